Source: an optimization exercise on an open RTL-to-GDS flow (aim: small area and a short achievable clock period). Production flows keep margins and buffers that such runs may drop. RTL that was checked went through simulation tests only; none was proved equivalent to the original. Order is by start time. A run may have started before the one above it ended, and the first run may already hold edits. Some runs may be left out. An edit can pass the tests and still lose a function that they never use. No functional check of the RTL was part of runs 2, 3, 14 and 19. Power and IR drop assume default switching activity. The clock port is modelled as an ideal driver; clocking choices that lean on that would not hold on a real chip.

`design/flow/design.v`:
```
package dandy_pkg;
   localparam logic [7:0] HDR_BYTE = 8'hA5;
   localparam logic [7:0] DAC_MID  = 8'h80;
   typedef struct packed {
      logic [7:0] x;
      logic [7:0] y;
   } point_t;
endpackage
module xy_point_bank (
   input  logic        clk,
   input  logic        en_i,      
   input  logic        load_i,    
   input  logic [15:0] wdata_i,
   input  logic        one_i,     
   input  logic        two_i,     
   input  logic [5:0]  inc_i,     
   output logic [15:0] head_o,
   output logic [15:0] p1_o
);
   logic [15:0] h_q, p1_q, t_q;
   logic [29:0][15:0] sa_q;
   logic [15:0][15:0] s16_q;
   logic [7:0][15:0]  s8_q;
   logic [3:0][15:0]  s4_q;
   logic [1:0][15:0]  s2_q;
   logic [15:0] s1_q;
   logic [15:0] tin, c0, c1, c2, c3, c4, c5, c6;
   assign tin = load_i ? wdata_i : h_q;
   assign c0 = t_q;
   assign c1 = inc_i[0] ? sa_q[0]  : c0;
   assign c2 = inc_i[1] ? s16_q[0] : c1;
   assign c3 = inc_i[2] ? s8_q[0]  : c2;
   assign c4 = inc_i[3] ? s4_q[0]  : c3;
   assign c5 = inc_i[4] ? s2_q[0]  : c4;
   assign c6 = inc_i[5] ? s1_q     : c5;
   always_ff @(posedge clk)
      if (en_i) begin
         h_q  <= one_i ? tin : p1_q;
         p1_q <= two_i ? tin : c6;
         t_q  <= tin;
         for (int i = 0; i < 29; i++) sa_q[i]  <= sa_q[i+1];
         sa_q[29]  <= c0;
         for (int i = 0; i < 15; i++) s16_q[i] <= s16_q[i+1];
         s16_q[15] <= c1;
         for (int i = 0; i < 7; i++)  s8_q[i]  <= s8_q[i+1];
         s8_q[7]   <= c2;
         for (int i = 0; i < 3; i++)  s4_q[i]  <= s4_q[i+1];
         s4_q[3]   <= c3;
         s2_q[0]   <= s2_q[1];
         s2_q[1]   <= c4;
         s1_q      <= c5;
      end
   assign head_o = h_q;
   assign p1_o   = p1_q;
endmodule
module xy_frame_sequencer
#(
   parameter int          DEPTH   = 64,
   parameter int          DWELL   = 2,
   parameter logic [15:0] TIMEOUT = 16'd50000
) (
   input  logic       clk,
   input  logic       reset,
   input  logic       enable,
   input  logic       step,
   input  logic       rx_valid,
   input  logic [7:0] rx_data,
   output logic [7:0] xdac,
   output logic [7:0] ydac,
   output logic       frame_start,
   output logic       loading,
   output logic       load_err
);
   logic       st_c_q, st_x_q, st_y_q, busy_q, err_q;
   logic [6:0] n_q;             
   logic [6:0] rem_q;           
   logic       last_q;          
   logic [7:0] x_q;
   logic       hdr, cnt_ok, wr_en, ld_done;
   logic [15:0] wdata;
   assign hdr     = (rx_data == dandy_pkg::HDR_BYTE);
   assign cnt_ok  = (rx_data != 8'd0) && (rx_data <= 8'd64);
   assign wr_en   = rx_valid && st_y_q;
   assign ld_done = wr_en && last_q;
   assign wdata   = {x_q, rx_data};
   always_ff @(posedge clk)
      if (reset) begin
         st_c_q <= 1'b0;
         st_x_q <= 1'b0;
         st_y_q <= 1'b0;
         busy_q <= 1'b0;
         err_q  <= 1'b0;
      end else if (rx_valid) begin
         st_c_q <= !busy_q && hdr;
         st_x_q <= (st_c_q && cnt_ok) || (st_y_q && !last_q);
         st_y_q <= st_x_q;
         busy_q <= (!busy_q && hdr) || (st_c_q && cnt_ok) || st_x_q || (st_y_q && !last_q);
         if (st_c_q) err_q <= !cnt_ok;
      end
   always_ff @(posedge clk)
      if (rx_valid) begin
         if (st_c_q) begin
            n_q    <= rx_data[6:0];
            rem_q  <= rx_data[6:0];
            last_q <= (rx_data == 8'd1);
         end
         if (st_x_q) x_q <= rx_data;
         if (st_y_q) begin
            rem_q  <= rem_q - 7'd1;
            last_q <= (rem_q == 7'd2);
         end
      end
   logic [6:0] s3, rem5;
   logic       cf_one, cf_two, cf_big;
   logic [5:0] cf_inc, cf_lidx;
   assign cf_one  = (n_q == 7'd1);
   assign cf_two  = (n_q == 7'd2);
   assign s3      = n_q - 7'd3;
   assign cf_big  = !cf_one && !cf_two && (s3 >= 7'd30);
   assign rem5    = cf_big ? s3 - 7'd30 : s3;
   assign cf_inc  = {rem5[0], rem5[1], rem5[2], rem5[3], rem5[4], cf_big};
   assign cf_lidx = 6'(n_q - 7'd1);
   logic       one_q [2];
   logic       two_q [2];
   logic [5:0] inc_q [2];
   logic [5:0] lidx_q[2];       
   logic        run_q, dwell_q, act_q, swp_q, fs_q, rot_q, have_q;
   logic [5:0]  idx_q;
   logic [15:0] rdata_q;
   logic [15:0] head [2];
   logic [15:0] p1   [2];
   logic        last_pt, adv, wrap, swap_w, swap_i, start, rd_en;
   logic        act_n;
   assign act_n   = ~act_q;
   assign last_pt = (idx_q == lidx_q[act_q]);
   assign start   = !run_q && enable && have_q;
   assign adv     = run_q && enable && step && dwell_q;
   assign wrap    = adv && last_pt;
   assign swap_w  = wrap && (swp_q || ld_done) && (!(st_x_q || st_y_q) || ld_done);
   assign swap_i  = ld_done && !have_q;
   assign rd_en   = start || adv;
   always_ff @(posedge clk)
      if (rx_valid && st_x_q) begin
         one_q[act_n]  <= cf_one;
         two_q[act_n]  <= cf_two;
         inc_q[act_n]  <= cf_inc;
         lidx_q[act_n] <= cf_lidx;
      end
   always_ff @(posedge clk)
      if (reset) begin
         run_q   <= 1'b0;
         dwell_q <= 1'b0;
         idx_q   <= '0;
         act_q   <= 1'b0;
         swp_q   <= 1'b0;
         fs_q    <= 1'b0;
         rot_q   <= 1'b0;
         have_q  <= 1'b0;
         rdata_q <= {dandy_pkg::DAC_MID, dandy_pkg::DAC_MID};
      end else begin
         fs_q   <= start || wrap;
         rot_q  <= rd_en;
         have_q <= have_q || ld_done;
         if (start) run_q <= 1'b1;
         if (start)                          dwell_q <= 1'b0;
         else if (run_q && enable && step)   dwell_q <= !dwell_q;
         if (start || wrap) idx_q <= '0;
         else if (adv)      idx_q <= idx_q + 6'd1;
         if (swap_i || swap_w) act_q <= act_n;
         if (swap_w)                 swp_q <= 1'b0;
         else if (ld_done && have_q) swp_q <= 1'b1;
         if (swap_w) rdata_q <= !ld_done ? head[act_n] : one_q[act_n] ? wdata : p1[act_n];
         else if (rd_en) rdata_q <= head[act_q];
      end
   for (genvar b = 0; b < 2; b++) begin : g_bank
      logic en, ld;
      assign ld = (act_q != 1'(b));
      assign en = ld ? wr_en : rot_q;
      xy_point_bank u_bank (
         .clk     (clk),
         .en_i    (en),
         .load_i  (ld),
         .wdata_i (wdata),
         .one_i   (one_q[b]),
         .two_i   (two_q[b]),
         .inc_i   (inc_q[b]),
         .head_o  (head[b]),
         .p1_o    (p1[b])
      );
   end
   assign xdac        = rdata_q[15:8];
   assign ydac        = rdata_q[7:0];
   assign frame_start = fs_q;
   assign loading     = busy_q;
   assign load_err    = err_q;
endmodule
```
`design/flow/run.sh`:
```
#!/bin/bash
# synth_recipe.tcl (not shown) runs the flow's synth.tcl, then flattens the netlist and writes it again
# the make line also repeats each setting of config.mk as NAME=value (left out here)
make -C /OpenROAD-flow-scripts/flow DESIGN_CONFIG=/design/flow/config.mk WORK_HOME=/design/flow/orfs CLKGATE_MAP_FILE= SYNTH_SCRIPT=/design/flow/synth_recipe.tcl finish
```
`design/flow/config.mk`:
```
export PLATFORM = sky130hd
export DESIGN_NAME = xy_frame_sequencer
export DESIGN_NICKNAME = xy_frame_sequencer
export VERILOG_FILES = /design/flow/design.v
export SDC_FILE = /design/flow/constraint.sdc
export NUM_CORES = 4
export LEC_CHECK = 0
export CAP_MARGIN = 20
export CORE_MARGIN = 2
export CORE_UTILIZATION = 40
export SLEW_MARGIN = 20
```
`design/flow/constraint.sdc`:
```
create_clock -name core_clock -period 9.0 [get_ports {clk}]
set_input_delay 1.8000 -clock core_clock [delete_from_list [all_inputs] [get_ports {clk}]]
set_output_delay 1.8000 -clock core_clock [all_outputs]
set_load 0.01 [all_outputs]
```
==> flow_metrics.py, run 1 <==
metrics = {
    "timing": {
        "period_needed_ns": 4.28,
        "final_critical_path_setup_slack_ns": 4.72,
        "holdWs_ns": 0.378,
        "hold_viol_final": 0,
        "setup_viol": 0,
        "rsz0062_at_grt": "no",
        "timing.fmax_mhz": 234,
        "final.setup.tns_ns": 0,
        "min_period_over_period_pct": 47.5,
        "slew_violations": 0,
        "fin_worst_skew_ns": 0.0397,
        "timing.slew.headroom_pct": 29.3,
        "worst_pin_slew_ns": 1.06,
    },
    "placed_design": {
        "buffer_ports.inserted": 31,
        "dpl-instance-area_mm2": 0.0730,
        "routabilityCongestion": 0.803,
        "detailed_place_hpwl_um": 54500,
        "place_worst_setup_slack_ns": 3.88,
    },
    "outcome": {
        "run_status": "timing/DRC/antenna clean",
    },
    "clock_tree": {
        "post_cts_resize_count": 0,
        "cts.hold.buffers_added": 0,
        "postCtsSetupBuffers": 0,
        "tritoncts.num_buffers": 196,
        "clk_path_buf_depth": 3,
        "clk_transition_reported_paths_ns": 0.06,
        "ctsRootBufferMaster": "sky130_fd_sc_hd__clkbuf_16",
        "cts_htree_levels": 4,
        "tritoncts_num_sinks": 2132,
        "clk-insertion-delay-late_ns": 0.80,
        "cts_tree": "built",
    },
    "drt": {
        "via_count": 27403,
        "wl_per_cell_um": 17.5,
        "viasPerCell": 4.70,
        "wirelength_um": 102000,
        "initialDrtViolationCount": 3053,
        "detailedRoute.firstPassIterationCount": 5,
        "drc": 0,
        "ant_nets": 0,
    },
    "floorplan": {
        "die_width_um": 422,
        "fp.dieArea_mm2": 0.178,
        "core-area_mm2": 0.174,
        "rows": 153,
        "dieHeight_um": 422,
        "design.portCount": 32,
        "floorplan.initialDensity_pct": 40.2,
    },
    "global_routing": {
        "grtUsageTotal_pct": 11.2,
        "first_global_vias": 26089,
        "antenna_violations_before_repair": 7,
        "grt_pass1_wl_um": 156000,
        "globalRouteOverflowTotal": 0,
        "grt_max_degree": 196,
    },
    "setup_path": {
        "crit_cells": 5,
        "critPathArrivalTime_ns": 4.70,
        "critical_path.cell_chain": "clkdlybuf4s50_1 > nand2_4 > o21ai_4 > buf_4 > buf_4",
        "worstSetupStartpoint": "rx_valid",
        "worst-setup-path-type": "in2reg",
        "critical_path.reg2reg.endpoint": "g_bank[0].u_bank.sa_q[187]$_DFFE_PP_",
        "worstSetupEndpoint": "g_bank[1].u_bank.sa_q[286]$_DFFE_PP_",
        "critPathMaxStageDelay_ns": 0.75,
        "crit_path_start_kind": "input port",
        "cp_num_buf_inv": 3,
        "critical_path.slowest_cell": "sky130_fd_sc_hd__clkdlybuf4s50_1",
        "timing.critical_path.required_ns": 9.42,
        "rrSetupSlack_ns": 5.40,
        "endpoint_kind": "flop",
        "crit_fanout": 63,
        "cp_top_family": "buffers and inverters",
        "cells_on_worst_reg2reg_path": 5,
        "crit_top_cell": "sky130_fd_sc_hd__buf_4",
        "worstReg2RegStart": "act_q$_SDFFE_PP0P_",
    },
    "logic_synthesis": {
        "yosys.cell_types.count": 57,
        "post_synth_top_cells": "2097 x sky130_fd_sc_hd__edfxtp_1, 188 x sky130_fd_sc_hd__nand2_1, 175 x sky130_fd_sc_hd__a21oi_1",
        "seq_area_frac_synth_pct": 91.3,
        "synth_seq_cells": 2132,
        "synthesis.area_mm2": 0.0698,
        "yosysWarnings": 4,
        "synth_enable_flop_cells": 2097,
        "netlist_top_cells_area": "sky130_fd_sc_hd__edfxtp_1 90%, sky130_fd_sc_hd__a21oi_1 1.3%, sky130_fd_sc_hd__nand2_1 1.0%",
        "synth.most_common_cell": "sky130_fd_sc_hd__edfxtp_1",
        "synthesis.area_per_instance_um2": 22.1,
        "synth_nets": 3177,
        "synth_top_flop_cell": "sky130_fd_sc_hd__edfxtp_1",
        "netlist_instances": 3155,
        "postSynth.asyncResetShare_pct": 0,
        "synth_top_area_share_pct": 90.3,
        "synth_top_cell_by_area": "sky130_fd_sc_hd__edfxtp_1",
    },
    "final_layout": {
        "finalNetCount": 3362,
        "post_route_cell_area_mm2": 0.0796,
        "drive_above_1_share_pct": 11.0,
        "area_delta_synth_final_pct": 14.1,
    },
    "pwr": {
        "clock_power_share_pct": 43.1,
        "reg_power_share_pct": 56.3,
        "vdd_ir_drop_max_v": 0.000156,
        "power_leakage_nw": 25.0,
        "swShare_pct": 18.9,
        "p_int_mw": 15.6,
        "power_switching_mw": 3.64,
        "cell_pwr_density_mw_per_mm2": 242,
        "power.share.combinational_pct": 0.6,
        "post_layout_power_mw": 19.3,
    },
    "job": {
        "timing.max_cap.violations": 0,
    },
    "worst_hold_path": {
        "hold_path.class": "reg2reg",
    },
}
worst reg2reg max path, stage by stage, from the launching register on:
cell	delay (ns)
sky130_fd_sc_hd__dfxtp_4	0.66
sky130_fd_sc_hd__buf_4	0.62
sky130_fd_sc_hd__nand3_1	0.25
sky130_fd_sc_hd__o21ai_4	0.14
sky130_fd_sc_hd__buf_12	0.51
sky130_fd_sc_hd__buf_4	0.95
worst min path at each step:
stage	from	to	slack, ns	cells after the start
floorplan	g_bank[0].u_bank.s16_q[16]$_DFFE_PP_	g_bank[0].u_bank.s16_q[0]$_DFFE_PP_	0.40	0
global placement	g_bank[0].u_bank.s8_q[108]$_DFFE_PP_	g_bank[0].u_bank.s8_q[92]$_DFFE_PP_	0.40	0
detailed placement	g_bank[0].u_bank.s16_q[134]$_DFFE_PP_	g_bank[0].u_bank.s16_q[118]$_DFFE_PP_	0.40	0
CTS	g_bank[0].u_bank.sa_q[106]$_DFFE_PP_	g_bank[0].u_bank.sa_q[90]$_DFFE_PP_	0.37	0
global route	g_bank[0].u_bank.sa_q[451]$_DFFE_PP_	g_bank[0].u_bank.sa_q[435]$_DFFE_PP_	0.39	0
finish	g_bank[0].u_bank.sa_q[106]$_DFFE_PP_	g_bank[0].u_bank.sa_q[90]$_DFFE_PP_	0.38	0
state kept, by name, summed over array words and instances (netlist names), 2 cells and up, named ones only:
signal	cells
g_bank.u_bank.h_q	32
g_bank.u_bank.p1_q	32
g_bank.u_bank.s16_q	512
g_bank.u_bank.s1_q	32
g_bank.u_bank.s2_q	64
g_bank.u_bank.s4_q	128
g_bank.u_bank.s8_q	256
g_bank.u_bank.sa_q	960
g_bank.u_bank.t_q	32
idx_q	6
inc_q	10
lidx_q	12
n_q	7
one_q	2
rdata_q	16
rem_q	7
two_q	2
x_q	8
stage by stage:
stage / utilization, % / std cells
2_1_floorplan: - / 3155
3_3_place_gp: 42.1 / 5466
3_5_place_dp: 42.1 / 5466
4_1_cts: 45.8 / 5825
5_1_grt: 45.8 / 5827
6_report: 45.8 / 5829
layout make-up:
cell class | count | area (um2)
Timing Repair Buffer | 63 | 683
Inverter | 61 | 229
Sequential cell | 2132 | 63700
Clock buffer | 238 | 5080
Fill cell | 14353 | 94000
Antenna cell | 3 | 7.51
Multi-Input combinational cell | 886 | 5560
Clock inverter | 121 | 1460
Tap cell | 2325 | 2910
cells by family after synthesis:
| family | Yosys count | share of synthesized area, % |
|---|---|---|
| flops | 2132 | 91.3 |
| simple gates | 433 | 3.00 |
| compound gates | 347 | 3.03 |
| buf+inv | 137 | 0.796 |
| mux | 75 | 1.43 |
| xor+xnor | 22 | 0.298 |
| fa+ha+maj | 9 | 0.161 |
cell usage in the layout, fill, tap and decap left out, types with 38 or more instances in the layout:
master and instances:
sky130_fd_sc_hd__a21oi_1 175, sky130_fd_sc_hd__clkbuf_1 41, sky130_fd_sc_hd__clkbuf_16 197, sky130_fd_sc_hd__clkinv_1 45
sky130_fd_sc_hd__edfxtp_1 2097, sky130_fd_sc_hd__inv_1 61, sky130_fd_sc_hd__nand2_1 187, sky130_fd_sc_hd__nand2b_1 71
sky130_fd_sc_hd__nor2_1 67, sky130_fd_sc_hd__nor2b_1 50, sky130_fd_sc_hd__o211ai_1 38
power by group through the flow:
stage / combinational (mW) / sequential [mW] / clock (mW)
3_5_place_dp: 0.111 / 11.1 / 0
3_3_place_gp: 0.108 / 11.1 / 0
5_1_grt: 0.121 / 10.8 / 8.97
4_1_cts: 0.111 / 10.8 / 8.60
6_report: 0.109 / 10.9 / 8.32
2_1_floorplan: 0.0720 / 11.1 / 0
metal layers:
| layer | vias up | wire length, um | track usage (%) |
|---|---|---|---|
| met5 | - | 23 | 0 |
| met4 | 6 | 2790 | 4.03 |
| met3 | 210 | 5090 | 2.61 |
| met2 | 560 | 43300 | 15.3 |
| met1 | 13941 | 51000 | 17.6 |
| li1 | 12686 | - | - |
==> run 2: changes to the inputs <==
--- a/design/flow/design.v
+++ b/design/flow/design.v
@@ -133,2 +133,5 @@
    logic        act_n;
+   logic        wr_q, wb_q, lag_q;
+   logic [15:0] wd_q;
+   logic [15:0] lhead [2];      
    assign act_n   = ~act_q;
@@ -157,2 +160,3 @@
          rot_q   <= 1'b0;
+         lag_q   <= 1'b0;
          have_q  <= 1'b0;
@@ -162,2 +166,3 @@
          rot_q  <= rd_en;
+         lag_q  <= (rot_q || lag_q) && wr_q && (wb_q == act_q);
          have_q <= have_q || ld_done;
@@ -171,9 +176,19 @@
          else if (ld_done && have_q) swp_q <= 1'b1;
-         if (swap_w) rdata_q <= !ld_done ? head[act_n] : one_q[act_n] ? wdata : p1[act_n];
-         else if (rd_en) rdata_q <= head[act_q];
-      end
+         if (swap_w) rdata_q <= !ld_done ? lhead[act_n] : one_q[act_n] ? wdata : p1[act_n];
+         else if (rd_en) rdata_q <= lhead[act_q];
+      end
+   always_ff @(posedge clk) begin
+      wr_q <= wr_en;
+      if (wr_en) begin
+         wb_q <= act_n;
+         wd_q <= wdata;
+      end
+   end
    for (genvar b = 0; b < 2; b++) begin : g_bank
-      logic en, ld;
-      assign ld = (act_q != 1'(b));
-      assign en = ld ? wr_en : rot_q;
+      logic en, ld, rot, sel1;
+      assign ld   = wr_q && (wb_q == 1'(b));
+      assign rot  = (rot_q || lag_q) && (act_q == 1'(b));
+      assign en   = ld || rot;
+      assign sel1 = ld || (lag_q && (act_q == 1'(b)));
+      assign lhead[b] = !sel1 ? head[b] : !one_q[b] ? p1[b] : ld ? wd_q : head[b];
       xy_point_bank u_bank (
@@ -182,3 +197,3 @@
          .load_i  (ld),
-         .wdata_i (wdata),
+         .wdata_i (wd_q),
          .one_i   (one_q[b]),
==> run 2 against run 1 <==
Net effect: sequential power about the same; clock skew up 0.0022 ns; global-route usage up 0.75 points; clock-buffer cell count up 9; largest power group unchanged; wire length up 7.0%; clock power down 1%; sequential share of layout area down 0.64 points.
==> flow_metrics.py, run 2 <==
metrics = {
    "logic_synthesis": {
        "seq_area_frac_synth_pct": 90.2,
        "netlist_top_cells_area": "sky130_fd_sc_hd__edfxtp_1 89%, sky130_fd_sc_hd__mux2i_1 1.4%, sky130_fd_sc_hd__nor2_1 1.0%",
        "synth_enable_flop_cells": 2114,
        "netlist_instances": 3278,
        "yosys.cell_types.count": 62,
        "post_synth_top_cells": "2114 x sky130_fd_sc_hd__edfxtp_1, 198 x sky130_fd_sc_hd__nor2_1, 122 x sky130_fd_sc_hd__nand2_1",
        "synth_top_area_share_pct": 89.2,
        "synth.most_common_cell": "sky130_fd_sc_hd__edfxtp_1",
        "yosysWarnings": 6,
        "synth_nets": 3300,
        "postSynth.asyncResetShare_pct": 0,
        "synth_top_cell_by_area": "sky130_fd_sc_hd__edfxtp_1",
        "synthesis.area_mm2": 0.0712,
        "synth_seq_cells": 2151,
        "synth_top_flop_cell": "sky130_fd_sc_hd__edfxtp_1",
        "synthesis.area_per_instance_um2": 21.7,
    },
    "final_layout": {
        "most-common-layout-cells": "2114 x sky130_fd_sc_hd__edfxtp_1, 200 x sky130_fd_sc_hd__clkbuf_16, 197 x sky130_fd_sc_hd__nor2_1",
        "final.fill_count": 14707,
        "post_route_cell_area_mm2": 0.0809,
        "largestRegisters": "g_bank.u_bank.sa_q (960), g_bank.u_bank.s16_q (512), g_bank.u_bank.s8_q (256)",
        "final_common_cell": "sky130_fd_sc_hd__edfxtp_1",
        "largest_register_ffs": 960,
        "area_delta_synth_final_pct": 13.7,
        "finalNetCount": 3473,
        "post-route-util_pct": 45.9,
        "drive_above_1_share_pct": 11.6,
        "largest_register": "g_bank.u_bank.sa_q",
    },
    "setup_path": {
        "rrSetupSlack_ns": 5.24,
        "worst-setup-path-type": "reg2out",
        "worstReg2RegStart": "wb_q$_DFFE_PP_",
        "cp_top_family": "flip-flops",
        "endpoint_kind": "output pin",
        "cp_num_buf_inv": 1,
        "critPathMaxStageDelay_ns": 0.67,
        "cells_on_worst_reg2reg_path": 6,
        "critical_path.reg2reg.endpoint": "g_bank[0].u_bank.s16_q[133]$_DFFE_PP_",
        "critical_path.cell_chain": "clkdlybuf4s50_1",
        "crit_path_start_kind": "flop",
        "critical_path.slowest_cell": "sky130_fd_sc_hd__dfxtp_1",
        "timing.critical_path.required_ns": 7.20,
        "critPathArrivalTime_ns": 2.12,
        "crit_fanout": 2,
    },
    "clock_tree": {
        "cts.hold.buffers_added": 0,
        "clk-insertion-delay-late_ns": 0.83,
        "postCtsSetupBuffers": 0,
        "tritoncts.num_buffers": 200,
        "post_cts_resize_count": 0,
        "ctsRootBufferMaster": "sky130_fd_sc_hd__clkbuf_16",
        "cts_tree": "built",
        "clk_path_buf_depth": 3,
        "tritoncts_num_sinks": 2151,
        "clk_transition_reported_paths_ns": 0.06,
        "cts_htree_levels": 4,
    },
    "placed_design": {
        "place_worst_setup_slack_ns": 4.38,
        "routabilityCongestion": 0.858,
        "dpl-instance-area_mm2": 0.0744,
        "detailed_place_hpwl_um": 61200,
        "buffer_ports.inserted": 31,
    },
    "timing": {
        "rsz0062_at_grt": "no",
        "period_needed_ns": 3.92,
        "setup_viol": 0,
        "fin_worst_skew_ns": 0.0418,
        "worst_pin_slew_ns": 1.12,
        "final_critical_path_setup_slack_ns": 5.08,
        "min_period_over_period_pct": 43.5,
        "slew_violations": 0,
        "final.setup.tns_ns": 0,
        "timing.fmax_mhz": 255,
        "timing.slew.headroom_pct": 25.5,
        "hold_viol_final": 0,
    },
    "pwr": {
        "vdd_ir_drop_max_v": 0.000166,
        "post_layout_power_mw": 19.3,
        "cell_pwr_density_mw_per_mm2": 238,
        "power_leakage_nw": 25.7,
    },
    "worst_hold_path": {
        "hp-start": "g_bank[0].u_bank.s8_q[65]$_DFFE_PP_",
        "hold_path.class": "reg2reg",
        "hold_depth": 0,
        "hold-path-endpoint": "g_bank[0].u_bank.s8_q[49]$_DFFE_PP_",
    },
    "global_routing": {
        "grtUsageTotal_pct": 12.0,
        "grt_max_degree": 198,
        "grt_pass1_wl_um": 167000,
        "antenna_violations_before_repair": 5,
        "globalRouteOverflowTotal": 0,
        "first_global_vias": 27544,
    },
    "drt": {
        "via_count": 28573,
        "drc": 0,
        "viasPerCell": 4.80,
        "ant_nets": 0,
        "wirelength_um": 109000,
        "detailedRoute.firstPassIterationCount": 6,
        "initialDrtViolationCount": 3063,
        "wl_per_cell_um": 18.4,
    },
    "job": {
        "timing.max_cap.violations": 0,
    },
    "floorplan": {
        "core-area_mm2": 0.176,
        "die_width_um": 426,
        "fp.dieArea_mm2": 0.181,
        "rows": 154,
        "floorplan.initialDensity_pct": 40.3,
        "design.portCount": 32,
        "dieHeight_um": 426,
    },
    "outcome": {
        "run_status": "timing/DRC/antenna clean",
    },
}
## run 2: how the worst max path moves through the flow
stage               slack (ns)  depth (start not counted)                                   end                     from
floorplan                -8.60                          3     g_bank[0].u_bank.h_q[0]$_DFFE_PP_       act_q$_SDFFE_PP0P_
global placement          4.41                          6               rdata_q[7]$_SDFFE_PP1P_                 rx_valid
detailed placement        4.38                          6              rdata_q[15]$_SDFFE_PP1P_                 rx_valid
CTS                       5.04                          1                               ydac[6]  rdata_q[6]$_SDFFE_PP0P_
global route              5.01                          6  g_bank[0].u_bank.sa_q[354]$_DFFE_PP_           wb_q$_DFFE_PP_
finish                    5.08                          1                               ydac[3]  rdata_q[3]$_SDFFE_PP0P_
## run 2: kinds of logic after synthesis
group	share of synthesized area (%)
xor+xnor	0.357
mux	2.53
flops	90.2
buf+inv	1.03
fa+ha+maj	0.158
compound gates	3.27
simple gates	2.43
## run 2: metal layers
metal  vias to the layer above  share of wire, %  global-route usage, %
li1                      13210                 -                      -
met1                     14597                49                   18.2
met2                       565                43                   16.8
met3                       201               4.2                   2.64
met4                         0               3.3                   4.84
met5                         -                 0                      0
## run 2: through the flow
| stage | hold slack, ns | cells |
|---|---|---|
| final | 0.391 | 5958 |
| after global routing | 0.400 | 5954 |
| after CTS | 0.388 | 5953 |
| after detailed placement | 0.405 | 5588 |
| after global placement | 0.400 | 5588 |
| after floorplan | 0.400 | 3278 |
## run 2: area by class of cell
class,count,area (um2),area share (%)
clock inverters,118,1310,1.62
diodes,4,10.0,0.0124
flip-flops and latches,2151,64200,79.4
inverters,75,282,0.348
repair buffers,70,748,0.924
multi-input cells,953,6240,7.71
well taps,2340,2930,3.62
clock buffers,247,5190,6.41
## run 2: worst register-to-register path: cells and delay by family (launching register included)
kind                   cells  cell delay [ns]
flip-flops                 1             0.60
buffers and inverters      4             2.21
AND/OR/NAND/NOR            1             0.24
AO/OA/AOI/OAI              1             0.31
## run 2: power by group
group | leakage (nW) | switching [mW] | internal, mW
sequential | 19.3 | 0.0216 | 10.9
clock | 3.12 | 3.59 | 4.65
combinational | 3.19 | 0.0788 | 0.0302
total | 25.7 | 3.69 | 15.6
==> run 3: changes to the inputs <==
==> design/flow/flow/run.sh (new file) <==
#!/bin/bash
# Standard ORFS layout (standard.sh, standard synthesis unchanged) with
# a few layout knobs passed to make:
#  - footprint matching off, so timing repair may resize the port buffers;
#  - port buffers start as buf_2 rather than a delay cell;
#  - setup repair aims at a tighter slack margin;
#  - CTS without dummy loads and with larger sink clusters.
set -euo pipefail
bash standard.sh \
  MATCH_CELL_FOOTPRINT=0 \
  SETUP_SLACK_MARGIN=6 \
  "BUFFER_PORTS_ARGS=-buffer_cell sky130_fd_sc_hd__buf_2" \
  "CTS_ARGS=-sink_clustering_enable -repair_clock_nets -sink_clustering_size 30 -sink_clustering_max_diameter 80 -buf_list sky130_fd_sc_hd__clkbuf_16 -dont_use_dummy_load" \
  finish > make_finish.log 2>&1
==> design/flow/standard.sh (new file) <==
#!/bin/bash
# synth_recipe.tcl (not shown) runs the flow's synth.tcl, then flattens the netlist and writes it again
# the make line also repeats each setting of config.mk as NAME=value (left out here)
make -C /OpenROAD-flow-scripts/flow DESIGN_CONFIG=/design/flow/config.mk WORK_HOME=/design/flow/orfs CLKGATE_MAP_FILE= SYNTH_SCRIPT=/design/flow/synth_recipe.tcl "${@:-finish}"
--- a/design/flow/config.mk
+++ b/design/flow/config.mk
@@ -9,3 +9,3 @@
 export CORE_MARGIN = 2
-export CORE_UTILIZATION = 40
+export CORE_UTILIZATION = 55
 export SLEW_MARGIN = 20
removed: design/flow/run.sh
==> run 3 against run 2 <==
Net effect: total power is 19% lower; still clean on timing, DRC and antenna; clock power is 45% lower; sequential share of layout area is 4.8 points higher; largest cell class unchanged.
==> flow_metrics.py, run 3 <==
metrics = {
    "outcome": {
        "run_status": "timing/DRC/antenna clean",
    },
    "job": {
        "timing.max_cap.violations": 0,
    },
    "setup_path": {
        "critical_path.slowest_cell": "sky130_fd_sc_hd__dfxtp_4",
        "cp_top_family": "flip-flops",
        "endpoint_kind": "output pin",
        "worstReg2RegStart": "wr_q$_DFF_P_",
        "cp_num_buf_inv": 1,
        "critical_path.cell_chain": "buf_6",
        "worstSetupStartpoint": "rdata_q[15]$_SDFFE_PP1P_",
        "critPathMaxStageDelay_ns": 0.41,
        "timing.critical_path.required_ns": 7.20,
        "cells_on_worst_reg2reg_path": 7,
        "crit_path_start_kind": "flop",
        "critical_path.reg2reg.endpoint": "rdata_q[7]$_SDFFE_PP1P_",
        "crit_fanout": 2,
        "rrSetupSlack_ns": 6.20,
        "worst-setup-path-type": "reg2out",
        "crit_cells": 1,
        "critPathArrivalTime_ns": 1.22,
    },
    "worst_hold_path": {
        "hold_depth": 0,
        "hold_path.class": "reg2reg",
        "hp-start": "g_bank[0].u_bank.sa_q[353]$_DFFE_PP_",
        "hold-path-endpoint": "g_bank[0].u_bank.sa_q[337]$_DFFE_PP_",
    },
    "drt": {
        "wirelength_um": 111000,
        "initialDrtViolationCount": 3107,
        "via_count": 28145,
        "wl_per_cell_um": 21.9,
        "ant_nets": 0,
        "viasPerCell": 5.53,
        "drc": 0,
        "detailedRoute.firstPassIterationCount": 7,
    },
    "logic_synthesis": {
        "yosysWarnings": 6,
        "postSynth.asyncResetShare_pct": 0,
        "synth_seq_cells": 2151,
        "synth_nets": 3300,
        "synth_top_flop_cell": "sky130_fd_sc_hd__edfxtp_1",
        "yosys.cell_types.count": 62,
        "synth_top_area_share_pct": 89.2,
        "netlist_top_cells_area": "sky130_fd_sc_hd__edfxtp_1 89%, sky130_fd_sc_hd__mux2i_1 1.4%, sky130_fd_sc_hd__nor2_1 1.0%",
        "synthesis.area_per_instance_um2": 21.7,
        "synth_top_cell_by_area": "sky130_fd_sc_hd__edfxtp_1",
        "post_synth_top_cells": "2114 x sky130_fd_sc_hd__edfxtp_1, 198 x sky130_fd_sc_hd__nor2_1, 122 x sky130_fd_sc_hd__nand2_1",
        "synthesis.area_mm2": 0.0712,
        "seq_area_frac_synth_pct": 90.2,
        "synth_enable_flop_cells": 2114,
        "netlist_instances": 3278,
        "synth.most_common_cell": "sky130_fd_sc_hd__edfxtp_1",
    },
    "placed_design": {
        "detailed_place_hpwl_um": 62400,
        "routabilityCongestion": 0.841,
        "placed_cells": 4977,
        "buffer_ports.inserted": 31,
    },
    "timing": {
        "final.setup.tns_ns": 0,
        "worst_pin_slew_ns": 0.879,
        "timing.fmax_mhz": 332,
        "period_needed_ns": 3.02,
        "hold_viol_final": 0,
        "min_period_over_period_pct": 33.5,
        "holdWs_ns": 0.375,
        "timing.slew.headroom_pct": 41.3,
        "setup_viol": 0,
        "fin_worst_skew_ns": 0.0715,
        "rsz0062_at_grt": "yes",
        "slew_violations": 0,
    },
    "global_routing": {
        "antenna_violations_before_repair": 11,
        "first_global_vias": 26878,
        "grtUsageTotal_pct": 16.7,
        "grt_pass1_wl_um": 167000,
        "grt_max_degree": 195,
        "globalRouteOverflowTotal": 0,
    },
    "final_layout": {
        "finalNetCount": 3385,
        "final.fill_count": 9012,
        "most-common-layout-cells": "2114 x sky130_fd_sc_hd__edfxtp_1, 196 x sky130_fd_sc_hd__nor2_1, 122 x sky130_fd_sc_hd__nand2_1",
        "largestRegisters": "g_bank.u_bank.sa_q (960), g_bank.u_bank.s16_q (512), g_bank.u_bank.s8_q (256)",
        "largest_register_ffs": 960,
        "post-route-util_pct": 59.6,
        "largest_register": "g_bank.u_bank.sa_q",
        "drive_above_1_share_pct": 9.22,
        "area_delta_synth_final_pct": 7.26,
        "final_common_cell": "sky130_fd_sc_hd__edfxtp_1",
        "post_layout_nonfiller_instances": 5093,
    },
    "floorplan": {
        "fp.dieArea_mm2": 0.132,
        "design.portCount": 32,
        "core-area_mm2": 0.128,
        "die_width_um": 364,
        "floorplan.initialDensity_pct": 55.6,
        "rows": 131,
        "dieHeight_um": 364,
    },
    "clock_tree": {
        "clk_path_buf_depth": 3,
        "tritoncts.num_buffers": 92,
        "tritoncts_num_sinks": 2151,
        "cts_htree_levels": 3,
        "cts_tree": "built",
        "cts.hold.buffers_added": 0,
        "clk-insertion-delay-late_ns": 0.73,
        "ctsRootBufferMaster": "sky130_fd_sc_hd__clkbuf_16",
        "clk_transition_reported_paths_ns": 0.10,
    },
    "pwr": {
        "vdd_ir_drop_max_v": 0.000151,
        "post_layout_power_mw": 15.6,
        "cell_pwr_density_mw_per_mm2": 204,
        "power_leakage_nw": 23.9,
    },
}
## run 3: cell counts after synthesis
Identical to the previous run, type by type.
## run 3: cell families (layout without fill, tap and decap cells)
| logic type | count (synthesis) | in the layout | synth area share [%] |
|---|---|---|---|
| AO/OA/AOI/OAI | 347 | 347 | 3.27 |
| XOR/XNOR | 29 | 29 | 0.357 |
| adder cells (fa/ha/maj) | 9 | 9 | 0.158 |
| buffers and inverters | 174 | 257 | 1.03 |
| flip-flops | 2151 | 2151 | 90.2 |
| multiplexers | 159 | 159 | 2.53 |
| other | 0 | 3 | 0 |
| AND/OR/NAND/NOR | 409 | 409 | 2.43 |
## run 3: through the flow
| stage | setup slack (ns) | area (um2) |
|---|---|---|
| 2_1_floorplan | -8.55 | 71200 |
| 3_3_place_gp | 4.91 | 73400 |
| 3_5_place_dp | 4.88 | 73400 |
| 4_1_cts | 5.76 | 76200 |
| 5_1_grt | 5.92 | 76300 |
| 6_report | 5.98 | 76300 |
## run 3: worst max path at each step
stage,end,slack (ns)
5_1_grt,ydac[0],5.92
4_1_cts,g_bank[1].u_bank.sa_q[175]$_DFFE_PP_,5.76
3_3_place_gp,rdata_q[15]$_SDFFE_PP1P_,4.91
6_report,xdac[7],5.98
3_5_place_dp,rdata_q[7]$_SDFFE_PP1P_,4.88
2_1_floorplan,g_bank[0].u_bank.h_q[0]$_DFFE_PP_,-8.55
## run 3: timing repair
action / CTS / global route
setup buffers: 8 / 4
gates resized for setup: 108 / 24
pin swaps: 0 / 2
cloned: 6 / 1
endpoints found under the setup margin: 1635 / 919
## run 3: layout make-up
class | instances | area [um2] | area share [%]
sequential | 2151 | 64300 | 84.2
multi-input combinational | 953 | 6260 | 8.21
clock buffer | 92 | 2300 | 3.02
tap | 1729 | 2160 | 2.83
timing repair buffer | 89 | 1050 | 1.37
inverter | 75 | 285 | 0.374
timing repair inverter | 1 | 7.51 | 0.00983
antenna | 3 | 7.51 | 0.00983
## run 3: routing by layer
layer	up-vias	global-route usage, %	wire (um)
met2	574	23.5	48100
li1	12823	-	-
met4	12	4.38	2640
met5	-	0	75
met3	155	3.59	6290
met1	14581	26.9	54200
## run 3: power breakdown
group	switching [mW]	total (mW)	internal (mW)
Sequential	0.0206	10.9	10.9
Combinational	0.0822	0.112	0.0298
Clock	2.68	4.52	1.83
==> run 4: changes to the inputs <==
--- a/design/flow/design.v
+++ b/design/flow/design.v
@@ -13,39 +13,29 @@
    input  logic [15:0] wdata_i,
-   input  logic        one_i,     
-   input  logic        two_i,     
    input  logic [5:0]  inc_i,     
    output logic [15:0] head_o,
-   output logic [15:0] p1_o
+   output logic [15:0] next_o
 );
-   logic [15:0] h_q, p1_q, t_q;
-   logic [29:0][15:0] sa_q;
-   logic [15:0][15:0] s16_q;
-   logic [7:0][15:0]  s8_q;
-   logic [3:0][15:0]  s4_q;
-   logic [1:0][15:0]  s2_q;
-   logic [15:0] s1_q;
-   logic [15:0] tin, c0, c1, c2, c3, c4, c5, c6;
-   assign tin = load_i ? wdata_i : h_q;
-   assign c0 = t_q;
-   assign c1 = inc_i[0] ? sa_q[0]  : c0;
-   assign c2 = inc_i[1] ? s16_q[0] : c1;
-   assign c3 = inc_i[2] ? s8_q[0]  : c2;
-   assign c4 = inc_i[3] ? s4_q[0]  : c3;
-   assign c5 = inc_i[4] ? s2_q[0]  : c4;
-   assign c6 = inc_i[5] ? s1_q     : c5;
+   logic [15:0]        h_q;
+   logic [31:0][15:0]  s32_q;
+   logic [15:0][15:0]  s16_q;
+   logic [7:0][15:0]   s8_q;
+   logic [3:0][15:0]   s4_q;
+   logic [1:0][15:0]   s2_q;
+   logic [15:0]        s1_q;
+   logic [15:0]        c0, c1, c2, c3, c4, c5, c6;
+   assign c0 = load_i ? wdata_i : h_q;
+   assign c1 = inc_i[5] ? s32_q[0] : c0;
+   assign c2 = inc_i[4] ? s16_q[0] : c1;
+   assign c3 = inc_i[3] ? s8_q[0]  : c2;
+   assign c4 = inc_i[2] ? s4_q[0]  : c3;
+   assign c5 = inc_i[1] ? s2_q[0]  : c4;
+   assign c6 = inc_i[0] ? s1_q     : c5;
    always_ff @(posedge clk)
       if (en_i) begin
-         h_q  <= one_i ? tin : p1_q;
-         p1_q <= two_i ? tin : c6;
-         t_q  <= tin;
-         for (int i = 0; i < 29; i++) sa_q[i]  <= sa_q[i+1];
-         sa_q[29]  <= c0;
-         for (int i = 0; i < 15; i++) s16_q[i] <= s16_q[i+1];
-         s16_q[15] <= c1;
-         for (int i = 0; i < 7; i++)  s8_q[i]  <= s8_q[i+1];
-         s8_q[7]   <= c2;
-         for (int i = 0; i < 3; i++)  s4_q[i]  <= s4_q[i+1];
-         s4_q[3]   <= c3;
-         s2_q[0]   <= s2_q[1];
-         s2_q[1]   <= c4;
+         h_q       <= c6;
+         s32_q     <= {c0, s32_q[31:1]};
+         s16_q     <= {c1, s16_q[15:1]};
+         s8_q      <= {c2, s8_q[7:1]};
+         s4_q      <= {c3, s4_q[3:1]};
+         s2_q      <= {c4, s2_q[1]};
          s1_q      <= c5;
@@ -53,3 +43,3 @@
    assign head_o = h_q;
-   assign p1_o   = p1_q;
+   assign next_o = c6;
 endmodule
@@ -112,15 +102,3 @@
       end
-   logic [6:0] s3, rem5;
-   logic       cf_one, cf_two, cf_big;
-   logic [5:0] cf_inc, cf_lidx;
-   assign cf_one  = (n_q == 7'd1);
-   assign cf_two  = (n_q == 7'd2);
-   assign s3      = n_q - 7'd3;
-   assign cf_big  = !cf_one && !cf_two && (s3 >= 7'd30);
-   assign rem5    = cf_big ? s3 - 7'd30 : s3;
-   assign cf_inc  = {rem5[0], rem5[1], rem5[2], rem5[3], rem5[4], cf_big};
-   assign cf_lidx = 6'(n_q - 7'd1);
-   logic       one_q [2];
-   logic       two_q [2];
-   logic [5:0] inc_q [2];
+   logic       one_q [2];       
    logic [5:0] lidx_q[2];       
@@ -130,3 +108,3 @@
    logic [15:0] head [2];
-   logic [15:0] p1   [2];
+   logic [15:0] nxt  [2];
    logic        last_pt, adv, wrap, swap_w, swap_i, start, rd_en;
@@ -146,6 +124,4 @@
       if (rx_valid && st_x_q) begin
-         one_q[act_n]  <= cf_one;
-         two_q[act_n]  <= cf_two;
-         inc_q[act_n]  <= cf_inc;
-         lidx_q[act_n] <= cf_lidx;
+         one_q[act_n]  <= (n_q == 7'd1);
+         lidx_q[act_n] <= 6'(n_q - 7'd1);
       end
@@ -176,3 +152,3 @@
          else if (ld_done && have_q) swp_q <= 1'b1;
-         if (swap_w) rdata_q <= !ld_done ? lhead[act_n] : one_q[act_n] ? wdata : p1[act_n];
+         if (swap_w) rdata_q <= !ld_done ? lhead[act_n] : one_q[act_n] ? wdata : nxt[act_n];
          else if (rd_en) rdata_q <= lhead[act_q];
@@ -192,3 +168,3 @@
       assign sel1 = ld || (lag_q && (act_q == 1'(b)));
-      assign lhead[b] = !sel1 ? head[b] : !one_q[b] ? p1[b] : ld ? wd_q : head[b];
+      assign lhead[b] = sel1 ? nxt[b] : head[b];
       xy_point_bank u_bank (
@@ -198,7 +174,5 @@
          .wdata_i (wd_q),
-         .one_i   (one_q[b]),
-         .two_i   (two_q[b]),
-         .inc_i   (inc_q[b]),
+         .inc_i   (lidx_q[b]),
          .head_o  (head[b]),
-         .p1_o    (p1[b])
+         .next_o  (nxt[b])
       );
==> run 4 against run 3 <==
Net effect: sequential share of layout area fell by 0.51 points; clock power is 1% lower; setup slack lost 0.049 ns; maximum frequency shrank 1.6%; via count grew 3.0%; first-iteration DRC count fell by 0.87%; clock-buffer cell count decreased by 2; sequential power about the same; wire length up 8.4%; flip-flop and latch count shrank 12; total power is 0.63% lower; register-to-register slack worse by 0.15 ns; largest cell class unchanged; largest power group unchanged; highest routed layer is now met4.
==> flow_metrics.py, run 4 <==
metrics = {
    "logic_synthesis": {
        "synth_nets": 3349,
        "synth_top_area_share_pct": 88.9,
        "synth_top_cell_by_area": "sky130_fd_sc_hd__edfxtp_1",
        "synth.most_common_cell": "sky130_fd_sc_hd__edfxtp_1",
        "synth_fa_ha_area_share_pct": 0.0882,
        "yosys.cell_types.count": 88,
        "netlist_top_cells_area": "sky130_fd_sc_hd__edfxtp_1 89%, sky130_fd_sc_hd__nand2_1 1.1%, sky130_fd_sc_hd__dfxtp_1 1.0%",
        "synth_mux_area_share_pct": 0.843,
        "synth-compound-area-share_pct": 4.46,
        "netlist_instances": 3331,
        "post_synth_top_cells": "2102 x sky130_fd_sc_hd__edfxtp_1, 215 x sky130_fd_sc_hd__nand2_1, 153 x sky130_fd_sc_hd__nor2_1",
        "synth_comb_area_leader": "compound AO/OA/AOI/OAI gates",
        "synth-xor-area-share_pct": 0.284,
        "synth_simple_gate_area_share_pct": 3.40,
        "yosysWarnings": 6,
        "seq_area_frac_synth_pct": 90.0,
        "synthesis.area_mm2": 0.0710,
        "postSynth.asyncResetShare_pct": 0,
        "synth_top_flop_cell": "sky130_fd_sc_hd__edfxtp_1",
        "synthesis.area_per_instance_um2": 21.3,
        "synth_seq_cells": 2139,
        "synth_enable_flop_cells": 2102,
    },
    "drt": {
        "drc": 0,
        "viasPerCell": 5.68,
        "wl_per_cell_um": 23.6,
        "initialDrtViolationCount": 3080,
        "ant_nets": 0,
        "via_count": 28997,
        "wirelength_um": 121000,
        "detailedRoute.firstPassIterationCount": 8,
    },
    "pwr": {
        "power_leakage_nw": 23.9,
        "post_layout_power_mw": 15.5,
        "vdd_ir_drop_max_v": 0.000155,
        "power.share.combinational_pct": 0.8,
        "clock_power_share_pct": 28.9,
        "cell_pwr_density_mw_per_mm2": 202,
        "swShare_pct": 18.0,
        "reg_power_share_pct": 70.3,
        "p_int_mw": 12.7,
        "power_switching_mw": 2.78,
    },
    "final_layout": {
        "largest_register_ffs": 1024,
        "seqCellArea_mm2": 0.0639,
        "largest_register": "g_bank.u_bank.s32_q",
        "final.fill_count": 9049,
        "multi_input_area_mm2": 0.00667,
        "area_delta_synth_final_pct": 7.65,
        "drive_above_1_share_pct": 10.3,
        "most-common-layout-cells": "2102 x sky130_fd_sc_hd__edfxtp_1, 211 x sky130_fd_sc_hd__nand2_1, 148 x sky130_fd_sc_hd__nor2_1",
        "largestRegisters": "g_bank.u_bank.s32_q (1024), g_bank.u_bank.s16_q (512), g_bank.u_bank.s8_q (256)",
        "final_common_cell": "sky130_fd_sc_hd__edfxtp_1",
        "finalNetCount": 3458,
    },
    "setup_path": {
        "timing.critical_path.required_ns": 7.20,
        "crit_path_start_kind": "flop",
        "worst-setup-path-type": "reg2out",
        "cp_num_buf_inv": 1,
        "worstReg2RegStart": "wr_q$_DFF_P_",
        "cells_on_worst_reg2reg_path": 9,
        "critPathArrivalTime_ns": 1.26,
        "critical_path.reg2reg.endpoint": "rdata_q[10]$_SDFFE_PP0P_",
        "critical_path.cell_chain": "buf_6",
        "rrSetupSlack_ns": 6.05,
        "critPathMaxStageDelay_ns": 0.44,
        "endpoint_kind": "output pin",
        "critical_path.slowest_cell": "sky130_fd_sc_hd__dfxtp_4",
        "cp_top_family": "flip-flops",
        "crit_fanout": 2,
    },
    "timing": {
        "min_period_over_period_pct": 34.0,
        "fin_worst_skew_ns": 0.0691,
        "slew_violations": 0,
        "timing.slew.headroom_pct": 24.9,
        "period_needed_ns": 3.06,
        "setup_viol": 0,
        "worst_pin_slew_ns": 1.13,
        "final.setup.tns_ns": 0,
        "hold_viol_final": 0,
        "rsz0062_at_grt": "yes",
        "timing.fmax_mhz": 326,
    },
    "clock_tree": {
        "tritoncts.num_buffers": 90,
        "cts_htree_levels": 3,
        "cts.hold.buffers_added": 0,
        "clk-insertion-delay-late_ns": 0.73,
        "tritoncts_num_sinks": 2139,
        "ctsRootBufferMaster": "sky130_fd_sc_hd__clkbuf_16",
        "cts_tree": "built",
        "clk_transition_reported_paths_ns": 0.10,
        "clk_path_buf_depth": 3,
    },
    "floorplan": {
        "design.portCount": 32,
        "floorplan.initialDensity_pct": 55.5,
        "core-area_mm2": 0.128,
        "die_width_um": 363,
        "rows": 131,
        "dieHeight_um": 363,
        "fp.dieArea_mm2": 0.132,
    },
    "global_routing": {
        "grt_max_degree": 208,
        "first_global_vias": 27868,
        "globalRouteOverflowTotal": 0,
        "grt_pass1_wl_um": 178000,
        "antenna_violations_before_repair": 3,
        "grtUsageTotal_pct": 18.2,
    },
    "outcome": {
        "run_status": "timing/DRC/antenna clean",
    },
    "worst_hold_path": {
        "hold_path.class": "reg2reg",
        "hold_depth": 0,
        "hold-path-endpoint": "g_bank[0].u_bank.s4_q[8]$_DFFE_PP_",
        "hp-start": "g_bank[0].u_bank.s4_q[24]$_DFFE_PP_",
    },
    "placed_design": {
        "buffer_ports.inserted": 31,
        "routabilityCongestion": 0.842,
        "detailed_place_hpwl_um": 69900,
    },
    "job": {
        "timing.max_cap.violations": 0,
    },
}
## run 4: cell count changes after synthesis, sizes merged, moves of 23 or more
cell    before  now
a21oi       77   47
a22o        33    0
o211ai      40   15
mux2i       96   17
a21o         1   26
o21a         0   23
nor2       198  153
o31ai        5   28
nand2      125  215
## run 4: cell type report
type | count | share of cell area, %
Multi-Input combinational cell | 1038 | 8.72
Timing Repair inverter | 1 | 0.00655
Clock buffer | 90 | 2.95
Timing Repair Buffer | 113 | 1.62
Inverter | 57 | 0.305
Sequential cell | 2139 | 83.7
Antenna cell | 2 | 0.00655
Tap cell | 1662 | 2.72
## run 4: worst max path at each step
stage / start / end / slack (ns) / depth (start not counted)
global route: rdata_q[2]$_SDFFE_PP0P_ / ydac[2] / 5.89 / 1
CTS: rdata_q[2]$_SDFFE_PP0P_ / ydac[2] / 5.87 / 1
global placement: rx_valid / rdata_q[12]$_SDFFE_PP0P_ / 4.20 / 7
finish: rdata_q[2]$_SDFFE_PP0P_ / ydac[2] / 5.94 / 1
detailed placement: rx_valid / rdata_q[12]$_SDFFE_PP0P_ / 4.08 / 7
floorplan: act_q$_SDFFE_PP0P_ / g_bank[0].u_bank.h_q[0]$_DFFE_PP_ / -8.79 / 5
## run 4: kinds of logic after synthesis
family | after synthesis
DFF | 2139
AOI/OAI and AO/OA | 427
adders and majority gates | 5
and+or+nand+nor | 526
muxes | 55
xor gates and xnor gates | 23
buffers and inverters | 156
## run 4: timing repair
action,CTS,global route
setup endpoints to repair,1385,35
cloned,9,1
resized for setup,126,34
setup buffers,12,18
pin swaps,3,4
hold endpoints to repair,0,0
## run 4: layer usage
metal	part of all wire, %	GRT usage [%]	vias up
li1	-	-	13147
met1	49	29.5	15141
met2	44	26.1	568
met3	4.4	2.28	141
met4	2.5	5.53	0
met5	0	0	-
## run 4: power by group through the flow
| stage | Sequential (mW) | Clock, mW | Combinational, mW |
|---|---|---|---|
| 2_1_floorplan | 11.1 | 0 | 0.0723 |
| 3_3_place_gp | 11.1 | 0 | 0.118 |
| 3_5_place_dp | 11.1 | 0 | 0.121 |
| 4_1_cts | 10.9 | 4.67 | 0.127 |
| 5_1_grt | 10.9 | 4.98 | 0.139 |
| 6_report | 10.9 | 4.46 | 0.129 |
## run 4: stage by stage
stage,setup slack [ns],instance area [um2],util (%),std cells,hold slack [ns]
6_report,5.94,76400,59.8,5102,0.365
5_1_grt,5.89,76400,59.8,5100,0.387
4_1_cts,5.87,76100,59.5,5081,0.368
3_5_place_dp,4.08,73200,57.3,4970,0.405
3_3_place_gp,4.20,73200,57.3,4970,0.400
2_1_floorplan,-8.79,71000,-,3331,0.400
==> run 5: changes to the inputs <==
--- a/design/flow/design.v
+++ b/design/flow/design.v
@@ -68,3 +68,4 @@
    logic [7:0] x_q;
-   logic       hdr, cnt_ok, wr_en, ld_done;
+   logic       hdr, cnt_ok, wr_en;
+   logic       ld_done;
    logic [15:0] wdata;
@@ -73,3 +74,2 @@
    assign wr_en   = rx_valid && st_y_q;
-   assign ld_done = wr_en && last_q;
    assign wdata   = {x_q, rx_data};
@@ -105,2 +105,6 @@
    logic        run_q, dwell_q, act_q, swp_q, fs_q, rot_q, have_q;
+   logic        a_q;            
+   logic        w_q;            
+   logic        i_q;            
+   logic        d_q;            
    logic [5:0]  idx_q;
@@ -109,3 +113,3 @@
    logic [15:0] nxt  [2];
-   logic        last_pt, adv, wrap, swap_w, swap_i, start, rd_en;
+   logic        last_pt, es, adv, wrap, swap_ok, swap_w, swap_i, start, rd_en;
    logic        act_n;
@@ -114,10 +118,17 @@
    logic [15:0] lhead [2];      
+   logic [15:0] c_act, c_new, c_done;
    assign act_n   = ~act_q;
    assign last_pt = (idx_q == lidx_q[act_q]);
-   assign start   = !run_q && enable && have_q;
-   assign adv     = run_q && enable && step && dwell_q;
-   assign wrap    = adv && last_pt;
-   assign swap_w  = wrap && (swp_q || ld_done) && (!(st_x_q || st_y_q) || ld_done);
+   assign es      = enable && step;
+   assign start   = enable && i_q;
+   assign adv     = es && a_q;
+   assign wrap    = es && w_q;
+   assign swap_ok = swp_q && !(st_x_q || st_y_q);
+   assign ld_done = rx_valid && d_q;
+   assign swap_w  = wrap && (swap_ok || ld_done);
    assign swap_i  = ld_done && !have_q;
    assign rd_en   = start || adv;
+   assign c_act   = lhead[act_q];
+   assign c_new   = lhead[act_n];
+   assign c_done  = one_q[act_n] ? wdata : nxt[act_n];
    always_ff @(posedge clk)
@@ -131,2 +142,6 @@
          dwell_q <= 1'b0;
+         a_q     <= 1'b0;
+         w_q     <= 1'b0;
+         i_q     <= 1'b0;
+         d_q     <= 1'b0;
          idx_q   <= '0;
@@ -144,5 +159,11 @@
          have_q <= have_q || ld_done;
+         i_q    <= !run_q && (have_q ? !enable : ld_done);
+         if (rx_valid) d_q <= st_x_q && last_q;
          if (start) run_q <= 1'b1;
-         if (start)                          dwell_q <= 1'b0;
-         else if (run_q && enable && step)   dwell_q <= !dwell_q;
+         if (start)              dwell_q <= 1'b0;
+         else if (run_q && es)   dwell_q <= !dwell_q;
+         if (run_q && es) begin
+            a_q <= !dwell_q;
+            w_q <= !dwell_q && last_pt;
+         end
          if (start || wrap) idx_q <= '0;
@@ -152,4 +173,5 @@
          else if (ld_done && have_q) swp_q <= 1'b1;
-         if (swap_w) rdata_q <= !ld_done ? lhead[act_n] : one_q[act_n] ? wdata : nxt[act_n];
-         else if (rd_en) rdata_q <= lhead[act_q];
+         if (wrap && ld_done)       rdata_q <= c_done;
+         else if (wrap && swap_ok)  rdata_q <= c_new;
+         else if (rd_en)            rdata_q <= c_act;
       end
--- a/design/flow/flow/run.sh
+++ b/design/flow/flow/run.sh
@@ -10,5 +10,5 @@
   MATCH_CELL_FOOTPRINT=0 \
-  SETUP_SLACK_MARGIN=6 \
+  SETUP_SLACK_MARGIN=6.3 \
   "BUFFER_PORTS_ARGS=-buffer_cell sky130_fd_sc_hd__buf_2" \
-  "CTS_ARGS=-sink_clustering_enable -repair_clock_nets -sink_clustering_size 30 -sink_clustering_max_diameter 80 -buf_list sky130_fd_sc_hd__clkbuf_16 -dont_use_dummy_load" \
+  "CTS_ARGS=-sink_clustering_enable -repair_clock_nets -sink_clustering_size 20 -sink_clustering_max_diameter 60 -buf_list sky130_fd_sc_hd__clkbuf_16 -dont_use_dummy_load" \
   finish > make_finish.log 2>&1
==> run 5 against run 4 <==
Net effect: clock power rose by 27%; wire length fell by 5.6%; synthesized cell count shrank 4.4%; sequential power about the same; largest power group unchanged; final area is 2.2% higher; first-iteration DRC count shrank 1.8%; total power grew 8.1%; worst hold slack worse by 0.0023 ns; die area decreased by 0.64%; critical endpoint is now ydac[1]; still clean on timing, DRC and antenna.
==> flow_metrics.py, run 5 <==
metrics = {
    "outcome": {
        "run_status": "timing/DRC/antenna clean",
    },
    "setup_path": {
        "cp_top_family": "flip-flops",
        "critical_path.cell_chain": "buf_6",
        "critPathArrivalTime_ns": 1.28,
        "critPathMaxStageDelay_ns": 0.41,
        "cp_num_buf_inv": 1,
        "crit_fanout": 2,
        "crit_path_start_kind": "flop",
        "rrSetupSlack_ns": 6.32,
        "critical_path.slowest_cell": "sky130_fd_sc_hd__dfxtp_4",
        "endpoint_kind": "output pin",
        "timing.critical_path.required_ns": 7.20,
        "worst-setup-path-type": "reg2out",
    },
    "clock_tree": {
        "cts_tree": "built",
        "ctsRootBufferMaster": "sky130_fd_sc_hd__clkbuf_16",
        "cts_htree_levels": 4,
        "clk_path_buf_depth": 3,
        "clk_transition_reported_paths_ns": 0.08,
        "clk-insertion-delay-late_ns": 0.79,
        "tritoncts.num_buffers": 141,
        "tritoncts_num_sinks": 2143,
    },
    "logic_synthesis": {
        "synth_top_cell_by_area": "sky130_fd_sc_hd__edfxtp_1",
        "synth.most_common_cell": "sky130_fd_sc_hd__edfxtp_1",
        "synthesis.area_per_instance_um2": 22.1,
        "seq_area_frac_synth_pct": 90.7,
        "synthesis.area_mm2": 0.0705,
        "yosysWarnings": 6,
        "synth_enable_flop_cells": 2102,
        "postSynth.asyncResetShare_pct": 0,
        "post_synth_top_cells": "2102 x sky130_fd_sc_hd__edfxtp_1, 174 x sky130_fd_sc_hd__nand2_1, 98 x sky130_fd_sc_hd__nor2_1",
        "synth_top_area_share_pct": 89.5,
        "yosys.cell_types.count": 79,
        "synth_top_flop_cell": "sky130_fd_sc_hd__edfxtp_1",
        "netlist_instances": 3186,
        "synth_nets": 3204,
        "netlist_top_cells_area": "sky130_fd_sc_hd__edfxtp_1 90%, sky130_fd_sc_hd__dfxtp_1 1.2%, sky130_fd_sc_hd__nand2_1 0.93%",
        "synth_seq_cells": 2143,
    },
    "timing": {
        "timing.slew.headroom_pct": 31.4,
        "worst_pin_slew_ns": 1.03,
        "slew_violations": 0,
        "final.setup.tns_ns": 0,
        "period_needed_ns": 3.08,
        "min_period_over_period_pct": 34.2,
        "fin_worst_skew_ns": 0.103,
        "hold_viol_final": 0,
        "setup_viol": 0,
        "rsz0062_at_grt": "yes",
        "timing.fmax_mhz": 325,
    },
    "final_layout": {
        "drive_above_1_share_pct": 13.7,
        "area_delta_synth_final_pct": 10.7,
        "largest_register": "g_bank.u_bank.s32_q",
        "finalNetCount": 3396,
        "largestRegisters": "g_bank.u_bank.s32_q (1024), g_bank.u_bank.s16_q (512), g_bank.u_bank.s8_q (256)",
        "post-route-util_pct": 61.3,
        "largest_register_ffs": 1024,
        "final_common_cell": "sky130_fd_sc_hd__edfxtp_1",
        "most-common-layout-cells": "2102 x sky130_fd_sc_hd__edfxtp_1, 170 x sky130_fd_sc_hd__nand2_1, 153 x sky130_fd_sc_hd__clkbuf_16",
    },
    "placed_design": {
        "routabilityCongestion": 0.830,
        "detailed_place_hpwl_um": 61700,
        "buffer_ports.inserted": 31,
    },
    "floorplan": {
        "rows": 131,
        "design.portCount": 32,
        "die_width_um": 362,
        "core-area_mm2": 0.127,
        "dieHeight_um": 362,
        "fp.dieArea_mm2": 0.131,
        "floorplan.initialDensity_pct": 55.4,
    },
    "drt": {
        "wl_per_cell_um": 22.6,
        "ant_nets": 0,
        "initialDrtViolationCount": 3024,
        "detailedRoute.firstPassIterationCount": 7,
        "viasPerCell": 5.62,
        "wirelength_um": 114000,
        "via_count": 28334,
        "drc": 0,
    },
    "global_routing": {
        "grt_pass1_wl_um": 171000,
        "antenna_violations_before_repair": 5,
        "first_global_vias": 27527,
        "globalRouteOverflowTotal": 0,
        "grt_max_degree": 213,
        "grtUsageTotal_pct": 17.3,
    },
    "pwr": {
        "power_leakage_nw": 24.5,
        "cell_pwr_density_mw_per_mm2": 214,
        "vdd_ir_drop_max_v": 0.000166,
    },
    "worst_hold_path": {
        "hold_path.class": "reg2reg",
    },
    "job": {
        "timing.max_cap.violations": 0,
    },
}
[run 5: cell count changes in the layout (fill, tap and decap cells not counted), sizes merged, moves of 20 or more]
cell,previous run,this run
o31ai,28,48
o22ai,2,25
clkbuf,97,154
o21ai,115,63
mux2i,17,37
nor2,153,106
a21o,26,5
nand2,215,176
mux2,38,14
[run 5: cell families (layout without fill, tap and decap cells)]
family,after synthesis,count (layout),synth area share (%)
AO/OA/AOI/OAI,352,353,4.05
buffers and inverters,137,322,0.866
XOR/XNOR,24,24,0.298
multiplexers,51,51,0.765
other,0,3,0
flip-flops,2143,2143,90.7
adder cells (fa/ha/maj),5,5,0.0887
AND/OR/NAND/NOR,474,478,3.24
[run 5: cell type report]
| cell class | instances | area [um2] |
|---|---|---|
| Sequential cell | 2143 | 64000 |
| Fill cell | 8642 | 49300 |
| Multi-Input combinational cell | 911 | 6590 |
| Clock buffer | 141 | 3530 |
| Tap cell | 1662 | 2080 |
| Timing Repair Buffer | 133 | 1650 |
| Inverter | 48 | 184 |
| Antenna cell | 3 | 7.51 |
[run 5: metrics by stage]
step	setup slack [ns]	area, um2	hold WS (ns)	instances	total power [mW]
5_1_grt	5.87	78000	0.368	5038	17.3
6_report	5.92	78000	0.362	5041	16.7
2_1_floorplan	-8.55	70500	0.400	3186	11.3
4_1_cts	5.87	77400	0.356	5009	16.9
3_5_place_dp	4.41	72700	0.405	4826	11.3
3_3_place_gp	4.43	72700	0.400	4826	11.3
[run 5: what timing repair did]
action,4_1_cts,5_1_grt
setup buffers,31,21
cloned,11,7
pin swaps,29,28
setup endpoints to repair,1609,440
gates resized for setup,159,65
hold buffers,0,0
[run 5: routing by layer]
| layer | vias to the layer above | wire [um] | GRT usage [%] |
|---|---|---|---|
| li1 | 12805 | - | - |
| met1 | 14629 | 54700 | 27.2 |
| met2 | 676 | 50100 | 24.9 |
| met3 | 224 | 5570 | 3.07 |
| met4 | 0 | 3410 | 5.56 |
| met5 | - | 0 | 0 |
[run 5: final timing paths]
path | start | to | cells after the start
worst min register to register | g_bank[0].u_bank.s32_q[280]$_DFFE_PP_ | g_bank[0].u_bank.s32_q[264]$_DFFE_PP_ | 0
worst min-delay path | g_bank[0].u_bank.s32_q[280]$_DFFE_PP_ | g_bank[0].u_bank.s32_q[264]$_DFFE_PP_ | 0
worst max register to register | wb_q$_DFFE_PP_ | rdata_q[14]$_SDFFE_PP0P_ | 10
worst max-delay path | rdata_q[1]$_SDFFE_PP0P_ | ydac[1] | 1
[run 5: report_power, final]
part | internal, mW | switching [mW] | leakage (nW)
Clock | 2.77 | 2.88 | 1.74
Combinational | 0.0390 | 0.106 | 3.46
Sequential | 10.9 | 0.0269 | 19.3
Total | 13.7 | 3.02 | 24.5
==> run 6: changes to the inputs <==
--- a/design/flow/flow/run.sh
+++ b/design/flow/flow/run.sh
@@ -10,5 +10,5 @@
   MATCH_CELL_FOOTPRINT=0 \
-  SETUP_SLACK_MARGIN=6.3 \
+  SETUP_SLACK_MARGIN=6 \
   "BUFFER_PORTS_ARGS=-buffer_cell sky130_fd_sc_hd__buf_2" \
-  "CTS_ARGS=-sink_clustering_enable -repair_clock_nets -sink_clustering_size 20 -sink_clustering_max_diameter 60 -buf_list sky130_fd_sc_hd__clkbuf_16 -dont_use_dummy_load" \
+  "CTS_ARGS=-sink_clustering_enable -repair_clock_nets -sink_clustering_size 30 -sink_clustering_max_diameter 80 -buf_list sky130_fd_sc_hd__clkbuf_16 -dont_use_dummy_load" \
   finish > make_finish.log 2>&1
==> run 6 against run 5 <==
Net effect: still clean on timing, DRC and antenna; global-route usage fell by 0.60 points; worst hold slack improved by 0.0029 ns; clock power fell by 22%; sequential share of layout area increased by 2.4 points; final area fell by 2.9%; highest routed layer unchanged; sequential power is essentially flat; setup slack better by 0.053 ns; die area unchanged; synthesized cell count did not move.
==> flow_metrics.py, run 6 <==
metrics = {
    "logic_synthesis": {
        "synth_seq_cells": 2143,
        "synthesis.area_mm2": 0.0705,
        "yosys.cell_types.count": 79,
        "synthesis.area_per_instance_um2": 22.1,
        "seq_area_frac_synth_pct": 90.7,
        "synth_nets": 3204,
        "netlist_instances": 3186,
        "yosysWarnings": 6,
        "synth_top_cell_by_area": "sky130_fd_sc_hd__edfxtp_1",
        "synth_enable_flop_cells": 2102,
        "synth_top_flop_cell": "sky130_fd_sc_hd__edfxtp_1",
        "postSynth.asyncResetShare_pct": 0,
        "post_synth_top_cells": "2102 x sky130_fd_sc_hd__edfxtp_1, 174 x sky130_fd_sc_hd__nand2_1, 98 x sky130_fd_sc_hd__nor2_1",
        "synth_top_area_share_pct": 89.5,
        "netlist_top_cells_area": "sky130_fd_sc_hd__edfxtp_1 90%, sky130_fd_sc_hd__dfxtp_1 1.2%, sky130_fd_sc_hd__nand2_1 0.93%",
        "synth.most_common_cell": "sky130_fd_sc_hd__edfxtp_1",
    },
    "setup_path": {
        "crit_fanout": 2,
        "timing.critical_path.required_ns": 7.20,
        "worst-setup-path-type": "reg2out",
        "critical_path.slowest_cell": "sky130_fd_sc_hd__dfxtp_4",
        "critPathMaxStageDelay_ns": 0.41,
        "critPathArrivalTime_ns": 1.23,
        "rrSetupSlack_ns": 6.11,
        "endpoint_kind": "output pin",
        "cp_num_buf_inv": 1,
        "critical_path.cell_chain": "buf_6",
        "crit_path_start_kind": "flop",
        "cp_top_family": "flip-flops",
    },
    "final_layout": {
        "largest_register_ffs": 1024,
        "largest_register": "g_bank.u_bank.s32_q",
        "final_common_cell": "sky130_fd_sc_hd__edfxtp_1",
        "drive_above_1_share_pct": 10.0,
        "largestRegisters": "g_bank.u_bank.s32_q (1024), g_bank.u_bank.s16_q (512), g_bank.u_bank.s8_q (256)",
        "finalNetCount": 3306,
        "post-route-util_pct": 59.5,
        "area_delta_synth_final_pct": 7.48,
        "most-common-layout-cells": "2102 x sky130_fd_sc_hd__edfxtp_1, 173 x sky130_fd_sc_hd__nand2_1, 96 x sky130_fd_sc_hd__nor2_1",
    },
    "pwr": {
        "p_int_mw": 12.7,
        "vdd_ir_drop_max_v": 0.000150,
        "clock_power_share_pct": 28.6,
        "swShare_pct": 17.9,
        "reg_power_share_pct": 70.5,
        "cell_pwr_density_mw_per_mm2": 204,
        "power_leakage_nw": 23.5,
        "power.share.combinational_pct": 0.9,
        "power_switching_mw": 2.77,
    },
    "timing": {
        "worst_pin_slew_ns": 1.13,
        "final.setup.tns_ns": 0,
        "period_needed_ns": 3.03,
        "slew_violations": 0,
        "rsz0062_at_grt": "yes",
        "timing.fmax_mhz": 330,
        "holdWs_ns": 0.365,
        "hold_viol_final": 0,
        "fin_worst_skew_ns": 0.0801,
        "setup_viol": 0,
        "min_period_over_period_pct": 33.6,
        "final_critical_path_setup_slack_ns": 5.97,
        "timing.slew.headroom_pct": 24.1,
    },
    "floorplan": {
        "design.portCount": 32,
        "floorplan.initialDensity_pct": 55.4,
        "die_width_um": 362,
        "dieHeight_um": 362,
        "rows": 131,
        "core-area_mm2": 0.127,
        "fp.dieArea_mm2": 0.131,
    },
    "clock_tree": {
        "clk_path_buf_depth": 3,
        "tritoncts_num_sinks": 2143,
        "clk_transition_reported_paths_ns": 0.11,
        "cts_htree_levels": 3,
        "tritoncts.num_buffers": 89,
        "cts.hold.buffers_added": 0,
        "cts_tree": "built",
        "ctsRootBufferMaster": "sky130_fd_sc_hd__clkbuf_16",
        "clk-insertion-delay-late_ns": 0.72,
    },
    "global_routing": {
        "antenna_violations_before_repair": 6,
        "globalRouteOverflowTotal": 0,
        "grtUsageTotal_pct": 16.7,
        "grt_max_degree": 213,
        "grt_pass1_wl_um": 166000,
        "first_global_vias": 26708,
    },
    "drt": {
        "ant_nets": 0,
        "detailedRoute.firstPassIterationCount": 8,
        "wirelength_um": 110000,
        "drc": 0,
        "wl_per_cell_um": 22.2,
        "initialDrtViolationCount": 3134,
        "viasPerCell": 5.59,
        "via_count": 27663,
    },
    "job": {
        "timing.max_cap.violations": 0,
    },
    "outcome": {
        "run_status": "timing/DRC/antenna clean",
    },
    "placed_design": {
        "detailed_place_hpwl_um": 61700,
        "routabilityCongestion": 0.830,
        "place_worst_setup_slack_ns": 4.41,
        "buffer_ports.inserted": 31,
    },
    "worst_hold_path": {
        "hold_path.class": "reg2reg",
    },
}
==> run 6: cell counts after synthesis <==
Identical to the previous run, type by type.
==> run 6: area by class of cell <==
type	count	area, um2
Tap cell	1662	2080
Sequential cell	2143	64000
Antenna cell	1	2.50
Clock buffer	89	2230
Inverter	48	180
Multi-Input combinational cell	909	6220
Fill cell	8833	51600
Timing Repair Buffer	97	1070
==> run 6: kinds of logic (layout without fill, tap and decap cells) <==
logic type / after synthesis / in the layout / share of synthesized area (%)
and+or+nand+nor: 474 / 476 / 3.24
other: 0 / 1 / 0
DFF: 2143 / 2143 / 90.7
buffers and inverters: 137 / 234 / 0.866
AOI/OAI and AO/OA: 352 / 353 / 4.05
muxes: 51 / 51 / 0.765
adders and majority gates: 5 / 5 / 0.0887
xor gates and xnor gates: 24 / 24 / 0.298
==> run 6: through the flow <==
step	area, um2	instances	power, mW
2_1_floorplan	70500	3186	11.3
3_3_place_gp	72700	4826	11.3
3_5_place_dp	72700	4826	11.3
4_1_cts	75500	4933	15.7
5_1_grt	75800	4948	16.0
6_report	75800	4949	15.5
==> run 6: worst reg2reg max path, stage by stage, from the launching register on <==
cell,delay (ns)
sky130_fd_sc_hd__edfxtp_1,0.42
sky130_fd_sc_hd__buf_6,0.28
sky130_fd_sc_hd__nand2b_2,0.22
sky130_fd_sc_hd__buf_8,0.29
sky130_fd_sc_hd__mux2_4,0.36
sky130_fd_sc_hd__mux2i_1,0.28
sky130_fd_sc_hd__o221ai_2,0.24
sky130_fd_sc_hd__o22a_1,0.31
sky130_fd_sc_hd__o221ai_1,0.19
sky130_fd_sc_hd__a31oi_1,0.10
==> run 6: final timing paths <==
| kind | from | to | cells after the start |
|---|---|---|---|
| max | rdata_q[10]$_SDFFE_PP0P_ | xdac[2] | 1 |
| min | g_bank[1].u_bank.s4_q[34]$_DFFE_PP_ | g_bank[1].u_bank.s4_q[18]$_DFFE_PP_ | 0 |
| max reg2reg | wb_q$_DFFE_PP_ | rdata_q[1]$_SDFFE_PP0P_ | 9 |
| min reg2reg | g_bank[1].u_bank.s4_q[34]$_DFFE_PP_ | g_bank[1].u_bank.s4_q[18]$_DFFE_PP_ | 0 |
==> run 6: what timing repair did <==
item	CTS	global route
endpoints found under the hold margin	0	0
setup buffers	11	14
resized for setup	104	20
setup endpoints to repair	1266	540
cloned	7	0
pin swaps	4	6
==> run 6: metal layers <==
layer / wire [um] / vias up / share of wire (%) / track usage (%)
met5: 0 / - / 0 / 0
met4: 2920 / 0 / 2.7 / 4.78
met3: 4480 / 166 / 4.1 / 2.45
met2: 48800 / 588 / 44 / 24.1
met1: 53500 / 14310 / 49 / 26.8
li1: - / 12599 / - / -
==> run 6: power groups by stage <==
stage               sequential (mW)  combinational (mW)  clock, mW
global placement               11.1               0.125          0
global route                   10.9               0.147       4.96
floorplan                      11.2              0.0811          0
finish                         10.9               0.135       4.42
detailed placement             11.1               0.130          0
CTS                            10.9               0.134       4.64
==> run 7: changes to the inputs <==
--- a/design/flow/flow/run.sh
+++ b/design/flow/flow/run.sh
@@ -10,3 +10,3 @@
   MATCH_CELL_FOOTPRINT=0 \
-  SETUP_SLACK_MARGIN=6 \
+  SETUP_SLACK_MARGIN=6.2 \
   "BUFFER_PORTS_ARGS=-buffer_cell sky130_fd_sc_hd__buf_2" \
==> run 7 against run 6 <==
Net effect: total power barely moved; final cell count up 0.38%; utilization up 0.49 points; largest power group unchanged; final area is 0.82% higher; first-iteration DRC count up 0.45%; non-clock buffer count grew 17; clock skew is 0.00093 ns higher.
==> flow_metrics.py, run 7 <==
metrics = {
    "timing": {
        "min_period_over_period_pct": 33.7,
        "fin_worst_skew_ns": 0.0811,
        "setup_viol": 0,
        "hold_viol_final": 0,
        "slew_violations": 0,
        "period_needed_ns": 3.03,
        "rsz0062_at_grt": "yes",
        "worst_pin_slew_ns": 1.02,
        "holdWs_ns": 0.362,
        "timing.slew.headroom_pct": 31.8,
        "final.setup.tns_ns": 0,
        "timing.fmax_mhz": 330,
    },
    "clock_tree": {
        "cts_htree_levels": 3,
        "clk_path_buf_depth": 3,
        "clk_transition_reported_paths_ns": 0.11,
        "clk-insertion-delay-late_ns": 0.72,
        "tritoncts.num_buffers": 89,
        "ctsRootBufferMaster": "sky130_fd_sc_hd__clkbuf_16",
        "cts_tree": "built",
        "tritoncts_num_sinks": 2143,
    },
    "setup_path": {
        "crit_path_start_kind": "flop",
        "critical_path.cell_chain": "buf_6",
        "worstSetupStartpoint": "rdata_q[10]$_SDFFE_PP0P_",
        "critical_path.reg2reg.endpoint": "rdata_q[3]$_SDFFE_PP0P_",
        "worstReg2RegStart": "wb_q$_DFFE_PP_",
        "worst-setup-path-type": "reg2out",
        "crit_fanout": 2,
        "critPathArrivalTime_ns": 1.23,
        "critical_path.slowest_cell": "sky130_fd_sc_hd__dfxtp_4",
        "cp_num_buf_inv": 1,
        "endpoint_kind": "output pin",
        "cp_top_family": "flip-flops",
        "rrSetupSlack_ns": 6.25,
        "critPathMaxStageDelay_ns": 0.41,
        "cells_on_worst_reg2reg_path": 10,
        "timing.critical_path.required_ns": 7.20,
    },
    "pwr": {
        "vdd_ir_drop_max_v": 0.000149,
        "power_leakage_nw": 23.7,
        "cell_pwr_density_mw_per_mm2": 202,
    },
    "floorplan": {
        "design.portCount": 32,
        "dieHeight_um": 362,
        "core-area_mm2": 0.127,
        "fp.dieArea_mm2": 0.131,
        "die_width_um": 362,
        "floorplan.initialDensity_pct": 55.4,
        "rows": 131,
    },
    "worst_hold_path": {
        "hold-path-endpoint": "g_bank[1].u_bank.s4_q[18]$_DFFE_PP_",
        "hp-start": "g_bank[1].u_bank.s4_q[34]$_DFFE_PP_",
        "hold_depth": 0,
        "hold_path.class": "reg2reg",
    },
    "logic_synthesis": {
        "seq_area_frac_synth_pct": 90.7,
        "yosys.cell_types.count": 79,
        "synth_top_area_share_pct": 89.5,
        "synth.most_common_cell": "sky130_fd_sc_hd__edfxtp_1",
        "postSynth.asyncResetShare_pct": 0,
        "netlist_top_cells_area": "sky130_fd_sc_hd__edfxtp_1 90%, sky130_fd_sc_hd__dfxtp_1 1.2%, sky130_fd_sc_hd__nand2_1 0.93%",
        "synth_top_cell_by_area": "sky130_fd_sc_hd__edfxtp_1",
        "synth_enable_flop_cells": 2102,
        "post_synth_top_cells": "2102 x sky130_fd_sc_hd__edfxtp_1, 174 x sky130_fd_sc_hd__nand2_1, 98 x sky130_fd_sc_hd__nor2_1",
        "yosysWarnings": 6,
        "synthesis.area_mm2": 0.0705,
        "synth_top_flop_cell": "sky130_fd_sc_hd__edfxtp_1",
        "synth_seq_cells": 2143,
        "netlist_instances": 3186,
        "synth_nets": 3204,
        "synthesis.area_per_instance_um2": 22.1,
    },
    "placed_design": {
        "routabilityCongestion": 0.830,
        "detailed_place_hpwl_um": 61700,
        "buffer_ports.inserted": 31,
        "dpl-instance-area_mm2": 0.0727,
    },
    "final_layout": {
        "area_delta_synth_final_pct": 8.36,
        "most-common-layout-cells": "2102 x sky130_fd_sc_hd__edfxtp_1, 171 x sky130_fd_sc_hd__nand2_1, 97 x sky130_fd_sc_hd__clkbuf_16",
        "final_common_cell": "sky130_fd_sc_hd__edfxtp_1",
        "largest_register_ffs": 1024,
        "drive_above_1_share_pct": 11.5,
        "largest_register": "g_bank.u_bank.s32_q",
        "post_route_cell_area_mm2": 0.0764,
        "finalNetCount": 3325,
        "largestRegisters": "g_bank.u_bank.s32_q (1024), g_bank.u_bank.s16_q (512), g_bank.u_bank.s8_q (256)",
    },
    "global_routing": {
        "grtUsageTotal_pct": 16.8,
        "globalRouteOverflowTotal": 0,
        "first_global_vias": 26868,
        "grt_max_degree": 213,
        "antenna_violations_before_repair": 6,
        "grt_pass1_wl_um": 167000,
    },
    "drt": {
        "via_count": 27908,
        "viasPerCell": 5.62,
        "drc": 0,
        "initialDrtViolationCount": 3148,
        "wl_per_cell_um": 22.4,
        "ant_nets": 0,
        "detailedRoute.firstPassIterationCount": 5,
        "wirelength_um": 111000,
    },
    "job": {
        "timing.max_cap.violations": 0,
    },
    "outcome": {
        "run_status": "timing/DRC/antenna clean",
    },
}
[run 7: worst max-delay path by stage]
stage	end	slack, ns	depth (start not counted)
2_1_floorplan	g_bank[0].u_bank.h_q[0]$_DFFE_PP_	-8.55	3
4_1_cts	xdac[2]	5.90	1
5_1_grt	xdac[2]	5.91	1
3_5_place_dp	rdata_q[3]$_SDFFE_PP0P_	4.41	6
3_3_place_gp	rdata_q[3]$_SDFFE_PP0P_	4.43	6
6_report	xdac[2]	5.97	1
[run 7: repair_timing]
item,in CTS,in global routing
endpoints found under the setup margin,1306,287
cloned,9,4
hold buffers,0,0
pin swaps,13,31
resized for setup,135,64
setup buffers,24,14
[run 7: logic make-up (layout without fill, tap and decap cells)]
| group | after synthesis | in the layout | synth area share [%] |
|---|---|---|---|
| buffers and inverters | 137 | 251 | 0.866 |
| multiplexers | 51 | 51 | 0.765 |
| adder cells (fa/ha/maj) | 5 | 5 | 0.0887 |
| XOR/XNOR | 24 | 24 | 0.298 |
| other | 0 | 1 | 0 |
| flip-flops | 2143 | 2143 | 90.7 |
| AO/OA/AOI/OAI | 352 | 353 | 4.05 |
| AND/OR/NAND/NOR | 474 | 478 | 3.24 |
[run 7: final cells by class]
cell class                      instances  area, um2
Clock buffer                           89       2230
Fill cell                            8780      51000
Sequential cell                      2143      64000
Multi-Input combinational cell        911       6550
Antenna cell                            1       2.50
Tap cell                             1662       2080
Timing Repair Buffer                  114       1360
Inverter                               48        180
[run 7: through the flow]
| step | cells | worst slack (ns) | total power [mW] | utilization [%] |
|---|---|---|---|---|
| 2_1_floorplan | 3186 | -8.55 | 11.3 | - |
| 3_3_place_gp | 4826 | 4.43 | 11.3 | 57.1 |
| 3_5_place_dp | 4826 | 4.41 | 11.3 | 57.1 |
| 4_1_cts | 4948 | 5.90 | 15.7 | 59.6 |
| 5_1_grt | 4967 | 5.91 | 16.0 | 60.0 |
| 6_report | 4968 | 5.97 | 15.5 | 60.0 |
[run 7: layer usage]
layer	up-vias	wire length, um	GRT usage (%)
met2	606	49500	24.4
met1	14494	53700	26.9
li1	12646	-	-
met4	0	3100	4.77
met5	-	0	0
met3	162	5040	2.42
[run 7: report_power, final]
part           internal (mW)  leakage, nW  total, mW  switching [mW]
clock network           1.78         1.10       4.42            2.64
logic                 0.0359         3.29      0.141           0.105
registers               10.9         19.3       10.9          0.0269
total                   12.7         23.7       15.5            2.77
==> run 8: changes to the inputs <==
--- a/design/flow/flow/run.sh
+++ b/design/flow/flow/run.sh
@@ -1,4 +1,6 @@
 #!/bin/bash
-# Standard ORFS layout (standard.sh, standard synthesis unchanged) with
-# a few layout knobs passed to make:
+# Standard ORFS layout (standard.sh) with these changes:
+#  - synthesis is the standard synthesis script, except that ABC maps the
+#    logic with an area-oriented script (flow/area.abc); registers are not
+#    touched by ABC, so they come out as in the standard synthesis;
 #  - footprint matching off, so timing repair may resize the port buffers;
@@ -8,5 +10,19 @@
 set -euo pipefail
+here=$(pwd)
+export MY_ABC_SCRIPT=$here/flow/area.abc
+{
+  head -n 1 synth_recipe.tcl
+  cat <<'TCL'
+proc abc {args} {
+  set i [lsearch -exact $args -script]
+  if {$i >= 0} { lset args [expr {$i + 1}] $::env(MY_ABC_SCRIPT) }
+  yosys abc {*}$args
+}
+TCL
+  tail -n +2 synth_recipe.tcl
+} > area_synth.tcl
 bash standard.sh \
+  SYNTH_SCRIPT=$here/area_synth.tcl \
   MATCH_CELL_FOOTPRINT=0 \
-  SETUP_SLACK_MARGIN=6.2 \
+  SETUP_SLACK_MARGIN=6 \
   "BUFFER_PORTS_ARGS=-buffer_cell sky130_fd_sc_hd__buf_2" \
==> design/flow/flow/area.abc (new file) <==
strash
dch -f
amap
topo
==> run 8 against run 7 <==
Net effect: critical endpoint is now rdata_q[11]$_SDFFE_PP0P_; highest routed layer unchanged; final cell count down 7.6%; synthesized cell count down 14%; global-route usage down 0.50 points; largest cell class unchanged; die area down 3.7%; wire length down 6.0%; worst hold slack better by 0.024 ns.
==> flow_metrics.py, run 8 <==
metrics = {
    "global_routing": {
        "first_global_vias": 25050,
        "grt_use_met3_pct": 2.61,
        "grt_busiest_layer": "met1",
        "globalRouteOverflowTotal": 0,
        "grt_pass1_wl_um": 156000,
        "grtUsageTotal_pct": 16.3,
        "grt_max_degree": 190,
        "grtUsageMet1_pct": 27.3,
        "use_met2_pct": 22.6,
        "antenna_violations_before_repair": 6,
    },
    "floorplan": {
        "die_width_um": 355,
        "fp.dieArea_mm2": 0.126,
        "core-area_mm2": 0.122,
        "floorplan.initialDensity_pct": 55.6,
        "design.portCount": 32,
        "dieHeight_um": 355,
        "rows": 128,
    },
    "final_layout": {
        "final_common_cell": "sky130_fd_sc_hd__edfxtp_1",
        "largest_register_ffs": 1024,
        "drive_above_1_share_pct": 11.9,
        "post_route_cell_area_mm2": 0.0741,
        "largestRegisters": "g_bank.u_bank.s32_q (1024), g_bank.u_bank.s16_q (512), g_bank.u_bank.s8_q (256)",
        "post-route-util_pct": 60.7,
        "largest_register": "g_bank.u_bank.s32_q",
        "post_layout_nonfiller_instances": 4591,
        "most-common-layout-cells": "2102 x sky130_fd_sc_hd__edfxtp_1, 97 x sky130_fd_sc_hd__o22a_1, 92 x sky130_fd_sc_hd__clkbuf_16",
        "area_delta_synth_final_pct": 9.18,
        "finalNetCount": 2985,
    },
    "clock_tree": {
        "clk-insertion-delay-late_ns": 0.69,
        "cts.hold.buffers_added": 0,
        "clk_transition_reported_paths_ns": 0.11,
        "tritoncts_num_sinks": 2143,
        "clk_path_buf_depth": 3,
        "tritoncts.num_buffers": 85,
        "ctsRootBufferMaster": "sky130_fd_sc_hd__clkbuf_16",
        "cts_htree_levels": 3,
        "cts_tree": "built",
    },
    "placed_design": {
        "detailed_place_hpwl_um": 56400,
        "buffer_ports.inserted": 31,
        "routabilityCongestion": 0.860,
        "dpl-instance-area_mm2": 0.0704,
        "placed_cells": 4434,
    },
    "logic_synthesis": {
        "yosys.cell_types.count": 37,
        "synth_nets": 2767,
        "synth_mux_area_share_pct": 0,
        "synth-compound-area-share_pct": 4.42,
        "synth_top_area_share_pct": 93.0,
        "synth_comb_area_leader": "compound AO/OA/AOI/OAI gates",
        "synth_top_cell_by_area": "sky130_fd_sc_hd__edfxtp_1",
        "post_synth_top_cells": "2102 x sky130_fd_sc_hd__edfxtp_1, 106 x sky130_fd_sc_hd__clkinv_1, 97 x sky130_fd_sc_hd__o22a_1",
        "synthesis.area_mm2": 0.0679,
        "yosysWarnings": 6,
        "synth_top_flop_cell": "sky130_fd_sc_hd__edfxtp_1",
        "synth-xor-area-share_pct": 0.0258,
        "synth.most_common_cell": "sky130_fd_sc_hd__edfxtp_1",
        "postSynth.asyncResetShare_pct": 0,
        "synth_fa_ha_area_share_pct": 0.0922,
        "netlist_instances": 2749,
        "netlist_top_cells_area": "sky130_fd_sc_hd__edfxtp_1 93%, sky130_fd_sc_hd__o22a_1 1.3%, sky130_fd_sc_hd__dfxtp_1 1.2%",
        "synth_seq_cells": 2143,
        "seq_area_frac_synth_pct": 94.2,
        "synth_enable_flop_cells": 2102,
        "synthesis.area_per_instance_um2": 24.7,
        "synth_simple_gate_area_share_pct": 0.634,
    },
    "job": {
        "timing.max_cap.violations": 0,
    },
    "drt": {
        "initialDrtViolationCount": 2786,
        "wirelength_um": 105000,
        "viasPerCell": 5.71,
        "ant_nets": 0,
        "drc": 0,
        "via_count": 26192,
        "detailedRoute.firstPassIterationCount": 5,
        "wl_per_cell_um": 22.8,
    },
    "setup_path": {
        "crit_fanout": 4,
        "endpoint_kind": "flop",
        "timing.critical_path.required_ns": 9.52,
        "crit_path_start_kind": "flop",
        "worst-setup-path-type": "reg2reg",
        "critPathArrivalTime_ns": 3.99,
    },
    "timing": {
        "final.setup.tns_ns": 0,
        "timing.fmax_mhz": 288,
        "rsz0062_at_grt": "yes",
        "timing.slew.headroom_pct": 43.3,
        "min_period_over_period_pct": 38.6,
        "slew_violations": 0,
        "hold_viol_final": 0,
        "setup_viol": 0,
        "period_needed_ns": 3.47,
        "worst_pin_slew_ns": 0.850,
        "fin_worst_skew_ns": 0.0698,
    },
    "outcome": {
        "run_status": "timing/DRC/antenna clean",
    },
    "worst_hold_path": {
        "hold_path.class": "reg2reg",
    },
}
## run 8: changes by cell type in the layout (fill, tap and decap cells not counted), moves of 25 or more
| cell | previous run | this run |
|---|---|---|
| sky130_fd_sc_hd__mux2i_1 | 27 | 0 |
| sky130_fd_sc_hd__nand2_1 | 171 | 17 |
| sky130_fd_sc_hd__a21oi_1 | 41 | 16 |
| sky130_fd_sc_hd__clkinv_1 | 0 | 73 |
| sky130_fd_sc_hd__o22ai_1 | 25 | 52 |
| sky130_fd_sc_hd__nor2_1 | 96 | 44 |
| sky130_fd_sc_hd__o22a_1 | 3 | 97 |
| sky130_fd_sc_hd__a22o_1 | 2 | 64 |
| sky130_fd_sc_hd__nand2b_1 | 39 | 0 |
| sky130_fd_sc_hd__o21a_1 | 28 | 0 |
| sky130_fd_sc_hd__inv_1 | 47 | 0 |
## run 8: per-stage QoR
stage / hold slack [ns] / worst slack [ns]
after floorplan: 0.400 / -8.94
after global placement: 0.400 / 3.58
after detailed placement: 0.405 / 3.57
after CTS: 0.384 / 5.54
after global routing: 0.383 / 5.41
final: 0.386 / 5.53
## run 8: what timing repair did
item | in CTS | in global routing
pin swaps | 22 | 7
gates cloned | 5 | 4
gates resized for setup | 204 | 37
setup buffers | 47 | 15
endpoints found under the setup margin | 2184 | 1205
## run 8: cell type report
cell class / count / area [um2]
multi-input combinational: 500 / 4090
timing repair buffer: 130 / 1380
inverter: 106 / 447
tap: 1625 / 2030
sequential: 2143 / 64000
clock buffer: 85 / 2130
antenna: 1 / 2.50
timing repair inverter: 1 / 5.00
fill: 8371 / 48000
## run 8: logic make-up (layout without fill, tap and decap cells)
kind of cell | Yosys count | count (layout)
and+or+nand+nor | 100 | 101
AOI/OAI and AO/OA | 392 | 392
adders and majority gates | 5 | 5
DFF | 2143 | 2143
other | 0 | 1
xor gates and xnor gates | 2 | 2
buffers and inverters | 107 | 322
## run 8: routing by layer
layer | share of wire (%) | wire length, um | vias to the layer above
li1 | - | - | 11606
met1 | 50 | 52400 | 13818
met2 | 43 | 45000 | 607
met3 | 4.7 | 4940 | 161
met4 | 2.3 | 2380 | 0
met5 | 0 | 0 | -
## run 8: final timing paths
path         cells past startpoint                                     to                                   from  slack [ns]
min reg2reg                      0  g_bank[0].u_bank.s32_q[159]$_DFFE_PP_  g_bank[0].u_bank.s32_q[175]$_DFFE_PP_        0.39
max                             15               rdata_q[11]$_SDFFE_PP0P_                         wb_q$_DFFE_PP_        5.53
min                              0  g_bank[0].u_bank.s32_q[159]$_DFFE_PP_  g_bank[0].u_bank.s32_q[175]$_DFFE_PP_        0.39
max reg2reg                     15               rdata_q[11]$_SDFFE_PP0P_                         wb_q$_DFFE_PP_        5.53
## run 8: worst max-delay path, cell delays in order (launching register included)
cell and delay (ns):
sky130_fd_sc_hd__edfxtp_1 0.36, sky130_fd_sc_hd__buf_4 0.13, sky130_fd_sc_hd__clkinvlp_4 0.19, sky130_fd_sc_hd__buf_6 0.19, sky130_fd_sc_hd__buf_6 0.11, sky130_fd_sc_hd__a32o_2 0.28, sky130_fd_sc_hd__o22a_1 0.23, sky130_fd_sc_hd__o22a_1 0.22
sky130_fd_sc_hd__o22a_1 0.22, sky130_fd_sc_hd__a22o_1 0.23, sky130_fd_sc_hd__a22o_1 0.25, sky130_fd_sc_hd__o22ai_2 0.21, sky130_fd_sc_hd__inv_2 0.07, sky130_fd_sc_hd__a221oi_2 0.27, sky130_fd_sc_hd__o32ai_2 0.11, sky130_fd_sc_hd__o221a_1 0.22
Power of run 8 is not shown: the default activity estimate is doubtful for this run.
==> run 9: changes to the inputs <==
--- a/design/flow/design.v
+++ b/design/flow/design.v
@@ -13,2 +13,4 @@
    input  logic [15:0] wdata_i,
+   input  logic        one_i,     
+   input  logic        two_i,     
    input  logic [5:0]  inc_i,     
@@ -17,4 +19,4 @@
 );
-   logic [15:0]        h_q;
-   logic [31:0][15:0]  s32_q;
+   logic [15:0]        h_q, p1_q;
+   logic [30:0][15:0]  s31_q;
    logic [15:0][15:0]  s16_q;
@@ -26,3 +28,3 @@
    assign c0 = load_i ? wdata_i : h_q;
-   assign c1 = inc_i[5] ? s32_q[0] : c0;
+   assign c1 = inc_i[5] ? s31_q[0] : c0;
    assign c2 = inc_i[4] ? s16_q[0] : c1;
@@ -32,6 +34,8 @@
    assign c6 = inc_i[0] ? s1_q     : c5;
+   assign next_o = one_i ? c0 : p1_q;
    always_ff @(posedge clk)
       if (en_i) begin
-         h_q       <= c6;
-         s32_q     <= {c0, s32_q[31:1]};
+         h_q       <= next_o;
+         p1_q      <= two_i ? c0 : c6;
+         s31_q     <= {c0, s31_q[30:1]};
          s16_q     <= {c1, s16_q[15:1]};
@@ -43,3 +47,2 @@
    assign head_o = h_q;
-   assign next_o = c6;
 endmodule
@@ -64,6 +67,6 @@
    logic       st_c_q, st_x_q, st_y_q, busy_q, err_q;
-   logic [6:0] n_q;             
-   logic [6:0] rem_q;           
+   logic [5:0] rem_q;           
    logic       last_q;          
-   logic [7:0] x_q;
+   logic       fx_q;            
+   logic [15:0] wd_q;           
    logic       hdr, cnt_ok, wr_en;
@@ -74,3 +77,3 @@
    assign wr_en   = rx_valid && st_y_q;
-   assign wdata   = {x_q, rx_data};
+   assign wdata   = {wd_q[15:8], rx_data};
    always_ff @(posedge clk)
@@ -92,14 +95,21 @@
          if (st_c_q) begin
-            n_q    <= rx_data[6:0];
-            rem_q  <= rx_data[6:0];
+            rem_q  <= 6'(rx_data - 8'd1);
             last_q <= (rx_data == 8'd1);
+            fx_q   <= 1'b1;
          end
-         if (st_x_q) x_q <= rx_data;
          if (st_y_q) begin
-            rem_q  <= rem_q - 7'd1;
-            last_q <= (rem_q == 7'd2);
+            rem_q  <= rem_q - 6'd1;
+            last_q <= (rem_q == 6'd1);
+            fx_q   <= 1'b0;
          end
       end
-   logic       one_q [2];       
-   logic [5:0] lidx_q[2];       
+   logic       one_q [2];
+   logic [5:0] inc_q [2];
+   logic       two   [2];
+   logic [5:0] lidx  [2];       
+   for (genvar b = 0; b < 2; b++) begin : g_shape
+      assign two[b]  = !one_q[b] && (inc_q[b] == 6'd0);
+      assign lidx[b] = one_q[b]    ? 6'd0 :
+                       inc_q[b][5] ? {1'b1, inc_q[b][4:0]} : {1'b0, inc_q[b][4:0] + 5'd1};
+   end
    logic        run_q, dwell_q, act_q, swp_q, fs_q, rot_q, have_q;
@@ -116,3 +126,2 @@
    logic        wr_q, wb_q, lag_q;
-   logic [15:0] wd_q;
    logic [15:0] lhead [2];      
@@ -120,3 +129,3 @@
    assign act_n   = ~act_q;
-   assign last_pt = (idx_q == lidx_q[act_q]);
+   assign last_pt = (idx_q == lidx[act_q]);
    assign es      = enable && step;
@@ -134,5 +143,5 @@
    always_ff @(posedge clk)
-      if (rx_valid && st_x_q) begin
-         one_q[act_n]  <= (n_q == 7'd1);
-         lidx_q[act_n] <= 6'(n_q - 7'd1);
+      if (rx_valid && st_x_q && fx_q) begin
+         one_q[act_n] <= (rem_q == 6'd0);
+         inc_q[act_n] <= {rem_q[5], rem_q[5] ? rem_q[4:0] : rem_q[4:0] - 5'd1};
       end
@@ -179,6 +188,5 @@
       wr_q <= wr_en;
-      if (wr_en) begin
-         wb_q <= act_n;
-         wd_q <= wdata;
-      end
+      if (wr_en) wb_q <= act_n;
+      if (rx_valid && st_x_q) wd_q[15:8] <= rx_data;
+      if (wr_en)              wd_q[7:0]  <= rx_data;
    end
@@ -196,3 +204,5 @@
          .wdata_i (wd_q),
-         .inc_i   (lidx_q[b]),
+         .one_i   (one_q[b]),
+         .two_i   (two[b]),
+         .inc_i   (inc_q[b]),
          .head_o  (head[b]),
==> design/flow/flow/run.sh (replaced) <==
#!/bin/bash
# Standard ORFS layout (standard.sh, standard synthesis unchanged) with
# a few layout knobs passed to make:
#  - footprint matching off, so timing repair may resize the port buffers;
#  - port buffers start as buf_2 rather than a delay cell;
#  - setup repair aims at a tighter slack margin;
#  - CTS without dummy loads and with larger sink clusters.
set -euo pipefail
bash standard.sh \
  MATCH_CELL_FOOTPRINT=0 \
  SETUP_SLACK_MARGIN=6 \
  "BUFFER_PORTS_ARGS=-buffer_cell sky130_fd_sc_hd__buf_2" \
  "CTS_ARGS=-sink_clustering_enable -repair_clock_nets -sink_clustering_size 30 -sink_clustering_max_diameter 80 -buf_list sky130_fd_sc_hd__clkbuf_16 -dont_use_dummy_load" \
  finish > make_finish.log 2>&1
removed: design/flow/flow/area.abc
==> run 9 against run 8 <==
Net effect: final cell count rose by 7.7%; final area rose by 0.89%; clock-buffer cell count rose by 3; worst hold slack got worse by 0.011 ns; largest cell class unchanged.
==> flow_metrics.py, run 9 <==
metrics = {
    "outcome": {
        "run_status": "timing/DRC/antenna clean",
    },
    "drt": {
        "viasPerCell": 5.56,
        "wl_per_cell_um": 21.8,
        "drc": 0,
        "route.layer.met1.wl_um": 52400,
        "route.met3.wl_um": 5240,
        "via_count": 27472,
        "initialDrtViolationCount": 3109,
        "wirelength_um": 108000,
        "dr_wl_met2_um": 47500,
        "route.top_layer_used": "met4",
        "ant_nets": 0,
        "detailedRoute.firstPassIterationCount": 5,
    },
    "final_layout": {
        "largest_register_ffs": 992,
        "post_route_cell_area_mm2": 0.0747,
        "largestRegisters": "g_bank.u_bank.s31_q (992), g_bank.u_bank.s16_q (512), g_bank.u_bank.s8_q (256)",
        "area_delta_synth_final_pct": 7.32,
        "final.fill_count": 8887,
        "finalNetCount": 3315,
        "final_common_cell": "sky130_fd_sc_hd__edfxtp_1",
        "most-common-layout-cells": "2087 x sky130_fd_sc_hd__edfxtp_1, 186 x sky130_fd_sc_hd__nor2_1, 97 x sky130_fd_sc_hd__o21ai_0",
        "drive_above_1_share_pct": 6.93,
        "largest_register": "g_bank.u_bank.s31_q",
    },
    "clock_tree": {
        "cts_tree": "built",
        "tritoncts.num_buffers": 88,
        "ctsRootBufferMaster": "sky130_fd_sc_hd__clkbuf_16",
        "clk-insertion-delay-late_ns": 0.73,
        "clk_transition_reported_paths_ns": 0.11,
        "clk_path_buf_depth": 3,
        "cts_htree_levels": 3,
        "tritoncts_num_sinks": 2127,
    },
    "pwr": {
        "power_switching_mw": 2.77,
        "p_int_mw": 12.6,
        "reg_power_share_pct": 70.5,
        "power_leakage_nw": 23.4,
        "clock_power_share_pct": 28.7,
        "swShare_pct": 18.0,
        "power.share.combinational_pct": 0.8,
        "vdd_ir_drop_max_v": 0.000147,
        "post_layout_power_mw": 15.3,
        "cell_pwr_density_mw_per_mm2": 205,
    },
    "global_routing": {
        "first_global_vias": 26316,
        "grtUsageTotal_pct": 16.5,
        "grt_max_degree": 208,
        "antenna_violations_before_repair": 4,
        "grt_pass1_wl_um": 162000,
        "globalRouteOverflowTotal": 0,
    },
    "timing": {
        "hold_viol_final": 0,
        "timing.slew.headroom_pct": 27.0,
        "slew_violations": 0,
        "final_critical_path_setup_slack_ns": 5.99,
        "rsz0062_at_grt": "yes",
        "min_period_over_period_pct": 33.5,
        "period_needed_ns": 3.01,
        "timing.fmax_mhz": 332,
        "fin_worst_skew_ns": 0.0607,
        "worst_pin_slew_ns": 1.09,
        "final.setup.tns_ns": 0,
        "setup_viol": 0,
    },
    "setup_path": {
        "crit_fanout": 2,
        "critPathMaxStageDelay_ns": 0.38,
        "critical_path.cell_chain": "buf_6",
        "timing.critical_path.required_ns": 7.20,
        "critPathArrivalTime_ns": 1.21,
        "endpoint_kind": "output pin",
        "critical_path.slowest_cell": "sky130_fd_sc_hd__dfxtp_4",
        "cp_top_family": "flip-flops",
        "crit_cells": 1,
        "cells_on_worst_reg2reg_path": 5,
        "crit_path_start_kind": "flop",
        "worst-setup-path-type": "reg2out",
        "cp_num_buf_inv": 1,
    },
    "logic_synthesis": {
        "post_synth_top_cells": "2087 x sky130_fd_sc_hd__edfxtp_1, 189 x sky130_fd_sc_hd__nor2_1, 99 x sky130_fd_sc_hd__o21ai_0",
        "synthesis.area_mm2": 0.0696,
        "synth_seq_cells": 2127,
        "synthesis.area_per_instance_um2": 21.7,
        "seq_area_frac_synth_pct": 91.1,
        "yosysWarnings": 10,
        "synth_top_flop_cell": "sky130_fd_sc_hd__edfxtp_1",
        "postSynth.asyncResetShare_pct": 0,
        "synth.most_common_cell": "sky130_fd_sc_hd__edfxtp_1",
        "netlist_top_cells_area": "sky130_fd_sc_hd__edfxtp_1 90%, sky130_fd_sc_hd__dfxtp_1 1.1%, sky130_fd_sc_hd__nor2_1 1.0%",
        "yosys.cell_types.count": 53,
        "netlist_instances": 3212,
        "synth_enable_flop_cells": 2087,
        "synth_top_cell_by_area": "sky130_fd_sc_hd__edfxtp_1",
        "synth_nets": 3235,
        "synth_top_area_share_pct": 90.0,
    },
    "placed_design": {
        "dpl-instance-area_mm2": 0.0719,
        "detailed_place_hpwl_um": 61000,
        "place_worst_setup_slack_ns": 4.95,
        "routabilityCongestion": 0.850,
        "buffer_ports.inserted": 31,
    },
    "floorplan": {
        "fp.dieArea_mm2": 0.129,
        "die_width_um": 360,
        "floorplan.initialDensity_pct": 55.5,
        "rows": 130,
        "design.portCount": 32,
        "core-area_mm2": 0.126,
        "dieHeight_um": 360,
    },
    "job": {
        "timing.max_cap.violations": 0,
    },
    "worst_hold_path": {
        "hold_depth": 0,
        "hold_path.class": "reg2reg",
    },
}
run 9: cell types whose count changed in the layout (fill, tap and decap cells not counted), moves of 30 or more:
cell / delta
sky130_fd_sc_hd__nor2_1: +142
sky130_fd_sc_hd__o22a_1: -97
sky130_fd_sc_hd__inv_1: +90
sky130_fd_sc_hd__a21oi_1: +74
sky130_fd_sc_hd__clkinv_1: -73
sky130_fd_sc_hd__o21ai_0: +72
sky130_fd_sc_hd__a22o_1: -64
sky130_fd_sc_hd__mux2i_1: +61
sky130_fd_sc_hd__nand2_1: +59
sky130_fd_sc_hd__o22ai_1: -45
sky130_fd_sc_hd__buf_4: -35
sky130_fd_sc_hd__o31ai_1: +32
sky130_fd_sc_hd__a221o_1: +30
run 9: power groups by stage:
stage	combinational [mW]	clock (mW)	sequential, mW
global placement	0.117	0	11.0
floorplan	0.0769	0	11.1
finish	0.127	4.41	10.8
detailed placement	0.121	0	11.0
CTS	0.126	4.61	10.8
global route	0.140	4.93	10.8
run 9: final cells by class:
class                           instances  area (um2)  share of cell area, %
Antenna cell                            4        10.0                 0.0134
Inverter                               94         357                  0.477
Multi-Input combinational cell        893        5550                   7.42
Clock buffer                           88        2200                   2.95
Sequential cell                      2127       63500                   85.0
Tap cell                             1650        2060                   2.76
Timing Repair Buffer                   88        1030                   1.37
run 9: repair_timing:
item	in CTS	in global routing
setup endpoints to repair	1517	593
setup buffers	5	4
hold buffers	0	0
pin swaps	2	2
gates resized for setup	82	22
cloned	6	1
run 9: routing by layer:
metal / vias up / GRT usage [%]
li1: 12542 / -
met1: 14205 / 26.5
met2: 577 / 23.6
met3: 148 / 2.82
met4: 0 / 4.61
met5: - / 0
run 9: logic make-up (layout without fill, tap and decap cells):
family | Yosys count | after routing | share of synthesized area [%]
flops | 2127 | 2127 | 91.1
simple gates | 411 | 411 | 2.70
compound gates | 365 | 365 | 3.42
buf+inv | 192 | 270 | 1.09
mux | 73 | 73 | 1.05
xor+xnor | 34 | 34 | 0.428
fa+ha+maj | 10 | 10 | 0.180
other cells | 0 | 4 | 0
run 9: final timing paths:
check / slack (ns) / from / end
max reg2reg: 6.14 / wr_q$_DFF_P_ / g_bank[0].u_bank.s31_q[434]$_DFFE_PP_
max: 5.99 / rdata_q[5]$_SDFFE_PP0P_ / ydac[5]
min: 0.37 / g_bank[0].u_bank.s2_q[27]$_DFFE_PP_ / g_bank[0].u_bank.s2_q[11]$_DFFE_PP_
min reg2reg: 0.37 / g_bank[0].u_bank.s2_q[27]$_DFFE_PP_ / g_bank[0].u_bank.s2_q[11]$_DFFE_PP_
run 9: stage by stage:
stage          instances  utilization [%]  hold slack, ns
3_5_place_dp        4834             57.2           0.405
3_3_place_gp        4833             57.2           0.400
4_1_cts             4933             59.4           0.380
2_1_floorplan       3212                -           0.400
5_1_grt             4940             59.5           0.375
6_report            4944             59.5           0.375
==> run 10: changes to the inputs <==
--- a/design/flow/flow/run.sh
+++ b/design/flow/flow/run.sh
@@ -1,4 +1,6 @@
 #!/bin/bash
-# Standard ORFS layout (standard.sh, standard synthesis unchanged) with
-# a few layout knobs passed to make:
+# Standard ORFS layout (standard.sh) with these changes:
+#  - synthesis is the standard synthesis script, except that ABC maps the
+#    logic with an area-oriented script (flow/area.abc); registers are not
+#    touched by ABC, so they come out as in the standard synthesis;
 #  - footprint matching off, so timing repair may resize the port buffers;
@@ -8,5 +10,19 @@
 set -euo pipefail
+here=$(pwd)
+export MY_ABC_SCRIPT=$here/flow/area.abc
+{
+  head -n 1 synth_recipe.tcl
+  cat <<'TCL'
+proc abc {args} {
+  set i [lsearch -exact $args -script]
+  if {$i >= 0} { lset args [expr {$i + 1}] $::env(MY_ABC_SCRIPT) }
+  yosys abc {*}$args
+}
+TCL
+  tail -n +2 synth_recipe.tcl
+} > area_synth.tcl
 bash standard.sh \
+  SYNTH_SCRIPT=$here/area_synth.tcl \
   MATCH_CELL_FOOTPRINT=0 \
-  SETUP_SLACK_MARGIN=6 \
+  SETUP_SLACK_MARGIN=5.8 \
   "BUFFER_PORTS_ARGS=-buffer_cell sky130_fd_sc_hd__buf_2" \
==> design/flow/flow/area.abc (new file) <==
strash
dch -f
amap
topo
==> run 10 against run 9 <==
Net effect: still clean on timing, DRC and antenna; critical path depth rose by 14; die area fell by 2.2%; area after synthesis fell by 2.3%; via count fell by 0.50%; utilization rose by 0.32 points; clock-buffer cell count rose by 1; non-clock buffer count rose by 29; final area fell by 1.3%.
==> flow_metrics.py, run 10 <==
metrics = {
    "global_routing": {
        "grt_max_degree": 215,
        "first_global_vias": 26051,
        "globalRouteOverflowTotal": 0,
        "antenna_violations_before_repair": 6,
        "grt_pass1_wl_um": 166000,
        "grtUsageTotal_pct": 17.7,
    },
    "drt": {
        "wl_per_cell_um": 23.9,
        "drc": 0,
        "detailedRoute.firstPassIterationCount": 5,
        "initialDrtViolationCount": 3111,
        "wirelength_um": 113000,
        "viasPerCell": 5.76,
        "via_count": 27335,
        "ant_nets": 0,
    },
    "logic_synthesis": {
        "synth_top_flop_cell": "sky130_fd_sc_hd__edfxtp_1",
        "synthesis.area_per_instance_um2": 23.5,
        "seq_area_frac_synth_pct": 93.3,
        "netlist_instances": 2894,
        "yosysWarnings": 10,
        "synth.most_common_cell": "sky130_fd_sc_hd__edfxtp_1",
        "synth_nets": 2917,
        "synth_enable_flop_cells": 2087,
        "netlist_top_cells_area": "sky130_fd_sc_hd__edfxtp_1 92%, sky130_fd_sc_hd__dfxtp_1 1.2%, sky130_fd_sc_hd__o22a_1 0.99%",
        "post_synth_top_cells": "2087 x sky130_fd_sc_hd__edfxtp_1, 123 x sky130_fd_sc_hd__nor2_1, 107 x sky130_fd_sc_hd__clkinv_1",
        "synth_top_area_share_pct": 92.1,
        "synth_seq_cells": 2127,
        "synthesis.area_mm2": 0.0681,
        "postSynth.asyncResetShare_pct": 0,
        "synth_top_cell_by_area": "sky130_fd_sc_hd__edfxtp_1",
        "yosys.cell_types.count": 35,
    },
    "final_layout": {
        "largest_register_ffs": 992,
        "drive_above_1_share_pct": 8.63,
        "area_delta_synth_final_pct": 8.43,
        "post_route_cell_area_mm2": 0.0738,
        "largest_register": "g_bank.u_bank.s31_q",
        "largestRegisters": "g_bank.u_bank.s31_q (992), g_bank.u_bank.s16_q (512), g_bank.u_bank.s8_q (256)",
        "final_common_cell": "sky130_fd_sc_hd__edfxtp_1",
        "most-common-layout-cells": "2087 x sky130_fd_sc_hd__edfxtp_1, 120 x sky130_fd_sc_hd__nor2_1, 92 x sky130_fd_sc_hd__clkbuf_16",
        "post_layout_nonfiller_instances": 4743,
        "finalNetCount": 3130,
    },
    "setup_path": {
        "endpoint_kind": "flop",
        "critPathArrivalTime_ns": 3.51,
        "timing.critical_path.required_ns": 9.39,
        "cells_on_worst_reg2reg_path": 15,
        "crit_fanout": 11,
        "crit_path_start_kind": "flop",
        "worst-setup-path-type": "reg2reg",
    },
    "floorplan": {
        "design.portCount": 32,
        "floorplan.initialDensity_pct": 55.2,
        "die_width_um": 356,
        "dieHeight_um": 356,
        "rows": 129,
        "fp.dieArea_mm2": 0.127,
        "core-area_mm2": 0.123,
    },
    "timing": {
        "timing.fmax_mhz": 320,
        "timing.slew.headroom_pct": 24.2,
        "min_period_over_period_pct": 34.7,
        "hold_viol_final": 0,
        "rsz0062_at_grt": "yes",
        "fin_worst_skew_ns": 0.0733,
        "holdWs_ns": 0.363,
        "worst_pin_slew_ns": 1.14,
        "final.setup.tns_ns": 0,
        "slew_violations": 0,
        "period_needed_ns": 3.12,
        "setup_viol": 0,
    },
    "placed_design": {
        "dpl-instance-area_mm2": 0.0708,
        "routabilityCongestion": 0.832,
        "detailed_place_hpwl_um": 63600,
        "buffer_ports.inserted": 31,
        "placed_cells": 4613,
    },
    "clock_tree": {
        "tritoncts_num_sinks": 2127,
        "clk-insertion-delay-late_ns": 0.71,
        "cts_htree_levels": 3,
        "ctsRootBufferMaster": "sky130_fd_sc_hd__clkbuf_16",
        "cts_tree": "built",
        "tritoncts.num_buffers": 89,
        "clk_transition_reported_paths_ns": 0.11,
        "clk_path_buf_depth": 3,
        "cts.hold.buffers_added": 0,
    },
    "worst_hold_path": {
        "hold_depth": 0,
        "hold_path.class": "reg2reg",
    },
    "job": {
        "timing.max_cap.violations": 0,
    },
    "outcome": {
        "run_status": "timing/DRC/antenna clean",
    },
}
-- run 10: changes by cell type in the layout (fill, tap and decap cells not counted), sizes merged, moves of 38 or more --
cell    change
mux2i      -70
o22a       +77
o21ai      -63
inv        -90
clkinv     +90
a22o       +52
nand2      -44
o22ai      +87
nor2       -66
a22oi      +38
-- run 10: logic make-up (layout without fill, tap and decap cells) --
logic type	count (synthesis)	count (layout)	share of synthesized area (%)
and+or+nand+nor	189	189	1.13
AOI/OAI and AO/OA	461	463	4.84
buffers and inverters	107	316	0.590
adders and majority gates	10	10	0.184
other	0	1	0
DFF	2127	2127	93.3
-- run 10: layout make-up --
class | instances | area [um2]
clock buffer | 89 | 2230
multi-input combinational | 662 | 4490
timing repair inverter | 3 | 20.0
tap | 1637 | 2050
inverter | 107 | 454
sequential | 2127 | 63500
timing repair buffer | 117 | 1070
antenna | 1 | 2.50
fill | 8689 | 49500
-- run 10: worst paths after layout --
check / start / to / slack (ns)
setup / recovery: wb_q$_DFFE_PP_ / g_bank[1].u_bank.p1_q[1]$_DFFE_PP_ / 5.88
hold / removal: g_bank[0].u_bank.s2_q[25]$_DFFE_PP_ / g_bank[0].u_bank.s2_q[9]$_DFFE_PP_ / 0.36
setup reg to reg: wb_q$_DFFE_PP_ / g_bank[1].u_bank.p1_q[1]$_DFFE_PP_ / 5.88
hold reg to reg: g_bank[0].u_bank.s2_q[25]$_DFFE_PP_ / g_bank[0].u_bank.s2_q[9]$_DFFE_PP_ / 0.36
-- run 10: repair_timing --
| action | 4_1_cts | 5_1_grt |
|---|---|---|
| setup buffers | 20 | 11 |
| setup endpoints to repair | 2084 | 98 |
| pin swaps | 3 | 4 |
| resized for setup | 69 | 22 |
| gates cloned | 7 | 1 |
-- run 10: worst max-delay path, stage by stage (launching register included) --
cell,delay [ns]
sky130_fd_sc_hd__edfxtp_1,0.40
sky130_fd_sc_hd__clkinv_1,0.10
sky130_fd_sc_hd__nor2_1,0.12
sky130_fd_sc_hd__buf_6,0.19
sky130_fd_sc_hd__clkinvlp_4,0.18
sky130_fd_sc_hd__buf_4,0.20
sky130_fd_sc_hd__buf_4,0.14
sky130_fd_sc_hd__o22ai_1,0.15
sky130_fd_sc_hd__buf_4,0.19
sky130_fd_sc_hd__a21oi_1,0.11
sky130_fd_sc_hd__o22a_1,0.28
sky130_fd_sc_hd__o22a_1,0.24
sky130_fd_sc_hd__o22ai_1,0.21
sky130_fd_sc_hd__o21ai_0,0.15
sky130_fd_sc_hd__nor2_1,0.11
sky130_fd_sc_hd__o32ai_1,0.07
-- run 10: metrics by stage --
step | setup slack, ns | util (%)
after floorplan | -8.95 | -
after global placement | 3.57 | 57.4
after detailed placement | 3.63 | 57.4
after CTS | 5.76 | 59.7
after global routing | 5.74 | 59.8
final | 5.88 | 59.8
-- run 10: routing by layer --
layer | GRT usage, % | part of all wire [%] | up-vias
met3 | 2.81 | 5.5 | 179
met5 | 0 | 0 | -
met4 | 5.70 | 2.7 | 0
met2 | 24.8 | 44 | 726
met1 | 28.8 | 48 | 14315
li1 | - | - | 12115
Power of run 10 is not shown: the default activity estimate is doubtful for this run.
==> run 11: changes to the inputs <==
--- a/design/flow/flow/run.sh
+++ b/design/flow/flow/run.sh
@@ -26,3 +26,3 @@
   MATCH_CELL_FOOTPRINT=0 \
-  SETUP_SLACK_MARGIN=5.8 \
+  SETUP_SLACK_MARGIN=5.5 \
   "BUFFER_PORTS_ARGS=-buffer_cell sky130_fd_sc_hd__buf_2" \
==> run 11 against run 10 <==
Net effect: via count is 0.50% lower; critical endpoint is now rdata_q[7]$_SDFFE_PP1P_; area after synthesis stayed put; non-clock buffer count is 17 lower; still clean; register-to-register slack worse by 0.33 ns; wire length is 0.60% lower; clock-buffer cell count stayed put.
==> flow_metrics.py, run 11 <==
metrics = {
    "setup_path": {
        "crit_fanout": 27,
        "endpoint_kind": "flop",
        "timing.critical_path.required_ns": 9.54,
        "critPathArrivalTime_ns": 4.00,
        "crit_path_start_kind": "flop",
        "worst-setup-path-type": "reg2reg",
    },
    "clock_tree": {
        "ctsRootBufferMaster": "sky130_fd_sc_hd__clkbuf_16",
        "clk_path_buf_depth": 3,
        "cts_tree": "built",
        "cts.hold.buffers_added": 0,
        "tritoncts.num_buffers": 89,
        "cts_htree_levels": 3,
        "clk_transition_reported_paths_ns": 0.11,
        "tritoncts_num_sinks": 2127,
        "clk-insertion-delay-late_ns": 0.71,
    },
    "logic_synthesis": {
        "synth_nets": 2917,
        "synth_simple_gate_area_share_pct": 1.13,
        "synth_top_area_share_pct": 92.1,
        "synth-compound-area-share_pct": 4.84,
        "synth_comb_area_leader": "compound AO/OA/AOI/OAI gates",
        "seq_area_frac_synth_pct": 93.3,
        "synth_seq_cells": 2127,
        "synth-xor-area-share_pct": 0,
        "synthesis.area_per_instance_um2": 23.5,
        "post_synth_top_cells": "2087 x sky130_fd_sc_hd__edfxtp_1, 123 x sky130_fd_sc_hd__nor2_1, 107 x sky130_fd_sc_hd__clkinv_1",
        "netlist_top_cells_area": "sky130_fd_sc_hd__edfxtp_1 92%, sky130_fd_sc_hd__dfxtp_1 1.2%, sky130_fd_sc_hd__o22a_1 0.99%",
        "postSynth.asyncResetShare_pct": 0,
        "synth_mux_area_share_pct": 0,
        "synth.most_common_cell": "sky130_fd_sc_hd__edfxtp_1",
        "yosysWarnings": 10,
        "synth_enable_flop_cells": 2087,
        "synth_fa_ha_area_share_pct": 0.184,
        "yosys.cell_types.count": 35,
        "synth_top_flop_cell": "sky130_fd_sc_hd__edfxtp_1",
        "synthesis.area_mm2": 0.0681,
        "synth_top_cell_by_area": "sky130_fd_sc_hd__edfxtp_1",
        "netlist_instances": 2894,
    },
    "drt": {
        "wirelength_um": 113000,
        "detailedRoute.firstPassIterationCount": 7,
        "ant_nets": 0,
        "wl_per_cell_um": 23.8,
        "initialDrtViolationCount": 2993,
        "drc": 0,
        "via_count": 27199,
        "viasPerCell": 5.76,
    },
    "global_routing": {
        "grt_busiest_layer": "met1",
        "grt_use_met3_pct": 2.82,
        "first_global_vias": 25998,
        "grtUsageTotal_pct": 17.5,
        "grt_pass1_wl_um": 165000,
        "grtUsageMet1_pct": 28.6,
        "grt_max_degree": 215,
        "antenna_violations_before_repair": 7,
        "use_met2_pct": 24.4,
        "globalRouteOverflowTotal": 0,
    },
    "placed_design": {
        "routabilityCongestion": 0.832,
        "place_worst_setup_slack_ns": 3.63,
        "detailed_place_hpwl_um": 63600,
        "buffer_ports.inserted": 31,
    },
    "final_layout": {
        "most-common-layout-cells": "2087 x sky130_fd_sc_hd__edfxtp_1, 121 x sky130_fd_sc_hd__nor2_1, 96 x sky130_fd_sc_hd__clkinv_1",
        "finalNetCount": 3112,
        "area_delta_synth_final_pct": 7.98,
        "largest_register_ffs": 992,
        "antenna-diode-count": 0,
        "largest_register": "g_bank.u_bank.s31_q",
        "largestRegisters": "g_bank.u_bank.s31_q (992), g_bank.u_bank.s16_q (512), g_bank.u_bank.s8_q (256)",
        "seqCellArea_mm2": 0.0635,
        "multi_input_area_mm2": 0.00436,
        "final.fill_count": 8706,
        "drive_above_1_share_pct": 7.42,
        "post-route-util_pct": 59.6,
        "final_common_cell": "sky130_fd_sc_hd__edfxtp_1",
    },
    "timing": {
        "final.setup.tns_ns": 0,
        "min_period_over_period_pct": 38.4,
        "slew_violations": 0,
        "worst_pin_slew_ns": 1.13,
        "timing.slew.headroom_pct": 24.4,
        "rsz0062_at_grt": "yes",
        "holdWs_ns": 0.362,
        "setup_viol": 0,
        "period_needed_ns": 3.46,
        "final_critical_path_setup_slack_ns": 5.54,
        "hold_viol_final": 0,
        "timing.fmax_mhz": 289,
        "fin_worst_skew_ns": 0.0754,
    },
    "outcome": {
        "run_status": "timing/DRC/antenna clean",
    },
    "worst_hold_path": {
        "hold_path.class": "reg2reg",
    },
    "floorplan": {
        "floorplan.initialDensity_pct": 55.2,
        "core-area_mm2": 0.123,
        "fp.dieArea_mm2": 0.127,
        "rows": 129,
        "die_width_um": 356,
        "design.portCount": 32,
        "dieHeight_um": 356,
    },
    "job": {
        "timing.max_cap.violations": 0,
    },
}
[run 11: worst max-delay path, stage by stage (launching register included)]
cell	delay (ns)
sky130_fd_sc_hd__dfxtp_4	0.65
sky130_fd_sc_hd__clkinvlp_4	0.52
sky130_fd_sc_hd__o21ai_0	0.30
sky130_fd_sc_hd__buf_4	0.31
sky130_fd_sc_hd__clkinvlp_4	0.44
sky130_fd_sc_hd__o21ai_0	0.59
sky130_fd_sc_hd__o22ai_1	0.13
sky130_fd_sc_hd__o22a_1	0.19
sky130_fd_sc_hd__o221ai_1	0.18
[run 11: per-stage QoR]
| step | cell area, um2 | std cells |
|---|---|---|
| 2_1_floorplan | 68100 | 2894 |
| 3_3_place_gp | 70800 | 4613 |
| 3_5_place_dp | 70800 | 4613 |
| 4_1_cts | 73300 | 4716 |
| 5_1_grt | 73500 | 4724 |
| 6_report | 73500 | 4724 |
[run 11: kinds of logic (layout without fill, tap and decap cells)]
family          Yosys count  in the layout
flops                  2127           2127
compound gates          461            462
fa+ha+maj                10             10
buf+inv                 107            299
simple gates            189            189
[run 11: path summary, 6_finish.rpt]
path | startpoint | to | slack (ns) | cells past startpoint
max | act_q$_SDFFE_PP0P_ | rdata_q[7]$_SDFFE_PP1P_ | 5.54 | 8
max reg2reg | act_q$_SDFFE_PP0P_ | rdata_q[7]$_SDFFE_PP1P_ | 5.54 | 8
min | g_bank[0].u_bank.s2_q[25]$_DFFE_PP_ | g_bank[0].u_bank.s2_q[9]$_DFFE_PP_ | 0.36 | 0
min reg2reg | g_bank[0].u_bank.s2_q[25]$_DFFE_PP_ | g_bank[0].u_bank.s2_q[9]$_DFFE_PP_ | 0.36 | 0
[run 11: per-layer routing]
layer  share of wire (%)  vias to the layer above
li1                    -                    12057
met1                  48                    14236
met2                  43                      721
met3                 5.4                      185
met4                 3.2                        0
met5                   0                        -
[run 11: cell type report]
type	instances	area share [%]
Multi-Input combinational cell	661	5.93
Tap cell	1637	2.79
Timing Repair inverter	3	0.0238
Sequential cell	2127	86.4
Timing Repair Buffer	100	1.26
Clock buffer	89	3.03
Inverter	107	0.598
[run 11: timing repair]
| item | 4_1_cts | 5_1_grt |
|---|---|---|
| setup buffers | 9 | 5 |
| gates cloned | 5 | 2 |
| setup endpoints to repair | 940 | 429 |
| pin swaps | 1 | 0 |
| resized for setup | 35 | 13 |
Power of run 11 is not shown: the default activity estimate is doubtful for this run.
==> run 12: changes to the inputs <==
--- a/design/flow/flow/run.sh
+++ b/design/flow/flow/run.sh
@@ -26,3 +26,3 @@
   MATCH_CELL_FOOTPRINT=0 \
-  SETUP_SLACK_MARGIN=5.5 \
+  SETUP_SLACK_MARGIN=6 \
   "BUFFER_PORTS_ARGS=-buffer_cell sky130_fd_sc_hd__buf_2" \
==> run 12 against run 11 <==
Net effect: area after synthesis unchanged; global-route usage is 0.35 points higher; setup slack improved by 0.45 ns; critical path depth decreased by 7; register-to-register slack better by 0.53 ns; maximum frequency grew 15%.
==> flow_metrics.py, run 12 <==
metrics = {
    "outcome": {
        "run_status": "timing/DRC/antenna clean",
    },
    "final_layout": {
        "finalNetCount": 3185,
        "most-common-layout-cells": "2087 x sky130_fd_sc_hd__edfxtp_1, 118 x sky130_fd_sc_hd__nor2_1, 99 x sky130_fd_sc_hd__buf_4",
        "largest_register_ffs": 992,
        "post-route-util_pct": 60.6,
        "area_delta_synth_final_pct": 9.77,
        "largestRegisters": "g_bank.u_bank.s31_q (992), g_bank.u_bank.s16_q (512), g_bank.u_bank.s8_q (256)",
        "seqCellArea_mm2": 0.0635,
        "final.fill_count": 8623,
        "largest_register": "g_bank.u_bank.s31_q",
        "multi_input_area_mm2": 0.00475,
        "final_common_cell": "sky130_fd_sc_hd__edfxtp_1",
        "drive_above_1_share_pct": 12.1,
    },
    "global_routing": {
        "grt_use_met3_pct": 2.90,
        "grt_max_degree": 215,
        "first_global_vias": 26183,
        "grt_busiest_layer": "met1",
        "grtUsageTotal_pct": 17.9,
        "use_met2_pct": 25.1,
        "grtUsageMet1_pct": 29.1,
        "grt_pass1_wl_um": 168000,
        "antenna_violations_before_repair": 6,
        "globalRouteOverflowTotal": 0,
    },
    "timing": {
        "hold_viol_final": 0,
        "slew_violations": 0,
        "final_critical_path_setup_slack_ns": 6.00,
        "min_period_over_period_pct": 33.4,
        "timing.slew.headroom_pct": 21.9,
        "period_needed_ns": 3.00,
        "timing.fmax_mhz": 333,
        "worst_pin_slew_ns": 1.17,
        "holdWs_ns": 0.361,
        "final.setup.tns_ns": 0,
        "fin_worst_skew_ns": 0.0751,
        "setup_viol": 0,
        "rsz0062_at_grt": "yes",
    },
    "setup_path": {
        "critPathArrivalTime_ns": 1.20,
        "crit_path_start_kind": "flop",
        "critical_path.cell_chain": "buf_6",
        "cp_top_family": "flip-flops",
        "critPathMaxStageDelay_ns": 0.43,
        "endpoint_kind": "output pin",
        "cp_num_buf_inv": 1,
        "critical_path.slowest_cell": "sky130_fd_sc_hd__dfxtp_4",
        "crit_fanout": 2,
        "crit_cells": 1,
        "worst-setup-path-type": "reg2out",
        "cells_on_worst_reg2reg_path": 14,
        "timing.critical_path.required_ns": 7.20,
    },
    "clock_tree": {
        "cts_htree_levels": 3,
        "clk_path_buf_depth": 3,
        "tritoncts_num_sinks": 2127,
        "cts.hold.buffers_added": 0,
        "tritoncts.num_buffers": 89,
        "cts_tree": "built",
        "clk_transition_reported_paths_ns": 0.11,
        "clk-insertion-delay-late_ns": 0.71,
        "ctsRootBufferMaster": "sky130_fd_sc_hd__clkbuf_16",
    },
    "placed_design": {
        "routabilityCongestion": 0.832,
        "detailed_place_hpwl_um": 63600,
        "place_worst_setup_slack_ns": 3.63,
        "buffer_ports.inserted": 31,
    },
    "floorplan": {
        "floorplan.initialDensity_pct": 55.2,
        "die_width_um": 356,
        "dieHeight_um": 356,
        "rows": 129,
        "core-area_mm2": 0.123,
        "fp.dieArea_mm2": 0.127,
        "design.portCount": 32,
    },
    "logic_synthesis": {
        "postSynth.asyncResetShare_pct": 0,
        "seq_area_frac_synth_pct": 93.3,
        "synth_top_area_share_pct": 92.1,
        "netlist_top_cells_area": "sky130_fd_sc_hd__edfxtp_1 92%, sky130_fd_sc_hd__dfxtp_1 1.2%, sky130_fd_sc_hd__o22a_1 0.99%",
        "netlist_instances": 2894,
        "synth.most_common_cell": "sky130_fd_sc_hd__edfxtp_1",
        "synthesis.area_per_instance_um2": 23.5,
        "synthesis.area_mm2": 0.0681,
        "synth_seq_cells": 2127,
        "synth_top_flop_cell": "sky130_fd_sc_hd__edfxtp_1",
        "yosys.cell_types.count": 35,
        "synth_enable_flop_cells": 2087,
        "synth_top_cell_by_area": "sky130_fd_sc_hd__edfxtp_1",
        "post_synth_top_cells": "2087 x sky130_fd_sc_hd__edfxtp_1, 123 x sky130_fd_sc_hd__nor2_1, 107 x sky130_fd_sc_hd__clkinv_1",
        "synth_nets": 2917,
        "yosysWarnings": 10,
    },
    "drt": {
        "viasPerCell": 5.76,
        "detailedRoute.firstPassIterationCount": 5,
        "drc": 0,
        "ant_nets": 0,
        "initialDrtViolationCount": 3097,
        "via_count": 27641,
        "wl_per_cell_um": 24.0,
        "wirelength_um": 115000,
    },
    "worst_hold_path": {
        "hold_depth": 0,
        "hold_path.class": "reg2reg",
    },
    "job": {
        "timing.max_cap.violations": 0,
    },
}
[run 12: per-stage QoR]
stage | std cells | instance area (um2)
after global placement | 4613 | 70800
after floorplan | 2894 | 68100
final | 4798 | 74700
after detailed placement | 4613 | 70800
after global routing | 4797 | 74700
after CTS | 4747 | 73900
[run 12: cell type report]
| cell class | instances | area share, % |
|---|---|---|
| antenna | 1 | 0.00335 |
| clock buffer | 89 | 2.98 |
| inverter | 107 | 0.628 |
| multi-input combinational | 662 | 6.36 |
| sequential | 2127 | 85.0 |
| tap | 1637 | 2.74 |
| timing repair buffer | 171 | 2.22 |
| timing repair inverter | 4 | 0.0335 |
[run 12: metal layers]
metal,up-vias,routed length [um]
met5,-,0
met4,0,3550
met3,205,6050
met2,719,50300
met1,14491,55000
li1,12226,-
[run 12: final timing paths]
path	startpoint	endpoint	slack [ns]
worst max-delay path	rdata_q[1]$_SDFFE_PP0P_	ydac[1]	6.00
worst min-delay path	g_bank[0].u_bank.s2_q[25]$_DFFE_PP_	g_bank[0].u_bank.s2_q[9]$_DFFE_PP_	0.36
worst max register to register	wb_q$_DFFE_PP_	g_bank[1].u_bank.p1_q[5]$_DFFE_PP_	6.07
worst min register to register	g_bank[0].u_bank.s2_q[25]$_DFFE_PP_	g_bank[0].u_bank.s2_q[9]$_DFFE_PP_	0.36
[run 12: kinds of logic (layout without fill, tap and decap cells)]
| group | Yosys count | count (layout) | share of synthesized area (%) |
|---|---|---|---|
| other cells | 0 | 1 | 0 |
| compound gates | 461 | 463 | 4.84 |
| buf+inv | 107 | 371 | 0.590 |
| flops | 2127 | 2127 | 93.3 |
| fa+ha+maj | 10 | 10 | 0.184 |
| simple gates | 189 | 189 | 1.13 |
[run 12: timing repair]
action	CTS	global route
resized for setup	133	72
cloned	8	1
setup endpoints to repair	2182	516
setup buffers	37	48
pin swaps	7	28
Power of run 12 is not shown: the default activity estimate is doubtful for this run.
==> run 13: changes to the inputs <==
--- a/design/flow/config.mk
+++ b/design/flow/config.mk
@@ -7,5 +7,5 @@
 export LEC_CHECK = 0
-export CAP_MARGIN = 20
+export CAP_MARGIN = 0
 export CORE_MARGIN = 2
 export CORE_UTILIZATION = 55
-export SLEW_MARGIN = 20
+export SLEW_MARGIN = 0
==> run 13 against run 12 <==
Net effect: clock skew down 0.00071 ns; highest routed layer unchanged; critical path depth unchanged; flip-flop and latch count unchanged; via count down 0.37%; first-iteration DRC count up 1.8%.
==> flow_metrics.py, run 13 <==
metrics = {
    "setup_path": {
        "crit_path_start_kind": "flop",
        "endpoint_kind": "output pin",
        "cp_top_family": "flip-flops",
        "worst-setup-path-type": "reg2out",
        "crit_fanout": 2,
        "cp_num_buf_inv": 1,
        "critical_path.cell_chain": "buf_6",
        "critPathArrivalTime_ns": 1.20,
        "critPathMaxStageDelay_ns": 0.43,
        "timing.critical_path.required_ns": 7.20,
        "critical_path.slowest_cell": "sky130_fd_sc_hd__dfxtp_4",
    },
    "logic_synthesis": {
        "synth_enable_flop_cells": 2087,
        "synthesis.area_per_instance_um2": 23.5,
        "netlist_top_cells_area": "sky130_fd_sc_hd__edfxtp_1 92%, sky130_fd_sc_hd__dfxtp_1 1.2%, sky130_fd_sc_hd__o22a_1 0.99%",
        "synth_top_cell_by_area": "sky130_fd_sc_hd__edfxtp_1",
        "netlist_instances": 2894,
        "synth_top_flop_cell": "sky130_fd_sc_hd__edfxtp_1",
        "synth_seq_cells": 2127,
        "synth_mux_area_share_pct": 0,
        "synth_simple_gate_area_share_pct": 1.13,
        "synth_fa_ha_area_share_pct": 0.184,
        "postSynth.asyncResetShare_pct": 0,
        "synth_comb_area_leader": "compound AO/OA/AOI/OAI gates",
        "seq_area_frac_synth_pct": 93.3,
        "post_synth_top_cells": "2087 x sky130_fd_sc_hd__edfxtp_1, 123 x sky130_fd_sc_hd__nor2_1, 107 x sky130_fd_sc_hd__clkinv_1",
        "synth_top_area_share_pct": 92.1,
        "synth.most_common_cell": "sky130_fd_sc_hd__edfxtp_1",
        "yosysWarnings": 10,
        "synth-xor-area-share_pct": 0,
        "synth_nets": 2917,
        "yosys.cell_types.count": 35,
        "synth-compound-area-share_pct": 4.84,
        "synthesis.area_mm2": 0.0681,
    },
    "clock_tree": {
        "tritoncts.num_buffers": 89,
        "clk_path_buf_depth": 3,
        "tritoncts_num_sinks": 2127,
        "clk-insertion-delay-late_ns": 0.71,
        "cts.hold.buffers_added": 0,
        "ctsRootBufferMaster": "sky130_fd_sc_hd__clkbuf_16",
        "cts_tree": "built",
        "clk_transition_reported_paths_ns": 0.11,
        "cts_htree_levels": 3,
    },
    "placed_design": {
        "detailed_place_hpwl_um": 63600,
        "buffer_ports.inserted": 31,
        "dpl-instance-area_mm2": 0.0708,
        "routabilityCongestion": 0.832,
    },
    "worst_hold_path": {
        "hold_path.class": "reg2reg",
    },
    "floorplan": {
        "rows": 129,
        "dieHeight_um": 356,
        "core-area_mm2": 0.123,
        "floorplan.initialDensity_pct": 55.2,
        "die_width_um": 356,
        "design.portCount": 32,
        "fp.dieArea_mm2": 0.127,
    },
    "final_layout": {
        "area_delta_synth_final_pct": 9.74,
        "drive_above_1_share_pct": 12.1,
        "final.fill_count": 8626,
        "multi_input_area_mm2": 0.00476,
        "final_common_cell": "sky130_fd_sc_hd__edfxtp_1",
        "largest_register_ffs": 992,
        "post_route_cell_area_mm2": 0.0747,
        "most-common-layout-cells": "2087 x sky130_fd_sc_hd__edfxtp_1, 119 x sky130_fd_sc_hd__nor2_1, 99 x sky130_fd_sc_hd__buf_4",
        "finalNetCount": 3184,
        "largest_register": "g_bank.u_bank.s31_q",
        "antenna-diode-count": 0,
        "seqCellArea_mm2": 0.0635,
        "largestRegisters": "g_bank.u_bank.s31_q (992), g_bank.u_bank.s16_q (512), g_bank.u_bank.s8_q (256)",
    },
    "timing": {
        "worst_pin_slew_ns": 1.20,
        "fin_worst_skew_ns": 0.0744,
        "rsz0062_at_grt": "yes",
        "timing.fmax_mhz": 333,
        "hold_viol_final": 0,
        "holdWs_ns": 0.359,
        "min_period_over_period_pct": 33.4,
        "slew_violations": 0,
        "setup_viol": 0,
        "final.setup.tns_ns": 0,
        "period_needed_ns": 3.00,
        "timing.slew.headroom_pct": 20.0,
    },
    "drt": {
        "initialDrtViolationCount": 3154,
        "wirelength_um": 115000,
        "drc": 0,
        "viasPerCell": 5.74,
        "via_count": 27540,
        "wl_per_cell_um": 24.0,
        "detailedRoute.firstPassIterationCount": 8,
        "ant_nets": 0,
    },
    "global_routing": {
        "grtUsageTotal_pct": 17.9,
        "grt_max_degree": 215,
        "antenna_violations_before_repair": 6,
        "first_global_vias": 26183,
        "grt_pass1_wl_um": 168000,
        "globalRouteOverflowTotal": 0,
    },
    "job": {
        "timing.max_cap.violations": 0,
    },
    "outcome": {
        "run_status": "timing/DRC/antenna clean",
    },
}
-- run 13: metrics by stage --
step | utilization [%] | cells | setup WS, ns
6_report | 60.6 | 4796 | 6.00
4_1_cts | 60.0 | 4747 | 5.93
3_5_place_dp | 57.4 | 4613 | 3.63
2_1_floorplan | - | 2894 | -8.95
3_3_place_gp | 57.4 | 4613 | 3.57
5_1_grt | 60.6 | 4796 | 5.93
-- run 13: cell type report --
| type | count | area share, % |
|---|---|---|
| clock buffer | 89 | 2.98 |
| inverter | 107 | 0.628 |
| multi-input combinational | 662 | 6.37 |
| sequential | 2127 | 85.1 |
| tap | 1637 | 2.74 |
| timing repair buffer | 170 | 2.19 |
| timing repair inverter | 4 | 0.0335 |
-- run 13: path summary, 6_finish.rpt --
| path | from | to | slack [ns] | cells after the start |
|---|---|---|---|---|
| setup / recovery | rdata_q[1]$_SDFFE_PP0P_ | ydac[1] | 6.00 | 1 |
| hold / removal | g_bank[0].u_bank.s2_q[25]$_DFFE_PP_ | g_bank[0].u_bank.s2_q[9]$_DFFE_PP_ | 0.36 | 0 |
| setup reg to reg | wb_q$_DFFE_PP_ | g_bank[1].u_bank.p1_q[5]$_DFFE_PP_ | 6.06 | 14 |
| hold reg to reg | g_bank[0].u_bank.s2_q[25]$_DFFE_PP_ | g_bank[0].u_bank.s2_q[9]$_DFFE_PP_ | 0.36 | 0 |
-- run 13: kinds of logic (layout without fill, tap and decap cells) --
| group | after synthesis | count (layout) |
|---|---|---|
| AND/OR/NAND/NOR | 189 | 189 |
| flip-flops | 2127 | 2127 |
| buffers and inverters | 107 | 370 |
| AO/OA/AOI/OAI | 461 | 463 |
| adder cells (fa/ha/maj) | 10 | 10 |
-- run 13: what timing repair did --
item	4_1_cts	5_1_grt
setup endpoints to repair	2182	516
pin swaps	7	27
gates cloned	8	1
gates resized for setup	133	74
setup buffers	37	48
-- run 13: layer usage --
| layer | GRT usage, % | vias to the layer above | wire length (um) |
|---|---|---|---|
| met5 | 0 | - | 0 |
| met4 | 5.81 | 0 | 3540 |
| met3 | 2.90 | 193 | 5900 |
| met2 | 25.1 | 679 | 50200 |
| met1 | 29.1 | 14453 | 55200 |
| li1 | - | 12215 | - |
Power of run 13 is not shown: the default activity estimate is doubtful for this run.
==> run 14: changes to the inputs <==
--- a/design/flow/design.v
+++ b/design/flow/design.v
@@ -70,2 +70,3 @@
    logic       fx_q;            
+   logic       cfg_q;           
    logic [15:0] wd_q;           
@@ -92,2 +93,4 @@
       end
+   always_ff @(posedge clk)
+      cfg_q <= rx_valid && st_x_q && fx_q;
    always_ff @(posedge clk)
@@ -139,7 +142,10 @@
    assign rd_en   = start || adv;
+   logic [15:0] y_es, y_e;
    assign c_act   = lhead[act_q];
    assign c_new   = lhead[act_n];
-   assign c_done  = one_q[act_n] ? wdata : nxt[act_n];
-   always_ff @(posedge clk)
-      if (rx_valid && st_x_q && fx_q) begin
+   assign y_es    = w_q ? (swap_ok ? c_new : c_act) : (a_q || i_q) ? c_act : rdata_q;
+   assign y_e     = i_q ? c_act : rdata_q;
+   assign c_done  = fx_q ? wdata : nxt[act_n];
+   always_ff @(posedge clk)
+      if (cfg_q) begin
          one_q[act_n] <= (rem_q == 6'd0);
@@ -182,5 +188,3 @@
          else if (ld_done && have_q) swp_q <= 1'b1;
-         if (wrap && ld_done)       rdata_q <= c_done;
-         else if (wrap && swap_ok)  rdata_q <= c_new;
-         else if (rd_en)            rdata_q <= c_act;
+         if (enable) rdata_q <= !step ? y_e : (rx_valid && w_q && d_q) ? c_done : y_es;
       end
--- a/design/flow/config.mk
+++ b/design/flow/config.mk
@@ -7,5 +7,5 @@
 export LEC_CHECK = 0
-export CAP_MARGIN = 0
+export CAP_MARGIN = 20
 export CORE_MARGIN = 2
 export CORE_UTILIZATION = 55
-export SLEW_MARGIN = 0
+export SLEW_MARGIN = 20
==> run 14 against run 13 <==
Net effect: clock skew shrank 0.015 ns; synthesized cell count grew 2.3%; final area shrank 0.21%; worst hold slack gained 0.021 ns; non-clock buffer count shrank 16; register-to-register slack gained 0.02 ns; wire length shrank 0.35%.
==> flow_metrics.py, run 14 <==
metrics = {
    "logic_synthesis": {
        "synth_enable_flop_cells": 2087,
        "synth_top_cell_by_area": "sky130_fd_sc_hd__edfxtp_1",
        "postSynth.asyncResetShare_pct": 0,
        "synthesis.area_mm2": 0.0683,
        "synth.most_common_cell": "sky130_fd_sc_hd__edfxtp_1",
        "post_synth_top_cells": "2087 x sky130_fd_sc_hd__edfxtp_1, 134 x sky130_fd_sc_hd__o22ai_1, 132 x sky130_fd_sc_hd__clkinv_1",
        "seq_area_frac_synth_pct": 92.9,
        "synthesis.area_per_instance_um2": 23.1,
        "synth_top_area_share_pct": 91.7,
        "synth_seq_cells": 2128,
        "netlist_top_cells_area": "sky130_fd_sc_hd__edfxtp_1 92%, sky130_fd_sc_hd__o22ai_1 1.2%, sky130_fd_sc_hd__dfxtp_1 1.2%",
        "yosysWarnings": 10,
        "netlist_instances": 2962,
        "synth_top_flop_cell": "sky130_fd_sc_hd__edfxtp_1",
        "synth_nets": 2985,
        "yosys.cell_types.count": 35,
    },
    "final_layout": {
        "finalNetCount": 3229,
        "final.fill_count": 8606,
        "most-common-layout-cells": "2087 x sky130_fd_sc_hd__edfxtp_1, 119 x sky130_fd_sc_hd__nor2_1, 111 x sky130_fd_sc_hd__clkinv_1",
        "drive_above_1_share_pct": 10.0,
        "largest_register_ffs": 992,
        "largestRegisters": "g_bank.u_bank.s31_q (992), g_bank.u_bank.s16_q (512), g_bank.u_bank.s8_q (256)",
        "final_common_cell": "sky130_fd_sc_hd__edfxtp_1",
        "largest_register": "g_bank.u_bank.s31_q",
        "area_delta_synth_final_pct": 9.05,
    },
    "clock_tree": {
        "clk_transition_reported_paths_ns": 0.10,
        "clk-insertion-delay-late_ns": 0.70,
        "clk_path_buf_depth": 3,
        "ctsRootBufferMaster": "sky130_fd_sc_hd__clkbuf_16",
        "tritoncts_num_sinks": 2128,
        "cts_htree_levels": 3,
        "tritoncts.num_buffers": 86,
        "cts_tree": "built",
    },
    "timing": {
        "period_needed_ns": 3.00,
        "hold_viol_final": 0,
        "timing.slew.headroom_pct": 29.6,
        "final_critical_path_setup_slack_ns": 6.00,
        "final.setup.tns_ns": 0,
        "min_period_over_period_pct": 33.3,
        "slew_violations": 0,
        "rsz0062_at_grt": "yes",
        "fin_worst_skew_ns": 0.0594,
        "worst_pin_slew_ns": 1.05,
        "timing.fmax_mhz": 333,
        "setup_viol": 0,
        "holdWs_ns": 0.381,
    },
    "setup_path": {
        "crit_fanout": 2,
        "critPathMaxStageDelay_ns": 0.41,
        "cp_num_buf_inv": 1,
        "cp_top_family": "flip-flops",
        "critical_path.cell_chain": "buf_6",
        "crit_path_start_kind": "flop",
        "worst-setup-path-type": "reg2out",
        "timing.critical_path.required_ns": 7.20,
        "critical_path.slowest_cell": "sky130_fd_sc_hd__dfxtp_4",
        "critPathArrivalTime_ns": 1.20,
        "endpoint_kind": "output pin",
    },
    "floorplan": {
        "die_width_um": 357,
        "design.portCount": 32,
        "dieHeight_um": 357,
        "core-area_mm2": 0.123,
        "fp.dieArea_mm2": 0.127,
        "floorplan.initialDensity_pct": 55.4,
        "rows": 129,
    },
    "drt": {
        "drc": 0,
        "via_count": 27688,
        "initialDrtViolationCount": 3098,
        "wirelength_um": 114000,
        "wl_per_cell_um": 23.6,
        "ant_nets": 0,
        "detailedRoute.firstPassIterationCount": 5,
        "viasPerCell": 5.71,
    },
    "placed_design": {
        "routabilityCongestion": 0.857,
        "buffer_ports.inserted": 31,
        "detailed_place_hpwl_um": 62500,
        "place_worst_setup_slack_ns": 4.08,
    },
    "global_routing": {
        "grtUsageTotal_pct": 17.9,
        "antenna_violations_before_repair": 10,
        "grt_max_degree": 194,
        "globalRouteOverflowTotal": 0,
        "first_global_vias": 26383,
        "grt_pass1_wl_um": 170000,
    },
    "worst_hold_path": {
        "hold_path.class": "reg2reg",
    },
    "pwr": {
        "cell_pwr_density_mw_per_mm2": 207,
        "vdd_ir_drop_max_v": 0.000234,
        "power_leakage_nw": 22.7,
    },
    "job": {
        "timing.max_cap.violations": 0,
    },
    "outcome": {
        "run_status": "timing/DRC/antenna clean",
    },
}
-- run 14: final timing paths --
check        slack, ns  cells past startpoint                           startpoint                                  to
max               6.00                      1                   err_q$_SDFFE_PP0P_                            load_err
min               0.38                      0  g_bank[1].u_bank.s2_q[21]$_DFFE_PP_  g_bank[1].u_bank.s2_q[5]$_DFFE_PP_
max reg2reg       6.08                     11                  st_y_q$_SDFFE_PP0P_            rdata_q[15]$_SDFFE_PP1P_
min reg2reg       0.38                      0  g_bank[1].u_bank.s2_q[21]$_DFFE_PP_  g_bank[1].u_bank.s2_q[5]$_DFFE_PP_
-- run 14: area by class of cell --
class | count | area (um2) | area share (%)
timing repair buffer | 154 | 1580 | 2.12
timing repair inverter | 1 | 7.51 | 0.0101
antenna | 4 | 10.0 | 0.0134
tap | 1637 | 2050 | 2.75
clock buffer | 86 | 2150 | 2.89
inverter | 132 | 563 | 0.755
multi-input combinational | 703 | 4650 | 6.24
sequential | 2128 | 63500 | 85.2
-- run 14: cell families after synthesis --
group,count (synthesis),synth area share [%]
flops,2128,92.9
fa+ha+maj,10,0.183
buf+inv,132,0.725
compound gates,501,5.06
xor+xnor,1,0.0128
simple gates,190,1.13
-- run 14: metrics by stage --
step / cell area, um2 / std cells / util [%] / power, mW
CTS: 74200 / 4822 / 60.1 / 15.6
global route: 74500 / 4841 / 60.4 / 15.9
detailed placement: 71100 / 4686 / 57.6 / 11.3
floorplan: 68400 / 2962 / - / 11.3
global placement: 71100 / 4685 / 57.6 / 11.3
finish: 74500 / 4845 / 60.4 / 15.4
-- run 14: repair_timing --
action / in CTS / in global routing
pin swaps: 4 / 11
hold buffers: 0 / 0
setup endpoints to repair: 2210 / 437
resized for setup: 112 / 31
setup buffers: 40 / 17
cloned: 10 / 2
-- run 14: where the power goes --
group          switching (mW)  internal, mW  total (mW)
Sequential             0.0342          10.9        10.9
Combinational           0.136        0.0447       0.180
Clock                    2.62          1.72        4.34
-- run 14: per-layer routing --
layer,GRT usage [%],wire [um]
met1,30.8,59000
met2,24.3,47400
met3,2.55,5300
met4,4.51,2710
met5,0,40
==> run 15: changes to the inputs <==
--- a/design/flow/design.v
+++ b/design/flow/design.v
@@ -70,3 +70,2 @@
    logic       fx_q;            
-   logic       cfg_q;           
    logic [15:0] wd_q;           
@@ -93,4 +92,2 @@
       end
-   always_ff @(posedge clk)
-      cfg_q <= rx_valid && st_x_q && fx_q;
    always_ff @(posedge clk)
@@ -142,10 +139,7 @@
    assign rd_en   = start || adv;
-   logic [15:0] y_es, y_e;
    assign c_act   = lhead[act_q];
    assign c_new   = lhead[act_n];
-   assign y_es    = w_q ? (swap_ok ? c_new : c_act) : (a_q || i_q) ? c_act : rdata_q;
-   assign y_e     = i_q ? c_act : rdata_q;
-   assign c_done  = fx_q ? wdata : nxt[act_n];
-   always_ff @(posedge clk)
-      if (cfg_q) begin
+   assign c_done  = one_q[act_n] ? wdata : nxt[act_n];
+   always_ff @(posedge clk)
+      if (rx_valid && st_x_q && fx_q) begin
          one_q[act_n] <= (rem_q == 6'd0);
@@ -188,3 +182,5 @@
          else if (ld_done && have_q) swp_q <= 1'b1;
-         if (enable) rdata_q <= !step ? y_e : (rx_valid && w_q && d_q) ? c_done : y_es;
+         if (wrap && ld_done)       rdata_q <= c_done;
+         else if (wrap && swap_ok)  rdata_q <= c_new;
+         else if (rd_en)            rdata_q <= c_act;
       end
--- a/design/flow/flow/run.sh
+++ b/design/flow/flow/run.sh
@@ -28,3 +28,3 @@
   "BUFFER_PORTS_ARGS=-buffer_cell sky130_fd_sc_hd__buf_2" \
-  "CTS_ARGS=-sink_clustering_enable -repair_clock_nets -sink_clustering_size 30 -sink_clustering_max_diameter 80 -buf_list sky130_fd_sc_hd__clkbuf_16 -dont_use_dummy_load" \
+  "CTS_ARGS=-sink_clustering_enable -repair_clock_nets -sink_clustering_size 20 -sink_clustering_max_diameter 60 -buf_list sky130_fd_sc_hd__clkbuf_8 -dont_use_dummy_load" \
   finish > make_finish.log 2>&1
==> run 15 against run 14 <==
Net effect: clock-buffer cell count grew 53; utilization is 0.21 points lower; worst hold slack lost 0.0058 ns; area after synthesis down 0.42%; critical path depth is the same; highest routed layer is now met4; setup slack lost 0.15 ns; first-iteration DRC count increased by 2.4%; critical path type unchanged; sequential share of layout area rose by 0.43 points; final cell count shrank 0.29%; die area is 0.41% lower; non-clock buffer count fell by 3.
==> flow_metrics.py, run 15 <==
metrics = {
    "setup_path": {
        "crit_cells": 1,
        "critical_path.slowest_cell": "sky130_fd_sc_hd__dfxtp_4",
        "rrSetupSlack_ns": 6.06,
        "cp_num_buf_inv": 1,
        "critPathArrivalTime_ns": 1.35,
        "endpoint_kind": "output pin",
        "crit_path_start_kind": "flop",
        "timing.critical_path.required_ns": 7.20,
        "worst-setup-path-type": "reg2out",
        "crit_fanout": 2,
        "cells_on_worst_reg2reg_path": 14,
        "cp_top_family": "flip-flops",
        "critical_path.cell_chain": "buf_6",
        "critPathMaxStageDelay_ns": 0.43,
    },
    "final_layout": {
        "post_route_cell_area_mm2": 0.0742,
        "most-common-layout-cells": "2087 x sky130_fd_sc_hd__edfxtp_1, 139 x sky130_fd_sc_hd__clkbuf_8, 119 x sky130_fd_sc_hd__nor2_1",
        "final_common_cell": "sky130_fd_sc_hd__edfxtp_1",
        "post-route-util_pct": 60.2,
        "drive_above_1_share_pct": 12.5,
        "largest_register_ffs": 992,
        "largest_register": "g_bank.u_bank.s31_q",
        "largestRegisters": "g_bank.u_bank.s31_q (992), g_bank.u_bank.s16_q (512), g_bank.u_bank.s8_q (256)",
        "finalNetCount": 3215,
        "area_delta_synth_final_pct": 8.98,
    },
    "global_routing": {
        "grt_max_degree": 215,
        "antenna_violations_before_repair": 8,
        "grtUsageTotal_pct": 18.2,
        "grt_pass1_wl_um": 170000,
        "first_global_vias": 26653,
        "globalRouteOverflowTotal": 0,
    },
    "clock_tree": {
        "clk_path_buf_depth": 3,
        "cts_tree": "built",
        "clk_transition_reported_paths_ns": 0.12,
        "tritoncts_num_sinks": 2127,
        "tritoncts.num_buffers": 139,
        "ctsRootBufferMaster": "sky130_fd_sc_hd__clkbuf_8",
        "cts_htree_levels": 4,
        "clk-insertion-delay-late_ns": 0.86,
    },
    "placed_design": {
        "detailed_place_hpwl_um": 63600,
        "buffer_ports.inserted": 31,
        "dpl-instance-area_mm2": 0.0708,
        "routabilityCongestion": 0.832,
    },
    "timing": {
        "setup_viol": 0,
        "min_period_over_period_pct": 35.0,
        "worst_pin_slew_ns": 1.15,
        "timing.slew.headroom_pct": 23.1,
        "rsz0062_at_grt": "yes",
        "fin_worst_skew_ns": 0.0978,
        "hold_viol_final": 0,
        "slew_violations": 0,
        "timing.fmax_mhz": 318,
        "period_needed_ns": 3.15,
        "final.setup.tns_ns": 0,
    },
    "floorplan": {
        "dieHeight_um": 356,
        "rows": 129,
        "design.portCount": 32,
        "floorplan.initialDensity_pct": 55.2,
        "fp.dieArea_mm2": 0.127,
        "core-area_mm2": 0.123,
        "die_width_um": 356,
    },
    "logic_synthesis": {
        "seq_area_frac_synth_pct": 93.3,
        "yosys.cell_types.count": 35,
        "synth_top_flop_cell": "sky130_fd_sc_hd__edfxtp_1",
        "synth.most_common_cell": "sky130_fd_sc_hd__edfxtp_1",
        "synthesis.area_per_instance_um2": 23.5,
        "synthesis.area_mm2": 0.0681,
        "netlist_top_cells_area": "sky130_fd_sc_hd__edfxtp_1 92%, sky130_fd_sc_hd__dfxtp_1 1.2%, sky130_fd_sc_hd__o22a_1 0.99%",
        "synth_nets": 2917,
        "synth_enable_flop_cells": 2087,
        "post_synth_top_cells": "2087 x sky130_fd_sc_hd__edfxtp_1, 123 x sky130_fd_sc_hd__nor2_1, 107 x sky130_fd_sc_hd__clkinv_1",
        "synth_top_area_share_pct": 92.1,
        "synth_top_cell_by_area": "sky130_fd_sc_hd__edfxtp_1",
        "synth_seq_cells": 2127,
        "netlist_instances": 2894,
        "yosysWarnings": 10,
        "postSynth.asyncResetShare_pct": 0,
    },
    "drt": {
        "viasPerCell": 5.74,
        "wl_per_cell_um": 23.9,
        "via_count": 27753,
        "initialDrtViolationCount": 3172,
        "ant_nets": 0,
        "drc": 0,
        "wirelength_um": 116000,
        "detailedRoute.firstPassIterationCount": 5,
    },
    "job": {
        "timing.max_cap.violations": 0,
    },
    "outcome": {
        "run_status": "timing/DRC/antenna clean",
    },
    "worst_hold_path": {
        "hold_depth": 0,
        "hold_path.class": "reg2reg",
    },
}
[run 15: worst paths after layout]
path / from / to
min: g_bank[0].u_bank.s4_q[63]$_DFFE_PP_ / g_bank[0].u_bank.s4_q[47]$_DFFE_PP_
max reg2reg: wb_q$_DFFE_PP_ / g_bank[1].u_bank.p1_q[7]$_DFFE_PP_
max: rdata_q[1]$_SDFFE_PP0P_ / ydac[1]
min reg2reg: g_bank[0].u_bank.s4_q[63]$_DFFE_PP_ / g_bank[0].u_bank.s4_q[47]$_DFFE_PP_
[run 15: cells by family (layout without fill, tap and decap cells)]
family          Yosys count  in the layout  synth area share [%]
flops                  2127           2127                  93.3
compound gates          461            463                  4.84
simple gates            189            189                  1.13
buf+inv                 107            401                 0.590
fa+ha+maj                10             10                 0.184
other cells               0              4                     0
[run 15: routing by layer]
layer	track usage (%)	up-vias	part of all wire [%]
met5	0	-	0
met4	6.85	0	3.3
met3	3.65	220	6.1
met2	24.8	828	43
met1	29.3	14449	47
li1	-	12256	-
[run 15: cell type report]
class                   instances  area, um2
multi-input cells             662       4630
flip-flops and latches       2127      63500
clock buffers                 139       1910
repair inverters                4       22.5
inverters                     107        469
well taps                    1637       2050
repair buffers                151       1550
fillers                      8659      49100
diodes                          4       10.0
[run 15: stage by stage]
stage	hold slack, ns	setup WS [ns]	instances
floorplan	0.400	-8.95	2894
global placement	0.400	3.57	4613
detailed placement	0.405	3.63	4613
CTS	0.371	5.73	4801
global route	0.361	5.75	4830
finish	0.375	5.85	4831
[run 15: repair_timing]
item                                    4_1_cts  5_1_grt
endpoints found under the setup margin     2180      459
hold buffers                                  0        0
pin swaps                                    11       16
resized for setup                           135       51
gates cloned                                  8        2
setup buffers                                41       23
Power of run 15 is not shown: the default activity estimate is doubtful for this run.
==> run 16: changes to the inputs <==
--- a/design/flow/flow/run.sh
+++ b/design/flow/flow/run.sh
@@ -28,3 +28,3 @@
   "BUFFER_PORTS_ARGS=-buffer_cell sky130_fd_sc_hd__buf_2" \
-  "CTS_ARGS=-sink_clustering_enable -repair_clock_nets -sink_clustering_size 20 -sink_clustering_max_diameter 60 -buf_list sky130_fd_sc_hd__clkbuf_8 -dont_use_dummy_load" \
+  "CTS_ARGS=-sink_clustering_enable -repair_clock_nets -sink_clustering_size 30 -sink_clustering_max_diameter 80 -buf_list sky130_fd_sc_hd__clkbuf_16 -dont_use_dummy_load" \
   finish > make_finish.log 2>&1
--- a/design/flow/config.mk
+++ b/design/flow/config.mk
@@ -9,3 +9,4 @@
 export CORE_MARGIN = 2
-export CORE_UTILIZATION = 55
+export CORE_UTILIZATION = 68
+export PLACE_DENSITY = 0.76
 export SLEW_MARGIN = 20
==> run 16 against run 15 <==
Net effect: still clean on timing, DRC and antenna; clock skew fell by 0.027 ns; global-route usage up 4.6 points; final area decreased by 0.24%; register-to-register slack lost 0.12 ns; first-iteration DRC count grew 2.3%; final cell count is 8.1% lower; wire length is 1.6% higher; critical path depth up 12; utilization increased by 14 points; synthesized cell count is the same.
==> flow_metrics.py, run 16 <==
metrics = {
    "global_routing": {
        "grt_use_met3_pct": 3.44,
        "grtUsageTotal_pct": 22.8,
        "globalRouteOverflowTotal": 0,
        "grt_busiest_layer": "met2",
        "antenna_violations_before_repair": 6,
        "grt_max_degree": 227,
        "first_global_vias": 26489,
        "grtUsageMet1_pct": 33.5,
        "use_met2_pct": 37.2,
        "grt_pass1_wl_um": 171000,
    },
    "job": {
        "timing.max_cap.violations": 0,
    },
    "floorplan": {
        "dieHeight_um": 320,
        "design.portCount": 32,
        "core-area_mm2": 0.0997,
        "rows": 116,
        "fp.dieArea_mm2": 0.103,
        "die_width_um": 320,
        "floorplan.initialDensity_pct": 68.3,
    },
    "setup_path": {
        "crit_path_start_kind": "flop",
        "critPathMaxStageDelay_ns": 0.41,
        "cp_num_buf_inv": 4,
        "critPathArrivalTime_ns": 3.48,
        "endpoint_kind": "flop",
        "crit_fanout": 7,
        "critical_path.slowest_cell": "sky130_fd_sc_hd__edfxtp_1",
        "cp_top_family": "compound AO/OA/AOI/OAI gates",
        "worst-setup-path-type": "reg2reg",
        "critical_path.cell_chain": "nor2_1 > buf_6 > clkinvlp_4 > buf_4 > o22ai_1 > buf_4 > a21oi_1 > o22a_1 > o22a_1 > a22o_1 > a22o_1 > a22oi_1 > o22ai_1",
        "timing.critical_path.required_ns": 9.42,
    },
    "logic_synthesis": {
        "synthesis.area_mm2": 0.0681,
        "postSynth.asyncResetShare_pct": 0,
        "netlist_instances": 2894,
        "synth_top_flop_cell": "sky130_fd_sc_hd__edfxtp_1",
        "yosys.cell_types.count": 35,
        "post_synth_top_cells": "2087 x sky130_fd_sc_hd__edfxtp_1, 123 x sky130_fd_sc_hd__nor2_1, 107 x sky130_fd_sc_hd__clkinv_1",
        "seq_area_frac_synth_pct": 93.3,
        "synth_top_cell_by_area": "sky130_fd_sc_hd__edfxtp_1",
        "synth.most_common_cell": "sky130_fd_sc_hd__edfxtp_1",
        "yosysWarnings": 10,
        "synth_enable_flop_cells": 2087,
        "synth_top_area_share_pct": 92.1,
        "synth_seq_cells": 2127,
        "netlist_top_cells_area": "sky130_fd_sc_hd__edfxtp_1 92%, sky130_fd_sc_hd__dfxtp_1 1.2%, sky130_fd_sc_hd__o22a_1 0.99%",
        "synth_nets": 2917,
        "synthesis.area_per_instance_um2": 23.5,
    },
    "placed_design": {
        "buffer_ports.inserted": 31,
        "routabilityCongestion": 0.839,
        "detailed_place_hpwl_um": 63300,
        "dpl-instance-area_mm2": 0.0703,
    },
    "final_layout": {
        "drive_above_1_share_pct": 11.0,
        "largest_register_ffs": 992,
        "largest_register": "g_bank.u_bank.s31_q",
        "post_route_cell_area_mm2": 0.0740,
        "post-route-util_pct": 74.2,
        "finalNetCount": 3166,
        "area_delta_synth_final_pct": 8.72,
        "final_common_cell": "sky130_fd_sc_hd__edfxtp_1",
        "most-common-layout-cells": "2087 x sky130_fd_sc_hd__edfxtp_1, 120 x sky130_fd_sc_hd__nor2_1, 96 x sky130_fd_sc_hd__buf_4",
        "largestRegisters": "g_bank.u_bank.s31_q (992), g_bank.u_bank.s16_q (512), g_bank.u_bank.s8_q (256)",
    },
    "timing": {
        "fin_worst_skew_ns": 0.0705,
        "timing.slew.headroom_pct": 34.3,
        "timing.fmax_mhz": 327,
        "period_needed_ns": 3.06,
        "setup_viol": 0,
        "slew_violations": 0,
        "holdWs_ns": 0.387,
        "final.setup.tns_ns": 0,
        "min_period_over_period_pct": 34.0,
        "worst_pin_slew_ns": 0.985,
        "rsz0062_at_grt": "yes",
        "hold_viol_final": 0,
    },
    "worst_hold_path": {
        "hold_path.class": "reg2reg",
    },
    "clock_tree": {
        "cts_htree_levels": 3,
        "cts_tree": "built",
        "ctsRootBufferMaster": "sky130_fd_sc_hd__clkbuf_16",
        "clk-insertion-delay-late_ns": 0.69,
        "tritoncts.num_buffers": 82,
        "tritoncts_num_sinks": 2127,
        "clk_path_buf_depth": 3,
        "clk_transition_reported_paths_ns": 0.11,
    },
    "drt": {
        "viasPerCell": 6.18,
        "wl_per_cell_um": 26.5,
        "detailedRoute.firstPassIterationCount": 6,
        "wirelength_um": 117000,
        "ant_nets": 0,
        "drc": 0,
        "via_count": 27450,
        "initialDrtViolationCount": 3246,
    },
    "outcome": {
        "run_status": "timing/DRC/antenna clean",
    },
}
run 16: changes by cell type in the layout (fill, tap and decap cells not counted), sizes merged:
cell / delta
clkinvlp: -2
clkinv: +5
buf: +12
o21ai: -2
clkbuf: -59
inv: -3
diode: -1
run 16: final cells by class:
| class | instances | area [um2] |
|---|---|---|
| Antenna cell | 3 | 7.51 |
| Fill cell | 5287 | 25700 |
| Sequential cell | 2127 | 63500 |
| Timing Repair inverter | 4 | 25.0 |
| Inverter | 107 | 462 |
| Timing Repair Buffer | 161 | 1600 |
| Multi-Input combinational cell | 660 | 4690 |
| Tap cell | 1298 | 1620 |
| Clock buffer | 82 | 2050 |
run 16: cell families after synthesis:
| family | Yosys count | share of synthesized area (%) |
|---|---|---|
| flops | 2127 | 93.3 |
| compound gates | 461 | 4.84 |
| simple gates | 189 | 1.13 |
| buf+inv | 107 | 0.590 |
| fa+ha+maj | 10 | 0.184 |
run 16: final timing paths:
| kind | startpoint | end | slack (ns) | cells past startpoint |
|---|---|---|---|---|
| worst max-delay path | wb_q$_DFFE_PP_ | g_bank[0].u_bank.p1_q[6]$_DFFE_PP_ | 5.94 | 13 |
| worst min-delay path | g_bank[1].u_bank.s2_q[22]$_DFFE_PP_ | g_bank[1].u_bank.s2_q[6]$_DFFE_PP_ | 0.39 | 0 |
| worst min register to register | g_bank[1].u_bank.s2_q[22]$_DFFE_PP_ | g_bank[1].u_bank.s2_q[6]$_DFFE_PP_ | 0.39 | 0 |
| worst max register to register | wb_q$_DFFE_PP_ | g_bank[0].u_bank.p1_q[6]$_DFFE_PP_ | 5.94 | 13 |
run 16: routing by layer:
| metal | vias to the layer above | part of all wire, % |
|---|---|---|
| met5 | - | 0.037 |
| met4 | 6 | 2.0 |
| met3 | 156 | 5.5 |
| met2 | 900 | 49 |
| met1 | 14227 | 43 |
| li1 | 12161 | - |
run 16: what timing repair did:
action                     4_1_cts  5_1_grt
pin swaps                       15       13
cloned                           5        1
setup endpoints to repair     1581      646
setup buffers                   54       24
resized for setup              134       58
hold buffers                     0        0
run 16: per-stage QoR:
step	worst slack, ns	std cells
detailed placement	3.72	4270
global route	5.76	4440
CTS	5.89	4411
finish	5.94	4442
global placement	3.67	4270
floorplan	-8.95	2894
Power of run 16 is not shown: the default activity estimate is doubtful for this run.
==> run 17: changes to the inputs <==
--- a/design/flow/config.mk
+++ b/design/flow/config.mk
@@ -9,4 +9,4 @@
 export CORE_MARGIN = 2
-export CORE_UTILIZATION = 68
-export PLACE_DENSITY = 0.76
+export CORE_UTILIZATION = 62
+export PLACE_DENSITY = 0.7
 export SLEW_MARGIN = 20
==> run 17 against run 16 <==
Net effect: still clean; worst hold slack improved by 0.015 ns; critical path depth decreased by 8; clock-buffer cell count increased by 1; die area grew 9.6%; wire length decreased by 2.6%; first-iteration DRC count is 0.59% higher; largest cell class unchanged.
==> flow_metrics.py, run 17 <==
metrics = {
    "outcome": {
        "run_status": "timing/DRC/antenna clean",
    },
    "timing": {
        "final.setup.tns_ns": 0,
        "fin_worst_skew_ns": 0.0672,
        "min_period_over_period_pct": 33.5,
        "worst_pin_slew_ns": 0.979,
        "hold_viol_final": 0,
        "timing.slew.headroom_pct": 34.2,
        "slew_violations": 0,
        "timing.fmax_mhz": 332,
        "period_needed_ns": 3.02,
        "setup_viol": 0,
        "rsz0062_at_grt": "yes",
    },
    "logic_synthesis": {
        "post_synth_top_cells": "2087 x sky130_fd_sc_hd__edfxtp_1, 123 x sky130_fd_sc_hd__nor2_1, 107 x sky130_fd_sc_hd__clkinv_1",
        "synth_mux_area_share_pct": 0,
        "netlist_instances": 2894,
        "synth-compound-area-share_pct": 4.84,
        "synthesis.area_per_instance_um2": 23.5,
        "seq_area_frac_synth_pct": 93.3,
        "synth-xor-area-share_pct": 0,
        "yosysWarnings": 10,
        "postSynth.asyncResetShare_pct": 0,
        "synth_fa_ha_area_share_pct": 0.184,
        "yosys.cell_types.count": 35,
        "synth_seq_cells": 2127,
        "netlist_top_cells_area": "sky130_fd_sc_hd__edfxtp_1 92%, sky130_fd_sc_hd__dfxtp_1 1.2%, sky130_fd_sc_hd__o22a_1 0.99%",
        "synth_top_cell_by_area": "sky130_fd_sc_hd__edfxtp_1",
        "synthesis.area_mm2": 0.0681,
        "synth.most_common_cell": "sky130_fd_sc_hd__edfxtp_1",
        "synth_simple_gate_area_share_pct": 1.13,
        "synth_comb_area_leader": "compound AO/OA/AOI/OAI gates",
        "synth_top_area_share_pct": 92.1,
        "synth_nets": 2917,
        "synth_top_flop_cell": "sky130_fd_sc_hd__edfxtp_1",
        "synth_enable_flop_cells": 2087,
    },
    "placed_design": {
        "detailed_place_hpwl_um": 64000,
        "buffer_ports.inserted": 31,
        "routabilityCongestion": 0.895,
    },
    "final_layout": {
        "final_common_cell": "sky130_fd_sc_hd__edfxtp_1",
        "finalNetCount": 3170,
        "largest_register_ffs": 992,
        "largest_register": "g_bank.u_bank.s31_q",
        "drive_above_1_share_pct": 11.3,
        "most-common-layout-cells": "2087 x sky130_fd_sc_hd__edfxtp_1, 119 x sky130_fd_sc_hd__nor2_1, 100 x sky130_fd_sc_hd__buf_4",
        "area_delta_synth_final_pct": 9.05,
        "largestRegisters": "g_bank.u_bank.s31_q (992), g_bank.u_bank.s16_q (512), g_bank.u_bank.s8_q (256)",
    },
    "clock_tree": {
        "ctsRootBufferMaster": "sky130_fd_sc_hd__clkbuf_16",
        "tritoncts.num_buffers": 83,
        "clk_path_buf_depth": 3,
        "tritoncts_num_sinks": 2127,
        "cts_htree_levels": 3,
        "cts.hold.buffers_added": 0,
        "clk_transition_reported_paths_ns": 0.10,
        "clk-insertion-delay-late_ns": 0.71,
        "cts_tree": "built",
    },
    "setup_path": {
        "critPathArrivalTime_ns": 3.31,
        "crit_fanout": 7,
        "rrSetupSlack_ns": 6.05,
        "crit_path_start_kind": "input port",
        "endpoint_kind": "flop",
        "worst-setup-path-type": "in2reg",
        "timing.critical_path.required_ns": 9.30,
    },
    "floorplan": {
        "core-area_mm2": 0.109,
        "die_width_um": 335,
        "rows": 121,
        "design.portCount": 32,
        "dieHeight_um": 335,
        "floorplan.initialDensity_pct": 62.5,
        "fp.dieArea_mm2": 0.112,
    },
    "drt": {
        "viasPerCell": 6.02,
        "via_count": 27471,
        "drc": 0,
        "ant_nets": 0,
        "initialDrtViolationCount": 3265,
        "detailedRoute.firstPassIterationCount": 5,
        "wirelength_um": 114000,
        "wl_per_cell_um": 25.1,
    },
    "global_routing": {
        "grt_max_degree": 212,
        "first_global_vias": 26284,
        "grt_pass1_wl_um": 168000,
        "antenna_violations_before_repair": 13,
        "grtUsageTotal_pct": 20.3,
        "globalRouteOverflowTotal": 0,
    },
    "job": {
        "timing.max_cap.violations": 0,
    },
    "worst_hold_path": {
        "hold_path.class": "reg2reg",
    },
}
run 17: stage by stage:
| stage | cell area [um2] | utilization [%] | hold slack (ns) | cells | setup WS, ns |
|---|---|---|---|---|---|
| 2_1_floorplan | 68100 | - | 0.400 | 2894 | -8.95 |
| 3_3_place_gp | 70500 | 64.7 | 0.400 | 4387 | 3.79 |
| 3_5_place_dp | 70500 | 64.7 | 0.405 | 4387 | 3.80 |
| 4_1_cts | 73600 | 67.6 | 0.414 | 4528 | 5.94 |
| 5_1_grt | 74200 | 68.2 | 0.403 | 4560 | 5.88 |
| 6_report | 74200 | 68.2 | 0.402 | 4563 | 5.98 |
run 17: kinds of logic (layout without fill, tap and decap cells):
group,Yosys count,in the layout
flops,2127,2127
compound gates,461,461
simple gates,189,189
buf+inv,107,358
fa+ha+maj,10,10
other cells,0,4
run 17: worst max-delay path, cell delays in order:
cell                       delay, ns
sky130_fd_sc_hd__buf_2          0.15
sky130_fd_sc_hd__clkinv_1       0.19
sky130_fd_sc_hd__nor2_1         0.24
sky130_fd_sc_hd__clkinv_1       0.13
sky130_fd_sc_hd__nor3_1         0.80
run 17: layout make-up:
class,count,area [um2]
clock buffer,83,2080
multi-input combinational,660,4720
antenna,4,10.0
timing repair buffer,164,1620
timing repair inverter,4,27.5
inverter,107,480
tap,1414,1770
sequential,2127,63500
fill,6571,34600
run 17: final timing paths:
path	from	endpoint	cells past startpoint
max reg2reg	inc_q[0][1]$_DFFE_PP_	w_q$_SDFFE_PP0P_	10
max	rx_valid	inc_q[0][2]$_DFFE_PP_	5
min reg2reg	g_bank[0].u_bank.s31_q[232]$_DFFE_PP_	g_bank[0].u_bank.s31_q[216]$_DFFE_PP_	0
min	g_bank[0].u_bank.s31_q[232]$_DFFE_PP_	g_bank[0].u_bank.s31_q[216]$_DFFE_PP_	0
run 17: timing repair:
action	4_1_cts	5_1_grt
gates cloned	10	1
endpoints found under the setup margin	2081	420
pin swaps	5	21
setup buffers	48	29
resized for setup	141	60
run 17: per-layer routing:
metal	part of all wire (%)	track usage (%)	vias to the layer above	wire length, um
met5	0.048	0	-	55
met4	2.8	5.91	8	3220
met3	6.7	3.72	187	7640
met2	44	28.7	881	50200
met1	47	33.1	14218	53400
li1	-	-	12177	-
Power of run 17 is not shown: the default activity estimate is doubtful for this run.
==> run 18: changes to the inputs <==
--- a/design/flow/config.mk
+++ b/design/flow/config.mk
@@ -9,4 +9,3 @@
 export CORE_MARGIN = 2
-export CORE_UTILIZATION = 62
-export PLACE_DENSITY = 0.7
+export CORE_UTILIZATION = 48
 export SLEW_MARGIN = 20
==> run 18 against run 17 <==
Net effect: still clean; clock-buffer cell count is 14 higher; die area rose by 29%; clock skew shrank 0.0031 ns; maximum frequency shrank 0.32%; synthesized cell count did not move; worst hold slack got worse by 0.050 ns; first-iteration DRC count down 7.0%; final area increased by 0.99%; sequential share of layout area fell by 0.81 points; critical path type is now reg2out.
==> flow_metrics.py, run 18 <==
metrics = {
    "drt": {
        "initialDrtViolationCount": 3038,
        "ant_nets": 0,
        "wirelength_um": 117000,
        "detailedRoute.firstPassIterationCount": 7,
        "via_count": 27575,
        "wl_per_cell_um": 23.3,
        "viasPerCell": 5.47,
        "drc": 0,
    },
    "logic_synthesis": {
        "synth_nets": 2917,
        "netlist_instances": 2894,
        "postSynth.asyncResetShare_pct": 0,
        "netlist_top_cells_area": "sky130_fd_sc_hd__edfxtp_1 92%, sky130_fd_sc_hd__dfxtp_1 1.2%, sky130_fd_sc_hd__o22a_1 0.99%",
        "synth_top_area_share_pct": 92.1,
        "post_synth_top_cells": "2087 x sky130_fd_sc_hd__edfxtp_1, 123 x sky130_fd_sc_hd__nor2_1, 107 x sky130_fd_sc_hd__clkinv_1",
        "yosys.cell_types.count": 35,
        "synth.most_common_cell": "sky130_fd_sc_hd__edfxtp_1",
        "seq_area_frac_synth_pct": 93.3,
        "synth_enable_flop_cells": 2087,
        "synth_top_flop_cell": "sky130_fd_sc_hd__edfxtp_1",
        "synthesis.area_per_instance_um2": 23.5,
        "synth_seq_cells": 2127,
        "synth_top_cell_by_area": "sky130_fd_sc_hd__edfxtp_1",
        "yosysWarnings": 10,
        "synthesis.area_mm2": 0.0681,
    },
    "placed_design": {
        "detailed_place_hpwl_um": 63800,
        "routabilityCongestion": 0.844,
        "buffer_ports.inserted": 31,
    },
    "global_routing": {
        "first_global_vias": 26594,
        "grt_pass1_wl_um": 173000,
        "grtUsageTotal_pct": 15.8,
        "globalRouteOverflowTotal": 0,
        "antenna_violations_before_repair": 5,
        "grt_max_degree": 180,
    },
    "clock_tree": {
        "ctsRootBufferMaster": "sky130_fd_sc_hd__clkbuf_16",
        "tritoncts.num_buffers": 97,
        "tritoncts_num_sinks": 2127,
        "clk-insertion-delay-late_ns": 0.74,
        "cts_htree_levels": 3,
        "clk_path_buf_depth": 3,
        "clk_transition_reported_paths_ns": 0.10,
        "cts_tree": "built",
    },
    "timing": {
        "hold_viol_final": 0,
        "final.setup.tns_ns": 0,
        "slew_violations": 0,
        "fin_worst_skew_ns": 0.0641,
        "setup_viol": 0,
        "timing.fmax_mhz": 330,
        "period_needed_ns": 3.03,
        "min_period_over_period_pct": 33.6,
        "rsz0062_at_grt": "yes",
        "timing.slew.headroom_pct": 43.8,
        "worst_pin_slew_ns": 0.843,
    },
    "setup_path": {
        "endpoint_kind": "output pin",
        "crit_path_start_kind": "flop",
        "rrSetupSlack_ns": 5.99,
        "critical_path.cell_chain": "buf_6",
        "timing.critical_path.required_ns": 7.20,
        "worst-setup-path-type": "reg2out",
        "cp_num_buf_inv": 1,
        "cp_top_family": "flip-flops",
        "critPathMaxStageDelay_ns": 0.39,
        "critPathArrivalTime_ns": 1.23,
        "critical_path.slowest_cell": "sky130_fd_sc_hd__dfxtp_4",
        "crit_fanout": 2,
    },
    "worst_hold_path": {
        "hold_path.class": "reg2reg",
    },
    "final_layout": {
        "finalNetCount": 3178,
        "most-common-layout-cells": "2087 x sky130_fd_sc_hd__edfxtp_1, 120 x sky130_fd_sc_hd__nor2_1, 104 x sky130_fd_sc_hd__clkbuf_16",
        "drive_above_1_share_pct": 11.2,
        "largest_register": "g_bank.u_bank.s31_q",
        "seqCellArea_mm2": 0.0635,
        "area_delta_synth_final_pct": 10.1,
        "final.fill_count": 10660,
        "final_common_cell": "sky130_fd_sc_hd__edfxtp_1",
        "largest_register_ffs": 992,
        "multi_input_area_mm2": 0.00457,
        "largestRegisters": "g_bank.u_bank.s31_q (992), g_bank.u_bank.s16_q (512), g_bank.u_bank.s8_q (256)",
        "antenna-diode-count": 0,
    },
    "floorplan": {
        "fp.dieArea_mm2": 0.145,
        "dieHeight_um": 381,
        "core-area_mm2": 0.141,
        "design.portCount": 32,
        "die_width_um": 381,
        "floorplan.initialDensity_pct": 48.2,
        "rows": 138,
    },
    "outcome": {
        "run_status": "timing/DRC/antenna clean",
    },
    "job": {
        "timing.max_cap.violations": 0,
    },
}
## run 18: layout make-up
type | count | share of cell area, %
multi-input cells | 660 | 6.10
clock buffers | 97 | 3.24
well taps | 1890 | 3.15
inverters | 107 | 0.631
flip-flops and latches | 2127 | 84.8
repair buffers | 159 | 2.07
repair inverters | 3 | 0.0234
## run 18: cells by family after synthesis
logic type,synth area share [%]
fa+ha+maj,0.184
buf+inv,0.590
compound gates,4.84
simple gates,1.13
flops,93.3
## run 18: metal layers
metal / wire length [um] / vias up / global-route usage, %
met4: 3150 / 0 / 4.50
met1: 56800 / 14559 / 24.9
met2: 51600 / 658 / 22.9
met3: 5830 / 170 / 2.65
li1: - / 12188 / -
met5: 0 / - / 0
## run 18: what timing repair did
item / 4_1_cts / 5_1_grt
pin swaps: 3 / 6
setup buffers: 46 / 17
resized for setup: 136 / 52
hold buffers: 0 / 0
setup endpoints to repair: 1797 / 510
cloned: 7 / 3
## run 18: stage by stage
stage | setup WS, ns | area [um2] | hold slack, ns | util, % | cells
finish | 5.97 | 75000 | 0.352 | 53.1 | 5043
global route | 5.85 | 75000 | 0.347 | 53.1 | 5043
CTS | 5.91 | 74500 | 0.353 | 52.8 | 5023
detailed placement | 3.75 | 71200 | 0.405 | 50.4 | 4873
global placement | 3.78 | 71200 | 0.400 | 50.4 | 4873
floorplan | -8.95 | 68100 | 0.400 | - | 2894
## run 18: path summary, 6_finish.rpt
path | from | to | depth (start not counted)
worst max register to register | wr_q$_DFF_P_ | g_bank[0].u_bank.p1_q[9]$_DFFE_PP_ | 14
worst max-delay path | rdata_q[10]$_SDFFE_PP0P_ | xdac[2] | 1
worst min-delay path | g_bank[0].u_bank.s16_q[181]$_DFFE_PP_ | g_bank[0].u_bank.s16_q[165]$_DFFE_PP_ | 0
worst min register to register | g_bank[0].u_bank.s16_q[181]$_DFFE_PP_ | g_bank[0].u_bank.s16_q[165]$_DFFE_PP_ | 0
Power of run 18 is not shown: the default activity estimate is doubtful for this run.
==> run 19: changes to the inputs <==
--- a/design/flow/design.v
+++ b/design/flow/design.v
@@ -70,2 +70,3 @@
    logic       fx_q;            
+   logic       cfg_q;           
    logic [15:0] wd_q;           
@@ -92,2 +93,4 @@
       end
+   always_ff @(posedge clk)
+      cfg_q <= rx_valid && st_x_q && fx_q;
    always_ff @(posedge clk)
@@ -123,3 +126,3 @@
    logic [15:0] nxt  [2];
-   logic        last_pt, es, adv, wrap, swap_ok, swap_w, swap_i, start, rd_en;
+   logic        lp_q, l0_act, l0_new, l_inc, es, adv, wrap, swap_ok, swap_w, swap_i, start, rd_en;
    logic        act_n;
@@ -129,3 +132,5 @@
    assign act_n   = ~act_q;
-   assign last_pt = (idx_q == lidx[act_q]);
+   assign l0_act  = (lidx[act_q] == 6'd0);
+   assign l0_new  = (lidx[act_n] == 6'd0);
+   assign l_inc   = (idx_q + 6'd1 == lidx[act_q]);
    assign es      = enable && step;
@@ -139,7 +144,10 @@
    assign rd_en   = start || adv;
+   logic [15:0] y_es, y_e;
    assign c_act   = lhead[act_q];
    assign c_new   = lhead[act_n];
-   assign c_done  = one_q[act_n] ? wdata : nxt[act_n];
-   always_ff @(posedge clk)
-      if (rx_valid && st_x_q && fx_q) begin
+   assign y_es    = w_q ? (swap_ok ? c_new : c_act) : (a_q || i_q) ? c_act : rdata_q;
+   assign y_e     = i_q ? c_act : rdata_q;
+   assign c_done  = fx_q ? wdata : nxt[act_n];
+   always_ff @(posedge clk)
+      if (cfg_q) begin
          one_q[act_n] <= (rem_q == 6'd0);
@@ -153,2 +161,3 @@
          w_q     <= 1'b0;
+         lp_q    <= 1'b0;
          i_q     <= 1'b0;
@@ -175,4 +184,7 @@
             a_q <= !dwell_q;
-            w_q <= !dwell_q && last_pt;
+            w_q <= !dwell_q && lp_q;
          end
+         if (start)     lp_q <= l0_act;
+         else if (wrap) lp_q <= (rx_valid && d_q) ? fx_q : swap_ok ? l0_new : l0_act;
+         else if (adv)  lp_q <= l_inc;
          if (start || wrap) idx_q <= '0;
@@ -182,5 +194,3 @@
          else if (ld_done && have_q) swp_q <= 1'b1;
-         if (wrap && ld_done)       rdata_q <= c_done;
-         else if (wrap && swap_ok)  rdata_q <= c_new;
-         else if (rd_en)            rdata_q <= c_act;
+         if (enable) rdata_q <= !step ? y_e : (rx_valid && w_q && d_q) ? c_done : y_es;
       end
--- a/design/flow/config.mk
+++ b/design/flow/config.mk
@@ -9,3 +9,3 @@
 export CORE_MARGIN = 2
-export CORE_UTILIZATION = 48
+export CORE_UTILIZATION = 55
 export SLEW_MARGIN = 20
==> run 19 against run 18 <==
Net effect: flip-flop and latch count up 2; clock-buffer cell count decreased by 8; final cell count is 4.4% lower; maximum frequency increased by 2.1%; worst hold slack improved by 0.034 ns; non-clock buffer count up 1; sequential share of layout area rose by 0.22 points; utilization grew 7.3 points; setup slack better by 0.063 ns; still clean on timing, DRC and antenna; critical endpoint is now load_err.
==> flow_metrics.py, run 19 <==
metrics = {
    "outcome": {
        "run_status": "timing/DRC/antenna clean",
    },
    "clock_tree": {
        "clk_path_buf_depth": 3,
        "clk_transition_reported_paths_ns": 0.10,
        "cts_htree_levels": 3,
        "tritoncts.num_buffers": 89,
        "cts_tree": "built",
        "clk-insertion-delay-late_ns": 0.70,
        "ctsRootBufferMaster": "sky130_fd_sc_hd__clkbuf_16",
        "tritoncts_num_sinks": 2129,
    },
    "timing": {
        "setup_viol": 0,
        "holdWs_ns": 0.386,
        "rsz0062_at_grt": "yes",
        "fin_worst_skew_ns": 0.0650,
        "min_period_over_period_pct": 32.9,
        "worst_pin_slew_ns": 1.03,
        "hold_viol_final": 0,
        "final.setup.tns_ns": 0,
        "timing.fmax_mhz": 337,
        "slew_violations": 0,
        "final_critical_path_setup_slack_ns": 6.04,
        "timing.slew.headroom_pct": 31.3,
        "period_needed_ns": 2.96,
    },
    "drt": {
        "wl_per_cell_um": 24.1,
        "drc": 0,
        "detailedRoute.firstPassIterationCount": 5,
        "ant_nets": 0,
        "wirelength_um": 116000,
        "via_count": 27872,
        "viasPerCell": 5.78,
        "initialDrtViolationCount": 3314,
    },
    "setup_path": {
        "crit_path_start_kind": "flop",
        "cp_top_family": "flip-flops",
        "critPathMaxStageDelay_ns": 0.35,
        "critPathArrivalTime_ns": 1.16,
        "timing.critical_path.required_ns": 7.20,
        "critical_path.slowest_cell": "sky130_fd_sc_hd__dfxtp_2",
        "crit_fanout": 2,
        "critical_path.cell_chain": "buf_6",
        "worst-setup-path-type": "reg2out",
        "endpoint_kind": "output pin",
        "cp_num_buf_inv": 1,
    },
    "logic_synthesis": {
        "post_synth_top_cells": "2087 x sky130_fd_sc_hd__edfxtp_1, 117 x sky130_fd_sc_hd__nor2_1, 114 x sky130_fd_sc_hd__o22ai_1",
        "synthesis.area_per_instance_um2": 23.3,
        "postSynth.asyncResetShare_pct": 0,
        "synth_nets": 2956,
        "synthesis.area_mm2": 0.0684,
        "synth_enable_flop_cells": 2087,
        "synth_top_flop_cell": "sky130_fd_sc_hd__edfxtp_1",
        "seq_area_frac_synth_pct": 92.8,
        "yosys.cell_types.count": 32,
        "synth_top_cell_by_area": "sky130_fd_sc_hd__edfxtp_1",
        "synth_comb_area_leader": "compound AO/OA/AOI/OAI gates",
        "synth.most_common_cell": "sky130_fd_sc_hd__edfxtp_1",
        "synth_fa_ha_area_share_pct": 0.201,
        "netlist_top_cells_area": "sky130_fd_sc_hd__edfxtp_1 92%, sky130_fd_sc_hd__dfxtp_1 1.2%, sky130_fd_sc_hd__o22ai_1 1.0%",
        "synth-compound-area-share_pct": 5.38,
        "synth_seq_cells": 2129,
        "synth_mux_area_share_pct": 0,
        "synth_simple_gate_area_share_pct": 1.04,
        "yosysWarnings": 10,
        "synth_top_area_share_pct": 91.6,
        "synth-xor-area-share_pct": 0,
        "netlist_instances": 2932,
    },
    "placed_design": {
        "placed_cells": 4657,
        "routabilityCongestion": 0.920,
        "place_worst_setup_slack_ns": 4.51,
        "buffer_ports.inserted": 31,
        "dpl-instance-area_mm2": 0.0712,
        "detailed_place_hpwl_um": 63100,
    },
    "floorplan": {
        "core-area_mm2": 0.124,
        "design.portCount": 32,
        "fp.dieArea_mm2": 0.127,
        "floorplan.initialDensity_pct": 55.3,
        "die_width_um": 357,
        "dieHeight_um": 357,
        "rows": 129,
    },
    "final_layout": {
        "final.fill_count": 8699,
        "multi_input_area_mm2": 0.00493,
        "largest_register": "g_bank.u_bank.s31_q",
        "finalNetCount": 3208,
        "antenna-diode-count": 0,
        "largestRegisters": "g_bank.u_bank.s31_q (992), g_bank.u_bank.s16_q (512), g_bank.u_bank.s8_q (256)",
        "largest_register_ffs": 992,
        "seqCellArea_mm2": 0.0635,
        "drive_above_1_share_pct": 10.6,
        "most-common-layout-cells": "2087 x sky130_fd_sc_hd__edfxtp_1, 111 x sky130_fd_sc_hd__nor2_1, 98 x sky130_fd_sc_hd__clkbuf_16",
        "area_delta_synth_final_pct": 9.26,
        "post_route_cell_area_mm2": 0.0748,
        "post-route-util_pct": 60.5,
        "final_common_cell": "sky130_fd_sc_hd__edfxtp_1",
        "post_layout_nonfiller_instances": 4819,
    },
    "job": {
        "timing.max_cap.violations": 0,
    },
    "worst_hold_path": {
        "hold_path.class": "reg2reg",
    },
    "pwr": {
        "cell_pwr_density_mw_per_mm2": 206,
        "vdd_ir_drop_max_v": 0.000175,
        "post_layout_power_mw": 15.4,
        "power_leakage_nw": 22.8,
    },
    "global_routing": {
        "grt_max_degree": 143,
        "globalRouteOverflowTotal": 0,
        "grtUsageTotal_pct": 18.3,
        "first_global_vias": 26966,
        "grt_pass1_wl_um": 173000,
        "antenna_violations_before_repair": 8,
    },
}
run 19: changes by cell type in the layout (fill, tap and decap cells not counted), moves of 14 or more:
| cell | change |
|---|---|
| sky130_fd_sc_hd__o221ai_1 | +17 |
| sky130_fd_sc_hd__dfxtp_4 | -15 |
| sky130_fd_sc_hd__a221oi_1 | -14 |
| sky130_fd_sc_hd__buf_6 | -15 |
| sky130_fd_sc_hd__a31oi_1 | +16 |
run 19: cells by family (layout without fill, tap and decap cells):
family,count (synthesis),in the layout
fa+ha+maj,11,11
compound gates,519,519
simple gates,173,173
buf+inv,100,350
flops,2129,2129
run 19: repair_timing:
| item | CTS | global route |
|---|---|---|
| gates resized for setup | 111 | 50 |
| setup buffers | 42 | 21 |
| cloned | 9 | 1 |
| setup endpoints to repair | 2191 | 359 |
| pin swaps | 9 | 7 |
| hold buffers | 0 | 0 |
run 19: area by class of cell:
cell class                 count  share of cell area [%]
sequential                  2129                    85.0
multi-input combinational    703                    6.59
clock buffer                  89                    2.98
tap                         1637                    2.74
timing repair buffer         160                    2.10
inverter                     100                   0.582
timing repair inverter         1                  0.0100
run 19: routing by layer:
layer / vias to the layer above / routed length [um] / global-route usage, %
met5: - / 52 / 0
li1: 12393 / - / -
met1: 14601 / 57900 / 30.5
met4: 8 / 2790 / 5.03
met2: 708 / 48600 / 25.0
met3: 162 / 6610 / 3.10
run 19: final timing paths:
| kind | start | to | slack, ns | cells past startpoint |
|---|---|---|---|---|
| worst max-delay path | err_q$_SDFFE_PP0P_ | load_err | 6.04 | 1 |
| worst min-delay path | g_bank[1].u_bank.s2_q[26]$_DFFE_PP_ | g_bank[1].u_bank.s2_q[10]$_DFFE_PP_ | 0.39 | 0 |
| worst max register to register | fx_q$_SDFFCE_PP0P_ | rdata_q[0]$_SDFFE_PP0P_ | 6.04 | 4 |
| worst min register to register | g_bank[1].u_bank.s2_q[26]$_DFFE_PP_ | g_bank[1].u_bank.s2_q[10]$_DFFE_PP_ | 0.39 | 0 |
run 19: power breakdown:
group | internal [mW] | switching [mW] | total, mW | leakage [nW]
combinational | 0.0395 | 0.112 | 0.151 | 2.52
sequential | 10.8 | 0.0241 | 10.8 | 19.1
clock | 1.78 | 2.65 | 4.42 | 1.10
total | 12.6 | 2.78 | 15.4 | 22.8
==> run 20: changes to the inputs <==
--- a/design/flow/design.v
+++ b/design/flow/design.v
@@ -70,3 +70,2 @@
    logic       fx_q;            
-   logic       cfg_q;           
    logic [15:0] wd_q;           
@@ -93,4 +92,2 @@
       end
-   always_ff @(posedge clk)
-      cfg_q <= rx_valid && st_x_q && fx_q;
    always_ff @(posedge clk)
@@ -126,3 +123,3 @@
    logic [15:0] nxt  [2];
-   logic        lp_q, l0_act, l0_new, l_inc, es, adv, wrap, swap_ok, swap_w, swap_i, start, rd_en;
+   logic        last_pt, es, adv, wrap, swap_ok, swap_w, swap_i, start, rd_en;
    logic        act_n;
@@ -132,5 +129,3 @@
    assign act_n   = ~act_q;
-   assign l0_act  = (lidx[act_q] == 6'd0);
-   assign l0_new  = (lidx[act_n] == 6'd0);
-   assign l_inc   = (idx_q + 6'd1 == lidx[act_q]);
+   assign last_pt = (idx_q == lidx[act_q]);
    assign es      = enable && step;
@@ -144,10 +139,7 @@
    assign rd_en   = start || adv;
-   logic [15:0] y_es, y_e;
    assign c_act   = lhead[act_q];
    assign c_new   = lhead[act_n];
-   assign y_es    = w_q ? (swap_ok ? c_new : c_act) : (a_q || i_q) ? c_act : rdata_q;
-   assign y_e     = i_q ? c_act : rdata_q;
-   assign c_done  = fx_q ? wdata : nxt[act_n];
-   always_ff @(posedge clk)
-      if (cfg_q) begin
+   assign c_done  = one_q[act_n] ? wdata : nxt[act_n];
+   always_ff @(posedge clk)
+      if (rx_valid && st_x_q && fx_q) begin
          one_q[act_n] <= (rem_q == 6'd0);
@@ -161,3 +153,2 @@
          w_q     <= 1'b0;
-         lp_q    <= 1'b0;
          i_q     <= 1'b0;
@@ -184,7 +175,4 @@
             a_q <= !dwell_q;
-            w_q <= !dwell_q && lp_q;
+            w_q <= !dwell_q && last_pt;
          end
-         if (start)     lp_q <= l0_act;
-         else if (wrap) lp_q <= (rx_valid && d_q) ? fx_q : swap_ok ? l0_new : l0_act;
-         else if (adv)  lp_q <= l_inc;
          if (start || wrap) idx_q <= '0;
@@ -194,3 +182,5 @@
          else if (ld_done && have_q) swp_q <= 1'b1;
-         if (enable) rdata_q <= !step ? y_e : (rx_valid && w_q && d_q) ? c_done : y_es;
+         if (wrap && ld_done)       rdata_q <= c_done;
+         else if (wrap && swap_ok)  rdata_q <= c_new;
+         else if (rd_en)            rdata_q <= c_act;
       end
--- a/design/flow/config.mk
+++ b/design/flow/config.mk
@@ -11 +11,2 @@
 export SLEW_MARGIN = 20
+export TNS_END_PERCENT = 20
==> run 20 against run 19 <==
Net effect: highest routed layer unchanged; maximum frequency is 6.2% lower; clock skew is 0.0019 ns lower; flip-flop and latch count is 2 lower; still clean on timing, DRC and antenna; utilization is 0.18 points lower.
==> flow_metrics.py, run 20 <==
metrics = {
    "drt": {
        "wl_per_cell_um": 24.1,
        "initialDrtViolationCount": 3451,
        "detailedRoute.firstPassIterationCount": 5,
        "ant_nets": 0,
        "viasPerCell": 5.68,
        "drc": 0,
        "via_count": 27122,
        "wirelength_um": 115000,
    },
    "logic_synthesis": {
        "synth.most_common_cell": "sky130_fd_sc_hd__edfxtp_1",
        "yosys.cell_types.count": 35,
        "postSynth.asyncResetShare_pct": 0,
        "synth_seq_cells": 2127,
        "synth_top_cell_by_area": "sky130_fd_sc_hd__edfxtp_1",
        "synth_top_flop_cell": "sky130_fd_sc_hd__edfxtp_1",
        "synthesis.area_per_instance_um2": 23.5,
        "seq_area_frac_synth_pct": 93.3,
        "synth_nets": 2917,
        "synth_enable_flop_cells": 2087,
        "yosysWarnings": 10,
        "netlist_top_cells_area": "sky130_fd_sc_hd__edfxtp_1 92%, sky130_fd_sc_hd__dfxtp_1 1.2%, sky130_fd_sc_hd__o22a_1 0.99%",
        "synthesis.area_mm2": 0.0681,
        "netlist_instances": 2894,
        "post_synth_top_cells": "2087 x sky130_fd_sc_hd__edfxtp_1, 123 x sky130_fd_sc_hd__nor2_1, 107 x sky130_fd_sc_hd__clkinv_1",
        "synth_top_area_share_pct": 92.1,
    },
    "clock_tree": {
        "cts.hold.buffers_added": 0,
        "clk_transition_reported_paths_ns": 0.10,
        "cts_tree": "built",
        "tritoncts_num_sinks": 2127,
        "cts_htree_levels": 3,
        "clk_path_buf_depth": 3,
        "ctsRootBufferMaster": "sky130_fd_sc_hd__clkbuf_16",
        "tritoncts.num_buffers": 86,
        "clk-insertion-delay-late_ns": 0.69,
    },
    "final_layout": {
        "area_delta_synth_final_pct": 9.22,
        "largestRegisters": "g_bank.u_bank.s31_q (992), g_bank.u_bank.s16_q (512), g_bank.u_bank.s8_q (256)",
        "seqCellArea_mm2": 0.0635,
        "post_layout_nonfiller_instances": 4772,
        "largest_register": "g_bank.u_bank.s31_q",
        "multi_input_area_mm2": 0.00473,
        "drive_above_1_share_pct": 10.9,
        "post_route_cell_area_mm2": 0.0743,
        "most-common-layout-cells": "2087 x sky130_fd_sc_hd__edfxtp_1, 118 x sky130_fd_sc_hd__nor2_1, 92 x sky130_fd_sc_hd__clkbuf_16",
        "finalNetCount": 3157,
        "post-route-util_pct": 60.3,
        "final.fill_count": 8633,
        "largest_register_ffs": 992,
        "final_common_cell": "sky130_fd_sc_hd__edfxtp_1",
    },
    "global_routing": {
        "grtUsageTotal_pct": 18.1,
        "globalRouteOverflowTotal": 0,
        "grt_max_degree": 187,
        "antenna_violations_before_repair": 7,
        "first_global_vias": 26022,
        "grt_pass1_wl_um": 170000,
        "grtUsageMet1_pct": 29.0,
        "use_met2_pct": 26.3,
        "grt_use_met3_pct": 3.14,
        "grt_busiest_layer": "met1",
    },
    "timing": {
        "worst_pin_slew_ns": 0.992,
        "setup_viol": 0,
        "final.setup.tns_ns": 0,
        "period_needed_ns": 3.16,
        "min_period_over_period_pct": 35.1,
        "timing.fmax_mhz": 316,
        "fin_worst_skew_ns": 0.0631,
        "slew_violations": 0,
        "rsz0062_at_grt": "yes",
        "hold_viol_final": 0,
        "timing.slew.headroom_pct": 33.6,
    },
    "placed_design": {
        "placed_cells": 4608,
        "buffer_ports.inserted": 31,
        "dpl-instance-area_mm2": 0.0708,
        "detailed_place_hpwl_um": 64300,
        "routabilityCongestion": 0.824,
    },
    "floorplan": {
        "dieHeight_um": 356,
        "rows": 129,
        "floorplan.initialDensity_pct": 55.2,
        "design.portCount": 32,
        "fp.dieArea_mm2": 0.127,
        "die_width_um": 356,
        "core-area_mm2": 0.123,
    },
    "setup_path": {
        "cp_top_family": "flip-flops",
        "timing.critical_path.required_ns": 7.20,
        "critical_path.slowest_cell": "sky130_fd_sc_hd__dfxtp_1",
        "crit_path_start_kind": "flop",
        "critPathMaxStageDelay_ns": 0.51,
        "worst-setup-path-type": "reg2out",
        "endpoint_kind": "output pin",
        "cp_num_buf_inv": 1,
        "critPathArrivalTime_ns": 1.36,
        "critical_path.cell_chain": "buf_2",
        "crit_fanout": 2,
    },
    "job": {
        "timing.max_cap.violations": 0,
    },
    "outcome": {
        "run_status": "timing/DRC/antenna clean",
    },
    "worst_hold_path": {
        "hold_path.class": "reg2reg",
    },
}
## run 20: cell count changes after synthesis, moves of 13 or more
| cell | before | now |
|---|---|---|
| sky130_fd_sc_hd__a31oi_1 | 20 | 4 |
| sky130_fd_sc_hd__a221oi_1 | 3 | 21 |
| sky130_fd_sc_hd__o221ai_1 | 25 | 8 |
| sky130_fd_sc_hd__a22o_1 | 65 | 52 |
| sky130_fd_sc_hd__o22ai_1 | 114 | 94 |
| sky130_fd_sc_hd__a221o_1 | 20 | 7 |
## run 20: final timing paths
| kind | startpoint | end | slack, ns | depth (start not counted) |
|---|---|---|---|---|
| min | g_bank[0].u_bank.s31_q[269]$_DFFE_PP_ | g_bank[0].u_bank.s31_q[253]$_DFFE_PP_ | 0.39 | 0 |
| min reg2reg | g_bank[0].u_bank.s31_q[269]$_DFFE_PP_ | g_bank[0].u_bank.s31_q[253]$_DFFE_PP_ | 0.39 | 0 |
| max | rdata_q[6]$_SDFFE_PP0P_ | ydac[6] | 5.84 | 1 |
| max reg2reg | wb_q$_DFFE_PP_ | g_bank[0].u_bank.p1_q[6]$_DFFE_PP_ | 5.95 | 12 |
## run 20: through the flow
step / hold WS, ns / worst slack, ns
global route: 0.398 / 5.78
CTS: 0.399 / 5.76
floorplan: 0.400 / -8.95
global placement: 0.400 / 3.77
finish: 0.395 / 5.84
detailed placement: 0.405 / 3.78
## run 20: area by class of cell
type / instances / share of cell area, %
Clock buffer: 86 / 2.89
Tap cell: 1637 / 2.76
Sequential cell: 2127 / 85.4
Timing Repair inverter: 3 / 0.0236
Antenna cell: 3 / 0.0101
Inverter: 107 / 0.636
Multi-Input combinational cell: 660 / 6.36
Timing Repair Buffer: 149 / 1.92
## run 20: metal layers
layer  share of wire, %  wire length [um]
met2                 45             51300
met5              0.023                26
met3                5.5              6350
met4                2.3              2610
met1                 48             54700
## run 20: what timing repair did
item / 4_1_cts / 5_1_grt
endpoints found under the setup margin: 1605 / 950
pin swaps: 13 / 23
resized for setup: 110 / 52
setup buffers: 37 / 29
gates cloned: 7 / 2
## run 20: logic make-up after synthesis
logic type | Yosys count | share of synthesized area, %
flops | 2127 | 93.3
compound gates | 461 | 4.84
simple gates | 189 | 1.13
buf+inv | 107 | 0.590
fa+ha+maj | 10 | 0.184
Power of run 20 is not shown: the default activity estimate is doubtful for this run.
==> run 21: changes to the inputs <==
--- a/design/flow/config.mk
+++ b/design/flow/config.mk
@@ -11,2 +11,2 @@
 export SLEW_MARGIN = 20
-export TNS_END_PERCENT = 20
+export TNS_END_PERCENT = 5
==> run 21 against run 20 <==
Net effect: critical path type unchanged; flip-flop and latch count is the same; clock-buffer cell count stayed put; sequential share of layout area is 0.18 points higher; highest routed layer unchanged; clock skew up 0.0028 ns; register-to-register slack got worse by 0.07 ns.
==> flow_metrics.py, run 21 <==
metrics = {
    "setup_path": {
        "worstReg2RegStart": "wb_q$_DFFE_PP_",
        "critPathMaxStageDelay_ns": 0.50,
        "endpoint_kind": "output pin",
        "worst-setup-path-type": "reg2out",
        "timing.critical_path.required_ns": 7.20,
        "cp_top_family": "flip-flops",
        "critical_path.slowest_cell": "sky130_fd_sc_hd__dfxtp_1",
        "crit_path_start_kind": "flop",
        "critPathArrivalTime_ns": 1.35,
        "critical_path.cell_chain": "buf_2",
        "crit_fanout": 2,
        "cp_num_buf_inv": 1,
        "worstSetupStartpoint": "rdata_q[6]$_SDFFE_PP0P_",
    },
    "final_layout": {
        "final.fill_count": 8652,
        "post_layout_nonfiller_instances": 4765,
        "most-common-layout-cells": "2087 x sky130_fd_sc_hd__edfxtp_1, 121 x sky130_fd_sc_hd__nor2_1, 90 x sky130_fd_sc_hd__clkbuf_16",
        "largest_register_ffs": 992,
        "final_common_cell": "sky130_fd_sc_hd__edfxtp_1",
        "largestRegisters": "g_bank.u_bank.s31_q (992), g_bank.u_bank.s16_q (512), g_bank.u_bank.s8_q (256)",
        "drive_above_1_share_pct": 10.2,
        "largest_register": "g_bank.u_bank.s31_q",
        "finalNetCount": 3149,
        "post_route_cell_area_mm2": 0.0742,
        "area_delta_synth_final_pct": 8.99,
    },
    "floorplan": {
        "dieHeight_um": 356,
        "die_width_um": 356,
        "core-area_mm2": 0.123,
        "design.portCount": 32,
        "fp.dieArea_mm2": 0.127,
        "rows": 129,
        "floorplan.initialDensity_pct": 55.2,
    },
    "drt": {
        "via_count": 27107,
        "detailedRoute.firstPassIterationCount": 6,
        "wl_per_cell_um": 24.0,
        "ant_nets": 0,
        "viasPerCell": 5.69,
        "wirelength_um": 114000,
        "initialDrtViolationCount": 3391,
        "drc": 0,
    },
    "clock_tree": {
        "tritoncts_num_sinks": 2127,
        "tritoncts.num_buffers": 86,
        "clk_path_buf_depth": 3,
        "cts_tree": "built",
        "clk_transition_reported_paths_ns": 0.10,
        "cts_htree_levels": 3,
        "ctsRootBufferMaster": "sky130_fd_sc_hd__clkbuf_16",
        "clk-insertion-delay-late_ns": 0.69,
    },
    "global_routing": {
        "grt_max_degree": 187,
        "first_global_vias": 26023,
        "grt_pass1_wl_um": 169000,
        "globalRouteOverflowTotal": 0,
        "antenna_violations_before_repair": 7,
        "grtUsageTotal_pct": 18.0,
    },
    "logic_synthesis": {
        "netlist_instances": 2894,
        "synth_top_flop_cell": "sky130_fd_sc_hd__edfxtp_1",
        "synth.most_common_cell": "sky130_fd_sc_hd__edfxtp_1",
        "synth_top_cell_by_area": "sky130_fd_sc_hd__edfxtp_1",
        "synthesis.area_per_instance_um2": 23.5,
        "synth_nets": 2917,
        "synthesis.area_mm2": 0.0681,
        "postSynth.asyncResetShare_pct": 0,
        "seq_area_frac_synth_pct": 93.3,
        "yosysWarnings": 10,
        "synth_seq_cells": 2127,
        "synth_top_area_share_pct": 92.1,
        "post_synth_top_cells": "2087 x sky130_fd_sc_hd__edfxtp_1, 123 x sky130_fd_sc_hd__nor2_1, 107 x sky130_fd_sc_hd__clkinv_1",
        "netlist_top_cells_area": "sky130_fd_sc_hd__edfxtp_1 92%, sky130_fd_sc_hd__dfxtp_1 1.2%, sky130_fd_sc_hd__o22a_1 0.99%",
        "yosys.cell_types.count": 35,
        "synth_enable_flop_cells": 2087,
    },
    "timing": {
        "timing.slew.headroom_pct": 31.9,
        "setup_viol": 0,
        "slew_violations": 0,
        "min_period_over_period_pct": 34.9,
        "final.setup.tns_ns": 0,
        "hold_viol_final": 0,
        "fin_worst_skew_ns": 0.0660,
        "worst_pin_slew_ns": 1.02,
        "timing.fmax_mhz": 318,
        "period_needed_ns": 3.15,
        "holdWs_ns": 0.395,
        "rsz0062_at_grt": "yes",
    },
    "worst_hold_path": {
        "hp-start": "g_bank[0].u_bank.s31_q[269]$_DFFE_PP_",
        "hold_path.class": "reg2reg",
    },
    "job": {
        "timing.max_cap.violations": 0,
    },
    "placed_design": {
        "buffer_ports.inserted": 31,
        "dpl-instance-area_mm2": 0.0708,
        "placed_cells": 4608,
        "detailed_place_hpwl_um": 64300,
        "routabilityCongestion": 0.824,
    },
    "outcome": {
        "run_status": "timing/DRC/antenna clean",
    },
}
run 21: per-layer routing:
metal,vias to the layer above,share of wire (%),track usage (%)
met5,-,0.023,0
met4,4,2.4,4.50
met3,143,5.8,3.29
met2,628,44,26.2
met1,14198,47,28.8
li1,12134,-,-
run 21: per-stage QoR:
step	worst slack, ns	util [%]
final	5.85	60.2
after global routing	5.74	60.2
after CTS	5.76	59.8
after detailed placement	3.78	57.4
after global placement	3.77	57.4
after floorplan	-8.95	-
run 21: worst paths after layout:
path,endpoint,slack [ns],depth (start not counted)
min reg2reg,g_bank[0].u_bank.s31_q[253]$_DFFE_PP_,0.39,0
max,ydac[6],5.85,1
max reg2reg,g_bank[0].u_bank.p1_q[9]$_DFFE_PP_,5.88,13
min,g_bank[0].u_bank.s31_q[253]$_DFFE_PP_,0.39,0
run 21: logic make-up (layout without fill, tap and decap cells):
family,Yosys count,count (layout),share of synthesized area [%]
fa+ha+maj,10,10,0.184
other cells,0,4,0
compound gates,461,461,4.84
buf+inv,107,337,0.590
simple gates,189,189,1.13
flops,2127,2127,93.3
run 21: cell type report:
| cell class | instances | area (um2) | share of cell area [%] |
|---|---|---|---|
| Sequential cell | 2127 | 63500 | 85.6 |
| Multi-Input combinational cell | 660 | 4690 | 6.32 |
| Clock buffer | 86 | 2150 | 2.90 |
| Tap cell | 1637 | 2050 | 2.76 |
| Timing Repair Buffer | 141 | 1310 | 1.76 |
| Inverter | 107 | 473 | 0.638 |
| Timing Repair inverter | 3 | 17.5 | 0.0236 |
| Antenna cell | 4 | 10.0 | 0.0135 |
run 21: timing repair:
| item | in CTS | in global routing |
|---|---|---|
| resized for setup | 102 | 45 |
| hold buffers | 0 | 0 |
| setup buffers | 35 | 25 |
| pin swaps | 12 | 13 |
| setup endpoints to repair | 1605 | 950 |
| gates cloned | 6 | 1 |
Power of run 21 is not shown: the default activity estimate is doubtful for this run.
==> run 22: changes to the inputs <==
--- a/design/flow/flow/run.sh
+++ b/design/flow/flow/run.sh
@@ -28,3 +28,3 @@
   "BUFFER_PORTS_ARGS=-buffer_cell sky130_fd_sc_hd__buf_2" \
-  "CTS_ARGS=-sink_clustering_enable -repair_clock_nets -sink_clustering_size 30 -sink_clustering_max_diameter 80 -buf_list sky130_fd_sc_hd__clkbuf_16 -dont_use_dummy_load" \
+  "CTS_ARGS=-sink_clustering_enable -repair_clock_nets -sink_clustering_size 36 -sink_clustering_max_diameter 70 -buf_list sky130_fd_sc_hd__clkbuf_16 -dont_use_dummy_load" \
   finish > make_finish.log 2>&1
--- a/design/flow/config.mk
+++ b/design/flow/config.mk
@@ -11,2 +11 @@
 export SLEW_MARGIN = 20
-export TNS_END_PERCENT = 5
==> run 22 against run 21 <==
Net effect: global-route usage shrank 0.097 points; first-iteration DRC count is 4.0% lower; sequential share of layout area is 0.81 points lower; setup slack improved by 0.12 ns; critical path type unchanged; critical path depth is the same; register-to-register slack gained 0.18 ns; final area rose by 1.0%.
==> flow_metrics.py, run 22 <==
metrics = {
    "outcome": {
        "run_status": "timing/DRC/antenna clean",
    },
    "floorplan": {
        "design.portCount": 32,
        "core-area_mm2": 0.123,
        "die_width_um": 356,
        "dieHeight_um": 356,
        "fp.dieArea_mm2": 0.127,
        "rows": 129,
        "floorplan.initialDensity_pct": 55.2,
    },
    "timing": {
        "slew_violations": 0,
        "timing.fmax_mhz": 331,
        "fin_worst_skew_ns": 0.0937,
        "worst_pin_slew_ns": 1.19,
        "timing.slew.headroom_pct": 20.5,
        "rsz0062_at_grt": "yes",
        "hold_viol_final": 0,
        "setup_viol": 0,
        "min_period_over_period_pct": 33.6,
        "final.setup.tns_ns": 0,
        "period_needed_ns": 3.02,
    },
    "logic_synthesis": {
        "synth_top_cell_by_area": "sky130_fd_sc_hd__edfxtp_1",
        "postSynth.asyncResetShare_pct": 0,
        "synth_top_area_share_pct": 92.1,
        "synth-compound-area-share_pct": 4.84,
        "synth_nets": 2917,
        "synth.most_common_cell": "sky130_fd_sc_hd__edfxtp_1",
        "post_synth_top_cells": "2087 x sky130_fd_sc_hd__edfxtp_1, 123 x sky130_fd_sc_hd__nor2_1, 107 x sky130_fd_sc_hd__clkinv_1",
        "netlist_top_cells_area": "sky130_fd_sc_hd__edfxtp_1 92%, sky130_fd_sc_hd__dfxtp_1 1.2%, sky130_fd_sc_hd__o22a_1 0.99%",
        "synthesis.area_mm2": 0.0681,
        "synth_fa_ha_area_share_pct": 0.184,
        "synth_mux_area_share_pct": 0,
        "yosysWarnings": 10,
        "netlist_instances": 2894,
        "yosys.cell_types.count": 35,
        "synth_comb_area_leader": "compound AO/OA/AOI/OAI gates",
        "synthesis.area_per_instance_um2": 23.5,
        "synth_seq_cells": 2127,
        "synth-xor-area-share_pct": 0,
        "seq_area_frac_synth_pct": 93.3,
        "synth_simple_gate_area_share_pct": 1.13,
        "synth_enable_flop_cells": 2087,
        "synth_top_flop_cell": "sky130_fd_sc_hd__edfxtp_1",
    },
    "placed_design": {
        "detailed_place_hpwl_um": 63600,
        "routabilityCongestion": 0.832,
        "buffer_ports.inserted": 31,
        "placed_cells": 4613,
        "dpl-instance-area_mm2": 0.0708,
    },
    "final_layout": {
        "most-common-layout-cells": "2087 x sky130_fd_sc_hd__edfxtp_1, 118 x sky130_fd_sc_hd__nor2_1, 112 x sky130_fd_sc_hd__clkbuf_16",
        "final.fill_count": 8595,
        "largestRegisters": "g_bank.u_bank.s31_q (992), g_bank.u_bank.s16_q (512), g_bank.u_bank.s8_q (256)",
        "post-route-util_pct": 60.8,
        "post_layout_nonfiller_instances": 4792,
        "finalNetCount": 3180,
        "drive_above_1_share_pct": 11.6,
        "final_common_cell": "sky130_fd_sc_hd__edfxtp_1",
        "largest_register_ffs": 992,
        "post_route_cell_area_mm2": 0.0750,
        "largest_register": "g_bank.u_bank.s31_q",
        "area_delta_synth_final_pct": 10.1,
        "antenna-diode-count": 0,
    },
    "setup_path": {
        "timing.critical_path.required_ns": 7.20,
        "worstReg2RegStart": "wb_q$_DFFE_PP_",
        "worstSetupStartpoint": "rdata_q[7]$_SDFFE_PP1P_",
        "endpoint_kind": "output pin",
        "critPathArrivalTime_ns": 1.22,
        "critical_path.reg2reg.endpoint": "g_bank[1].u_bank.p1_q[2]$_DFFE_PP_",
        "rrSetupSlack_ns": 6.06,
        "cp_num_buf_inv": 1,
        "cp_top_family": "flip-flops",
        "crit_path_start_kind": "flop",
        "critPathMaxStageDelay_ns": 0.43,
        "crit_fanout": 2,
        "worst-setup-path-type": "reg2out",
        "cells_on_worst_reg2reg_path": 14,
        "critical_path.slowest_cell": "sky130_fd_sc_hd__dfxtp_4",
        "critical_path.cell_chain": "buf_6",
    },
    "clock_tree": {
        "clk-insertion-delay-late_ns": 0.73,
        "clk_transition_reported_paths_ns": 0.12,
        "cts_htree_levels": 3,
        "tritoncts_num_sinks": 2127,
        "clk_path_buf_depth": 3,
        "ctsRootBufferMaster": "sky130_fd_sc_hd__clkbuf_16",
        "cts_tree": "built",
        "tritoncts.num_buffers": 108,
        "cts.hold.buffers_added": 0,
    },
    "drt": {
        "initialDrtViolationCount": 3257,
        "wl_per_cell_um": 24.0,
        "ant_nets": 0,
        "wirelength_um": 115000,
        "via_count": 27686,
        "drc": 0,
        "viasPerCell": 5.78,
        "detailedRoute.firstPassIterationCount": 6,
    },
    "job": {
        "timing.max_cap.violations": 0,
    },
    "global_routing": {
        "first_global_vias": 26407,
        "grt_max_degree": 215,
        "antenna_violations_before_repair": 5,
        "use_met2_pct": 25.0,
        "grt_use_met3_pct": 2.82,
        "globalRouteOverflowTotal": 0,
        "grtUsageMet1_pct": 29.3,
        "grtUsageTotal_pct": 17.9,
        "grt_pass1_wl_um": 169000,
        "grt_busiest_layer": "met1",
    },
    "worst_hold_path": {
        "hold_depth": 0,
        "hold-path-endpoint": "g_bank[0].u_bank.s8_q[35]$_DFFE_PP_",
        "hp-start": "g_bank[0].u_bank.s8_q[51]$_DFFE_PP_",
        "hold_path.class": "reg2reg",
    },
}
## run 22: cell counts after synthesis
Identical to the previous run, type by type.
## run 22: cells by family (layout without fill, tap and decap cells)
logic type / count (synthesis) / after routing
flops: 2127 / 2127
compound gates: 461 / 463
simple gates: 189 / 189
buf+inv: 107 / 366
fa+ha+maj: 10 / 10
## run 22: stage by stage
step	setup slack, ns	hold slack (ns)
after CTS	5.90	0.364
after global routing	5.90	0.369
after detailed placement	3.63	0.405
final	5.98	0.362
after floorplan	-8.95	0.400
after global placement	3.57	0.400
## run 22: how the worst max path moves through the flow
stage	end	slack (ns)	cells after the start
floorplan	g_bank[1].u_bank.h_q[0]$_DFFE_PP_	-8.95	2
global placement	rdata_q[4]$_SDFFE_PP0P_	3.57	9
detailed placement	rdata_q[7]$_SDFFE_PP1P_	3.63	9
CTS	g_bank[0].u_bank.p1_q[6]$_DFFE_PP_	5.90	13
global route	inc_q[1][3]$_DFFE_PP_	5.90	5
finish	ydac[7]	5.98	1
## run 22: cell type report
class | count | area (um2) | share of cell area, %
clock buffers | 108 | 2700 | 3.61
flip-flops and latches | 2127 | 63500 | 84.8
well taps | 1637 | 2050 | 2.73
repair inverters | 4 | 25.0 | 0.0334
multi-input cells | 662 | 4680 | 6.25
repair buffers | 147 | 1490 | 1.99
inverters | 107 | 469 | 0.626
## run 22: layer usage
| metal | routed length [um] | part of all wire (%) |
|---|---|---|
| met5 | 0 | 0 |
| met2 | 50100 | 44 |
| met1 | 55100 | 48 |
| met3 | 6360 | 5.5 |
| met4 | 3240 | 2.8 |
## run 22: what timing repair did
item | in CTS | in global routing
endpoints found under the setup margin | 2181 | 570
pin swaps | 7 | 19
gates resized for setup | 134 | 55
setup buffers | 32 | 28
gates cloned | 8 | 2
Power of run 22 is not shown: the default activity estimate is doubtful for this run.
==> run 23: changes to the inputs <==
--- a/design/flow/flow/run.sh
+++ b/design/flow/flow/run.sh
@@ -28,3 +28,3 @@
   "BUFFER_PORTS_ARGS=-buffer_cell sky130_fd_sc_hd__buf_2" \
-  "CTS_ARGS=-sink_clustering_enable -repair_clock_nets -sink_clustering_size 36 -sink_clustering_max_diameter 70 -buf_list sky130_fd_sc_hd__clkbuf_16 -dont_use_dummy_load" \
+  "CTS_ARGS=-sink_clustering_enable -repair_clock_nets -sink_clustering_size 30 -sink_clustering_max_diameter 55 -buf_list sky130_fd_sc_hd__clkbuf_16 -dont_use_dummy_load" \
   finish > make_finish.log 2>&1
==> run 23 against run 22 <==
Net effect: wire length up 0.81%; clock-buffer cell count up 32; die area unchanged; synthesized cell count unchanged; maximum frequency down 2.3%; via count up 0.34%; non-clock buffer count up 11; sequential share of layout area down 0.92 points; area after synthesis unchanged; final area up 1.1%; critical endpoint is now ydac[1].
==> flow_metrics.py, run 23 <==
metrics = {
    "global_routing": {
        "grt_pass1_wl_um": 170000,
        "grt_max_degree": 215,
        "globalRouteOverflowTotal": 0,
        "grtUsageTotal_pct": 18.3,
        "first_global_vias": 26672,
        "antenna_violations_before_repair": 5,
    },
    "logic_synthesis": {
        "postSynth.asyncResetShare_pct": 0,
        "synth_enable_flop_cells": 2087,
        "netlist_instances": 2894,
        "synth_top_flop_cell": "sky130_fd_sc_hd__edfxtp_1",
        "yosysWarnings": 10,
        "synth_nets": 2917,
        "synthesis.area_per_instance_um2": 23.5,
        "synth_top_area_share_pct": 92.1,
        "netlist_top_cells_area": "sky130_fd_sc_hd__edfxtp_1 92%, sky130_fd_sc_hd__dfxtp_1 1.2%, sky130_fd_sc_hd__o22a_1 0.99%",
        "synth_seq_cells": 2127,
        "synth_top_cell_by_area": "sky130_fd_sc_hd__edfxtp_1",
        "synth.most_common_cell": "sky130_fd_sc_hd__edfxtp_1",
        "post_synth_top_cells": "2087 x sky130_fd_sc_hd__edfxtp_1, 123 x sky130_fd_sc_hd__nor2_1, 107 x sky130_fd_sc_hd__clkinv_1",
        "yosys.cell_types.count": 35,
        "seq_area_frac_synth_pct": 93.3,
        "synthesis.area_mm2": 0.0681,
    },
    "floorplan": {
        "dieHeight_um": 356,
        "core-area_mm2": 0.123,
        "die_width_um": 356,
        "fp.dieArea_mm2": 0.127,
        "design.portCount": 32,
        "rows": 129,
        "floorplan.initialDensity_pct": 55.2,
    },
    "setup_path": {
        "timing.critical_path.required_ns": 7.20,
        "critPathMaxStageDelay_ns": 0.42,
        "crit_path_start_kind": "flop",
        "cp_num_buf_inv": 1,
        "endpoint_kind": "output pin",
        "cp_top_family": "flip-flops",
        "critPathArrivalTime_ns": 1.29,
        "critical_path.cell_chain": "buf_6",
        "worst-setup-path-type": "reg2out",
        "crit_fanout": 2,
        "critical_path.slowest_cell": "sky130_fd_sc_hd__dfxtp_4",
    },
    "timing": {
        "hold_viol_final": 0,
        "fin_worst_skew_ns": 0.0773,
        "timing.fmax_mhz": 323,
        "holdWs_ns": 0.374,
        "period_needed_ns": 3.09,
        "rsz0062_at_grt": "yes",
        "final.setup.tns_ns": 0,
        "timing.slew.headroom_pct": 22.1,
        "slew_violations": 0,
        "setup_viol": 0,
        "min_period_over_period_pct": 34.3,
        "worst_pin_slew_ns": 1.17,
    },
    "placed_design": {
        "detailed_place_hpwl_um": 63600,
        "routabilityCongestion": 0.832,
        "buffer_ports.inserted": 31,
    },
    "final_layout": {
        "finalNetCount": 3223,
        "largestRegisters": "g_bank.u_bank.s31_q (992), g_bank.u_bank.s16_q (512), g_bank.u_bank.s8_q (256)",
        "final.fill_count": 8491,
        "antenna-diode-count": 0,
        "area_delta_synth_final_pct": 11.3,
        "multi_input_area_mm2": 0.00463,
        "seqCellArea_mm2": 0.0635,
        "drive_above_1_share_pct": 12.7,
        "largest_register_ffs": 992,
        "largest_register": "g_bank.u_bank.s31_q",
        "most-common-layout-cells": "2087 x sky130_fd_sc_hd__edfxtp_1, 144 x sky130_fd_sc_hd__clkbuf_16, 119 x sky130_fd_sc_hd__nor2_1",
        "final_common_cell": "sky130_fd_sc_hd__edfxtp_1",
    },
    "clock_tree": {
        "tritoncts.num_buffers": 140,
        "ctsRootBufferMaster": "sky130_fd_sc_hd__clkbuf_16",
        "cts_tree": "built",
        "tritoncts_num_sinks": 2127,
        "clk-insertion-delay-late_ns": 0.79,
        "clk_transition_reported_paths_ns": 0.09,
        "cts_htree_levels": 4,
        "clk_path_buf_depth": 3,
    },
    "drt": {
        "via_count": 27779,
        "ant_nets": 0,
        "wl_per_cell_um": 23.9,
        "wirelength_um": 116000,
        "viasPerCell": 5.75,
        "detailedRoute.firstPassIterationCount": 6,
        "drc": 0,
        "initialDrtViolationCount": 3119,
    },
    "outcome": {
        "run_status": "timing/DRC/antenna clean",
    },
    "worst_hold_path": {
        "hold_path.class": "reg2reg",
    },
    "job": {
        "timing.max_cap.violations": 0,
    },
}
-- run 23: changes by cell type in the layout (fill, tap and decap cells not counted), sizes merged --
cell / before / now
clkinvlp: 22 / 21
inv: 4 / 5
clkbuf: 112 / 144
buf: 143 / 154
-- run 23: kinds of logic (layout without fill, tap and decap cells) --
family / after synthesis / after routing / synth area share [%]
flip-flops: 2127 / 2127 / 93.3
AO/OA/AOI/OAI: 461 / 463 / 4.84
AND/OR/NAND/NOR: 189 / 189 / 1.13
buffers and inverters: 107 / 409 / 0.590
adder cells (fa/ha/maj): 10 / 10 / 0.184
-- run 23: final cells by class --
type	instances	share of cell area, %
clock buffer	140	4.62
inverter	107	0.614
tap	1637	2.70
sequential	2127	83.8
timing repair buffer	158	2.08
multi-input combinational	662	6.11
timing repair inverter	4	0.0297
-- run 23: routing by layer --
layer	share of wire (%)	vias to the layer above	wire, um	GRT usage [%]
met1	48	14452	55400	29.3
met4	3.1	0	3580	6.62
li1	-	12306	-	-
met5	0	-	0	0
met3	5.6	216	6530	3.63
met2	43	805	50300	25.3
-- run 23: worst paths after layout --
path                                                               to  depth (start not counted)  slack (ns)                             startpoint
worst max-delay path                                          ydac[1]                          1        5.91                rdata_q[1]$_SDFFE_PP0P_
worst min-delay path            g_bank[1].u_bank.s16_q[202]$_DFFE_PP_                          0        0.37  g_bank[1].u_bank.s16_q[218]$_DFFE_PP_
worst max register to register     g_bank[1].u_bank.p1_q[7]$_DFFE_PP_                         14        6.05                         wb_q$_DFFE_PP_
worst min register to register  g_bank[1].u_bank.s16_q[202]$_DFFE_PP_                          0        0.37  g_bank[1].u_bank.s16_q[218]$_DFFE_PP_
-- run 23: timing repair --
action                                  4_1_cts  5_1_grt
endpoints found under the setup margin     2178      706
hold buffers                                  0        0
pin swaps                                     7       21
resized for setup                           130       50
endpoints found under the hold margin         0        0
setup buffers                                34       37
cloned                                        8        2
-- run 23: worst register-to-register path, delay by kind of cell (launching register included) --
family          cells  cell delay, ns
compound gates      8            1.58
buf+inv             5            0.64
flops               1            0.40
simple gates        1            0.11
-- run 23: through the flow --
step                cells  setup slack, ns  utilization [%]  instance area [um2]
floorplan            2894            -8.95                -                68100
detailed placement   4613             3.63             57.4                70800
global placement     4613             3.57             57.4                70800
finish               4835             5.91             61.5                75800
global route         4835             5.84             61.5                75800
CTS                  4795             5.83             61.0                75200
Power of run 23 is not shown: the default activity estimate is doubtful for this run.
==> run 24: changes to the inputs <==
--- a/design/flow/design.v
+++ b/design/flow/design.v
@@ -70,2 +70,3 @@
    logic       fx_q;            
+   logic       cfg_q;           
    logic [15:0] wd_q;           
@@ -92,2 +93,4 @@
       end
+   always_ff @(posedge clk)
+      cfg_q <= rx_valid && st_x_q && fx_q;
    always_ff @(posedge clk)
@@ -123,5 +126,7 @@
    logic [15:0] nxt  [2];
-   logic        last_pt, es, adv, wrap, swap_ok, swap_w, swap_i, start, rd_en;
+   logic        lp_q, l0_act, l0_new, l_inc, es, adv, wrap, swap_ok, swap_w, swap_i, start, rd_en;
    logic        act_n;
-   logic        wr_q, wb_q, lag_q;
+   logic        lag_q, lag_d, act_d;
+   logic        ld_q [2];       
+   logic        en_q [2];       
    logic [15:0] lhead [2];      
@@ -129,3 +134,5 @@
    assign act_n   = ~act_q;
-   assign last_pt = (idx_q == lidx[act_q]);
+   assign l0_act  = (lidx[act_q] == 6'd0);
+   assign l0_new  = (lidx[act_n] == 6'd0);
+   assign l_inc   = (idx_q + 6'd1 == lidx[act_q]);
    assign es      = enable && step;
@@ -139,7 +146,12 @@
    assign rd_en   = start || adv;
+   assign act_d   = act_q ^ (swap_i || swap_w);
+   assign lag_d   = (rot_q || lag_q) && ld_q[act_q];
+   logic [15:0] y_es, y_e;
    assign c_act   = lhead[act_q];
    assign c_new   = lhead[act_n];
-   assign c_done  = one_q[act_n] ? wdata : nxt[act_n];
-   always_ff @(posedge clk)
-      if (rx_valid && st_x_q && fx_q) begin
+   assign y_es    = w_q ? (swap_ok ? c_new : c_act) : (a_q || i_q) ? c_act : rdata_q;
+   assign y_e     = i_q ? c_act : rdata_q;
+   assign c_done  = fx_q ? wdata : nxt[act_n];
+   always_ff @(posedge clk)
+      if (cfg_q) begin
          one_q[act_n] <= (rem_q == 6'd0);
@@ -153,2 +165,3 @@
          w_q     <= 1'b0;
+         lp_q    <= 1'b0;
          i_q     <= 1'b0;
@@ -166,3 +179,3 @@
          rot_q  <= rd_en;
-         lag_q  <= (rot_q || lag_q) && wr_q && (wb_q == act_q);
+         lag_q  <= lag_d;
          have_q <= have_q || ld_done;
@@ -175,16 +188,15 @@
             a_q <= !dwell_q;
-            w_q <= !dwell_q && last_pt;
+            w_q <= !dwell_q && lp_q;
          end
+         if (start)     lp_q <= l0_act;
+         else if (wrap) lp_q <= (rx_valid && d_q) ? fx_q : swap_ok ? l0_new : l0_act;
+         else if (adv)  lp_q <= l_inc;
          if (start || wrap) idx_q <= '0;
          else if (adv)      idx_q <= idx_q + 6'd1;
-         if (swap_i || swap_w) act_q <= act_n;
+         act_q  <= act_d;
          if (swap_w)                 swp_q <= 1'b0;
          else if (ld_done && have_q) swp_q <= 1'b1;
-         if (wrap && ld_done)       rdata_q <= c_done;
-         else if (wrap && swap_ok)  rdata_q <= c_new;
-         else if (rd_en)            rdata_q <= c_act;
+         if (enable) rdata_q <= !step ? y_e : (rx_valid && w_q && d_q) ? c_done : y_es;
       end
    always_ff @(posedge clk) begin
-      wr_q <= wr_en;
-      if (wr_en) wb_q <= act_n;
       if (rx_valid && st_x_q) wd_q[15:8] <= rx_data;
@@ -193,7 +205,9 @@
    for (genvar b = 0; b < 2; b++) begin : g_bank
-      logic en, ld, rot, sel1;
-      assign ld   = wr_q && (wb_q == 1'(b));
-      assign rot  = (rot_q || lag_q) && (act_q == 1'(b));
-      assign en   = ld || rot;
-      assign sel1 = ld || (lag_q && (act_q == 1'(b)));
+      logic ld_d, sel1;
+      assign ld_d = wr_en && (act_n == 1'(b));
+      always_ff @(posedge clk) begin
+         ld_q[b] <= ld_d;
+         en_q[b] <= ld_d || (!reset && (rd_en || lag_d) && (act_d == 1'(b)));
+      end
+      assign sel1 = ld_q[b] || (lag_q && (act_q == 1'(b)));
       assign lhead[b] = sel1 ? nxt[b] : head[b];
@@ -201,4 +215,4 @@
          .clk     (clk),
-         .en_i    (en),
-         .load_i  (ld),
+         .en_i    (en_q[b]),
+         .load_i  (ld_q[b]),
          .wdata_i (wd_q),
==> design/flow/flow/run.sh (replaced) <==
#!/bin/bash
# Standard ORFS layout (standard.sh, standard synthesis unchanged) with
# a few layout knobs passed to make:
#  - footprint matching off, so timing repair may resize the port buffers;
#  - port buffers start as buf_2 rather than a delay cell;
#  - setup repair aims at a tighter slack margin;
#  - CTS without dummy loads and with larger sink clusters.
set -euo pipefail
bash standard.sh \
  MATCH_CELL_FOOTPRINT=0 \
  SETUP_SLACK_MARGIN=6 \
  "BUFFER_PORTS_ARGS=-buffer_cell sky130_fd_sc_hd__buf_2" \
  "CTS_ARGS=-sink_clustering_enable -repair_clock_nets -sink_clustering_size 30 -sink_clustering_max_diameter 80 -buf_list sky130_fd_sc_hd__clkbuf_16 -dont_use_dummy_load" \
  finish > make_finish.log 2>&1
removed: design/flow/flow/area.abc
==> run 24 against run 23 <==
Net effect: critical endpoint is now ydac[6]; sequential share of layout area rose by 0.27 points; maximum frequency rose by 1.4%; critical path depth is the same; clock skew grew 0.013 ns; non-clock buffer count fell by 76.
==> flow_metrics.py, run 24 <==
metrics = {
    "logic_synthesis": {
        "synth_top_flop_cell": "sky130_fd_sc_hd__edfxtp_1",
        "synthesis.area_per_instance_um2": 22.5,
        "yosys.cell_types.count": 54,
        "synth_top_cell_by_area": "sky130_fd_sc_hd__edfxtp_1",
        "seq_area_frac_synth_pct": 90.0,
        "postSynth.asyncResetShare_pct": 0,
        "netlist_top_cells_area": "sky130_fd_sc_hd__edfxtp_1 89%, sky130_fd_sc_hd__mux2_2 2.7%, sky130_fd_sc_hd__dfxtp_1 1.3%",
        "netlist_instances": 3132,
        "post_synth_top_cells": "2086 x sky130_fd_sc_hd__edfxtp_1, 172 x sky130_fd_sc_hd__mux2_2, 101 x sky130_fd_sc_hd__nor2_1",
        "synthesis.area_mm2": 0.0706,
        "synth_nets": 3156,
        "synth.most_common_cell": "sky130_fd_sc_hd__edfxtp_1",
        "synth_seq_cells": 2131,
        "synth_top_area_share_pct": 88.8,
        "synth_enable_flop_cells": 2086,
        "yosysWarnings": 14,
    },
    "global_routing": {
        "grtUsageMet1_pct": 26.3,
        "grt_use_met3_pct": 2.59,
        "grt_pass1_wl_um": 161000,
        "antenna_violations_before_repair": 10,
        "first_global_vias": 26364,
        "grtUsageTotal_pct": 16.1,
        "grt_busiest_layer": "met1",
        "use_met2_pct": 22.7,
        "grt_max_degree": 211,
        "globalRouteOverflowTotal": 0,
    },
    "clock_tree": {
        "tritoncts_num_sinks": 2131,
        "tritoncts.num_buffers": 92,
        "ctsRootBufferMaster": "sky130_fd_sc_hd__clkbuf_16",
        "cts_tree": "built",
        "clk-insertion-delay-late_ns": 0.72,
        "cts_htree_levels": 3,
        "clk_path_buf_depth": 3,
        "clk_transition_reported_paths_ns": 0.11,
    },
    "timing": {
        "setup_viol": 0,
        "slew_violations": 0,
        "timing.slew.headroom_pct": 25.5,
        "min_period_over_period_pct": 33.9,
        "rsz0062_at_grt": "yes",
        "fin_worst_skew_ns": 0.0906,
        "holdWs_ns": 0.371,
        "timing.fmax_mhz": 328,
        "worst_pin_slew_ns": 1.12,
        "hold_viol_final": 0,
        "final.setup.tns_ns": 0,
        "period_needed_ns": 3.05,
    },
    "setup_path": {
        "critical_path.cell_chain": "buf_6",
        "crit_path_start_kind": "flop",
        "critPathArrivalTime_ns": 1.25,
        "cp_num_buf_inv": 1,
        "cp_top_family": "flip-flops",
        "timing.critical_path.required_ns": 7.20,
        "critical_path.slowest_cell": "sky130_fd_sc_hd__dfxtp_4",
        "crit_fanout": 2,
        "endpoint_kind": "output pin",
        "critPathMaxStageDelay_ns": 0.44,
        "worst-setup-path-type": "reg2out",
    },
    "final_layout": {
        "largest_register": "g_bank.u_bank.s31_q",
        "finalNetCount": 3237,
        "largestRegisters": "g_bank.u_bank.s31_q (992), g_bank.u_bank.s16_q (512), g_bank.u_bank.s8_q (256)",
        "drive_above_1_share_pct": 13.2,
        "final_common_cell": "sky130_fd_sc_hd__edfxtp_1",
        "most-common-layout-cells": "2086 x sky130_fd_sc_hd__edfxtp_1, 169 x sky130_fd_sc_hd__mux2_2, 99 x sky130_fd_sc_hd__nor2_1",
        "area_delta_synth_final_pct": 7.14,
        "largest_register_ffs": 992,
    },
    "placed_design": {
        "detailed_place_hpwl_um": 59000,
        "routabilityCongestion": 0.796,
        "buffer_ports.inserted": 31,
    },
    "pwr": {
        "power_leakage_nw": 23.5,
        "post_layout_power_mw": 15.4,
        "clock_power_share_pct": 29.2,
        "vdd_ir_drop_max_v": 0.000167,
        "p_int_mw": 12.7,
        "power_switching_mw": 2.77,
        "power.share.combinational_pct": 0.7,
        "cell_pwr_density_mw_per_mm2": 204,
        "swShare_pct": 18.0,
        "reg_power_share_pct": 70.1,
    },
    "drt": {
        "wl_per_cell_um": 22.0,
        "drc": 0,
        "ant_nets": 0,
        "initialDrtViolationCount": 2951,
        "wirelength_um": 107000,
        "detailedRoute.firstPassIterationCount": 5,
        "via_count": 27203,
        "viasPerCell": 5.58,
    },
    "floorplan": {
        "dieHeight_um": 362,
        "rows": 131,
        "design.portCount": 32,
        "die_width_um": 362,
        "core-area_mm2": 0.128,
        "floorplan.initialDensity_pct": 55.3,
        "fp.dieArea_mm2": 0.131,
    },
    "worst_hold_path": {
        "hold_path.class": "reg2reg",
    },
    "outcome": {
        "run_status": "timing/DRC/antenna clean",
    },
    "job": {
        "timing.max_cap.violations": 0,
    },
}
==> run 24: per-layer routing <==
metal  wire length [um]  share of wire, %
met4               2440               2.3
met2              46500                43
met5                  0                 0
met1              53400                50
met3               4990               4.7
==> run 24: final timing paths <==
path / start / to / slack [ns] / cells past startpoint
setup / recovery: rdata_q[6]$_SDFFE_PP0P_ / ydac[6] / 5.95 / 1
setup reg to reg: ld_q[1]$_DFF_P_ / g_bank[1].u_bank.p1_q[7]$_DFFE_PP_ / 6.09 / 8
hold / removal: g_bank[0].u_bank.s8_q[46]$_DFFE_PP_ / g_bank[0].u_bank.s8_q[30]$_DFFE_PP_ / 0.37 / 0
hold reg to reg: g_bank[0].u_bank.s8_q[46]$_DFFE_PP_ / g_bank[0].u_bank.s8_q[30]$_DFFE_PP_ / 0.37 / 0
==> run 24: area by class of cell <==
class | count | area [um2]
clock buffers | 92 | 2300
flip-flops and latches | 2131 | 63600
fillers | 9002 | 51900
diodes | 1 | 2.50
multi-input cells | 856 | 6510
inverters | 50 | 191
repair buffers | 82 | 928
well taps | 1662 | 2080
==> run 24: timing repair <==
action | 4_1_cts | 5_1_grt
hold buffers | 0 | 0
setup endpoints to repair | 164 | 758
setup buffers | 2 | 7
cloned | 0 | 5
resized for setup | 61 | 18
==> run 24: kinds of logic after synthesis <==
logic type,share of synthesized area [%]
multiplexers,4.26
XOR/XNOR,0.484
flip-flops,90.0
AO/OA/AOI/OAI,2.58
buffers and inverters,0.817
adder cells (fa/ha/maj),0.195
AND/OR/NAND/NOR,1.62
==> run 24: metrics by stage <==
step | std cells | area [um2] | setup WS, ns | util, %
3_5_place_dp | 4766 | 72800 | 5.32 | 57.1
5_1_grt | 4873 | 75600 | 5.91 | 59.3
4_1_cts | 4860 | 75300 | 5.91 | 59.1
6_report | 4874 | 75600 | 5.95 | 59.3
3_3_place_gp | 4764 | 72800 | 4.94 | 57.1
2_1_floorplan | 3132 | 70600 | 1.26 | -
==> run 24: power groups by stage <==
stage | clock (mW) | combinational [mW] | sequential (mW)
after CTS | 4.72 | 0.111 | 10.8
after detailed placement | 0 | 0.109 | 11.1
after global placement | 0 | 0.105 | 11.1
after global routing | 5.04 | 0.123 | 10.8
after floorplan | 0 | 0.0457 | 11.1
final | 4.50 | 0.112 | 10.8
==> run 25: changes to the inputs <==
--- a/design/flow/flow/run.sh
+++ b/design/flow/flow/run.sh
@@ -1,4 +1,6 @@
 #!/bin/bash
-# Standard ORFS layout (standard.sh, standard synthesis unchanged) with
-# a few layout knobs passed to make:
+# Standard ORFS layout (standard.sh) with these changes:
+#  - synthesis is the standard synthesis script, except that ABC maps the
+#    logic with an area-oriented script (flow/area.abc); registers are not
+#    touched by ABC, so they come out as in the standard synthesis;
 #  - footprint matching off, so timing repair may resize the port buffers;
@@ -8,3 +10,17 @@
 set -euo pipefail
+here=$(pwd)
+export MY_ABC_SCRIPT=$here/flow/area.abc
+{
+  head -n 1 synth_recipe.tcl
+  cat <<'TCL'
+proc abc {args} {
+  set i [lsearch -exact $args -script]
+  if {$i >= 0} { lset args [expr {$i + 1}] $::env(MY_ABC_SCRIPT) }
+  yosys abc {*}$args
+}
+TCL
+  tail -n +2 synth_recipe.tcl
+} > area_synth.tcl
 bash standard.sh \
+  SYNTH_SCRIPT=$here/area_synth.tcl \
   MATCH_CELL_FOOTPRINT=0 \
==> design/flow/flow/area.abc (new file) <==
strash
dch -f
amap
topo
==> run 25 against run 24 <==
Net effect: global-route usage up 0.83 points; setup slack gained 0.019 ns; final cell count down 0.80%; critical path type unchanged; largest cell class unchanged; clock skew shrank 0.0096 ns; still clean on timing, DRC and antenna; worst hold slack improved by 0.023 ns; largest power group unchanged.
==> flow_metrics.py, run 25 <==
metrics = {
    "outcome": {
        "run_status": "timing/DRC/antenna clean",
    },
    "setup_path": {
        "critical_path.slowest_cell": "sky130_fd_sc_hd__dfxtp_2",
        "worst-setup-path-type": "reg2out",
        "crit_path_start_kind": "flop",
        "critical_path.cell_chain": "buf_2",
        "critPathArrivalTime_ns": 1.23,
        "cp_top_family": "flip-flops",
        "crit_fanout": 2,
        "timing.critical_path.required_ns": 7.20,
        "critPathMaxStageDelay_ns": 0.42,
        "cp_num_buf_inv": 1,
        "endpoint_kind": "output pin",
    },
    "global_routing": {
        "grtUsageTotal_pct": 17.0,
        "antenna_violations_before_repair": 15,
        "globalRouteOverflowTotal": 0,
        "grt_pass1_wl_um": 163000,
        "grt_max_degree": 214,
        "first_global_vias": 26249,
    },
    "pwr": {
        "reg_power_share_pct": 70.7,
        "power_leakage_nw": 22.6,
        "swShare_pct": 18.0,
        "post_layout_power_mw": 15.3,
        "power_switching_mw": 2.76,
        "vdd_ir_drop_max_v": 0.000186,
        "clock_power_share_pct": 28.5,
        "power.share.combinational_pct": 0.9,
        "p_int_mw": 12.6,
        "cell_pwr_density_mw_per_mm2": 206,
    },
    "timing": {
        "min_period_over_period_pct": 33.7,
        "fin_worst_skew_ns": 0.0810,
        "timing.fmax_mhz": 330,
        "hold_viol_final": 0,
        "final.setup.tns_ns": 0,
        "setup_viol": 0,
        "slew_violations": 0,
        "rsz0062_at_grt": "yes",
        "period_needed_ns": 3.03,
        "timing.slew.headroom_pct": 25.4,
        "worst_pin_slew_ns": 1.12,
    },
    "final_layout": {
        "largestRegisters": "g_bank.u_bank.s31_q (992), g_bank.u_bank.s16_q (512), g_bank.u_bank.s8_q (256)",
        "post-route-util_pct": 60.2,
        "post_layout_nonfiller_instances": 4835,
        "drive_above_1_share_pct": 9.74,
        "largest_register": "g_bank.u_bank.s31_q",
        "final_common_cell": "sky130_fd_sc_hd__edfxtp_1",
        "area_delta_synth_final_pct": 8.60,
        "multi_input_area_mm2": 0.00472,
        "most-common-layout-cells": "2086 x sky130_fd_sc_hd__edfxtp_1, 140 x sky130_fd_sc_hd__o22ai_1, 121 x sky130_fd_sc_hd__o22a_1",
        "largest_register_ffs": 992,
        "seqCellArea_mm2": 0.0636,
        "finalNetCount": 3220,
        "final.fill_count": 8698,
    },
    "logic_synthesis": {
        "synth_top_flop_cell": "sky130_fd_sc_hd__edfxtp_1",
        "synth_nets": 2983,
        "synth.most_common_cell": "sky130_fd_sc_hd__edfxtp_1",
        "postSynth.asyncResetShare_pct": 0,
        "synth_enable_flop_cells": 2086,
        "yosys.cell_types.count": 32,
        "synth_simple_gate_area_share_pct": 1.06,
        "post_synth_top_cells": "2086 x sky130_fd_sc_hd__edfxtp_1, 151 x sky130_fd_sc_hd__o22ai_1, 123 x sky130_fd_sc_hd__nor2_1",
        "yosysWarnings": 14,
        "synth_comb_area_leader": "compound AO/OA/AOI/OAI gates",
        "synthesis.area_mm2": 0.0685,
        "netlist_top_cells_area": "sky130_fd_sc_hd__edfxtp_1 91%, sky130_fd_sc_hd__o22a_1 1.5%, sky130_fd_sc_hd__o22ai_1 1.4%",
        "synth_top_cell_by_area": "sky130_fd_sc_hd__edfxtp_1",
        "synth-compound-area-share_pct": 5.38,
        "synth_seq_cells": 2131,
        "synth_top_area_share_pct": 91.4,
        "synth_fa_ha_area_share_pct": 0.201,
        "netlist_instances": 2959,
        "synthesis.area_per_instance_um2": 23.2,
        "seq_area_frac_synth_pct": 92.7,
        "synth_mux_area_share_pct": 0,
        "synth-xor-area-share_pct": 0,
    },
    "drt": {
        "wirelength_um": 110000,
        "detailedRoute.firstPassIterationCount": 6,
        "via_count": 27453,
        "wl_per_cell_um": 22.7,
        "ant_nets": 0,
        "drc": 0,
        "initialDrtViolationCount": 3351,
        "viasPerCell": 5.68,
    },
    "clock_tree": {
        "clk_path_buf_depth": 3,
        "clk-insertion-delay-late_ns": 0.71,
        "cts_htree_levels": 3,
        "tritoncts.num_buffers": 86,
        "tritoncts_num_sinks": 2131,
        "clk_transition_reported_paths_ns": 0.10,
        "cts_tree": "built",
        "ctsRootBufferMaster": "sky130_fd_sc_hd__clkbuf_16",
    },
    "placed_design": {
        "buffer_ports.inserted": 31,
        "placed_cells": 4669,
        "routabilityCongestion": 0.834,
        "detailed_place_hpwl_um": 60900,
    },
    "worst_hold_path": {
        "hold_path.class": "reg2reg",
    },
    "floorplan": {
        "design.portCount": 32,
        "fp.dieArea_mm2": 0.127,
        "die_width_um": 357,
        "floorplan.initialDensity_pct": 55.4,
        "core-area_mm2": 0.124,
        "rows": 129,
        "dieHeight_um": 357,
    },
    "job": {
        "timing.max_cap.violations": 0,
    },
}
==> run 25: worst paths after layout <==
| check | to | slack (ns) | depth (start not counted) | start |
|---|---|---|---|---|
| max | xdac[3] | 5.97 | 1 | rdata_q[11]$_SDFFE_PP0P_ |
| min reg2reg | g_bank[0].u_bank.s16_q[159]$_DFFE_PP_ | 0.39 | 0 | g_bank[0].u_bank.s16_q[175]$_DFFE_PP_ |
| min | g_bank[0].u_bank.s16_q[159]$_DFFE_PP_ | 0.39 | 0 | g_bank[0].u_bank.s16_q[175]$_DFFE_PP_ |
| max reg2reg | lp_q$_SDFFE_PP0P_ | 6.02 | 15 | inc_q[0][0]$_DFFE_PP_ |
==> run 25: stage by stage <==
| step | hold WS, ns | setup WS (ns) | area (um2) |
|---|---|---|---|
| floorplan | 0.400 | 1.26 | 68600 |
| global placement | 0.401 | 4.83 | 71200 |
| detailed placement | 0.405 | 4.87 | 71200 |
| CTS | 0.396 | 5.77 | 73800 |
| global route | 0.400 | 5.84 | 74400 |
| finish | 0.393 | 5.97 | 74400 |
==> run 25: layer usage <==
layer | track usage, % | wire length, um
met2 | 23.7 | 47300
met4 | 4.49 | 2340
met1 | 28.2 | 54600
met5 | 0 | 72
met3 | 2.61 | 5600
==> run 25: cell type report <==
| cell class | instances | share of cell area, % |
|---|---|---|
| antenna | 4 | 0.0134 |
| clock buffer | 86 | 2.89 |
| sequential | 2131 | 85.5 |
| inverter | 121 | 0.721 |
| tap | 1637 | 2.75 |
| timing repair buffer | 144 | 1.78 |
| timing repair inverter | 5 | 0.0437 |
| multi-input combinational | 707 | 6.34 |
==> run 25: kinds of logic after synthesis <==
group                    after synthesis
AND/OR/NAND/NOR                      177
flip-flops                          2131
adder cells (fa/ha/maj)               11
AO/OA/AOI/OAI                        519
buffers and inverters                121
==> run 25: timing repair <==
item / CTS / global route
endpoints found under the setup margin: 768 / 636
hold buffers: 0 / 0
setup buffers: 23 / 46
pin swaps: 0 / 2
gates resized for setup: 82 / 49
cloned: 1 / 6
==> run 25: power by group through the flow <==
stage	logic, mW	registers [mW]	clock network [mW]
3_5_place_dp	0.123	11.1	0
3_3_place_gp	0.120	11.1	0
2_1_floorplan	0.0471	11.1	0
5_1_grt	0.147	10.8	4.89
6_report	0.134	10.8	4.36
4_1_cts	0.129	10.8	4.57
==> run 26: changes to the inputs <==
--- a/design/flow/config.mk
+++ b/design/flow/config.mk
@@ -10,2 +10,3 @@
 export CORE_UTILIZATION = 55
+export PLACE_DENSITY = 0.66
 export SLEW_MARGIN = 20
==> run 26 against run 25 <==
Net effect: final area is essentially flat; maximum frequency shrank 0.14%; sequential share of layout area is essentially flat; setup slack lost 0.0043 ns; first-iteration DRC count shrank 8.1%; wire length shrank 4.4%; final cell count shrank 0.48%; register-to-register slack lost 0.06 ns; clock skew shrank 0.0064 ns; die area is the same; critical endpoint is now lp_q$_SDFFE_PP0P_; worst hold slack lost 0.043 ns; utilization is essentially flat.
==> flow_metrics.py, run 26 <==
metrics = {
    "floorplan": {
        "floorplan.initialDensity_pct": 55.4,
        "rows": 129,
        "core-area_mm2": 0.124,
        "fp.dieArea_mm2": 0.127,
        "dieHeight_um": 357,
        "die_width_um": 357,
        "design.portCount": 32,
    },
    "setup_path": {
        "worst-setup-path-type": "reg2reg",
        "timing.critical_path.required_ns": 9.63,
        "crit_fanout": 18,
        "critical_path.slowest_cell": "sky130_fd_sc_hd__or4_1",
        "crit_top_cell": "sky130_fd_sc_hd__nor2_1",
        "worstReg2RegStart": "inc_q[0][0]$_DFFE_PP_",
        "cp_top_family": "simple AND/OR/NAND/NOR gates",
        "crit_path_start_kind": "flop",
        "cells_on_worst_reg2reg_path": 14,
        "critical_path.cell_chain": "buf_4 > ha_1 > nand2_1 > nor2_1 > a211oi_2 > o22a_1 > o21ai_0 > or4_1 > nor4_1 > nor2_1 > o22ai_1 > nor2b_1 > a21oi_1 > nor2_1",
        "cp_num_buf_inv": 1,
        "critical_path.reg2reg.endpoint": "lp_q$_SDFFE_PP0P_",
        "critPathArrivalTime_ns": 3.66,
        "endpoint_kind": "flop",
        "critPathMaxStageDelay_ns": 0.52,
        "rrSetupSlack_ns": 5.96,
    },
    "logic_synthesis": {
        "synth_fa_ha_area_share_pct": 0.201,
        "synth_top_area_share_pct": 91.4,
        "synth_mux_area_share_pct": 0,
        "seq_area_frac_synth_pct": 92.7,
        "yosys.cell_types.count": 32,
        "synth-xor-area-share_pct": 0,
        "synth_simple_gate_area_share_pct": 1.06,
        "synth_seq_cells": 2131,
        "netlist_top_cells_area": "sky130_fd_sc_hd__edfxtp_1 91%, sky130_fd_sc_hd__o22a_1 1.5%, sky130_fd_sc_hd__o22ai_1 1.4%",
        "synth-compound-area-share_pct": 5.38,
        "post_synth_top_cells": "2086 x sky130_fd_sc_hd__edfxtp_1, 151 x sky130_fd_sc_hd__o22ai_1, 123 x sky130_fd_sc_hd__nor2_1",
        "yosysWarnings": 14,
        "synth.most_common_cell": "sky130_fd_sc_hd__edfxtp_1",
        "synth_top_cell_by_area": "sky130_fd_sc_hd__edfxtp_1",
        "synth_enable_flop_cells": 2086,
        "postSynth.asyncResetShare_pct": 0,
        "netlist_instances": 2959,
        "synth_comb_area_leader": "compound AO/OA/AOI/OAI gates",
        "synthesis.area_per_instance_um2": 23.2,
        "synthesis.area_mm2": 0.0685,
        "synth_top_flop_cell": "sky130_fd_sc_hd__edfxtp_1",
        "synth_nets": 2983,
    },
    "worst_hold_path": {
        "hold_depth": 0,
        "hold_path.class": "reg2reg",
        "hp-start": "g_bank[0].u_bank.s31_q[183]$_DFFE_PP_",
        "hold-path-endpoint": "g_bank[0].u_bank.s31_q[167]$_DFFE_PP_",
    },
    "timing": {
        "final.setup.tns_ns": 0,
        "min_period_over_period_pct": 33.7,
        "timing.slew.headroom_pct": 28.6,
        "holdWs_ns": 0.351,
        "setup_viol": 0,
        "timing.fmax_mhz": 329,
        "hold_viol_final": 0,
        "final_critical_path_setup_slack_ns": 5.96,
        "period_needed_ns": 3.04,
        "fin_worst_skew_ns": 0.0746,
        "worst_pin_slew_ns": 1.07,
        "slew_violations": 0,
        "rsz0062_at_grt": "yes",
    },
    "final_layout": {
        "finalNetCount": 3196,
        "most-common-layout-cells": "2086 x sky130_fd_sc_hd__edfxtp_1, 126 x sky130_fd_sc_hd__o22ai_1, 121 x sky130_fd_sc_hd__o22a_1",
        "area_delta_synth_final_pct": 8.59,
        "drive_above_1_share_pct": 9.34,
        "largest_register": "g_bank.u_bank.s31_q",
        "largest_register_ffs": 992,
        "final_common_cell": "sky130_fd_sc_hd__edfxtp_1",
        "post_route_cell_area_mm2": 0.0744,
        "largestRegisters": "g_bank.u_bank.s31_q (992), g_bank.u_bank.s16_q (512), g_bank.u_bank.s8_q (256)",
    },
    "drt": {
        "wl_per_cell_um": 21.8,
        "via_count": 27311,
        "viasPerCell": 5.68,
        "initialDrtViolationCount": 3078,
        "dr_wl_met2_um": 45100,
        "drc": 0,
        "wirelength_um": 105000,
        "route.layer.met1.wl_um": 52400,
        "detailedRoute.firstPassIterationCount": 6,
        "route.top_layer_used": "met5",
        "ant_nets": 0,
        "route.met3.wl_um": 5190,
    },
    "global_routing": {
        "first_global_vias": 26052,
        "grt_pass1_wl_um": 158000,
        "globalRouteOverflowTotal": 0,
        "grt_max_degree": 228,
        "antenna_violations_before_repair": 11,
        "grtUsageTotal_pct": 16.3,
    },
    "placed_design": {
        "routabilityCongestion": 0.819,
        "detailed_place_hpwl_um": 58200,
        "buffer_ports.inserted": 31,
        "place_worst_setup_slack_ns": 3.91,
        "dpl-instance-area_mm2": 0.0711,
    },
    "pwr": {
        "vdd_ir_drop_max_v": 0.000176,
        "power_leakage_nw": 22.5,
        "power_switching_mw": 2.73,
        "p_int_mw": 12.6,
        "reg_power_share_pct": 70.7,
        "cell_pwr_density_mw_per_mm2": 206,
        "swShare_pct": 17.8,
        "clock_power_share_pct": 28.5,
        "power.share.combinational_pct": 0.9,
        "post_layout_power_mw": 15.3,
    },
    "clock_tree": {
        "clk_path_buf_depth": 3,
        "cts_tree": "built",
        "clk_transition_reported_paths_ns": 0.10,
        "tritoncts_num_sinks": 2131,
        "cts.hold.buffers_added": 0,
        "ctsRootBufferMaster": "sky130_fd_sc_hd__clkbuf_16",
        "clk-insertion-delay-late_ns": 0.70,
        "cts_htree_levels": 3,
        "tritoncts.num_buffers": 88,
    },
    "outcome": {
        "run_status": "timing/DRC/antenna clean",
    },
    "job": {
        "timing.max_cap.violations": 0,
    },
}
-- run 26: cell counts after synthesis --
Identical to the previous run, type by type.
-- run 26: cell type report --
type | instances | area, um2
sequential | 2131 | 63600
fill | 8599 | 49200
multi-input combinational | 707 | 4800
clock buffer | 88 | 2200
tap | 1637 | 2050
timing repair buffer | 119 | 1200
inverter | 121 | 537
timing repair inverter | 4 | 22.5
antenna | 5 | 12.5
-- run 26: worst max-delay path by stage --
stage / from / end / slack [ns] / cells past startpoint
detailed placement: step / rdata_q[13]$_SDFFE_PP0P_ / 3.91 / 10
finish: inc_q[0][0]$_DFFE_PP_ / lp_q$_SDFFE_PP0P_ / 5.96 / 14
floorplan: en_q[0]$_DFF_P_ / g_bank[0].u_bank.h_q[0]$_DFFE_PP_ / 1.26 / 0
CTS: rdata_q[2]$_SDFFE_PP0P_ / ydac[2] / 5.94 / 1
global placement: step / rdata_q[0]$_SDFFE_PP0P_ / 3.37 / 10
global route: inc_q[1][0]$_DFFE_PP_ / lp_q$_SDFFE_PP0P_ / 5.79 / 14
-- run 26: power groups by stage --
stage	Sequential (mW)	Combinational (mW)	Clock (mW)
3_3_place_gp	11.1	0.116	0
4_1_cts	10.8	0.129	4.58
3_5_place_dp	11.1	0.119	0
5_1_grt	10.8	0.144	4.88
2_1_floorplan	11.1	0.0471	0
6_report	10.8	0.132	4.37
-- run 26: metrics by stage --
step / std cells / util (%)
after floorplan: 2959 / -
after global placement: 4655 / 57.5
after detailed placement: 4656 / 57.5
after CTS: 4795 / 60.0
after global routing: 4809 / 60.2
final: 4812 / 60.2
-- run 26: kinds of logic (layout without fill, tap and decap cells) --
family | count (synthesis) | count (layout)
flip-flops | 2131 | 2131
adder cells (fa/ha/maj) | 11 | 11
buffers and inverters | 121 | 332
AND/OR/NAND/NOR | 177 | 177
AO/OA/AOI/OAI | 519 | 519
other | 0 | 5
-- run 26: repair_timing --
action	in CTS	in global routing
cloned	4	1
setup buffers	47	9
endpoints found under the setup margin	459	361
resized for setup	110	27
endpoints found under the hold margin	0	0
pin swaps	1	1
-- run 26: per-layer routing --
layer  GRT usage [%]  vias up
met5               0        -
met4            3.92       14
met3            2.93      153
met2            22.6      598
met1            27.0    14176
li1                -    12370
==> run 27: changes to the inputs <==
--- a/design/flow/flow/run.sh
+++ b/design/flow/flow/run.sh
@@ -28,3 +28,3 @@
   "BUFFER_PORTS_ARGS=-buffer_cell sky130_fd_sc_hd__buf_2" \
-  "CTS_ARGS=-sink_clustering_enable -repair_clock_nets -sink_clustering_size 30 -sink_clustering_max_diameter 80 -buf_list sky130_fd_sc_hd__clkbuf_16 -dont_use_dummy_load" \
+  "CTS_ARGS=-sink_clustering_enable -repair_clock_nets -sink_clustering_size 30 -sink_clustering_max_diameter 120 -buf_list sky130_fd_sc_hd__clkbuf_16 -dont_use_dummy_load" \
   finish > make_finish.log 2>&1
--- a/design/flow/config.mk
+++ b/design/flow/config.mk
@@ -10,3 +10,2 @@
 export CORE_UTILIZATION = 55
-export PLACE_DENSITY = 0.66
 export SLEW_MARGIN = 20
==> run 27 against run 26 <==
Net effect: utilization down 0.13 points; worst hold slack better by 0.022 ns; sequential share of layout area is 0.18 points higher; clock power decreased by 3%; setup slack got worse by 0.063 ns; clock-buffer cell count fell by 7; first-iteration DRC count grew 10%; maximum frequency decreased by 2.0%; synthesized cell count stayed put; sequential power hardly changed; final cell count increased by 0.31%; via count rose by 0.45%; highest routed layer unchanged.
==> flow_metrics.py, run 27 <==
metrics = {
    "drt": {
        "ant_nets": 0,
        "wirelength_um": 110000,
        "viasPerCell": 5.68,
        "initialDrtViolationCount": 3391,
        "dr_wl_met2_um": 47000,
        "drc": 0,
        "wl_per_cell_um": 22.7,
        "route.top_layer_used": "met5",
        "route.layer.met1.wl_um": 54700,
        "detailedRoute.firstPassIterationCount": 5,
        "route.met3.wl_um": 5370,
        "via_count": 27435,
    },
    "final_layout": {
        "largest_register_ffs": 992,
        "finalNetCount": 3212,
        "area_delta_synth_final_pct": 8.36,
        "final.fill_count": 8718,
        "largestRegisters": "g_bank.u_bank.s31_q (992), g_bank.u_bank.s16_q (512), g_bank.u_bank.s8_q (256)",
        "drive_above_1_share_pct": 9.23,
        "largest_register": "g_bank.u_bank.s31_q",
        "most-common-layout-cells": "2086 x sky130_fd_sc_hd__edfxtp_1, 140 x sky130_fd_sc_hd__o22ai_1, 121 x sky130_fd_sc_hd__o22a_1",
        "final_common_cell": "sky130_fd_sc_hd__edfxtp_1",
        "post_layout_nonfiller_instances": 4827,
    },
    "setup_path": {
        "timing.critical_path.required_ns": 7.20,
        "critPathMaxStageDelay_ns": 0.45,
        "crit_cells": 1,
        "crit_fanout": 2,
        "critical_path.cell_chain": "buf_2",
        "cp_num_buf_inv": 1,
        "worst-setup-path-type": "reg2out",
        "cp_top_family": "flip-flops",
        "endpoint_kind": "output pin",
        "crit_path_start_kind": "flop",
        "critPathArrivalTime_ns": 1.30,
        "cells_on_worst_reg2reg_path": 14,
        "critical_path.slowest_cell": "sky130_fd_sc_hd__dfxtp_2",
    },
    "floorplan": {
        "die_width_um": 357,
        "rows": 129,
        "dieHeight_um": 357,
        "core-area_mm2": 0.124,
        "fp.dieArea_mm2": 0.127,
        "design.portCount": 32,
        "floorplan.initialDensity_pct": 55.4,
    },
    "logic_synthesis": {
        "synth_top_flop_cell": "sky130_fd_sc_hd__edfxtp_1",
        "synth_nets": 2983,
        "post_synth_top_cells": "2086 x sky130_fd_sc_hd__edfxtp_1, 151 x sky130_fd_sc_hd__o22ai_1, 123 x sky130_fd_sc_hd__nor2_1",
        "yosysWarnings": 14,
        "netlist_instances": 2959,
        "synthesis.area_per_instance_um2": 23.2,
        "synth_seq_cells": 2131,
        "synth_top_cell_by_area": "sky130_fd_sc_hd__edfxtp_1",
        "synth_top_area_share_pct": 91.4,
        "synthesis.area_mm2": 0.0685,
        "netlist_top_cells_area": "sky130_fd_sc_hd__edfxtp_1 91%, sky130_fd_sc_hd__o22a_1 1.5%, sky130_fd_sc_hd__o22ai_1 1.4%",
        "synth_enable_flop_cells": 2086,
        "yosys.cell_types.count": 32,
        "synth.most_common_cell": "sky130_fd_sc_hd__edfxtp_1",
        "seq_area_frac_synth_pct": 92.7,
        "postSynth.asyncResetShare_pct": 0,
    },
    "pwr": {
        "power_leakage_nw": 22.5,
        "clock_power_share_pct": 27.9,
        "p_int_mw": 12.5,
        "reg_power_share_pct": 71.3,
        "cell_pwr_density_mw_per_mm2": 205,
        "swShare_pct": 17.9,
        "power.share.combinational_pct": 0.9,
        "vdd_ir_drop_max_v": 0.000186,
        "power_switching_mw": 2.73,
        "post_layout_power_mw": 15.2,
    },
    "global_routing": {
        "grt_max_degree": 214,
        "globalRouteOverflowTotal": 0,
        "antenna_violations_before_repair": 14,
        "grt_pass1_wl_um": 162000,
        "grtUsageTotal_pct": 16.9,
        "first_global_vias": 26204,
    },
    "clock_tree": {
        "clk_path_buf_depth": 3,
        "clk_transition_reported_paths_ns": 0.12,
        "cts_tree": "built",
        "tritoncts.num_buffers": 81,
        "cts_htree_levels": 3,
        "ctsRootBufferMaster": "sky130_fd_sc_hd__clkbuf_16",
        "tritoncts_num_sinks": 2131,
        "clk-insertion-delay-late_ns": 0.69,
    },
    "timing": {
        "timing.slew.headroom_pct": 23.7,
        "period_needed_ns": 3.10,
        "final.setup.tns_ns": 0,
        "rsz0062_at_grt": "yes",
        "timing.fmax_mhz": 323,
        "worst_pin_slew_ns": 1.14,
        "setup_viol": 0,
        "fin_worst_skew_ns": 0.0497,
        "slew_violations": 0,
        "min_period_over_period_pct": 34.4,
        "holdWs_ns": 0.372,
        "hold_viol_final": 0,
    },
    "placed_design": {
        "routabilityCongestion": 0.834,
        "buffer_ports.inserted": 31,
        "placed_cells": 4669,
        "detailed_place_hpwl_um": 60900,
    },
    "worst_hold_path": {
        "hold_depth": 0,
        "hold_path.class": "reg2reg",
    },
    "outcome": {
        "run_status": "timing/DRC/antenna clean",
    },
    "job": {
        "timing.max_cap.violations": 0,
    },
}
[run 27: cell types whose count changed in the layout (fill, tap and decap cells not counted), sizes merged]
cell and delta:
clkinvlp +3, clkinv +1, buf +21, clkbuf -6, inv -3, diode -1
[run 27: layout make-up]
cell class | count | area, um2 | area share, %
sequential | 2131 | 63600 | 85.6
multi-input combinational | 707 | 4680 | 6.30
tap | 1637 | 2050 | 2.76
clock buffer | 81 | 2030 | 2.73
timing repair buffer | 141 | 1330 | 1.80
inverter | 121 | 537 | 0.723
timing repair inverter | 5 | 32.5 | 0.0438
antenna | 4 | 10.0 | 0.0135
[run 27: power groups by stage]
stage                     combinational [mW]  sequential (mW)  clock [mW]
after floorplan                       0.0471             11.1           0
after global placement                 0.120             11.1           0
after detailed placement               0.123             11.1           0
after CTS                              0.129             10.8        4.45
after global routing                   0.147             10.8        4.75
final                                  0.134             10.8        4.23
[run 27: path summary, 6_finish.rpt]
path	startpoint	endpoint	slack, ns
worst min register to register	g_bank[0].u_bank.s31_q[341]$_DFFE_PP_	g_bank[0].u_bank.s31_q[325]$_DFFE_PP_	0.37
worst max-delay path	rdata_q[11]$_SDFFE_PP0P_	xdac[3]	5.90
worst min-delay path	g_bank[0].u_bank.s31_q[341]$_DFFE_PP_	g_bank[0].u_bank.s31_q[325]$_DFFE_PP_	0.37
worst max register to register	inc_q[0][0]$_DFFE_PP_	lp_q$_SDFFE_PP0P_	5.98
[run 27: stage by stage]
| stage | setup slack [ns] | utilization [%] | instance area, um2 |
|---|---|---|---|
| global placement | 4.83 | 57.6 | 71200 |
| CTS | 5.77 | 59.6 | 73700 |
| floorplan | 1.26 | - | 68600 |
| detailed placement | 4.87 | 57.6 | 71200 |
| global route | 5.82 | 60.1 | 74300 |
| finish | 5.90 | 60.1 | 74300 |
[run 27: metal layers]
metal / up-vias / global-route usage, %
li1: 12430 / -
met1: 14259 / 28.2
met2: 584 / 23.6
met3: 150 / 2.51
met4: 12 / 4.43
met5: - / 0
[run 27: logic make-up (layout without fill, tap and decap cells)]
group / Yosys count / in the layout / synth area share (%)
compound gates: 519 / 519 / 5.38
fa+ha+maj: 11 / 11 / 0.201
buf+inv: 121 / 348 / 0.663
flops: 2131 / 2131 / 92.7
other cells: 0 / 4 / 0
simple gates: 177 / 177 / 1.06
[run 27: repair_timing]
action	CTS	global route
hold buffers	0	0
gates resized for setup	89	26
setup buffers	25	41
setup endpoints to repair	875	643
pin swaps	0	1
gates cloned	2	5
[run 27: worst register-to-register path: stages, from the launching register on]
cell and delay [ns]:
sky130_fd_sc_hd__edfxtp_1 0.40, sky130_fd_sc_hd__buf_4 0.17, sky130_fd_sc_hd__clkinvlp_4 0.13, sky130_fd_sc_hd__nor2_2 0.06, sky130_fd_sc_hd__nor2_1 0.25, sky130_fd_sc_hd__o21ai_0 0.28, sky130_fd_sc_hd__o22ai_1 0.34, sky130_fd_sc_hd__a21oi_1 0.12
sky130_fd_sc_hd__or4_1 0.51, sky130_fd_sc_hd__nor4_1 0.27, sky130_fd_sc_hd__nor2_1 0.07, sky130_fd_sc_hd__o22ai_1 0.14, sky130_fd_sc_hd__nor2b_1 0.14, sky130_fd_sc_hd__a21oi_1 0.05, sky130_fd_sc_hd__nor2_1 0.07
==> run 28: changes to the inputs <==
--- a/design/flow/flow/run.sh
+++ b/design/flow/flow/run.sh
@@ -28,3 +28,3 @@
   "BUFFER_PORTS_ARGS=-buffer_cell sky130_fd_sc_hd__buf_2" \
-  "CTS_ARGS=-sink_clustering_enable -repair_clock_nets -sink_clustering_size 30 -sink_clustering_max_diameter 120 -buf_list sky130_fd_sc_hd__clkbuf_16 -dont_use_dummy_load" \
+  "CTS_ARGS=-sink_clustering_enable -repair_clock_nets -sink_clustering_size 60 -sink_clustering_max_diameter 60 -buf_list sky130_fd_sc_hd__clkbuf_16 -dont_use_dummy_load" \
   finish > make_finish.log 2>&1
==> run 28 against run 27 <==
Net effect: setup slack improved by 0.034 ns; critical path depth unchanged; final area rose by 1.8%; sequential share of layout area is 1.5 points lower; non-clock buffer count is 9 lower; clock power increased by 31%; critical endpoint is now xdac[7]; largest cell class unchanged; largest power group unchanged.
==> flow_metrics.py, run 28 <==
metrics = {
    "setup_path": {
        "cells_on_worst_reg2reg_path": 15,
        "endpoint_kind": "output pin",
        "worstReg2RegStart": "inc_q[0][0]$_DFFE_PP_",
        "critical_path.slowest_cell": "sky130_fd_sc_hd__dfxtp_4",
        "critical_path.cell_chain": "buf_6",
        "worstSetupStartpoint": "rdata_q[15]$_SDFFE_PP1P_",
        "timing.critical_path.required_ns": 7.20,
        "worst-setup-path-type": "reg2out",
        "critPathArrivalTime_ns": 1.26,
        "cp_num_buf_inv": 1,
        "crit_path_start_kind": "flop",
        "crit_cells": 1,
        "critical_path.reg2reg.endpoint": "lp_q$_SDFFE_PP0P_",
        "critPathMaxStageDelay_ns": 0.41,
        "crit_fanout": 2,
        "rrSetupSlack_ns": 6.01,
        "cp_top_family": "flip-flops",
    },
    "global_routing": {
        "first_global_vias": 26811,
        "grt_max_degree": 214,
        "grtUsageTotal_pct": 17.4,
        "grt_pass1_wl_um": 165000,
        "globalRouteOverflowTotal": 0,
        "antenna_violations_before_repair": 16,
    },
    "timing": {
        "worst_pin_slew_ns": 1.10,
        "fin_worst_skew_ns": 0.0570,
        "slew_violations": 0,
        "period_needed_ns": 3.06,
        "final_critical_path_setup_slack_ns": 5.94,
        "rsz0062_at_grt": "yes",
        "timing.fmax_mhz": 326,
        "holdWs_ns": 0.373,
        "final.setup.tns_ns": 0,
        "setup_viol": 0,
        "min_period_over_period_pct": 34.0,
        "hold_viol_final": 0,
        "timing.slew.headroom_pct": 26.5,
    },
    "final_layout": {
        "largestRegisters": "g_bank.u_bank.s31_q (992), g_bank.u_bank.s16_q (512), g_bank.u_bank.s8_q (256)",
        "largest_register_ffs": 992,
        "most-common-layout-cells": "2086 x sky130_fd_sc_hd__edfxtp_1, 140 x sky130_fd_sc_hd__o22ai_1, 139 x sky130_fd_sc_hd__clkbuf_16",
        "finalNetCount": 3261,
        "largest_register": "g_bank.u_bank.s31_q",
        "area_delta_synth_final_pct": 10.3,
        "drive_above_1_share_pct": 10.6,
        "final_common_cell": "sky130_fd_sc_hd__edfxtp_1",
        "final.fill_count": 8580,
    },
    "placed_design": {
        "routabilityCongestion": 0.834,
        "detailed_place_hpwl_um": 60900,
        "buffer_ports.inserted": 31,
        "place_worst_setup_slack_ns": 4.87,
    },
    "logic_synthesis": {
        "synth_nets": 2983,
        "synth_top_flop_cell": "sky130_fd_sc_hd__edfxtp_1",
        "seq_area_frac_synth_pct": 92.7,
        "postSynth.asyncResetShare_pct": 0,
        "synth_top_area_share_pct": 91.4,
        "yosys.cell_types.count": 32,
        "synth_seq_cells": 2131,
        "post_synth_top_cells": "2086 x sky130_fd_sc_hd__edfxtp_1, 151 x sky130_fd_sc_hd__o22ai_1, 123 x sky130_fd_sc_hd__nor2_1",
        "synth_top_cell_by_area": "sky130_fd_sc_hd__edfxtp_1",
        "synth_enable_flop_cells": 2086,
        "netlist_top_cells_area": "sky130_fd_sc_hd__edfxtp_1 91%, sky130_fd_sc_hd__o22a_1 1.5%, sky130_fd_sc_hd__o22ai_1 1.4%",
        "yosysWarnings": 14,
        "synthesis.area_per_instance_um2": 23.2,
        "netlist_instances": 2959,
        "synthesis.area_mm2": 0.0685,
        "synth.most_common_cell": "sky130_fd_sc_hd__edfxtp_1",
    },
    "drt": {
        "ant_nets": 0,
        "wl_per_cell_um": 22.7,
        "via_count": 27830,
        "initialDrtViolationCount": 3381,
        "drc": 0,
        "wirelength_um": 111000,
        "viasPerCell": 5.71,
        "detailedRoute.firstPassIterationCount": 6,
    },
    "floorplan": {
        "die_width_um": 357,
        "floorplan.initialDensity_pct": 55.4,
        "rows": 129,
        "core-area_mm2": 0.124,
        "dieHeight_um": 357,
        "fp.dieArea_mm2": 0.127,
        "design.portCount": 32,
    },
    "clock_tree": {
        "tritoncts.num_buffers": 138,
        "cts_htree_levels": 4,
        "clk-insertion-delay-late_ns": 0.76,
        "cts_tree": "built",
        "tritoncts_num_sinks": 2131,
        "clk_path_buf_depth": 3,
        "ctsRootBufferMaster": "sky130_fd_sc_hd__clkbuf_16",
        "clk_transition_reported_paths_ns": 0.08,
    },
    "worst_hold_path": {
        "hold-path-endpoint": "g_bank[1].u_bank.s31_q[336]$_DFFE_PP_",
        "hold_path.class": "reg2reg",
        "hp-start": "g_bank[1].u_bank.s31_q[352]$_DFFE_PP_",
        "hold_depth": 0,
    },
    "outcome": {
        "run_status": "timing/DRC/antenna clean",
    },
    "pwr": {
        "vdd_ir_drop_max_v": 0.000201,
        "cell_pwr_density_mw_per_mm2": 218,
        "power_leakage_nw": 23.1,
    },
    "job": {
        "timing.max_cap.violations": 0,
    },
}
[run 28: changes by cell type in the layout (fill, tap and decap cells not counted), sizes merged]
cell | previous run | this run
buf | 138 | 130
clkbuf | 84 | 140
clkinvlp | 27 | 28
[run 28: cell type report]
type,instances,area (um2),area share (%)
Clock buffer,138,3450,4.57
Multi-Input combinational cell,707,4680,6.19
Antenna cell,4,10.0,0.0132
Sequential cell,2131,63600,84.1
Inverter,121,537,0.710
Timing Repair inverter,6,37.5,0.0496
Tap cell,1637,2050,2.71
Timing Repair Buffer,132,1240,1.64
[run 28: timing repair]
item | CTS | global route
gates cloned | 2 | 5
pin swaps | 0 | 1
setup endpoints to repair | 472 | 563
hold buffers | 0 | 0
setup buffers | 28 | 30
gates resized for setup | 92 | 33
[run 28: stage by stage]
step,instances,utilization (%),power [mW],cell area (um2)
2_1_floorplan,2959,-,11.1,68600
3_3_place_gp,4669,57.6,11.2,71200
3_5_place_dp,4669,57.6,11.2,71200
4_1_cts,4837,60.8,16.7,75200
5_1_grt,4874,61.2,17.1,75600
6_report,4876,61.2,16.5,75600
[run 28: kinds of logic (layout without fill, tap and decap cells)]
group | Yosys count | count (layout) | share of synthesized area, %
buffers and inverters | 121 | 397 | 0.663
flip-flops | 2131 | 2131 | 92.7
AO/OA/AOI/OAI | 519 | 519 | 5.38
adder cells (fa/ha/maj) | 11 | 11 | 0.201
other | 0 | 4 | 0
AND/OR/NAND/NOR | 177 | 177 | 1.06
[run 28: worst max path at each step]
stage	end	slack [ns]
2_1_floorplan	g_bank[0].u_bank.h_q[0]$_DFFE_PP_	1.26
3_3_place_gp	rdata_q[8]$_SDFFE_PP0P_	4.83
3_5_place_dp	rem_q[3]$_DFFE_PP_	4.87
4_1_cts	lp_q$_SDFFE_PP0P_	5.79
5_1_grt	lp_q$_SDFFE_PP0P_	5.80
6_report	xdac[7]	5.94
[run 28: per-layer routing]
metal,vias to the layer above,share of wire [%],global-route usage (%),wire length [um]
li1,12541,-,-,-
met1,14454,50,28.6,55000
met2,636,42,23.6,46900
met3,187,5.3,3.39,5860
met4,12,2.6,5.32,2820
met5,-,0.060,0,66
[run 28: power breakdown]
part	leakage (nW)	internal [mW]	total, mW	switching, mW
Clock	1.70	2.71	5.55	2.83
Combinational	2.27	0.0355	0.133	0.0975
Sequential	19.2	10.8	10.8	0.0259
==> run 29: changes to the inputs <==
--- a/design/flow/design.v
+++ b/design/flow/design.v
@@ -122,3 +122,3 @@
    logic        d_q;            
-   logic [5:0]  idx_q;
+   logic [5:0]  pr_q;           
    logic [15:0] rdata_q;
@@ -134,5 +134,5 @@
    assign act_n   = ~act_q;
-   assign l0_act  = (lidx[act_q] == 6'd0);
-   assign l0_new  = (lidx[act_n] == 6'd0);
-   assign l_inc   = (idx_q + 6'd1 == lidx[act_q]);
+   assign l0_act  = one_q[act_q];
+   assign l0_new  = one_q[act_n];
+   assign l_inc   = (pr_q == 6'd1);
    assign es      = enable && step;
@@ -168,3 +168,3 @@
          d_q     <= 1'b0;
-         idx_q   <= '0;
+         pr_q    <= '0;
          act_q   <= 1'b0;
@@ -193,4 +193,6 @@
          else if (adv)  lp_q <= l_inc;
-         if (start || wrap) idx_q <= '0;
-         else if (adv)      idx_q <= idx_q + 6'd1;
+         if (start)     pr_q <= lidx[act_q];
+         else if (wrap) pr_q <= (rx_valid && d_q) ? (fx_q ? 6'd0 : lidx[act_n]) :
+                                swap_ok ? lidx[act_n] : lidx[act_q];
+         else if (adv)  pr_q <= pr_q - 6'd1;
          act_q  <= act_d;
--- a/design/flow/flow/run.sh
+++ b/design/flow/flow/run.sh
@@ -28,3 +28,3 @@
   "BUFFER_PORTS_ARGS=-buffer_cell sky130_fd_sc_hd__buf_2" \
-  "CTS_ARGS=-sink_clustering_enable -repair_clock_nets -sink_clustering_size 60 -sink_clustering_max_diameter 60 -buf_list sky130_fd_sc_hd__clkbuf_16 -dont_use_dummy_load" \
+  "CTS_ARGS=-sink_clustering_enable -repair_clock_nets -sink_clustering_size 30 -sink_clustering_max_diameter 80 -buf_list sky130_fd_sc_hd__clkbuf_16 -dont_use_dummy_load" \
   finish > make_finish.log 2>&1
==> run 29 against run 28 <==
Net effect: first-iteration DRC count down 9.8%; critical path depth unchanged; register-to-register slack better by 0.06 ns; final cell count down 1.0%; final area down 1.3%; largest power group unchanged.
==> flow_metrics.py, run 29 <==
metrics = {
    "outcome": {
        "run_status": "timing/DRC/antenna clean",
    },
    "pwr": {
        "power_leakage_nw": 22.7,
        "vdd_ir_drop_max_v": 0.000152,
        "cell_pwr_density_mw_per_mm2": 207,
    },
    "logic_synthesis": {
        "netlist_instances": 2979,
        "synth_seq_cells": 2131,
        "synth_top_area_share_pct": 91.2,
        "post_synth_top_cells": "2086 x sky130_fd_sc_hd__edfxtp_1, 171 x sky130_fd_sc_hd__o22ai_1, 128 x sky130_fd_sc_hd__clkinv_1",
        "synthesis.area_mm2": 0.0687,
        "synth_nets": 3004,
        "synthesis.area_per_instance_um2": 23.1,
        "synth_top_cell_by_area": "sky130_fd_sc_hd__edfxtp_1",
        "yosys.cell_types.count": 33,
        "yosysWarnings": 14,
        "netlist_top_cells_area": "sky130_fd_sc_hd__edfxtp_1 91%, sky130_fd_sc_hd__o22ai_1 1.6%, sky130_fd_sc_hd__o22a_1 1.5%",
        "seq_area_frac_synth_pct": 92.5,
        "synth_enable_flop_cells": 2086,
        "synth_top_flop_cell": "sky130_fd_sc_hd__edfxtp_1",
        "postSynth.asyncResetShare_pct": 0,
        "synth.most_common_cell": "sky130_fd_sc_hd__edfxtp_1",
    },
    "placed_design": {
        "detailed_place_hpwl_um": 64600,
        "routabilityCongestion": 0.854,
        "buffer_ports.inserted": 31,
    },
    "final_layout": {
        "most-common-layout-cells": "2086 x sky130_fd_sc_hd__edfxtp_1, 144 x sky130_fd_sc_hd__o22ai_1, 117 x sky130_fd_sc_hd__o22a_1",
        "finalNetCount": 3214,
        "largestRegisters": "g_bank.u_bank.s31_q (992), g_bank.u_bank.s16_q (512), g_bank.u_bank.s8_q (256)",
        "largest_register_ffs": 992,
        "largest_register": "g_bank.u_bank.s31_q",
        "final_common_cell": "sky130_fd_sc_hd__edfxtp_1",
        "drive_above_1_share_pct": 9.29,
        "post-route-util_pct": 60.3,
        "area_delta_synth_final_pct": 8.64,
    },
    "global_routing": {
        "grtUsageTotal_pct": 17.8,
        "first_global_vias": 26877,
        "grt_max_degree": 206,
        "grt_pass1_wl_um": 170000,
        "globalRouteOverflowTotal": 0,
        "antenna_violations_before_repair": 9,
    },
    "setup_path": {
        "critPathArrivalTime_ns": 1.17,
        "critical_path.cell_chain": "buf_6",
        "cp_top_family": "flip-flops",
        "endpoint_kind": "output pin",
        "timing.critical_path.required_ns": 7.20,
        "crit_path_start_kind": "flop",
        "critPathMaxStageDelay_ns": 0.41,
        "cp_num_buf_inv": 1,
        "critical_path.slowest_cell": "sky130_fd_sc_hd__dfxtp_4",
        "crit_fanout": 2,
        "worst-setup-path-type": "reg2out",
    },
    "clock_tree": {
        "clk_path_buf_depth": 3,
        "clk_transition_reported_paths_ns": 0.08,
        "cts_htree_levels": 3,
        "clk-insertion-delay-late_ns": 0.71,
        "tritoncts.num_buffers": 88,
        "cts_tree": "built",
        "tritoncts_num_sinks": 2131,
        "ctsRootBufferMaster": "sky130_fd_sc_hd__clkbuf_16",
    },
    "floorplan": {
        "floorplan.initialDensity_pct": 55.5,
        "design.portCount": 32,
        "die_width_um": 357,
        "core-area_mm2": 0.124,
        "fp.dieArea_mm2": 0.128,
        "rows": 129,
        "dieHeight_um": 357,
    },
    "timing": {
        "timing.slew.headroom_pct": 33.9,
        "rsz0062_at_grt": "yes",
        "timing.fmax_mhz": 337,
        "final.setup.tns_ns": 0,
        "slew_violations": 0,
        "setup_viol": 0,
        "fin_worst_skew_ns": 0.0803,
        "hold_viol_final": 0,
        "worst_pin_slew_ns": 0.991,
        "min_period_over_period_pct": 33.0,
        "period_needed_ns": 2.97,
    },
    "drt": {
        "viasPerCell": 5.77,
        "ant_nets": 0,
        "wl_per_cell_um": 23.7,
        "initialDrtViolationCount": 3050,
        "drc": 0,
        "wirelength_um": 114000,
        "via_count": 27821,
        "detailedRoute.firstPassIterationCount": 5,
    },
    "worst_hold_path": {
        "hold_path.class": "reg2reg",
    },
    "job": {
        "timing.max_cap.violations": 0,
    },
}
[run 29: cell count changes after synthesis, sizes merged, moves of 6 or more]
| cell | before | now |
|---|---|---|
| o221a | 13 | 20 |
| clkinv | 121 | 128 |
| o21ai | 31 | 23 |
| a22oi | 34 | 40 |
| nand2 | 20 | 30 |
| nor2 | 123 | 116 |
| o22ai | 151 | 171 |
| a221o | 9 | 1 |
[run 29: what timing repair did]
item / in CTS / in global routing
gates resized for setup: 115 / 36
pin swaps: 1 / 2
setup endpoints to repair: 1054 / 1102
setup buffers: 22 / 27
gates cloned: 1 / 3
hold buffers: 0 / 0
[run 29: final cells by class]
class / count / area, um2
Fill cell: 8548 / 49200
Antenna cell: 1 / 2.50
Multi-Input combinational cell: 720 / 4950
Timing Repair inverter: 1 / 7.51
Sequential cell: 2131 / 63600
Tap cell: 1637 / 2050
Inverter: 128 / 571
Timing Repair Buffer: 119 / 1230
Clock buffer: 88 / 2200
[run 29: cell families (layout without fill, tap and decap cells)]
family	count (synthesis)	count (layout)	synth area share, %
AOI/OAI and AO/OA	533	533	5.54
adders and majority gates	12	12	0.219
buffers and inverters	128	336	0.699
DFF	2131	2131	92.5
other	0	1	0
and+or+nand+nor	175	175	1.04
[run 29: per-layer routing]
| metal | GRT usage, % | wire length (um) |
|---|---|---|
| met5 | 0 | 63 |
| met4 | 5.08 | 3280 |
| met1 | 29.9 | 57300 |
| met2 | 24.5 | 48600 |
| met3 | 2.68 | 5220 |
[run 29: per-stage QoR]
stage          worst slack [ns]  hold slack, ns  power (mW)  cell area, um2  std cells
2_1_floorplan              1.26           0.400        11.3           68700       2979
3_3_place_gp               3.67           0.400        11.3           71300       4683
3_5_place_dp               3.56           0.405        11.3           71300       4683
4_1_cts                    5.94           0.372        15.7           74100       4794
5_1_grt                    5.95           0.373        16.0           74600       4825
6_report                   6.03           0.381        15.4           74600       4825
[run 29: final timing paths]
kind / start / to / slack, ns / cells past startpoint
worst min-delay path: g_bank[1].u_bank.s2_q[20]$_DFFE_PP_ / g_bank[1].u_bank.s2_q[4]$_DFFE_PP_ / 0.38 / 0
worst max register to register: inc_q[1][1]$_DFFE_PP_ / pr_q[1]$_SDFFE_PP0P_ / 6.07 / 8
worst min register to register: g_bank[1].u_bank.s2_q[20]$_DFFE_PP_ / g_bank[1].u_bank.s2_q[4]$_DFFE_PP_ / 0.38 / 0
worst max-delay path: rdata_q[6]$_SDFFE_PP0P_ / ydac[6] / 6.03 / 1
[run 29: where the power goes]
group / internal (mW) / leakage (nW) / switching [mW]
logic: 0.0366 / 2.35 / 0.119
clock network: 1.76 / 1.08 / 2.62
registers: 10.9 / 19.2 / 0.0393
==> run 30: changes to the inputs <==
--- a/design/flow/flow/run.sh
+++ b/design/flow/flow/run.sh
@@ -26,3 +26,3 @@
   MATCH_CELL_FOOTPRINT=0 \
-  SETUP_SLACK_MARGIN=6 \
+  SETUP_SLACK_MARGIN=6.1 \
   "BUFFER_PORTS_ARGS=-buffer_cell sky130_fd_sc_hd__buf_2" \
==> run 30 against run 29 <==
Net effect: combinational power about the same; wire length up 0.60%; critical path depth unchanged; still clean; largest cell class unchanged; synthesized cell count unchanged; largest power group unchanged; setup slack better by 0.0014 ns; maximum frequency about the same.
==> flow_metrics.py, run 30 <==
metrics = {
    "logic_synthesis": {
        "yosysWarnings": 14,
        "synth_fa_ha_area_share_pct": 0.219,
        "synth_enable_flop_cells": 2086,
        "synth_nets": 3004,
        "post_synth_top_cells": "2086 x sky130_fd_sc_hd__edfxtp_1, 171 x sky130_fd_sc_hd__o22ai_1, 128 x sky130_fd_sc_hd__clkinv_1",
        "synth_top_area_share_pct": 91.2,
        "synth_simple_gate_area_share_pct": 1.04,
        "synth.most_common_cell": "sky130_fd_sc_hd__edfxtp_1",
        "synthesis.area_per_instance_um2": 23.1,
        "synth_mux_area_share_pct": 0,
        "synth_seq_cells": 2131,
        "synth_comb_area_leader": "compound AO/OA/AOI/OAI gates",
        "netlist_top_cells_area": "sky130_fd_sc_hd__edfxtp_1 91%, sky130_fd_sc_hd__o22ai_1 1.6%, sky130_fd_sc_hd__o22a_1 1.5%",
        "synthesis.area_mm2": 0.0687,
        "synth_top_flop_cell": "sky130_fd_sc_hd__edfxtp_1",
        "synth_top_cell_by_area": "sky130_fd_sc_hd__edfxtp_1",
        "synth-xor-area-share_pct": 0,
        "seq_area_frac_synth_pct": 92.5,
        "yosys.cell_types.count": 33,
        "postSynth.asyncResetShare_pct": 0,
        "netlist_instances": 2979,
        "synth-compound-area-share_pct": 5.54,
    },
    "global_routing": {
        "antenna_violations_before_repair": 9,
        "grt_use_met3_pct": 2.80,
        "first_global_vias": 27062,
        "grtUsageTotal_pct": 18.0,
        "grtUsageMet1_pct": 30.1,
        "use_met2_pct": 24.8,
        "grt_max_degree": 197,
        "globalRouteOverflowTotal": 0,
        "grt_pass1_wl_um": 171000,
        "grt_busiest_layer": "met1",
    },
    "setup_path": {
        "crit_path_start_kind": "flop",
        "cp_num_buf_inv": 1,
        "cp_top_family": "flip-flops",
        "crit_fanout": 2,
        "endpoint_kind": "output pin",
        "critPathArrivalTime_ns": 1.17,
        "timing.critical_path.required_ns": 7.20,
        "critical_path.slowest_cell": "sky130_fd_sc_hd__dfxtp_4",
        "critPathMaxStageDelay_ns": 0.41,
        "worst-setup-path-type": "reg2out",
        "critical_path.cell_chain": "buf_6",
    },
    "outcome": {
        "run_status": "timing/DRC/antenna clean",
    },
    "timing": {
        "period_needed_ns": 2.97,
        "min_period_over_period_pct": 33.0,
        "final.setup.tns_ns": 0,
        "rsz0062_at_grt": "yes",
        "slew_violations": 0,
        "timing.fmax_mhz": 337,
        "fin_worst_skew_ns": 0.0804,
        "hold_viol_final": 0,
        "worst_pin_slew_ns": 1.13,
        "timing.slew.headroom_pct": 24.5,
        "setup_viol": 0,
    },
    "final_layout": {
        "drive_above_1_share_pct": 10.0,
        "final_common_cell": "sky130_fd_sc_hd__edfxtp_1",
        "post_route_cell_area_mm2": 0.0749,
        "area_delta_synth_final_pct": 9.05,
        "final.fill_count": 8517,
        "seqCellArea_mm2": 0.0636,
        "largest_register_ffs": 992,
        "most-common-layout-cells": "2086 x sky130_fd_sc_hd__edfxtp_1, 139 x sky130_fd_sc_hd__o22ai_1, 117 x sky130_fd_sc_hd__o22a_1",
        "finalNetCount": 3225,
        "post-route-util_pct": 60.5,
        "largestRegisters": "g_bank.u_bank.s31_q (992), g_bank.u_bank.s16_q (512), g_bank.u_bank.s8_q (256)",
        "largest_register": "g_bank.u_bank.s31_q",
        "post_layout_nonfiller_instances": 4836,
        "multi_input_area_mm2": 0.00509,
    },
    "job": {
        "timing.max_cap.violations": 0,
    },
    "pwr": {
        "power.share.combinational_pct": 1.0,
        "p_int_mw": 12.7,
        "reg_power_share_pct": 70.6,
        "power_leakage_nw": 22.8,
        "vdd_ir_drop_max_v": 0.000152,
        "clock_power_share_pct": 28.4,
        "cell_pwr_density_mw_per_mm2": 206,
        "power_switching_mw": 2.78,
        "swShare_pct": 18.0,
    },
    "drt": {
        "ant_nets": 0,
        "wirelength_um": 115000,
        "via_count": 27901,
        "initialDrtViolationCount": 3064,
        "detailedRoute.firstPassIterationCount": 5,
        "wl_per_cell_um": 23.8,
        "viasPerCell": 5.77,
        "drc": 0,
    },
    "clock_tree": {
        "cts.hold.buffers_added": 0,
        "tritoncts_num_sinks": 2131,
        "cts_tree": "built",
        "clk_transition_reported_paths_ns": 0.08,
        "ctsRootBufferMaster": "sky130_fd_sc_hd__clkbuf_16",
        "clk-insertion-delay-late_ns": 0.70,
        "clk_path_buf_depth": 3,
        "tritoncts.num_buffers": 88,
        "cts_htree_levels": 3,
    },
    "floorplan": {
        "die_width_um": 357,
        "dieHeight_um": 357,
        "rows": 129,
        "core-area_mm2": 0.124,
        "design.portCount": 32,
        "floorplan.initialDensity_pct": 55.5,
        "fp.dieArea_mm2": 0.128,
    },
    "placed_design": {
        "dpl-instance-area_mm2": 0.0713,
        "routabilityCongestion": 0.854,
        "detailed_place_hpwl_um": 64600,
        "placed_cells": 4683,
        "buffer_ports.inserted": 31,
    },
    "worst_hold_path": {
        "hold_path.class": "reg2reg",
    },
}
[run 30: cell counts after synthesis]
No cell type changed its count.
[run 30: timing repair]
action,CTS,global route
pin swaps,1,4
cloned,5,1
resized for setup,134,45
endpoints found under the setup margin,1294,554
setup buffers,32,26
[run 30: cell families (layout without fill, tap and decap cells)]
logic type | count (synthesis) | after routing
DFF | 2131 | 2131
adders and majority gates | 12 | 12
buffers and inverters | 128 | 346
AOI/OAI and AO/OA | 533 | 533
other | 0 | 1
and+or+nand+nor | 175 | 176
[run 30: final timing paths]
| kind | slack [ns] | to | cells after the start | from |
|---|---|---|---|---|
| worst max-delay path | 6.03 | ydac[6] | 1 | rdata_q[6]$_SDFFE_PP0P_ |
| worst min-delay path | 0.38 | g_bank[1].u_bank.s2_q[4]$_DFFE_PP_ | 0 | g_bank[1].u_bank.s2_q[20]$_DFFE_PP_ |
| worst max register to register | 6.11 | pr_q[4]$_SDFFE_PP0P_ | 10 | inc_q[0][1]$_DFFE_PP_ |
| worst min register to register | 0.38 | g_bank[1].u_bank.s2_q[4]$_DFFE_PP_ | 0 | g_bank[1].u_bank.s2_q[20]$_DFFE_PP_ |
[run 30: final cells by class]
cell class | instances | share of cell area, %
clock buffers | 88 | 2.94
inverters | 128 | 0.777
diodes | 1 | 0.00334
repair buffers | 129 | 1.82
well taps | 1637 | 2.73
multi-input cells | 721 | 6.80
flip-flops and latches | 2131 | 84.9
repair inverters | 1 | 0.0100
[run 30: layer usage]
layer  part of all wire, %  routed length, um  vias up
li1                      -                  -    12480
met1                    50              57200    14539
met2                    43              49100      699
met3                   4.8               5570      173
met4                   2.7               3120       10
met5                 0.055                 63        -
[run 30: power by group through the flow]
| stage | clock, mW | sequential, mW | combinational, mW |
|---|---|---|---|
| 6_report | 4.38 | 10.9 | 0.157 |
| 3_3_place_gp | 0 | 11.1 | 0.140 |
| 4_1_cts | 4.60 | 10.9 | 0.152 |
| 3_5_place_dp | 0 | 11.1 | 0.145 |
| 2_1_floorplan | 0 | 11.2 | 0.0482 |
| 5_1_grt | 4.91 | 10.9 | 0.173 |
[run 30: stage by stage]
| step | power (mW) | worst slack [ns] | hold WS (ns) |
|---|---|---|---|
| global route | 16.0 | 5.97 | 0.373 |
| floorplan | 11.3 | 1.26 | 0.400 |
| global placement | 11.3 | 3.67 | 0.400 |
| detailed placement | 11.3 | 3.56 | 0.405 |
| finish | 15.5 | 6.03 | 0.379 |
| CTS | 15.7 | 5.98 | 0.372 |
==> run 31: changes to the inputs <==
--- a/design/flow/flow/run.sh
+++ b/design/flow/flow/run.sh
@@ -26,3 +26,3 @@
   MATCH_CELL_FOOTPRINT=0 \
-  SETUP_SLACK_MARGIN=6.1 \
+  SETUP_SLACK_MARGIN=6.15 \
   "BUFFER_PORTS_ARGS=-buffer_cell sky130_fd_sc_hd__buf_2" \
==> run 31 against run 30 <==
Net effect: critical path depth is the same; first-iteration DRC count is 3.3% lower; sequential share of layout area decreased by 0.28 points; setup slack better by 0.0065 ns; final cell count increased by 0.29%; register-to-register slack improved by 0.08 ns; sequential power hardly changed; largest power group unchanged.
==> flow_metrics.py, run 31 <==
metrics = {
    "outcome": {
        "run_status": "timing/DRC/antenna clean",
    },
    "setup_path": {
        "worst-setup-path-type": "reg2out",
        "critPathMaxStageDelay_ns": 0.41,
        "critical_path.slowest_cell": "sky130_fd_sc_hd__dfxtp_4",
        "critPathArrivalTime_ns": 1.16,
        "endpoint_kind": "output pin",
        "crit_fanout": 2,
        "timing.critical_path.required_ns": 7.20,
        "critical_path.cell_chain": "buf_6",
        "crit_path_start_kind": "flop",
        "cp_top_family": "flip-flops",
        "cp_num_buf_inv": 1,
    },
    "final_layout": {
        "largest_register_ffs": 992,
        "largestRegisters": "g_bank.u_bank.s31_q (992), g_bank.u_bank.s16_q (512), g_bank.u_bank.s8_q (256)",
        "drive_above_1_share_pct": 10.8,
        "most-common-layout-cells": "2086 x sky130_fd_sc_hd__edfxtp_1, 134 x sky130_fd_sc_hd__o22ai_1, 117 x sky130_fd_sc_hd__o22a_1",
        "final_common_cell": "sky130_fd_sc_hd__edfxtp_1",
        "finalNetCount": 3239,
        "largest_register": "g_bank.u_bank.s31_q",
        "post-route-util_pct": 60.7,
        "area_delta_synth_final_pct": 9.41,
        "post_layout_nonfiller_instances": 4850,
    },
    "timing": {
        "timing.fmax_mhz": 338,
        "hold_viol_final": 0,
        "slew_violations": 0,
        "setup_viol": 0,
        "worst_pin_slew_ns": 0.971,
        "fin_worst_skew_ns": 0.0817,
        "min_period_over_period_pct": 32.9,
        "rsz0062_at_grt": "yes",
        "timing.slew.headroom_pct": 35.3,
        "period_needed_ns": 2.96,
        "final.setup.tns_ns": 0,
    },
    "clock_tree": {
        "cts_htree_levels": 3,
        "cts_tree": "built",
        "clk_transition_reported_paths_ns": 0.08,
        "clk_path_buf_depth": 3,
        "cts.hold.buffers_added": 0,
        "tritoncts_num_sinks": 2131,
        "tritoncts.num_buffers": 88,
        "ctsRootBufferMaster": "sky130_fd_sc_hd__clkbuf_16",
        "clk-insertion-delay-late_ns": 0.70,
    },
    "floorplan": {
        "rows": 129,
        "dieHeight_um": 357,
        "die_width_um": 357,
        "fp.dieArea_mm2": 0.128,
        "design.portCount": 32,
        "floorplan.initialDensity_pct": 55.5,
        "core-area_mm2": 0.124,
    },
    "drt": {
        "detailedRoute.firstPassIterationCount": 5,
        "wl_per_cell_um": 23.8,
        "via_count": 27968,
        "wirelength_um": 116000,
        "drc": 0,
        "viasPerCell": 5.77,
        "ant_nets": 0,
        "initialDrtViolationCount": 2962,
    },
    "logic_synthesis": {
        "yosysWarnings": 14,
        "synth_top_flop_cell": "sky130_fd_sc_hd__edfxtp_1",
        "synth_top_area_share_pct": 91.2,
        "yosys.cell_types.count": 33,
        "seq_area_frac_synth_pct": 92.5,
        "synth_enable_flop_cells": 2086,
        "synth_seq_cells": 2131,
        "synthesis.area_per_instance_um2": 23.1,
        "synth.most_common_cell": "sky130_fd_sc_hd__edfxtp_1",
        "synth_top_cell_by_area": "sky130_fd_sc_hd__edfxtp_1",
        "postSynth.asyncResetShare_pct": 0,
        "netlist_top_cells_area": "sky130_fd_sc_hd__edfxtp_1 91%, sky130_fd_sc_hd__o22ai_1 1.6%, sky130_fd_sc_hd__o22a_1 1.5%",
        "netlist_instances": 2979,
        "synth_nets": 3004,
        "synthesis.area_mm2": 0.0687,
        "post_synth_top_cells": "2086 x sky130_fd_sc_hd__edfxtp_1, 171 x sky130_fd_sc_hd__o22ai_1, 128 x sky130_fd_sc_hd__clkinv_1",
    },
    "pwr": {
        "power_leakage_nw": 22.9,
        "p_int_mw": 12.7,
        "power_switching_mw": 2.78,
        "reg_power_share_pct": 70.6,
        "swShare_pct": 18.0,
        "power.share.combinational_pct": 1.0,
        "vdd_ir_drop_max_v": 0.000152,
        "clock_power_share_pct": 28.4,
        "cell_pwr_density_mw_per_mm2": 206,
    },
    "placed_design": {
        "routabilityCongestion": 0.854,
        "detailed_place_hpwl_um": 64600,
        "buffer_ports.inserted": 31,
        "placed_cells": 4683,
    },
    "global_routing": {
        "grtUsageTotal_pct": 18.1,
        "first_global_vias": 27130,
        "grt_pass1_wl_um": 172000,
        "antenna_violations_before_repair": 10,
        "globalRouteOverflowTotal": 0,
        "grt_max_degree": 205,
    },
    "worst_hold_path": {
        "hold_path.class": "reg2reg",
    },
    "job": {
        "timing.max_cap.violations": 0,
    },
}
-- run 31: changes by cell type in the layout (fill, tap and decap cells not counted), moves of 2 or more --
cell and change:
sky130_fd_sc_hd__o22ai_1 -5, sky130_fd_sc_hd__a22oi_1 -2, sky130_fd_sc_hd__buf_4 +10, sky130_fd_sc_hd__buf_6 -2
sky130_fd_sc_hd__buf_8 +2, sky130_fd_sc_hd__a22oi_2 +2, sky130_fd_sc_hd__o22ai_2 +3, sky130_fd_sc_hd__buf_12 +4
sky130_fd_sc_hd__o22ai_4 +2
-- run 31: routing by layer --
| layer | track usage [%] | wire length, um | part of all wire [%] |
|---|---|---|---|
| met4 | 4.95 | 3180 | 2.7 |
| met2 | 25.0 | 49300 | 43 |
| met5 | 0 | 59 | 0.051 |
| met1 | 30.1 | 57300 | 50 |
| met3 | 2.72 | 5740 | 5.0 |
-- run 31: timing repair --
action | CTS | global route
setup buffers | 42 | 29
pin swaps | 2 | 8
gates cloned | 4 | 3
setup endpoints to repair | 1311 | 455
gates resized for setup | 149 | 47
-- run 31: layout make-up --
class | instances | area (um2)
Multi-Input combinational cell | 721 | 5180
Fill cell | 8519 | 48600
Timing Repair inverter | 1 | 7.51
Sequential cell | 2131 | 63600
Tap cell | 1637 | 2050
Inverter | 128 | 582
Timing Repair Buffer | 143 | 1520
Antenna cell | 1 | 2.50
Clock buffer | 88 | 2200
-- run 31: path summary, 6_finish.rpt --
check	start	endpoint	slack, ns	depth (start not counted)
max	rdata_q[6]$_SDFFE_PP0P_	ydac[6]	6.04	1
min	g_bank[1].u_bank.s2_q[20]$_DFFE_PP_	g_bank[1].u_bank.s2_q[4]$_DFFE_PP_	0.38	0
max reg2reg	ld_q[0]$_DFF_P_	g_bank[0].u_bank.p1_q[14]$_DFFE_PP_	6.19	11
min reg2reg	g_bank[1].u_bank.s2_q[20]$_DFFE_PP_	g_bank[1].u_bank.s2_q[4]$_DFFE_PP_	0.38	0
-- run 31: cells by family after synthesis --
group	share of synthesized area, %
AND/OR/NAND/NOR	1.04
buffers and inverters	0.699
adder cells (fa/ha/maj)	0.219
AO/OA/AOI/OAI	5.54
flip-flops	92.5
-- run 31: power groups by stage --
stage | registers, mW | logic (mW) | clock network, mW
floorplan | 11.2 | 0.0482 | 0
global route | 10.9 | 0.175 | 4.91
global placement | 11.1 | 0.140 | 0
detailed placement | 11.1 | 0.145 | 0
CTS | 10.9 | 0.154 | 4.60
finish | 10.9 | 0.158 | 4.38
-- run 31: stage by stage --
step / instance area (um2) / power (mW) / hold WS, ns / setup WS [ns]
floorplan: 68700 / 11.3 / 0.400 / 1.26
global placement: 71300 / 11.3 / 0.400 / 3.67
detailed placement: 71300 / 11.3 / 0.405 / 3.56
CTS: 74600 / 15.7 / 0.372 / 5.98
global route: 75200 / 16.0 / 0.373 / 5.97
finish: 75200 / 15.5 / 0.382 / 6.04
==> run 32: changes to the inputs <==
--- a/design/flow/flow/run.sh
+++ b/design/flow/flow/run.sh
@@ -26,3 +26,3 @@
   MATCH_CELL_FOOTPRINT=0 \
-  SETUP_SLACK_MARGIN=6.15 \
+  SETUP_SLACK_MARGIN=6.05 \
   "BUFFER_PORTS_ARGS=-buffer_cell sky130_fd_sc_hd__buf_2" \
==> run 32 against run 31 <==
Net effect: sequential share of layout area rose by 0.34 points; combinational power barely moved; area after synthesis did not move; largest power group unchanged.
==> flow_metrics.py, run 32 <==
metrics = {
    "floorplan": {
        "design.portCount": 32,
        "die_width_um": 357,
        "dieHeight_um": 357,
        "floorplan.initialDensity_pct": 55.5,
        "core-area_mm2": 0.124,
        "rows": 129,
        "fp.dieArea_mm2": 0.128,
    },
    "global_routing": {
        "first_global_vias": 26985,
        "grtUsageTotal_pct": 17.9,
        "grt_use_met3_pct": 2.76,
        "grtUsageMet1_pct": 30.0,
        "antenna_violations_before_repair": 9,
        "grt_busiest_layer": "met1",
        "grt_pass1_wl_um": 170000,
        "use_met2_pct": 24.6,
        "grt_max_degree": 206,
        "globalRouteOverflowTotal": 0,
    },
    "final_layout": {
        "finalNetCount": 3232,
        "largest_register_ffs": 992,
        "area_delta_synth_final_pct": 8.97,
        "final_common_cell": "sky130_fd_sc_hd__edfxtp_1",
        "post-route-util_pct": 60.5,
        "most-common-layout-cells": "2086 x sky130_fd_sc_hd__edfxtp_1, 142 x sky130_fd_sc_hd__o22ai_1, 117 x sky130_fd_sc_hd__o22a_1",
        "largestRegisters": "g_bank.u_bank.s31_q (992), g_bank.u_bank.s16_q (512), g_bank.u_bank.s8_q (256)",
        "largest_register": "g_bank.u_bank.s31_q",
        "post_layout_nonfiller_instances": 4843,
        "drive_above_1_share_pct": 9.92,
    },
    "clock_tree": {
        "clk_path_buf_depth": 3,
        "tritoncts_num_sinks": 2131,
        "cts_tree": "built",
        "tritoncts.num_buffers": 88,
        "ctsRootBufferMaster": "sky130_fd_sc_hd__clkbuf_16",
        "clk_transition_reported_paths_ns": 0.08,
        "clk-insertion-delay-late_ns": 0.71,
        "cts_htree_levels": 3,
    },
    "drt": {
        "wl_per_cell_um": 23.8,
        "viasPerCell": 5.76,
        "detailedRoute.firstPassIterationCount": 5,
        "wirelength_um": 115000,
        "drc": 0,
        "via_count": 27874,
        "ant_nets": 0,
        "initialDrtViolationCount": 3057,
    },
    "logic_synthesis": {
        "seq_area_frac_synth_pct": 92.5,
        "synth_mux_area_share_pct": 0,
        "synth_nets": 3004,
        "yosys.cell_types.count": 33,
        "synthesis.area_per_instance_um2": 23.1,
        "synth_seq_cells": 2131,
        "synth_top_area_share_pct": 91.2,
        "synth-xor-area-share_pct": 0,
        "synthesis.area_mm2": 0.0687,
        "synth_top_flop_cell": "sky130_fd_sc_hd__edfxtp_1",
        "synth_enable_flop_cells": 2086,
        "synth_fa_ha_area_share_pct": 0.219,
        "synth_top_cell_by_area": "sky130_fd_sc_hd__edfxtp_1",
        "netlist_instances": 2979,
        "netlist_top_cells_area": "sky130_fd_sc_hd__edfxtp_1 91%, sky130_fd_sc_hd__o22ai_1 1.6%, sky130_fd_sc_hd__o22a_1 1.5%",
        "synth-compound-area-share_pct": 5.54,
        "yosysWarnings": 14,
        "postSynth.asyncResetShare_pct": 0,
        "synth_comb_area_leader": "compound AO/OA/AOI/OAI gates",
        "synth.most_common_cell": "sky130_fd_sc_hd__edfxtp_1",
        "post_synth_top_cells": "2086 x sky130_fd_sc_hd__edfxtp_1, 171 x sky130_fd_sc_hd__o22ai_1, 128 x sky130_fd_sc_hd__clkinv_1",
        "synth_simple_gate_area_share_pct": 1.04,
    },
    "timing": {
        "setup_viol": 0,
        "period_needed_ns": 2.97,
        "worst_pin_slew_ns": 0.974,
        "rsz0062_at_grt": "yes",
        "hold_viol_final": 0,
        "timing.fmax_mhz": 337,
        "min_period_over_period_pct": 32.9,
        "fin_worst_skew_ns": 0.0816,
        "timing.slew.headroom_pct": 35.1,
        "slew_violations": 0,
        "final.setup.tns_ns": 0,
    },
    "placed_design": {
        "placed_cells": 4683,
        "routabilityCongestion": 0.854,
        "detailed_place_hpwl_um": 64600,
        "buffer_ports.inserted": 31,
    },
    "pwr": {
        "reg_power_share_pct": 70.6,
        "p_int_mw": 12.7,
        "power.share.combinational_pct": 1.0,
        "power_leakage_nw": 22.8,
        "clock_power_share_pct": 28.4,
        "power_switching_mw": 2.78,
        "swShare_pct": 18.0,
        "cell_pwr_density_mw_per_mm2": 206,
        "post_layout_power_mw": 15.4,
        "vdd_ir_drop_max_v": 0.000152,
    },
    "setup_path": {
        "worst-setup-path-type": "reg2out",
        "crit_fanout": 2,
        "crit_path_start_kind": "flop",
        "cp_num_buf_inv": 1,
        "cp_top_family": "flip-flops",
        "critical_path.slowest_cell": "sky130_fd_sc_hd__dfxtp_4",
        "timing.critical_path.required_ns": 7.20,
        "critPathMaxStageDelay_ns": 0.41,
        "critical_path.cell_chain": "buf_6",
        "critPathArrivalTime_ns": 1.17,
        "endpoint_kind": "output pin",
    },
    "worst_hold_path": {
        "hold_path.class": "reg2reg",
    },
    "outcome": {
        "run_status": "timing/DRC/antenna clean",
    },
    "job": {
        "timing.max_cap.violations": 0,
    },
}
[run 32: layout make-up]
cell class	instances	area (um2)
Sequential cell	2131	63600
Tap cell	1637	2050
Multi-Input combinational cell	721	5010
Timing Repair Buffer	136	1400
Fill cell	8518	48900
Inverter	128	574
Clock buffer	88	2200
Timing Repair inverter	1	7.51
Antenna cell	1	2.50
[run 32: repair_timing]
action	CTS	global route
hold buffers	0	0
cloned	3	3
setup endpoints to repair	1135	964
gates resized for setup	129	32
setup buffers	27	38
pin swaps	1	2
[run 32: final timing paths]
| check | from | to | slack (ns) | cells past startpoint |
|---|---|---|---|---|
| worst max-delay path | rdata_q[6]$_SDFFE_PP0P_ | ydac[6] | 6.03 | 1 |
| worst min-delay path | g_bank[1].u_bank.s2_q[20]$_DFFE_PP_ | g_bank[1].u_bank.s2_q[4]$_DFFE_PP_ | 0.38 | 0 |
| worst max register to register | ld_q[0]$_DFF_P_ | g_bank[0].u_bank.p1_q[6]$_DFFE_PP_ | 6.11 | 11 |
| worst min register to register | g_bank[1].u_bank.s2_q[20]$_DFFE_PP_ | g_bank[1].u_bank.s2_q[4]$_DFFE_PP_ | 0.38 | 0 |
[run 32: metal layers]
layer	wire, um	up-vias	share of wire, %
li1	-	12500	-
met1	57400	14543	50
met2	49100	646	43
met3	5320	175	4.6
met4	3190	10	2.8
met5	63	-	0.055
[run 32: kinds of logic (layout without fill, tap and decap cells)]
group	Yosys count	after routing
flip-flops	2131	2131
AO/OA/AOI/OAI	533	533
AND/OR/NAND/NOR	175	176
buffers and inverters	128	353
adder cells (fa/ha/maj)	12	12
other	0	1
[run 32: metrics by stage]
stage / hold WS [ns] / instance area (um2) / worst slack (ns)
5_1_grt: 0.373 / 74900 / 5.97
4_1_cts: 0.372 / 74300 / 5.98
2_1_floorplan: 0.400 / 68700 / 1.26
6_report: 0.380 / 74900 / 6.03
3_3_place_gp: 0.400 / 71300 / 3.67
3_5_place_dp: 0.405 / 71300 / 3.56
[run 32: power groups by stage]
| stage | Sequential [mW] | Combinational (mW) | Clock [mW] |
|---|---|---|---|
| 2_1_floorplan | 11.2 | 0.0482 | 0 |
| 3_3_place_gp | 11.1 | 0.140 | 0 |
| 3_5_place_dp | 11.1 | 0.145 | 0 |
| 4_1_cts | 10.9 | 0.151 | 4.60 |
| 5_1_grt | 10.9 | 0.174 | 4.91 |
| 6_report | 10.9 | 0.158 | 4.38 |
==> run 33: changes to the inputs <==
--- a/design/flow/config.mk
+++ b/design/flow/config.mk
@@ -9,3 +9,3 @@
 export CORE_MARGIN = 2
-export CORE_UTILIZATION = 55
+export CORE_UTILIZATION = 52
 export SLEW_MARGIN = 20
==> run 33 against run 32 <==
Net effect: still clean; maximum frequency decreased by 1.3%; flip-flop and latch count did not move; wire length is 1.2% higher; synthesized cell count is the same; final cell count is 2.7% higher; total power increased by 0.70%; clock-buffer cell count grew 3; worst hold slack worse by 0.020 ns; critical path depth unchanged; register-to-register slack better by 0.03 ns; critical path type unchanged; largest cell class unchanged.
==> flow_metrics.py, run 33 <==
metrics = {
    "outcome": {
        "run_status": "timing/DRC/antenna clean",
    },
    "floorplan": {
        "design.portCount": 32,
        "fp.dieArea_mm2": 0.135,
        "floorplan.initialDensity_pct": 52.3,
        "core-area_mm2": 0.131,
        "die_width_um": 367,
        "dieHeight_um": 367,
        "rows": 133,
    },
    "placed_design": {
        "detailed_place_hpwl_um": 65300,
        "buffer_ports.inserted": 31,
        "place_worst_setup_slack_ns": 3.52,
        "routabilityCongestion": 0.822,
    },
    "setup_path": {
        "worst-setup-path-type": "reg2out",
        "critPathMaxStageDelay_ns": 0.35,
        "critPathArrivalTime_ns": 1.20,
        "cp_top_family": "flip-flops",
        "critical_path.slowest_cell": "sky130_fd_sc_hd__dfxtp_2",
        "endpoint_kind": "output pin",
        "timing.critical_path.required_ns": 7.20,
        "crit_path_start_kind": "flop",
        "cp_num_buf_inv": 1,
        "critical_path.cell_chain": "buf_12",
        "crit_fanout": 2,
    },
    "final_layout": {
        "largestRegisters": "g_bank.u_bank.s31_q (992), g_bank.u_bank.s16_q (512), g_bank.u_bank.s8_q (256)",
        "largest_register_ffs": 992,
        "most-common-layout-cells": "2086 x sky130_fd_sc_hd__edfxtp_1, 131 x sky130_fd_sc_hd__o22ai_1, 117 x sky130_fd_sc_hd__o22a_1",
        "final.fill_count": 9553,
        "multi_input_area_mm2": 0.00508,
        "area_delta_synth_final_pct": 9.37,
        "final_common_cell": "sky130_fd_sc_hd__edfxtp_1",
        "finalNetCount": 3243,
        "drive_above_1_share_pct": 10.5,
        "seqCellArea_mm2": 0.0636,
        "largest_register": "g_bank.u_bank.s31_q",
    },
    "timing": {
        "timing.slew.headroom_pct": 26.8,
        "fin_worst_skew_ns": 0.108,
        "setup_viol": 0,
        "min_period_over_period_pct": 33.4,
        "rsz0062_at_grt": "yes",
        "period_needed_ns": 3.00,
        "hold_viol_final": 0,
        "holdWs_ns": 0.361,
        "slew_violations": 0,
        "final_critical_path_setup_slack_ns": 6.00,
        "timing.fmax_mhz": 333,
        "worst_pin_slew_ns": 1.10,
        "final.setup.tns_ns": 0,
    },
    "logic_synthesis": {
        "seq_area_frac_synth_pct": 92.5,
        "synthesis.area_per_instance_um2": 23.1,
        "synth_enable_flop_cells": 2086,
        "post_synth_top_cells": "2086 x sky130_fd_sc_hd__edfxtp_1, 171 x sky130_fd_sc_hd__o22ai_1, 128 x sky130_fd_sc_hd__clkinv_1",
        "synthesis.area_mm2": 0.0687,
        "netlist_top_cells_area": "sky130_fd_sc_hd__edfxtp_1 91%, sky130_fd_sc_hd__o22ai_1 1.6%, sky130_fd_sc_hd__o22a_1 1.5%",
        "yosys.cell_types.count": 33,
        "synth_nets": 3004,
        "synth_top_cell_by_area": "sky130_fd_sc_hd__edfxtp_1",
        "yosysWarnings": 14,
        "netlist_instances": 2979,
        "postSynth.asyncResetShare_pct": 0,
        "synth.most_common_cell": "sky130_fd_sc_hd__edfxtp_1",
        "synth_top_flop_cell": "sky130_fd_sc_hd__edfxtp_1",
        "synth_top_area_share_pct": 91.2,
        "synth_seq_cells": 2131,
    },
    "pwr": {
        "cell_pwr_density_mw_per_mm2": 207,
        "post_layout_power_mw": 15.6,
        "vdd_ir_drop_max_v": 0.000155,
        "power_leakage_nw": 22.9,
    },
    "job": {
        "timing.max_cap.violations": 0,
    },
    "clock_tree": {
        "clk-insertion-delay-late_ns": 0.73,
        "clk_path_buf_depth": 3,
        "cts_tree": "built",
        "tritoncts.num_buffers": 91,
        "ctsRootBufferMaster": "sky130_fd_sc_hd__clkbuf_16",
        "tritoncts_num_sinks": 2131,
        "clk_transition_reported_paths_ns": 0.10,
        "cts_htree_levels": 3,
    },
    "global_routing": {
        "first_global_vias": 26964,
        "antenna_violations_before_repair": 15,
        "globalRouteOverflowTotal": 0,
        "grt_max_degree": 214,
        "grt_pass1_wl_um": 173000,
        "grtUsageTotal_pct": 17.1,
    },
    "drt": {
        "ant_nets": 0,
        "drc": 0,
        "via_count": 28119,
        "viasPerCell": 5.66,
        "wl_per_cell_um": 23.4,
        "detailedRoute.firstPassIterationCount": 5,
        "initialDrtViolationCount": 3225,
        "wirelength_um": 116000,
    },
    "worst_hold_path": {
        "hold_path.class": "reg2reg",
    },
}
## run 33: worst paths after layout
path	to	cells past startpoint	startpoint	slack [ns]
max	ydac[1]	1	rdata_q[1]$_SDFFE_PP0P_	6.00
min	g_bank[1].u_bank.s31_q[56]$_DFFE_PP_	0	g_bank[1].u_bank.s31_q[72]$_DFFE_PP_	0.36
max reg2reg	rdata_q[3]$_SDFFE_PP0P_	12	ld_q[1]$_DFF_P_	6.14
min reg2reg	g_bank[1].u_bank.s31_q[56]$_DFFE_PP_	0	g_bank[1].u_bank.s31_q[72]$_DFFE_PP_	0.36
## run 33: kinds of logic after synthesis
family / synth area share, %
AND/OR/NAND/NOR: 1.04
AO/OA/AOI/OAI: 5.54
flip-flops: 92.5
buffers and inverters: 0.699
adder cells (fa/ha/maj): 0.219
## run 33: metal layers
metal  global-route usage (%)  vias to the layer above  share of wire (%)
met5                        0                        -              0.076
met4                     4.65                       14                2.6
met3                     3.17                      180                5.4
met2                     23.1                      694                 42
met1                     28.4                    14711                 50
li1                         -                    12520                  -
## run 33: layout make-up
type	count	share of cell area, %
diodes	1	0.00333
inverters	128	0.749
multi-input cells	720	6.76
repair buffers	145	1.88
repair inverters	1	0.00999
clock buffers	91	3.03
flip-flops and latches	2131	84.6
well taps	1755	2.92
## run 33: through the flow
step | instance area, um2 | util, % | cells
2_1_floorplan | 68700 | - | 2979
3_3_place_gp | 71400 | 54.4 | 4800
3_5_place_dp | 71400 | 54.4 | 4800
4_1_cts | 74700 | 56.9 | 4936
5_1_grt | 75100 | 57.2 | 4971
6_report | 75100 | 57.2 | 4972
## run 33: power by group
part	switching, mW	total, mW	internal [mW]
Clock	2.66	4.48	1.81
Sequential	0.0373	10.9	10.9
Combinational	0.126	0.166	0.0393
## run 33: what timing repair did
action | in CTS | in global routing
setup buffers | 44 | 35
resized for setup | 132 | 40
pin swaps | 1 | 2
hold buffers | 0 | 0
endpoints found under the setup margin | 220 | 378
gates cloned | 1 | 0
==> run 34: changes to the inputs <==
--- a/design/flow/config.mk
+++ b/design/flow/config.mk
@@ -9,3 +9,3 @@
 export CORE_MARGIN = 2
-export CORE_UTILIZATION = 52
+export CORE_UTILIZATION = 58
 export SLEW_MARGIN = 20
==> run 34 against run 33 <==
Net effect: sequential share of layout area is 0.74 points higher; sequential power about the same; combinational power decreased by 3%; largest cell class unchanged; synthesized cell count did not move; via count fell by 1.5%; clock power is 2% lower; still clean; worst hold slack gained 0.023 ns; critical endpoint is now ydac[2]; die area decreased by 10%; wire length shrank 2.9%.
==> flow_metrics.py, run 34 <==
metrics = {
    "logic_synthesis": {
        "seq_area_frac_synth_pct": 92.5,
        "synth_enable_flop_cells": 2086,
        "synth_top_area_share_pct": 91.2,
        "synth_simple_gate_area_share_pct": 1.04,
        "synth.most_common_cell": "sky130_fd_sc_hd__edfxtp_1",
        "netlist_instances": 2979,
        "synth_top_flop_cell": "sky130_fd_sc_hd__edfxtp_1",
        "postSynth.asyncResetShare_pct": 0,
        "post_synth_top_cells": "2086 x sky130_fd_sc_hd__edfxtp_1, 171 x sky130_fd_sc_hd__o22ai_1, 128 x sky130_fd_sc_hd__clkinv_1",
        "synth-compound-area-share_pct": 5.54,
        "synth_top_cell_by_area": "sky130_fd_sc_hd__edfxtp_1",
        "synth_fa_ha_area_share_pct": 0.219,
        "yosysWarnings": 14,
        "synthesis.area_per_instance_um2": 23.1,
        "synth_seq_cells": 2131,
        "yosys.cell_types.count": 33,
        "netlist_top_cells_area": "sky130_fd_sc_hd__edfxtp_1 91%, sky130_fd_sc_hd__o22ai_1 1.6%, sky130_fd_sc_hd__o22a_1 1.5%",
        "synth_nets": 3004,
        "synth_mux_area_share_pct": 0,
        "synth_comb_area_leader": "compound AO/OA/AOI/OAI gates",
        "synthesis.area_mm2": 0.0687,
        "synth-xor-area-share_pct": 0,
    },
    "final_layout": {
        "largest_register": "g_bank.u_bank.s31_q",
        "final_common_cell": "sky130_fd_sc_hd__edfxtp_1",
        "drive_above_1_share_pct": 9.59,
        "post-route-util_pct": 63.3,
        "finalNetCount": 3217,
        "largest_register_ffs": 992,
        "antenna-diode-count": 0,
        "most-common-layout-cells": "2086 x sky130_fd_sc_hd__edfxtp_1, 143 x sky130_fd_sc_hd__o22ai_1, 117 x sky130_fd_sc_hd__o22a_1",
        "largestRegisters": "g_bank.u_bank.s31_q (992), g_bank.u_bank.s16_q (512), g_bank.u_bank.s8_q (256)",
        "area_delta_synth_final_pct": 8.44,
    },
    "global_routing": {
        "grtUsageTotal_pct": 18.4,
        "antenna_violations_before_repair": 6,
        "grt_max_degree": 213,
        "first_global_vias": 26361,
        "globalRouteOverflowTotal": 0,
        "grt_pass1_wl_um": 167000,
    },
    "setup_path": {
        "cp_top_family": "flip-flops",
        "crit_path_start_kind": "flop",
        "timing.critical_path.required_ns": 7.20,
        "critPathArrivalTime_ns": 1.28,
        "cp_num_buf_inv": 1,
        "crit_fanout": 2,
        "critical_path.cell_chain": "buf_6",
        "worst-setup-path-type": "reg2out",
        "critPathMaxStageDelay_ns": 0.45,
        "endpoint_kind": "output pin",
        "critical_path.slowest_cell": "sky130_fd_sc_hd__dfxtp_4",
    },
    "clock_tree": {
        "clk_transition_reported_paths_ns": 0.10,
        "clk_path_buf_depth": 3,
        "tritoncts_num_sinks": 2131,
        "cts.hold.buffers_added": 0,
        "cts_htree_levels": 3,
        "cts_tree": "built",
        "ctsRootBufferMaster": "sky130_fd_sc_hd__clkbuf_16",
        "clk-insertion-delay-late_ns": 0.70,
        "tritoncts.num_buffers": 87,
    },
    "drt": {
        "initialDrtViolationCount": 3127,
        "drc": 0,
        "via_count": 27711,
        "viasPerCell": 5.86,
        "ant_nets": 0,
        "wirelength_um": 113000,
        "wl_per_cell_um": 23.9,
        "detailedRoute.firstPassIterationCount": 5,
    },
    "timing": {
        "timing.slew.headroom_pct": 33.4,
        "hold_viol_final": 0,
        "worst_pin_slew_ns": 0.998,
        "rsz0062_at_grt": "yes",
        "slew_violations": 0,
        "holdWs_ns": 0.384,
        "timing.fmax_mhz": 325,
        "fin_worst_skew_ns": 0.0704,
        "period_needed_ns": 3.08,
        "setup_viol": 0,
        "min_period_over_period_pct": 34.2,
        "final.setup.tns_ns": 0,
    },
    "pwr": {
        "power_leakage_nw": 22.7,
        "vdd_ir_drop_max_v": 0.000165,
        "cell_pwr_density_mw_per_mm2": 207,
    },
    "floorplan": {
        "die_width_um": 348,
        "fp.dieArea_mm2": 0.121,
        "rows": 126,
        "core-area_mm2": 0.118,
        "design.portCount": 32,
        "dieHeight_um": 348,
        "floorplan.initialDensity_pct": 58.3,
    },
    "outcome": {
        "run_status": "timing/DRC/antenna clean",
    },
    "job": {
        "timing.max_cap.violations": 0,
    },
    "placed_design": {
        "detailed_place_hpwl_um": 63700,
        "routabilityCongestion": 0.835,
        "buffer_ports.inserted": 31,
    },
    "worst_hold_path": {
        "hold_path.class": "reg2reg",
    },
}
run 34: through the flow:
stage | power [mW] | cells | cell area [um2] | setup WS [ns]
final | 15.4 | 4726 | 74500 | 5.92
after global routing | 16.0 | 4726 | 74500 | 5.85
after CTS | 15.6 | 4716 | 74300 | 5.87
after detailed placement | 11.3 | 4583 | 71200 | 3.50
after global placement | 11.3 | 4582 | 71100 | 3.60
after floorplan | 11.3 | 2979 | 68700 | 1.26
run 34: cell type report:
cell class	count	area [um2]
Multi-Input combinational cell	720	4980
Fill cell	7870	43300
Sequential cell	2131	63600
Inverter	128	567
Timing Repair inverter	1	7.51
Timing Repair Buffer	123	1230
Clock buffer	87	2180
Tap cell	1536	1920
run 34: layer usage:
metal / track usage (%) / up-vias / wire [um]
met5: 0 / - / 43
met4: 4.36 / 6 / 2450
met1: 31.4 / 14397 / 57100
li1: - / 12457 / -
met3: 3.02 / 151 / 5600
met2: 25.1 / 700 / 47800
run 34: worst register-to-register path: stages, from the launching register on:
cell	delay (ns)
sky130_fd_sc_hd__dfxtp_4	0.38
sky130_fd_sc_hd__clkinvlp_4	0.09
sky130_fd_sc_hd__buf_4	0.18
sky130_fd_sc_hd__buf_4	0.17
sky130_fd_sc_hd__o22ai_1	0.15
sky130_fd_sc_hd__buf_4	0.19
sky130_fd_sc_hd__a21oi_1	0.11
sky130_fd_sc_hd__o22a_1	0.28
sky130_fd_sc_hd__o22a_1	0.24
sky130_fd_sc_hd__o22a_1	0.23
sky130_fd_sc_hd__a22o_1	0.23
sky130_fd_sc_hd__a22oi_1	0.23
sky130_fd_sc_hd__o22ai_1	0.11
run 34: final timing paths:
kind / slack (ns) / startpoint / cells after the start / endpoint
setup / recovery: 5.92 / rdata_q[2]$_SDFFE_PP0P_ / 1 / ydac[2]
hold / removal: 0.38 / g_bank[0].u_bank.s31_q[245]$_DFFE_PP_ / 0 / g_bank[0].u_bank.s31_q[229]$_DFFE_PP_
setup reg to reg: 6.17 / ld_q[1]$_DFF_P_ / 12 / g_bank[1].u_bank.p1_q[7]$_DFFE_PP_
hold reg to reg: 0.38 / g_bank[0].u_bank.s31_q[245]$_DFFE_PP_ / 0 / g_bank[0].u_bank.s31_q[229]$_DFFE_PP_
run 34: cells by family after synthesis:
logic type	Yosys count
flip-flops	2131
AO/OA/AOI/OAI	533
AND/OR/NAND/NOR	175
buffers and inverters	128
adder cells (fa/ha/maj)	12
run 34: repair_timing:
item | 4_1_cts | 5_1_grt
endpoints found under the hold margin | 0 | 0
setup endpoints to repair | 731 | 522
gates cloned | 1 | 0
pin swaps | 2 | 1
setup buffers | 45 | 9
resized for setup | 124 | 25
run 34: where the power goes:
part / internal, mW / switching, mW
Sequential: 10.9 / 0.0378
Combinational: 0.0364 / 0.124
Clock: 1.74 / 2.64
Total: 12.6 / 2.80
==> run 35: changes to the inputs <==
--- a/design/flow/flow/run.sh
+++ b/design/flow/flow/run.sh
@@ -28,3 +28,3 @@
   "BUFFER_PORTS_ARGS=-buffer_cell sky130_fd_sc_hd__buf_2" \
-  "CTS_ARGS=-sink_clustering_enable -repair_clock_nets -sink_clustering_size 30 -sink_clustering_max_diameter 80 -buf_list sky130_fd_sc_hd__clkbuf_16 -dont_use_dummy_load" \
+  "CTS_ARGS=-sink_clustering_enable -repair_clock_nets -sink_clustering_size 26 -sink_clustering_max_diameter 80 -buf_list sky130_fd_sc_hd__clkbuf_16 -dont_use_dummy_load" \
   finish > make_finish.log 2>&1
--- a/design/flow/config.mk
+++ b/design/flow/config.mk
@@ -9,3 +9,3 @@
 export CORE_MARGIN = 2
-export CORE_UTILIZATION = 58
+export CORE_UTILIZATION = 55
 export SLEW_MARGIN = 20
==> run 35 against run 34 <==
Net effect: still clean on timing, DRC and antenna; setup slack improved by 0.084 ns; global-route usage decreased by 0.54 points; worst hold slack got worse by 0.0016 ns; total power increased by 1.3%; die area increased by 5.4%; via count increased by 0.84%; critical endpoint is now ydac[6].
==> flow_metrics.py, run 35 <==
metrics = {
    "clock_tree": {
        "tritoncts.num_buffers": 96,
        "clk_transition_reported_paths_ns": 0.10,
        "clk-insertion-delay-late_ns": 0.72,
        "clk_path_buf_depth": 3,
        "cts.hold.buffers_added": 0,
        "cts_htree_levels": 3,
        "tritoncts_num_sinks": 2131,
        "ctsRootBufferMaster": "sky130_fd_sc_hd__clkbuf_16",
        "cts_tree": "built",
    },
    "pwr": {
        "cell_pwr_density_mw_per_mm2": 209,
        "post_layout_power_mw": 15.6,
        "power_leakage_nw": 22.9,
        "vdd_ir_drop_max_v": 0.000183,
    },
    "final_layout": {
        "largestRegisters": "g_bank.u_bank.s31_q (992), g_bank.u_bank.s16_q (512), g_bank.u_bank.s8_q (256)",
        "final_common_cell": "sky130_fd_sc_hd__edfxtp_1",
        "largest_register_ffs": 992,
        "post_layout_nonfiller_instances": 4850,
        "final.fill_count": 8510,
        "most-common-layout-cells": "2086 x sky130_fd_sc_hd__edfxtp_1, 139 x sky130_fd_sc_hd__o22ai_1, 117 x sky130_fd_sc_hd__o22a_1",
        "seqCellArea_mm2": 0.0636,
        "largest_register": "g_bank.u_bank.s31_q",
        "drive_above_1_share_pct": 10.2,
        "area_delta_synth_final_pct": 9.20,
        "finalNetCount": 3238,
        "multi_input_area_mm2": 0.00501,
    },
    "global_routing": {
        "use_met2_pct": 24.7,
        "grt_pass1_wl_um": 170000,
        "first_global_vias": 27062,
        "grtUsageTotal_pct": 17.9,
        "grtUsageMet1_pct": 29.8,
        "grt_max_degree": 206,
        "grt_busiest_layer": "met1",
        "globalRouteOverflowTotal": 0,
        "antenna_violations_before_repair": 10,
        "grt_use_met3_pct": 2.60,
    },
    "setup_path": {
        "endpoint_kind": "output pin",
        "crit_path_start_kind": "flop",
        "cp_num_buf_inv": 1,
        "critical_path.slowest_cell": "sky130_fd_sc_hd__dfxtp_4",
        "crit_fanout": 2,
        "critPathArrivalTime_ns": 1.19,
        "worst-setup-path-type": "reg2out",
        "critPathMaxStageDelay_ns": 0.41,
        "cp_top_family": "flip-flops",
        "timing.critical_path.required_ns": 7.20,
        "rrSetupSlack_ns": 6.14,
        "critical_path.cell_chain": "buf_6",
    },
    "timing": {
        "rsz0062_at_grt": "yes",
        "period_needed_ns": 2.99,
        "fin_worst_skew_ns": 0.0861,
        "hold_viol_final": 0,
        "setup_viol": 0,
        "worst_pin_slew_ns": 1.09,
        "final.setup.tns_ns": 0,
        "slew_violations": 0,
        "timing.fmax_mhz": 334,
        "final_critical_path_setup_slack_ns": 6.01,
        "min_period_over_period_pct": 33.2,
        "timing.slew.headroom_pct": 27.3,
    },
    "job": {
        "timing.max_cap.violations": 0,
    },
    "logic_synthesis": {
        "netlist_top_cells_area": "sky130_fd_sc_hd__edfxtp_1 91%, sky130_fd_sc_hd__o22ai_1 1.6%, sky130_fd_sc_hd__o22a_1 1.5%",
        "synth_nets": 3004,
        "synthesis.area_per_instance_um2": 23.1,
        "synth_seq_cells": 2131,
        "synth_top_cell_by_area": "sky130_fd_sc_hd__edfxtp_1",
        "synth_enable_flop_cells": 2086,
        "synth.most_common_cell": "sky130_fd_sc_hd__edfxtp_1",
        "synth_top_flop_cell": "sky130_fd_sc_hd__edfxtp_1",
        "postSynth.asyncResetShare_pct": 0,
        "post_synth_top_cells": "2086 x sky130_fd_sc_hd__edfxtp_1, 171 x sky130_fd_sc_hd__o22ai_1, 128 x sky130_fd_sc_hd__clkinv_1",
        "seq_area_frac_synth_pct": 92.5,
        "netlist_instances": 2979,
        "synth_top_area_share_pct": 91.2,
        "yosys.cell_types.count": 33,
        "yosysWarnings": 14,
        "synthesis.area_mm2": 0.0687,
    },
    "drt": {
        "initialDrtViolationCount": 3023,
        "wirelength_um": 115000,
        "viasPerCell": 5.76,
        "drc": 0,
        "wl_per_cell_um": 23.7,
        "detailedRoute.firstPassIterationCount": 5,
        "via_count": 27945,
        "ant_nets": 0,
    },
    "floorplan": {
        "design.portCount": 32,
        "dieHeight_um": 357,
        "rows": 129,
        "fp.dieArea_mm2": 0.128,
        "core-area_mm2": 0.124,
        "floorplan.initialDensity_pct": 55.5,
        "die_width_um": 357,
    },
    "outcome": {
        "run_status": "timing/DRC/antenna clean",
    },
    "placed_design": {
        "routabilityCongestion": 0.854,
        "detailed_place_hpwl_um": 64600,
        "placed_cells": 4683,
        "buffer_ports.inserted": 31,
        "place_worst_setup_slack_ns": 3.56,
    },
    "worst_hold_path": {
        "hold_path.class": "reg2reg",
    },
}
[run 35: cell counts after synthesis]
No cell type changed its count.
[run 35: report_power, final]
| part | internal, mW | switching (mW) | leakage, nW |
|---|---|---|---|
| Combinational | 0.0372 | 0.120 | 2.44 |
| Clock | 1.91 | 2.67 | 1.18 |
| Sequential | 10.9 | 0.0395 | 19.2 |
| Total | 12.8 | 2.83 | 22.9 |
[run 35: worst register-to-register path: cells and delay by family, from the launching register on]
kind / cells / cell delay [ns]
buffers and inverters: 2 / 0.55
AO/OA/AOI/OAI: 7 / 1.80
flip-flops: 1 / 0.39
[run 35: metrics by stage]
stage	hold WS, ns	utilization (%)	cell area, um2
CTS	0.374	60.1	74400
global placement	0.400	57.6	71300
detailed placement	0.405	57.6	71300
floorplan	0.400	-	68700
finish	0.383	60.6	75000
global route	0.372	60.6	75000
[run 35: final cells by class]
class	count	area share [%]
Sequential cell	2131	84.8
Multi-Input combinational cell	720	6.68
Clock buffer	96	3.20
Tap cell	1637	2.73
Timing Repair Buffer	135	1.81
Inverter	128	0.756
Timing Repair inverter	1	0.0100
Antenna cell	2	0.00667
[run 35: path summary, 6_finish.rpt]
kind | startpoint | to | cells past startpoint
setup reg to reg | ld_q[0]$_DFF_P_ | rdata_q[11]$_SDFFE_PP0P_ | 9
setup / recovery | rdata_q[6]$_SDFFE_PP0P_ | ydac[6] | 1
hold reg to reg | g_bank[1].u_bank.s4_q[20]$_DFFE_PP_ | g_bank[1].u_bank.s4_q[4]$_DFFE_PP_ | 0
hold / removal | g_bank[1].u_bank.s4_q[20]$_DFFE_PP_ | g_bank[1].u_bank.s4_q[4]$_DFFE_PP_ | 0
[run 35: cell families (layout without fill, tap and decap cells)]
kind of cell / Yosys count / count (layout) / synth area share (%)
DFF: 2131 / 2131 / 92.5
AOI/OAI and AO/OA: 533 / 533 / 5.54
and+or+nand+nor: 175 / 175 / 1.04
buffers and inverters: 128 / 360 / 0.699
adders and majority gates: 12 / 12 / 0.219
other: 0 / 2 / 0
[run 35: repair_timing]
| action | in CTS | in global routing |
|---|---|---|
| pin swaps | 0 | 2 |
| cloned | 2 | 2 |
| endpoints found under the setup margin | 1042 | 917 |
| setup buffers | 25 | 40 |
| resized for setup | 119 | 44 |
[run 35: per-layer routing]
metal / vias up / routed length (um)
met3: 179 / 5900
met1: 14553 / 57200
met5: - / 62
li1: 12504 / -
met2: 699 / 48900
met4: 10 / 2710
==> run 36: changes to the inputs <==
--- a/design/flow/flow/run.sh
+++ b/design/flow/flow/run.sh
@@ -28,3 +28,3 @@
   "BUFFER_PORTS_ARGS=-buffer_cell sky130_fd_sc_hd__buf_2" \
-  "CTS_ARGS=-sink_clustering_enable -repair_clock_nets -sink_clustering_size 26 -sink_clustering_max_diameter 80 -buf_list sky130_fd_sc_hd__clkbuf_16 -dont_use_dummy_load" \
+  "CTS_ARGS=-sink_clustering_enable -repair_clock_nets -sink_clustering_size 30 -sink_clustering_max_diameter 80 -buf_list {sky130_fd_sc_hd__clkbuf_8 sky130_fd_sc_hd__clkbuf_16} -dont_use_dummy_load" \
   finish > make_finish.log 2>&1
==> run 36 against run 35 <==
Net effect: final cell count decreased by 0.14%; wire length increased by 0.18%; final area decreased by 0.21%; global-route usage about the same; register-to-register slack got worse by 0.03 ns; first-iteration DRC count increased by 1.1%; via count decreased by 0.25%; critical path type unchanged; largest power group unchanged.
==> flow_metrics.py, run 36 <==
metrics = {
    "final_layout": {
        "drive_above_1_share_pct": 9.92,
        "largest_register": "g_bank.u_bank.s31_q",
        "final_common_cell": "sky130_fd_sc_hd__edfxtp_1",
        "most-common-layout-cells": "2086 x sky130_fd_sc_hd__edfxtp_1, 142 x sky130_fd_sc_hd__o22ai_1, 117 x sky130_fd_sc_hd__o22a_1",
        "largestRegisters": "g_bank.u_bank.s31_q (992), g_bank.u_bank.s16_q (512), g_bank.u_bank.s8_q (256)",
        "post_route_cell_area_mm2": 0.0749,
        "largest_register_ffs": 992,
        "post_layout_nonfiller_instances": 4843,
        "post-route-util_pct": 60.5,
        "area_delta_synth_final_pct": 8.97,
        "finalNetCount": 3232,
    },
    "logic_synthesis": {
        "synth_nets": 3004,
        "synth_simple_gate_area_share_pct": 1.04,
        "yosys.cell_types.count": 33,
        "synth_fa_ha_area_share_pct": 0.219,
        "netlist_instances": 2979,
        "post_synth_top_cells": "2086 x sky130_fd_sc_hd__edfxtp_1, 171 x sky130_fd_sc_hd__o22ai_1, 128 x sky130_fd_sc_hd__clkinv_1",
        "netlist_top_cells_area": "sky130_fd_sc_hd__edfxtp_1 91%, sky130_fd_sc_hd__o22ai_1 1.6%, sky130_fd_sc_hd__o22a_1 1.5%",
        "synth_top_flop_cell": "sky130_fd_sc_hd__edfxtp_1",
        "postSynth.asyncResetShare_pct": 0,
        "synth-compound-area-share_pct": 5.54,
        "synth_mux_area_share_pct": 0,
        "synthesis.area_mm2": 0.0687,
        "synth_seq_cells": 2131,
        "seq_area_frac_synth_pct": 92.5,
        "synth.most_common_cell": "sky130_fd_sc_hd__edfxtp_1",
        "synthesis.area_per_instance_um2": 23.1,
        "synth-xor-area-share_pct": 0,
        "synth_top_cell_by_area": "sky130_fd_sc_hd__edfxtp_1",
        "synth_enable_flop_cells": 2086,
        "synth_top_area_share_pct": 91.2,
        "synth_comb_area_leader": "compound AO/OA/AOI/OAI gates",
        "yosysWarnings": 14,
    },
    "drt": {
        "ant_nets": 0,
        "detailedRoute.firstPassIterationCount": 5,
        "via_count": 27874,
        "viasPerCell": 5.76,
        "wl_per_cell_um": 23.8,
        "initialDrtViolationCount": 3057,
        "drc": 0,
        "wirelength_um": 115000,
    },
    "pwr": {
        "cell_pwr_density_mw_per_mm2": 206,
        "swShare_pct": 18.0,
        "reg_power_share_pct": 70.6,
        "p_int_mw": 12.7,
        "power.share.combinational_pct": 1.0,
        "post_layout_power_mw": 15.4,
        "vdd_ir_drop_max_v": 0.000152,
        "power_switching_mw": 2.78,
        "clock_power_share_pct": 28.4,
        "power_leakage_nw": 22.8,
    },
    "floorplan": {
        "dieHeight_um": 357,
        "design.portCount": 32,
        "die_width_um": 357,
        "floorplan.initialDensity_pct": 55.5,
        "fp.dieArea_mm2": 0.128,
        "rows": 129,
        "core-area_mm2": 0.124,
    },
    "setup_path": {
        "cp_num_buf_inv": 1,
        "timing.critical_path.required_ns": 7.20,
        "worstSetupStartpoint": "rdata_q[6]$_SDFFE_PP0P_",
        "worstReg2RegStart": "ld_q[0]$_DFF_P_",
        "critPathMaxStageDelay_ns": 0.41,
        "cp_top_family": "flip-flops",
        "endpoint_kind": "output pin",
        "crit_fanout": 2,
        "critPathArrivalTime_ns": 1.17,
        "critical_path.cell_chain": "buf_6",
        "critical_path.slowest_cell": "sky130_fd_sc_hd__dfxtp_4",
        "worst-setup-path-type": "reg2out",
        "crit_path_start_kind": "flop",
    },
    "timing": {
        "hold_viol_final": 0,
        "period_needed_ns": 2.97,
        "rsz0062_at_grt": "yes",
        "holdWs_ns": 0.380,
        "timing.slew.headroom_pct": 35.1,
        "setup_viol": 0,
        "worst_pin_slew_ns": 0.974,
        "slew_violations": 0,
        "min_period_over_period_pct": 32.9,
        "final_critical_path_setup_slack_ns": 6.03,
        "final.setup.tns_ns": 0,
        "timing.fmax_mhz": 337,
        "fin_worst_skew_ns": 0.0816,
    },
    "placed_design": {
        "buffer_ports.inserted": 31,
        "place_worst_setup_slack_ns": 3.56,
        "dpl-instance-area_mm2": 0.0713,
        "routabilityCongestion": 0.854,
        "detailed_place_hpwl_um": 64600,
        "placed_cells": 4683,
    },
    "clock_tree": {
        "clk-insertion-delay-late_ns": 0.71,
        "tritoncts.num_buffers": 88,
        "cts_htree_levels": 3,
        "tritoncts_num_sinks": 2131,
        "ctsRootBufferMaster": "sky130_fd_sc_hd__clkbuf_16",
        "cts.hold.buffers_added": 0,
        "clk_path_buf_depth": 3,
        "cts_tree": "built",
        "clk_transition_reported_paths_ns": 0.08,
    },
    "global_routing": {
        "grt_use_met3_pct": 2.76,
        "globalRouteOverflowTotal": 0,
        "grtUsageTotal_pct": 17.9,
        "grtUsageMet1_pct": 30.0,
        "grt_busiest_layer": "met1",
        "first_global_vias": 26985,
        "use_met2_pct": 24.6,
        "grt_max_degree": 206,
        "grt_pass1_wl_um": 170000,
        "antenna_violations_before_repair": 9,
    },
    "job": {
        "timing.max_cap.violations": 0,
    },
    "worst_hold_path": {
        "hold_path.class": "reg2reg",
        "hp-start": "g_bank[1].u_bank.s2_q[20]$_DFFE_PP_",
    },
    "outcome": {
        "run_status": "timing/DRC/antenna clean",
    },
}
==> run 36: cell types whose count changed in the layout (fill, tap and decap cells not counted), sizes merged <==
cell / change
clkbuf: -7
clkinv: -1
clkinvlp: +2
diode: -1
inv: -1
nand2: +1
==> run 36: cell families after synthesis <==
family	after synthesis
buffers and inverters	128
DFF	2131
AOI/OAI and AO/OA	533
and+or+nand+nor	175
adders and majority gates	12
==> run 36: worst paths after layout <==
path	end	slack (ns)	cells after the start
worst max register to register	g_bank[0].u_bank.p1_q[6]$_DFFE_PP_	6.11	11
worst min register to register	g_bank[1].u_bank.s2_q[4]$_DFFE_PP_	0.38	0
worst max-delay path	ydac[6]	6.03	1
worst min-delay path	g_bank[1].u_bank.s2_q[4]$_DFFE_PP_	0.38	0
==> run 36: metal layers <==
metal	up-vias	part of all wire [%]
met5	-	0.055
met4	10	2.8
met3	175	4.6
met2	646	43
met1	14543	50
li1	12500	-
==> run 36: cell type report <==
type                       count  area (um2)
antenna                        1        2.50
clock buffer                  88        2200
fill                        8518       48900
inverter                     128         574
multi-input combinational    721        5010
sequential                  2131       63600
tap                         1637        2050
timing repair buffer         136        1400
timing repair inverter         1        7.51
==> run 36: what timing repair did <==
item	CTS	global route
resized for setup	129	32
pin swaps	1	2
setup endpoints to repair	1135	964
setup buffers	27	38
gates cloned	3	3
==> run 36: power groups by stage <==
stage / registers, mW / clock network [mW] / logic, mW
after detailed placement: 11.1 / 0 / 0.145
after CTS: 10.9 / 4.60 / 0.151
final: 10.9 / 4.38 / 0.158
after floorplan: 11.2 / 0 / 0.0482
after global placement: 11.1 / 0 / 0.140
after global routing: 10.9 / 4.91 / 0.174
==> run 37: changes to the inputs <==
--- a/design/flow/flow/run.sh
+++ b/design/flow/flow/run.sh
@@ -28,3 +28,3 @@
   "BUFFER_PORTS_ARGS=-buffer_cell sky130_fd_sc_hd__buf_2" \
-  "CTS_ARGS=-sink_clustering_enable -repair_clock_nets -sink_clustering_size 30 -sink_clustering_max_diameter 80 -buf_list {sky130_fd_sc_hd__clkbuf_8 sky130_fd_sc_hd__clkbuf_16} -dont_use_dummy_load" \
+  "CTS_ARGS=-sink_clustering_enable -repair_clock_nets -sink_clustering_size 28 -sink_clustering_max_diameter 75 -buf_list sky130_fd_sc_hd__clkbuf_16 -dont_use_dummy_load" \
   finish > make_finish.log 2>&1
==> run 37 against run 36 <==
Net effect: non-clock buffer count did not move; clock-buffer cell count rose by 13; utilization is 0.27 points higher; total power is 2.0% higher; critical path type unchanged; clock power up 6.8%; sequential power about the same; worst hold slack got worse by 0.011 ns; largest cell class unchanged; setup slack worse by 0.022 ns; register-to-register slack hardly changed; final cell count up 0.27%.
==> flow_metrics.py, run 37 <==
metrics = {
    "pwr": {
        "power_leakage_nw": 22.9,
        "clock_power_share_pct": 29.7,
        "cell_pwr_density_mw_per_mm2": 210,
        "swShare_pct": 18.1,
        "power.share.combinational_pct": 1.0,
        "power_switching_mw": 2.84,
        "vdd_ir_drop_max_v": 0.000166,
        "reg_power_share_pct": 69.3,
        "post_layout_power_mw": 15.8,
        "p_int_mw": 12.9,
    },
    "floorplan": {
        "dieHeight_um": 357,
        "core-area_mm2": 0.124,
        "floorplan.initialDensity_pct": 55.5,
        "rows": 129,
        "fp.dieArea_mm2": 0.128,
        "die_width_um": 357,
        "design.portCount": 32,
    },
    "final_layout": {
        "final.fill_count": 8499,
        "largestRegisters": "g_bank.u_bank.s31_q (992), g_bank.u_bank.s16_q (512), g_bank.u_bank.s8_q (256)",
        "area_delta_synth_final_pct": 9.46,
        "most-common-layout-cells": "2086 x sky130_fd_sc_hd__edfxtp_1, 140 x sky130_fd_sc_hd__o22ai_1, 117 x sky130_fd_sc_hd__o22a_1",
        "largest_register": "g_bank.u_bank.s31_q",
        "drive_above_1_share_pct": 10.4,
        "largest_register_ffs": 992,
        "final_common_cell": "sky130_fd_sc_hd__edfxtp_1",
        "finalNetCount": 3245,
    },
    "logic_synthesis": {
        "synthesis.area_mm2": 0.0687,
        "postSynth.asyncResetShare_pct": 0,
        "synth.most_common_cell": "sky130_fd_sc_hd__edfxtp_1",
        "synth_enable_flop_cells": 2086,
        "netlist_instances": 2979,
        "seq_area_frac_synth_pct": 92.5,
        "netlist_top_cells_area": "sky130_fd_sc_hd__edfxtp_1 91%, sky130_fd_sc_hd__o22ai_1 1.6%, sky130_fd_sc_hd__o22a_1 1.5%",
        "synthesis.area_per_instance_um2": 23.1,
        "yosys.cell_types.count": 33,
        "yosysWarnings": 14,
        "synth_nets": 3004,
        "synth_top_flop_cell": "sky130_fd_sc_hd__edfxtp_1",
        "post_synth_top_cells": "2086 x sky130_fd_sc_hd__edfxtp_1, 171 x sky130_fd_sc_hd__o22ai_1, 128 x sky130_fd_sc_hd__clkinv_1",
        "synth_seq_cells": 2131,
        "synth_top_cell_by_area": "sky130_fd_sc_hd__edfxtp_1",
        "synth_top_area_share_pct": 91.2,
    },
    "global_routing": {
        "grt_max_degree": 206,
        "antenna_violations_before_repair": 9,
        "grtUsageTotal_pct": 18.0,
        "grt_pass1_wl_um": 171000,
        "first_global_vias": 27091,
        "globalRouteOverflowTotal": 0,
    },
    "timing": {
        "period_needed_ns": 2.99,
        "timing.slew.headroom_pct": 34.3,
        "worst_pin_slew_ns": 0.986,
        "hold_viol_final": 0,
        "setup_viol": 0,
        "min_period_over_period_pct": 33.2,
        "fin_worst_skew_ns": 0.0953,
        "final_critical_path_setup_slack_ns": 6.01,
        "rsz0062_at_grt": "yes",
        "slew_violations": 0,
        "final.setup.tns_ns": 0,
        "timing.fmax_mhz": 335,
    },
    "drt": {
        "ant_nets": 0,
        "wl_per_cell_um": 23.7,
        "initialDrtViolationCount": 3125,
        "route.top_layer_used": "met5",
        "via_count": 28011,
        "detailedRoute.firstPassIterationCount": 5,
        "route.met3.wl_um": 5360,
        "wirelength_um": 115000,
        "dr_wl_met2_um": 48900,
        "route.layer.met1.wl_um": 57800,
        "viasPerCell": 5.77,
        "drc": 0,
    },
    "clock_tree": {
        "clk_path_buf_depth": 3,
        "cts.hold.buffers_added": 0,
        "cts_htree_levels": 3,
        "clk_transition_reported_paths_ns": 0.09,
        "ctsRootBufferMaster": "sky130_fd_sc_hd__clkbuf_16",
        "clk-insertion-delay-late_ns": 0.73,
        "tritoncts_num_sinks": 2131,
        "cts_tree": "built",
        "tritoncts.num_buffers": 101,
    },
    "worst_hold_path": {
        "hp-start": "g_bank[0].u_bank.s31_q[328]$_DFFE_PP_",
        "hold_path.class": "reg2reg",
    },
    "job": {
        "timing.max_cap.violations": 0,
    },
    "setup_path": {
        "worstSetupStartpoint": "err_q$_SDFFE_PP0P_",
        "critPathMaxStageDelay_ns": 0.37,
        "worst-setup-path-type": "reg2out",
        "critical_path.slowest_cell": "sky130_fd_sc_hd__dfxtp_4",
        "cp_top_family": "flip-flops",
        "cp_num_buf_inv": 1,
        "worstReg2RegStart": "ld_q[0]$_DFF_P_",
        "endpoint_kind": "output pin",
        "critical_path.cell_chain": "buf_6",
        "critPathArrivalTime_ns": 1.19,
        "crit_path_start_kind": "flop",
        "crit_fanout": 2,
        "timing.critical_path.required_ns": 7.20,
    },
    "outcome": {
        "run_status": "timing/DRC/antenna clean",
    },
    "placed_design": {
        "buffer_ports.inserted": 31,
        "routabilityCongestion": 0.854,
        "detailed_place_hpwl_um": 64600,
        "place_worst_setup_slack_ns": 3.56,
    },
}
-- run 37: cell count changes in the layout (fill, tap and decap cells not counted), sizes merged --
cell,previous run,this run
buf,131,132
clkbuf,93,105
-- run 37: final cells by class --
class / count / area, um2 / share of cell area [%]
antenna: 1 / 2.50 / 0.00333
clock buffer: 101 / 2530 / 3.36
inverter: 128 / 574 / 0.764
multi-input combinational: 721 / 5030 / 6.69
sequential: 2131 / 63600 / 84.6
tap: 1637 / 2050 / 2.72
timing repair buffer: 136 / 1380 / 1.84
timing repair inverter: 1 / 7.51 / 0.00998
-- run 37: cell families (layout without fill, tap and decap cells) --
logic type / count (synthesis) / after routing / share of synthesized area [%]
adders and majority gates: 12 / 12 / 0.219
and+or+nand+nor: 175 / 176 / 1.04
other: 0 / 1 / 0
buffers and inverters: 128 / 366 / 0.699
AOI/OAI and AO/OA: 533 / 533 / 5.54
DFF: 2131 / 2131 / 92.5
-- run 37: metrics by stage --
| step | instances | instance area (um2) | hold slack, ns | util (%) |
|---|---|---|---|---|
| detailed placement | 4683 | 71300 | 0.405 | 57.6 |
| finish | 4856 | 75200 | 0.369 | 60.7 |
| CTS | 4812 | 74500 | 0.366 | 60.2 |
| global route | 4856 | 75200 | 0.395 | 60.7 |
| global placement | 4683 | 71300 | 0.400 | 57.6 |
| floorplan | 2979 | 68700 | 0.400 | - |
-- run 37: final timing paths --
path / end / slack, ns / cells past startpoint
setup / recovery: load_err / 6.01 / 1
hold / removal: g_bank[0].u_bank.s31_q[312]$_DFFE_PP_ / 0.37 / 0
setup reg to reg: g_bank[0].u_bank.p1_q[6]$_DFFE_PP_ / 6.12 / 11
hold reg to reg: g_bank[0].u_bank.s31_q[312]$_DFFE_PP_ / 0.37 / 0
-- run 37: timing repair --
item / 4_1_cts / 5_1_grt
setup endpoints to repair: 1212 / 908
pin swaps: 1 / 2
setup buffers: 25 / 41
cloned: 3 / 2
resized for setup: 124 / 40
-- run 37: routing by layer --
metal  up-vias  global-route usage, %
met5         -                      0
met4        10                   5.45
met3       190                   2.88
met2       677                   24.5
met1     14606                   30.1
li1      12528                      -
-- run 37: power groups by stage --
stage | Sequential (mW) | Clock, mW | Combinational (mW)
final | 10.9 | 4.68 | 0.157
after global routing | 10.9 | 5.22 | 0.173
after CTS | 10.9 | 4.90 | 0.148
after detailed placement | 11.1 | 0 | 0.145
after global placement | 11.1 | 0 | 0.140
after floorplan | 11.2 | 0 | 0.0482
==> run 38: changes to the inputs <==
--- a/design/flow/flow/run.sh
+++ b/design/flow/flow/run.sh
@@ -28,3 +28,3 @@
   "BUFFER_PORTS_ARGS=-buffer_cell sky130_fd_sc_hd__buf_2" \
-  "CTS_ARGS=-sink_clustering_enable -repair_clock_nets -sink_clustering_size 28 -sink_clustering_max_diameter 75 -buf_list sky130_fd_sc_hd__clkbuf_16 -dont_use_dummy_load" \
+  "CTS_ARGS=-sink_clustering_enable -repair_clock_nets -sink_clustering_size 30 -sink_clustering_max_diameter 90 -buf_list sky130_fd_sc_hd__clkbuf_16 -dont_use_dummy_load" \
   finish > make_finish.log 2>&1
==> run 38 against run 37 <==
Net effect: still clean on timing, DRC and antenna; final cell count down 0.66%; synthesized cell count unchanged; clock skew down 0.0067 ns; flip-flop and latch count unchanged; setup slack better by 0.035 ns; first-iteration DRC count down 0.16%; critical path type unchanged; largest power group unchanged.
==> flow_metrics.py, run 38 <==
metrics = {
    "timing": {
        "period_needed_ns": 2.95,
        "final.setup.tns_ns": 0,
        "timing.slew.headroom_pct": 32.6,
        "slew_violations": 0,
        "timing.fmax_mhz": 339,
        "worst_pin_slew_ns": 1.01,
        "rsz0062_at_grt": "yes",
        "min_period_over_period_pct": 32.8,
        "fin_worst_skew_ns": 0.0886,
        "hold_viol_final": 0,
        "setup_viol": 0,
    },
    "final_layout": {
        "final_common_cell": "sky130_fd_sc_hd__edfxtp_1",
        "final.fill_count": 8554,
        "largestRegisters": "g_bank.u_bank.s31_q (992), g_bank.u_bank.s16_q (512), g_bank.u_bank.s8_q (256)",
        "multi_input_area_mm2": 0.00498,
        "post_layout_nonfiller_instances": 4824,
        "most-common-layout-cells": "2086 x sky130_fd_sc_hd__edfxtp_1, 143 x sky130_fd_sc_hd__o22ai_1, 117 x sky130_fd_sc_hd__o22a_1",
        "post-route-util_pct": 60.2,
        "area_delta_synth_final_pct": 8.57,
        "drive_above_1_share_pct": 9.38,
        "seqCellArea_mm2": 0.0636,
        "post_route_cell_area_mm2": 0.0746,
        "finalNetCount": 3213,
        "largest_register_ffs": 992,
        "largest_register": "g_bank.u_bank.s31_q",
    },
    "drt": {
        "ant_nets": 0,
        "wl_per_cell_um": 23.7,
        "wirelength_um": 114000,
        "via_count": 27819,
        "detailedRoute.firstPassIterationCount": 6,
        "viasPerCell": 5.77,
        "initialDrtViolationCount": 3120,
        "drc": 0,
    },
    "logic_synthesis": {
        "seq_area_frac_synth_pct": 92.5,
        "netlist_top_cells_area": "sky130_fd_sc_hd__edfxtp_1 91%, sky130_fd_sc_hd__o22ai_1 1.6%, sky130_fd_sc_hd__o22a_1 1.5%",
        "yosys.cell_types.count": 33,
        "netlist_instances": 2979,
        "synthesis.area_per_instance_um2": 23.1,
        "synth_top_cell_by_area": "sky130_fd_sc_hd__edfxtp_1",
        "synth_top_area_share_pct": 91.2,
        "synth_top_flop_cell": "sky130_fd_sc_hd__edfxtp_1",
        "synth_nets": 3004,
        "synthesis.area_mm2": 0.0687,
        "synth.most_common_cell": "sky130_fd_sc_hd__edfxtp_1",
        "post_synth_top_cells": "2086 x sky130_fd_sc_hd__edfxtp_1, 171 x sky130_fd_sc_hd__o22ai_1, 128 x sky130_fd_sc_hd__clkinv_1",
        "synth_seq_cells": 2131,
        "yosysWarnings": 14,
        "synth_enable_flop_cells": 2086,
        "postSynth.asyncResetShare_pct": 0,
    },
    "clock_tree": {
        "cts.hold.buffers_added": 0,
        "clk_transition_reported_paths_ns": 0.10,
        "ctsRootBufferMaster": "sky130_fd_sc_hd__clkbuf_16",
        "tritoncts.num_buffers": 83,
        "cts_tree": "built",
        "clk_path_buf_depth": 3,
        "cts_htree_levels": 3,
        "clk-insertion-delay-late_ns": 0.69,
        "tritoncts_num_sinks": 2131,
    },
    "global_routing": {
        "globalRouteOverflowTotal": 0,
        "grt_max_degree": 206,
        "antenna_violations_before_repair": 10,
        "first_global_vias": 26830,
        "grtUsageTotal_pct": 17.8,
        "grt_pass1_wl_um": 170000,
    },
    "pwr": {
        "power_leakage_nw": 22.6,
        "cell_pwr_density_mw_per_mm2": 206,
        "vdd_ir_drop_max_v": 0.000149,
    },
    "setup_path": {
        "cp_num_buf_inv": 1,
        "rrSetupSlack_ns": 6.08,
        "crit_fanout": 2,
        "timing.critical_path.required_ns": 7.20,
        "critical_path.slowest_cell": "sky130_fd_sc_hd__dfxtp_4",
        "endpoint_kind": "output pin",
        "critical_path.cell_chain": "buf_6",
        "worst-setup-path-type": "reg2out",
        "critPathArrivalTime_ns": 1.15,
        "critPathMaxStageDelay_ns": 0.41,
        "crit_path_start_kind": "flop",
        "cp_top_family": "flip-flops",
    },
    "floorplan": {
        "die_width_um": 357,
        "design.portCount": 32,
        "dieHeight_um": 357,
        "rows": 129,
        "floorplan.initialDensity_pct": 55.5,
        "fp.dieArea_mm2": 0.128,
        "core-area_mm2": 0.124,
    },
    "outcome": {
        "run_status": "timing/DRC/antenna clean",
    },
    "placed_design": {
        "detailed_place_hpwl_um": 64600,
        "placed_cells": 4683,
        "dpl-instance-area_mm2": 0.0713,
        "routabilityCongestion": 0.854,
        "buffer_ports.inserted": 31,
    },
    "worst_hold_path": {
        "hold_path.class": "reg2reg",
    },
    "job": {
        "timing.max_cap.violations": 0,
    },
}
-- run 38: cell types whose count changed in the layout (fill, tap and decap cells not counted), moves of 2 or more --
| cell | change |
|---|---|
| sky130_fd_sc_hd__buf_12 | -2 |
| sky130_fd_sc_hd__clkbuf_16 | -18 |
| sky130_fd_sc_hd__nor2_2 | -2 |
| sky130_fd_sc_hd__o22ai_1 | +3 |
| sky130_fd_sc_hd__inv_2 | +2 |
| sky130_fd_sc_hd__buf_4 | -12 |
| sky130_fd_sc_hd__o22ai_4 | -4 |
| sky130_fd_sc_hd__clkinvlp_4 | -3 |
-- run 38: path summary, 6_finish.rpt --
| check | from | depth (start not counted) | to |
|---|---|---|---|
| min | g_bank[0].u_bank.s31_q[405]$_DFFE_PP_ | 0 | g_bank[0].u_bank.s31_q[389]$_DFFE_PP_ |
| max | rdata_q[6]$_SDFFE_PP0P_ | 1 | ydac[6] |
| min reg2reg | g_bank[0].u_bank.s31_q[405]$_DFFE_PP_ | 0 | g_bank[0].u_bank.s31_q[389]$_DFFE_PP_ |
| max reg2reg | inc_q[1][0]$_DFFE_PP_ | 9 | pr_q[1]$_SDFFE_PP0P_ |
-- run 38: cell type report --
type                    instances  area share, %
repair inverters                1         0.0101
repair buffers                123           1.72
inverters                     128          0.755
clock buffers                  83           2.78
multi-input cells             720           6.68
diodes                          1        0.00336
well taps                    1637           2.75
flip-flops and latches       2131           85.3
-- run 38: repair_timing --
action,in CTS,in global routing
resized for setup,124,35
gates cloned,2,2
setup endpoints to repair,1073,902
pin swaps,0,2
setup buffers,21,32
-- run 38: metrics by stage --
stage	worst slack [ns]	power [mW]	hold slack [ns]
finish	6.05	15.4	0.394
global route	5.94	15.9	0.386
CTS	5.96	15.6	0.379
detailed placement	3.56	11.3	0.405
global placement	3.67	11.3	0.400
floorplan	1.26	11.3	0.400
-- run 38: where the power goes --
| part | total [mW] | internal, mW | leakage [nW] | switching [mW] |
|---|---|---|---|---|
| Clock | 4.29 | 1.67 | 1.02 | 2.62 |
| Combinational | 0.156 | 0.0366 | 2.39 | 0.119 |
| Sequential | 10.9 | 10.9 | 19.2 | 0.0394 |
| Total | 15.4 | 12.6 | 22.6 | 2.78 |
-- run 38: routing by layer --
metal	global-route usage (%)	routed length (um)	vias up
met1	30.0	57300	14516
li1	-	-	12441
met4	4.96	2860	10
met3	2.82	5820	177
met2	24.4	48400	675
met5	0	65	-
-- run 38: cells by family (layout without fill, tap and decap cells) --
kind of cell | after synthesis | in the layout | share of synthesized area [%]
DFF | 2131 | 2131 | 92.5
and+or+nand+nor | 175 | 175 | 1.04
adders and majority gates | 12 | 12 | 0.219
other | 0 | 1 | 0
buffers and inverters | 128 | 335 | 0.699
AOI/OAI and AO/OA | 533 | 533 | 5.54

static timing again, ports no longer ideal:
The results above use ideal ports. As a check the final layouts listed here were re-extracted and re-timed, cells and wires unchanged. Step 1 (the two cells are an assumption about what drives the block):
set clk [get_ports {clk}]
set_driving_cell -lib_cell sky130_fd_sc_hd__clkbuf_16 $clk
set_driving_cell -lib_cell sky130_fd_sc_hd__buf_2 [delete_from_list [all_inputs] $clk]
Step 2, shift: input delay + t, output delay - t, t = (earliest + latest rising clock arrival at the registers) / 2. This alone moves slack from input paths to output paths. Slacks: no drivers / after step 1 / after step 2; pairs: no drivers / after step 1.
run	shift t [ns]	slack for setup (ns)	hold slack, ns
run 1	0.857	4.721 / 4.660 / 3.804	0.378 / 0.378 / 0.378
run 2	0.880	5.084 / 5.010 / 4.334	0.391 / 0.391 / 0.391
run 3	0.771	5.985 / 5.909 / 5.316	0.375 / 0.375 / 0.375
run 4	0.768	5.936 / 5.859 / 5.308	0.365 / 0.365 / 0.365
run 5	0.807	5.919 / 5.850 / 5.384	0.362 / 0.362 / 0.362
run 6	0.747	5.972 / 5.903 / 5.356	0.365 / 0.365 / 0.365
run 7	0.746	5.967 / 5.899 / 5.438	0.362 / 0.362 / 0.362
run 8	0.734	5.526 / 5.526 / 4.945	0.386 / 0.386 / 0.386
run 9	0.767	5.988 / 5.916 / 5.258	0.375 / 0.375 / 0.375
run 10	0.737	5.876 / 5.822 / 5.212	0.363 / 0.363 / 0.363
run 11	0.736	5.543 / 5.543 / 4.974	0.362 / 0.362 / 0.362
run 12	0.736	5.997 / 5.928 / 5.317	0.361 / 0.361 / 0.361
run 13	0.737	5.997 / 5.928 / 5.304	0.359 / 0.359 / 0.359
run 14	0.732	6.000 / 5.931 / 5.291	0.381 / 0.381 / 0.381
run 15	0.879	5.850 / 5.784 / 5.183	0.375 / 0.375 / 0.375
run 16	0.729	5.938 / 5.889 / 5.360	0.387 / 0.387 / 0.387
run 17	0.747	5.984 / 5.919 / 5.223	0.402 / 0.402 / 0.402
run 18	0.764	5.974 / 5.904 / 5.272	0.352 / 0.352 / 0.352
run 19	0.730	6.037 / 5.972 / 5.260	0.386 / 0.386 / 0.386
run 20	0.739	5.840 / 5.769 / 5.206	0.395 / 0.395 / 0.395
run 21	0.736	5.855 / 5.785 / 5.204	0.395 / 0.395 / 0.395
run 22	0.759	5.980 / 5.907 / 5.301	0.362 / 0.362 / 0.362
run 23	0.823	5.909 / 5.839 / 5.244	0.374 / 0.374 / 0.374
run 24	0.742	5.950 / 5.883 / 5.494	0.371 / 0.371 / 0.371
run 25	0.750	5.969 / 5.892 / 5.367	0.393 / 0.393 / 0.393
run 26	0.729	5.965 / 5.919 / 5.311	0.351 / 0.351 / 0.351
run 27	0.742	5.902 / 5.828 / 5.366	0.372 / 0.372 / 0.372
run 28	0.809	5.936 / 5.864 / 5.213	0.373 / 0.373 / 0.373
run 29	0.737	6.032 / 5.958 / 5.317	0.381 / 0.381 / 0.381
run 30	0.737	6.033 / 5.960 / 5.474	0.379 / 0.379 / 0.379
run 31	0.736	6.040 / 5.966 / 5.413	0.382 / 0.382 / 0.382
run 32	0.738	6.035 / 5.960 / 5.397	0.380 / 0.380 / 0.380
run 33	0.744	5.996 / 5.926 / 5.346	0.361 / 0.361 / 0.361
run 34	0.737	5.925 / 5.855 / 5.442	0.384 / 0.384 / 0.384
run 35	0.750	6.008 / 5.935 / 5.411	0.383 / 0.383 / 0.383
run 36	0.738	6.035 / 5.960 / 5.397	0.380 / 0.380 / 0.380
run 37	0.755	6.013 / 5.943 / 5.398	0.369 / 0.369 / 0.369
run 38	0.727	6.048 / 5.974 / 5.353	0.394 / 0.394 / 0.394
After both steps every run listed still meets setup and hold. The setup slack of run 1, which loses most, moves by -0.061 ns with the drivers and by -0.917 ns with both steps.
